Context: an optimization exercise on an open-source flow, tuned for small area, a short achievable clock period and few clock cycles per item. The choices shown serve that exercise and are no tape-out recipe.
Where RTL was checked, it was by simulation tests only, not by an equivalence proof against the original.
Runs are listed by start time; runs that overlapped did not see each other's results, and the first one shown may already differ from the original design.
Some runs may be left out. An edit can pass the tests and still lose a function that they never use.
No functional check of the RTL was part of runs 1, 2 and 4 to 6.

File: design/flow/design.v
package apht_pkg;
  localparam int CORDIC_STAGES = 18;
  localparam logic [31:0] INV_GAIN = 32'd2608131496;
endpackage
module arc_point_hit_test_core (
  input  logic               clk,
  input  logic               rst_n,
  input  logic               in_valid,
  output logic               in_ready,
  input  logic signed [31:0] in_point_x,
  input  logic signed [31:0] in_point_y,
  output logic               out_valid,
  input  logic               out_ready,
  output logic               out_hit,
  input  logic               cfg_valid,
  output logic               cfg_ready,
  input  logic [2:0]         cfg_index,
  input  logic [31:0]        cfg_wdata
);
  logic [31:0] cx_r, cy_r;
  logic [30:0] rad_r, tol_r;
  logic [15:0] sa_r, ea_r;
  logic        div_go_r;    
  assign cfg_ready = 1'b1;
  always_ff @(posedge clk) begin
    if (!rst_n) begin
      cx_r <= '0; cy_r <= '0; rad_r <= '0; tol_r <= '0; sa_r <= '0; ea_r <= '0;
    end else if (cfg_valid) begin
      case (cfg_index)
        3'd0: cx_r  <= cfg_wdata;
        3'd1: cy_r  <= cfg_wdata;
        3'd2: rad_r <= cfg_wdata[30:0];
        3'd3: sa_r  <= cfg_wdata[15:0];
        3'd4: ea_r  <= cfg_wdata[15:0];
        3'd5: tol_r <= cfg_wdata[30:0];
        default: ;
      endcase
    end
  end
  always_ff @(posedge clk) begin
    if (!rst_n) div_go_r <= 1'b0;
    else        div_go_r <= cfg_valid && (cfg_index == 3'd2 || cfg_index == 3'd5);
  end
  logic [4:0] div_cnt_r;
  logic        lo_ok_r;
  logic [31:0] h_hi, h_lo;
  logic [32:0] h_lo_full;
  assign h_hi      = {1'b0, rad_r} + {1'b0, tol_r};
  assign h_lo_full = {2'b0, rad_r} - {2'b0, tol_r} - 33'd1;
  assign h_lo      = h_lo_full[31:0];
  logic [31:0] rem_hi_r;
  logic [1:0]  hb_hi_r;
  logic [32:0] q_hi_r;
  logic [31:0] rem_lo_r;
  logic [1:0]  hb_lo_r;
  logic [32:0] q_lo_r;
  always_ff @(posedge clk) begin
    if (!rst_n) begin
      div_cnt_r <= '0;
      lo_ok_r   <= 1'b1;
      q_hi_r    <= '0;
      q_lo_r    <= '0;
    end else if (div_go_r) begin
      div_cnt_r <= 5'd17;
      lo_ok_r   <= h_lo_full[32];
    end else if (div_cnt_r != '0) begin
      div_cnt_r <= div_cnt_r - 1'b1;
      q_hi_r    <= {q_hi_r[30:0], qb_hi};
      q_lo_r    <= {q_lo_r[30:0], qb_lo};
    end
  end
  always_ff @(posedge clk) begin
    if (div_go_r) begin
      rem_hi_r <= {2'b0, h_hi[31:2]}; hb_hi_r <= h_hi[1:0];
      rem_lo_r <= {2'b0, h_lo[31:2]}; hb_lo_r <= h_lo[1:0];
    end else if (div_cnt_r != '0) begin
      rem_hi_r <= rem_hi_n;
      rem_lo_r <= rem_lo_n;
    end
  end
  logic [1:0] nb_hi, nb_lo;
  always_comb begin
    nb_hi[1] = 1'b1; nb_lo[1] = 1'b1;
    if (div_cnt_r == 5'd17) begin nb_hi[1] = hb_hi_r[1]; nb_lo[1] = hb_lo_r[1]; end
    if (div_cnt_r == 5'd16) begin nb_hi[1] = 1'b0; nb_lo[1] = 1'b0; end
    nb_hi[0] = 1'b1; nb_lo[0] = 1'b1;
    if (div_cnt_r == 5'd17) begin nb_hi[0] = hb_hi_r[0]; nb_lo[0] = hb_lo_r[0]; end
  end
  logic [31:0] rem_hi_n;
  logic [1:0] qb_hi;
  logic [32:0] t_hi_0;
  logic [33:0] df_hi_0;
  logic [31:0] r_hi_0;
  assign t_hi_0  = {rem_hi_r, nb_hi[1]};
  assign df_hi_0 = {1'b0, t_hi_0} - 34'd2608131496;
  assign qb_hi[1] = ~df_hi_0[33];
  assign r_hi_0  = df_hi_0[33] ? t_hi_0[31:0] : df_hi_0[31:0];
  logic [32:0] t_hi_1;
  logic [33:0] df_hi_1;
  logic [31:0] r_hi_1;
  assign t_hi_1  = {r_hi_0, nb_hi[0]};
  assign df_hi_1 = {1'b0, t_hi_1} - 34'd2608131496;
  assign qb_hi[0] = ~df_hi_1[33];
  assign r_hi_1  = df_hi_1[33] ? t_hi_1[31:0] : df_hi_1[31:0];
  assign rem_hi_n = r_hi_1;
  logic [31:0] rem_lo_n;
  logic [1:0] qb_lo;
  logic [32:0] t_lo_0;
  logic [33:0] df_lo_0;
  logic [31:0] r_lo_0;
  assign t_lo_0  = {rem_lo_r, nb_lo[1]};
  assign df_lo_0 = {1'b0, t_lo_0} - 34'd2608131496;
  assign qb_lo[1] = ~df_lo_0[33];
  assign r_lo_0  = df_lo_0[33] ? t_lo_0[31:0] : df_lo_0[31:0];
  logic [32:0] t_lo_1;
  logic [33:0] df_lo_1;
  logic [31:0] r_lo_1;
  assign t_lo_1  = {r_lo_0, nb_lo[0]};
  assign df_lo_1 = {1'b0, t_lo_1} - 34'd2608131496;
  assign qb_lo[0] = ~df_lo_1[33];
  assign r_lo_1  = df_lo_1[33] ? t_lo_1[31:0] : df_lo_1[31:0];
  assign rem_lo_n = r_lo_1;
  logic accept;
  logic in_ready_r;
  assign in_ready = in_ready_r;
  assign accept   = in_valid && in_ready_r;
  logic        v0_r;
  logic [32:0] dx0_r, dy0_r;
  always_ff @(posedge clk) begin
    if (!rst_n) v0_r <= 1'b0; else v0_r <= accept;
    dx0_r <= {in_point_x[31], in_point_x} - {cx_r[31], cx_r};
    dy0_r <= {in_point_y[31], in_point_y} - {cy_r[31], cy_r};
  end
  logic sx0, sy0, dyz0, d0;
  logic [32:0] mx0, my0;
  assign sx0  = dx0_r[32];
  assign sy0  = dy0_r[32];
  assign dyz0 = (dy0_r == 33'd0);
  assign d0   = dyz0 | ~(sx0 ^ sy0);
  logic        v1_r, neg1_r;
  logic [32:0] x1_r;
  logic [32:0] y1_r;
  logic [0:0]  d1_r;
  logic [32:0] x1_n, y1_n;
  assign x1_n = (dx0_r ^ {33{sx0}}) + (dy0_r ^ {33{sy0}}) + {32'd0, sx0} + {32'd0, sy0};
  assign y1_n = (dy0_r ^ {33{sy0 ^ ~d0}}) + (dx0_r ^ {33{sx0 ^ d0}}) + {32'd0, sx0 ^ d0} + {32'd0, sy0 ^ ~d0};
  always_ff @(posedge clk) begin
    if (!rst_n) v1_r <= 1'b0; else v1_r <= v0_r;
    x1_r   <= x1_n;
    y1_r   <= y1_n;
    neg1_r <= sx0;
    d1_r   <= d0;
  end
  logic di_1;
  assign di_1 = ~y1_r[32];
  logic [32:0] ta_1;
  assign ta_1 = {{1{y1_r[32]}}, y1_r[32:1]};
  logic [33:0] xs_1;
  assign xs_1 = {x1_r, 1'b1} + {ta_1 ^ {33{~di_1}}, ~di_1};
  logic [32:0] xn_1;
  assign xn_1 = xs_1[33:1];
  logic [32:0] ua_1;
  assign ua_1 = {1'd0, x1_r[32:1]};
  logic [33:0] ys_1;
  assign ys_1 = {y1_r[32:0], 1'b1} + {ua_1 ^ {33{di_1}}, di_1};
  logic [32:0] yn_1;
  assign yn_1 = ys_1[33:1];
  logic v2_r, neg2_r;
  logic [32:0] x2_r;
  logic [32:0] y2_r;
  logic [1:0] d2_r;
  always_ff @(posedge clk) begin
    if (!rst_n) v2_r <= 1'b0; else v2_r <= v1_r;
    x2_r <= xn_1;
    y2_r <= yn_1;
    neg2_r <= neg1_r;
    d2_r <= {di_1, d1_r};
  end
  logic di_2;
  assign di_2 = ~y2_r[32];
  logic [33:0] ta_2;
  assign ta_2 = {{3{y2_r[32]}}, y2_r[32:2]};
  logic [34:0] xs_2;
  assign xs_2 = {{1{1'b0}}, x2_r, 1'b1} + {ta_2 ^ {34{~di_2}}, ~di_2};
  logic [33:0] xn_2;
  assign xn_2 = xs_2[34:1];
  logic [32:0] ua_2;
  assign ua_2 = {2'd0, x2_r[32:2]};
  logic [33:0] ys_2;
  assign ys_2 = {y2_r[32:0], 1'b1} + {ua_2 ^ {33{di_2}}, di_2};
  logic [32:0] yn_2;
  assign yn_2 = ys_2[33:1];
  logic v3_r, neg3_r;
  logic [33:0] x3_r;
  logic [32:0] y3_r;
  logic [2:0] d3_r;
  always_ff @(posedge clk) begin
    if (!rst_n) v3_r <= 1'b0; else v3_r <= v2_r;
    x3_r <= xn_2;
    y3_r <= yn_2;
    neg3_r <= neg2_r;
    d3_r <= {di_2, d2_r};
  end
  logic di_3;
  assign di_3 = ~y3_r[32];
  logic [33:0] ta_3;
  assign ta_3 = {{4{y3_r[32]}}, y3_r[32:3]};
  logic [34:0] xs_3;
  assign xs_3 = {x3_r, 1'b1} + {ta_3 ^ {34{~di_3}}, ~di_3};
  logic [33:0] xn_3;
  assign xn_3 = xs_3[34:1];
  logic [31:0] ua_3;
  assign ua_3 = {1'd0, x3_r[33:3]};
  logic [32:0] ys_3;
  assign ys_3 = {y3_r[31:0], 1'b1} + {ua_3 ^ {32{di_3}}, di_3};
  logic [31:0] yn_3;
  assign yn_3 = ys_3[32:1];
  logic v4_r, neg4_r;
  logic [33:0] x4_r;
  logic [31:0] y4_r;
  logic [3:0] d4_r;
  always_ff @(posedge clk) begin
    if (!rst_n) v4_r <= 1'b0; else v4_r <= v3_r;
    x4_r <= xn_3;
    y4_r <= yn_3;
    neg4_r <= neg3_r;
    d4_r <= {di_3, d3_r};
  end
  logic di_4;
  assign di_4 = ~y4_r[31];
  logic [33:0] ta_4;
  assign ta_4 = {{6{y4_r[31]}}, y4_r[31:4]};
  logic [34:0] xs_4;
  assign xs_4 = {x4_r, 1'b1} + {ta_4 ^ {34{~di_4}}, ~di_4};
  logic [33:0] xn_4;
  assign xn_4 = xs_4[34:1];
  logic [30:0] ua_4;
  assign ua_4 = {1'd0, x4_r[33:4]};
  logic [31:0] ys_4;
  assign ys_4 = {y4_r[30:0], 1'b1} + {ua_4 ^ {31{di_4}}, di_4};
  logic [30:0] yn_4;
  assign yn_4 = ys_4[31:1];
  logic v5_r, neg5_r;
  logic [33:0] x5_r;
  logic [30:0] y5_r;
  logic [4:0] d5_r;
  always_ff @(posedge clk) begin
    if (!rst_n) v5_r <= 1'b0; else v5_r <= v4_r;
    x5_r <= xn_4;
    y5_r <= yn_4;
    neg5_r <= neg4_r;
    d5_r <= {di_4, d4_r};
  end
  logic di_5;
  assign di_5 = ~y5_r[30];
  logic [33:0] ta_5;
  assign ta_5 = {{8{y5_r[30]}}, y5_r[30:5]};
  logic [34:0] xs_5;
  assign xs_5 = {x5_r, 1'b1} + {ta_5 ^ {34{~di_5}}, ~di_5};
  logic [33:0] xn_5;
  assign xn_5 = xs_5[34:1];
  logic [29:0] ua_5;
  assign ua_5 = {1'd0, x5_r[33:5]};
  logic [30:0] ys_5;
  assign ys_5 = {y5_r[29:0], 1'b1} + {ua_5 ^ {30{di_5}}, di_5};
  logic [29:0] yn_5;
  assign yn_5 = ys_5[30:1];
  logic v6_r, neg6_r;
  logic [33:0] x6_r;
  logic [29:0] y6_r;
  logic [5:0] d6_r;
  always_ff @(posedge clk) begin
    if (!rst_n) v6_r <= 1'b0; else v6_r <= v5_r;
    x6_r <= xn_5;
    y6_r <= yn_5;
    neg6_r <= neg5_r;
    d6_r <= {di_5, d5_r};
  end
  logic di_6;
  assign di_6 = ~y6_r[29];
  logic [33:0] ta_6;
  assign ta_6 = {{10{y6_r[29]}}, y6_r[29:6]};
  logic [34:0] xs_6;
  assign xs_6 = {x6_r, 1'b1} + {ta_6 ^ {34{~di_6}}, ~di_6};
  logic [33:0] xn_6;
  assign xn_6 = xs_6[34:1];
  logic [28:0] ua_6;
  assign ua_6 = {1'd0, x6_r[33:6]};
  logic [29:0] ys_6;
  assign ys_6 = {y6_r[28:0], 1'b1} + {ua_6 ^ {29{di_6}}, di_6};
  logic [28:0] yn_6;
  assign yn_6 = ys_6[29:1];
  logic v7_r, neg7_r;
  logic [33:0] x7_r;
  logic [28:0] y7_r;
  logic [6:0] d7_r;
  always_ff @(posedge clk) begin
    if (!rst_n) v7_r <= 1'b0; else v7_r <= v6_r;
    x7_r <= xn_6;
    y7_r <= yn_6;
    neg7_r <= neg6_r;
    d7_r <= {di_6, d6_r};
  end
  logic di_7;
  assign di_7 = ~y7_r[28];
  logic [33:0] ta_7;
  assign ta_7 = {{12{y7_r[28]}}, y7_r[28:7]};
  logic [34:0] xs_7;
  assign xs_7 = {x7_r, 1'b1} + {ta_7 ^ {34{~di_7}}, ~di_7};
  logic [33:0] xn_7;
  assign xn_7 = xs_7[34:1];
  logic [27:0] ua_7;
  assign ua_7 = {1'd0, x7_r[33:7]};
  logic [28:0] ys_7;
  assign ys_7 = {y7_r[27:0], 1'b1} + {ua_7 ^ {28{di_7}}, di_7};
  logic [27:0] yn_7;
  assign yn_7 = ys_7[28:1];
  logic v8_r, neg8_r;
  logic [33:0] x8_r;
  logic [27:0] y8_r;
  logic [7:0] d8_r;
  always_ff @(posedge clk) begin
    if (!rst_n) v8_r <= 1'b0; else v8_r <= v7_r;
    x8_r <= xn_7;
    y8_r <= yn_7;
    neg8_r <= neg7_r;
    d8_r <= {di_7, d7_r};
  end
  logic di_8;
  assign di_8 = ~y8_r[27];
  logic [33:0] ta_8;
  assign ta_8 = {{14{y8_r[27]}}, y8_r[27:8]};
  logic [34:0] xs_8;
  assign xs_8 = {x8_r, 1'b1} + {ta_8 ^ {34{~di_8}}, ~di_8};
  logic [33:0] xn_8;
  assign xn_8 = xs_8[34:1];
  logic [26:0] ua_8;
  assign ua_8 = {1'd0, x8_r[33:8]};
  logic [27:0] ys_8;
  assign ys_8 = {y8_r[26:0], 1'b1} + {ua_8 ^ {27{di_8}}, di_8};
  logic [26:0] yn_8;
  assign yn_8 = ys_8[27:1];
  logic v9_r, neg9_r;
  logic [33:0] x9_r;
  logic [26:0] y9_r;
  logic [8:0] d9_r;
  always_ff @(posedge clk) begin
    if (!rst_n) v9_r <= 1'b0; else v9_r <= v8_r;
    x9_r <= xn_8;
    y9_r <= yn_8;
    neg9_r <= neg8_r;
    d9_r <= {di_8, d8_r};
  end
  logic di_9;
  assign di_9 = ~y9_r[26];
  logic [33:0] ta_9;
  assign ta_9 = {{16{y9_r[26]}}, y9_r[26:9]};
  logic [34:0] xs_9;
  assign xs_9 = {x9_r, 1'b1} + {ta_9 ^ {34{~di_9}}, ~di_9};
  logic [33:0] xn_9;
  assign xn_9 = xs_9[34:1];
  logic [25:0] ua_9;
  assign ua_9 = {1'd0, x9_r[33:9]};
  logic [26:0] ys_9;
  assign ys_9 = {y9_r[25:0], 1'b1} + {ua_9 ^ {26{di_9}}, di_9};
  logic [25:0] yn_9;
  assign yn_9 = ys_9[26:1];
  logic v10_r, neg10_r;
  logic [33:0] x10_r;
  logic [25:0] y10_r;
  logic [9:0] d10_r;
  always_ff @(posedge clk) begin
    if (!rst_n) v10_r <= 1'b0; else v10_r <= v9_r;
    x10_r <= xn_9;
    y10_r <= yn_9;
    neg10_r <= neg9_r;
    d10_r <= {di_9, d9_r};
  end
  logic di_10;
  assign di_10 = ~y10_r[25];
  logic [33:0] ta_10;
  assign ta_10 = {{18{y10_r[25]}}, y10_r[25:10]};
  logic [34:0] xs_10;
  assign xs_10 = {x10_r, 1'b1} + {ta_10 ^ {34{~di_10}}, ~di_10};
  logic [33:0] xn_10;
  assign xn_10 = xs_10[34:1];
  logic [24:0] ua_10;
  assign ua_10 = {1'd0, x10_r[33:10]};
  logic [25:0] ys_10;
  assign ys_10 = {y10_r[24:0], 1'b1} + {ua_10 ^ {25{di_10}}, di_10};
  logic [24:0] yn_10;
  assign yn_10 = ys_10[25:1];
  logic v11_r, neg11_r;
  logic [33:0] x11_r;
  logic [24:0] y11_r;
  logic [10:0] d11_r;
  always_ff @(posedge clk) begin
    if (!rst_n) v11_r <= 1'b0; else v11_r <= v10_r;
    x11_r <= xn_10;
    y11_r <= yn_10;
    neg11_r <= neg10_r;
    d11_r <= {di_10, d10_r};
  end
  logic di_11;
  assign di_11 = ~y11_r[24];
  logic [33:0] ta_11;
  assign ta_11 = {{20{y11_r[24]}}, y11_r[24:11]};
  logic [34:0] xs_11;
  assign xs_11 = {x11_r, 1'b1} + {ta_11 ^ {34{~di_11}}, ~di_11};
  logic [33:0] xn_11;
  assign xn_11 = xs_11[34:1];
  logic [23:0] ua_11;
  assign ua_11 = {1'd0, x11_r[33:11]};
  logic [24:0] ys_11;
  assign ys_11 = {y11_r[23:0], 1'b1} + {ua_11 ^ {24{di_11}}, di_11};
  logic [23:0] yn_11;
  assign yn_11 = ys_11[24:1];
  logic v12_r, neg12_r;
  logic [33:0] x12_r;
  logic [23:0] y12_r;
  logic [11:0] d12_r;
  always_ff @(posedge clk) begin
    if (!rst_n) v12_r <= 1'b0; else v12_r <= v11_r;
    x12_r <= xn_11;
    y12_r <= yn_11;
    neg12_r <= neg11_r;
    d12_r <= {di_11, d11_r};
  end
  logic di_12;
  assign di_12 = ~y12_r[23];
  logic [33:0] ta_12;
  assign ta_12 = {{22{y12_r[23]}}, y12_r[23:12]};
  logic [34:0] xs_12;
  assign xs_12 = {x12_r, 1'b1} + {ta_12 ^ {34{~di_12}}, ~di_12};
  logic [33:0] xn_12;
  assign xn_12 = xs_12[34:1];
  logic [22:0] ua_12;
  assign ua_12 = {1'd0, x12_r[33:12]};
  logic [23:0] ys_12;
  assign ys_12 = {y12_r[22:0], 1'b1} + {ua_12 ^ {23{di_12}}, di_12};
  logic [22:0] yn_12;
  assign yn_12 = ys_12[23:1];
  logic v13_r, neg13_r;
  logic [33:0] x13_r;
  logic [22:0] y13_r;
  logic [12:0] d13_r;
  always_ff @(posedge clk) begin
    if (!rst_n) v13_r <= 1'b0; else v13_r <= v12_r;
    x13_r <= xn_12;
    y13_r <= yn_12;
    neg13_r <= neg12_r;
    d13_r <= {di_12, d12_r};
  end
  logic di_13;
  assign di_13 = ~y13_r[22];
  logic [33:0] ta_13;
  assign ta_13 = {{24{y13_r[22]}}, y13_r[22:13]};
  logic [34:0] xs_13;
  assign xs_13 = {x13_r, 1'b1} + {ta_13 ^ {34{~di_13}}, ~di_13};
  logic [33:0] xn_13;
  assign xn_13 = xs_13[34:1];
  logic [21:0] ua_13;
  assign ua_13 = {1'd0, x13_r[33:13]};
  logic [22:0] ys_13;
  assign ys_13 = {y13_r[21:0], 1'b1} + {ua_13 ^ {22{di_13}}, di_13};
  logic [21:0] yn_13;
  assign yn_13 = ys_13[22:1];
  logic v14_r, neg14_r;
  logic [33:0] x14_r;
  logic [21:0] y14_r;
  logic [13:0] d14_r;
  always_ff @(posedge clk) begin
    if (!rst_n) v14_r <= 1'b0; else v14_r <= v13_r;
    x14_r <= xn_13;
    y14_r <= yn_13;
    neg14_r <= neg13_r;
    d14_r <= {di_13, d13_r};
  end
  logic di_14;
  assign di_14 = ~y14_r[21];
  logic [33:0] ta_14;
  assign ta_14 = {{26{y14_r[21]}}, y14_r[21:14]};
  logic [34:0] xs_14;
  assign xs_14 = {x14_r, 1'b1} + {ta_14 ^ {34{~di_14}}, ~di_14};
  logic [33:0] xn_14;
  assign xn_14 = xs_14[34:1];
  logic [20:0] ua_14;
  assign ua_14 = {1'd0, x14_r[33:14]};
  logic [21:0] ys_14;
  assign ys_14 = {y14_r[20:0], 1'b1} + {ua_14 ^ {21{di_14}}, di_14};
  logic [20:0] yn_14;
  assign yn_14 = ys_14[21:1];
  logic v15_r, neg15_r;
  logic [33:0] x15_r;
  logic [20:0] y15_r;
  logic [14:0] d15_r;
  always_ff @(posedge clk) begin
    if (!rst_n) v15_r <= 1'b0; else v15_r <= v14_r;
    x15_r <= xn_14;
    y15_r <= yn_14;
    neg15_r <= neg14_r;
    d15_r <= {di_14, d14_r};
  end
  logic di_15;
  assign di_15 = ~y15_r[20];
  logic [33:0] ta_15;
  assign ta_15 = {{28{y15_r[20]}}, y15_r[20:15]};
  logic [34:0] xs_15;
  assign xs_15 = {x15_r, 1'b1} + {ta_15 ^ {34{~di_15}}, ~di_15};
  logic [33:0] xn_15;
  assign xn_15 = xs_15[34:1];
  logic [19:0] ua_15;
  assign ua_15 = {1'd0, x15_r[33:15]};
  logic [20:0] ys_15;
  assign ys_15 = {y15_r[19:0], 1'b1} + {ua_15 ^ {20{di_15}}, di_15};
  logic [19:0] yn_15;
  assign yn_15 = ys_15[20:1];
  logic v16_r, neg16_r;
  logic [33:0] x16_r;
  logic [19:0] y16_r;
  logic [15:0] d16_r;
  always_ff @(posedge clk) begin
    if (!rst_n) v16_r <= 1'b0; else v16_r <= v15_r;
    x16_r <= xn_15;
    y16_r <= yn_15;
    neg16_r <= neg15_r;
    d16_r <= {di_15, d15_r};
  end
  logic di_16;
  assign di_16 = ~y16_r[19];
  logic [33:0] ta_16;
  assign ta_16 = {{30{y16_r[19]}}, y16_r[19:16]};
  logic [34:0] xs_16;
  assign xs_16 = {x16_r, 1'b1} + {ta_16 ^ {34{~di_16}}, ~di_16};
  logic [33:0] xn_16;
  assign xn_16 = xs_16[34:1];
  logic [18:0] ua_16;
  assign ua_16 = {1'd0, x16_r[33:16]};
  logic [19:0] ys_16;
  assign ys_16 = {y16_r[18:0], 1'b1} + {ua_16 ^ {19{di_16}}, di_16};
  logic [18:0] yn_16;
  assign yn_16 = ys_16[19:1];
  logic v17_r, neg17_r;
  logic [33:0] x17_r;
  logic [18:0] y17_r;
  logic [16:0] d17_r;
  always_ff @(posedge clk) begin
    if (!rst_n) v17_r <= 1'b0; else v17_r <= v16_r;
    x17_r <= xn_16;
    y17_r <= yn_16;
    neg17_r <= neg16_r;
    d17_r <= {di_16, d16_r};
  end
  logic d17;
  assign d17 = ~y17_r[18];
  logic [1:0] t17;
  assign t17 = y17_r[18:17];
  logic [34:0] x18;
  assign x18 = {1'b0, x17_r} + ({{33{t17[1]}}, t17} ^ {35{~d17}}) + {34'd0, ~d17};
  logic rad_hi, rad_lo, zero_e;
  assign rad_hi = (x18[33:0] <= {1'b0, q_hi_r});
  assign rad_lo = lo_ok_r | (x18[33:0] > {1'b0, q_lo_r});
  assign zero_e = (x17_r == 34'd0);
  logic ct_1;
  logic ct_2;
  logic ct_3;
  logic ct_4;
  logic ct_5;
  logic ct_6;
  logic ct_7;
  logic ct_8;
  logic ct_9;
  logic ct_10;
  logic ct_11;
  logic ct_12;
  logic ct_13;
  logic ct_14;
  logic ct_15;
  logic ct_16;
  logic ct_17;
  logic ct_18;
  logic ct_19;
  logic ct_20;
  logic ct_21;
  logic ct_22;
  logic ct_23;
  logic ct_24;
  logic ct_25;
  logic ct_26;
  logic ct_27;
  logic ct_28;
  logic ct_29;
  logic ct_30;
  logic ct_31;
  logic ct_32;
  logic ct_33;
  logic ct_34;
  logic ct_35;
  logic ct_36;
  logic ct_37;
  logic ct_38;
  logic ct_39;
  logic ct_40;
  logic ct_41;
  logic ct_42;
  logic ct_43;
  logic ct_44;
  logic ct_45;
  logic ct_46;
  logic ct_47;
  logic ct_48;
  logic ct_49;
  logic ct_50;
  logic ct_51;
  logic ct_52;
  logic ct_53;
  logic ct_54;
  logic ct_55;
  logic ct_56;
  logic ct_57;
  logic ct_58;
  logic ct_59;
  logic ct_60;
  logic ct_61;
  logic ct_62;
  logic ct_63;
  logic ct_64;
  logic ct_65;
  logic ct_66;
  logic ct_67;
  logic ct_68;
  logic ct_69;
  logic ct_70;
  logic ct_71;
  logic ct_72;
  logic ct_73;
  logic ct_74;
  logic ct_75;
  logic ct_76;
  logic ct_77;
  logic ct_78;
  logic ct_79;
  logic ct_80;
  logic ct_81;
  logic ct_82;
  logic ct_83;
  logic ct_84;
  logic ct_85;
  logic ct_86;
  logic ct_87;
  logic ct_88;
  logic ct_89;
  logic ct_90;
  logic ct_91;
  logic ct_92;
  logic ct_93;
  logic ct_94;
  logic ct_95;
  logic ct_96;
  logic ct_97;
  logic ct_98;
  logic ct_99;
  logic ct_100;
  logic ct_101;
  logic ct_102;
  logic ct_103;
  logic ct_104;
  logic ct_105;
  logic ct_106;
  logic ct_107;
  logic ct_108;
  logic ct_109;
  logic ct_110;
  logic ct_111;
  logic ct_112;
  logic ct_113;
  logic ct_114;
  logic ct_115;
  logic ct_116;
  logic ct_117;
  logic ct_118;
  logic ct_119;
  logic ct_120;
  logic ct_121;
  logic ct_122;
  logic ct_123;
  logic ct_124;
  logic ct_125;
  logic ct_126;
  logic ct_127;
  logic ct_128;
  logic ct_129;
  logic ct_130;
  logic ct_131;
  logic ct_132;
  logic ct_133;
  logic ct_134;
  logic ct_135;
  logic ct_136;
  logic ct_137;
  logic ct_138;
  logic ct_139;
  logic ct_140;
  logic ct_141;
  logic ct_142;
  logic ct_143;
  logic ct_144;
  logic ct_145;
  logic ct_146;
  logic ct_147;
  logic ct_148;
  logic ct_149;
  logic ct_150;
  logic ct_151;
  logic ct_152;
  logic ct_153;
  logic ct_154;
  logic ct_155;
  logic ct_156;
  logic ct_157;
  logic ct_158;
  logic ct_159;
  logic ct_160;
  logic ct_161;
  logic ct_162;
  logic ct_163;
  logic ct_164;
  logic ct_165;
  logic ct_166;
  logic ct_167;
  logic ct_168;
  logic ct_169;
  logic ct_170;
  logic ct_171;
  logic ct_172;
  logic ct_173;
  logic ct_174;
  logic ct_175;
  logic ct_176;
  logic ct_177;
  logic ct_178;
  logic ct_179;
  logic ct_180;
  logic ct_181;
  logic ct_182;
  logic ct_183;
  logic ct_184;
  logic ct_185;
  logic ct_186;
  logic ct_187;
  logic ct_188;
  logic ct_189;
  logic ct_190;
  logic ct_191;
  logic ct_192;
  logic ct_193;
  logic ct_194;
  logic ct_195;
  logic ct_196;
  logic ct_197;
  logic ct_198;
  logic ct_199;
  logic ct_200;
  logic ct_201;
  logic ct_202;
  logic ct_203;
  logic ct_204;
  logic ct_205;
  logic ct_206;
  logic ct_207;
  logic ct_208;
  logic ct_209;
  logic ct_210;
  logic ct_211;
  logic ct_212;
  logic ct_213;
  logic ct_214;
  logic ct_215;
  logic ct_216;
  logic ct_217;
  logic ct_218;
  logic ct_219;
  logic ct_220;
  logic ct_221;
  logic ct_222;
  logic ct_223;
  logic ct_224;
  logic ct_225;
  logic ct_226;
  logic ct_227;
  logic ct_228;
  logic ct_229;
  logic ct_230;
  logic ct_231;
  logic ct_232;
  logic ct_233;
  logic ct_234;
  logic ct_235;
  logic ct_236;
  logic ct_237;
  logic ct_238;
  logic ct_239;
  logic ct_240;
  logic ct_241;
  logic ct_242;
  logic ct_243;
  logic ct_244;
  logic ct_245;
  logic ct_246;
  logic ct_247;
  logic ct_248;
  logic ct_249;
  logic ct_250;
  logic ct_251;
  logic ct_252;
  logic ct_253;
  logic ct_254;
  logic ct_255;
  logic ct_256;
  logic ct_257;
  logic ct_258;
  logic ct_259;
  logic ct_260;
  logic ct_261;
  logic ct_262;
  logic ct_263;
  logic ct_264;
  logic ct_265;
  logic ct_266;
  logic ct_267;
  logic ct_268;
  logic ct_269;
  logic ct_270;
  logic ct_271;
  logic ct_272;
  logic ct_273;
  logic ct_274;
  logic ct_275;
  logic ct_276;
  logic ct_277;
  logic ct_278;
  logic ct_279;
  logic ct_280;
  logic ct_281;
  logic ct_282;
  logic ct_283;
  logic ct_284;
  logic ct_285;
  logic ct_286;
  logic ct_287;
  logic ct_288;
  logic ct_289;
  logic ct_290;
  logic ct_291;
  logic ct_292;
  logic ct_293;
  logic ct_294;
  logic ct_295;
  logic ct_296;
  logic ct_297;
  logic ct_298;
  logic ct_299;
  logic ct_300;
  logic ct_301;
  logic ct_302;
  logic ct_303;
  logic ct_304;
  logic ct_305;
  logic ct_306;
  logic ct_307;
  logic ct_308;
  logic ct_309;
  logic ct_310;
  logic ct_311;
  logic ct_312;
  logic ct_313;
  logic ct_314;
  logic ct_315;
  logic ct_316;
  logic ct_317;
  logic ct_318;
  logic ct_319;
  logic ct_320;
  logic ct_321;
  logic ct_322;
  logic ct_323;
  logic ct_324;
  logic ct_325;
  logic ct_326;
  logic ct_327;
  logic ct_328;
  assign ct_1 = d17 ^ d17_r[16] ^ d17_r[14];
  assign ct_2 = (d17 & d17_r[16]) | (d17 & d17_r[14]) | (d17_r[16] & d17_r[14]);
  assign ct_3 = d17 ^ d17_r[16] ^ d17_r[15];
  assign ct_4 = (d17 & d17_r[16]) | (d17 & d17_r[15]) | (d17_r[16] & d17_r[15]);
  assign ct_5 = d17_r[12] ^ d17_r[11];
  assign ct_6 = d17_r[12] & d17_r[11];
  assign ct_7 = d17 ^ d17_r[16] ^ d17_r[15];
  assign ct_8 = (d17 & d17_r[16]) | (d17 & d17_r[15]) | (d17_r[16] & d17_r[15]);
  assign ct_9 = d17_r[14] ^ d17_r[11];
  assign ct_10 = d17_r[14] & d17_r[11];
  assign ct_11 = d17 ^ d17_r[16] ^ d17_r[15];
  assign ct_12 = (d17 & d17_r[16]) | (d17 & d17_r[15]) | (d17_r[16] & d17_r[15]);
  assign ct_13 = d17_r[14] ^ d17_r[13] ^ d17_r[10];
  assign ct_14 = (d17_r[14] & d17_r[13]) | (d17_r[14] & d17_r[10]) | (d17_r[13] & d17_r[10]);
  assign ct_15 = d17_r[8] ^ d17_r[7];
  assign ct_16 = d17_r[8] & d17_r[7];
  assign ct_17 = d17_r[16] ^ d17_r[15] ^ d17_r[14];
  assign ct_18 = (d17_r[16] & d17_r[15]) | (d17_r[16] & d17_r[14]) | (d17_r[15] & d17_r[14]);
  assign ct_19 = d17 ^ d17_r[15] ^ d17_r[14];
  assign ct_20 = (d17 & d17_r[15]) | (d17 & d17_r[14]) | (d17_r[15] & d17_r[14]);
  assign ct_21 = d17_r[13] ^ d17_r[12] ^ d17_r[11];
  assign ct_22 = (d17_r[13] & d17_r[12]) | (d17_r[13] & d17_r[11]) | (d17_r[12] & d17_r[11]);
  assign ct_23 = d17_r[8] ^ d17_r[7];
  assign ct_24 = d17_r[8] & d17_r[7];
  assign ct_25 = d17_r[16] ^ d17_r[14] ^ d17_r[13];
  assign ct_26 = (d17_r[16] & d17_r[14]) | (d17_r[16] & d17_r[13]) | (d17_r[14] & d17_r[13]);
  assign ct_27 = d17_r[15] ^ d17_r[13] ^ d17_r[12];
  assign ct_28 = (d17_r[15] & d17_r[13]) | (d17_r[15] & d17_r[12]) | (d17_r[13] & d17_r[12]);
  assign ct_29 = d17 ^ d17_r[13] ^ d17_r[11];
  assign ct_30 = (d17 & d17_r[13]) | (d17 & d17_r[11]) | (d17_r[13] & d17_r[11]);
  assign ct_31 = d17_r[16] ^ d17_r[12];
  assign ct_32 = d17_r[16] & d17_r[12];
  assign ct_33 = d17 ^ d17_r[15] ^ d17_r[11];
  assign ct_34 = (d17 & d17_r[15]) | (d17 & d17_r[11]) | (d17_r[15] & d17_r[11]);
  assign ct_35 = d17_r[9] ^ d17_r[8];
  assign ct_36 = d17_r[9] & d17_r[8];
  assign ct_37 = d17_r[16] ^ d17_r[14];
  assign ct_38 = d17_r[16] & d17_r[14];
  assign ct_39 = d17 ^ d17_r[15] ^ d17_r[13];
  assign ct_40 = (d17 & d17_r[15]) | (d17 & d17_r[13]) | (d17_r[15] & d17_r[13]);
  assign ct_41 = d17_r[9] ^ d17_r[8];
  assign ct_42 = d17_r[9] & d17_r[8];
  assign ct_43 = d17_r[13] ^ d17_r[12] ^ d17_r[9];
  assign ct_44 = (d17_r[13] & d17_r[12]) | (d17_r[13] & d17_r[9]) | (d17_r[12] & d17_r[9]);
  assign ct_45 = d17_r[8] ^ d17_r[6] ^ d17_r[4];
  assign ct_46 = (d17_r[8] & d17_r[6]) | (d17_r[8] & d17_r[4]) | (d17_r[6] & d17_r[4]);
  assign ct_47 = d17_r[2] ^ d17_r[1];
  assign ct_48 = d17_r[2] & d17_r[1];
  assign ct_49 = ct_2 ^ d17_r[9] ^ d17_r[7];
  assign ct_50 = (ct_2 & d17_r[9]) | (ct_2 & d17_r[7]) | (d17_r[9] & d17_r[7]);
  assign ct_51 = d17_r[6] ^ d17_r[3] ^ d17_r[1];
  assign ct_52 = (d17_r[6] & d17_r[3]) | (d17_r[6] & d17_r[1]) | (d17_r[3] & d17_r[1]);
  assign ct_53 = 1'b1 ^ ct_3 ^ ct_5;
  assign ct_54 = (1'b1 & ct_3) | (1'b1 & ct_5) | (ct_3 & ct_5);
  assign ct_55 = ct_6 ^ ct_4 ^ d17_r[10];
  assign ct_56 = (ct_6 & ct_4) | (ct_6 & d17_r[10]) | (ct_4 & d17_r[10]);
  assign ct_57 = d17_r[9] ^ d17_r[6] ^ d17_r[2];
  assign ct_58 = (d17_r[9] & d17_r[6]) | (d17_r[9] & d17_r[2]) | (d17_r[6] & d17_r[2]);
  assign ct_59 = d17_r[1] ^ ct_7 ^ ct_9;
  assign ct_60 = (d17_r[1] & ct_7) | (d17_r[1] & ct_9) | (ct_7 & ct_9);
  assign ct_61 = ct_10 ^ ct_8 ^ d17_r[6];
  assign ct_62 = (ct_10 & ct_8) | (ct_10 & d17_r[6]) | (ct_8 & d17_r[6]);
  assign ct_63 = d17_r[3] ^ d17_r[2] ^ d17_r[1];
  assign ct_64 = (d17_r[3] & d17_r[2]) | (d17_r[3] & d17_r[1]) | (d17_r[2] & d17_r[1]);
  assign ct_65 = ct_11 ^ ct_13 ^ ct_15;
  assign ct_66 = (ct_11 & ct_13) | (ct_11 & ct_15) | (ct_13 & ct_15);
  assign ct_67 = ct_16 ^ ct_14 ^ ct_12;
  assign ct_68 = (ct_16 & ct_14) | (ct_16 & ct_12) | (ct_14 & ct_12);
  assign ct_69 = d17_r[13] ^ d17_r[12] ^ d17_r[9];
  assign ct_70 = (d17_r[13] & d17_r[12]) | (d17_r[13] & d17_r[9]) | (d17_r[12] & d17_r[9]);
  assign ct_71 = d17_r[5] ^ 1'b1 ^ ct_17;
  assign ct_72 = (d17_r[5] & 1'b1) | (d17_r[5] & ct_17) | (1'b1 & ct_17);
  assign ct_73 = ct_18 ^ d17_r[5] ^ d17_r[4];
  assign ct_74 = (ct_18 & d17_r[5]) | (ct_18 & d17_r[4]) | (d17_r[5] & d17_r[4]);
  assign ct_75 = d17_r[3] ^ d17_r[2] ^ 1'b1;
  assign ct_76 = (d17_r[3] & d17_r[2]) | (d17_r[3] & 1'b1) | (d17_r[2] & 1'b1);
  assign ct_77 = ct_19 ^ ct_21 ^ ct_23;
  assign ct_78 = (ct_19 & ct_21) | (ct_19 & ct_23) | (ct_21 & ct_23);
  assign ct_79 = ct_24 ^ ct_22 ^ ct_20;
  assign ct_80 = (ct_24 & ct_22) | (ct_24 & ct_20) | (ct_22 & ct_20);
  assign ct_81 = d17_r[12] ^ d17_r[11] ^ d17_r[10];
  assign ct_82 = (d17_r[12] & d17_r[11]) | (d17_r[12] & d17_r[10]) | (d17_r[11] & d17_r[10]);
  assign ct_83 = d17_r[5] ^ d17_r[3] ^ ct_25;
  assign ct_84 = (d17_r[5] & d17_r[3]) | (d17_r[5] & ct_25) | (d17_r[3] & ct_25);
  assign ct_85 = ct_26 ^ d17_r[11] ^ d17_r[10];
  assign ct_86 = (ct_26 & d17_r[11]) | (ct_26 & d17_r[10]) | (d17_r[11] & d17_r[10]);
  assign ct_87 = d17_r[9] ^ d17_r[5] ^ d17_r[4];
  assign ct_88 = (d17_r[9] & d17_r[5]) | (d17_r[9] & d17_r[4]) | (d17_r[5] & d17_r[4]);
  assign ct_89 = d17_r[3] ^ d17_r[1] ^ ct_27;
  assign ct_90 = (d17_r[3] & d17_r[1]) | (d17_r[3] & ct_27) | (d17_r[1] & ct_27);
  assign ct_91 = ct_28 ^ d17_r[14] ^ d17_r[12];
  assign ct_92 = (ct_28 & d17_r[14]) | (ct_28 & d17_r[12]) | (d17_r[14] & d17_r[12]);
  assign ct_93 = d17_r[11] ^ d17_r[10] ^ d17_r[9];
  assign ct_94 = (d17_r[11] & d17_r[10]) | (d17_r[11] & d17_r[9]) | (d17_r[10] & d17_r[9]);
  assign ct_95 = d17_r[8] ^ d17_r[6] ^ d17_r[5];
  assign ct_96 = (d17_r[8] & d17_r[6]) | (d17_r[8] & d17_r[5]) | (d17_r[6] & d17_r[5]);
  assign ct_97 = d17_r[10] ^ d17_r[9] ^ d17_r[8];
  assign ct_98 = (d17_r[10] & d17_r[9]) | (d17_r[10] & d17_r[8]) | (d17_r[9] & d17_r[8]);
  assign ct_99 = d17_r[7] ^ d17_r[6] ^ d17_r[5];
  assign ct_100 = (d17_r[7] & d17_r[6]) | (d17_r[7] & d17_r[5]) | (d17_r[6] & d17_r[5]);
  assign ct_101 = d17_r[4] ^ d17_r[1] ^ ct_29;
  assign ct_102 = (d17_r[4] & d17_r[1]) | (d17_r[4] & ct_29) | (d17_r[1] & ct_29);
  assign ct_103 = ct_30 ^ d17_r[10] ^ d17_r[9];
  assign ct_104 = (ct_30 & d17_r[10]) | (ct_30 & d17_r[9]) | (d17_r[10] & d17_r[9]);
  assign ct_105 = d17_r[8] ^ d17_r[7] ^ d17_r[4];
  assign ct_106 = (d17_r[8] & d17_r[7]) | (d17_r[8] & d17_r[4]) | (d17_r[7] & d17_r[4]);
  assign ct_107 = d17_r[2] ^ 1'b1 ^ ct_31;
  assign ct_108 = (d17_r[2] & 1'b1) | (d17_r[2] & ct_31) | (1'b1 & ct_31);
  assign ct_109 = ct_32 ^ d17_r[7] ^ d17_r[6];
  assign ct_110 = (ct_32 & d17_r[7]) | (ct_32 & d17_r[6]) | (d17_r[7] & d17_r[6]);
  assign ct_111 = d17_r[5] ^ d17_r[3] ^ d17_r[2];
  assign ct_112 = (d17_r[5] & d17_r[3]) | (d17_r[5] & d17_r[2]) | (d17_r[3] & d17_r[2]);
  assign ct_113 = 1'b1 ^ ct_33 ^ ct_35;
  assign ct_114 = (1'b1 & ct_33) | (1'b1 & ct_35) | (ct_33 & ct_35);
  assign ct_115 = ct_36 ^ ct_34 ^ d17_r[10];
  assign ct_116 = (ct_36 & ct_34) | (ct_36 & d17_r[10]) | (ct_34 & d17_r[10]);
  assign ct_117 = d17_r[8] ^ d17_r[7] ^ d17_r[6];
  assign ct_118 = (d17_r[8] & d17_r[7]) | (d17_r[8] & d17_r[6]) | (d17_r[7] & d17_r[6]);
  assign ct_119 = d17_r[2] ^ 1'b1 ^ ct_37;
  assign ct_120 = (d17_r[2] & 1'b1) | (d17_r[2] & ct_37) | (1'b1 & ct_37);
  assign ct_121 = ct_38 ^ d17_r[15] ^ d17_r[13];
  assign ct_122 = (ct_38 & d17_r[15]) | (ct_38 & d17_r[13]) | (d17_r[15] & d17_r[13]);
  assign ct_123 = d17_r[9] ^ d17_r[7] ^ d17_r[6];
  assign ct_124 = (d17_r[9] & d17_r[7]) | (d17_r[9] & d17_r[6]) | (d17_r[7] & d17_r[6]);
  assign ct_125 = d17_r[14] ^ d17_r[12] ^ d17_r[8];
  assign ct_126 = (d17_r[14] & d17_r[12]) | (d17_r[14] & d17_r[8]) | (d17_r[12] & d17_r[8]);
  assign ct_127 = d17_r[13] ^ d17_r[11] ^ d17_r[7];
  assign ct_128 = (d17_r[13] & d17_r[11]) | (d17_r[13] & d17_r[7]) | (d17_r[11] & d17_r[7]);
  assign ct_129 = d17_r[7] ^ d17_r[5] ^ d17_r[4];
  assign ct_130 = (d17_r[7] & d17_r[5]) | (d17_r[7] & d17_r[4]) | (d17_r[5] & d17_r[4]);
  assign ct_131 = ct_42 ^ ct_40 ^ ct_1;
  assign ct_132 = (ct_42 & ct_40) | (ct_42 & ct_1) | (ct_40 & ct_1);
  assign ct_133 = ct_43 ^ ct_45;
  assign ct_134 = ct_43 & ct_45;
  assign ct_135 = ct_48 ^ ct_46 ^ ct_44;
  assign ct_136 = (ct_48 & ct_46) | (ct_48 & ct_44) | (ct_46 & ct_44);
  assign ct_137 = ct_49 ^ ct_51 ^ ct_53;
  assign ct_138 = (ct_49 & ct_51) | (ct_49 & ct_53) | (ct_51 & ct_53);
  assign ct_139 = ct_54 ^ ct_52 ^ ct_50;
  assign ct_140 = (ct_54 & ct_52) | (ct_54 & ct_50) | (ct_52 & ct_50);
  assign ct_141 = ct_55 ^ ct_57 ^ ct_59;
  assign ct_142 = (ct_55 & ct_57) | (ct_55 & ct_59) | (ct_57 & ct_59);
  assign ct_143 = ct_60 ^ ct_58 ^ ct_56;
  assign ct_144 = (ct_60 & ct_58) | (ct_60 & ct_56) | (ct_58 & ct_56);
  assign ct_145 = ct_61 ^ ct_63 ^ ct_65;
  assign ct_146 = (ct_61 & ct_63) | (ct_61 & ct_65) | (ct_63 & ct_65);
  assign ct_147 = ct_66 ^ ct_64 ^ ct_62;
  assign ct_148 = (ct_66 & ct_64) | (ct_66 & ct_62) | (ct_64 & ct_62);
  assign ct_149 = ct_67 ^ ct_69 ^ ct_71;
  assign ct_150 = (ct_67 & ct_69) | (ct_67 & ct_71) | (ct_69 & ct_71);
  assign ct_151 = ct_72 ^ ct_70 ^ ct_68;
  assign ct_152 = (ct_72 & ct_70) | (ct_72 & ct_68) | (ct_70 & ct_68);
  assign ct_153 = ct_73 ^ ct_75 ^ ct_77;
  assign ct_154 = (ct_73 & ct_75) | (ct_73 & ct_77) | (ct_75 & ct_77);
  assign ct_155 = ct_78 ^ ct_76 ^ ct_74;
  assign ct_156 = (ct_78 & ct_76) | (ct_78 & ct_74) | (ct_76 & ct_74);
  assign ct_157 = ct_79 ^ ct_81 ^ ct_83;
  assign ct_158 = (ct_79 & ct_81) | (ct_79 & ct_83) | (ct_81 & ct_83);
  assign ct_159 = ct_84 ^ ct_82 ^ ct_80;
  assign ct_160 = (ct_84 & ct_82) | (ct_84 & ct_80) | (ct_82 & ct_80);
  assign ct_161 = ct_85 ^ ct_87 ^ ct_89;
  assign ct_162 = (ct_85 & ct_87) | (ct_85 & ct_89) | (ct_87 & ct_89);
  assign ct_163 = ct_90 ^ ct_88 ^ ct_86;
  assign ct_164 = (ct_90 & ct_88) | (ct_90 & ct_86) | (ct_88 & ct_86);
  assign ct_165 = ct_91 ^ ct_93 ^ ct_95;
  assign ct_166 = (ct_91 & ct_93) | (ct_91 & ct_95) | (ct_93 & ct_95);
  assign ct_167 = ct_96 ^ ct_94 ^ ct_92;
  assign ct_168 = (ct_96 & ct_94) | (ct_96 & ct_92) | (ct_94 & ct_92);
  assign ct_169 = ct_97 ^ ct_99 ^ ct_101;
  assign ct_170 = (ct_97 & ct_99) | (ct_97 & ct_101) | (ct_99 & ct_101);
  assign ct_171 = ct_102 ^ ct_100 ^ ct_98;
  assign ct_172 = (ct_102 & ct_100) | (ct_102 & ct_98) | (ct_100 & ct_98);
  assign ct_173 = ct_103 ^ ct_105 ^ ct_107;
  assign ct_174 = (ct_103 & ct_105) | (ct_103 & ct_107) | (ct_105 & ct_107);
  assign ct_175 = ct_108 ^ ct_106 ^ ct_104;
  assign ct_176 = (ct_108 & ct_106) | (ct_108 & ct_104) | (ct_106 & ct_104);
  assign ct_177 = ct_109 ^ ct_111 ^ ct_113;
  assign ct_178 = (ct_109 & ct_111) | (ct_109 & ct_113) | (ct_111 & ct_113);
  assign ct_179 = ct_114 ^ ct_112 ^ ct_110;
  assign ct_180 = (ct_114 & ct_112) | (ct_114 & ct_110) | (ct_112 & ct_110);
  assign ct_181 = ct_115 ^ ct_117 ^ ct_119;
  assign ct_182 = (ct_115 & ct_117) | (ct_115 & ct_119) | (ct_117 & ct_119);
  assign ct_183 = ct_120 ^ ct_118 ^ ct_116;
  assign ct_184 = (ct_120 & ct_118) | (ct_120 & ct_116) | (ct_118 & ct_116);
  assign ct_185 = d17_r[5] ^ ct_121 ^ ct_123;
  assign ct_186 = (d17_r[5] & ct_121) | (d17_r[5] & ct_123) | (ct_121 & ct_123);
  assign ct_187 = ct_124 ^ ct_122 ^ d17_r[6];
  assign ct_188 = (ct_124 & ct_122) | (ct_124 & d17_r[6]) | (ct_122 & d17_r[6]);
  assign ct_189 = d17_r[5] ^ 1'b1 ^ ct_125;
  assign ct_190 = (d17_r[5] & 1'b1) | (d17_r[5] & ct_125) | (1'b1 & ct_125);
  assign ct_191 = ct_126 ^ d17_r[5] ^ d17_r[4];
  assign ct_192 = (ct_126 & d17_r[5]) | (ct_126 & d17_r[4]) | (d17_r[5] & d17_r[4]);
  assign ct_193 = d17_r[3] ^ d17_r[2] ^ ct_127;
  assign ct_194 = (d17_r[3] & d17_r[2]) | (d17_r[3] & ct_127) | (d17_r[2] & ct_127);
  assign ct_195 = ct_128 ^ d17_r[12] ^ d17_r[10];
  assign ct_196 = (ct_128 & d17_r[12]) | (ct_128 & d17_r[10]) | (d17_r[12] & d17_r[10]);
  assign ct_197 = d17_r[6] ^ d17_r[4] ^ d17_r[2];
  assign ct_198 = (d17_r[6] & d17_r[4]) | (d17_r[6] & d17_r[2]) | (d17_r[4] & d17_r[2]);
  assign ct_199 = d17_r[11] ^ d17_r[9] ^ d17_r[5];
  assign ct_200 = (d17_r[11] & d17_r[9]) | (d17_r[11] & d17_r[5]) | (d17_r[9] & d17_r[5]);
  assign ct_201 = d17_r[1] ^ 1'b1;
  assign ct_202 = d17_r[1] & 1'b1;
  assign ct_203 = d17_r[10] ^ d17_r[8] ^ d17_r[4];
  assign ct_204 = (d17_r[10] & d17_r[8]) | (d17_r[10] & d17_r[4]) | (d17_r[8] & d17_r[4]);
  assign ct_205 = d17_r[2] ^ 1'b1;
  assign ct_206 = d17_r[2] & 1'b1;
  assign ct_207 = d17_r[9] ^ d17_r[7] ^ d17_r[3];
  assign ct_208 = (d17_r[9] & d17_r[7]) | (d17_r[9] & d17_r[3]) | (d17_r[7] & d17_r[3]);
  assign ct_209 = d17_r[2] ^ 1'b1;
  assign ct_210 = d17_r[2] & 1'b1;
  assign ct_211 = d17_r[8] ^ d17_r[6] ^ d17_r[2];
  assign ct_212 = (d17_r[8] & d17_r[6]) | (d17_r[8] & d17_r[2]) | (d17_r[6] & d17_r[2]);
  assign ct_213 = d17_r[1] ^ 1'b1;
  assign ct_214 = d17_r[1] & 1'b1;
  assign ct_215 = d17_r[7] ^ d17_r[5] ^ d17_r[2];
  assign ct_216 = (d17_r[7] & d17_r[5]) | (d17_r[7] & d17_r[2]) | (d17_r[5] & d17_r[2]);
  assign ct_217 = d17_r[1] ^ 1'b1;
  assign ct_218 = d17_r[1] & 1'b1;
  assign ct_219 = d17_r[6] ^ d17_r[4] ^ d17_r[2];
  assign ct_220 = (d17_r[6] & d17_r[4]) | (d17_r[6] & d17_r[2]) | (d17_r[4] & d17_r[2]);
  assign ct_221 = d17_r[2] ^ ct_39;
  assign ct_222 = d17_r[2] & ct_39;
  assign ct_223 = ct_130 ^ ct_47 ^ ct_131;
  assign ct_224 = (ct_130 & ct_47) | (ct_130 & ct_131) | (ct_47 & ct_131);
  assign ct_225 = ct_134 ^ ct_132 ^ ct_135;
  assign ct_226 = (ct_134 & ct_132) | (ct_134 & ct_135) | (ct_132 & ct_135);
  assign ct_227 = ct_138 ^ ct_136 ^ ct_139;
  assign ct_228 = (ct_138 & ct_136) | (ct_138 & ct_139) | (ct_136 & ct_139);
  assign ct_229 = ct_142 ^ ct_140 ^ ct_143;
  assign ct_230 = (ct_142 & ct_140) | (ct_142 & ct_143) | (ct_140 & ct_143);
  assign ct_231 = ct_146 ^ ct_144 ^ ct_147;
  assign ct_232 = (ct_146 & ct_144) | (ct_146 & ct_147) | (ct_144 & ct_147);
  assign ct_233 = ct_150 ^ ct_148 ^ ct_151;
  assign ct_234 = (ct_150 & ct_148) | (ct_150 & ct_151) | (ct_148 & ct_151);
  assign ct_235 = ct_154 ^ ct_152 ^ ct_155;
  assign ct_236 = (ct_154 & ct_152) | (ct_154 & ct_155) | (ct_152 & ct_155);
  assign ct_237 = ct_158 ^ ct_156 ^ ct_159;
  assign ct_238 = (ct_158 & ct_156) | (ct_158 & ct_159) | (ct_156 & ct_159);
  assign ct_239 = ct_162 ^ ct_160 ^ ct_163;
  assign ct_240 = (ct_162 & ct_160) | (ct_162 & ct_163) | (ct_160 & ct_163);
  assign ct_241 = ct_166 ^ ct_164 ^ ct_167;
  assign ct_242 = (ct_166 & ct_164) | (ct_166 & ct_167) | (ct_164 & ct_167);
  assign ct_243 = ct_170 ^ ct_168 ^ ct_171;
  assign ct_244 = (ct_170 & ct_168) | (ct_170 & ct_171) | (ct_168 & ct_171);
  assign ct_245 = ct_174 ^ ct_172 ^ ct_175;
  assign ct_246 = (ct_174 & ct_172) | (ct_174 & ct_175) | (ct_172 & ct_175);
  assign ct_247 = ct_178 ^ ct_176 ^ ct_179;
  assign ct_248 = (ct_178 & ct_176) | (ct_178 & ct_179) | (ct_176 & ct_179);
  assign ct_249 = ct_182 ^ ct_180 ^ ct_183;
  assign ct_250 = (ct_182 & ct_180) | (ct_182 & ct_183) | (ct_180 & ct_183);
  assign ct_251 = ct_186 ^ ct_184 ^ ct_187;
  assign ct_252 = (ct_186 & ct_184) | (ct_186 & ct_187) | (ct_184 & ct_187);
  assign ct_253 = ct_190 ^ ct_188 ^ ct_191;
  assign ct_254 = (ct_190 & ct_188) | (ct_190 & ct_191) | (ct_188 & ct_191);
  assign ct_255 = ct_194 ^ ct_192 ^ ct_195;
  assign ct_256 = (ct_194 & ct_192) | (ct_194 & ct_195) | (ct_192 & ct_195);
  assign ct_257 = ct_198 ^ ct_196 ^ ct_199;
  assign ct_258 = (ct_198 & ct_196) | (ct_198 & ct_199) | (ct_196 & ct_199);
  assign ct_259 = ct_202 ^ ct_200 ^ ct_203;
  assign ct_260 = (ct_202 & ct_200) | (ct_202 & ct_203) | (ct_200 & ct_203);
  assign ct_261 = ct_206 ^ ct_204 ^ ct_207;
  assign ct_262 = (ct_206 & ct_204) | (ct_206 & ct_207) | (ct_204 & ct_207);
  assign ct_263 = ct_210 ^ ct_208 ^ ct_211;
  assign ct_264 = (ct_210 & ct_208) | (ct_210 & ct_211) | (ct_208 & ct_211);
  assign ct_265 = ct_214 ^ ct_212 ^ ct_215;
  assign ct_266 = (ct_214 & ct_212) | (ct_214 & ct_215) | (ct_212 & ct_215);
  assign ct_267 = ct_218 ^ ct_216 ^ d17_r[1];
  assign ct_268 = (ct_218 & ct_216) | (ct_218 & d17_r[1]) | (ct_216 & d17_r[1]);
  assign ct_269 = ct_220 ^ d17_r[5] ^ d17_r[3];
  assign ct_270 = (ct_220 & d17_r[5]) | (ct_220 & d17_r[3]) | (d17_r[5] & d17_r[3]);
  assign ct_271 = ct_41 ^ ct_129;
  assign ct_272 = ct_41 & ct_129;
  assign ct_273 = ct_222 ^ ct_133 ^ ct_223;
  assign ct_274 = (ct_222 & ct_133) | (ct_222 & ct_223) | (ct_133 & ct_223);
  assign ct_275 = ct_224 ^ ct_137 ^ ct_225;
  assign ct_276 = (ct_224 & ct_137) | (ct_224 & ct_225) | (ct_137 & ct_225);
  assign ct_277 = ct_226 ^ ct_141 ^ ct_227;
  assign ct_278 = (ct_226 & ct_141) | (ct_226 & ct_227) | (ct_141 & ct_227);
  assign ct_279 = ct_228 ^ ct_145 ^ ct_229;
  assign ct_280 = (ct_228 & ct_145) | (ct_228 & ct_229) | (ct_145 & ct_229);
  assign ct_281 = ct_230 ^ ct_149 ^ ct_231;
  assign ct_282 = (ct_230 & ct_149) | (ct_230 & ct_231) | (ct_149 & ct_231);
  assign ct_283 = ct_232 ^ ct_153 ^ ct_233;
  assign ct_284 = (ct_232 & ct_153) | (ct_232 & ct_233) | (ct_153 & ct_233);
  assign ct_285 = ct_234 ^ ct_157 ^ ct_235;
  assign ct_286 = (ct_234 & ct_157) | (ct_234 & ct_235) | (ct_157 & ct_235);
  assign ct_287 = ct_236 ^ ct_161 ^ ct_237;
  assign ct_288 = (ct_236 & ct_161) | (ct_236 & ct_237) | (ct_161 & ct_237);
  assign ct_289 = ct_238 ^ ct_165 ^ ct_239;
  assign ct_290 = (ct_238 & ct_165) | (ct_238 & ct_239) | (ct_165 & ct_239);
  assign ct_291 = ct_240 ^ ct_169 ^ ct_241;
  assign ct_292 = (ct_240 & ct_169) | (ct_240 & ct_241) | (ct_169 & ct_241);
  assign ct_293 = ct_242 ^ ct_173 ^ ct_243;
  assign ct_294 = (ct_242 & ct_173) | (ct_242 & ct_243) | (ct_173 & ct_243);
  assign ct_295 = ct_244 ^ ct_177 ^ ct_245;
  assign ct_296 = (ct_244 & ct_177) | (ct_244 & ct_245) | (ct_177 & ct_245);
  assign ct_297 = ct_246 ^ ct_181 ^ ct_247;
  assign ct_298 = (ct_246 & ct_181) | (ct_246 & ct_247) | (ct_181 & ct_247);
  assign ct_299 = ct_248 ^ ct_185 ^ ct_249;
  assign ct_300 = (ct_248 & ct_185) | (ct_248 & ct_249) | (ct_185 & ct_249);
  assign ct_301 = ct_250 ^ ct_189 ^ ct_251;
  assign ct_302 = (ct_250 & ct_189) | (ct_250 & ct_251) | (ct_189 & ct_251);
  assign ct_303 = ct_252 ^ ct_193 ^ ct_253;
  assign ct_304 = (ct_252 & ct_193) | (ct_252 & ct_253) | (ct_193 & ct_253);
  assign ct_305 = ct_254 ^ ct_197 ^ ct_255;
  assign ct_306 = (ct_254 & ct_197) | (ct_254 & ct_255) | (ct_197 & ct_255);
  assign ct_307 = ct_256 ^ ct_201 ^ ct_257;
  assign ct_308 = (ct_256 & ct_201) | (ct_256 & ct_257) | (ct_201 & ct_257);
  assign ct_309 = ct_258 ^ ct_205 ^ ct_259;
  assign ct_310 = (ct_258 & ct_205) | (ct_258 & ct_259) | (ct_205 & ct_259);
  assign ct_311 = ct_260 ^ ct_209 ^ ct_261;
  assign ct_312 = (ct_260 & ct_209) | (ct_260 & ct_261) | (ct_209 & ct_261);
  assign ct_313 = ct_262 ^ ct_213 ^ ct_263;
  assign ct_314 = (ct_262 & ct_213) | (ct_262 & ct_263) | (ct_213 & ct_263);
  assign ct_315 = ct_264 ^ ct_217 ^ ct_265;
  assign ct_316 = (ct_264 & ct_217) | (ct_264 & ct_265) | (ct_217 & ct_265);
  assign ct_317 = ct_266 ^ ct_219 ^ ct_267;
  assign ct_318 = (ct_266 & ct_219) | (ct_266 & ct_267) | (ct_219 & ct_267);
  assign ct_319 = ct_268 ^ d17_r[2] ^ ct_269;
  assign ct_320 = (ct_268 & d17_r[2]) | (ct_268 & ct_269) | (d17_r[2] & ct_269);
  assign ct_321 = ct_270 ^ d17_r[4] ^ d17_r[1];
  assign ct_322 = (ct_270 & d17_r[4]) | (ct_270 & d17_r[1]) | (d17_r[4] & d17_r[1]);
  assign ct_323 = d17_r[3] ^ 1'b1;
  assign ct_324 = d17_r[3] & 1'b1;
  assign ct_325 = d17_r[2] ^ 1'b1;
  assign ct_326 = d17_r[2] & 1'b1;
  assign ct_327 = d17_r[1] ^ 1'b1;
  assign ct_328 = d17_r[1] & 1'b1;
  logic [31:0] dsa, dsb;
  assign dsa = {1'b1, d17_r[0], ct_327, ct_325, ct_323, ct_321, ct_319, ct_317, ct_315, ct_313, ct_311, ct_309, ct_307, ct_305, ct_303, ct_301, ct_299, ct_297, ct_295, ct_293, ct_291, ct_289, ct_287, ct_285, ct_283, ct_281, ct_279, ct_277, ct_275, ct_273, ct_271, 1'b1};
  assign dsb = {neg17_r, ct_328, ct_326, ct_324, ct_322, ct_320, ct_318, ct_316, ct_314, ct_312, ct_310, ct_308, ct_306, ct_304, ct_302, ct_300, ct_298, ct_296, ct_294, ct_292, ct_290, ct_288, ct_286, ct_284, ct_282, ct_280, ct_278, ct_276, ct_274, ct_272, ct_221, 1'b0};
  logic        ve_r, rh_r, rl_r, ze_r;
  logic [31:0] dsa_r, dsb_r;
  always_ff @(posedge clk) begin
    if (!rst_n) ve_r <= 1'b0; else ve_r <= v17_r;
    rh_r <= rad_hi; rl_r <= rad_lo; ze_r <= zero_e;
    dsa_r <= dsa; dsb_r <= dsb;
  end
  logic [31:0] dsum;
  logic [15:0] dir;
  logic        in_sweep, res_valid, res_hit;
  assign dsum = dsa_r + dsb_r;
  assign dir  = ze_r ? 16'd0 : dsum[31:16];
  always_comb begin
    if (sa_r <= ea_r) in_sweep = (dir >= sa_r) && (dir <= ea_r);
    else              in_sweep = (dir >= sa_r) || (dir <= ea_r);
  end
  assign res_valid = ve_r;
  assign res_hit   = in_sweep && rh_r && rl_r;
  logic [4:0] owed_r, owed_n;
  logic        ov_r, oh_r, pop;
  logic [19:0] fq_r;
  logic [4:0] wp_r, rp_r;
  logic [4:0] fc_r;
  logic        fq_ne, slot_free, push, take_q;
  assign pop       = ov_r && out_ready;
  assign slot_free = !ov_r || out_ready;
  assign fq_ne     = (fc_r != '0);
  assign take_q    = slot_free && fq_ne;
  assign push      = res_valid && !(slot_free && !fq_ne);
  assign owed_n    = owed_r + {{4{1'b0}}, accept} - {{4{1'b0}}, pop};
  always_ff @(posedge clk) begin
    if (!rst_n) begin
      owed_r <= '0; in_ready_r <= 1'b1; ov_r <= 1'b0; wp_r <= '0; rp_r <= '0; fc_r <= '0;
    end else begin
      owed_r     <= owed_n;
      in_ready_r <= (owed_n < 5'd21);
      if (slot_free) ov_r <= fq_ne || res_valid;
      if (push) wp_r <= (wp_r == 5'd19) ? '0 : wp_r + 1'b1;
      if (take_q) rp_r <= (rp_r == 5'd19) ? '0 : rp_r + 1'b1;
      fc_r <= fc_r + {{4{1'b0}}, push} - {{4{1'b0}}, take_q};
    end
  end
  always_ff @(posedge clk) begin
    if (slot_free) oh_r <= fq_ne ? fq_r[rp_r] : res_hit;
    if (push) fq_r[wp_r] <= res_hit;
  end
  assign out_valid = ov_r;
  assign out_hit   = oh_r;
endmodule
File: design/flow/run.sh
#!/bin/bash
# synth_recipe.tcl (not shown) runs the flow's synth.tcl, then flattens the netlist and writes it again
# the make line also repeats each setting of config.mk as NAME=value (left out here)
make -C /OpenROAD-flow-scripts/flow DESIGN_CONFIG=/design/flow/config.mk WORK_HOME=/design/flow/orfs CLKGATE_MAP_FILE= SYNTH_SCRIPT=/design/flow/synth_recipe.tcl finish
File: design/flow/config.mk
export PLATFORM = sky130hd
export DESIGN_NAME = arc_point_hit_test_core
export DESIGN_NICKNAME = arc_point_hit_test_core
export VERILOG_FILES = /design/flow/design.v
export SDC_FILE = /design/flow/constraint.sdc
export NUM_CORES = 4
export LEC_CHECK = 0
export CAP_MARGIN = 20
export CORE_MARGIN = 2
export CORE_UTILIZATION = 30
export SLEW_MARGIN = 20
File: design/flow/constraint.sdc
create_clock -name core_clock -period 7.5 [get_ports {clk}]
set_input_delay 1.5000 -clock core_clock [delete_from_list [all_inputs] [get_ports {clk}]]
set_output_delay 1.5000 -clock core_clock [all_outputs]
set_load 0.01 [all_outputs]
==> results of run 1 <==
==> path summary, 6_finish.rpt <==
| path | from | end | slack, ns | cells past startpoint |
|---|---|---|---|---|
| worst min-delay path | neg8_r$_DFF_P_ | neg9_r$_DFF_P_ | 0.30 | 0 |
| worst max register to register | dsb_r[3]$_DFF_P_ | fq_r[11]$_DFFE_PP_ | 1.18 | 26 |
| worst min register to register | neg8_r$_DFF_P_ | neg9_r$_DFF_P_ | 0.30 | 0 |
| worst max-delay path | dsb_r[3]$_DFF_P_ | fq_r[11]$_DFFE_PP_ | 1.18 | 26 |
==> cell families (layout without fill, tap and decap cells) <==
logic type | count (synthesis) | in the layout
AND/OR/NAND/NOR | 3177 | 3177
AO/OA/AOI/OAI | 2565 | 2565
XOR/XNOR | 2019 | 2019
flip-flops | 1676 | 1676
adder cells (fa/ha/maj) | 1264 | 1264
buffers and inverters | 980 | 1179
multiplexers | 53 | 53
other | 1 | 6
==> per-layer routing <==
metal  GRT usage  wire length (um)
met5           0                36
met3      0.0264             17600
met1       0.218            136000
met2       0.253            126000
met4      0.0439              8090
==> metrics by stage <==
step	cells	worst slack [ns]	instance area (sq um)	hold slack (ns)
2_1_floorplan	11700	2.28	105000	0.310
3_5_place_dp	16200	1.18	111000	0.312
3_3_place_gp	16200	1.22	111000	0.311
5_1_grt	16500	0.663	117000	0.308
6_report	16500	1.18	117000	0.296
4_1_cts	16500	1.13	117000	0.298
==> cell type report <==
| type | instances | area [sq um] | share of cell area |
|---|---|---|---|
| multi-input combinational | 9079 | 66700 | 0.569 |
| inverter | 696 | 2620 | 0.0224 |
| clock inverter | 87 | 1120 | 0.00955 |
| timing repair buffer | 151 | 1400 | 0.0119 |
| sequential | 1676 | 34400 | 0.294 |
| clock buffer | 245 | 5220 | 0.0445 |
| antenna | 5 | 12.5 | 0.000107 |
| tap | 4578 | 5730 | 0.0489 |
==> cell usage in the layout (no fill, tap or decap), drive strengths merged, types with 40 or more instances in the layout <==
cell type	synthesis	routed
buf	69	45
nand4	76	76
ha	1126	1126
nor3	267	267
xnor2	1325	1325
or3	70	70
a21o	253	253
inv	694	708
clkdlybuf4s50	0	106
nor2	777	777
nand2b	143	143
o21bai	133	133
dfxtp	1591	1591
nand3	305	305
nor2b	143	143
mux2i	40	40
o21a	173	173
or2	45	45
a21oi	930	930
nand2	970	970
edfxtp	85	85
fa	138	138
and2	81	81
nor4	43	43
and3	146	146
clkinv	2	42
clkbuf	214	245
a31oi	58	58
o31ai	53	53
a211oi	99	99
xor2	694	694
o211ai	42	42
o21ai	424	424
==> critical path: cells and delay by family, from the launching register on <==
| kind | cells | cell delay (ns) |
|---|---|---|
| compound gates | 11 | 2.90 |
| xor+xnor | 1 | 0.14 |
| fa+ha+maj | 2 | 0.63 |
| buf+inv | 1 | 0.23 |
| flops | 1 | 0.31 |
| mux | 1 | 0.26 |
| simple gates | 10 | 1.65 |
==> impl_metrics.yaml, run 1 <==
outcome:
  outcome: "finished clean"
flow_run:
  drv_cap: 0
clocking:
  clk_pin_slew_worst_paths_ns: 0.06
  cts_tree: "done"
  cts_max_path_buffers: 4
  cts.sinks: 1676
  post_cts_buffers: 0
  cts_made_buffers: 185
  cts_root_buf: "clkbuf_16"
  h-tree-depth: 4
  cts_hold_buf: 0
  insertion_delay_ns: 0.88
  post_cts_resized: 0
synthesis:
  ys_warn_count: 1
  syn_avg_cell_area_sq_um: 8.93
  synth_fp_nets: 13100
  yosys-mux-area-fraction: 0.00587
  post_synth_and_or_nand_nor_area_fraction: 0.143
  synth_comb_area_leader: "XOR/XNOR gates"
  synth.distinct_cells: 105
  yosysMostFrequentCell: "dfxtp_1"
  synth_area_leaders: "dfxtp_1 30%, ha_1 13%, xnor2_1 11%"
  synthXorXnorAreaFrac: 0.169
  yosys_most_used_dff: "dfxtp_1"
  synth-adder-area-share: 0.161
  ys_seq_area_frac: 0.328
  async_reset_ff_frac: 0
  synth_edf_count: 85
  yosysTopAreaCell: "dfxtp_1"
  synthTopCellsByCount: "1,591 x dfxtp_1, 1,325 x xnor2_1, 1,126 x ha_1"
  synth_top_area_share: 0.304
  synth_seq_cells: 1676
  syn_inst: 11700
  synth_compound_area_frac: 0.157
  synth_area_sq_um: 105000
setup_path:
  worst-setup-path-type: "register to register"
  cpMaxStageDelayCell: "a211oi_1"
  required_ns: 8.16
  startpoint_type: "register"
  end_kind: "register"
  critPathMaxFanout: 13
  slowest_delay_ns: 0.51
  crit_arrival_ns: 6.99
route:
  drtIter0Drc: 6397
  wl_per_cell_um: 17.4
  dr.pass1.iters: 6
  drt-vias-per-instance: 4.88
  drc: 0
  drt_wl_total_um: 287000
  vias: 80700
  ant_nets: 0
layout:
  area_growth_syn_to_layout_pct: 11.9
  post-route-util: 0.338
  num-nets-final: 13200
  final_layout_size_suffix_gt1_frac: 0.0411
  n_fill_cell: 35800
sta:
  fin_crit_sh: 0.843
  fmax_ghz: 0.158
  hold_viol: 0
  slew_headroom: 0.268
  skew_ns: 0.0868
  worstMarginPinSlew_ns: 1.09
  setup_viol_count_final: 0
  rsz0062_at_grt: "false"
  finalCriticalPeriod_ns: 6.32
  tns_ns: 0
  slew_viol_final: 0
floorplanning:
  core_sq_um: 347000
  start_util: 0.302
  die_area_sq_um: 354000
  dieWidth_um: 595
  die_h_um: 595
  num_rows: 216
  ioPinCount: 108
global_route:
  grt_overflow: 0
  grt_max_degree: 128
  antenna_found_initial: 21
  grt_pass1_vias: 77200
  grt_pass1_wl_um: 446000
  grt_usage: 0.158
hold_path:
  hold_class: "register to register"
place:
  dp_hpwl_um: 228000
  port_buffers: 106
  place_congestion: 0.923
Power of run 1 is not shown: default switching activity piles up to over one toggle a cycle in this logic, so the estimate is an artifact.
==> inputs of run 2 (changes only) <==
--- a/design/flow/design.v
+++ b/design/flow/design.v
@@ -3,4 +3,43 @@
   localparam logic [31:0] INV_GAIN = 32'd2608131496;
 endpackage
+module apht_bk_add #(parameter int W = 8) (
+  input  logic [W-1:0] a,
+  input  logic [W-1:0] b,
+  input  logic         cin,
+  output logic [W-1:0] s
+);
+  localparam int LG = (W <= 1) ? 1 : $clog2(W);
+  logic [W:0] g0, p0;
+  assign g0 = {a & b, cin};
+  assign p0 = {a ^ b, 1'b0};
+  logic [W:0] g [0:2*LG];
+  logic [W:0] p [0:2*LG];
+  assign g[0] = g0;
+  assign p[0] = p0;
+  for (genvar l = 1; l <= LG; l++) begin : g_up
+    for (genvar j = 0; j <= W; j++) begin : g_b
+      if (((j + 1) % (1 << l)) == 0) begin : g_node
+        assign g[l][j] = g[l-1][j] | (p[l-1][j] & g[l-1][j - (1 << (l-1))]);
+        assign p[l][j] = p[l-1][j] & p[l-1][j - (1 << (l-1))];
+      end else begin : g_pass
+        assign g[l][j] = g[l-1][j];
+        assign p[l][j] = p[l-1][j];
+      end
+    end
+  end
+  for (genvar l = LG - 1; l >= 1; l--) begin : g_dn
+    localparam int LI = 2 * LG - l;
+    for (genvar j = 0; j <= W; j++) begin : g_b
+      if (((j + 1) % (1 << l)) == (1 << (l-1)) && j >= (1 << l)) begin : g_node
+        assign g[LI][j] = g[LI-1][j] | (p[LI-1][j] & g[LI-1][j - (1 << (l-1))]);
+        assign p[LI][j] = p[LI-1][j] & p[LI-1][j - (1 << (l-1))];
+      end else begin : g_pass
+        assign g[LI][j] = g[LI-1][j];
+        assign p[LI][j] = p[LI-1][j];
+      end
+    end
+  end
+  assign s = p0[W:1] ^ g[2*LG-1][W-1:0];
+endmodule
 module arc_point_hit_test_core (
   input  logic               clk,
@@ -88,54 +127,53 @@
   end
   logic [31:0] rem_hi_n;
-  logic [1:0] qb_hi;
-  logic [32:0] t_hi_0;
-  logic [33:0] df_hi_0;
-  logic [31:0] r_hi_0;
-  assign t_hi_0  = {rem_hi_r, nb_hi[1]};
-  assign df_hi_0 = {1'b0, t_hi_0} - 34'd2608131496;
-  assign qb_hi[1] = ~df_hi_0[33];
-  assign r_hi_0  = df_hi_0[33] ? t_hi_0[31:0] : df_hi_0[31:0];
-  logic [32:0] t_hi_1;
-  logic [33:0] df_hi_1;
-  logic [31:0] r_hi_1;
-  assign t_hi_1  = {r_hi_0, nb_hi[0]};
-  assign df_hi_1 = {1'b0, t_hi_1} - 34'd2608131496;
-  assign qb_hi[0] = ~df_hi_1[33];
-  assign r_hi_1  = df_hi_1[33] ? t_hi_1[31:0] : df_hi_1[31:0];
-  assign rem_hi_n = r_hi_1;
+  logic [1:0]  qb_hi;
+  logic [33:0] t_hi;
+  assign t_hi = {rem_hi_r, nb_hi};
+  logic [34:0] df1_hi;
+  assign df1_hi = {1'b0, t_hi} - 35'd2608131496;
+  logic [34:0] df2_hi;
+  assign df2_hi = {1'b0, t_hi} - 35'd5216262992;
+  logic [34:0] df3_hi;
+  assign df3_hi = {1'b0, t_hi} - 35'd7824394488;
+  assign qb_hi = ~df3_hi[34] ? 2'd3 : ~df2_hi[34] ? 2'd2 : ~df1_hi[34] ? 2'd1 : 2'd0;
+  assign rem_hi_n = ~df3_hi[34] ? df3_hi[31:0] : ~df2_hi[34] ? df2_hi[31:0] :
+                     ~df1_hi[34] ? df1_hi[31:0] : t_hi[31:0];
   logic [31:0] rem_lo_n;
-  logic [1:0] qb_lo;
-  logic [32:0] t_lo_0;
-  logic [33:0] df_lo_0;
-  logic [31:0] r_lo_0;
-  assign t_lo_0  = {rem_lo_r, nb_lo[1]};
-  assign df_lo_0 = {1'b0, t_lo_0} - 34'd2608131496;
-  assign qb_lo[1] = ~df_lo_0[33];
-  assign r_lo_0  = df_lo_0[33] ? t_lo_0[31:0] : df_lo_0[31:0];
-  logic [32:0] t_lo_1;
-  logic [33:0] df_lo_1;
-  logic [31:0] r_lo_1;
-  assign t_lo_1  = {r_lo_0, nb_lo[0]};
-  assign df_lo_1 = {1'b0, t_lo_1} - 34'd2608131496;
-  assign qb_lo[0] = ~df_lo_1[33];
-  assign r_lo_1  = df_lo_1[33] ? t_lo_1[31:0] : df_lo_1[31:0];
-  assign rem_lo_n = r_lo_1;
+  logic [1:0]  qb_lo;
+  logic [33:0] t_lo;
+  assign t_lo = {rem_lo_r, nb_lo};
+  logic [34:0] df1_lo;
+  assign df1_lo = {1'b0, t_lo} - 35'd2608131496;
+  logic [34:0] df2_lo;
+  assign df2_lo = {1'b0, t_lo} - 35'd5216262992;
+  logic [34:0] df3_lo;
+  assign df3_lo = {1'b0, t_lo} - 35'd7824394488;
+  assign qb_lo = ~df3_lo[34] ? 2'd3 : ~df2_lo[34] ? 2'd2 : ~df1_lo[34] ? 2'd1 : 2'd0;
+  assign rem_lo_n = ~df3_lo[34] ? df3_lo[31:0] : ~df2_lo[34] ? df2_lo[31:0] :
+                     ~df1_lo[34] ? df1_lo[31:0] : t_lo[31:0];
   logic accept;
   logic in_ready_r;
   assign in_ready = in_ready_r;
   assign accept   = in_valid && in_ready_r;
-  logic        v0_r;
-  logic [32:0] dx0_r, dy0_r;
+  logic        vi_r;
+  logic [31:0] px_r, py_r;
   always_ff @(posedge clk) begin
-    if (!rst_n) v0_r <= 1'b0; else v0_r <= accept;
-    dx0_r <= {in_point_x[31], in_point_x} - {cx_r[31], cx_r};
-    dy0_r <= {in_point_y[31], in_point_y} - {cy_r[31], cy_r};
-  end
-  logic sx0, sy0, dyz0, d0;
-  logic [32:0] mx0, my0;
-  assign sx0  = dx0_r[32];
-  assign sy0  = dy0_r[32];
-  assign dyz0 = (dy0_r == 33'd0);
-  assign d0   = dyz0 | ~(sx0 ^ sy0);
+    if (!rst_n) vi_r <= 1'b0; else vi_r <= accept;
+    px_r <= in_point_x; py_r <= in_point_y;
+  end
+  logic        v0_r, d0_r;
+  logic [32:0] dx0_n, dy0_n, dx0_r, dy0_r;
+  assign dx0_n = {px_r[31], px_r} - {cx_r[31], cx_r};
+  assign dy0_n = {py_r[31], py_r} - {cy_r[31], cy_r};
+  always_ff @(posedge clk) begin
+    if (!rst_n) v0_r <= 1'b0; else v0_r <= vi_r;
+    dx0_r <= dx0_n;
+    dy0_r <= dy0_n;
+    d0_r  <= (py_r == cy_r) | ~(dx0_n[32] ^ dy0_n[32]);
+  end
+  logic sx0, sy0, d0;
+  assign sx0 = dx0_r[32];
+  assign sy0 = dy0_r[32];
+  assign d0  = d0_r;
   logic        v1_r, neg1_r;
   logic [32:0] x1_r;
@@ -156,14 +194,10 @@
   logic [32:0] ta_1;
   assign ta_1 = {{1{y1_r[32]}}, y1_r[32:1]};
-  logic [33:0] xs_1;
-  assign xs_1 = {x1_r, 1'b1} + {ta_1 ^ {33{~di_1}}, ~di_1};
   logic [32:0] xn_1;
-  assign xn_1 = xs_1[33:1];
+  assign xn_1 = x1_r + (ta_1 ^ {33{~di_1}}) + {32'd0, ~di_1};
   logic [32:0] ua_1;
   assign ua_1 = {1'd0, x1_r[32:1]};
-  logic [33:0] ys_1;
-  assign ys_1 = {y1_r[32:0], 1'b1} + {ua_1 ^ {33{di_1}}, di_1};
   logic [32:0] yn_1;
-  assign yn_1 = ys_1[33:1];
+  assign yn_1 = y1_r[32:0] + (ua_1 ^ {33{di_1}}) + {32'd0, di_1};
   logic v2_r, neg2_r;
   logic [32:0] x2_r;
@@ -181,14 +215,10 @@
   logic [33:0] ta_2;
   assign ta_2 = {{3{y2_r[32]}}, y2_r[32:2]};
-  logic [34:0] xs_2;
-  assign xs_2 = {{1{1'b0}}, x2_r, 1'b1} + {ta_2 ^ {34{~di_2}}, ~di_2};
   logic [33:0] xn_2;
-  assign xn_2 = xs_2[34:1];
+  assign xn_2 = {1'd0, x2_r} + (ta_2 ^ {34{~di_2}}) + {33'd0, ~di_2};
   logic [32:0] ua_2;
   assign ua_2 = {2'd0, x2_r[32:2]};
-  logic [33:0] ys_2;
-  assign ys_2 = {y2_r[32:0], 1'b1} + {ua_2 ^ {33{di_2}}, di_2};
   logic [32:0] yn_2;
-  assign yn_2 = ys_2[33:1];
+  assign yn_2 = y2_r[32:0] + (ua_2 ^ {33{di_2}}) + {32'd0, di_2};
   logic v3_r, neg3_r;
   logic [33:0] x3_r;
@@ -206,14 +236,10 @@
   logic [33:0] ta_3;
   assign ta_3 = {{4{y3_r[32]}}, y3_r[32:3]};
-  logic [34:0] xs_3;
-  assign xs_3 = {x3_r, 1'b1} + {ta_3 ^ {34{~di_3}}, ~di_3};
   logic [33:0] xn_3;
-  assign xn_3 = xs_3[34:1];
+  assign xn_3 = x3_r + (ta_3 ^ {34{~di_3}}) + {33'd0, ~di_3};
   logic [31:0] ua_3;
   assign ua_3 = {1'd0, x3_r[33:3]};
-  logic [32:0] ys_3;
-  assign ys_3 = {y3_r[31:0], 1'b1} + {ua_3 ^ {32{di_3}}, di_3};
   logic [31:0] yn_3;
-  assign yn_3 = ys_3[32:1];
+  assign yn_3 = y3_r[31:0] + (ua_3 ^ {32{di_3}}) + {31'd0, di_3};
   logic v4_r, neg4_r;
   logic [33:0] x4_r;
@@ -231,14 +257,10 @@
   logic [33:0] ta_4;
   assign ta_4 = {{6{y4_r[31]}}, y4_r[31:4]};
-  logic [34:0] xs_4;
-  assign xs_4 = {x4_r, 1'b1} + {ta_4 ^ {34{~di_4}}, ~di_4};
   logic [33:0] xn_4;
-  assign xn_4 = xs_4[34:1];
+  assign xn_4 = x4_r + (ta_4 ^ {34{~di_4}}) + {33'd0, ~di_4};
   logic [30:0] ua_4;
   assign ua_4 = {1'd0, x4_r[33:4]};
-  logic [31:0] ys_4;
-  assign ys_4 = {y4_r[30:0], 1'b1} + {ua_4 ^ {31{di_4}}, di_4};
   logic [30:0] yn_4;
-  assign yn_4 = ys_4[31:1];
+  assign yn_4 = y4_r[30:0] + (ua_4 ^ {31{di_4}}) + {30'd0, di_4};
   logic v5_r, neg5_r;
   logic [33:0] x5_r;
@@ -256,14 +278,10 @@
   logic [33:0] ta_5;
   assign ta_5 = {{8{y5_r[30]}}, y5_r[30:5]};
-  logic [34:0] xs_5;
-  assign xs_5 = {x5_r, 1'b1} + {ta_5 ^ {34{~di_5}}, ~di_5};
   logic [33:0] xn_5;
-  assign xn_5 = xs_5[34:1];
+  assign xn_5 = x5_r + (ta_5 ^ {34{~di_5}}) + {33'd0, ~di_5};
   logic [29:0] ua_5;
   assign ua_5 = {1'd0, x5_r[33:5]};
-  logic [30:0] ys_5;
-  assign ys_5 = {y5_r[29:0], 1'b1} + {ua_5 ^ {30{di_5}}, di_5};
   logic [29:0] yn_5;
-  assign yn_5 = ys_5[30:1];
+  assign yn_5 = y5_r[29:0] + (ua_5 ^ {30{di_5}}) + {29'd0, di_5};
   logic v6_r, neg6_r;
   logic [33:0] x6_r;
@@ -281,14 +299,10 @@
   logic [33:0] ta_6;
   assign ta_6 = {{10{y6_r[29]}}, y6_r[29:6]};
-  logic [34:0] xs_6;
-  assign xs_6 = {x6_r, 1'b1} + {ta_6 ^ {34{~di_6}}, ~di_6};
   logic [33:0] xn_6;
-  assign xn_6 = xs_6[34:1];
+  assign xn_6 = x6_r + (ta_6 ^ {34{~di_6}}) + {33'd0, ~di_6};
   logic [28:0] ua_6;
   assign ua_6 = {1'd0, x6_r[33:6]};
-  logic [29:0] ys_6;
-  assign ys_6 = {y6_r[28:0], 1'b1} + {ua_6 ^ {29{di_6}}, di_6};
   logic [28:0] yn_6;
-  assign yn_6 = ys_6[29:1];
+  assign yn_6 = y6_r[28:0] + (ua_6 ^ {29{di_6}}) + {28'd0, di_6};
   logic v7_r, neg7_r;
   logic [33:0] x7_r;
@@ -306,14 +320,10 @@
   logic [33:0] ta_7;
   assign ta_7 = {{12{y7_r[28]}}, y7_r[28:7]};
-  logic [34:0] xs_7;
-  assign xs_7 = {x7_r, 1'b1} + {ta_7 ^ {34{~di_7}}, ~di_7};
   logic [33:0] xn_7;
-  assign xn_7 = xs_7[34:1];
+  assign xn_7 = x7_r + (ta_7 ^ {34{~di_7}}) + {33'd0, ~di_7};
   logic [27:0] ua_7;
   assign ua_7 = {1'd0, x7_r[33:7]};
-  logic [28:0] ys_7;
-  assign ys_7 = {y7_r[27:0], 1'b1} + {ua_7 ^ {28{di_7}}, di_7};
   logic [27:0] yn_7;
-  assign yn_7 = ys_7[28:1];
+  assign yn_7 = y7_r[27:0] + (ua_7 ^ {28{di_7}}) + {27'd0, di_7};
   logic v8_r, neg8_r;
   logic [33:0] x8_r;
@@ -331,14 +341,10 @@
   logic [33:0] ta_8;
   assign ta_8 = {{14{y8_r[27]}}, y8_r[27:8]};
-  logic [34:0] xs_8;
-  assign xs_8 = {x8_r, 1'b1} + {ta_8 ^ {34{~di_8}}, ~di_8};
   logic [33:0] xn_8;
-  assign xn_8 = xs_8[34:1];
+  assign xn_8 = x8_r + (ta_8 ^ {34{~di_8}}) + {33'd0, ~di_8};
   logic [26:0] ua_8;
   assign ua_8 = {1'd0, x8_r[33:8]};
-  logic [27:0] ys_8;
-  assign ys_8 = {y8_r[26:0], 1'b1} + {ua_8 ^ {27{di_8}}, di_8};
   logic [26:0] yn_8;
-  assign yn_8 = ys_8[27:1];
+  assign yn_8 = y8_r[26:0] + (ua_8 ^ {27{di_8}}) + {26'd0, di_8};
   logic v9_r, neg9_r;
   logic [33:0] x9_r;
@@ -356,14 +362,10 @@
   logic [33:0] ta_9;
   assign ta_9 = {{16{y9_r[26]}}, y9_r[26:9]};
-  logic [34:0] xs_9;
-  assign xs_9 = {x9_r, 1'b1} + {ta_9 ^ {34{~di_9}}, ~di_9};
   logic [33:0] xn_9;
-  assign xn_9 = xs_9[34:1];
+  assign xn_9 = x9_r + (ta_9 ^ {34{~di_9}}) + {33'd0, ~di_9};
   logic [25:0] ua_9;
   assign ua_9 = {1'd0, x9_r[33:9]};
-  logic [26:0] ys_9;
-  assign ys_9 = {y9_r[25:0], 1'b1} + {ua_9 ^ {26{di_9}}, di_9};
   logic [25:0] yn_9;
-  assign yn_9 = ys_9[26:1];
+  assign yn_9 = y9_r[25:0] + (ua_9 ^ {26{di_9}}) + {25'd0, di_9};
   logic v10_r, neg10_r;
   logic [33:0] x10_r;
@@ -381,14 +383,10 @@
   logic [33:0] ta_10;
   assign ta_10 = {{18{y10_r[25]}}, y10_r[25:10]};
-  logic [34:0] xs_10;
-  assign xs_10 = {x10_r, 1'b1} + {ta_10 ^ {34{~di_10}}, ~di_10};
   logic [33:0] xn_10;
-  assign xn_10 = xs_10[34:1];
+  assign xn_10 = x10_r + (ta_10 ^ {34{~di_10}}) + {33'd0, ~di_10};
   logic [24:0] ua_10;
   assign ua_10 = {1'd0, x10_r[33:10]};
-  logic [25:0] ys_10;
-  assign ys_10 = {y10_r[24:0], 1'b1} + {ua_10 ^ {25{di_10}}, di_10};
   logic [24:0] yn_10;
-  assign yn_10 = ys_10[25:1];
+  assign yn_10 = y10_r[24:0] + (ua_10 ^ {25{di_10}}) + {24'd0, di_10};
   logic v11_r, neg11_r;
   logic [33:0] x11_r;
@@ -406,14 +404,10 @@
   logic [33:0] ta_11;
   assign ta_11 = {{20{y11_r[24]}}, y11_r[24:11]};
-  logic [34:0] xs_11;
-  assign xs_11 = {x11_r, 1'b1} + {ta_11 ^ {34{~di_11}}, ~di_11};
   logic [33:0] xn_11;
-  assign xn_11 = xs_11[34:1];
+  assign xn_11 = x11_r + (ta_11 ^ {34{~di_11}}) + {33'd0, ~di_11};
   logic [23:0] ua_11;
   assign ua_11 = {1'd0, x11_r[33:11]};
-  logic [24:0] ys_11;
-  assign ys_11 = {y11_r[23:0], 1'b1} + {ua_11 ^ {24{di_11}}, di_11};
   logic [23:0] yn_11;
-  assign yn_11 = ys_11[24:1];
+  assign yn_11 = y11_r[23:0] + (ua_11 ^ {24{di_11}}) + {23'd0, di_11};
   logic v12_r, neg12_r;
   logic [33:0] x12_r;
@@ -431,14 +425,10 @@
   logic [33:0] ta_12;
   assign ta_12 = {{22{y12_r[23]}}, y12_r[23:12]};
-  logic [34:0] xs_12;
-  assign xs_12 = {x12_r, 1'b1} + {ta_12 ^ {34{~di_12}}, ~di_12};
   logic [33:0] xn_12;
-  assign xn_12 = xs_12[34:1];
+  assign xn_12 = x12_r + (ta_12 ^ {34{~di_12}}) + {33'd0, ~di_12};
   logic [22:0] ua_12;
   assign ua_12 = {1'd0, x12_r[33:12]};
-  logic [23:0] ys_12;
-  assign ys_12 = {y12_r[22:0], 1'b1} + {ua_12 ^ {23{di_12}}, di_12};
   logic [22:0] yn_12;
-  assign yn_12 = ys_12[23:1];
+  assign yn_12 = y12_r[22:0] + (ua_12 ^ {23{di_12}}) + {22'd0, di_12};
   logic v13_r, neg13_r;
   logic [33:0] x13_r;
@@ -456,14 +446,10 @@
   logic [33:0] ta_13;
   assign ta_13 = {{24{y13_r[22]}}, y13_r[22:13]};
-  logic [34:0] xs_13;
-  assign xs_13 = {x13_r, 1'b1} + {ta_13 ^ {34{~di_13}}, ~di_13};
   logic [33:0] xn_13;
-  assign xn_13 = xs_13[34:1];
+  assign xn_13 = x13_r + (ta_13 ^ {34{~di_13}}) + {33'd0, ~di_13};
   logic [21:0] ua_13;
   assign ua_13 = {1'd0, x13_r[33:13]};
-  logic [22:0] ys_13;
-  assign ys_13 = {y13_r[21:0], 1'b1} + {ua_13 ^ {22{di_13}}, di_13};
   logic [21:0] yn_13;
-  assign yn_13 = ys_13[22:1];
+  assign yn_13 = y13_r[21:0] + (ua_13 ^ {22{di_13}}) + {21'd0, di_13};
   logic v14_r, neg14_r;
   logic [33:0] x14_r;
@@ -481,14 +467,10 @@
   logic [33:0] ta_14;
   assign ta_14 = {{26{y14_r[21]}}, y14_r[21:14]};
-  logic [34:0] xs_14;
-  assign xs_14 = {x14_r, 1'b1} + {ta_14 ^ {34{~di_14}}, ~di_14};
   logic [33:0] xn_14;
-  assign xn_14 = xs_14[34:1];
+  assign xn_14 = x14_r + (ta_14 ^ {34{~di_14}}) + {33'd0, ~di_14};
   logic [20:0] ua_14;
   assign ua_14 = {1'd0, x14_r[33:14]};
-  logic [21:0] ys_14;
-  assign ys_14 = {y14_r[20:0], 1'b1} + {ua_14 ^ {21{di_14}}, di_14};
   logic [20:0] yn_14;
-  assign yn_14 = ys_14[21:1];
+  assign yn_14 = y14_r[20:0] + (ua_14 ^ {21{di_14}}) + {20'd0, di_14};
   logic v15_r, neg15_r;
   logic [33:0] x15_r;
@@ -506,14 +488,10 @@
   logic [33:0] ta_15;
   assign ta_15 = {{28{y15_r[20]}}, y15_r[20:15]};
-  logic [34:0] xs_15;
-  assign xs_15 = {x15_r, 1'b1} + {ta_15 ^ {34{~di_15}}, ~di_15};
   logic [33:0] xn_15;
-  assign xn_15 = xs_15[34:1];
+  assign xn_15 = x15_r + (ta_15 ^ {34{~di_15}}) + {33'd0, ~di_15};
   logic [19:0] ua_15;
   assign ua_15 = {1'd0, x15_r[33:15]};
-  logic [20:0] ys_15;
-  assign ys_15 = {y15_r[19:0], 1'b1} + {ua_15 ^ {20{di_15}}, di_15};
   logic [19:0] yn_15;
-  assign yn_15 = ys_15[20:1];
+  assign yn_15 = y15_r[19:0] + (ua_15 ^ {20{di_15}}) + {19'd0, di_15};
   logic v16_r, neg16_r;
   logic [33:0] x16_r;
@@ -531,14 +509,10 @@
   logic [33:0] ta_16;
   assign ta_16 = {{30{y16_r[19]}}, y16_r[19:16]};
-  logic [34:0] xs_16;
-  assign xs_16 = {x16_r, 1'b1} + {ta_16 ^ {34{~di_16}}, ~di_16};
   logic [33:0] xn_16;
-  assign xn_16 = xs_16[34:1];
+  assign xn_16 = x16_r + (ta_16 ^ {34{~di_16}}) + {33'd0, ~di_16};
   logic [18:0] ua_16;
   assign ua_16 = {1'd0, x16_r[33:16]};
-  logic [19:0] ys_16;
-  assign ys_16 = {y16_r[18:0], 1'b1} + {ua_16 ^ {19{di_16}}, di_16};
   logic [18:0] yn_16;
-  assign yn_16 = ys_16[19:1];
+  assign yn_16 = y16_r[18:0] + (ua_16 ^ {19{di_16}}) + {18'd0, di_16};
   logic v17_r, neg17_r;
   logic [33:0] x17_r;
@@ -554,11 +528,12 @@
   logic d17;
   assign d17 = ~y17_r[18];
-  logic [1:0] t17;
-  assign t17 = y17_r[18:17];
-  logic [34:0] x18;
-  assign x18 = {1'b0, x17_r} + ({{33{t17[1]}}, t17} ^ {35{~d17}}) + {34'd0, ~d17};
+  logic [1:0] e17;
+  assign e17 = d17 ? {1'b0, y17_r[17]} : (~y17_r[18:17] + 2'd1);
+  logic [35:0] cmp_hi, cmp_lo;
+  assign cmp_hi = {2'b0, x17_r} + {34'd0, e17} + ~{3'b0, q_hi_r};
+  assign cmp_lo = {2'b0, x17_r} + {34'd0, e17} + ~{3'b0, q_lo_r};
   logic rad_hi, rad_lo, zero_e;
-  assign rad_hi = (x18[33:0] <= {1'b0, q_hi_r});
-  assign rad_lo = lo_ok_r | (x18[33:0] > {1'b0, q_lo_r});
+  assign rad_hi = cmp_hi[35];                  
+  assign rad_lo = lo_ok_r | ~cmp_lo[35];       
   assign zero_e = (x17_r == 34'd0);
   logic ct_1;
@@ -1221,19 +1196,40 @@
   assign dsa = {1'b1, d17_r[0], ct_327, ct_325, ct_323, ct_321, ct_319, ct_317, ct_315, ct_313, ct_311, ct_309, ct_307, ct_305, ct_303, ct_301, ct_299, ct_297, ct_295, ct_293, ct_291, ct_289, ct_287, ct_285, ct_283, ct_281, ct_279, ct_277, ct_275, ct_273, ct_271, 1'b1};
   assign dsb = {neg17_r, ct_328, ct_326, ct_324, ct_322, ct_320, ct_318, ct_316, ct_314, ct_312, ct_310, ct_308, ct_306, ct_304, ct_302, ct_300, ct_298, ct_296, ct_294, ct_292, ct_290, ct_288, ct_286, ct_284, ct_282, ct_280, ct_278, ct_276, ct_274, ct_272, ct_221, 1'b0};
-  logic        ve_r, rh_r, rl_r, ze_r;
-  logic [31:0] dsa_r, dsb_r;
+  logic [16:0] dlo;
+  assign dlo = {1'b0, dsa[15:0]} + {1'b0, dsb[15:0]};
+  logic        ve_r, rh_r, rl_r, ze_r, dc_r;
+  logic [15:0] dsa_r, dsb_r;
   always_ff @(posedge clk) begin
     if (!rst_n) ve_r <= 1'b0; else ve_r <= v17_r;
     rh_r <= rad_hi; rl_r <= rad_lo; ze_r <= zero_e;
-    dsa_r <= dsa; dsb_r <= dsb;
+    dsa_r <= dsa[31:16]; dsb_r <= dsb[31:16]; dc_r <= dlo[16];
   end
-  logic [31:0] dsum;
-  logic [15:0] dir;
-  logic        in_sweep, res_valid, res_hit;
-  assign dsum = dsa_r + dsb_r;
-  assign dir  = ze_r ? 16'd0 : dsum[31:16];
+  logic [17:0] s_d, s_sa, s_ea;
+  assign s_d  = {2'b0, dsa_r} + {2'b0, dsb_r} + {17'd0, dc_r};
+  logic [17:0] pa0, pa1, pa2, pas, pac;
+  assign pa0 = {2'b0, dsa_r};
+  assign pa1 = {2'b0, dsb_r};
+  assign pa2 = ~{2'b0, sa_r};
+  assign pas = pa0 ^ pa1 ^ pa2;
+  assign pac = (pa0 & pa1) | (pa0 & pa2) | (pa1 & pa2);
+  assign s_sa = pas + {pac[16:0], dc_r} + 18'd1;
+  logic [17:0] pb0, pb1, pb2, pbs, pbc;
+  assign pb0 = {2'b0, ea_r};
+  assign pb1 = ~{2'b0, dsa_r};
+  assign pb2 = ~{2'b0, dsb_r};
+  assign pbs = pb0 ^ pb1 ^ pb2;
+  assign pbc = (pb0 & pb1) | (pb0 & pb2) | (pb1 & pb2);
+  assign s_ea = pbs + {pbc[16:0], ~dc_r} + 18'd1;
+  logic wrap, ge_sa, le_ea, ge_sa0, le_ea0, sa_le_ea, in_sweep, res_valid, res_hit;
+  assign wrap   = s_d[16];
+  assign ge_sa  = wrap ? (~s_sa[17] & s_sa[16]) : ~s_sa[17];             
+  assign le_ea  = wrap ? (~s_ea[17] | s_ea[16]) : ~s_ea[17];             
+  assign ge_sa0 = (sa_r == 16'd0);
+  assign le_ea0 = 1'b1;
+  assign sa_le_ea = (sa_r <= ea_r);
   always_comb begin
-    if (sa_r <= ea_r) in_sweep = (dir >= sa_r) && (dir <= ea_r);
-    else              in_sweep = (dir >= sa_r) || (dir <= ea_r);
+    if (ze_r) in_sweep = sa_le_ea ? ge_sa0 : 1'b1;
+    else if (sa_le_ea) in_sweep = ge_sa && le_ea;
+    else               in_sweep = ge_sa || le_ea;
   end
   assign res_valid = ve_r;
@@ -1241,5 +1237,5 @@
   logic [4:0] owed_r, owed_n;
   logic        ov_r, oh_r, pop;
-  logic [19:0] fq_r;
+  logic [20:0] fq_r;
   logic [4:0] wp_r, rp_r;
   logic [4:0] fc_r;
@@ -1256,8 +1252,8 @@
     end else begin
       owed_r     <= owed_n;
-      in_ready_r <= (owed_n < 5'd21);
+      in_ready_r <= (owed_n < 5'd22);
       if (slot_free) ov_r <= fq_ne || res_valid;
-      if (push) wp_r <= (wp_r == 5'd19) ? '0 : wp_r + 1'b1;
-      if (take_q) rp_r <= (rp_r == 5'd19) ? '0 : rp_r + 1'b1;
+      if (push) wp_r <= (wp_r == 5'd20) ? '0 : wp_r + 1'b1;
+      if (take_q) rp_r <= (rp_r == 5'd20) ? '0 : rp_r + 1'b1;
       fc_r <= fc_r + {{4{1'b0}}, push} - {{4{1'b0}}, take_q};
     end
--- a/design/flow/config.mk
+++ b/design/flow/config.mk
@@ -8,4 +8,5 @@
 export CAP_MARGIN = 20
 export CORE_MARGIN = 2
-export CORE_UTILIZATION = 30
+export CORE_UTILIZATION = 50
+export SETUP_SLACK_MARGIN = 3.0
 export SLEW_MARGIN = 20
==> run 2 against run 1 <==
Still clean; cell count fell by 10%; clock skew shrank 0.039 ns; first-iteration DRC count fell by 24%; wire length decreased by 4.2%; non-clock buffer count grew 26; via count grew 0.68%; global-route usage grew 9.1 points; critical path depth down 6.
==> impl_metrics.yaml, run 2 <==
layout:
  final_cell_mix: "1,597 x dfxtp_1, 1,173 x xnor2_1, 1,114 x ha_1"
  final_layout_size_suffix_gt1_frac: 0.0517
  num-nets-final: 13300
  n_fill_cell: 19300
  area_growth_syn_to_layout_pct: 10.3
  final_common_cell: "dfxtp_1"
hold_path:
  hold_class: "register to register"
  whs_endpoint: "d13_r[9]$_DFF_P_"
  min_from: "d12_r[9]$_DFF_P_"
  hold_depth: 0
synthesis:
  synth_area_sq_um: 107000
  ys_warn_count: 1
  synth.distinct_cells: 109
  yosysTopAreaCell: "dfxtp_1"
  synth_top_area_share: 0.304
  yosys_most_used_dff: "dfxtp_1"
  synthTopCellsByCount: "1,628 x dfxtp_1, 1,173 x xnor2_1, 1,119 x ha_1"
  synth_area_leaders: "dfxtp_1 30%, ha_1 13%, xnor2_1 9.6%"
  ys_seq_area_frac: 0.329
  syn_avg_cell_area_sq_um: 9.06
  synth_seq_cells: 1714
  syn_inst: 11800
  async_reset_ff_frac: 0
  synth_fp_nets: 13200
  yosysMostFrequentCell: "dfxtp_1"
  synth_edf_count: 86
sta:
  rsz0062_at_grt: "true"
  tns_ns: 0
  setup_viol_count_final: 0
  slew_viol_final: 0
  worstMarginPinSlew_ns: 1.12
  fin_crit_sh: 0.622
  finalCriticalPeriod_ns: 4.66
  fmax_ghz: 0.215
  skew_ns: 0.0481
  slew_headroom: 0.243
  hold_viol: 0
clocking:
  cts.sinks: 1714
  insertion_delay_ns: 0.85
  cts_tree: "done"
  cts_made_buffers: 190
  clk_pin_slew_worst_paths_ns: 0.06
  cts_max_path_buffers: 3
  h-tree-depth: 4
  cts_hold_buf: 0
  cts_root_buf: "clkbuf_16"
place:
  port_buffers: 106
  place_congestion: 0.921
  dp_hpwl_um: 218000
global_route:
  grt_overflow: 0
  antenna_found_initial: 10
  grt_pass1_vias: 80400
  grt_max_degree: 121
  grt_usage: 0.249
  grt_pass1_wl_um: 440000
setup_path:
  r2r_start: "d17_r[14]$_DFF_P_"
  slowest_delay_ns: 0.53
  reg2regPathDepth: 20
  critPathMaxFanout: 2
  crit_arrival_ns: 5.38
  crit_chain: "inv_4 -> fa_1 -> inv_1 -> fa_1 -> inv_2 -> fa_1 -> inv_2 -> fa_1 -> ha_1 -> a31o_2 -> a21o_1 -> a21o_1 -> a21o_1 -> a21o_1 -> a21o_1 -> a21o_1 -> a21o_1 -> a21oi_2 -> o21ai_1 -> a21o_1"
  end_kind: "register"
  cpMaxStageDelayCell: "fa_1"
  required_ns: 8.22
  worstReg2RegEnd: "dc_r$_DFF_P_"
  regToRegSetupSlack_ns: 2.84
  cpMostUsedCell: "a21o_1"
  worst-setup-path-type: "register to register"
  startpoint_type: "register"
  crit_path_start: "d17_r[14]$_DFF_P_"
route:
  drc: 0
  wl_per_cell_um: 18.5
  dr.pass1.iters: 6
  drt_wl_total_um: 275000
  vias: 81200
  ant_nets: 0
  drtIter0Drc: 4886
  drt-vias-per-instance: 5.47
floorplanning:
  core_sq_um: 213000
  die_area_sq_um: 218000
  die_h_um: 467
  ioPinCount: 108
  num_rows: 169
  dieWidth_um: 467
  start_util: 0.504
outcome:
  outcome: "finished clean"
flow_run:
  drv_cap: 0
==> run 2: cell types whose count changed after synthesis, sizes merged, moves of 37 or more <==
cell,previous run,this run
a21boi,37,287
dfxtp,1591,1628
nor2,777,694
a21oi,930,688
inv,694,749
a21o,253,322
nand3,305,253
fa,138,200
a31oi,58,95
xnor2,1325,1173
==> run 2: repair_timing <==
| item | CTS | global route |
|---|---|---|
| setup buffers | 8 | 15 |
| gates resized for setup | 26 | 46 |
| setup endpoints to repair | 26 | 93 |
| pin swaps | 13 | 11 |
==> run 2: per-layer routing <==
layer | global-route usage | vias up | share of wire
li1 | - | 41000 | -
met1 | 0.340 | 38300 | 0.48
met2 | 0.415 | 1484 | 0.46
met3 | 0.0278 | 399 | 0.036
met4 | 0.0702 | 2 | 0.027
met5 | 0 | - | 0.000047
==> run 2: metrics by stage <==
stage	cell area, sq um	setup WS [ns]	hold slack (ns)	cells	util
6_report	118000	2.84	0.307	14800	0.556
5_1_grt	118000	2.68	0.328	14800	0.556
4_1_cts	118000	2.78	0.310	14800	0.554
3_5_place_dp	111000	2.38	0.312	14500	0.522
3_3_place_gp	111000	2.44	0.310	14500	0.522
2_1_floorplan	107000	3.00	0.309	11800	-
==> run 2: final cells by class <==
cell class | instances | area (sq um) | share of cell area
diodes | 3 | 7.51 | 0.0000636
clock buffers | 249 | 5390 | 0.0457
clock inverters | 100 | 1250 | 0.0106
inverters | 751 | 2820 | 0.0239
multi-input cells | 9031 | 68100 | 0.577
flip-flops and latches | 1714 | 35300 | 0.299
well taps | 2821 | 3530 | 0.0299
repair buffers | 177 | 1690 | 0.0143
==> run 2: critical path: cells and delay by family (launching register included) <==
kind,cells,cell delay [ns]
flops,1,0.37
compound gates,11,1.78
buf+inv,4,0.17
fa+ha+maj,5,2.23
==> run 2: how the worst max path moves through the flow <==
stage / endpoint
2_1_floorplan: dc_r$_DFF_P_
3_3_place_gp: x1_r[32]$_DFF_P_
3_5_place_dp: x1_r[32]$_DFF_P_
4_1_cts: dc_r$_DFF_P_
5_1_grt: dc_r$_DFF_P_
6_report: dc_r$_DFF_P_
==> run 2: kinds of logic after synthesis <==
group | synth area share
AND/OR/NAND/NOR | 0.138
adder cells (fa/ha/maj) | 0.168
multiplexers | 0.00738
other | 0.0000350
buffers and inverters | 0.0377
AO/OA/AOI/OAI | 0.167
XOR/XNOR | 0.153
flip-flops | 0.329
Power of run 2 is left out for the same reason.
==> inputs of run 3 (changes only) <==
--- a/design/flow/design.v
+++ b/design/flow/design.v
@@ -3,43 +3,4 @@
   localparam logic [31:0] INV_GAIN = 32'd2608131496;
 endpackage
-module apht_bk_add #(parameter int W = 8) (
-  input  logic [W-1:0] a,
-  input  logic [W-1:0] b,
-  input  logic         cin,
-  output logic [W-1:0] s
-);
-  localparam int LG = (W <= 1) ? 1 : $clog2(W);
-  logic [W:0] g0, p0;
-  assign g0 = {a & b, cin};
-  assign p0 = {a ^ b, 1'b0};
-  logic [W:0] g [0:2*LG];
-  logic [W:0] p [0:2*LG];
-  assign g[0] = g0;
-  assign p[0] = p0;
-  for (genvar l = 1; l <= LG; l++) begin : g_up
-    for (genvar j = 0; j <= W; j++) begin : g_b
-      if (((j + 1) % (1 << l)) == 0) begin : g_node
-        assign g[l][j] = g[l-1][j] | (p[l-1][j] & g[l-1][j - (1 << (l-1))]);
-        assign p[l][j] = p[l-1][j] & p[l-1][j - (1 << (l-1))];
-      end else begin : g_pass
-        assign g[l][j] = g[l-1][j];
-        assign p[l][j] = p[l-1][j];
-      end
-    end
-  end
-  for (genvar l = LG - 1; l >= 1; l--) begin : g_dn
-    localparam int LI = 2 * LG - l;
-    for (genvar j = 0; j <= W; j++) begin : g_b
-      if (((j + 1) % (1 << l)) == (1 << (l-1)) && j >= (1 << l)) begin : g_node
-        assign g[LI][j] = g[LI-1][j] | (p[LI-1][j] & g[LI-1][j - (1 << (l-1))]);
-        assign p[LI][j] = p[LI-1][j] & p[LI-1][j - (1 << (l-1))];
-      end else begin : g_pass
-        assign g[LI][j] = g[LI-1][j];
-        assign p[LI][j] = p[LI-1][j];
-      end
-    end
-  end
-  assign s = p0[W:1] ^ g[2*LG-1][W-1:0];
-endmodule
 module arc_point_hit_test_core (
   input  logic               clk,
--- a/design/flow/config.mk
+++ b/design/flow/config.mk
@@ -8,5 +8,4 @@
 export CAP_MARGIN = 20
 export CORE_MARGIN = 2
-export CORE_UTILIZATION = 50
-export SETUP_SLACK_MARGIN = 3.0
+export CORE_UTILIZATION = 30
 export SLEW_MARGIN = 20
==> run 3 against run 2 <==
Global-route usage down 10 points; sequential share of layout area down 0.54 points; highest routed layer is now met4; design area up 1.7%; non-clock buffer count down 26; critical path type unchanged.
==> impl_metrics.yaml, run 3 <==
flow_run:
  drv_cap: 0
clocking:
  cts_made_buffers: 196
  cts_max_path_buffers: 4
  post_cts_buffers: 0
  cts_root_buf: "clkbuf_16"
  cts.sinks: 1714
  post_cts_resized: 0
  clk_pin_slew_worst_paths_ns: 0.06
  cts_tree: "done"
  h-tree-depth: 4
  cts_hold_buf: 0
  insertion_delay_ns: 0.92
layout:
  fin_area_sq_um: 120000
  n_fill_cell: 36600
  layoutNonFillerInstCount: 16800
  seqCellArea_sq_um: 35200
  multi_input_area_sq_um: 67900
  area_growth_syn_to_layout_pct: 12.2
  final_common_cell: "dfxtp_1"
  num-nets-final: 13300
  final_layout_size_suffix_gt1_frac: 0.0446
  final_cell_mix: "1,611 x dfxtp_1, 1,174 x xnor2_1, 1,119 x ha_1"
place:
  dpl.cell_count: 16400
  place_congestion: 0.908
  place_area_sq_um: 113000
  dp_hpwl_um: 218000
  port_buffers: 106
floorplanning:
  die_area_sq_um: 361000
  dieWidth_um: 601
  ioPinCount: 108
  num_rows: 219
  start_util: 0.301
  die_h_um: 601
  core_sq_um: 355000
synthesis:
  yosysMostFrequentCell: "dfxtp_1"
  synthTopCellsByCount: "1,628 x dfxtp_1, 1,174 x xnor2_1, 1,119 x ha_1"
  async_reset_ff_frac: 0
  yosys-mux-area-fraction: 0.00741
  yosys_most_used_dff: "dfxtp_1"
  syn_inst: 11800
  yosysTopAreaCell: "dfxtp_1"
  syn_avg_cell_area_sq_um: 9.06
  synth_seq_cells: 1714
  ys_seq_area_frac: 0.329
  synth-adder-area-share: 0.168
  synth_fp_nets: 13200
  synth_edf_count: 86
  synth_area_sq_um: 107000
  synth_top_area_share: 0.305
  synth.distinct_cells: 110
  ys_warn_count: 1
  synth_compound_area_frac: 0.166
  synthXorXnorAreaFrac: 0.153
  post_synth_and_or_nand_nor_area_fraction: 0.139
  synth_comb_area_leader: "adder cells"
  synth_area_leaders: "dfxtp_1 30%, ha_1 13%, xnor2_1 9.6%"
setup_path:
  worst-setup-path-type: "register to register"
  crit_arrival_ns: 5.99
  required_ns: 8.24
  startpoint_type: "register"
  end_kind: "register"
  critPathMaxFanout: 8
global_route:
  grt_usage: 0.148
  antenna_found_initial: 4
  grt_overflow: 0
  grt_pass1_wl_um: 435000
  grt_max_degree: 79
  grt_pass1_vias: 77500
route:
  drt_wl_total_um: 276000
  wl_per_cell_um: 16.5
  drc: 0
  drt-vias-per-instance: 4.78
  drtIter0Drc: 4977
  dr.pass1.iters: 6
  ant_nets: 0
  vias: 80200
sta:
  slew_viol_final: 0
  finalCriticalPeriod_ns: 5.26
  slew_headroom: 0.237
  worstMarginPinSlew_ns: 1.14
  hold_viol: 0
  setup_viol_count_final: 0
  rsz0062_at_grt: "false"
  fmax_ghz: 0.190
  tns_ns: 0
  fin_crit_sh: 0.701
  skew_ns: 0.129
outcome:
  outcome: "finished clean"
hold_path:
  hold_class: "register to register"
run 3: cell count changes after synthesis, sizes merged, moves of 2 or more:
cell    delta
a21o       +2
a31oi      +2
nor3       -2
buf       -18
clkbuf    +15
run 3: area by class of cell:
| cell class | count | share of cell area |
|---|---|---|
| multi-input combinational | 9032 | 0.566 |
| clock buffer | 263 | 0.0462 |
| clock inverter | 92 | 0.0102 |
| inverter | 752 | 0.0235 |
| tap | 4751 | 0.0495 |
| sequential | 1714 | 0.293 |
| antenna | 5 | 0.000104 |
| timing repair buffer | 151 | 0.0117 |
run 3: worst paths after layout:
kind | startpoint | to | slack [ns] | depth (start not counted)
worst max-delay path | d17_r[14]$_DFF_P_ | dc_r$_DFF_P_ | 2.24 | 20
worst max register to register | d17_r[14]$_DFF_P_ | dc_r$_DFF_P_ | 2.24 | 20
worst min-delay path | d13_r[4]$_DFF_P_ | d14_r[4]$_DFF_P_ | 0.24 | 0
worst min register to register | d13_r[4]$_DFF_P_ | d14_r[4]$_DFF_P_ | 0.24 | 0
run 3: logic make-up (layout without fill, tap and decap cells):
family,after synthesis,in the layout
multiplexers,69,69
AND/OR/NAND/NOR,3094,3094
XOR/XNOR,1872,1872
flip-flops,1714,1714
AO/OA/AOI/OAI,2677,2677
adder cells (fa/ha/maj),1319,1319
buffers and inverters,1062,1258
other,1,6
run 3: critical path, cell delays in order (launching register included):
cell     delay [ns]
dfxtp_1        0.60
inv_1          0.17
fa_1           0.54
inv_1          0.05
fa_1           0.50
inv_1          0.06
fa_1           0.48
inv_1          0.05
fa_1           0.44
ha_1           0.28
a31o_2         0.20
a21o_1         0.17
a21o_1         0.18
a21o_1         0.17
a21o_1         0.18
a21o_1         0.21
a21o_1         0.19
a21o_1         0.18
a21oi_1        0.18
o21ai_0        0.11
a21o_1         0.19
run 3: per-stage QoR:
| stage | hold WS, ns | worst slack (ns) | utilization |
|---|---|---|---|
| detailed placement | 0.312 | 2.29 | 0.319 |
| finish | 0.235 | 2.24 | 0.338 |
| CTS | 0.251 | 2.18 | 0.338 |
| floorplan | 0.310 | 2.77 | - |
| global placement | 0.310 | 2.22 | 0.319 |
| global route | 0.249 | 2.03 | 0.338 |
run 3: metal layers:
metal / GRT usage / vias up / wire length, um
met4: 0.0421 / 0 / 7950
met1: 0.198 / 37500 / 130000
met5: 0 / - / 0
li1: - / 41000 / -
met2: 0.249 / 1295 / 127000
met3: 0.0178 / 388 / 10600
Testbench counts for the RTL of run 3, summed over its fixed seeds: cycles 9,056, items 8,192.
Power of run 3 is left out for the same reason.
==> inputs of run 4 (changes only) <==
==> design/flow/design.v (replaced) <==
package apht_pkg;
  localparam int CORDIC_STAGES = 18;
  localparam logic [31:0] INV_GAIN = 32'd2608131496;
endpackage
module arc_point_hit_test_core (
  input  logic               clk,
  input  logic               rst_n,
  input  logic               in_valid,
  output logic               in_ready,
  input  logic signed [31:0] in_point_x,
  input  logic signed [31:0] in_point_y,
  output logic               out_valid,
  input  logic               out_ready,
  output logic               out_hit,
  input  logic               cfg_valid,
  output logic               cfg_ready,
  input  logic [2:0]         cfg_index,
  input  logic [31:0]        cfg_wdata
);
  logic [31:0] cx_r, cy_r;
  logic [30:0] rad_r, tol_r;
  logic [15:0] sa_r, ea_r;
  logic        div_go_r;    
  assign cfg_ready = 1'b1;
  always_ff @(posedge clk) begin
    if (!rst_n) begin
      cx_r <= '0; cy_r <= '0; rad_r <= '0; tol_r <= '0; sa_r <= '0; ea_r <= '0;
    end else if (cfg_valid) begin
      case (cfg_index)
        3'd0: cx_r  <= cfg_wdata;
        3'd1: cy_r  <= cfg_wdata;
        3'd2: rad_r <= cfg_wdata[30:0];
        3'd3: sa_r  <= cfg_wdata[15:0];
        3'd4: ea_r  <= cfg_wdata[15:0];
        3'd5: tol_r <= cfg_wdata[30:0];
        default: ;
      endcase
    end
  end
  always_ff @(posedge clk) begin
    if (!rst_n) div_go_r <= 1'b0;
    else        div_go_r <= cfg_valid && (cfg_index == 3'd2 || cfg_index == 3'd5);
  end
  logic [4:0] div_cnt_r;
  logic        lo_ok_r;
  logic [31:0] h_hi, h_lo;
  logic [32:0] h_lo_full;
  assign h_hi      = {1'b0, rad_r} + {1'b0, tol_r};
  assign h_lo_full = {2'b0, rad_r} - {2'b0, tol_r} - 33'd1;
  assign h_lo      = h_lo_full[31:0];
  logic [31:0] rem_hi_r;
  logic [1:0]  hb_hi_r;
  logic [32:0] q_hi_r;
  logic [31:0] rem_lo_r;
  logic [1:0]  hb_lo_r;
  logic [32:0] q_lo_r;
  always_ff @(posedge clk) begin
    if (!rst_n) begin
      div_cnt_r <= '0;
      lo_ok_r   <= 1'b1;
      q_hi_r    <= '0;
      q_lo_r    <= '0;
    end else if (div_go_r) begin
      div_cnt_r <= 5'd17;
      lo_ok_r   <= h_lo_full[32];
    end else if (div_cnt_r != '0) begin
      div_cnt_r <= div_cnt_r - 1'b1;
      q_hi_r    <= {q_hi_r[30:0], qb_hi};
      q_lo_r    <= {q_lo_r[30:0], qb_lo};
    end
  end
  always_ff @(posedge clk) begin
    if (div_go_r) begin
      rem_hi_r <= {2'b0, h_hi[31:2]}; hb_hi_r <= h_hi[1:0];
      rem_lo_r <= {2'b0, h_lo[31:2]}; hb_lo_r <= h_lo[1:0];
    end else if (div_cnt_r != '0) begin
      rem_hi_r <= rem_hi_n;
      rem_lo_r <= rem_lo_n;
    end
  end
  logic [1:0] nb_hi, nb_lo;
  always_comb begin
    nb_hi[1] = 1'b1; nb_lo[1] = 1'b1;
    if (div_cnt_r == 5'd17) begin nb_hi[1] = hb_hi_r[1]; nb_lo[1] = hb_lo_r[1]; end
    if (div_cnt_r == 5'd16) begin nb_hi[1] = 1'b0; nb_lo[1] = 1'b0; end
    nb_hi[0] = 1'b1; nb_lo[0] = 1'b1;
    if (div_cnt_r == 5'd17) begin nb_hi[0] = hb_hi_r[0]; nb_lo[0] = hb_lo_r[0]; end
  end
  logic [31:0] rem_hi_n;
  logic [1:0]  qb_hi;
  logic [33:0] t_hi;
  assign t_hi = {rem_hi_r, nb_hi};
  logic [34:0] df1_hi;
  assign df1_hi = {1'b0, t_hi} - 35'd2608131496;
  logic [34:0] df2_hi;
  assign df2_hi = {1'b0, t_hi} - 35'd5216262992;
  logic [34:0] df3_hi;
  assign df3_hi = {1'b0, t_hi} - 35'd7824394488;
  assign qb_hi = ~df3_hi[34] ? 2'd3 : ~df2_hi[34] ? 2'd2 : ~df1_hi[34] ? 2'd1 : 2'd0;
  assign rem_hi_n = ~df3_hi[34] ? df3_hi[31:0] : ~df2_hi[34] ? df2_hi[31:0] :
                     ~df1_hi[34] ? df1_hi[31:0] : t_hi[31:0];
  logic [31:0] rem_lo_n;
  logic [1:0]  qb_lo;
  logic [33:0] t_lo;
  assign t_lo = {rem_lo_r, nb_lo};
  logic [34:0] df1_lo;
  assign df1_lo = {1'b0, t_lo} - 35'd2608131496;
  logic [34:0] df2_lo;
  assign df2_lo = {1'b0, t_lo} - 35'd5216262992;
  logic [34:0] df3_lo;
  assign df3_lo = {1'b0, t_lo} - 35'd7824394488;
  assign qb_lo = ~df3_lo[34] ? 2'd3 : ~df2_lo[34] ? 2'd2 : ~df1_lo[34] ? 2'd1 : 2'd0;
  assign rem_lo_n = ~df3_lo[34] ? df3_lo[31:0] : ~df2_lo[34] ? df2_lo[31:0] :
                     ~df1_lo[34] ? df1_lo[31:0] : t_lo[31:0];
  logic accept;
  logic in_ready_r;
  assign in_ready = in_ready_r;
  assign accept   = in_valid && in_ready_r;
  logic        vi_r;
  logic [31:0] px_r, py_r;
  always_ff @(posedge clk) begin
    if (!rst_n) vi_r <= 1'b0; else vi_r <= accept;
    px_r <= in_point_x; py_r <= in_point_y;
  end
  logic        v0_r, d0_r;
  logic [32:0] dx0_n, dy0_n, dx0_r, dy0_r;
  assign dx0_n = {px_r[31], px_r} - {cx_r[31], cx_r};
  assign dy0_n = {py_r[31], py_r} - {cy_r[31], cy_r};
  always_ff @(posedge clk) begin
    if (!rst_n) v0_r <= 1'b0; else v0_r <= vi_r;
    dx0_r <= dx0_n;
    dy0_r <= dy0_n;
    d0_r  <= (py_r == cy_r) | ~(dx0_n[32] ^ dy0_n[32]);
  end
  logic sx0, sy0, d0;
  assign sx0 = dx0_r[32];
  assign sy0 = dy0_r[32];
  assign d0  = d0_r;
  logic        v1_r, neg1_r;
  logic [32:0] x1_r;
  logic [32:0] y1_r;
  logic [0:0]  d1_r;
  logic [32:0] x1_n, y1_n;
  assign x1_n = (dx0_r ^ {33{sx0}}) + (dy0_r ^ {33{sy0}}) + {32'd0, sx0} + {32'd0, sy0};
  assign y1_n = (dy0_r ^ {33{sy0 ^ ~d0}}) + (dx0_r ^ {33{sx0 ^ d0}}) + {32'd0, sx0 ^ d0} + {32'd0, sy0 ^ ~d0};
  always_ff @(posedge clk) begin
    if (!rst_n) v1_r <= 1'b0; else v1_r <= v0_r;
    x1_r   <= x1_n;
    y1_r   <= y1_n;
    neg1_r <= sx0;
    d1_r   <= d0;
  end
  logic di_1;
  assign di_1 = ~y1_r[32];
  logic [32:0] ta_1;
  assign ta_1 = {{1{y1_r[32]}}, y1_r[32:1]};
  logic [32:0] xn_1;
  assign xn_1 = x1_r + (ta_1 ^ {33{~di_1}}) + {32'd0, ~di_1};
  logic [32:0] ua_1;
  assign ua_1 = {1'd0, x1_r[32:1]};
  logic [32:0] yn_1;
  assign yn_1 = y1_r[32:0] + (ua_1 ^ {33{di_1}}) + {32'd0, di_1};
  logic v2_r, neg2_r;
  logic [32:0] x2_r;
  logic [32:0] y2_r;
  logic [1:0] d2_r;
  always_ff @(posedge clk) begin
    if (!rst_n) v2_r <= 1'b0; else v2_r <= v1_r;
    x2_r <= xn_1;
    y2_r <= yn_1;
    neg2_r <= neg1_r;
    d2_r <= {di_1, d1_r};
  end
  logic di_2;
  assign di_2 = ~y2_r[32];
  logic [33:0] ta_2;
  assign ta_2 = {{3{y2_r[32]}}, y2_r[32:2]};
  logic [33:0] xn_2;
  assign xn_2 = {1'd0, x2_r} + (ta_2 ^ {34{~di_2}}) + {33'd0, ~di_2};
  logic [32:0] ua_2;
  assign ua_2 = {2'd0, x2_r[32:2]};
  logic [32:0] yn_2;
  assign yn_2 = y2_r[32:0] + (ua_2 ^ {33{di_2}}) + {32'd0, di_2};
  logic v3_r, neg3_r;
  logic [33:0] x3_r;
  logic [32:0] y3_r;
  logic [2:0] d3_r;
  always_ff @(posedge clk) begin
    if (!rst_n) v3_r <= 1'b0; else v3_r <= v2_r;
    x3_r <= xn_2;
    y3_r <= yn_2;
    neg3_r <= neg2_r;
    d3_r <= {di_2, d2_r};
  end
  logic di_3;
  assign di_3 = ~y3_r[32];
  logic [33:0] ta_3;
  assign ta_3 = {{4{y3_r[32]}}, y3_r[32:3]};
  logic [33:0] xn_3;
  assign xn_3 = x3_r + (ta_3 ^ {34{~di_3}}) + {33'd0, ~di_3};
  logic [31:0] ua_3;
  assign ua_3 = {1'd0, x3_r[33:3]};
  logic [31:0] yn_3;
  assign yn_3 = y3_r[31:0] + (ua_3 ^ {32{di_3}}) + {31'd0, di_3};
  logic v4_r, neg4_r;
  logic [33:0] x4_r;
  logic [31:0] y4_r;
  logic [3:0] d4_r;
  always_ff @(posedge clk) begin
    if (!rst_n) v4_r <= 1'b0; else v4_r <= v3_r;
    x4_r <= xn_3;
    y4_r <= yn_3;
    neg4_r <= neg3_r;
    d4_r <= {di_3, d3_r};
  end
  logic di_4;
  assign di_4 = ~y4_r[31];
  logic [33:0] ta_4;
  assign ta_4 = {{6{y4_r[31]}}, y4_r[31:4]};
  logic [33:0] xn_4;
  assign xn_4 = x4_r + (ta_4 ^ {34{~di_4}}) + {33'd0, ~di_4};
  logic [30:0] ua_4;
  assign ua_4 = {1'd0, x4_r[33:4]};
  logic [30:0] yn_4;
  assign yn_4 = y4_r[30:0] + (ua_4 ^ {31{di_4}}) + {30'd0, di_4};
  logic v5_r, neg5_r;
  logic [33:0] x5_r;
  logic [30:0] y5_r;
  logic [4:0] d5_r;
  always_ff @(posedge clk) begin
    if (!rst_n) v5_r <= 1'b0; else v5_r <= v4_r;
    x5_r <= xn_4;
    y5_r <= yn_4;
    neg5_r <= neg4_r;
    d5_r <= {di_4, d4_r};
  end
  logic di_5;
  assign di_5 = ~y5_r[30];
  logic [33:0] ta_5;
  assign ta_5 = {{8{y5_r[30]}}, y5_r[30:5]};
  logic [33:0] xn_5;
  assign xn_5 = x5_r + (ta_5 ^ {34{~di_5}}) + {33'd0, ~di_5};
  logic [29:0] ua_5;
  assign ua_5 = {1'd0, x5_r[33:5]};
  logic [29:0] yn_5;
  assign yn_5 = y5_r[29:0] + (ua_5 ^ {30{di_5}}) + {29'd0, di_5};
  logic v6_r, neg6_r;
  logic [33:0] x6_r;
  logic [29:0] y6_r;
  logic [5:0] d6_r;
  always_ff @(posedge clk) begin
    if (!rst_n) v6_r <= 1'b0; else v6_r <= v5_r;
    x6_r <= xn_5;
    y6_r <= yn_5;
    neg6_r <= neg5_r;
    d6_r <= {di_5, d5_r};
  end
  logic di_6;
  assign di_6 = ~y6_r[29];
  logic [33:0] ta_6;
  assign ta_6 = {{10{y6_r[29]}}, y6_r[29:6]};
  logic [33:0] xn_6;
  assign xn_6 = x6_r + (ta_6 ^ {34{~di_6}}) + {33'd0, ~di_6};
  logic [28:0] ua_6;
  assign ua_6 = {1'd0, x6_r[33:6]};
  logic [28:0] yn_6;
  assign yn_6 = y6_r[28:0] + (ua_6 ^ {29{di_6}}) + {28'd0, di_6};
  logic v7_r, neg7_r;
  logic [33:0] x7_r;
  logic [28:0] y7_r;
  logic [6:0] d7_r;
  always_ff @(posedge clk) begin
    if (!rst_n) v7_r <= 1'b0; else v7_r <= v6_r;
    x7_r <= xn_6;
    y7_r <= yn_6;
    neg7_r <= neg6_r;
    d7_r <= {di_6, d6_r};
  end
  logic di_7;
  assign di_7 = ~y7_r[28];
  logic [33:0] ta_7;
  assign ta_7 = {{12{y7_r[28]}}, y7_r[28:7]};
  logic [33:0] xn_7;
  assign xn_7 = x7_r + (ta_7 ^ {34{~di_7}}) + {33'd0, ~di_7};
  logic [27:0] ua_7;
  assign ua_7 = {1'd0, x7_r[33:7]};
  logic [27:0] yn_7;
  assign yn_7 = y7_r[27:0] + (ua_7 ^ {28{di_7}}) + {27'd0, di_7};
  logic v8_r, neg8_r;
  logic [33:0] x8_r;
  logic [27:0] y8_r;
  logic [7:0] d8_r;
  always_ff @(posedge clk) begin
    if (!rst_n) v8_r <= 1'b0; else v8_r <= v7_r;
    x8_r <= xn_7;
    y8_r <= yn_7;
    neg8_r <= neg7_r;
    d8_r <= {di_7, d7_r};
  end
  logic di_8;
  assign di_8 = ~y8_r[27];
  logic [33:0] ta_8;
  assign ta_8 = {{14{y8_r[27]}}, y8_r[27:8]};
  logic [33:0] xn_8;
  assign xn_8 = x8_r + (ta_8 ^ {34{~di_8}}) + {33'd0, ~di_8};
  logic [26:0] ua_8;
  assign ua_8 = {1'd0, x8_r[33:8]};
  logic [26:0] yn_8;
  assign yn_8 = y8_r[26:0] + (ua_8 ^ {27{di_8}}) + {26'd0, di_8};
  logic v9_r, neg9_r;
  logic [33:0] x9_r;
  logic [26:0] y9_r;
  logic [8:0] d9_r;
  always_ff @(posedge clk) begin
    if (!rst_n) v9_r <= 1'b0; else v9_r <= v8_r;
    x9_r <= xn_8;
    y9_r <= yn_8;
    neg9_r <= neg8_r;
    d9_r <= {di_8, d8_r};
  end
  logic di_9;
  assign di_9 = ~y9_r[26];
  logic [33:0] ta_9;
  assign ta_9 = {{16{y9_r[26]}}, y9_r[26:9]};
  logic [33:0] xn_9;
  assign xn_9 = x9_r + (ta_9 ^ {34{~di_9}}) + {33'd0, ~di_9};
  logic [25:0] ua_9;
  assign ua_9 = {1'd0, x9_r[33:9]};
  logic [25:0] yn_9;
  assign yn_9 = y9_r[25:0] + (ua_9 ^ {26{di_9}}) + {25'd0, di_9};
  logic v10_r, neg10_r;
  logic [33:0] x10_r;
  logic [25:0] y10_r;
  logic [9:0] d10_r;
  always_ff @(posedge clk) begin
    if (!rst_n) v10_r <= 1'b0; else v10_r <= v9_r;
    x10_r <= xn_9;
    y10_r <= yn_9;
    neg10_r <= neg9_r;
    d10_r <= {di_9, d9_r};
  end
  logic di_10;
  assign di_10 = ~y10_r[25];
  logic [33:0] ta_10;
  assign ta_10 = {{18{y10_r[25]}}, y10_r[25:10]};
  logic [33:0] xn_10;
  assign xn_10 = x10_r + (ta_10 ^ {34{~di_10}}) + {33'd0, ~di_10};
  logic [24:0] ua_10;
  assign ua_10 = {1'd0, x10_r[33:10]};
  logic [24:0] yn_10;
  assign yn_10 = y10_r[24:0] + (ua_10 ^ {25{di_10}}) + {24'd0, di_10};
  logic v11_r, neg11_r;
  logic [33:0] x11_r;
  logic [24:0] y11_r;
  logic [10:0] d11_r;
  always_ff @(posedge clk) begin
    if (!rst_n) v11_r <= 1'b0; else v11_r <= v10_r;
    x11_r <= xn_10;
    y11_r <= yn_10;
    neg11_r <= neg10_r;
    d11_r <= {di_10, d10_r};
  end
  logic di_11;
  assign di_11 = ~y11_r[24];
  logic [33:0] ta_11;
  assign ta_11 = {{20{y11_r[24]}}, y11_r[24:11]};
  logic [33:0] xn_11;
  assign xn_11 = x11_r + (ta_11 ^ {34{~di_11}}) + {33'd0, ~di_11};
  logic [23:0] ua_11;
  assign ua_11 = {1'd0, x11_r[33:11]};
  logic [23:0] yn_11;
  assign yn_11 = y11_r[23:0] + (ua_11 ^ {24{di_11}}) + {23'd0, di_11};
  logic v12_r, neg12_r;
  logic [33:0] x12_r;
  logic [23:0] y12_r;
  logic [11:0] d12_r;
  always_ff @(posedge clk) begin
    if (!rst_n) v12_r <= 1'b0; else v12_r <= v11_r;
    x12_r <= xn_11;
    y12_r <= yn_11;
    neg12_r <= neg11_r;
    d12_r <= {di_11, d11_r};
  end
  logic di_12;
  assign di_12 = ~y12_r[23];
  logic [33:0] ta_12;
  assign ta_12 = {{22{y12_r[23]}}, y12_r[23:12]};
  logic [33:0] xn_12;
  assign xn_12 = x12_r + (ta_12 ^ {34{~di_12}}) + {33'd0, ~di_12};
  logic [22:0] ua_12;
  assign ua_12 = {1'd0, x12_r[33:12]};
  logic [22:0] yn_12;
  assign yn_12 = y12_r[22:0] + (ua_12 ^ {23{di_12}}) + {22'd0, di_12};
  logic v13_r, neg13_r;
  logic [33:0] x13_r;
  logic [22:0] y13_r;
  logic [12:0] d13_r;
  always_ff @(posedge clk) begin
    if (!rst_n) v13_r <= 1'b0; else v13_r <= v12_r;
    x13_r <= xn_12;
    y13_r <= yn_12;
    neg13_r <= neg12_r;
    d13_r <= {di_12, d12_r};
  end
  logic di_13;
  assign di_13 = ~y13_r[22];
  logic [33:0] ta_13;
  assign ta_13 = {{24{y13_r[22]}}, y13_r[22:13]};
  logic [33:0] xn_13;
  assign xn_13 = x13_r + (ta_13 ^ {34{~di_13}}) + {33'd0, ~di_13};
  logic [21:0] ua_13;
  assign ua_13 = {1'd0, x13_r[33:13]};
  logic [21:0] yn_13;
  assign yn_13 = y13_r[21:0] + (ua_13 ^ {22{di_13}}) + {21'd0, di_13};
  logic v14_r, neg14_r;
  logic [33:0] x14_r;
  logic [21:0] y14_r;
  logic [13:0] d14_r;
  always_ff @(posedge clk) begin
    if (!rst_n) v14_r <= 1'b0; else v14_r <= v13_r;
    x14_r <= xn_13;
    y14_r <= yn_13;
    neg14_r <= neg13_r;
    d14_r <= {di_13, d13_r};
  end
  logic di_14;
  assign di_14 = ~y14_r[21];
  logic [33:0] ta_14;
  assign ta_14 = {{26{y14_r[21]}}, y14_r[21:14]};
  logic [33:0] xn_14;
  assign xn_14 = x14_r + (ta_14 ^ {34{~di_14}}) + {33'd0, ~di_14};
  logic [20:0] ua_14;
  assign ua_14 = {1'd0, x14_r[33:14]};
  logic [20:0] yn_14;
  assign yn_14 = y14_r[20:0] + (ua_14 ^ {21{di_14}}) + {20'd0, di_14};
  logic v15_r, neg15_r;
  logic [33:0] x15_r;
  logic [20:0] y15_r;
  logic [14:0] d15_r;
  always_ff @(posedge clk) begin
    if (!rst_n) v15_r <= 1'b0; else v15_r <= v14_r;
    x15_r <= xn_14;
    y15_r <= yn_14;
    neg15_r <= neg14_r;
    d15_r <= {di_14, d14_r};
  end
  logic di_15;
  assign di_15 = ~y15_r[20];
  logic [33:0] ta_15;
  assign ta_15 = {{28{y15_r[20]}}, y15_r[20:15]};
  logic [33:0] xn_15;
  assign xn_15 = x15_r + (ta_15 ^ {34{~di_15}}) + {33'd0, ~di_15};
  logic [19:0] ua_15;
  assign ua_15 = {1'd0, x15_r[33:15]};
  logic [19:0] yn_15;
  assign yn_15 = y15_r[19:0] + (ua_15 ^ {20{di_15}}) + {19'd0, di_15};
  logic v16_r, neg16_r;
  logic [33:0] x16_r;
  logic [19:0] y16_r;
  logic [15:0] d16_r;
  always_ff @(posedge clk) begin
    if (!rst_n) v16_r <= 1'b0; else v16_r <= v15_r;
    x16_r <= xn_15;
    y16_r <= yn_15;
    neg16_r <= neg15_r;
    d16_r <= {di_15, d15_r};
  end
  logic di_16;
  assign di_16 = ~y16_r[19];
  logic [33:0] ta_16;
  assign ta_16 = {{30{y16_r[19]}}, y16_r[19:16]};
  logic [33:0] xn_16;
  assign xn_16 = x16_r + (ta_16 ^ {34{~di_16}}) + {33'd0, ~di_16};
  logic [18:0] ua_16;
  assign ua_16 = {1'd0, x16_r[33:16]};
  logic [18:0] yn_16;
  assign yn_16 = y16_r[18:0] + (ua_16 ^ {19{di_16}}) + {18'd0, di_16};
  logic v17_r, neg17_r;
  logic [33:0] x17_r;
  logic [18:0] y17_r;
  logic [16:0] d17_r;
  always_ff @(posedge clk) begin
    if (!rst_n) v17_r <= 1'b0; else v17_r <= v16_r;
    x17_r <= xn_16;
    y17_r <= yn_16;
    neg17_r <= neg16_r;
    d17_r <= {di_16, d16_r};
  end
  logic d17;
  assign d17 = ~y17_r[18];
  logic [1:0] e17;
  assign e17 = d17 ? {1'b0, y17_r[17]} : (~y17_r[18:17] + 2'd1);
  logic [35:0] cmp_hi, cmp_lo;
  assign cmp_hi = {2'b0, x17_r} + {34'd0, e17} + ~{3'b0, q_hi_r};
  assign cmp_lo = {2'b0, x17_r} + {34'd0, e17} + ~{3'b0, q_lo_r};
  logic rad_hi, rad_lo, zero_e;
  assign rad_hi = cmp_hi[35];                  
  assign rad_lo = lo_ok_r | ~cmp_lo[35];       
  assign zero_e = (x17_r == 34'd0);
  logic [31:0] drow0;
  logic [2:0] drow0_s;
  assign drow0_s = {d17_r[2], d17_r[1], d17_r[0]};
  localparam logic [7:0] tt_drow0_0 = 8'b11111111;
  assign drow0[0] = tt_drow0_0[drow0_s];
  localparam logic [7:0] tt_drow0_1 = 8'b11110000;
  assign drow0[1] = tt_drow0_1[drow0_s];
  localparam logic [7:0] tt_drow0_2 = 8'b00111100;
  assign drow0[2] = tt_drow0_2[drow0_s];
  localparam logic [7:0] tt_drow0_3 = 8'b11110011;
  assign drow0[3] = tt_drow0_3[drow0_s];
  localparam logic [7:0] tt_drow0_4 = 8'b11110000;
  assign drow0[4] = tt_drow0_4[drow0_s];
  localparam logic [7:0] tt_drow0_5 = 8'b11110000;
  assign drow0[5] = tt_drow0_5[drow0_s];
  localparam logic [7:0] tt_drow0_6 = 8'b00110011;
  assign drow0[6] = tt_drow0_6[drow0_s];
  localparam logic [7:0] tt_drow0_7 = 8'b11000011;
  assign drow0[7] = tt_drow0_7[drow0_s];
  localparam logic [7:0] tt_drow0_8 = 8'b11111100;
  assign drow0[8] = tt_drow0_8[drow0_s];
  localparam logic [7:0] tt_drow0_9 = 8'b11001100;
  assign drow0[9] = tt_drow0_9[drow0_s];
  localparam logic [7:0] tt_drow0_10 = 8'b00000000;
  assign drow0[10] = tt_drow0_10[drow0_s];
  localparam logic [7:0] tt_drow0_11 = 8'b11001100;
  assign drow0[11] = tt_drow0_11[drow0_s];
  localparam logic [7:0] tt_drow0_12 = 8'b00001111;
  assign drow0[12] = tt_drow0_12[drow0_s];
  localparam logic [7:0] tt_drow0_13 = 8'b11111111;
  assign drow0[13] = tt_drow0_13[drow0_s];
  localparam logic [7:0] tt_drow0_14 = 8'b11111111;
  assign drow0[14] = tt_drow0_14[drow0_s];
  localparam logic [7:0] tt_drow0_15 = 8'b11110000;
  assign drow0[15] = tt_drow0_15[drow0_s];
  localparam logic [7:0] tt_drow0_16 = 8'b11111111;
  assign drow0[16] = tt_drow0_16[drow0_s];
  localparam logic [7:0] tt_drow0_17 = 8'b11110000;
  assign drow0[17] = tt_drow0_17[drow0_s];
  localparam logic [7:0] tt_drow0_18 = 8'b11110000;
  assign drow0[18] = tt_drow0_18[drow0_s];
  localparam logic [7:0] tt_drow0_19 = 8'b00110011;
  assign drow0[19] = tt_drow0_19[drow0_s];
  localparam logic [7:0] tt_drow0_20 = 8'b11000011;
  assign drow0[20] = tt_drow0_20[drow0_s];
  localparam logic [7:0] tt_drow0_21 = 8'b11110011;
  assign drow0[21] = tt_drow0_21[drow0_s];
  localparam logic [7:0] tt_drow0_22 = 8'b00111111;
  assign drow0[22] = tt_drow0_22[drow0_s];
  localparam logic [7:0] tt_drow0_23 = 8'b11111111;
  assign drow0[23] = tt_drow0_23[drow0_s];
  localparam logic [7:0] tt_drow0_24 = 8'b00000000;
  assign drow0[24] = tt_drow0_24[drow0_s];
  localparam logic [7:0] tt_drow0_25 = 8'b11001100;
  assign drow0[25] = tt_drow0_25[drow0_s];
  localparam logic [7:0] tt_drow0_26 = 8'b00111100;
  assign drow0[26] = tt_drow0_26[drow0_s];
  localparam logic [7:0] tt_drow0_27 = 8'b00111111;
  assign drow0[27] = tt_drow0_27[drow0_s];
  localparam logic [7:0] tt_drow0_28 = 8'b11001111;
  assign drow0[28] = tt_drow0_28[drow0_s];
  localparam logic [7:0] tt_drow0_29 = 8'b11000011;
  assign drow0[29] = tt_drow0_29[drow0_s];
  localparam logic [7:0] tt_drow0_30 = 8'b01010110;
  assign drow0[30] = tt_drow0_30[drow0_s];
  localparam logic [7:0] tt_drow0_31 = 8'b01010111;
  assign drow0[31] = tt_drow0_31[drow0_s];
  logic [31:0] drow1;
  logic [2:0] drow1_s;
  assign drow1_s = {d17_r[5], d17_r[4], d17_r[3]};
  localparam logic [7:0] tt_drow1_0 = 8'b00000000;
  assign drow1[0] = tt_drow1_0[drow1_s];
  localparam logic [7:0] tt_drow1_1 = 8'b00111100;
  assign drow1[1] = tt_drow1_1[drow1_s];
  localparam logic [7:0] tt_drow1_2 = 8'b00001100;
  assign drow1[2] = tt_drow1_2[drow1_s];
  localparam logic [7:0] tt_drow1_3 = 8'b01101010;
  assign drow1[3] = tt_drow1_3[drow1_s];
  localparam logic [7:0] tt_drow1_4 = 8'b10000000;
  assign drow1[4] = tt_drow1_4[drow1_s];
  localparam logic [7:0] tt_drow1_5 = 8'b10101010;
  assign drow1[5] = tt_drow1_5[drow1_s];
  localparam logic [7:0] tt_drow1_6 = 8'b11110000;
  assign drow1[6] = tt_drow1_6[drow1_s];
  localparam logic [7:0] tt_drow1_7 = 8'b10010110;
  assign drow1[7] = tt_drow1_7[drow1_s];
  localparam logic [7:0] tt_drow1_8 = 8'b10110010;
  assign drow1[8] = tt_drow1_8[drow1_s];
  localparam logic [7:0] tt_drow1_9 = 8'b01111110;
  assign drow1[9] = tt_drow1_9[drow1_s];
  localparam logic [7:0] tt_drow1_10 = 8'b10011000;
  assign drow1[10] = tt_drow1_10[drow1_s];
  localparam logic [7:0] tt_drow1_11 = 8'b11011100;
  assign drow1[11] = tt_drow1_11[drow1_s];
  localparam logic [7:0] tt_drow1_12 = 8'b00101100;
  assign drow1[12] = tt_drow1_12[drow1_s];
  localparam logic [7:0] tt_drow1_13 = 8'b10011010;
  assign drow1[13] = tt_drow1_13[drow1_s];
  localparam logic [7:0] tt_drow1_14 = 8'b11100000;
  assign drow1[14] = tt_drow1_14[drow1_s];
  localparam logic [7:0] tt_drow1_15 = 8'b11110000;
  assign drow1[15] = tt_drow1_15[drow1_s];
  localparam logic [7:0] tt_drow1_16 = 8'b11110000;
  assign drow1[16] = tt_drow1_16[drow1_s];
  localparam logic [7:0] tt_drow1_17 = 8'b10010110;
  assign drow1[17] = tt_drow1_17[drow1_s];
  localparam logic [7:0] tt_drow1_18 = 8'b00100100;
  assign drow1[18] = tt_drow1_18[drow1_s];
  localparam logic [7:0] tt_drow1_19 = 8'b00111000;
  assign drow1[19] = tt_drow1_19[drow1_s];
  localparam logic [7:0] tt_drow1_20 = 8'b00001100;
  assign drow1[20] = tt_drow1_20[drow1_s];
  localparam logic [7:0] tt_drow1_21 = 8'b01101010;
  assign drow1[21] = tt_drow1_21[drow1_s];
  localparam logic [7:0] tt_drow1_22 = 8'b10000000;
  assign drow1[22] = tt_drow1_22[drow1_s];
  localparam logic [7:0] tt_drow1_23 = 8'b11110000;
  assign drow1[23] = tt_drow1_23[drow1_s];
  localparam logic [7:0] tt_drow1_24 = 8'b11001100;
  assign drow1[24] = tt_drow1_24[drow1_s];
  localparam logic [7:0] tt_drow1_25 = 8'b01011010;
  assign drow1[25] = tt_drow1_25[drow1_s];
  localparam logic [7:0] tt_drow1_26 = 8'b01101100;
  assign drow1[26] = tt_drow1_26[drow1_s];
  localparam logic [7:0] tt_drow1_27 = 8'b00101010;
  assign drow1[27] = tt_drow1_27[drow1_s];
  localparam logic [7:0] tt_drow1_28 = 8'b10000000;
  assign drow1[28] = tt_drow1_28[drow1_s];
  localparam logic [7:0] tt_drow1_29 = 8'b00000000;
  assign drow1[29] = tt_drow1_29[drow1_s];
  localparam logic [7:0] tt_drow1_30 = 8'b00000000;
  assign drow1[30] = tt_drow1_30[drow1_s];
  localparam logic [7:0] tt_drow1_31 = 8'b00000000;
  assign drow1[31] = tt_drow1_31[drow1_s];
  logic [31:0] drow2;
  logic [2:0] drow2_s;
  assign drow2_s = {d17_r[8], d17_r[7], d17_r[6]};
  localparam logic [7:0] tt_drow2_0 = 8'b00000000;
  assign drow2[0] = tt_drow2_0[drow2_s];
  localparam logic [7:0] tt_drow2_1 = 8'b00111100;
  assign drow2[1] = tt_drow2_1[drow2_s];
  localparam logic [7:0] tt_drow2_2 = 8'b10011010;
  assign drow2[2] = tt_drow2_2[drow2_s];
  localparam logic [7:0] tt_drow2_3 = 8'b10000110;
  assign drow2[3] = tt_drow2_3[drow2_s];
  localparam logic [7:0] tt_drow2_4 = 8'b01000010;
  assign drow2[4] = tt_drow2_4[drow2_s];
  localparam logic [7:0] tt_drow2_5 = 8'b00111110;
  assign drow2[5] = tt_drow2_5[drow2_s];
  localparam logic [7:0] tt_drow2_6 = 8'b01101000;
  assign drow2[6] = tt_drow2_6[drow2_s];
  localparam logic [7:0] tt_drow2_7 = 8'b10111100;
  assign drow2[7] = tt_drow2_7[drow2_s];
  localparam logic [7:0] tt_drow2_8 = 8'b11000000;
  assign drow2[8] = tt_drow2_8[drow2_s];
  localparam logic [7:0] tt_drow2_9 = 8'b00000000;
  assign drow2[9] = tt_drow2_9[drow2_s];
  localparam logic [7:0] tt_drow2_10 = 8'b01011010;
  assign drow2[10] = tt_drow2_10[drow2_s];
  localparam logic [7:0] tt_drow2_11 = 8'b00110110;
  assign drow2[11] = tt_drow2_11[drow2_s];
  localparam logic [7:0] tt_drow2_12 = 8'b01010100;
  assign drow2[12] = tt_drow2_12[drow2_s];
  localparam logic [7:0] tt_drow2_13 = 8'b11111110;
  assign drow2[13] = tt_drow2_13[drow2_s];
  localparam logic [7:0] tt_drow2_14 = 8'b11111110;
  assign drow2[14] = tt_drow2_14[drow2_s];
  localparam logic [7:0] tt_drow2_15 = 8'b00001110;
  assign drow2[15] = tt_drow2_15[drow2_s];
  localparam logic [7:0] tt_drow2_16 = 8'b00110010;
  assign drow2[16] = tt_drow2_16[drow2_s];
  localparam logic [7:0] tt_drow2_17 = 8'b10100100;
  assign drow2[17] = tt_drow2_17[drow2_s];
  localparam logic [7:0] tt_drow2_18 = 8'b01100010;
  assign drow2[18] = tt_drow2_18[drow2_s];
  localparam logic [7:0] tt_drow2_19 = 8'b10001000;
  assign drow2[19] = tt_drow2_19[drow2_s];
  localparam logic [7:0] tt_drow2_20 = 8'b11110000;
  assign drow2[20] = tt_drow2_20[drow2_s];
  localparam logic [7:0] tt_drow2_21 = 8'b11001100;
  assign drow2[21] = tt_drow2_21[drow2_s];
  localparam logic [7:0] tt_drow2_22 = 8'b01011010;
  assign drow2[22] = tt_drow2_22[drow2_s];
  localparam logic [7:0] tt_drow2_23 = 8'b01101100;
  assign drow2[23] = tt_drow2_23[drow2_s];
  localparam logic [7:0] tt_drow2_24 = 8'b00101010;
  assign drow2[24] = tt_drow2_24[drow2_s];
  localparam logic [7:0] tt_drow2_25 = 8'b10000000;
  assign drow2[25] = tt_drow2_25[drow2_s];
  localparam logic [7:0] tt_drow2_26 = 8'b00000000;
  assign drow2[26] = tt_drow2_26[drow2_s];
  localparam logic [7:0] tt_drow2_27 = 8'b00000000;
  assign drow2[27] = tt_drow2_27[drow2_s];
  localparam logic [7:0] tt_drow2_28 = 8'b00000000;
  assign drow2[28] = tt_drow2_28[drow2_s];
  localparam logic [7:0] tt_drow2_29 = 8'b00000000;
  assign drow2[29] = tt_drow2_29[drow2_s];
  localparam logic [7:0] tt_drow2_30 = 8'b00000000;
  assign drow2[30] = tt_drow2_30[drow2_s];
  localparam logic [7:0] tt_drow2_31 = 8'b00000000;
  assign drow2[31] = tt_drow2_31[drow2_s];
  logic [31:0] drow3;
  logic [2:0] drow3_s;
  assign drow3_s = {d17_r[11], d17_r[10], d17_r[9]};
  localparam logic [7:0] tt_drow3_0 = 8'b00000000;
  assign drow3[0] = tt_drow3_0[drow3_s];
  localparam logic [7:0] tt_drow3_1 = 8'b10101010;
  assign drow3[1] = tt_drow3_1[drow3_s];
  localparam logic [7:0] tt_drow3_2 = 8'b10101010;
  assign drow3[2] = tt_drow3_2[drow3_s];
  localparam logic [7:0] tt_drow3_3 = 8'b01011010;
  assign drow3[3] = tt_drow3_3[drow3_s];
  localparam logic [7:0] tt_drow3_4 = 8'b00110110;
  assign drow3[4] = tt_drow3_4[drow3_s];
  localparam logic [7:0] tt_drow3_5 = 8'b10100100;
  assign drow3[5] = tt_drow3_5[drow3_s];
  localparam logic [7:0] tt_drow3_6 = 8'b01100010;
  assign drow3[6] = tt_drow3_6[drow3_s];
  localparam logic [7:0] tt_drow3_7 = 8'b01111000;
  assign drow3[7] = tt_drow3_7[drow3_s];
  localparam logic [7:0] tt_drow3_8 = 8'b10111100;
  assign drow3[8] = tt_drow3_8[drow3_s];
  localparam logic [7:0] tt_drow3_9 = 8'b01010110;
  assign drow3[9] = tt_drow3_9[drow3_s];
  localparam logic [7:0] tt_drow3_10 = 8'b11111110;
  assign drow3[10] = tt_drow3_10[drow3_s];
  localparam logic [7:0] tt_drow3_11 = 8'b11111110;
  assign drow3[11] = tt_drow3_11[drow3_s];
  localparam logic [7:0] tt_drow3_12 = 8'b00001110;
  assign drow3[12] = tt_drow3_12[drow3_s];
  localparam logic [7:0] tt_drow3_13 = 8'b00110010;
  assign drow3[13] = tt_drow3_13[drow3_s];
  localparam logic [7:0] tt_drow3_14 = 8'b10100100;
  assign drow3[14] = tt_drow3_14[drow3_s];
  localparam logic [7:0] tt_drow3_15 = 8'b01100010;
  assign drow3[15] = tt_drow3_15[drow3_s];
  localparam logic [7:0] tt_drow3_16 = 8'b10001000;
  assign drow3[16] = tt_drow3_16[drow3_s];
  localparam logic [7:0] tt_drow3_17 = 8'b11110000;
  assign drow3[17] = tt_drow3_17[drow3_s];
  localparam logic [7:0] tt_drow3_18 = 8'b11001100;
  assign drow3[18] = tt_drow3_18[drow3_s];
  localparam logic [7:0] tt_drow3_19 = 8'b01011010;
  assign drow3[19] = tt_drow3_19[drow3_s];
  localparam logic [7:0] tt_drow3_20 = 8'b01101100;
  assign drow3[20] = tt_drow3_20[drow3_s];
  localparam logic [7:0] tt_drow3_21 = 8'b00101010;
  assign drow3[21] = tt_drow3_21[drow3_s];
  localparam logic [7:0] tt_drow3_22 = 8'b10000000;
  assign drow3[22] = tt_drow3_22[drow3_s];
  localparam logic [7:0] tt_drow3_23 = 8'b00000000;
  assign drow3[23] = tt_drow3_23[drow3_s];
  localparam logic [7:0] tt_drow3_24 = 8'b00000000;
  assign drow3[24] = tt_drow3_24[drow3_s];
  localparam logic [7:0] tt_drow3_25 = 8'b00000000;
  assign drow3[25] = tt_drow3_25[drow3_s];
  localparam logic [7:0] tt_drow3_26 = 8'b00000000;
  assign drow3[26] = tt_drow3_26[drow3_s];
  localparam logic [7:0] tt_drow3_27 = 8'b00000000;
  assign drow3[27] = tt_drow3_27[drow3_s];
  localparam logic [7:0] tt_drow3_28 = 8'b00000000;
  assign drow3[28] = tt_drow3_28[drow3_s];
  localparam logic [7:0] tt_drow3_29 = 8'b00000000;
  assign drow3[29] = tt_drow3_29[drow3_s];
  localparam logic [7:0] tt_drow3_30 = 8'b00000000;
  assign drow3[30] = tt_drow3_30[drow3_s];
  localparam logic [7:0] tt_drow3_31 = 8'b00000000;
  assign drow3[31] = tt_drow3_31[drow3_s];
  logic [31:0] drow4;
  logic [2:0] drow4_s;
  assign drow4_s = {d17_r[14], d17_r[13], d17_r[12]};
  localparam logic [7:0] tt_drow4_0 = 8'b00000000;
  assign drow4[0] = tt_drow4_0[drow4_s];
  localparam logic [7:0] tt_drow4_1 = 8'b11001100;
  assign drow4[1] = tt_drow4_1[drow4_s];
  localparam logic [7:0] tt_drow4_2 = 8'b10010110;
  assign drow4[2] = tt_drow4_2[drow4_s];
  localparam logic [7:0] tt_drow4_3 = 8'b01000010;
  assign drow4[3] = tt_drow4_3[drow4_s];
  localparam logic [7:0] tt_drow4_4 = 8'b01011000;
  assign drow4[4] = tt_drow4_4[drow4_s];
  localparam logic [7:0] tt_drow4_5 = 8'b10011100;
  assign drow4[5] = tt_drow4_5[drow4_s];
  localparam logic [7:0] tt_drow4_6 = 8'b01110110;
  assign drow4[6] = tt_drow4_6[drow4_s];
  localparam logic [7:0] tt_drow4_7 = 8'b11111110;
  assign drow4[7] = tt_drow4_7[drow4_s];
  localparam logic [7:0] tt_drow4_8 = 8'b11111110;
  assign drow4[8] = tt_drow4_8[drow4_s];
  localparam logic [7:0] tt_drow4_9 = 8'b00001110;
  assign drow4[9] = tt_drow4_9[drow4_s];
  localparam logic [7:0] tt_drow4_10 = 8'b00110010;
  assign drow4[10] = tt_drow4_10[drow4_s];
  localparam logic [7:0] tt_drow4_11 = 8'b10100100;
  assign drow4[11] = tt_drow4_11[drow4_s];
  localparam logic [7:0] tt_drow4_12 = 8'b01100010;
  assign drow4[12] = tt_drow4_12[drow4_s];
  localparam logic [7:0] tt_drow4_13 = 8'b10001000;
  assign drow4[13] = tt_drow4_13[drow4_s];
  localparam logic [7:0] tt_drow4_14 = 8'b11110000;
  assign drow4[14] = tt_drow4_14[drow4_s];
  localparam logic [7:0] tt_drow4_15 = 8'b11001100;
  assign drow4[15] = tt_drow4_15[drow4_s];
  localparam logic [7:0] tt_drow4_16 = 8'b01011010;
  assign drow4[16] = tt_drow4_16[drow4_s];
  localparam logic [7:0] tt_drow4_17 = 8'b01101100;
  assign drow4[17] = tt_drow4_17[drow4_s];
  localparam logic [7:0] tt_drow4_18 = 8'b00101010;
  assign drow4[18] = tt_drow4_18[drow4_s];
  localparam logic [7:0] tt_drow4_19 = 8'b10000000;
  assign drow4[19] = tt_drow4_19[drow4_s];
  localparam logic [7:0] tt_drow4_20 = 8'b00000000;
  assign drow4[20] = tt_drow4_20[drow4_s];
  localparam logic [7:0] tt_drow4_21 = 8'b00000000;
  assign drow4[21] = tt_drow4_21[drow4_s];
  localparam logic [7:0] tt_drow4_22 = 8'b00000000;
  assign drow4[22] = tt_drow4_22[drow4_s];
  localparam logic [7:0] tt_drow4_23 = 8'b00000000;
  assign drow4[23] = tt_drow4_23[drow4_s];
  localparam logic [7:0] tt_drow4_24 = 8'b00000000;
  assign drow4[24] = tt_drow4_24[drow4_s];
  localparam logic [7:0] tt_drow4_25 = 8'b00000000;
  assign drow4[25] = tt_drow4_25[drow4_s];
  localparam logic [7:0] tt_drow4_26 = 8'b00000000;
  assign drow4[26] = tt_drow4_26[drow4_s];
  localparam logic [7:0] tt_drow4_27 = 8'b00000000;
  assign drow4[27] = tt_drow4_27[drow4_s];
  localparam logic [7:0] tt_drow4_28 = 8'b00000000;
  assign drow4[28] = tt_drow4_28[drow4_s];
  localparam logic [7:0] tt_drow4_29 = 8'b00000000;
  assign drow4[29] = tt_drow4_29[drow4_s];
  localparam logic [7:0] tt_drow4_30 = 8'b00000000;
  assign drow4[30] = tt_drow4_30[drow4_s];
  localparam logic [7:0] tt_drow4_31 = 8'b00000000;
  assign drow4[31] = tt_drow4_31[drow4_s];
  logic [31:0] drow5;
  logic [2:0] drow5_s;
  assign drow5_s = {d17, d17_r[16], d17_r[15]};
  localparam logic [7:0] tt_drow5_0 = 8'b00000000;
  assign drow5[0] = tt_drow5_0[drow5_s];
  localparam logic [7:0] tt_drow5_1 = 8'b01011010;
  assign drow5[1] = tt_drow5_1[drow5_s];
  localparam logic [7:0] tt_drow5_2 = 8'b10011100;
  assign drow5[2] = tt_drow5_2[drow5_s];
  localparam logic [7:0] tt_drow5_3 = 8'b01110110;
  assign drow5[3] = tt_drow5_3[drow5_s];
  localparam logic [7:0] tt_drow5_4 = 8'b11111110;
  assign drow5[4] = tt_drow5_4[drow5_s];
  localparam logic [7:0] tt_drow5_5 = 8'b11111110;
  assign drow5[5] = tt_drow5_5[drow5_s];
  localparam logic [7:0] tt_drow5_6 = 8'b00001110;
  assign drow5[6] = tt_drow5_6[drow5_s];
  localparam logic [7:0] tt_drow5_7 = 8'b00110010;
  assign drow5[7] = tt_drow5_7[drow5_s];
  localparam logic [7:0] tt_drow5_8 = 8'b10100100;
  assign drow5[8] = tt_drow5_8[drow5_s];
  localparam logic [7:0] tt_drow5_9 = 8'b01100010;
  assign drow5[9] = tt_drow5_9[drow5_s];
  localparam logic [7:0] tt_drow5_10 = 8'b10001000;
  assign drow5[10] = tt_drow5_10[drow5_s];
  localparam logic [7:0] tt_drow5_11 = 8'b11110000;
  assign drow5[11] = tt_drow5_11[drow5_s];
  localparam logic [7:0] tt_drow5_12 = 8'b11001100;
  assign drow5[12] = tt_drow5_12[drow5_s];
  localparam logic [7:0] tt_drow5_13 = 8'b01011010;
  assign drow5[13] = tt_drow5_13[drow5_s];
  localparam logic [7:0] tt_drow5_14 = 8'b01101100;
  assign drow5[14] = tt_drow5_14[drow5_s];
  localparam logic [7:0] tt_drow5_15 = 8'b00101010;
  assign drow5[15] = tt_drow5_15[drow5_s];
  localparam logic [7:0] tt_drow5_16 = 8'b10000000;
  assign drow5[16] = tt_drow5_16[drow5_s];
  localparam logic [7:0] tt_drow5_17 = 8'b00000000;
  assign drow5[17] = tt_drow5_17[drow5_s];
  localparam logic [7:0] tt_drow5_18 = 8'b00000000;
  assign drow5[18] = tt_drow5_18[drow5_s];
  localparam logic [7:0] tt_drow5_19 = 8'b00000000;
  assign drow5[19] = tt_drow5_19[drow5_s];
  localparam logic [7:0] tt_drow5_20 = 8'b00000000;
  assign drow5[20] = tt_drow5_20[drow5_s];
  localparam logic [7:0] tt_drow5_21 = 8'b00000000;
  assign drow5[21] = tt_drow5_21[drow5_s];
  localparam logic [7:0] tt_drow5_22 = 8'b00000000;
  assign drow5[22] = tt_drow5_22[drow5_s];
  localparam logic [7:0] tt_drow5_23 = 8'b00000000;
  assign drow5[23] = tt_drow5_23[drow5_s];
  localparam logic [7:0] tt_drow5_24 = 8'b00000000;
  assign drow5[24] = tt_drow5_24[drow5_s];
  localparam logic [7:0] tt_drow5_25 = 8'b00000000;
  assign drow5[25] = tt_drow5_25[drow5_s];
  localparam logic [7:0] tt_drow5_26 = 8'b00000000;
  assign drow5[26] = tt_drow5_26[drow5_s];
  localparam logic [7:0] tt_drow5_27 = 8'b00000000;
  assign drow5[27] = tt_drow5_27[drow5_s];
  localparam logic [7:0] tt_drow5_28 = 8'b00000000;
  assign drow5[28] = tt_drow5_28[drow5_s];
  localparam logic [7:0] tt_drow5_29 = 8'b00000000;
  assign drow5[29] = tt_drow5_29[drow5_s];
  localparam logic [7:0] tt_drow5_30 = 8'b00000000;
  assign drow5[30] = tt_drow5_30[drow5_s];
  localparam logic [7:0] tt_drow5_31 = 8'b00000000;
  assign drow5[31] = tt_drow5_31[drow5_s];
  logic ct_1;
  logic ct_2;
  logic ct_3;
  logic ct_4;
  logic ct_5;
  logic ct_6;
  logic ct_7;
  logic ct_8;
  logic ct_9;
  logic ct_10;
  logic ct_11;
  logic ct_12;
  logic ct_13;
  logic ct_14;
  logic ct_15;
  logic ct_16;
  logic ct_17;
  logic ct_18;
  logic ct_19;
  logic ct_20;
  logic ct_21;
  logic ct_22;
  logic ct_23;
  logic ct_24;
  logic ct_25;
  logic ct_26;
  logic ct_27;
  logic ct_28;
  logic ct_29;
  logic ct_30;
  logic ct_31;
  logic ct_32;
  logic ct_33;
  logic ct_34;
  logic ct_35;
  logic ct_36;
  logic ct_37;
  logic ct_38;
  logic ct_39;
  logic ct_40;
  logic ct_41;
  logic ct_42;
  logic ct_43;
  logic ct_44;
  logic ct_45;
  logic ct_46;
  logic ct_47;
  logic ct_48;
  logic ct_49;
  logic ct_50;
  logic ct_51;
  logic ct_52;
  logic ct_53;
  logic ct_54;
  logic ct_55;
  logic ct_56;
  logic ct_57;
  logic ct_58;
  logic ct_59;
  logic ct_60;
  logic ct_61;
  logic ct_62;
  logic ct_63;
  logic ct_64;
  logic ct_65;
  logic ct_66;
  logic ct_67;
  logic ct_68;
  logic ct_69;
  logic ct_70;
  logic ct_71;
  logic ct_72;
  logic ct_73;
  logic ct_74;
  logic ct_75;
  logic ct_76;
  logic ct_77;
  logic ct_78;
  logic ct_79;
  logic ct_80;
  logic ct_81;
  logic ct_82;
  logic ct_83;
  logic ct_84;
  logic ct_85;
  logic ct_86;
  logic ct_87;
  logic ct_88;
  logic ct_89;
  logic ct_90;
  logic ct_91;
  logic ct_92;
  logic ct_93;
  logic ct_94;
  logic ct_95;
  logic ct_96;
  logic ct_97;
  logic ct_98;
  logic ct_99;
  logic ct_100;
  logic ct_101;
  logic ct_102;
  logic ct_103;
  logic ct_104;
  logic ct_105;
  logic ct_106;
  logic ct_107;
  logic ct_108;
  logic ct_109;
  logic ct_110;
  logic ct_111;
  logic ct_112;
  logic ct_113;
  logic ct_114;
  logic ct_115;
  logic ct_116;
  logic ct_117;
  logic ct_118;
  logic ct_119;
  logic ct_120;
  logic ct_121;
  logic ct_122;
  logic ct_123;
  logic ct_124;
  logic ct_125;
  logic ct_126;
  logic ct_127;
  logic ct_128;
  logic ct_129;
  logic ct_130;
  logic ct_131;
  logic ct_132;
  logic ct_133;
  logic ct_134;
  logic ct_135;
  logic ct_136;
  logic ct_137;
  logic ct_138;
  logic ct_139;
  logic ct_140;
  logic ct_141;
  logic ct_142;
  logic ct_143;
  logic ct_144;
  logic ct_145;
  logic ct_146;
  logic ct_147;
  logic ct_148;
  logic ct_149;
  logic ct_150;
  logic ct_151;
  logic ct_152;
  logic ct_153;
  logic ct_154;
  logic ct_155;
  logic ct_156;
  logic ct_157;
  logic ct_158;
  logic ct_159;
  logic ct_160;
  logic ct_161;
  logic ct_162;
  logic ct_163;
  logic ct_164;
  logic ct_165;
  logic ct_166;
  logic ct_167;
  logic ct_168;
  logic ct_169;
  logic ct_170;
  logic ct_171;
  logic ct_172;
  logic ct_173;
  logic ct_174;
  logic ct_175;
  logic ct_176;
  logic ct_177;
  logic ct_178;
  logic ct_179;
  logic ct_180;
  logic ct_181;
  logic ct_182;
  logic ct_183;
  logic ct_184;
  logic ct_185;
  logic ct_186;
  logic ct_187;
  logic ct_188;
  logic ct_189;
  logic ct_190;
  logic ct_191;
  logic ct_192;
  logic ct_193;
  logic ct_194;
  logic ct_195;
  logic ct_196;
  logic ct_197;
  logic ct_198;
  logic ct_199;
  logic ct_200;
  logic ct_201;
  logic ct_202;
  logic ct_203;
  logic ct_204;
  logic ct_205;
  logic ct_206;
  logic ct_207;
  logic ct_208;
  logic ct_209;
  logic ct_210;
  logic ct_211;
  logic ct_212;
  logic ct_213;
  logic ct_214;
  logic ct_215;
  logic ct_216;
  logic ct_217;
  logic ct_218;
  logic ct_219;
  logic ct_220;
  logic ct_221;
  logic ct_222;
  logic ct_223;
  logic ct_224;
  logic ct_225;
  logic ct_226;
  logic ct_227;
  logic ct_228;
  logic ct_229;
  logic ct_230;
  logic ct_231;
  logic ct_232;
  logic ct_233;
  logic ct_234;
  logic ct_235;
  logic ct_236;
  logic ct_237;
  logic ct_238;
  logic ct_239;
  logic ct_240;
  logic ct_241;
  logic ct_242;
  logic ct_243;
  logic ct_244;
  logic ct_245;
  logic ct_246;
  logic ct_247;
  logic ct_248;
  logic ct_249;
  logic ct_250;
  logic ct_251;
  logic ct_252;
  logic ct_253;
  logic ct_254;
  logic ct_255;
  logic ct_256;
  assign ct_1 = neg17_r ^ drow5[31];
  assign ct_2 = neg17_r & drow5[31];
  assign ct_3 = drow5[0] ^ drow4[0] ^ drow3[0];
  assign ct_4 = (drow5[0] & drow4[0]) | (drow5[0] & drow3[0]) | (drow4[0] & drow3[0]);
  assign ct_5 = drow5[1] ^ drow4[1] ^ drow3[1];
  assign ct_6 = (drow5[1] & drow4[1]) | (drow5[1] & drow3[1]) | (drow4[1] & drow3[1]);
  assign ct_7 = drow2[1] ^ drow1[1];
  assign ct_8 = drow2[1] & drow1[1];
  assign ct_9 = drow5[2] ^ drow4[2] ^ drow3[2];
  assign ct_10 = (drow5[2] & drow4[2]) | (drow5[2] & drow3[2]) | (drow4[2] & drow3[2]);
  assign ct_11 = drow2[2] ^ drow1[2] ^ drow0[2];
  assign ct_12 = (drow2[2] & drow1[2]) | (drow2[2] & drow0[2]) | (drow1[2] & drow0[2]);
  assign ct_13 = drow5[3] ^ drow4[3] ^ drow3[3];
  assign ct_14 = (drow5[3] & drow4[3]) | (drow5[3] & drow3[3]) | (drow4[3] & drow3[3]);
  assign ct_15 = drow2[3] ^ drow1[3] ^ drow0[3];
  assign ct_16 = (drow2[3] & drow1[3]) | (drow2[3] & drow0[3]) | (drow1[3] & drow0[3]);
  assign ct_17 = drow5[4] ^ drow4[4] ^ drow3[4];
  assign ct_18 = (drow5[4] & drow4[4]) | (drow5[4] & drow3[4]) | (drow4[4] & drow3[4]);
  assign ct_19 = drow2[4] ^ drow1[4] ^ drow0[4];
  assign ct_20 = (drow2[4] & drow1[4]) | (drow2[4] & drow0[4]) | (drow1[4] & drow0[4]);
  assign ct_21 = drow5[5] ^ drow4[5] ^ drow3[5];
  assign ct_22 = (drow5[5] & drow4[5]) | (drow5[5] & drow3[5]) | (drow4[5] & drow3[5]);
  assign ct_23 = drow2[5] ^ drow1[5] ^ drow0[5];
  assign ct_24 = (drow2[5] & drow1[5]) | (drow2[5] & drow0[5]) | (drow1[5] & drow0[5]);
  assign ct_25 = drow5[6] ^ drow4[6] ^ drow3[6];
  assign ct_26 = (drow5[6] & drow4[6]) | (drow5[6] & drow3[6]) | (drow4[6] & drow3[6]);
  assign ct_27 = drow2[6] ^ drow1[6] ^ drow0[6];
  assign ct_28 = (drow2[6] & drow1[6]) | (drow2[6] & drow0[6]) | (drow1[6] & drow0[6]);
  assign ct_29 = drow5[7] ^ drow4[7] ^ drow3[7];
  assign ct_30 = (drow5[7] & drow4[7]) | (drow5[7] & drow3[7]) | (drow4[7] & drow3[7]);
  assign ct_31 = drow2[7] ^ drow1[7] ^ drow0[7];
  assign ct_32 = (drow2[7] & drow1[7]) | (drow2[7] & drow0[7]) | (drow1[7] & drow0[7]);
  assign ct_33 = drow5[8] ^ drow4[8] ^ drow3[8];
  assign ct_34 = (drow5[8] & drow4[8]) | (drow5[8] & drow3[8]) | (drow4[8] & drow3[8]);
  assign ct_35 = drow2[8] ^ drow1[8] ^ drow0[8];
  assign ct_36 = (drow2[8] & drow1[8]) | (drow2[8] & drow0[8]) | (drow1[8] & drow0[8]);
  assign ct_37 = drow5[9] ^ drow4[9] ^ drow3[9];
  assign ct_38 = (drow5[9] & drow4[9]) | (drow5[9] & drow3[9]) | (drow4[9] & drow3[9]);
  assign ct_39 = drow2[9] ^ drow1[9] ^ drow0[9];
  assign ct_40 = (drow2[9] & drow1[9]) | (drow2[9] & drow0[9]) | (drow1[9] & drow0[9]);
  assign ct_41 = drow5[10] ^ drow4[10] ^ drow3[10];
  assign ct_42 = (drow5[10] & drow4[10]) | (drow5[10] & drow3[10]) | (drow4[10] & drow3[10]);
  assign ct_43 = drow2[10] ^ drow1[10] ^ drow0[10];
  assign ct_44 = (drow2[10] & drow1[10]) | (drow2[10] & drow0[10]) | (drow1[10] & drow0[10]);
  assign ct_45 = drow5[11] ^ drow4[11] ^ drow3[11];
  assign ct_46 = (drow5[11] & drow4[11]) | (drow5[11] & drow3[11]) | (drow4[11] & drow3[11]);
  assign ct_47 = drow2[11] ^ drow1[11] ^ drow0[11];
  assign ct_48 = (drow2[11] & drow1[11]) | (drow2[11] & drow0[11]) | (drow1[11] & drow0[11]);
  assign ct_49 = drow5[12] ^ drow4[12] ^ drow3[12];
  assign ct_50 = (drow5[12] & drow4[12]) | (drow5[12] & drow3[12]) | (drow4[12] & drow3[12]);
  assign ct_51 = drow2[12] ^ drow1[12] ^ drow0[12];
  assign ct_52 = (drow2[12] & drow1[12]) | (drow2[12] & drow0[12]) | (drow1[12] & drow0[12]);
  assign ct_53 = drow5[13] ^ drow4[13] ^ drow3[13];
  assign ct_54 = (drow5[13] & drow4[13]) | (drow5[13] & drow3[13]) | (drow4[13] & drow3[13]);
  assign ct_55 = drow2[13] ^ drow1[13] ^ drow0[13];
  assign ct_56 = (drow2[13] & drow1[13]) | (drow2[13] & drow0[13]) | (drow1[13] & drow0[13]);
  assign ct_57 = drow5[14] ^ drow4[14] ^ drow3[14];
  assign ct_58 = (drow5[14] & drow4[14]) | (drow5[14] & drow3[14]) | (drow4[14] & drow3[14]);
  assign ct_59 = drow2[14] ^ drow1[14] ^ drow0[14];
  assign ct_60 = (drow2[14] & drow1[14]) | (drow2[14] & drow0[14]) | (drow1[14] & drow0[14]);
  assign ct_61 = drow5[15] ^ drow4[15] ^ drow3[15];
  assign ct_62 = (drow5[15] & drow4[15]) | (drow5[15] & drow3[15]) | (drow4[15] & drow3[15]);
  assign ct_63 = drow2[15] ^ drow1[15] ^ drow0[15];
  assign ct_64 = (drow2[15] & drow1[15]) | (drow2[15] & drow0[15]) | (drow1[15] & drow0[15]);
  assign ct_65 = drow5[16] ^ drow4[16] ^ drow3[16];
  assign ct_66 = (drow5[16] & drow4[16]) | (drow5[16] & drow3[16]) | (drow4[16] & drow3[16]);
  assign ct_67 = drow2[16] ^ drow1[16] ^ drow0[16];
  assign ct_68 = (drow2[16] & drow1[16]) | (drow2[16] & drow0[16]) | (drow1[16] & drow0[16]);
  assign ct_69 = drow5[17] ^ drow4[17] ^ drow3[17];
  assign ct_70 = (drow5[17] & drow4[17]) | (drow5[17] & drow3[17]) | (drow4[17] & drow3[17]);
  assign ct_71 = drow2[17] ^ drow1[17] ^ drow0[17];
  assign ct_72 = (drow2[17] & drow1[17]) | (drow2[17] & drow0[17]) | (drow1[17] & drow0[17]);
  assign ct_73 = drow5[18] ^ drow4[18] ^ drow3[18];
  assign ct_74 = (drow5[18] & drow4[18]) | (drow5[18] & drow3[18]) | (drow4[18] & drow3[18]);
  assign ct_75 = drow2[18] ^ drow1[18] ^ drow0[18];
  assign ct_76 = (drow2[18] & drow1[18]) | (drow2[18] & drow0[18]) | (drow1[18] & drow0[18]);
  assign ct_77 = drow5[19] ^ drow4[19] ^ drow3[19];
  assign ct_78 = (drow5[19] & drow4[19]) | (drow5[19] & drow3[19]) | (drow4[19] & drow3[19]);
  assign ct_79 = drow2[19] ^ drow1[19] ^ drow0[19];
  assign ct_80 = (drow2[19] & drow1[19]) | (drow2[19] & drow0[19]) | (drow1[19] & drow0[19]);
  assign ct_81 = drow5[20] ^ drow4[20] ^ drow3[20];
  assign ct_82 = (drow5[20] & drow4[20]) | (drow5[20] & drow3[20]) | (drow4[20] & drow3[20]);
  assign ct_83 = drow2[20] ^ drow1[20] ^ drow0[20];
  assign ct_84 = (drow2[20] & drow1[20]) | (drow2[20] & drow0[20]) | (drow1[20] & drow0[20]);
  assign ct_85 = drow5[21] ^ drow4[21] ^ drow3[21];
  assign ct_86 = (drow5[21] & drow4[21]) | (drow5[21] & drow3[21]) | (drow4[21] & drow3[21]);
  assign ct_87 = drow2[21] ^ drow1[21] ^ drow0[21];
  assign ct_88 = (drow2[21] & drow1[21]) | (drow2[21] & drow0[21]) | (drow1[21] & drow0[21]);
  assign ct_89 = drow5[22] ^ drow4[22] ^ drow3[22];
  assign ct_90 = (drow5[22] & drow4[22]) | (drow5[22] & drow3[22]) | (drow4[22] & drow3[22]);
  assign ct_91 = drow2[22] ^ drow1[22] ^ drow0[22];
  assign ct_92 = (drow2[22] & drow1[22]) | (drow2[22] & drow0[22]) | (drow1[22] & drow0[22]);
  assign ct_93 = drow5[23] ^ drow4[23] ^ drow3[23];
  assign ct_94 = (drow5[23] & drow4[23]) | (drow5[23] & drow3[23]) | (drow4[23] & drow3[23]);
  assign ct_95 = drow2[23] ^ drow1[23] ^ drow0[23];
  assign ct_96 = (drow2[23] & drow1[23]) | (drow2[23] & drow0[23]) | (drow1[23] & drow0[23]);
  assign ct_97 = drow5[24] ^ drow4[24] ^ drow3[24];
  assign ct_98 = (drow5[24] & drow4[24]) | (drow5[24] & drow3[24]) | (drow4[24] & drow3[24]);
  assign ct_99 = drow2[24] ^ drow1[24] ^ drow0[24];
  assign ct_100 = (drow2[24] & drow1[24]) | (drow2[24] & drow0[24]) | (drow1[24] & drow0[24]);
  assign ct_101 = drow5[25] ^ drow4[25] ^ drow3[25];
  assign ct_102 = (drow5[25] & drow4[25]) | (drow5[25] & drow3[25]) | (drow4[25] & drow3[25]);
  assign ct_103 = drow2[25] ^ drow1[25] ^ drow0[25];
  assign ct_104 = (drow2[25] & drow1[25]) | (drow2[25] & drow0[25]) | (drow1[25] & drow0[25]);
  assign ct_105 = drow5[26] ^ drow4[26] ^ drow3[26];
  assign ct_106 = (drow5[26] & drow4[26]) | (drow5[26] & drow3[26]) | (drow4[26] & drow3[26]);
  assign ct_107 = drow2[26] ^ drow1[26] ^ drow0[26];
  assign ct_108 = (drow2[26] & drow1[26]) | (drow2[26] & drow0[26]) | (drow1[26] & drow0[26]);
  assign ct_109 = drow5[27] ^ drow4[27] ^ drow3[27];
  assign ct_110 = (drow5[27] & drow4[27]) | (drow5[27] & drow3[27]) | (drow4[27] & drow3[27]);
  assign ct_111 = drow2[27] ^ drow1[27] ^ drow0[27];
  assign ct_112 = (drow2[27] & drow1[27]) | (drow2[27] & drow0[27]) | (drow1[27] & drow0[27]);
  assign ct_113 = drow5[28] ^ drow4[28] ^ drow3[28];
  assign ct_114 = (drow5[28] & drow4[28]) | (drow5[28] & drow3[28]) | (drow4[28] & drow3[28]);
  assign ct_115 = drow2[28] ^ drow1[28] ^ drow0[28];
  assign ct_116 = (drow2[28] & drow1[28]) | (drow2[28] & drow0[28]) | (drow1[28] & drow0[28]);
  assign ct_117 = drow5[29] ^ drow4[29] ^ drow3[29];
  assign ct_118 = (drow5[29] & drow4[29]) | (drow5[29] & drow3[29]) | (drow4[29] & drow3[29]);
  assign ct_119 = drow2[29] ^ drow1[29] ^ drow0[29];
  assign ct_120 = (drow2[29] & drow1[29]) | (drow2[29] & drow0[29]) | (drow1[29] & drow0[29]);
  assign ct_121 = drow5[30] ^ drow4[30] ^ drow3[30];
  assign ct_122 = (drow5[30] & drow4[30]) | (drow5[30] & drow3[30]) | (drow4[30] & drow3[30]);
  assign ct_123 = drow2[30] ^ drow1[30] ^ drow0[30];
  assign ct_124 = (drow2[30] & drow1[30]) | (drow2[30] & drow0[30]) | (drow1[30] & drow0[30]);
  assign ct_125 = drow4[31] ^ drow3[31] ^ drow2[31];
  assign ct_126 = (drow4[31] & drow3[31]) | (drow4[31] & drow2[31]) | (drow3[31] & drow2[31]);
  assign ct_127 = drow1[31] ^ drow0[31] ^ ct_1;
  assign ct_128 = (drow1[31] & drow0[31]) | (drow1[31] & ct_1) | (drow0[31] & ct_1);
  assign ct_129 = drow2[0] ^ drow1[0];
  assign ct_130 = drow2[0] & drow1[0];
  assign ct_131 = ct_4 ^ drow0[1] ^ ct_5;
  assign ct_132 = (ct_4 & drow0[1]) | (ct_4 & ct_5) | (drow0[1] & ct_5);
  assign ct_133 = ct_8 ^ ct_6 ^ ct_9;
  assign ct_134 = (ct_8 & ct_6) | (ct_8 & ct_9) | (ct_6 & ct_9);
  assign ct_135 = ct_12 ^ ct_10 ^ ct_13;
  assign ct_136 = (ct_12 & ct_10) | (ct_12 & ct_13) | (ct_10 & ct_13);
  assign ct_137 = ct_16 ^ ct_14 ^ ct_17;
  assign ct_138 = (ct_16 & ct_14) | (ct_16 & ct_17) | (ct_14 & ct_17);
  assign ct_139 = ct_20 ^ ct_18 ^ ct_21;
  assign ct_140 = (ct_20 & ct_18) | (ct_20 & ct_21) | (ct_18 & ct_21);
  assign ct_141 = ct_24 ^ ct_22 ^ ct_25;
  assign ct_142 = (ct_24 & ct_22) | (ct_24 & ct_25) | (ct_22 & ct_25);
  assign ct_143 = ct_28 ^ ct_26 ^ ct_29;
  assign ct_144 = (ct_28 & ct_26) | (ct_28 & ct_29) | (ct_26 & ct_29);
  assign ct_145 = ct_32 ^ ct_30 ^ ct_33;
  assign ct_146 = (ct_32 & ct_30) | (ct_32 & ct_33) | (ct_30 & ct_33);
  assign ct_147 = ct_36 ^ ct_34 ^ ct_37;
  assign ct_148 = (ct_36 & ct_34) | (ct_36 & ct_37) | (ct_34 & ct_37);
  assign ct_149 = ct_40 ^ ct_38 ^ ct_41;
  assign ct_150 = (ct_40 & ct_38) | (ct_40 & ct_41) | (ct_38 & ct_41);
  assign ct_151 = ct_44 ^ ct_42 ^ ct_45;
  assign ct_152 = (ct_44 & ct_42) | (ct_44 & ct_45) | (ct_42 & ct_45);
  assign ct_153 = ct_48 ^ ct_46 ^ ct_49;
  assign ct_154 = (ct_48 & ct_46) | (ct_48 & ct_49) | (ct_46 & ct_49);
  assign ct_155 = ct_52 ^ ct_50 ^ ct_53;
  assign ct_156 = (ct_52 & ct_50) | (ct_52 & ct_53) | (ct_50 & ct_53);
  assign ct_157 = ct_56 ^ ct_54 ^ ct_57;
  assign ct_158 = (ct_56 & ct_54) | (ct_56 & ct_57) | (ct_54 & ct_57);
  assign ct_159 = ct_60 ^ ct_58 ^ ct_61;
  assign ct_160 = (ct_60 & ct_58) | (ct_60 & ct_61) | (ct_58 & ct_61);
  assign ct_161 = ct_64 ^ ct_62 ^ ct_65;
  assign ct_162 = (ct_64 & ct_62) | (ct_64 & ct_65) | (ct_62 & ct_65);
  assign ct_163 = ct_68 ^ ct_66 ^ ct_69;
  assign ct_164 = (ct_68 & ct_66) | (ct_68 & ct_69) | (ct_66 & ct_69);
  assign ct_165 = ct_72 ^ ct_70 ^ ct_73;
  assign ct_166 = (ct_72 & ct_70) | (ct_72 & ct_73) | (ct_70 & ct_73);
  assign ct_167 = ct_76 ^ ct_74 ^ ct_77;
  assign ct_168 = (ct_76 & ct_74) | (ct_76 & ct_77) | (ct_74 & ct_77);
  assign ct_169 = ct_80 ^ ct_78 ^ ct_81;
  assign ct_170 = (ct_80 & ct_78) | (ct_80 & ct_81) | (ct_78 & ct_81);
  assign ct_171 = ct_84 ^ ct_82 ^ ct_85;
  assign ct_172 = (ct_84 & ct_82) | (ct_84 & ct_85) | (ct_82 & ct_85);
  assign ct_173 = ct_88 ^ ct_86 ^ ct_89;
  assign ct_174 = (ct_88 & ct_86) | (ct_88 & ct_89) | (ct_86 & ct_89);
  assign ct_175 = ct_92 ^ ct_90 ^ ct_93;
  assign ct_176 = (ct_92 & ct_90) | (ct_92 & ct_93) | (ct_90 & ct_93);
  assign ct_177 = ct_96 ^ ct_94 ^ ct_97;
  assign ct_178 = (ct_96 & ct_94) | (ct_96 & ct_97) | (ct_94 & ct_97);
  assign ct_179 = ct_100 ^ ct_98 ^ ct_101;
  assign ct_180 = (ct_100 & ct_98) | (ct_100 & ct_101) | (ct_98 & ct_101);
  assign ct_181 = ct_104 ^ ct_102 ^ ct_105;
  assign ct_182 = (ct_104 & ct_102) | (ct_104 & ct_105) | (ct_102 & ct_105);
  assign ct_183 = ct_108 ^ ct_106 ^ ct_109;
  assign ct_184 = (ct_108 & ct_106) | (ct_108 & ct_109) | (ct_106 & ct_109);
  assign ct_185 = ct_112 ^ ct_110 ^ ct_113;
  assign ct_186 = (ct_112 & ct_110) | (ct_112 & ct_113) | (ct_110 & ct_113);
  assign ct_187 = ct_116 ^ ct_114 ^ ct_117;
  assign ct_188 = (ct_116 & ct_114) | (ct_116 & ct_117) | (ct_114 & ct_117);
  assign ct_189 = ct_120 ^ ct_118 ^ ct_121;
  assign ct_190 = (ct_120 & ct_118) | (ct_120 & ct_121) | (ct_118 & ct_121);
  assign ct_191 = ct_124 ^ ct_122 ^ ct_125;
  assign ct_192 = (ct_124 & ct_122) | (ct_124 & ct_125) | (ct_122 & ct_125);
  assign ct_193 = drow0[0] ^ ct_3;
  assign ct_194 = drow0[0] & ct_3;
  assign ct_195 = ct_130 ^ ct_7 ^ ct_131;
  assign ct_196 = (ct_130 & ct_7) | (ct_130 & ct_131) | (ct_7 & ct_131);
  assign ct_197 = ct_132 ^ ct_11 ^ ct_133;
  assign ct_198 = (ct_132 & ct_11) | (ct_132 & ct_133) | (ct_11 & ct_133);
  assign ct_199 = ct_134 ^ ct_15 ^ ct_135;
  assign ct_200 = (ct_134 & ct_15) | (ct_134 & ct_135) | (ct_15 & ct_135);
  assign ct_201 = ct_136 ^ ct_19 ^ ct_137;
  assign ct_202 = (ct_136 & ct_19) | (ct_136 & ct_137) | (ct_19 & ct_137);
  assign ct_203 = ct_138 ^ ct_23 ^ ct_139;
  assign ct_204 = (ct_138 & ct_23) | (ct_138 & ct_139) | (ct_23 & ct_139);
  assign ct_205 = ct_140 ^ ct_27 ^ ct_141;
  assign ct_206 = (ct_140 & ct_27) | (ct_140 & ct_141) | (ct_27 & ct_141);
  assign ct_207 = ct_142 ^ ct_31 ^ ct_143;
  assign ct_208 = (ct_142 & ct_31) | (ct_142 & ct_143) | (ct_31 & ct_143);
  assign ct_209 = ct_144 ^ ct_35 ^ ct_145;
  assign ct_210 = (ct_144 & ct_35) | (ct_144 & ct_145) | (ct_35 & ct_145);
  assign ct_211 = ct_146 ^ ct_39 ^ ct_147;
  assign ct_212 = (ct_146 & ct_39) | (ct_146 & ct_147) | (ct_39 & ct_147);
  assign ct_213 = ct_148 ^ ct_43 ^ ct_149;
  assign ct_214 = (ct_148 & ct_43) | (ct_148 & ct_149) | (ct_43 & ct_149);
  assign ct_215 = ct_150 ^ ct_47 ^ ct_151;
  assign ct_216 = (ct_150 & ct_47) | (ct_150 & ct_151) | (ct_47 & ct_151);
  assign ct_217 = ct_152 ^ ct_51 ^ ct_153;
  assign ct_218 = (ct_152 & ct_51) | (ct_152 & ct_153) | (ct_51 & ct_153);
  assign ct_219 = ct_154 ^ ct_55 ^ ct_155;
  assign ct_220 = (ct_154 & ct_55) | (ct_154 & ct_155) | (ct_55 & ct_155);
  assign ct_221 = ct_156 ^ ct_59 ^ ct_157;
  assign ct_222 = (ct_156 & ct_59) | (ct_156 & ct_157) | (ct_59 & ct_157);
  assign ct_223 = ct_158 ^ ct_63 ^ ct_159;
  assign ct_224 = (ct_158 & ct_63) | (ct_158 & ct_159) | (ct_63 & ct_159);
  assign ct_225 = ct_160 ^ ct_67 ^ ct_161;
  assign ct_226 = (ct_160 & ct_67) | (ct_160 & ct_161) | (ct_67 & ct_161);
  assign ct_227 = ct_162 ^ ct_71 ^ ct_163;
  assign ct_228 = (ct_162 & ct_71) | (ct_162 & ct_163) | (ct_71 & ct_163);
  assign ct_229 = ct_164 ^ ct_75 ^ ct_165;
  assign ct_230 = (ct_164 & ct_75) | (ct_164 & ct_165) | (ct_75 & ct_165);
  assign ct_231 = ct_166 ^ ct_79 ^ ct_167;
  assign ct_232 = (ct_166 & ct_79) | (ct_166 & ct_167) | (ct_79 & ct_167);
  assign ct_233 = ct_168 ^ ct_83 ^ ct_169;
  assign ct_234 = (ct_168 & ct_83) | (ct_168 & ct_169) | (ct_83 & ct_169);
  assign ct_235 = ct_170 ^ ct_87 ^ ct_171;
  assign ct_236 = (ct_170 & ct_87) | (ct_170 & ct_171) | (ct_87 & ct_171);
  assign ct_237 = ct_172 ^ ct_91 ^ ct_173;
  assign ct_238 = (ct_172 & ct_91) | (ct_172 & ct_173) | (ct_91 & ct_173);
  assign ct_239 = ct_174 ^ ct_95 ^ ct_175;
  assign ct_240 = (ct_174 & ct_95) | (ct_174 & ct_175) | (ct_95 & ct_175);
  assign ct_241 = ct_176 ^ ct_99 ^ ct_177;
  assign ct_242 = (ct_176 & ct_99) | (ct_176 & ct_177) | (ct_99 & ct_177);
  assign ct_243 = ct_178 ^ ct_103 ^ ct_179;
  assign ct_244 = (ct_178 & ct_103) | (ct_178 & ct_179) | (ct_103 & ct_179);
  assign ct_245 = ct_180 ^ ct_107 ^ ct_181;
  assign ct_246 = (ct_180 & ct_107) | (ct_180 & ct_181) | (ct_107 & ct_181);
  assign ct_247 = ct_182 ^ ct_111 ^ ct_183;
  assign ct_248 = (ct_182 & ct_111) | (ct_182 & ct_183) | (ct_111 & ct_183);
  assign ct_249 = ct_184 ^ ct_115 ^ ct_185;
  assign ct_250 = (ct_184 & ct_115) | (ct_184 & ct_185) | (ct_115 & ct_185);
  assign ct_251 = ct_186 ^ ct_119 ^ ct_187;
  assign ct_252 = (ct_186 & ct_119) | (ct_186 & ct_187) | (ct_119 & ct_187);
  assign ct_253 = ct_188 ^ ct_123 ^ ct_189;
  assign ct_254 = (ct_188 & ct_123) | (ct_188 & ct_189) | (ct_123 & ct_189);
  assign ct_255 = ct_190 ^ ct_127 ^ ct_191;
  assign ct_256 = (ct_190 & ct_127) | (ct_190 & ct_191) | (ct_127 & ct_191);
  logic [31:0] dsa, dsb;
  assign dsa = {ct_255, ct_253, ct_251, ct_249, ct_247, ct_245, ct_243, ct_241, ct_239, ct_237, ct_235, ct_233, ct_231, ct_229, ct_227, ct_225, ct_223, ct_221, ct_219, ct_217, ct_215, ct_213, ct_211, ct_209, ct_207, ct_205, ct_203, ct_201, ct_199, ct_197, ct_195, ct_193};
  assign dsb = {ct_254, ct_252, ct_250, ct_248, ct_246, ct_244, ct_242, ct_240, ct_238, ct_236, ct_234, ct_232, ct_230, ct_228, ct_226, ct_224, ct_222, ct_220, ct_218, ct_216, ct_214, ct_212, ct_210, ct_208, ct_206, ct_204, ct_202, ct_200, ct_198, ct_196, ct_194, ct_129};
  logic [16:0] dlo;
  assign dlo = {1'b0, dsa[15:0]} + {1'b0, dsb[15:0]};
  logic        ve_r, rh_r, rl_r, ze_r, dc_r;
  logic [15:0] dsa_r, dsb_r;
  always_ff @(posedge clk) begin
    if (!rst_n) ve_r <= 1'b0; else ve_r <= v17_r;
    rh_r <= rad_hi; rl_r <= rad_lo; ze_r <= zero_e;
    dsa_r <= dsa[31:16]; dsb_r <= dsb[31:16]; dc_r <= dlo[16];
  end
  logic [17:0] s_d, s_sa, s_ea;
  assign s_d  = {2'b0, dsa_r} + {2'b0, dsb_r} + {17'd0, dc_r};
  logic [17:0] pa0, pa1, pa2, pas, pac;
  assign pa0 = {2'b0, dsa_r};
  assign pa1 = {2'b0, dsb_r};
  assign pa2 = ~{2'b0, sa_r};
  assign pas = pa0 ^ pa1 ^ pa2;
  assign pac = (pa0 & pa1) | (pa0 & pa2) | (pa1 & pa2);
  assign s_sa = pas + {pac[16:0], dc_r} + 18'd1;
  logic [17:0] pb0, pb1, pb2, pbs, pbc;
  assign pb0 = {2'b0, ea_r};
  assign pb1 = ~{2'b0, dsa_r};
  assign pb2 = ~{2'b0, dsb_r};
  assign pbs = pb0 ^ pb1 ^ pb2;
  assign pbc = (pb0 & pb1) | (pb0 & pb2) | (pb1 & pb2);
  assign s_ea = pbs + {pbc[16:0], ~dc_r} + 18'd1;
  logic wrap, ge_sa, le_ea, ge_sa0, le_ea0, sa_le_ea, in_sweep, res_valid, res_hit;
  assign wrap   = s_d[16];
  assign ge_sa  = wrap ? (~s_sa[17] & s_sa[16]) : ~s_sa[17];             
  assign le_ea  = wrap ? (~s_ea[17] | s_ea[16]) : ~s_ea[17];             
  assign ge_sa0 = (sa_r == 16'd0);
  assign le_ea0 = 1'b1;
  assign sa_le_ea = (sa_r <= ea_r);
  always_comb begin
    if (ze_r) in_sweep = sa_le_ea ? ge_sa0 : 1'b1;
    else if (sa_le_ea) in_sweep = ge_sa && le_ea;
    else               in_sweep = ge_sa || le_ea;
  end
  assign res_valid = ve_r;
  assign res_hit   = in_sweep && rh_r && rl_r;
  logic [4:0] owed_r, owed_n;
  logic        ov_r, oh_r, pop;
  logic [20:0] fq_r;
  logic [4:0] wp_r, rp_r;
  logic [4:0] fc_r;
  logic        fq_ne, slot_free, push, take_q;
  assign pop       = ov_r && out_ready;
  assign slot_free = !ov_r || out_ready;
  assign fq_ne     = (fc_r != '0);
  assign take_q    = slot_free && fq_ne;
  assign push      = res_valid && !(slot_free && !fq_ne);
  assign owed_n    = owed_r + {{4{1'b0}}, accept} - {{4{1'b0}}, pop};
  always_ff @(posedge clk) begin
    if (!rst_n) begin
      owed_r <= '0; in_ready_r <= 1'b1; ov_r <= 1'b0; wp_r <= '0; rp_r <= '0; fc_r <= '0;
    end else begin
      owed_r     <= owed_n;
      in_ready_r <= (owed_n < 5'd22);
      if (slot_free) ov_r <= fq_ne || res_valid;
      if (push) wp_r <= (wp_r == 5'd20) ? '0 : wp_r + 1'b1;
      if (take_q) rp_r <= (rp_r == 5'd20) ? '0 : rp_r + 1'b1;
      fc_r <= fc_r + {{4{1'b0}}, push} - {{4{1'b0}}, take_q};
    end
  end
  always_ff @(posedge clk) begin
    if (slot_free) oh_r <= fq_ne ? fq_r[rp_r] : res_hit;
    if (push) fq_r[wp_r] <= res_hit;
  end
  assign out_valid = ov_r;
  assign out_hit   = oh_r;
endmodule
--- a/design/flow/config.mk
+++ b/design/flow/config.mk
@@ -8,4 +8,5 @@
 export CAP_MARGIN = 20
 export CORE_MARGIN = 2
-export CORE_UTILIZATION = 30
+export CORE_UTILIZATION = 50
+export SETUP_SLACK_MARGIN = 4.0
 export SLEW_MARGIN = 20
==> run 4 against run 3 <==
Die area shrank 41%; wire length increased by 4.2%; largest cell class unchanged; utilization increased by 28 points; sequential cell count did not move.
==> impl_metrics.yaml, run 4 <==
outcome:
  outcome: "finished clean"
route:
  drc: 0
  ant_nets: 0
  drt-vias-per-instance: 5.45
  drt_wl_total_um: 287000
  vias: 83300
  drtIter0Drc: 5066
  wl_per_cell_um: 18.8
  dr.pass1.iters: 6
sta:
  slew_headroom: 0.263
  hold_viol: 0
  tns_ns: 0
  finalCriticalPeriod_ns: 4.49
  slew_viol_final: 0
  fin_crit_sh: 0.598
  rsz0062_at_grt: "true"
  worstMarginPinSlew_ns: 1.09
  skew_ns: 0.0438
  setup_viol_count_final: 0
  fmax_ghz: 0.223
hold_path:
  hold_class: "register to register"
clocking:
  cts_root_buf: "clkbuf_16"
  insertion_delay_ns: 0.85
  cts.sinks: 1714
  h-tree-depth: 4
  clk_pin_slew_worst_paths_ns: 0.07
  cts_tree: "done"
  cts_hold_buf: 0
  cts_made_buffers: 191
  cts_max_path_buffers: 3
layout:
  num-nets-final: 13700
  area_growth_syn_to_layout_pct: 22.1
  final_layout_size_suffix_gt1_frac: 0.169
  seqCellArea_sq_um: 35400
  multi_input_area_sq_um: 73300
  final_cell_mix: "1,562 x dfxtp_1, 1,137 x xnor2_1, 1,063 x ha_1"
  final_common_cell: "dfxtp_1"
  n_fill_cell: 17700
setup_path:
  critPathMaxFanout: 4
  r2r_start: "d17_r[16]$_DFF_P_"
  worst-setup-path-type: "register to register"
  end_kind: "register"
  regToRegSetupSlack_ns: 3.01
  startpoint_type: "register"
  crit_path_start: "d17_r[16]$_DFF_P_"
  crit_arrival_ns: 5.23
  setup.worst_path.end: "dc_r$_DFF_P_"
  reg2regPathDepth: 22
  worstReg2RegEnd: "dc_r$_DFF_P_"
  required_ns: 8.24
place:
  dp_hpwl_um: 210000
  place_congestion: 0.900
  port_buffers: 106
flow_run:
  drv_cap: 0
floorplanning:
  start_util: 0.503
  num_rows: 168
  die_h_um: 463
  core_sq_um: 210000
  dieWidth_um: 463
  die_area_sq_um: 215000
  ioPinCount: 108
synthesis:
  yosysTopAreaCell: "dfxtp_1"
  synth_seq_cells: 1714
  synth_fp_nets: 13000
  yosys_most_used_dff: "dfxtp_1"
  syn_avg_cell_area_sq_um: 9.06
  synth_area_leaders: "dfxtp_1 31%, ha_1 14%, xnor2_1 10%"
  syn_inst: 11600
  synthTopCellsByCount: "1,628 x dfxtp_1, 1,224 x xnor2_1, 1,153 x ha_1"
  yosysMostFrequentCell: "dfxtp_1"
  synth_top_area_share: 0.309
  ys_warn_count: 1
  ys_seq_area_frac: 0.334
  async_reset_ff_frac: 0
  synth_edf_count: 86
  synth_area_sq_um: 105000
  synth.distinct_cells: 113
global_route:
  antenna_found_initial: 9
  grt_usage: 0.254
  grt_pass1_vias: 81400
  grt_pass1_wl_um: 444000
  grt_overflow: 0
  grt_max_degree: 120
-- run 4: cell types whose count changed after synthesis, sizes merged, moves of 24 or more --
cell,before,now
clkbuf,257,201
a211oi,110,81
o21ai,441,474
xnor2,1174,1224
a21oi,687,742
nor3,250,197
ha,1119,1153
and3,153,128
nand2,986,1032
a31oi,97,73
buf,53,96
fa,200,145
inv,750,680
-- run 4: worst min-delay path by stage --
stage / slack (ns) / start / depth (start not counted) / end
final: 0.29 / d13_r[12]$_DFF_P_ / 0 / d14_r[12]$_DFF_P_
after global routing: 0.29 / d13_r[12]$_DFF_P_ / 0 / d14_r[12]$_DFF_P_
after CTS: 0.28 / d9_r[4]$_DFF_P_ / 0 / d10_r[4]$_DFF_P_
after detailed placement: 0.31 / d9_r[7]$_DFF_P_ / 0 / d10_r[7]$_DFF_P_
after global placement: 0.31 / d10_r[9]$_DFF_P_ / 0 / d11_r[9]$_DFF_P_
after floorplan: 0.31 / d16_r[12]$_DFF_P_ / 0 / d17_r[12]$_DFF_P_
-- run 4: critical path: stages (launching register included) --
cell	delay, ns
dfxtp_4	0.38
inv_4	0.04
ha_4	0.25
inv_2	0.07
a21boi_4	0.06
fa_1	0.53
inv_1	0.05
fa_1	0.50
inv_1	0.05
fa_1	0.44
ha_1	0.28
a41o_1	0.18
a21o_1	0.15
a21o_1	0.15
a21o_1	0.15
a21o_1	0.15
a21o_1	0.18
a21o_1	0.17
a21oi_2	0.11
nor2b_1	0.06
o21ai_1	0.12
a21oi_1	0.08
or2_4	0.22
-- run 4: layout make-up --
type	count	area share
Antenna cell	7	0.000136
Clock buffer	247	0.0415
Clock inverter	108	0.0111
Inverter	682	0.0201
Multi-Input combinational cell	8950	0.570
Sequential cell	1714	0.275
Tap cell	2805	0.0273
Timing Repair Buffer	753	0.0557
-- run 4: routing by layer --
| metal | share of wire | wire length [um] | global-route usage | up-vias |
|---|---|---|---|---|
| li1 | - | - | - | 41500 |
| met1 | 0.46 | 133000 | 0.340 | 39700 |
| met2 | 0.47 | 135000 | 0.427 | 1568 |
| met3 | 0.035 | 10100 | 0.0301 | 484 |
| met4 | 0.030 | 8670 | 0.0795 | 4 |
| met5 | 0.000073 | 21 | 0 | - |
-- run 4: cell families after synthesis --
group,after synthesis,share of synthesized area
AO/OA/AOI/OAI,2620,0.164
XOR/XNOR,1922,0.160
adder cells (fa/ha/maj),1299,0.164
buffers and inverters,979,0.0353
flip-flops,1714,0.334
multiplexers,54,0.00609
other,1,0.0000356
AND/OR/NAND/NOR,3048,0.137
-- run 4: what timing repair did --
item | 4_1_cts | 5_1_grt
gates cloned | 18 | 6
resized for setup | 719 | 705
pin swaps | 298 | 557
setup endpoints to repair | 519 | 346
setup buffers | 311 | 279
-- run 4: metrics by stage --
stage	cell area, sq um	std cells	setup WS, ns	utilization	hold slack, ns
floorplan	106000	11600	3.23	-	0.309
global placement	110000	14300	2.63	0.523	0.311
detailed placement	110000	14300	2.57	0.523	0.312
CTS	123000	15000	2.99	0.587	0.282
global route	129000	15300	2.81	0.614	0.292
finish	129000	15300	3.01	0.614	0.286
Power of run 4 is left out for the same reason.
==> inputs of run 5 (changes only) <==
==> design/flow/design.v (replaced) <==
package apht_pkg;
  localparam int CORDIC_STAGES = 18;
  localparam logic [31:0] INV_GAIN = 32'd2608131496;
endpackage
module arc_point_hit_test_core (
  input  logic               clk,
  input  logic               rst_n,
  input  logic               in_valid,
  output logic               in_ready,
  input  logic signed [31:0] in_point_x,
  input  logic signed [31:0] in_point_y,
  output logic               out_valid,
  input  logic               out_ready,
  output logic               out_hit,
  input  logic               cfg_valid,
  output logic               cfg_ready,
  input  logic [2:0]         cfg_index,
  input  logic [31:0]        cfg_wdata
);
  logic [31:0] cx_r, cy_r;
  logic [30:0] rad_r, tol_r;
  logic [15:0] sa_r, ea_r;
  logic        div_go_r;    
  assign cfg_ready = 1'b1;
  always_ff @(posedge clk) begin
    if (!rst_n) begin
      cx_r <= '0; cy_r <= '0; rad_r <= '0; tol_r <= '0; sa_r <= '0; ea_r <= '0;
    end else if (cfg_valid) begin
      case (cfg_index)
        3'd0: cx_r  <= cfg_wdata;
        3'd1: cy_r  <= cfg_wdata;
        3'd2: rad_r <= cfg_wdata[30:0];
        3'd3: sa_r  <= cfg_wdata[15:0];
        3'd4: ea_r  <= cfg_wdata[15:0];
        3'd5: tol_r <= cfg_wdata[30:0];
        default: ;
      endcase
    end
  end
  always_ff @(posedge clk) begin
    if (!rst_n) div_go_r <= 1'b0;
    else        div_go_r <= cfg_valid && (cfg_index == 3'd2 || cfg_index == 3'd5);
  end
  logic [4:0] div_cnt_r;
  logic        lo_ok_r;
  logic [31:0] h_hi, h_lo;
  logic [32:0] h_lo_full;
  assign h_hi      = {1'b0, rad_r} + {1'b0, tol_r};
  assign h_lo_full = {2'b0, rad_r} - {2'b0, tol_r} - 33'd1;
  assign h_lo      = h_lo_full[31:0];
  logic [31:0] rem_hi_r;
  logic [1:0]  hb_hi_r;
  logic [32:0] q_hi_r;
  logic [31:0] rem_lo_r;
  logic [1:0]  hb_lo_r;
  logic [32:0] q_lo_r;
  always_ff @(posedge clk) begin
    if (!rst_n) begin
      div_cnt_r <= '0;
      lo_ok_r   <= 1'b1;
      q_hi_r    <= '0;
      q_lo_r    <= '0;
    end else if (div_go_r) begin
      div_cnt_r <= 5'd17;
      lo_ok_r   <= h_lo_full[32];
    end else if (div_cnt_r != '0) begin
      div_cnt_r <= div_cnt_r - 1'b1;
      q_hi_r    <= {q_hi_r[30:0], qb_hi};
      q_lo_r    <= {q_lo_r[30:0], qb_lo};
    end
  end
  always_ff @(posedge clk) begin
    if (div_go_r) begin
      rem_hi_r <= {2'b0, h_hi[31:2]}; hb_hi_r <= h_hi[1:0];
      rem_lo_r <= {2'b0, h_lo[31:2]}; hb_lo_r <= h_lo[1:0];
    end else if (div_cnt_r != '0) begin
      rem_hi_r <= rem_hi_n;
      rem_lo_r <= rem_lo_n;
    end
  end
  logic [1:0] nb_hi, nb_lo;
  always_comb begin
    nb_hi[1] = 1'b1; nb_lo[1] = 1'b1;
    if (div_cnt_r == 5'd17) begin nb_hi[1] = hb_hi_r[1]; nb_lo[1] = hb_lo_r[1]; end
    if (div_cnt_r == 5'd16) begin nb_hi[1] = 1'b0; nb_lo[1] = 1'b0; end
    nb_hi[0] = 1'b1; nb_lo[0] = 1'b1;
    if (div_cnt_r == 5'd17) begin nb_hi[0] = hb_hi_r[0]; nb_lo[0] = hb_lo_r[0]; end
  end
  logic [31:0] rem_hi_n;
  logic [1:0]  qb_hi;
  logic [33:0] t_hi;
  assign t_hi = {rem_hi_r, nb_hi};
  logic [34:0] df1_hi;
  assign df1_hi = {1'b0, t_hi} - 35'd2608131496;
  logic [34:0] df2_hi;
  assign df2_hi = {1'b0, t_hi} - 35'd5216262992;
  logic [34:0] df3_hi;
  assign df3_hi = {1'b0, t_hi} - 35'd7824394488;
  assign qb_hi = ~df3_hi[34] ? 2'd3 : ~df2_hi[34] ? 2'd2 : ~df1_hi[34] ? 2'd1 : 2'd0;
  assign rem_hi_n = ~df3_hi[34] ? df3_hi[31:0] : ~df2_hi[34] ? df2_hi[31:0] :
                     ~df1_hi[34] ? df1_hi[31:0] : t_hi[31:0];
  logic [31:0] rem_lo_n;
  logic [1:0]  qb_lo;
  logic [33:0] t_lo;
  assign t_lo = {rem_lo_r, nb_lo};
  logic [34:0] df1_lo;
  assign df1_lo = {1'b0, t_lo} - 35'd2608131496;
  logic [34:0] df2_lo;
  assign df2_lo = {1'b0, t_lo} - 35'd5216262992;
  logic [34:0] df3_lo;
  assign df3_lo = {1'b0, t_lo} - 35'd7824394488;
  assign qb_lo = ~df3_lo[34] ? 2'd3 : ~df2_lo[34] ? 2'd2 : ~df1_lo[34] ? 2'd1 : 2'd0;
  assign rem_lo_n = ~df3_lo[34] ? df3_lo[31:0] : ~df2_lo[34] ? df2_lo[31:0] :
                     ~df1_lo[34] ? df1_lo[31:0] : t_lo[31:0];
  logic accept;
  logic in_ready_r;
  assign in_ready = in_ready_r;
  assign accept   = in_valid && in_ready_r;
  logic        vi_r;
  logic [31:0] px_r, py_r;
  always_ff @(posedge clk) begin
    if (!rst_n) vi_r <= 1'b0; else vi_r <= accept;
    px_r <= in_point_x; py_r <= in_point_y;
  end
  logic        v0_r, d0_r;
  logic [32:0] dx0_n, dy0_n, dx0_r, dy0_r;
  assign dx0_n = {px_r[31], px_r} - {cx_r[31], cx_r};
  assign dy0_n = {py_r[31], py_r} - {cy_r[31], cy_r};
  always_ff @(posedge clk) begin
    if (!rst_n) v0_r <= 1'b0; else v0_r <= vi_r;
    dx0_r <= dx0_n;
    dy0_r <= dy0_n;
    d0_r  <= (py_r == cy_r) | ~(dx0_n[32] ^ dy0_n[32]);
  end
  logic sx0, sy0, d0;
  assign sx0 = dx0_r[32];
  assign sy0 = dy0_r[32];
  assign d0  = d0_r;
  logic        v1_r, neg1_r;
  logic [32:0] x1_r;
  logic [32:0] y1_r;
  logic [0:0]  d1_r;
  logic [32:0] x1_n, y1_n;
  assign x1_n = (dx0_r ^ {33{sx0}}) + (dy0_r ^ {33{sy0}}) + {32'd0, sx0} + {32'd0, sy0};
  assign y1_n = (dy0_r ^ {33{sy0 ^ ~d0}}) + (dx0_r ^ {33{sx0 ^ d0}}) + {32'd0, sx0 ^ d0} + {32'd0, sy0 ^ ~d0};
  always_ff @(posedge clk) begin
    if (!rst_n) v1_r <= 1'b0; else v1_r <= v0_r;
    x1_r   <= x1_n;
    y1_r   <= y1_n;
    neg1_r <= sx0;
    d1_r   <= d0;
  end
  logic di_1;
  assign di_1 = ~y1_r[32];
  logic [32:0] ta_1;
  assign ta_1 = {{1{y1_r[32]}}, y1_r[32:1]};
  logic [32:0] xn_1;
  assign xn_1 = x1_r + (ta_1 ^ {33{~di_1}}) + {32'd0, ~di_1};
  logic [32:0] ua_1;
  assign ua_1 = {1'd0, x1_r[32:1]};
  logic [32:0] yn_1;
  assign yn_1 = y1_r[32:0] + (ua_1 ^ {33{di_1}}) + {32'd0, di_1};
  logic v2_r, neg2_r;
  logic [32:0] x2_r;
  logic [32:0] y2_r;
  logic [1:0] d2_r;
  always_ff @(posedge clk) begin
    if (!rst_n) v2_r <= 1'b0; else v2_r <= v1_r;
    x2_r <= xn_1;
    y2_r <= yn_1;
    neg2_r <= neg1_r;
    d2_r <= {di_1, d1_r};
  end
  logic di_2;
  assign di_2 = ~y2_r[32];
  logic [33:0] ta_2;
  assign ta_2 = {{3{y2_r[32]}}, y2_r[32:2]};
  logic [33:0] xn_2;
  assign xn_2 = {1'd0, x2_r} + (ta_2 ^ {34{~di_2}}) + {33'd0, ~di_2};
  logic [32:0] ua_2;
  assign ua_2 = {2'd0, x2_r[32:2]};
  logic [32:0] yn_2;
  assign yn_2 = y2_r[32:0] + (ua_2 ^ {33{di_2}}) + {32'd0, di_2};
  logic v3_r, neg3_r;
  logic [33:0] x3_r;
  logic [32:0] y3_r;
  logic [2:0] d3_r;
  always_ff @(posedge clk) begin
    if (!rst_n) v3_r <= 1'b0; else v3_r <= v2_r;
    x3_r <= xn_2;
    y3_r <= yn_2;
    neg3_r <= neg2_r;
    d3_r <= {di_2, d2_r};
  end
  logic di_3;
  assign di_3 = ~y3_r[32];
  logic [33:0] ta_3;
  assign ta_3 = {{4{y3_r[32]}}, y3_r[32:3]};
  logic [33:0] xn_3;
  assign xn_3 = x3_r + (ta_3 ^ {34{~di_3}}) + {33'd0, ~di_3};
  logic [31:0] ua_3;
  assign ua_3 = {1'd0, x3_r[33:3]};
  logic [31:0] yn_3;
  assign yn_3 = y3_r[31:0] + (ua_3 ^ {32{di_3}}) + {31'd0, di_3};
  logic v4_r, neg4_r;
  logic [33:0] x4_r;
  logic [31:0] y4_r;
  logic [3:0] d4_r;
  always_ff @(posedge clk) begin
    if (!rst_n) v4_r <= 1'b0; else v4_r <= v3_r;
    x4_r <= xn_3;
    y4_r <= yn_3;
    neg4_r <= neg3_r;
    d4_r <= {di_3, d3_r};
  end
  logic di_4;
  assign di_4 = ~y4_r[31];
  logic [33:0] ta_4;
  assign ta_4 = {{6{y4_r[31]}}, y4_r[31:4]};
  logic [33:0] xn_4;
  assign xn_4 = x4_r + (ta_4 ^ {34{~di_4}}) + {33'd0, ~di_4};
  logic [30:0] ua_4;
  assign ua_4 = {1'd0, x4_r[33:4]};
  logic [30:0] yn_4;
  assign yn_4 = y4_r[30:0] + (ua_4 ^ {31{di_4}}) + {30'd0, di_4};
  logic v5_r, neg5_r;
  logic [33:0] x5_r;
  logic [30:0] y5_r;
  logic [4:0] d5_r;
  always_ff @(posedge clk) begin
    if (!rst_n) v5_r <= 1'b0; else v5_r <= v4_r;
    x5_r <= xn_4;
    y5_r <= yn_4;
    neg5_r <= neg4_r;
    d5_r <= {di_4, d4_r};
  end
  logic di_5;
  assign di_5 = ~y5_r[30];
  logic [33:0] ta_5;
  assign ta_5 = {{8{y5_r[30]}}, y5_r[30:5]};
  logic [33:0] xn_5;
  assign xn_5 = x5_r + (ta_5 ^ {34{~di_5}}) + {33'd0, ~di_5};
  logic [29:0] ua_5;
  assign ua_5 = {1'd0, x5_r[33:5]};
  logic [29:0] yn_5;
  assign yn_5 = y5_r[29:0] + (ua_5 ^ {30{di_5}}) + {29'd0, di_5};
  logic v6_r, neg6_r;
  logic [33:0] x6_r;
  logic [29:0] y6_r;
  logic [5:0] d6_r;
  always_ff @(posedge clk) begin
    if (!rst_n) v6_r <= 1'b0; else v6_r <= v5_r;
    x6_r <= xn_5;
    y6_r <= yn_5;
    neg6_r <= neg5_r;
    d6_r <= {di_5, d5_r};
  end
  logic di_6;
  assign di_6 = ~y6_r[29];
  logic [33:0] ta_6;
  assign ta_6 = {{10{y6_r[29]}}, y6_r[29:6]};
  logic [33:0] xn_6;
  assign xn_6 = x6_r + (ta_6 ^ {34{~di_6}}) + {33'd0, ~di_6};
  logic [28:0] ua_6;
  assign ua_6 = {1'd0, x6_r[33:6]};
  logic [28:0] yn_6;
  assign yn_6 = y6_r[28:0] + (ua_6 ^ {29{di_6}}) + {28'd0, di_6};
  logic v7_r, neg7_r;
  logic [33:0] x7_r;
  logic [28:0] y7_r;
  logic [6:0] d7_r;
  always_ff @(posedge clk) begin
    if (!rst_n) v7_r <= 1'b0; else v7_r <= v6_r;
    x7_r <= xn_6;
    y7_r <= yn_6;
    neg7_r <= neg6_r;
    d7_r <= {di_6, d6_r};
  end
  logic di_7;
  assign di_7 = ~y7_r[28];
  logic [33:0] ta_7;
  assign ta_7 = {{12{y7_r[28]}}, y7_r[28:7]};
  logic [33:0] xn_7;
  assign xn_7 = x7_r + (ta_7 ^ {34{~di_7}}) + {33'd0, ~di_7};
  logic [27:0] ua_7;
  assign ua_7 = {1'd0, x7_r[33:7]};
  logic [27:0] yn_7;
  assign yn_7 = y7_r[27:0] + (ua_7 ^ {28{di_7}}) + {27'd0, di_7};
  logic v8_r, neg8_r;
  logic [33:0] x8_r;
  logic [27:0] y8_r;
  logic [7:0] d8_r;
  always_ff @(posedge clk) begin
    if (!rst_n) v8_r <= 1'b0; else v8_r <= v7_r;
    x8_r <= xn_7;
    y8_r <= yn_7;
    neg8_r <= neg7_r;
    d8_r <= {di_7, d7_r};
  end
  logic di_8;
  assign di_8 = ~y8_r[27];
  logic [33:0] ta_8;
  assign ta_8 = {{14{y8_r[27]}}, y8_r[27:8]};
  logic [33:0] xn_8;
  assign xn_8 = x8_r + (ta_8 ^ {34{~di_8}}) + {33'd0, ~di_8};
  logic [26:0] ua_8;
  assign ua_8 = {1'd0, x8_r[33:8]};
  logic [26:0] yn_8;
  assign yn_8 = y8_r[26:0] + (ua_8 ^ {27{di_8}}) + {26'd0, di_8};
  logic v9_r, neg9_r;
  logic [33:0] x9_r;
  logic [26:0] y9_r;
  logic [8:0] d9_r;
  always_ff @(posedge clk) begin
    if (!rst_n) v9_r <= 1'b0; else v9_r <= v8_r;
    x9_r <= xn_8;
    y9_r <= yn_8;
    neg9_r <= neg8_r;
    d9_r <= {di_8, d8_r};
  end
  logic di_9;
  assign di_9 = ~y9_r[26];
  logic [33:0] ta_9;
  assign ta_9 = {{16{y9_r[26]}}, y9_r[26:9]};
  logic [33:0] xn_9;
  assign xn_9 = x9_r + (ta_9 ^ {34{~di_9}}) + {33'd0, ~di_9};
  logic [25:0] ua_9;
  assign ua_9 = {1'd0, x9_r[33:9]};
  logic [25:0] yn_9;
  assign yn_9 = y9_r[25:0] + (ua_9 ^ {26{di_9}}) + {25'd0, di_9};
  logic v10_r, neg10_r;
  logic [33:0] x10_r;
  logic [25:0] y10_r;
  logic [9:0] d10_r;
  always_ff @(posedge clk) begin
    if (!rst_n) v10_r <= 1'b0; else v10_r <= v9_r;
    x10_r <= xn_9;
    y10_r <= yn_9;
    neg10_r <= neg9_r;
    d10_r <= {di_9, d9_r};
  end
  logic di_10;
  assign di_10 = ~y10_r[25];
  logic [33:0] ta_10;
  assign ta_10 = {{18{y10_r[25]}}, y10_r[25:10]};
  logic [33:0] xn_10;
  assign xn_10 = x10_r + (ta_10 ^ {34{~di_10}}) + {33'd0, ~di_10};
  logic [24:0] ua_10;
  assign ua_10 = {1'd0, x10_r[33:10]};
  logic [24:0] yn_10;
  assign yn_10 = y10_r[24:0] + (ua_10 ^ {25{di_10}}) + {24'd0, di_10};
  logic v11_r, neg11_r;
  logic [33:0] x11_r;
  logic [24:0] y11_r;
  logic [10:0] d11_r;
  always_ff @(posedge clk) begin
    if (!rst_n) v11_r <= 1'b0; else v11_r <= v10_r;
    x11_r <= xn_10;
    y11_r <= yn_10;
    neg11_r <= neg10_r;
    d11_r <= {di_10, d10_r};
  end
  logic di_11;
  assign di_11 = ~y11_r[24];
  logic [33:0] ta_11;
  assign ta_11 = {{20{y11_r[24]}}, y11_r[24:11]};
  logic [33:0] xn_11;
  assign xn_11 = x11_r + (ta_11 ^ {34{~di_11}}) + {33'd0, ~di_11};
  logic [23:0] ua_11;
  assign ua_11 = {1'd0, x11_r[33:11]};
  logic [23:0] yn_11;
  assign yn_11 = y11_r[23:0] + (ua_11 ^ {24{di_11}}) + {23'd0, di_11};
  logic v12_r, neg12_r;
  logic [33:0] x12_r;
  logic [23:0] y12_r;
  logic [11:0] d12_r;
  always_ff @(posedge clk) begin
    if (!rst_n) v12_r <= 1'b0; else v12_r <= v11_r;
    x12_r <= xn_11;
    y12_r <= yn_11;
    neg12_r <= neg11_r;
    d12_r <= {di_11, d11_r};
  end
  logic di_12;
  assign di_12 = ~y12_r[23];
  logic [33:0] ta_12;
  assign ta_12 = {{22{y12_r[23]}}, y12_r[23:12]};
  logic [33:0] xn_12;
  assign xn_12 = x12_r + (ta_12 ^ {34{~di_12}}) + {33'd0, ~di_12};
  logic [22:0] ua_12;
  assign ua_12 = {1'd0, x12_r[33:12]};
  logic [22:0] yn_12;
  assign yn_12 = y12_r[22:0] + (ua_12 ^ {23{di_12}}) + {22'd0, di_12};
  logic v13_r, neg13_r;
  logic [33:0] x13_r;
  logic [22:0] y13_r;
  logic [12:0] d13_r;
  always_ff @(posedge clk) begin
    if (!rst_n) v13_r <= 1'b0; else v13_r <= v12_r;
    x13_r <= xn_12;
    y13_r <= yn_12;
    neg13_r <= neg12_r;
    d13_r <= {di_12, d12_r};
  end
  logic di_13;
  assign di_13 = ~y13_r[22];
  logic [33:0] ta_13;
  assign ta_13 = {{24{y13_r[22]}}, y13_r[22:13]};
  logic [33:0] xn_13;
  assign xn_13 = x13_r + (ta_13 ^ {34{~di_13}}) + {33'd0, ~di_13};
  logic [21:0] ua_13;
  assign ua_13 = {1'd0, x13_r[33:13]};
  logic [21:0] yn_13;
  assign yn_13 = y13_r[21:0] + (ua_13 ^ {22{di_13}}) + {21'd0, di_13};
  logic v14_r, neg14_r;
  logic [33:0] x14_r;
  logic [21:0] y14_r;
  logic [13:0] d14_r;
  always_ff @(posedge clk) begin
    if (!rst_n) v14_r <= 1'b0; else v14_r <= v13_r;
    x14_r <= xn_13;
    y14_r <= yn_13;
    neg14_r <= neg13_r;
    d14_r <= {di_13, d13_r};
  end
  logic di_14;
  assign di_14 = ~y14_r[21];
  logic [33:0] ta_14;
  assign ta_14 = {{26{y14_r[21]}}, y14_r[21:14]};
  logic [33:0] xn_14;
  assign xn_14 = x14_r + (ta_14 ^ {34{~di_14}}) + {33'd0, ~di_14};
  logic [20:0] ua_14;
  assign ua_14 = {1'd0, x14_r[33:14]};
  logic [20:0] yn_14;
  assign yn_14 = y14_r[20:0] + (ua_14 ^ {21{di_14}}) + {20'd0, di_14};
  logic v15_r, neg15_r;
  logic [33:0] x15_r;
  logic [20:0] y15_r;
  logic [14:0] d15_r;
  always_ff @(posedge clk) begin
    if (!rst_n) v15_r <= 1'b0; else v15_r <= v14_r;
    x15_r <= xn_14;
    y15_r <= yn_14;
    neg15_r <= neg14_r;
    d15_r <= {di_14, d14_r};
  end
  logic di_15;
  assign di_15 = ~y15_r[20];
  logic [33:0] ta_15;
  assign ta_15 = {{28{y15_r[20]}}, y15_r[20:15]};
  logic [33:0] xn_15;
  assign xn_15 = x15_r + (ta_15 ^ {34{~di_15}}) + {33'd0, ~di_15};
  logic [19:0] ua_15;
  assign ua_15 = {1'd0, x15_r[33:15]};
  logic [19:0] yn_15;
  assign yn_15 = y15_r[19:0] + (ua_15 ^ {20{di_15}}) + {19'd0, di_15};
  logic v16_r, neg16_r;
  logic [33:0] x16_r;
  logic [19:0] y16_r;
  logic [15:0] d16_r;
  always_ff @(posedge clk) begin
    if (!rst_n) v16_r <= 1'b0; else v16_r <= v15_r;
    x16_r <= xn_15;
    y16_r <= yn_15;
    neg16_r <= neg15_r;
    d16_r <= {di_15, d15_r};
  end
  logic di_16;
  assign di_16 = ~y16_r[19];
  logic [33:0] ta_16;
  assign ta_16 = {{30{y16_r[19]}}, y16_r[19:16]};
  logic [33:0] xn_16;
  assign xn_16 = x16_r + (ta_16 ^ {34{~di_16}}) + {33'd0, ~di_16};
  logic [18:0] ua_16;
  assign ua_16 = {1'd0, x16_r[33:16]};
  logic [18:0] yn_16;
  assign yn_16 = y16_r[18:0] + (ua_16 ^ {19{di_16}}) + {18'd0, di_16};
  logic v17_r, neg17_r;
  logic [33:0] x17_r;
  logic [18:0] y17_r;
  logic [31:0] drow1;
  logic [2:0] drow1_s;
  assign drow1_s = {d16_r[2], d16_r[1], d16_r[0]};
  localparam logic [7:0] tt_drow1_0 = 8'b11111111;
  assign drow1[0] = tt_drow1_0[drow1_s];
  localparam logic [7:0] tt_drow1_1 = 8'b11110000;
  assign drow1[1] = tt_drow1_1[drow1_s];
  localparam logic [7:0] tt_drow1_2 = 8'b00111100;
  assign drow1[2] = tt_drow1_2[drow1_s];
  localparam logic [7:0] tt_drow1_3 = 8'b11110011;
  assign drow1[3] = tt_drow1_3[drow1_s];
  localparam logic [7:0] tt_drow1_4 = 8'b11110000;
  assign drow1[4] = tt_drow1_4[drow1_s];
  localparam logic [7:0] tt_drow1_5 = 8'b11110000;
  assign drow1[5] = tt_drow1_5[drow1_s];
  localparam logic [7:0] tt_drow1_6 = 8'b00110011;
  assign drow1[6] = tt_drow1_6[drow1_s];
  localparam logic [7:0] tt_drow1_7 = 8'b11000011;
  assign drow1[7] = tt_drow1_7[drow1_s];
  localparam logic [7:0] tt_drow1_8 = 8'b11111100;
  assign drow1[8] = tt_drow1_8[drow1_s];
  localparam logic [7:0] tt_drow1_9 = 8'b11001100;
  assign drow1[9] = tt_drow1_9[drow1_s];
  localparam logic [7:0] tt_drow1_10 = 8'b00000000;
  assign drow1[10] = tt_drow1_10[drow1_s];
  localparam logic [7:0] tt_drow1_11 = 8'b11001100;
  assign drow1[11] = tt_drow1_11[drow1_s];
  localparam logic [7:0] tt_drow1_12 = 8'b00001111;
  assign drow1[12] = tt_drow1_12[drow1_s];
  localparam logic [7:0] tt_drow1_13 = 8'b11111111;
  assign drow1[13] = tt_drow1_13[drow1_s];
  localparam logic [7:0] tt_drow1_14 = 8'b11111111;
  assign drow1[14] = tt_drow1_14[drow1_s];
  localparam logic [7:0] tt_drow1_15 = 8'b11110000;
  assign drow1[15] = tt_drow1_15[drow1_s];
  localparam logic [7:0] tt_drow1_16 = 8'b11111111;
  assign drow1[16] = tt_drow1_16[drow1_s];
  localparam logic [7:0] tt_drow1_17 = 8'b11110000;
  assign drow1[17] = tt_drow1_17[drow1_s];
  localparam logic [7:0] tt_drow1_18 = 8'b11110000;
  assign drow1[18] = tt_drow1_18[drow1_s];
  localparam logic [7:0] tt_drow1_19 = 8'b00110011;
  assign drow1[19] = tt_drow1_19[drow1_s];
  localparam logic [7:0] tt_drow1_20 = 8'b11000011;
  assign drow1[20] = tt_drow1_20[drow1_s];
  localparam logic [7:0] tt_drow1_21 = 8'b11110011;
  assign drow1[21] = tt_drow1_21[drow1_s];
  localparam logic [7:0] tt_drow1_22 = 8'b00111111;
  assign drow1[22] = tt_drow1_22[drow1_s];
  localparam logic [7:0] tt_drow1_23 = 8'b11111111;
  assign drow1[23] = tt_drow1_23[drow1_s];
  localparam logic [7:0] tt_drow1_24 = 8'b00000000;
  assign drow1[24] = tt_drow1_24[drow1_s];
  localparam logic [7:0] tt_drow1_25 = 8'b11001100;
  assign drow1[25] = tt_drow1_25[drow1_s];
  localparam logic [7:0] tt_drow1_26 = 8'b00111100;
  assign drow1[26] = tt_drow1_26[drow1_s];
  localparam logic [7:0] tt_drow1_27 = 8'b00111111;
  assign drow1[27] = tt_drow1_27[drow1_s];
  localparam logic [7:0] tt_drow1_28 = 8'b11001111;
  assign drow1[28] = tt_drow1_28[drow1_s];
  localparam logic [7:0] tt_drow1_29 = 8'b11000011;
  assign drow1[29] = tt_drow1_29[drow1_s];
  localparam logic [7:0] tt_drow1_30 = 8'b01010110;
  assign drow1[30] = tt_drow1_30[drow1_s];
  localparam logic [7:0] tt_drow1_31 = 8'b01010111;
  assign drow1[31] = tt_drow1_31[drow1_s];
  logic [31:0] drow2;
  logic [2:0] drow2_s;
  assign drow2_s = {d16_r[5], d16_r[4], d16_r[3]};
  localparam logic [7:0] tt_drow2_0 = 8'b00000000;
  assign drow2[0] = tt_drow2_0[drow2_s];
  localparam logic [7:0] tt_drow2_1 = 8'b00111100;
  assign drow2[1] = tt_drow2_1[drow2_s];
  localparam logic [7:0] tt_drow2_2 = 8'b00001100;
  assign drow2[2] = tt_drow2_2[drow2_s];
  localparam logic [7:0] tt_drow2_3 = 8'b01101010;
  assign drow2[3] = tt_drow2_3[drow2_s];
  localparam logic [7:0] tt_drow2_4 = 8'b10000000;
  assign drow2[4] = tt_drow2_4[drow2_s];
  localparam logic [7:0] tt_drow2_5 = 8'b10101010;
  assign drow2[5] = tt_drow2_5[drow2_s];
  localparam logic [7:0] tt_drow2_6 = 8'b11110000;
  assign drow2[6] = tt_drow2_6[drow2_s];
  localparam logic [7:0] tt_drow2_7 = 8'b10010110;
  assign drow2[7] = tt_drow2_7[drow2_s];
  localparam logic [7:0] tt_drow2_8 = 8'b10110010;
  assign drow2[8] = tt_drow2_8[drow2_s];
  localparam logic [7:0] tt_drow2_9 = 8'b01111110;
  assign drow2[9] = tt_drow2_9[drow2_s];
  localparam logic [7:0] tt_drow2_10 = 8'b10011000;
  assign drow2[10] = tt_drow2_10[drow2_s];
  localparam logic [7:0] tt_drow2_11 = 8'b11011100;
  assign drow2[11] = tt_drow2_11[drow2_s];
  localparam logic [7:0] tt_drow2_12 = 8'b00101100;
  assign drow2[12] = tt_drow2_12[drow2_s];
  localparam logic [7:0] tt_drow2_13 = 8'b10011010;
  assign drow2[13] = tt_drow2_13[drow2_s];
  localparam logic [7:0] tt_drow2_14 = 8'b11100000;
  assign drow2[14] = tt_drow2_14[drow2_s];
  localparam logic [7:0] tt_drow2_15 = 8'b11110000;
  assign drow2[15] = tt_drow2_15[drow2_s];
  localparam logic [7:0] tt_drow2_16 = 8'b11110000;
  assign drow2[16] = tt_drow2_16[drow2_s];
  localparam logic [7:0] tt_drow2_17 = 8'b10010110;
  assign drow2[17] = tt_drow2_17[drow2_s];
  localparam logic [7:0] tt_drow2_18 = 8'b00100100;
  assign drow2[18] = tt_drow2_18[drow2_s];
  localparam logic [7:0] tt_drow2_19 = 8'b00111000;
  assign drow2[19] = tt_drow2_19[drow2_s];
  localparam logic [7:0] tt_drow2_20 = 8'b00001100;
  assign drow2[20] = tt_drow2_20[drow2_s];
  localparam logic [7:0] tt_drow2_21 = 8'b01101010;
  assign drow2[21] = tt_drow2_21[drow2_s];
  localparam logic [7:0] tt_drow2_22 = 8'b10000000;
  assign drow2[22] = tt_drow2_22[drow2_s];
  localparam logic [7:0] tt_drow2_23 = 8'b11110000;
  assign drow2[23] = tt_drow2_23[drow2_s];
  localparam logic [7:0] tt_drow2_24 = 8'b11001100;
  assign drow2[24] = tt_drow2_24[drow2_s];
  localparam logic [7:0] tt_drow2_25 = 8'b01011010;
  assign drow2[25] = tt_drow2_25[drow2_s];
  localparam logic [7:0] tt_drow2_26 = 8'b01101100;
  assign drow2[26] = tt_drow2_26[drow2_s];
  localparam logic [7:0] tt_drow2_27 = 8'b00101010;
  assign drow2[27] = tt_drow2_27[drow2_s];
  localparam logic [7:0] tt_drow2_28 = 8'b10000000;
  assign drow2[28] = tt_drow2_28[drow2_s];
  localparam logic [7:0] tt_drow2_29 = 8'b00000000;
  assign drow2[29] = tt_drow2_29[drow2_s];
  localparam logic [7:0] tt_drow2_30 = 8'b00000000;
  assign drow2[30] = tt_drow2_30[drow2_s];
  localparam logic [7:0] tt_drow2_31 = 8'b00000000;
  assign drow2[31] = tt_drow2_31[drow2_s];
  logic [31:0] drow3;
  logic [2:0] drow3_s;
  assign drow3_s = {d16_r[8], d16_r[7], d16_r[6]};
  localparam logic [7:0] tt_drow3_0 = 8'b00000000;
  assign drow3[0] = tt_drow3_0[drow3_s];
  localparam logic [7:0] tt_drow3_1 = 8'b00111100;
  assign drow3[1] = tt_drow3_1[drow3_s];
  localparam logic [7:0] tt_drow3_2 = 8'b10011010;
  assign drow3[2] = tt_drow3_2[drow3_s];
  localparam logic [7:0] tt_drow3_3 = 8'b10000110;
  assign drow3[3] = tt_drow3_3[drow3_s];
  localparam logic [7:0] tt_drow3_4 = 8'b01000010;
  assign drow3[4] = tt_drow3_4[drow3_s];
  localparam logic [7:0] tt_drow3_5 = 8'b00111110;
  assign drow3[5] = tt_drow3_5[drow3_s];
  localparam logic [7:0] tt_drow3_6 = 8'b01101000;
  assign drow3[6] = tt_drow3_6[drow3_s];
  localparam logic [7:0] tt_drow3_7 = 8'b10111100;
  assign drow3[7] = tt_drow3_7[drow3_s];
  localparam logic [7:0] tt_drow3_8 = 8'b11000000;
  assign drow3[8] = tt_drow3_8[drow3_s];
  localparam logic [7:0] tt_drow3_9 = 8'b00000000;
  assign drow3[9] = tt_drow3_9[drow3_s];
  localparam logic [7:0] tt_drow3_10 = 8'b01011010;
  assign drow3[10] = tt_drow3_10[drow3_s];
  localparam logic [7:0] tt_drow3_11 = 8'b00110110;
  assign drow3[11] = tt_drow3_11[drow3_s];
  localparam logic [7:0] tt_drow3_12 = 8'b01010100;
  assign drow3[12] = tt_drow3_12[drow3_s];
  localparam logic [7:0] tt_drow3_13 = 8'b11111110;
  assign drow3[13] = tt_drow3_13[drow3_s];
  localparam logic [7:0] tt_drow3_14 = 8'b11111110;
  assign drow3[14] = tt_drow3_14[drow3_s];
  localparam logic [7:0] tt_drow3_15 = 8'b00001110;
  assign drow3[15] = tt_drow3_15[drow3_s];
  localparam logic [7:0] tt_drow3_16 = 8'b00110010;
  assign drow3[16] = tt_drow3_16[drow3_s];
  localparam logic [7:0] tt_drow3_17 = 8'b10100100;
  assign drow3[17] = tt_drow3_17[drow3_s];
  localparam logic [7:0] tt_drow3_18 = 8'b01100010;
  assign drow3[18] = tt_drow3_18[drow3_s];
  localparam logic [7:0] tt_drow3_19 = 8'b10001000;
  assign drow3[19] = tt_drow3_19[drow3_s];
  localparam logic [7:0] tt_drow3_20 = 8'b11110000;
  assign drow3[20] = tt_drow3_20[drow3_s];
  localparam logic [7:0] tt_drow3_21 = 8'b11001100;
  assign drow3[21] = tt_drow3_21[drow3_s];
  localparam logic [7:0] tt_drow3_22 = 8'b01011010;
  assign drow3[22] = tt_drow3_22[drow3_s];
  localparam logic [7:0] tt_drow3_23 = 8'b01101100;
  assign drow3[23] = tt_drow3_23[drow3_s];
  localparam logic [7:0] tt_drow3_24 = 8'b00101010;
  assign drow3[24] = tt_drow3_24[drow3_s];
  localparam logic [7:0] tt_drow3_25 = 8'b10000000;
  assign drow3[25] = tt_drow3_25[drow3_s];
  localparam logic [7:0] tt_drow3_26 = 8'b00000000;
  assign drow3[26] = tt_drow3_26[drow3_s];
  localparam logic [7:0] tt_drow3_27 = 8'b00000000;
  assign drow3[27] = tt_drow3_27[drow3_s];
  localparam logic [7:0] tt_drow3_28 = 8'b00000000;
  assign drow3[28] = tt_drow3_28[drow3_s];
  localparam logic [7:0] tt_drow3_29 = 8'b00000000;
  assign drow3[29] = tt_drow3_29[drow3_s];
  localparam logic [7:0] tt_drow3_30 = 8'b00000000;
  assign drow3[30] = tt_drow3_30[drow3_s];
  localparam logic [7:0] tt_drow3_31 = 8'b00000000;
  assign drow3[31] = tt_drow3_31[drow3_s];
  logic [31:0] drow4;
  logic [2:0] drow4_s;
  assign drow4_s = {d16_r[11], d16_r[10], d16_r[9]};
  localparam logic [7:0] tt_drow4_0 = 8'b00000000;
  assign drow4[0] = tt_drow4_0[drow4_s];
  localparam logic [7:0] tt_drow4_1 = 8'b10101010;
  assign drow4[1] = tt_drow4_1[drow4_s];
  localparam logic [7:0] tt_drow4_2 = 8'b10101010;
  assign drow4[2] = tt_drow4_2[drow4_s];
  localparam logic [7:0] tt_drow4_3 = 8'b01011010;
  assign drow4[3] = tt_drow4_3[drow4_s];
  localparam logic [7:0] tt_drow4_4 = 8'b00110110;
  assign drow4[4] = tt_drow4_4[drow4_s];
  localparam logic [7:0] tt_drow4_5 = 8'b10100100;
  assign drow4[5] = tt_drow4_5[drow4_s];
  localparam logic [7:0] tt_drow4_6 = 8'b01100010;
  assign drow4[6] = tt_drow4_6[drow4_s];
  localparam logic [7:0] tt_drow4_7 = 8'b01111000;
  assign drow4[7] = tt_drow4_7[drow4_s];
  localparam logic [7:0] tt_drow4_8 = 8'b10111100;
  assign drow4[8] = tt_drow4_8[drow4_s];
  localparam logic [7:0] tt_drow4_9 = 8'b01010110;
  assign drow4[9] = tt_drow4_9[drow4_s];
  localparam logic [7:0] tt_drow4_10 = 8'b11111110;
  assign drow4[10] = tt_drow4_10[drow4_s];
  localparam logic [7:0] tt_drow4_11 = 8'b11111110;
  assign drow4[11] = tt_drow4_11[drow4_s];
  localparam logic [7:0] tt_drow4_12 = 8'b00001110;
  assign drow4[12] = tt_drow4_12[drow4_s];
  localparam logic [7:0] tt_drow4_13 = 8'b00110010;
  assign drow4[13] = tt_drow4_13[drow4_s];
  localparam logic [7:0] tt_drow4_14 = 8'b10100100;
  assign drow4[14] = tt_drow4_14[drow4_s];
  localparam logic [7:0] tt_drow4_15 = 8'b01100010;
  assign drow4[15] = tt_drow4_15[drow4_s];
  localparam logic [7:0] tt_drow4_16 = 8'b10001000;
  assign drow4[16] = tt_drow4_16[drow4_s];
  localparam logic [7:0] tt_drow4_17 = 8'b11110000;
  assign drow4[17] = tt_drow4_17[drow4_s];
  localparam logic [7:0] tt_drow4_18 = 8'b11001100;
  assign drow4[18] = tt_drow4_18[drow4_s];
  localparam logic [7:0] tt_drow4_19 = 8'b01011010;
  assign drow4[19] = tt_drow4_19[drow4_s];
  localparam logic [7:0] tt_drow4_20 = 8'b01101100;
  assign drow4[20] = tt_drow4_20[drow4_s];
  localparam logic [7:0] tt_drow4_21 = 8'b00101010;
  assign drow4[21] = tt_drow4_21[drow4_s];
  localparam logic [7:0] tt_drow4_22 = 8'b10000000;
  assign drow4[22] = tt_drow4_22[drow4_s];
  localparam logic [7:0] tt_drow4_23 = 8'b00000000;
  assign drow4[23] = tt_drow4_23[drow4_s];
  localparam logic [7:0] tt_drow4_24 = 8'b00000000;
  assign drow4[24] = tt_drow4_24[drow4_s];
  localparam logic [7:0] tt_drow4_25 = 8'b00000000;
  assign drow4[25] = tt_drow4_25[drow4_s];
  localparam logic [7:0] tt_drow4_26 = 8'b00000000;
  assign drow4[26] = tt_drow4_26[drow4_s];
  localparam logic [7:0] tt_drow4_27 = 8'b00000000;
  assign drow4[27] = tt_drow4_27[drow4_s];
  localparam logic [7:0] tt_drow4_28 = 8'b00000000;
  assign drow4[28] = tt_drow4_28[drow4_s];
  localparam logic [7:0] tt_drow4_29 = 8'b00000000;
  assign drow4[29] = tt_drow4_29[drow4_s];
  localparam logic [7:0] tt_drow4_30 = 8'b00000000;
  assign drow4[30] = tt_drow4_30[drow4_s];
  localparam logic [7:0] tt_drow4_31 = 8'b00000000;
  assign drow4[31] = tt_drow4_31[drow4_s];
  logic [31:0] drow5;
  logic [2:0] drow5_s;
  assign drow5_s = {d16_r[14], d16_r[13], d16_r[12]};
  localparam logic [7:0] tt_drow5_0 = 8'b00000000;
  assign drow5[0] = tt_drow5_0[drow5_s];
  localparam logic [7:0] tt_drow5_1 = 8'b11001100;
  assign drow5[1] = tt_drow5_1[drow5_s];
  localparam logic [7:0] tt_drow5_2 = 8'b10010110;
  assign drow5[2] = tt_drow5_2[drow5_s];
  localparam logic [7:0] tt_drow5_3 = 8'b01000010;
  assign drow5[3] = tt_drow5_3[drow5_s];
  localparam logic [7:0] tt_drow5_4 = 8'b01011000;
  assign drow5[4] = tt_drow5_4[drow5_s];
  localparam logic [7:0] tt_drow5_5 = 8'b10011100;
  assign drow5[5] = tt_drow5_5[drow5_s];
  localparam logic [7:0] tt_drow5_6 = 8'b01110110;
  assign drow5[6] = tt_drow5_6[drow5_s];
  localparam logic [7:0] tt_drow5_7 = 8'b11111110;
  assign drow5[7] = tt_drow5_7[drow5_s];
  localparam logic [7:0] tt_drow5_8 = 8'b11111110;
  assign drow5[8] = tt_drow5_8[drow5_s];
  localparam logic [7:0] tt_drow5_9 = 8'b00001110;
  assign drow5[9] = tt_drow5_9[drow5_s];
  localparam logic [7:0] tt_drow5_10 = 8'b00110010;
  assign drow5[10] = tt_drow5_10[drow5_s];
  localparam logic [7:0] tt_drow5_11 = 8'b10100100;
  assign drow5[11] = tt_drow5_11[drow5_s];
  localparam logic [7:0] tt_drow5_12 = 8'b01100010;
  assign drow5[12] = tt_drow5_12[drow5_s];
  localparam logic [7:0] tt_drow5_13 = 8'b10001000;
  assign drow5[13] = tt_drow5_13[drow5_s];
  localparam logic [7:0] tt_drow5_14 = 8'b11110000;
  assign drow5[14] = tt_drow5_14[drow5_s];
  localparam logic [7:0] tt_drow5_15 = 8'b11001100;
  assign drow5[15] = tt_drow5_15[drow5_s];
  localparam logic [7:0] tt_drow5_16 = 8'b01011010;
  assign drow5[16] = tt_drow5_16[drow5_s];
  localparam logic [7:0] tt_drow5_17 = 8'b01101100;
  assign drow5[17] = tt_drow5_17[drow5_s];
  localparam logic [7:0] tt_drow5_18 = 8'b00101010;
  assign drow5[18] = tt_drow5_18[drow5_s];
  localparam logic [7:0] tt_drow5_19 = 8'b10000000;
  assign drow5[19] = tt_drow5_19[drow5_s];
  localparam logic [7:0] tt_drow5_20 = 8'b00000000;
  assign drow5[20] = tt_drow5_20[drow5_s];
  localparam logic [7:0] tt_drow5_21 = 8'b00000000;
  assign drow5[21] = tt_drow5_21[drow5_s];
  localparam logic [7:0] tt_drow5_22 = 8'b00000000;
  assign drow5[22] = tt_drow5_22[drow5_s];
  localparam logic [7:0] tt_drow5_23 = 8'b00000000;
  assign drow5[23] = tt_drow5_23[drow5_s];
  localparam logic [7:0] tt_drow5_24 = 8'b00000000;
  assign drow5[24] = tt_drow5_24[drow5_s];
  localparam logic [7:0] tt_drow5_25 = 8'b00000000;
  assign drow5[25] = tt_drow5_25[drow5_s];
  localparam logic [7:0] tt_drow5_26 = 8'b00000000;
  assign drow5[26] = tt_drow5_26[drow5_s];
  localparam logic [7:0] tt_drow5_27 = 8'b00000000;
  assign drow5[27] = tt_drow5_27[drow5_s];
  localparam logic [7:0] tt_drow5_28 = 8'b00000000;
  assign drow5[28] = tt_drow5_28[drow5_s];
  localparam logic [7:0] tt_drow5_29 = 8'b00000000;
  assign drow5[29] = tt_drow5_29[drow5_s];
  localparam logic [7:0] tt_drow5_30 = 8'b00000000;
  assign drow5[30] = tt_drow5_30[drow5_s];
  localparam logic [7:0] tt_drow5_31 = 8'b00000000;
  assign drow5[31] = tt_drow5_31[drow5_s];
  logic [31:0] drow6;
  logic [1:0] drow6_s;
  assign drow6_s = {di_16, d16_r[15]};
  localparam logic [3:0] tt_drow6_0 = 4'b0000;
  assign drow6[0] = tt_drow6_0[drow6_s];
  localparam logic [3:0] tt_drow6_1 = 4'b1010;
  assign drow6[1] = tt_drow6_1[drow6_s];
  localparam logic [3:0] tt_drow6_2 = 4'b1100;
  assign drow6[2] = tt_drow6_2[drow6_s];
  localparam logic [3:0] tt_drow6_3 = 4'b0110;
  assign drow6[3] = tt_drow6_3[drow6_s];
  localparam logic [3:0] tt_drow6_4 = 4'b1110;
  assign drow6[4] = tt_drow6_4[drow6_s];
  localparam logic [3:0] tt_drow6_5 = 4'b1110;
  assign drow6[5] = tt_drow6_5[drow6_s];
  localparam logic [3:0] tt_drow6_6 = 4'b1110;
  assign drow6[6] = tt_drow6_6[drow6_s];
  localparam logic [3:0] tt_drow6_7 = 4'b0010;
  assign drow6[7] = tt_drow6_7[drow6_s];
  localparam logic [3:0] tt_drow6_8 = 4'b0100;
  assign drow6[8] = tt_drow6_8[drow6_s];
  localparam logic [3:0] tt_drow6_9 = 4'b0010;
  assign drow6[9] = tt_drow6_9[drow6_s];
  localparam logic [3:0] tt_drow6_10 = 4'b1000;
  assign drow6[10] = tt_drow6_10[drow6_s];
  localparam logic [3:0] tt_drow6_11 = 4'b0000;
  assign drow6[11] = tt_drow6_11[drow6_s];
  localparam logic [3:0] tt_drow6_12 = 4'b1100;
  assign drow6[12] = tt_drow6_12[drow6_s];
  localparam logic [3:0] tt_drow6_13 = 4'b1010;
  assign drow6[13] = tt_drow6_13[drow6_s];
  localparam logic [3:0] tt_drow6_14 = 4'b1100;
  assign drow6[14] = tt_drow6_14[drow6_s];
  localparam logic [3:0] tt_drow6_15 = 4'b1010;
  assign drow6[15] = tt_drow6_15[drow6_s];
  localparam logic [3:0] tt_drow6_16 = 4'b0000;
  assign drow6[16] = tt_drow6_16[drow6_s];
  localparam logic [3:0] tt_drow6_17 = 4'b0000;
  assign drow6[17] = tt_drow6_17[drow6_s];
  localparam logic [3:0] tt_drow6_18 = 4'b0000;
  assign drow6[18] = tt_drow6_18[drow6_s];
  localparam logic [3:0] tt_drow6_19 = 4'b0000;
  assign drow6[19] = tt_drow6_19[drow6_s];
  localparam logic [3:0] tt_drow6_20 = 4'b0000;
  assign drow6[20] = tt_drow6_20[drow6_s];
  localparam logic [3:0] tt_drow6_21 = 4'b0000;
  assign drow6[21] = tt_drow6_21[drow6_s];
  localparam logic [3:0] tt_drow6_22 = 4'b0000;
  assign drow6[22] = tt_drow6_22[drow6_s];
  localparam logic [3:0] tt_drow6_23 = 4'b0000;
  assign drow6[23] = tt_drow6_23[drow6_s];
  localparam logic [3:0] tt_drow6_24 = 4'b0000;
  assign drow6[24] = tt_drow6_24[drow6_s];
  localparam logic [3:0] tt_drow6_25 = 4'b0000;
  assign drow6[25] = tt_drow6_25[drow6_s];
  localparam logic [3:0] tt_drow6_26 = 4'b0000;
  assign drow6[26] = tt_drow6_26[drow6_s];
  localparam logic [3:0] tt_drow6_27 = 4'b0000;
  assign drow6[27] = tt_drow6_27[drow6_s];
  localparam logic [3:0] tt_drow6_28 = 4'b0000;
  assign drow6[28] = tt_drow6_28[drow6_s];
  localparam logic [3:0] tt_drow6_29 = 4'b0000;
  assign drow6[29] = tt_drow6_29[drow6_s];
  localparam logic [3:0] tt_drow6_30 = 4'b0000;
  assign drow6[30] = tt_drow6_30[drow6_s];
  localparam logic [3:0] tt_drow6_31 = 4'b0000;
  assign drow6[31] = tt_drow6_31[drow6_s];
  logic et_1;
  logic et_2;
  logic et_3;
  logic et_4;
  logic et_5;
  logic et_6;
  logic et_7;
  logic et_8;
  logic et_9;
  logic et_10;
  logic et_11;
  logic et_12;
  logic et_13;
  logic et_14;
  logic et_15;
  logic et_16;
  logic et_17;
  logic et_18;
  logic et_19;
  logic et_20;
  logic et_21;
  logic et_22;
  logic et_23;
  logic et_24;
  logic et_25;
  logic et_26;
  logic et_27;
  logic et_28;
  logic et_29;
  logic et_30;
  logic et_31;
  logic et_32;
  logic et_33;
  logic et_34;
  logic et_35;
  logic et_36;
  logic et_37;
  logic et_38;
  logic et_39;
  logic et_40;
  logic et_41;
  logic et_42;
  logic et_43;
  logic et_44;
  logic et_45;
  logic et_46;
  logic et_47;
  logic et_48;
  logic et_49;
  logic et_50;
  logic et_51;
  logic et_52;
  logic et_53;
  logic et_54;
  logic et_55;
  logic et_56;
  logic et_57;
  logic et_58;
  logic et_59;
  logic et_60;
  logic et_61;
  logic et_62;
  logic et_63;
  logic et_64;
  logic et_65;
  logic et_66;
  logic et_67;
  logic et_68;
  logic et_69;
  logic et_70;
  logic et_71;
  logic et_72;
  logic et_73;
  logic et_74;
  logic et_75;
  logic et_76;
  logic et_77;
  logic et_78;
  logic et_79;
  logic et_80;
  logic et_81;
  logic et_82;
  logic et_83;
  logic et_84;
  logic et_85;
  logic et_86;
  logic et_87;
  logic et_88;
  logic et_89;
  logic et_90;
  logic et_91;
  logic et_92;
  logic et_93;
  logic et_94;
  logic et_95;
  logic et_96;
  logic et_97;
  logic et_98;
  logic et_99;
  logic et_100;
  logic et_101;
  logic et_102;
  logic et_103;
  logic et_104;
  logic et_105;
  logic et_106;
  logic et_107;
  logic et_108;
  logic et_109;
  logic et_110;
  logic et_111;
  logic et_112;
  logic et_113;
  logic et_114;
  logic et_115;
  logic et_116;
  logic et_117;
  logic et_118;
  logic et_119;
  logic et_120;
  logic et_121;
  logic et_122;
  logic et_123;
  logic et_124;
  logic et_125;
  logic et_126;
  logic et_127;
  logic et_128;
  logic et_129;
  logic et_130;
  logic et_131;
  logic et_132;
  logic et_133;
  logic et_134;
  logic et_135;
  logic et_136;
  logic et_137;
  logic et_138;
  logic et_139;
  logic et_140;
  logic et_141;
  logic et_142;
  logic et_143;
  logic et_144;
  logic et_145;
  logic et_146;
  logic et_147;
  logic et_148;
  logic et_149;
  logic et_150;
  logic et_151;
  logic et_152;
  logic et_153;
  logic et_154;
  logic et_155;
  logic et_156;
  logic et_157;
  logic et_158;
  logic et_159;
  logic et_160;
  logic et_161;
  logic et_162;
  logic et_163;
  logic et_164;
  logic et_165;
  logic et_166;
  logic et_167;
  logic et_168;
  logic et_169;
  logic et_170;
  logic et_171;
  logic et_172;
  logic et_173;
  logic et_174;
  logic et_175;
  logic et_176;
  logic et_177;
  logic et_178;
  logic et_179;
  logic et_180;
  logic et_181;
  logic et_182;
  logic et_183;
  logic et_184;
  logic et_185;
  logic et_186;
  logic et_187;
  logic et_188;
  logic et_189;
  logic et_190;
  logic et_191;
  logic et_192;
  logic et_193;
  logic et_194;
  logic et_195;
  logic et_196;
  logic et_197;
  logic et_198;
  logic et_199;
  logic et_200;
  logic et_201;
  logic et_202;
  logic et_203;
  logic et_204;
  logic et_205;
  logic et_206;
  logic et_207;
  logic et_208;
  logic et_209;
  logic et_210;
  logic et_211;
  logic et_212;
  logic et_213;
  logic et_214;
  logic et_215;
  logic et_216;
  logic et_217;
  logic et_218;
  logic et_219;
  logic et_220;
  logic et_221;
  logic et_222;
  logic et_223;
  logic et_224;
  logic et_225;
  logic et_226;
  logic et_227;
  logic et_228;
  logic et_229;
  logic et_230;
  logic et_231;
  logic et_232;
  logic et_233;
  logic et_234;
  logic et_235;
  logic et_236;
  logic et_237;
  logic et_238;
  logic et_239;
  logic et_240;
  logic et_241;
  logic et_242;
  logic et_243;
  logic et_244;
  logic et_245;
  logic et_246;
  logic et_247;
  logic et_248;
  logic et_249;
  logic et_250;
  logic et_251;
  logic et_252;
  logic et_253;
  logic et_254;
  assign et_1 = drow6[0] ^ drow5[0] ^ drow4[0];
  assign et_2 = (drow6[0] & drow5[0]) | (drow6[0] & drow4[0]) | (drow5[0] & drow4[0]);
  assign et_3 = drow6[1] ^ drow5[1] ^ drow4[1];
  assign et_4 = (drow6[1] & drow5[1]) | (drow6[1] & drow4[1]) | (drow5[1] & drow4[1]);
  assign et_5 = drow3[1] ^ drow2[1];
  assign et_6 = drow3[1] & drow2[1];
  assign et_7 = drow6[2] ^ drow5[2] ^ drow4[2];
  assign et_8 = (drow6[2] & drow5[2]) | (drow6[2] & drow4[2]) | (drow5[2] & drow4[2]);
  assign et_9 = drow3[2] ^ drow2[2] ^ drow1[2];
  assign et_10 = (drow3[2] & drow2[2]) | (drow3[2] & drow1[2]) | (drow2[2] & drow1[2]);
  assign et_11 = drow6[3] ^ drow5[3] ^ drow4[3];
  assign et_12 = (drow6[3] & drow5[3]) | (drow6[3] & drow4[3]) | (drow5[3] & drow4[3]);
  assign et_13 = drow3[3] ^ drow2[3] ^ drow1[3];
  assign et_14 = (drow3[3] & drow2[3]) | (drow3[3] & drow1[3]) | (drow2[3] & drow1[3]);
  assign et_15 = drow6[4] ^ drow5[4] ^ drow4[4];
  assign et_16 = (drow6[4] & drow5[4]) | (drow6[4] & drow4[4]) | (drow5[4] & drow4[4]);
  assign et_17 = drow3[4] ^ drow2[4] ^ drow1[4];
  assign et_18 = (drow3[4] & drow2[4]) | (drow3[4] & drow1[4]) | (drow2[4] & drow1[4]);
  assign et_19 = drow6[5] ^ drow5[5] ^ drow4[5];
  assign et_20 = (drow6[5] & drow5[5]) | (drow6[5] & drow4[5]) | (drow5[5] & drow4[5]);
  assign et_21 = drow3[5] ^ drow2[5] ^ drow1[5];
  assign et_22 = (drow3[5] & drow2[5]) | (drow3[5] & drow1[5]) | (drow2[5] & drow1[5]);
  assign et_23 = drow6[6] ^ drow5[6] ^ drow4[6];
  assign et_24 = (drow6[6] & drow5[6]) | (drow6[6] & drow4[6]) | (drow5[6] & drow4[6]);
  assign et_25 = drow3[6] ^ drow2[6] ^ drow1[6];
  assign et_26 = (drow3[6] & drow2[6]) | (drow3[6] & drow1[6]) | (drow2[6] & drow1[6]);
  assign et_27 = drow6[7] ^ drow5[7] ^ drow4[7];
  assign et_28 = (drow6[7] & drow5[7]) | (drow6[7] & drow4[7]) | (drow5[7] & drow4[7]);
  assign et_29 = drow3[7] ^ drow2[7] ^ drow1[7];
  assign et_30 = (drow3[7] & drow2[7]) | (drow3[7] & drow1[7]) | (drow2[7] & drow1[7]);
  assign et_31 = drow6[8] ^ drow5[8] ^ drow4[8];
  assign et_32 = (drow6[8] & drow5[8]) | (drow6[8] & drow4[8]) | (drow5[8] & drow4[8]);
  assign et_33 = drow3[8] ^ drow2[8] ^ drow1[8];
  assign et_34 = (drow3[8] & drow2[8]) | (drow3[8] & drow1[8]) | (drow2[8] & drow1[8]);
  assign et_35 = drow6[9] ^ drow5[9] ^ drow4[9];
  assign et_36 = (drow6[9] & drow5[9]) | (drow6[9] & drow4[9]) | (drow5[9] & drow4[9]);
  assign et_37 = drow3[9] ^ drow2[9] ^ drow1[9];
  assign et_38 = (drow3[9] & drow2[9]) | (drow3[9] & drow1[9]) | (drow2[9] & drow1[9]);
  assign et_39 = drow6[10] ^ drow5[10] ^ drow4[10];
  assign et_40 = (drow6[10] & drow5[10]) | (drow6[10] & drow4[10]) | (drow5[10] & drow4[10]);
  assign et_41 = drow3[10] ^ drow2[10] ^ drow1[10];
  assign et_42 = (drow3[10] & drow2[10]) | (drow3[10] & drow1[10]) | (drow2[10] & drow1[10]);
  assign et_43 = drow6[11] ^ drow5[11] ^ drow4[11];
  assign et_44 = (drow6[11] & drow5[11]) | (drow6[11] & drow4[11]) | (drow5[11] & drow4[11]);
  assign et_45 = drow3[11] ^ drow2[11] ^ drow1[11];
  assign et_46 = (drow3[11] & drow2[11]) | (drow3[11] & drow1[11]) | (drow2[11] & drow1[11]);
  assign et_47 = drow6[12] ^ drow5[12] ^ drow4[12];
  assign et_48 = (drow6[12] & drow5[12]) | (drow6[12] & drow4[12]) | (drow5[12] & drow4[12]);
  assign et_49 = drow3[12] ^ drow2[12] ^ drow1[12];
  assign et_50 = (drow3[12] & drow2[12]) | (drow3[12] & drow1[12]) | (drow2[12] & drow1[12]);
  assign et_51 = drow6[13] ^ drow5[13] ^ drow4[13];
  assign et_52 = (drow6[13] & drow5[13]) | (drow6[13] & drow4[13]) | (drow5[13] & drow4[13]);
  assign et_53 = drow3[13] ^ drow2[13] ^ drow1[13];
  assign et_54 = (drow3[13] & drow2[13]) | (drow3[13] & drow1[13]) | (drow2[13] & drow1[13]);
  assign et_55 = drow6[14] ^ drow5[14] ^ drow4[14];
  assign et_56 = (drow6[14] & drow5[14]) | (drow6[14] & drow4[14]) | (drow5[14] & drow4[14]);
  assign et_57 = drow3[14] ^ drow2[14] ^ drow1[14];
  assign et_58 = (drow3[14] & drow2[14]) | (drow3[14] & drow1[14]) | (drow2[14] & drow1[14]);
  assign et_59 = drow6[15] ^ drow5[15] ^ drow4[15];
  assign et_60 = (drow6[15] & drow5[15]) | (drow6[15] & drow4[15]) | (drow5[15] & drow4[15]);
  assign et_61 = drow3[15] ^ drow2[15] ^ drow1[15];
  assign et_62 = (drow3[15] & drow2[15]) | (drow3[15] & drow1[15]) | (drow2[15] & drow1[15]);
  assign et_63 = drow6[16] ^ drow5[16] ^ drow4[16];
  assign et_64 = (drow6[16] & drow5[16]) | (drow6[16] & drow4[16]) | (drow5[16] & drow4[16]);
  assign et_65 = drow3[16] ^ drow2[16] ^ drow1[16];
  assign et_66 = (drow3[16] & drow2[16]) | (drow3[16] & drow1[16]) | (drow2[16] & drow1[16]);
  assign et_67 = drow6[17] ^ drow5[17] ^ drow4[17];
  assign et_68 = (drow6[17] & drow5[17]) | (drow6[17] & drow4[17]) | (drow5[17] & drow4[17]);
  assign et_69 = drow3[17] ^ drow2[17] ^ drow1[17];
  assign et_70 = (drow3[17] & drow2[17]) | (drow3[17] & drow1[17]) | (drow2[17] & drow1[17]);
  assign et_71 = drow6[18] ^ drow5[18] ^ drow4[18];
  assign et_72 = (drow6[18] & drow5[18]) | (drow6[18] & drow4[18]) | (drow5[18] & drow4[18]);
  assign et_73 = drow3[18] ^ drow2[18] ^ drow1[18];
  assign et_74 = (drow3[18] & drow2[18]) | (drow3[18] & drow1[18]) | (drow2[18] & drow1[18]);
  assign et_75 = drow6[19] ^ drow5[19] ^ drow4[19];
  assign et_76 = (drow6[19] & drow5[19]) | (drow6[19] & drow4[19]) | (drow5[19] & drow4[19]);
  assign et_77 = drow3[19] ^ drow2[19] ^ drow1[19];
  assign et_78 = (drow3[19] & drow2[19]) | (drow3[19] & drow1[19]) | (drow2[19] & drow1[19]);
  assign et_79 = drow6[20] ^ drow5[20] ^ drow4[20];
  assign et_80 = (drow6[20] & drow5[20]) | (drow6[20] & drow4[20]) | (drow5[20] & drow4[20]);
  assign et_81 = drow3[20] ^ drow2[20] ^ drow1[20];
  assign et_82 = (drow3[20] & drow2[20]) | (drow3[20] & drow1[20]) | (drow2[20] & drow1[20]);
  assign et_83 = drow6[21] ^ drow5[21] ^ drow4[21];
  assign et_84 = (drow6[21] & drow5[21]) | (drow6[21] & drow4[21]) | (drow5[21] & drow4[21]);
  assign et_85 = drow3[21] ^ drow2[21] ^ drow1[21];
  assign et_86 = (drow3[21] & drow2[21]) | (drow3[21] & drow1[21]) | (drow2[21] & drow1[21]);
  assign et_87 = drow6[22] ^ drow5[22] ^ drow4[22];
  assign et_88 = (drow6[22] & drow5[22]) | (drow6[22] & drow4[22]) | (drow5[22] & drow4[22]);
  assign et_89 = drow3[22] ^ drow2[22] ^ drow1[22];
  assign et_90 = (drow3[22] & drow2[22]) | (drow3[22] & drow1[22]) | (drow2[22] & drow1[22]);
  assign et_91 = drow6[23] ^ drow5[23] ^ drow4[23];
  assign et_92 = (drow6[23] & drow5[23]) | (drow6[23] & drow4[23]) | (drow5[23] & drow4[23]);
  assign et_93 = drow3[23] ^ drow2[23] ^ drow1[23];
  assign et_94 = (drow3[23] & drow2[23]) | (drow3[23] & drow1[23]) | (drow2[23] & drow1[23]);
  assign et_95 = drow6[24] ^ drow5[24] ^ drow4[24];
  assign et_96 = (drow6[24] & drow5[24]) | (drow6[24] & drow4[24]) | (drow5[24] & drow4[24]);
  assign et_97 = drow3[24] ^ drow2[24] ^ drow1[24];
  assign et_98 = (drow3[24] & drow2[24]) | (drow3[24] & drow1[24]) | (drow2[24] & drow1[24]);
  assign et_99 = drow6[25] ^ drow5[25] ^ drow4[25];
  assign et_100 = (drow6[25] & drow5[25]) | (drow6[25] & drow4[25]) | (drow5[25] & drow4[25]);
  assign et_101 = drow3[25] ^ drow2[25] ^ drow1[25];
  assign et_102 = (drow3[25] & drow2[25]) | (drow3[25] & drow1[25]) | (drow2[25] & drow1[25]);
  assign et_103 = drow6[26] ^ drow5[26] ^ drow4[26];
  assign et_104 = (drow6[26] & drow5[26]) | (drow6[26] & drow4[26]) | (drow5[26] & drow4[26]);
  assign et_105 = drow3[26] ^ drow2[26] ^ drow1[26];
  assign et_106 = (drow3[26] & drow2[26]) | (drow3[26] & drow1[26]) | (drow2[26] & drow1[26]);
  assign et_107 = drow6[27] ^ drow5[27] ^ drow4[27];
  assign et_108 = (drow6[27] & drow5[27]) | (drow6[27] & drow4[27]) | (drow5[27] & drow4[27]);
  assign et_109 = drow3[27] ^ drow2[27] ^ drow1[27];
  assign et_110 = (drow3[27] & drow2[27]) | (drow3[27] & drow1[27]) | (drow2[27] & drow1[27]);
  assign et_111 = drow6[28] ^ drow5[28] ^ drow4[28];
  assign et_112 = (drow6[28] & drow5[28]) | (drow6[28] & drow4[28]) | (drow5[28] & drow4[28]);
  assign et_113 = drow3[28] ^ drow2[28] ^ drow1[28];
  assign et_114 = (drow3[28] & drow2[28]) | (drow3[28] & drow1[28]) | (drow2[28] & drow1[28]);
  assign et_115 = drow6[29] ^ drow5[29] ^ drow4[29];
  assign et_116 = (drow6[29] & drow5[29]) | (drow6[29] & drow4[29]) | (drow5[29] & drow4[29]);
  assign et_117 = drow3[29] ^ drow2[29] ^ drow1[29];
  assign et_118 = (drow3[29] & drow2[29]) | (drow3[29] & drow1[29]) | (drow2[29] & drow1[29]);
  assign et_119 = drow6[30] ^ drow5[30] ^ drow4[30];
  assign et_120 = (drow6[30] & drow5[30]) | (drow6[30] & drow4[30]) | (drow5[30] & drow4[30]);
  assign et_121 = drow3[30] ^ drow2[30] ^ drow1[30];
  assign et_122 = (drow3[30] & drow2[30]) | (drow3[30] & drow1[30]) | (drow2[30] & drow1[30]);
  assign et_123 = drow6[31] ^ drow5[31] ^ drow4[31];
  assign et_124 = (drow6[31] & drow5[31]) | (drow6[31] & drow4[31]) | (drow5[31] & drow4[31]);
  assign et_125 = drow3[31] ^ drow2[31] ^ drow1[31];
  assign et_126 = (drow3[31] & drow2[31]) | (drow3[31] & drow1[31]) | (drow2[31] & drow1[31]);
  assign et_127 = drow3[0] ^ drow2[0];
  assign et_128 = drow3[0] & drow2[0];
  assign et_129 = et_2 ^ drow1[1] ^ et_3;
  assign et_130 = (et_2 & drow1[1]) | (et_2 & et_3) | (drow1[1] & et_3);
  assign et_131 = et_6 ^ et_4 ^ et_7;
  assign et_132 = (et_6 & et_4) | (et_6 & et_7) | (et_4 & et_7);
  assign et_133 = et_10 ^ et_8 ^ et_11;
  assign et_134 = (et_10 & et_8) | (et_10 & et_11) | (et_8 & et_11);
  assign et_135 = et_14 ^ et_12 ^ et_15;
  assign et_136 = (et_14 & et_12) | (et_14 & et_15) | (et_12 & et_15);
  assign et_137 = et_18 ^ et_16 ^ et_19;
  assign et_138 = (et_18 & et_16) | (et_18 & et_19) | (et_16 & et_19);
  assign et_139 = et_22 ^ et_20 ^ et_23;
  assign et_140 = (et_22 & et_20) | (et_22 & et_23) | (et_20 & et_23);
  assign et_141 = et_26 ^ et_24 ^ et_27;
  assign et_142 = (et_26 & et_24) | (et_26 & et_27) | (et_24 & et_27);
  assign et_143 = et_30 ^ et_28 ^ et_31;
  assign et_144 = (et_30 & et_28) | (et_30 & et_31) | (et_28 & et_31);
  assign et_145 = et_34 ^ et_32 ^ et_35;
  assign et_146 = (et_34 & et_32) | (et_34 & et_35) | (et_32 & et_35);
  assign et_147 = et_38 ^ et_36 ^ et_39;
  assign et_148 = (et_38 & et_36) | (et_38 & et_39) | (et_36 & et_39);
  assign et_149 = et_42 ^ et_40 ^ et_43;
  assign et_150 = (et_42 & et_40) | (et_42 & et_43) | (et_40 & et_43);
  assign et_151 = et_46 ^ et_44 ^ et_47;
  assign et_152 = (et_46 & et_44) | (et_46 & et_47) | (et_44 & et_47);
  assign et_153 = et_50 ^ et_48 ^ et_51;
  assign et_154 = (et_50 & et_48) | (et_50 & et_51) | (et_48 & et_51);
  assign et_155 = et_54 ^ et_52 ^ et_55;
  assign et_156 = (et_54 & et_52) | (et_54 & et_55) | (et_52 & et_55);
  assign et_157 = et_58 ^ et_56 ^ et_59;
  assign et_158 = (et_58 & et_56) | (et_58 & et_59) | (et_56 & et_59);
  assign et_159 = et_62 ^ et_60 ^ et_63;
  assign et_160 = (et_62 & et_60) | (et_62 & et_63) | (et_60 & et_63);
  assign et_161 = et_66 ^ et_64 ^ et_67;
  assign et_162 = (et_66 & et_64) | (et_66 & et_67) | (et_64 & et_67);
  assign et_163 = et_70 ^ et_68 ^ et_71;
  assign et_164 = (et_70 & et_68) | (et_70 & et_71) | (et_68 & et_71);
  assign et_165 = et_74 ^ et_72 ^ et_75;
  assign et_166 = (et_74 & et_72) | (et_74 & et_75) | (et_72 & et_75);
  assign et_167 = et_78 ^ et_76 ^ et_79;
  assign et_168 = (et_78 & et_76) | (et_78 & et_79) | (et_76 & et_79);
  assign et_169 = et_82 ^ et_80 ^ et_83;
  assign et_170 = (et_82 & et_80) | (et_82 & et_83) | (et_80 & et_83);
  assign et_171 = et_86 ^ et_84 ^ et_87;
  assign et_172 = (et_86 & et_84) | (et_86 & et_87) | (et_84 & et_87);
  assign et_173 = et_90 ^ et_88 ^ et_91;
  assign et_174 = (et_90 & et_88) | (et_90 & et_91) | (et_88 & et_91);
  assign et_175 = et_94 ^ et_92 ^ et_95;
  assign et_176 = (et_94 & et_92) | (et_94 & et_95) | (et_92 & et_95);
  assign et_177 = et_98 ^ et_96 ^ et_99;
  assign et_178 = (et_98 & et_96) | (et_98 & et_99) | (et_96 & et_99);
  assign et_179 = et_102 ^ et_100 ^ et_103;
  assign et_180 = (et_102 & et_100) | (et_102 & et_103) | (et_100 & et_103);
  assign et_181 = et_106 ^ et_104 ^ et_107;
  assign et_182 = (et_106 & et_104) | (et_106 & et_107) | (et_104 & et_107);
  assign et_183 = et_110 ^ et_108 ^ et_111;
  assign et_184 = (et_110 & et_108) | (et_110 & et_111) | (et_108 & et_111);
  assign et_185 = et_114 ^ et_112 ^ et_115;
  assign et_186 = (et_114 & et_112) | (et_114 & et_115) | (et_112 & et_115);
  assign et_187 = et_118 ^ et_116 ^ et_119;
  assign et_188 = (et_118 & et_116) | (et_118 & et_119) | (et_116 & et_119);
  assign et_189 = et_122 ^ et_120 ^ et_123;
  assign et_190 = (et_122 & et_120) | (et_122 & et_123) | (et_120 & et_123);
  assign et_191 = drow1[0] ^ et_1;
  assign et_192 = drow1[0] & et_1;
  assign et_193 = et_128 ^ et_5 ^ et_129;
  assign et_194 = (et_128 & et_5) | (et_128 & et_129) | (et_5 & et_129);
  assign et_195 = et_130 ^ et_9 ^ et_131;
  assign et_196 = (et_130 & et_9) | (et_130 & et_131) | (et_9 & et_131);
  assign et_197 = et_132 ^ et_13 ^ et_133;
  assign et_198 = (et_132 & et_13) | (et_132 & et_133) | (et_13 & et_133);
  assign et_199 = et_134 ^ et_17 ^ et_135;
  assign et_200 = (et_134 & et_17) | (et_134 & et_135) | (et_17 & et_135);
  assign et_201 = et_136 ^ et_21 ^ et_137;
  assign et_202 = (et_136 & et_21) | (et_136 & et_137) | (et_21 & et_137);
  assign et_203 = et_138 ^ et_25 ^ et_139;
  assign et_204 = (et_138 & et_25) | (et_138 & et_139) | (et_25 & et_139);
  assign et_205 = et_140 ^ et_29 ^ et_141;
  assign et_206 = (et_140 & et_29) | (et_140 & et_141) | (et_29 & et_141);
  assign et_207 = et_142 ^ et_33 ^ et_143;
  assign et_208 = (et_142 & et_33) | (et_142 & et_143) | (et_33 & et_143);
  assign et_209 = et_144 ^ et_37 ^ et_145;
  assign et_210 = (et_144 & et_37) | (et_144 & et_145) | (et_37 & et_145);
  assign et_211 = et_146 ^ et_41 ^ et_147;
  assign et_212 = (et_146 & et_41) | (et_146 & et_147) | (et_41 & et_147);
  assign et_213 = et_148 ^ et_45 ^ et_149;
  assign et_214 = (et_148 & et_45) | (et_148 & et_149) | (et_45 & et_149);
  assign et_215 = et_150 ^ et_49 ^ et_151;
  assign et_216 = (et_150 & et_49) | (et_150 & et_151) | (et_49 & et_151);
  assign et_217 = et_152 ^ et_53 ^ et_153;
  assign et_218 = (et_152 & et_53) | (et_152 & et_153) | (et_53 & et_153);
  assign et_219 = et_154 ^ et_57 ^ et_155;
  assign et_220 = (et_154 & et_57) | (et_154 & et_155) | (et_57 & et_155);
  assign et_221 = et_156 ^ et_61 ^ et_157;
  assign et_222 = (et_156 & et_61) | (et_156 & et_157) | (et_61 & et_157);
  assign et_223 = et_158 ^ et_65 ^ et_159;
  assign et_224 = (et_158 & et_65) | (et_158 & et_159) | (et_65 & et_159);
  assign et_225 = et_160 ^ et_69 ^ et_161;
  assign et_226 = (et_160 & et_69) | (et_160 & et_161) | (et_69 & et_161);
  assign et_227 = et_162 ^ et_73 ^ et_163;
  assign et_228 = (et_162 & et_73) | (et_162 & et_163) | (et_73 & et_163);
  assign et_229 = et_164 ^ et_77 ^ et_165;
  assign et_230 = (et_164 & et_77) | (et_164 & et_165) | (et_77 & et_165);
  assign et_231 = et_166 ^ et_81 ^ et_167;
  assign et_232 = (et_166 & et_81) | (et_166 & et_167) | (et_81 & et_167);
  assign et_233 = et_168 ^ et_85 ^ et_169;
  assign et_234 = (et_168 & et_85) | (et_168 & et_169) | (et_85 & et_169);
  assign et_235 = et_170 ^ et_89 ^ et_171;
  assign et_236 = (et_170 & et_89) | (et_170 & et_171) | (et_89 & et_171);
  assign et_237 = et_172 ^ et_93 ^ et_173;
  assign et_238 = (et_172 & et_93) | (et_172 & et_173) | (et_93 & et_173);
  assign et_239 = et_174 ^ et_97 ^ et_175;
  assign et_240 = (et_174 & et_97) | (et_174 & et_175) | (et_97 & et_175);
  assign et_241 = et_176 ^ et_101 ^ et_177;
  assign et_242 = (et_176 & et_101) | (et_176 & et_177) | (et_101 & et_177);
  assign et_243 = et_178 ^ et_105 ^ et_179;
  assign et_244 = (et_178 & et_105) | (et_178 & et_179) | (et_105 & et_179);
  assign et_245 = et_180 ^ et_109 ^ et_181;
  assign et_246 = (et_180 & et_109) | (et_180 & et_181) | (et_109 & et_181);
  assign et_247 = et_182 ^ et_113 ^ et_183;
  assign et_248 = (et_182 & et_113) | (et_182 & et_183) | (et_113 & et_183);
  assign et_249 = et_184 ^ et_117 ^ et_185;
  assign et_250 = (et_184 & et_117) | (et_184 & et_185) | (et_117 & et_185);
  assign et_251 = et_186 ^ et_121 ^ et_187;
  assign et_252 = (et_186 & et_121) | (et_186 & et_187) | (et_121 & et_187);
  assign et_253 = et_188 ^ et_125 ^ et_189;
  assign et_254 = (et_188 & et_125) | (et_188 & et_189) | (et_125 & et_189);
  logic [31:0] dra17_r, drb17_r;
  always_ff @(posedge clk) begin
    if (!rst_n) v17_r <= 1'b0; else v17_r <= v16_r;
    x17_r <= xn_16;
    y17_r <= yn_16;
    neg17_r <= neg16_r;
    dra17_r <= {et_253, et_251, et_249, et_247, et_245, et_243, et_241, et_239, et_237, et_235, et_233, et_231, et_229, et_227, et_225, et_223, et_221, et_219, et_217, et_215, et_213, et_211, et_209, et_207, et_205, et_203, et_201, et_199, et_197, et_195, et_193, et_191}; drb17_r <= {et_252, et_250, et_248, et_246, et_244, et_242, et_240, et_238, et_236, et_234, et_232, et_230, et_228, et_226, et_224, et_222, et_220, et_218, et_216, et_214, et_212, et_210, et_208, et_206, et_204, et_202, et_200, et_198, et_196, et_194, et_192, et_127};
  end
  logic d17;
  assign d17 = ~y17_r[18];
  logic [1:0] e17;
  assign e17 = d17 ? {1'b0, y17_r[17]} : (~y17_r[18:17] + 2'd1);
  logic [35:0] cmp_hi, cmp_lo;
  assign cmp_hi = {2'b0, x17_r} + {34'd0, e17} + ~{3'b0, q_hi_r};
  assign cmp_lo = {2'b0, x17_r} + {34'd0, e17} + ~{3'b0, q_lo_r};
  logic rad_hi, rad_lo, zero_e;
  assign rad_hi = cmp_hi[35];                  
  assign rad_lo = lo_ok_r | ~cmp_lo[35];       
  assign zero_e = (x17_r == 34'd0);
  logic ct_1;
  logic ct_2;
  logic ct_3;
  logic ct_4;
  logic ct_5;
  logic ct_6;
  logic ct_7;
  logic ct_8;
  logic ct_9;
  logic ct_10;
  logic ct_11;
  logic ct_12;
  logic ct_13;
  logic ct_14;
  logic ct_15;
  logic ct_16;
  logic ct_17;
  logic ct_18;
  logic ct_19;
  logic ct_20;
  logic ct_21;
  logic ct_22;
  logic ct_23;
  logic ct_24;
  logic ct_25;
  logic ct_26;
  logic ct_27;
  logic ct_28;
  logic ct_29;
  logic ct_30;
  logic ct_31;
  logic ct_32;
  logic ct_33;
  logic ct_34;
  logic ct_35;
  logic ct_36;
  logic ct_37;
  logic ct_38;
  logic ct_39;
  logic ct_40;
  logic ct_41;
  logic ct_42;
  logic ct_43;
  logic ct_44;
  logic ct_45;
  logic ct_46;
  logic ct_47;
  logic ct_48;
  logic ct_49;
  logic ct_50;
  logic ct_51;
  logic ct_52;
  logic ct_53;
  logic ct_54;
  logic ct_55;
  logic ct_56;
  logic ct_57;
  logic ct_58;
  logic ct_59;
  logic ct_60;
  logic ct_61;
  logic ct_62;
  assign ct_1 = d17 ^ drb17_r[1];
  assign ct_2 = d17 & drb17_r[1];
  assign ct_3 = d17 ^ drb17_r[2] ^ dra17_r[2];
  assign ct_4 = (d17 & drb17_r[2]) | (d17 & dra17_r[2]) | (drb17_r[2] & dra17_r[2]);
  assign ct_5 = d17 ^ drb17_r[3] ^ dra17_r[3];
  assign ct_6 = (d17 & drb17_r[3]) | (d17 & dra17_r[3]) | (drb17_r[3] & dra17_r[3]);
  assign ct_7 = d17 ^ drb17_r[4] ^ dra17_r[4];
  assign ct_8 = (d17 & drb17_r[4]) | (d17 & dra17_r[4]) | (drb17_r[4] & dra17_r[4]);
  assign ct_9 = d17 ^ drb17_r[5] ^ dra17_r[5];
  assign ct_10 = (d17 & drb17_r[5]) | (d17 & dra17_r[5]) | (drb17_r[5] & dra17_r[5]);
  assign ct_11 = drb17_r[6] ^ dra17_r[6];
  assign ct_12 = drb17_r[6] & dra17_r[6];
  assign ct_13 = d17 ^ drb17_r[7] ^ dra17_r[7];
  assign ct_14 = (d17 & drb17_r[7]) | (d17 & dra17_r[7]) | (drb17_r[7] & dra17_r[7]);
  assign ct_15 = drb17_r[8] ^ dra17_r[8];
  assign ct_16 = drb17_r[8] & dra17_r[8];
  assign ct_17 = drb17_r[9] ^ dra17_r[9];
  assign ct_18 = drb17_r[9] & dra17_r[9];
  assign ct_19 = drb17_r[10] ^ dra17_r[10];
  assign ct_20 = drb17_r[10] & dra17_r[10];
  assign ct_21 = d17 ^ drb17_r[11] ^ dra17_r[11];
  assign ct_22 = (d17 & drb17_r[11]) | (d17 & dra17_r[11]) | (drb17_r[11] & dra17_r[11]);
  assign ct_23 = drb17_r[12] ^ dra17_r[12];
  assign ct_24 = drb17_r[12] & dra17_r[12];
  assign ct_25 = d17 ^ drb17_r[13] ^ dra17_r[13];
  assign ct_26 = (d17 & drb17_r[13]) | (d17 & dra17_r[13]) | (drb17_r[13] & dra17_r[13]);
  assign ct_27 = drb17_r[14] ^ dra17_r[14];
  assign ct_28 = drb17_r[14] & dra17_r[14];
  assign ct_29 = drb17_r[15] ^ dra17_r[15];
  assign ct_30 = drb17_r[15] & dra17_r[15];
  assign ct_31 = drb17_r[16] ^ dra17_r[16];
  assign ct_32 = drb17_r[16] & dra17_r[16];
  assign ct_33 = drb17_r[17] ^ dra17_r[17];
  assign ct_34 = drb17_r[17] & dra17_r[17];
  assign ct_35 = drb17_r[18] ^ dra17_r[18];
  assign ct_36 = drb17_r[18] & dra17_r[18];
  assign ct_37 = drb17_r[19] ^ dra17_r[19];
  assign ct_38 = drb17_r[19] & dra17_r[19];
  assign ct_39 = drb17_r[20] ^ dra17_r[20];
  assign ct_40 = drb17_r[20] & dra17_r[20];
  assign ct_41 = drb17_r[21] ^ dra17_r[21];
  assign ct_42 = drb17_r[21] & dra17_r[21];
  assign ct_43 = drb17_r[22] ^ dra17_r[22];
  assign ct_44 = drb17_r[22] & dra17_r[22];
  assign ct_45 = drb17_r[23] ^ dra17_r[23];
  assign ct_46 = drb17_r[23] & dra17_r[23];
  assign ct_47 = drb17_r[24] ^ dra17_r[24];
  assign ct_48 = drb17_r[24] & dra17_r[24];
  assign ct_49 = drb17_r[25] ^ dra17_r[25];
  assign ct_50 = drb17_r[25] & dra17_r[25];
  assign ct_51 = drb17_r[26] ^ dra17_r[26];
  assign ct_52 = drb17_r[26] & dra17_r[26];
  assign ct_53 = drb17_r[27] ^ dra17_r[27];
  assign ct_54 = drb17_r[27] & dra17_r[27];
  assign ct_55 = drb17_r[28] ^ dra17_r[28];
  assign ct_56 = drb17_r[28] & dra17_r[28];
  assign ct_57 = drb17_r[29] ^ dra17_r[29];
  assign ct_58 = drb17_r[29] & dra17_r[29];
  assign ct_59 = drb17_r[30] ^ dra17_r[30];
  assign ct_60 = drb17_r[30] & dra17_r[30];
  assign ct_61 = neg17_r ^ drb17_r[31] ^ dra17_r[31];
  assign ct_62 = (neg17_r & drb17_r[31]) | (neg17_r & dra17_r[31]) | (drb17_r[31] & dra17_r[31]);
  logic [31:0] dsa, dsb;
  assign dsa = {ct_61, ct_59, ct_57, ct_55, ct_53, ct_51, ct_49, ct_47, ct_45, ct_43, ct_41, ct_39, ct_37, ct_35, ct_33, ct_31, ct_29, ct_27, ct_25, ct_23, ct_21, ct_19, ct_17, ct_15, ct_13, ct_11, ct_9, ct_7, ct_5, ct_3, ct_1, dra17_r[0]};
  assign dsb = {ct_60, ct_58, ct_56, ct_54, ct_52, ct_50, ct_48, ct_46, ct_44, ct_42, ct_40, ct_38, ct_36, ct_34, ct_32, ct_30, ct_28, ct_26, ct_24, ct_22, ct_20, ct_18, ct_16, ct_14, ct_12, ct_10, ct_8, ct_6, ct_4, ct_2, dra17_r[1], drb17_r[0]};
  logic [16:0] dlo;
  assign dlo = {1'b0, dsa[15:0]} + {1'b0, dsb[15:0]};
  logic        ve_r, rh_r, rl_r, ze_r, dc_r;
  logic [15:0] dsa_r, dsb_r;
  always_ff @(posedge clk) begin
    if (!rst_n) ve_r <= 1'b0; else ve_r <= v17_r;
    rh_r <= rad_hi; rl_r <= rad_lo; ze_r <= zero_e;
    dsa_r <= dsa[31:16]; dsb_r <= dsb[31:16]; dc_r <= dlo[16];
  end
  logic [17:0] s_d, s_sa, s_ea;
  assign s_d  = {2'b0, dsa_r} + {2'b0, dsb_r} + {17'd0, dc_r};
  logic [17:0] pa0, pa1, pa2, pas, pac;
  assign pa0 = {2'b0, dsa_r};
  assign pa1 = {2'b0, dsb_r};
  assign pa2 = ~{2'b0, sa_r};
  assign pas = pa0 ^ pa1 ^ pa2;
  assign pac = (pa0 & pa1) | (pa0 & pa2) | (pa1 & pa2);
  assign s_sa = pas + {pac[16:0], dc_r} + 18'd1;
  logic [17:0] pb0, pb1, pb2, pbs, pbc;
  assign pb0 = {2'b0, ea_r};
  assign pb1 = ~{2'b0, dsa_r};
  assign pb2 = ~{2'b0, dsb_r};
  assign pbs = pb0 ^ pb1 ^ pb2;
  assign pbc = (pb0 & pb1) | (pb0 & pb2) | (pb1 & pb2);
  assign s_ea = pbs + {pbc[16:0], ~dc_r} + 18'd1;
  logic wrap, ge_sa, le_ea, ge_sa0, le_ea0, sa_le_ea, in_sweep, res_valid, res_hit;
  assign wrap   = s_d[16];
  assign ge_sa  = wrap ? (~s_sa[17] & s_sa[16]) : ~s_sa[17];             
  assign le_ea  = wrap ? (~s_ea[17] | s_ea[16]) : ~s_ea[17];             
  assign ge_sa0 = (sa_r == 16'd0);
  assign le_ea0 = 1'b1;
  assign sa_le_ea = (sa_r <= ea_r);
  always_comb begin
    if (ze_r) in_sweep = sa_le_ea ? ge_sa0 : 1'b1;
    else if (sa_le_ea) in_sweep = ge_sa && le_ea;
    else               in_sweep = ge_sa || le_ea;
  end
  assign res_valid = ve_r;
  assign res_hit   = in_sweep && rh_r && rl_r;
  logic [4:0] owed_r, owed_n;
  logic        ov_r, oh_r, pop;
  logic [20:0] fq_r;
  logic [4:0] wp_r, rp_r;
  logic [4:0] fc_r;
  logic        fq_ne, slot_free, push, take_q;
  assign pop       = ov_r && out_ready;
  assign slot_free = !ov_r || out_ready;
  assign fq_ne     = (fc_r != '0);
  assign take_q    = slot_free && fq_ne;
  assign push      = res_valid && !(slot_free && !fq_ne);
  assign owed_n    = owed_r + {{4{1'b0}}, accept} - {{4{1'b0}}, pop};
  always_ff @(posedge clk) begin
    if (!rst_n) begin
      owed_r <= '0; in_ready_r <= 1'b1; ov_r <= 1'b0; wp_r <= '0; rp_r <= '0; fc_r <= '0;
    end else begin
      owed_r     <= owed_n;
      in_ready_r <= (owed_n < 5'd22);
      if (slot_free) ov_r <= fq_ne || res_valid;
      if (push) wp_r <= (wp_r == 5'd20) ? '0 : wp_r + 1'b1;
      if (take_q) rp_r <= (rp_r == 5'd20) ? '0 : rp_r + 1'b1;
      fc_r <= fc_r + {{4{1'b0}}, push} - {{4{1'b0}}, take_q};
    end
  end
  always_ff @(posedge clk) begin
    if (slot_free) oh_r <= fq_ne ? fq_r[rp_r] : res_hit;
    if (push) fq_r[wp_r] <= res_hit;
  end
  assign out_valid = ov_r;
  assign out_hit   = oh_r;
endmodule
==> run 5 against run 4 <==
First-iteration DRC count rose by 7.7%; utilization fell by 1.9 points; via count rose by 1.7%; still clean; register-to-register slack improved by 0.48 ns; clock skew fell by 0.013 ns; maximum frequency rose by 12%; worst hold slack improved by 0.032 ns; cell count rose by 0.45%; critical path type unchanged; sequential cell count rose by 44; wire length rose by 0.90%.
==> impl_metrics.yaml, run 5 <==
outcome:
  outcome: "finished clean"
setup_path:
  crit_buf_inv: 3
  regToRegSetupSlack_ns: 3.49
  reg2regPathDepth: 16
  crit_chain: "inv_2 -> ha_4 -> inv_2 -> fa_2 -> a21o_1 -> a32o_2 -> nor3_4 -> o31ai_4 -> a21oi_2 -> xnor2_2 -> or3_4 -> or4b_4 -> buf_12 -> nor4_4 -> xnor2_2 -> o21ai_1"
  required_ns: 8.08
  cp_top_family: "simple AND/OR/NAND/NOR gates"
  crit_arrival_ns: 4.58
  critPathMaxFanout: 5
  end_kind: "register"
  r2r_start: "rad_r[0]$_SDFFE_PN0P_"
  worstReg2RegEnd: "rem_lo_r[24]$_DFFE_PP_"
  worst-setup-path-type: "register to register"
  slowest_delay_ns: 0.62
  cpMaxStageDelayCell: "or4b_4"
  startpoint_type: "register"
synthesis:
  yosys_most_used_dff: "dfxtp_1"
  synth_top_area_share: 0.311
  async_reset_ff_frac: 0
  yosysTopAreaCell: "dfxtp_1"
  synth_fp_nets: 13300
  synth_area_leaders: "dfxtp_1 31%, ha_1 14%, xnor2_1 9.9%"
  ys_seq_area_frac: 0.335
  syn_avg_cell_area_sq_um: 9.05
  synth_seq_cells: 1758
  synth.distinct_cells: 99
  synthTopCellsByCount: "1,672 x dfxtp_1, 1,216 x xnor2_1, 1,176 x ha_1"
  syn_inst: 11900
  synth_edf_count: 86
  yosysMostFrequentCell: "dfxtp_1"
  synth_area_sq_um: 107000
  ys_warn_count: 1
global_route:
  grt_overflow: 0
  grt_pass1_vias: 83100
  antenna_found_initial: 8
  grt_max_degree: 132
  grt_pass1_wl_um: 451000
  grt_usage: 0.255
clocking:
  cts_max_path_buffers: 3
  cts_root_buf: "clkbuf_16"
  insertion_delay_ns: 0.86
  cts_tree: "done"
  cts_made_buffers: 194
  cts.sinks: 1758
  h-tree-depth: 4
  clk_pin_slew_worst_paths_ns: 0.06
route:
  vias: 84700
  drc: 0
  drt-vias-per-instance: 5.52
  drt_wl_total_um: 290000
  drtIter0Drc: 5458
  wl_per_cell_um: 18.9
  ant_nets: 0
  dr.pass1.iters: 5
place:
  dp_hpwl_um: 217000
  place_area_sq_um: 112000
  place_congestion: 0.911
  port_buffers: 106
layout:
  area_growth_syn_to_layout_pct: 18.6
  final_common_cell: "dfxtp_1"
  num-nets-final: 13800
  final_layout_size_suffix_gt1_frac: 0.131
  n_fill_cell: 18400
  fin_area_sq_um: 128000
  final_cell_mix: "1,631 x dfxtp_1, 1,168 x xnor2_1, 1,115 x ha_1"
sta:
  hold_viol: 0
  fin_crit_sh: 0.534
  holdWs_ns: 0.319
  finalCriticalPeriod_ns: 4.01
  rsz0062_at_grt: "true"
  slew_headroom: 0.328
  setup_viol_count_final: 0
  worstMarginPinSlew_ns: 1.00
  slew_viol_final: 0
  skew_ns: 0.0305
  tns_ns: 0
  fmax_ghz: 0.250
hold_path:
  hold_class: "register to register"
  min_from: "d6_r[0]$_DFF_P_"
  whs_endpoint: "d7_r[0]$_DFF_P_"
  hold_depth: 0
floorplanning:
  ioPinCount: 108
  die_area_sq_um: 219000
  dieWidth_um: 468
  die_h_um: 468
  core_sq_um: 214000
  start_util: 0.502
  num_rows: 170
flow_run:
  drv_cap: 0
==> run 5: changes by cell type after synthesis, sizes merged, moves of 24 or more <==
cell	delta
nor2	-45
nand3	+41
dfxtp	+44
o21ai	+32
buf	-24
nand2b	-41
clkbuf	+35
==> run 5: cells by family (layout without fill, tap and decap cells) <==
logic type | count (synthesis) | count (layout) | synth area share
simple gates | 3100 | 3102 | 0.138
compound gates | 2720 | 2722 | 0.165
xor+xnor | 1897 | 1897 | 0.155
flops | 1758 | 1758 | 0.335
fa+ha+maj | 1328 | 1328 | 0.165
buf+inv | 1008 | 1626 | 0.0356
mux | 60 | 60 | 0.00634
other cells | 1 | 4 | 0.0000349
==> run 5: how the worst max path moves through the flow <==
stage / start / endpoint / slack (ns) / depth (start not counted)
2_1_floorplan: rad_r[0]$_SDFFE_PN0P_ / rem_lo_r[25]$_DFFE_PP_ / 3.79 / 16
4_1_cts: rad_r[0]$_SDFFE_PN0P_ / rem_lo_r[26]$_DFFE_PP_ / 3.47 / 15
3_3_place_gp: dx0_r[32]$_DFF_P_ / y1_r[31]$_DFF_P_ / 2.63 / 17
6_report: rad_r[0]$_SDFFE_PN0P_ / rem_lo_r[24]$_DFFE_PP_ / 3.49 / 16
3_5_place_dp: dx0_r[32]$_DFF_P_ / y1_r[29]$_DFF_P_ / 2.74 / 17
5_1_grt: rad_r[0]$_SDFFE_PN0P_ / rem_lo_r[23]$_DFFE_PP_ / 3.32 / 14
==> run 5: final cells by class <==
type | instances | area, sq um | share of cell area
Antenna cell | 3 | 7.51 | 0.0000589
Clock buffer | 259 | 5470 | 0.0429
Clock inverter | 98 | 1370 | 0.0107
Inverter | 700 | 2640 | 0.0207
Multi-Input combinational cell | 9110 | 72700 | 0.570
Sequential cell | 1758 | 36200 | 0.283
Tap cell | 2838 | 3550 | 0.0278
Timing Repair Buffer | 569 | 5650 | 0.0443
==> run 5: metrics by stage <==
stage,util,std cells,setup slack (ns)
2_1_floorplan,-,11900,3.79
3_3_place_gp,0.522,14600,2.63
3_5_place_dp,0.522,14600,2.74
4_1_cts,0.575,15100,3.47
5_1_grt,0.595,15300,3.32
6_report,0.595,15300,3.49
==> run 5: what timing repair did <==
| item | in CTS | in global routing |
|---|---|---|
| pin swaps | 204 | 387 |
| setup buffers | 205 | 191 |
| hold endpoints to repair | 0 | 0 |
| cloned | 17 | 8 |
| resized for setup | 534 | 584 |
| hold buffers | 0 | 0 |
| endpoints found under the setup margin | 503 | 397 |
==> run 5: routing by layer <==
metal	vias to the layer above	GRT usage	part of all wire	wire (um)
li1	42100	-	-	-
met5	-	0	0	0
met1	40400	0.350	0.47	137000
met4	0	0.0631	0.022	6290
met2	1754	0.422	0.46	134000
met3	404	0.0327	0.044	12800
Power of run 5 is left out for the same reason.
==> inputs of run 6 (changes only) <==
--- a/design/flow/config.mk
+++ b/design/flow/config.mk
@@ -6,4 +6,5 @@
 export NUM_CORES = 4
 export LEC_CHECK = 0
+export ABC_AREA = 1
 export CAP_MARGIN = 20
 export CORE_MARGIN = 2
==> run 6 against run 5 <==
Still clean on timing, DRC and antenna; utilization down 3.9 points; wire length up 27%; setup slack better by 0.44 ns; maximum frequency up 12%; critical endpoint is now rl_r$_DFF_P_.
==> impl_metrics.yaml, run 6 <==
outcome:
  outcome: "finished clean"
route:
  drc: 0
  vias: 96000
  dr.pass1.iters: 8
  ant_nets: 0
  drt-vias-per-instance: 5.51
  drtIter0Drc: 6956
  drt_wl_total_um: 369000
  wl_per_cell_um: 21.2
clocking:
  h-tree-depth: 4
  insertion_delay_ns: 0.88
  cts_root_buf: "clkbuf_16"
  cts_made_buffers: 194
  cts_tree: "done"
  cts.sinks: 1758
  clk_pin_slew_worst_paths_ns: 0.06
  cts_max_path_buffers: 3
sta:
  tns_ns: 0
  holdWs_ns: 0.309
  hold_viol: 0
  worstMarginPinSlew_ns: 1.13
  rsz0062_at_grt: "true"
  fmax_ghz: 0.280
  setup_viol_count_final: 0
  skew_ns: 0.0628
  finalCriticalPeriod_ns: 3.57
  slew_headroom: 0.244
  slew_viol_final: 0
  fin_crit_sh: 0.476
hold_path:
  hold_class: "register to register"
synthesis:
  synth_area_leaders: "dfxtp_1 30%, ha_1 13%, xor2_1 8.7%"
  synth_edf_count: 86
  syn_inst: 14100
  ys_seq_area_frac: 0.320
  syn_avg_cell_area_sq_um: 7.97
  yosysTopAreaCell: "dfxtp_1"
  synthTopCellsByCount: "2,232 x nand2_1, 1,672 x dfxtp_1, 1,489 x inv_1"
  synth.distinct_cells: 80
  yosys_most_used_dff: "dfxtp_1"
  synth_fp_nets: 15600
  async_reset_ff_frac: 0
  synth_seq_cells: 1758
  ys_warn_count: 1
  synth_area_sq_um: 113000
  yosysMostFrequentCell: "nand2_1"
  synth_top_area_share: 0.297
place:
  port_buffers: 106
  dp_hpwl_um: 301000
  place_congestion: 0.993
floorplanning:
  ioPinCount: 108
  start_util: 0.502
  die_h_um: 478
  core_sq_um: 224000
  die_area_sq_um: 229000
  num_rows: 174
  dieWidth_um: 478
layout:
  area_growth_syn_to_layout_pct: 10.8
  num-nets-final: 15700
  final_cell_mix: "2,225 x nand2_1, 1,648 x dfxtp_1, 1,480 x inv_1"
  final_layout_size_suffix_gt1_frac: 0.0529
  final_common_cell: "nand2_1"
global_route:
  grt_overflow: 0
  grt_max_degree: 105
  grt_usage: 0.313
  grt_pass1_vias: 94100
  antenna_found_initial: 27
  grt_pass1_wl_um: 559000
setup_path:
  slowest_delay_ns: 0.34
  startpoint_type: "register"
  crit_buf_inv: 3
  cp_top_family: "simple AND/OR/NAND/NOR gates"
  end_kind: "register"
  cpMaxStageDelayCell: "dfxtp_4"
  worst-setup-path-type: "register to register"
  crit_arrival_ns: 4.33
  required_ns: 8.26
  critPathMaxFanout: 4
  crit_chain: "inv_2 -> nor2_4 -> ha_1 -> nand3_2 -> nand2_2 -> nand3_4 -> nor2_4 -> nand2_4 -> nor3_4 -> nand2_4 -> nor3_4 -> nand2_2 -> xor2_1 -> inv_1 -> buf_4 -> ha_1 -> nand4_1 -> nor2_1 -> a2111o_1 -> a21oi_2 -> o21ai_1 -> nand3_1 -> nand2_1"
flow_run:
  drv_cap: 0
## run 6: kinds of logic (layout without fill, tap and decap cells)
| family | Yosys count | in the layout | share of synthesized area |
|---|---|---|---|
| and+or+nand+nor | 4430 | 4430 | 0.168 |
| AOI/OAI and AO/OA | 2892 | 2892 | 0.142 |
| xor gates and xnor gates | 1918 | 1918 | 0.150 |
| buffers and inverters | 1789 | 2085 | 0.0615 |
| DFF | 1758 | 1758 | 0.320 |
| adders and majority gates | 1327 | 1327 | 0.158 |
| muxes | 4 | 4 | 0.000356 |
| other | 1 | 25 | 0.0000333 |
## run 6: what timing repair did
action	4_1_cts	5_1_grt
gates resized for setup	82	131
setup buffers	25	34
pin swaps	26	40
hold buffers	0	0
cloned	0	5
setup endpoints to repair	174	183
## run 6: worst paths after layout
check | start | endpoint | slack, ns | cells past startpoint
setup / recovery | y17_r[18]$_DFF_P_ | rl_r$_DFF_P_ | 3.93 | 23
hold / removal | d5_r[0]$_DFF_P_ | d6_r[0]$_DFF_P_ | 0.31 | 0
setup reg to reg | y17_r[18]$_DFF_P_ | rl_r$_DFF_P_ | 3.93 | 23
hold reg to reg | d5_r[0]$_DFF_P_ | d6_r[0]$_DFF_P_ | 0.31 | 0
## run 6: per-stage QoR
step	setup slack [ns]	util	instance area, sq um	instances
floorplan	4.03	-	113000	14100
global placement	2.90	0.519	116000	17000
detailed placement	2.96	0.519	116000	17000
CTS	3.87	0.552	124000	17400
global route	3.67	0.556	125000	17400
finish	3.93	0.556	125000	17400
## run 6: area by class of cell
type                            count  area [sq um]
Fill cell                       21100         99500
Multi-Input combinational cell  10600         70100
Sequential cell                  1758         36100
Inverter                         1527          5740
Clock buffer                      241          5320
Tap cell                         2992          3740
Timing Repair Buffer              196          2090
Clock inverter                    121          1530
Antenna cell                       24          60.1
## run 6: metal layers
layer  track usage  vias to the layer above  wire length [um]
met5             0                        -                49
met4         0.127                        8             16400
met3        0.0375                      655             18100
met2         0.525                     2650            172000
met1         0.409                    45400            163000
li1              -                    47300                 -
## run 6: worst register-to-register path: stages (launching register included)
cell and delay, ns:
dfxtp_4 0.34, inv_2 0.07, nor2_4 0.04, ha_1 0.28, nand3_2 0.07, nand2_2 0.12
nand3_4 0.09, nor2_4 0.18, nand2_4 0.08, nor3_4 0.23, nand2_4 0.10, nor3_4 0.28
nand2_2 0.10, xor2_1 0.14, inv_1 0.10, buf_4 0.14, ha_1 0.28, nand4_1 0.12
nor2_1 0.06, a2111o_1 0.29, a21oi_2 0.16, o21ai_1 0.09, nand3_1 0.08, nand2_1 0.05
Power of run 6 is left out for the same reason.
==> inputs of run 7 (changes only) <==
--- a/design/flow/design.v
+++ b/design/flow/design.v
@@ -1574,26 +1574,34 @@
   assign res_valid = ve_r;
   assign res_hit   = in_sweep && rh_r && rl_r;
-  logic [4:0] owed_r, owed_n;
+  logic [4:0] owed_r, owed_inc, owed_dec;
   logic        ov_r, oh_r, pop;
-  logic [20:0] fq_r;
-  logic [4:0] wp_r, rp_r;
-  logic [4:0] fc_r;
+  logic [21:0] fq_r;
+  logic [4:0] wp_r, rp_r, wp_inc, rp_inc;
   logic        fq_ne, slot_free, push, take_q;
   assign pop       = ov_r && out_ready;
   assign slot_free = !ov_r || out_ready;
-  assign fq_ne     = (fc_r != '0);
+  assign fq_ne     = (wp_r != rp_r);
   assign take_q    = slot_free && fq_ne;
   assign push      = res_valid && !(slot_free && !fq_ne);
-  assign owed_n    = owed_r + {{4{1'b0}}, accept} - {{4{1'b0}}, pop};
+  assign owed_inc  = owed_r + 1'b1;
+  assign owed_dec  = owed_r - 1'b1;
+  assign wp_inc    = (wp_r == 5'd21) ? '0 : wp_r + 1'b1;
+  assign rp_inc    = (rp_r == 5'd21) ? '0 : rp_r + 1'b1;
   always_ff @(posedge clk) begin
     if (!rst_n) begin
-      owed_r <= '0; in_ready_r <= 1'b1; ov_r <= 1'b0; wp_r <= '0; rp_r <= '0; fc_r <= '0;
+      owed_r <= '0; in_ready_r <= 1'b1; ov_r <= 1'b0; wp_r <= '0; rp_r <= '0;
     end else begin
-      owed_r     <= owed_n;
-      in_ready_r <= (owed_n < 5'd22);
+      if (accept && !pop) begin
+        owed_r     <= owed_inc;
+        in_ready_r <= (owed_r < 5'd21);
+      end else if (!accept && pop) begin
+        owed_r     <= owed_dec;
+        in_ready_r <= 1'b1;
+      end else begin
+        in_ready_r <= (owed_r < 5'd22);
+      end
       if (slot_free) ov_r <= fq_ne || res_valid;
-      if (push) wp_r <= (wp_r == 5'd20) ? '0 : wp_r + 1'b1;
-      if (take_q) rp_r <= (rp_r == 5'd20) ? '0 : rp_r + 1'b1;
-      fc_r <= fc_r + {{4{1'b0}}, push} - {{4{1'b0}}, take_q};
+      if (push) wp_r <= wp_inc;
+      if (take_q) rp_r <= rp_inc;
     end
   end
--- a/design/flow/config.mk
+++ b/design/flow/config.mk
@@ -10,4 +10,5 @@
 export CORE_MARGIN = 2
 export CORE_UTILIZATION = 50
+export CTS_BUF_LIST = sky130_fd_sc_hd__clkbuf_4 sky130_fd_sc_hd__clkbuf_8
 export SETUP_SLACK_MARGIN = 4.0
 export SLEW_MARGIN = 20
==> run 7 against run 6 <==
Critical endpoint is now x1_r[22]$_DFF_P_; worst hold slack better by 0.0037 ns; largest cell class unchanged; clock skew is 0.012 ns higher; wire length down 8.1%; utilization fell by 0.078 points; via count up 0.26%; design area down 0.14%.
==> impl_metrics.yaml, run 7 <==
layout:
  area_growth_syn_to_layout_pct: 10.7
  fin_area_sq_um: 125000
  final_layout_size_suffix_gt1_frac: 0.0599
  num-nets-final: 16000
  final_cell_mix: "2,438 x nand2_1, 1,647 x dfxtp_1, 1,546 x inv_1"
  final_common_cell: "nand2_1"
setup_path:
  critPathMaxFanout: 19
  cpMostUsedCell: "a21oi_2"
  r2r_start: "dx0_r[32]$_DFF_P_"
  cpMaxStageDelayCell: "fa_1"
  crit_arrival_ns: 4.31
  regToRegSetupSlack_ns: 4.09
  startpoint_type: "register"
  worstReg2RegEnd: "x1_r[22]$_DFF_P_"
  slowest_delay_ns: 0.47
  worst-setup-path-type: "register to register"
  crit_path_start: "dx0_r[32]$_DFF_P_"
  required_ns: 8.40
  end_kind: "register"
  setup.worst_path.end: "x1_r[22]$_DFF_P_"
  reg2regPathDepth: 13
  crit_chain: "buf_12 -> xor2_2 -> ha_1 -> inv_1 -> fa_1 -> o21ai_2 -> a21oi_2 -> o21ai_4 -> a21oi_2 -> o21ai_2 -> a21oi_2 -> o21ai_0 -> xor2_1"
synthesis:
  synth_area_leaders: "dfxtp_1 30%, ha_1 13%, xor2_1 8.5%"
  syn_avg_cell_area_sq_um: 7.84
  yosys_most_used_dff: "dfxtp_1"
  synth_edf_count: 87
  synthTopCellsByCount: "2,450 x nand2_1, 1,667 x dfxtp_1, 1,550 x inv_1"
  ys_warn_count: 1
  async_reset_ff_frac: 0
  yosysTopAreaCell: "dfxtp_1"
  synth_top_area_share: 0.297
  yosysMostFrequentCell: "nand2_1"
  syn_inst: 14300
  synth_seq_cells: 1754
  synth_fp_nets: 15800
  synth.distinct_cells: 72
  synth_area_sq_um: 113000
  ys_seq_area_frac: 0.320
clocking:
  insertion_delay_ns: 1.09
  cts_hold_buf: 0
  cts.sinks: 1754
  cts_max_path_buffers: 4
  clk_pin_slew_worst_paths_ns: 0.07
  cts_root_buf: "clkbuf_8"
  cts_tree: "done"
  cts_made_buffers: 319
  h-tree-depth: 5
place:
  place_congestion: 0.978
  place_area_sq_um: 116000
  dp_hpwl_um: 273000
  port_buffers: 106
sta:
  slew_viol_final: 0
  setup_viol_count_final: 0
  hold_viol: 0
  slew_headroom: 0.329
  skew_ns: 0.0752
  fin_crit_sh: 0.455
  finalCriticalPeriod_ns: 3.41
  tns_ns: 0
  worstMarginPinSlew_ns: 1.01
  rsz0062_at_grt: "true"
  fmax_ghz: 0.293
floorplanning:
  die_area_sq_um: 229000
  num_rows: 174
  core_sq_um: 224000
  start_util: 0.502
  ioPinCount: 108
  dieWidth_um: 478
  die_h_um: 478
route:
  dr.pass1.iters: 6
  drt_wl_total_um: 340000
  drt-vias-per-instance: 5.41
  drtIter0Drc: 7458
  drc: 0
  wl_per_cell_um: 19.1
  ant_nets: 0
  vias: 96300
outcome:
  outcome: "finished clean"
global_route:
  grt_usage: 0.287
  grt_max_degree: 171
  grt_pass1_wl_um: 526000
  antenna_found_initial: 15
  grt_overflow: 0
  grt_pass1_vias: 94200
hold_path:
  hold_class: "register to register"
  hold_depth: 0
flow_run:
  drv_cap: 0
-- run 7: what timing repair did --
| item | in CTS | in global routing |
|---|---|---|
| setup buffers | 4 | 27 |
| gates cloned | 0 | 4 |
| endpoints found under the setup margin | 177 | 200 |
| resized for setup | 71 | 143 |
| pin swaps | 6 | 18 |
-- run 7: cells by family (layout without fill, tap and decap cells) --
family                   count (synthesis)  after routing  share of synthesized area
multiplexers                             1              1                  0.0000890
AO/OA/AOI/OAI                         2794           2794                      0.135
XOR/XNOR                              1912           1912                      0.149
flip-flops                            1754           1754                      0.320
AND/OR/NAND/NOR                       4712           4712                      0.176
other                                    1              9                  0.0000333
buffers and inverters                 1854           2306                     0.0632
adder cells (fa/ha/maj)               1320           1320                      0.157
-- run 7: how the worst min path moves through the flow --
stage / startpoint / end / slack [ns]
after floorplan: d9_r[0]$_DFF_P_ / d10_r[0]$_DFF_P_ / 0.31
after global placement: neg7_r$_DFF_P_ / neg8_r$_DFF_P_ / 0.31
after detailed placement: d9_r[1]$_DFF_P_ / d10_r[1]$_DFF_P_ / 0.31
after CTS: neg16_r$_DFF_P_ / neg17_r$_DFF_P_ / 0.31
after global routing: d15_r[2]$_DFF_P_ / d16_r[2]$_DFF_P_ / 0.32
final: neg16_r$_DFF_P_ / neg17_r$_DFF_P_ / 0.31
-- run 7: metal layers --
| metal | share of wire | up-vias | global-route usage |
|---|---|---|---|
| met1 | 0.46 | 45100 | 0.394 |
| met2 | 0.45 | 2732 | 0.471 |
| met3 | 0.053 | 517 | 0.0357 |
| met5 | 0.000038 | - | 0 |
| met4 | 0.029 | 2 | 0.0846 |
| li1 | - | 47900 | - |
-- run 7: final cells by class --
class / count / area (sq um)
Multi-Input combinational cell: 10700 / 70000
Sequential cell: 1754 / 36000
Clock buffer: 460 / 5910
Antenna cell: 8 / 20.0
Tap cell: 2992 / 3740
Timing Repair Buffer: 177 / 1920
Fill cell: 21300 / 99700
Inverter: 1579 / 5950
Clock inverter: 90 / 955
-- run 7: worst max-delay path: cells and delay by family (launching register included) --
kind	cells	cell delay, ns
flip-flops	1	0.35
AO/OA/AOI/OAI	7	1.33
buffers and inverters	2	0.23
XOR/XNOR	2	0.56
adder cells (fa/ha/maj)	2	0.78
-- run 7: stage by stage --
stage / hold WS, ns / utilization / setup WS, ns / instances
global route: 0.322 / 0.555 / 3.84 / 17800
global placement: 0.310 / 0.519 / 3.01 / 17200
floorplan: 0.310 / - / 4.01 / 14300
finish: 0.313 / 0.555 / 4.09 / 17800
detailed placement: 0.312 / 0.519 / 2.94 / 17200
CTS: 0.310 / 0.551 / 4.00 / 17800
Testbench counts for the RTL of run 7, summed over its fixed seeds: cycles 9,056, items 8,192.
Power of run 7 is left out for the same reason.
==> inputs of run 8 (changes only) <==
--- a/design/flow/config.mk
+++ b/design/flow/config.mk
@@ -9,6 +9,7 @@
 export CAP_MARGIN = 20
 export CORE_MARGIN = 2
-export CORE_UTILIZATION = 50
+export CORE_UTILIZATION = 65
 export CTS_BUF_LIST = sky130_fd_sc_hd__clkbuf_4 sky130_fd_sc_hd__clkbuf_8
+export PLACE_DENSITY = 0.75
 export SETUP_SLACK_MARGIN = 4.0
 export SLEW_MARGIN = 20
==> run 8 against run 7 <==
Cell count shrank 4.0%; first-iteration DRC count grew 31%; non-clock buffer count grew 10; critical endpoint is now rl_r$_DFF_P_; sequential share of layout area grew 0.19 points; critical path depth grew 9.
==> impl_metrics.yaml, run 8 <==
hold_path:
  min_from: "d2_r[1]$_DFF_P_"
  hold_class: "register to register"
  hold_depth: 0
  whs_endpoint: "d3_r[1]$_DFF_P_"
setup_path:
  regToRegSetupSlack_ns: 4.03
  worstReg2RegEnd: "rl_r$_DFF_P_"
  crit_cells: 22
  cpMaxStageDelayCell: "dfxtp_4"
  crit_chain: "inv_2 -> nor2_4 -> ha_4 -> nand3_2 -> nand2_2 -> nand3_4 -> inv_2 -> nand4_1 -> nor2_4 -> nand2_2 -> nor3_4 -> xor2_1 -> inv_1 -> ha_1 -> nand2_1 -> nor2_1 -> a211oi_2 -> o221ai_1 -> a21oi_1 -> o21ai_1 -> nand3_1 -> nand3b_1"
  end_kind: "register"
  reg2regPathDepth: 22
  cp_top_family: "simple AND/OR/NAND/NOR gates"
  slowest_delay_ns: 0.35
  required_ns: 8.40
  crit_arrival_ns: 4.37
  worst-setup-path-type: "register to register"
  r2r_start: "y17_r[18]$_DFF_P_"
  startpoint_type: "register"
  crit_buf_inv: 3
  critPathMaxFanout: 3
layout:
  n_fill_cell: 13300
  final_common_cell: "nand2_1"
  post-route-util: 0.720
  area_growth_syn_to_layout_pct: 9.97
  final_cell_mix: "2,436 x nand2_1, 1,646 x dfxtp_1, 1,542 x inv_1"
  final_layout_size_suffix_gt1_frac: 0.0603
  num-nets-final: 16000
outcome:
  outcome: "finished clean"
route:
  drt-vias-per-instance: 5.86
  dr.pass1.iters: 9
  drc: 0
  wl_per_cell_um: 19.8
  drtIter0Drc: 9744
  vias: 100000
  drt_wl_total_um: 339000
  ant_nets: 0
sta:
  skew_ns: 0.0721
  setup_viol_count_final: 0
  fmax_ghz: 0.288
  tns_ns: 0
  worstMarginPinSlew_ns: 1.02
  fin_crit_sh: 0.463
  rsz0062_at_grt: "true"
  finalCriticalPeriod_ns: 3.47
  hold_viol: 0
  slew_headroom: 0.314
  slew_viol_final: 0
synthesis:
  ys_warn_count: 1
  yosys_most_used_dff: "dfxtp_1"
  synth_edf_count: 87
  ys_seq_area_frac: 0.320
  synth_area_leaders: "dfxtp_1 30%, ha_1 13%, xor2_1 8.5%"
  synth_area_sq_um: 113000
  syn_inst: 14300
  synth_fp_nets: 15800
  async_reset_ff_frac: 0
  syn_avg_cell_area_sq_um: 7.84
  yosysTopAreaCell: "dfxtp_1"
  yosysMostFrequentCell: "nand2_1"
  synth_seq_cells: 1754
  synth.distinct_cells: 72
  synth_top_area_share: 0.297
  synthTopCellsByCount: "2,450 x nand2_1, 1,667 x dfxtp_1, 1,550 x inv_1"
clocking:
  insertion_delay_ns: 1.08
  h-tree-depth: 5
  cts_root_buf: "clkbuf_8"
  cts.sinks: 1754
  cts_hold_buf: 0
  clk_pin_slew_worst_paths_ns: 0.07
  cts_max_path_buffers: 4
  cts_tree: "done"
  cts_made_buffers: 308
floorplanning:
  core_sq_um: 172000
  ioPinCount: 108
  die_h_um: 420
  start_util: 0.655
  die_area_sq_um: 176000
  num_rows: 152
  dieWidth_um: 420
place:
  port_buffers: 106
  dp_hpwl_um: 261000
  place_congestion: 1.04
global_route:
  grt_usage: 0.372
  antenna_found_initial: 9
  grt_overflow: 0
  grt_max_degree: 108
  grt_pass1_wl_um: 525000
  grt_pass1_vias: 97700
flow_run:
  drv_cap: 0
run 8: what timing repair did:
item | 4_1_cts | 5_1_grt
setup endpoints to repair | 213 | 202
pin swaps | 7 | 40
cloned | 1 | 2
gates resized for setup | 62 | 179
setup buffers | 10 | 37
run 8: worst max path at each step:
stage | startpoint | endpoint | slack (ns)
floorplan | d0_r$_DFF_P_ | y1_r[32]$_DFF_P_ | 4.01
finish | y17_r[18]$_DFF_P_ | rl_r$_DFF_P_ | 4.03
CTS | dx0_r[32]$_DFF_P_ | y1_r[32]$_DFF_P_ | 3.99
global placement | out_ready | wp_r[4]$_SDFFE_PN0P_ | 2.95
detailed placement | out_ready | wp_r[4]$_SDFFE_PN0P_ | 2.91
global route | y17_r[18]$_DFF_P_ | rl_r$_DFF_P_ | 3.80
run 8: layer usage:
metal,track usage,up-vias,routed length [um],part of all wire
met5,0,-,0,0
met4,0.161,0,15300,0.045
met3,0.0618,1010,26400,0.078
met2,0.606,4425,154000,0.45
met1,0.486,46800,143000,0.42
li1,-,47900,-,-
run 8: per-stage QoR:
stage,cells,hold slack (ns),setup slack (ns),area (sq um)
finish,17100,0.305,4.03,124000
floorplan,14300,0.310,4.01,113000
global route,17100,0.309,3.80,124000
detailed placement,16500,0.312,2.91,116000
CTS,17000,0.311,3.99,123000
global placement,16500,0.310,2.95,116000
run 8: layout make-up:
cell class | count | area, sq um | area share
clock inverters | 78 | 1080 | 0.00875
inverters | 1579 | 5940 | 0.0480
repair buffers | 187 | 2000 | 0.0161
well taps | 2310 | 2890 | 0.0234
clock buffers | 437 | 5570 | 0.0450
multi-input cells | 10700 | 70200 | 0.567
flip-flops and latches | 1754 | 36000 | 0.291
diodes | 3 | 7.51 | 0.0000607
run 8: worst register-to-register path, stage by stage, from the launching register on:
cell	delay (ns)
dfxtp_4	0.35
inv_2	0.07
nor2_4	0.05
ha_4	0.26
nand3_2	0.08
nand2_2	0.13
nand3_4	0.10
inv_2	0.06
nand4_1	0.17
nor2_4	0.20
nand2_2	0.10
nor3_4	0.26
xor2_1	0.18
inv_1	0.11
ha_1	0.28
nand2_1	0.08
nor2_1	0.06
a211oi_2	0.15
o221ai_1	0.12
a21oi_1	0.20
o21ai_1	0.13
nand3_1	0.08
nand3b_1	0.07
run 8: logic make-up (layout without fill, tap and decap cells):
logic type      count (synthesis)  count (layout)  share of synthesized area
fa+ha+maj                    1320            1320                      0.157
compound gates               2794            2795                      0.135
xor+xnor                     1912            1912                      0.149
buf+inv                      1854            2281                     0.0632
mux                             1               1                  0.0000890
flops                        1754            1754                      0.320
simple gates                 4712            4712                      0.176
other cells                     1               4                  0.0000333
Power of run 8 is left out for the same reason.
==> inputs of run 9 (changes only) <==
--- a/design/flow/config.mk
+++ b/design/flow/config.mk
@@ -9,7 +9,8 @@
 export CAP_MARGIN = 20
 export CORE_MARGIN = 2
-export CORE_UTILIZATION = 65
+export CORE_UTILIZATION = 50
 export CTS_BUF_LIST = sky130_fd_sc_hd__clkbuf_4 sky130_fd_sc_hd__clkbuf_8
-export PLACE_DENSITY = 0.75
+export CTS_CLUSTER_DIAMETER = 100
+export CTS_CLUSTER_SIZE = 16
 export SETUP_SLACK_MARGIN = 4.0
 export SLEW_MARGIN = 20
==> run 9 against run 8 <==
Still clean; first-iteration DRC count is 25% lower; via count down 5.3%; worst hold slack better by 0.016 ns; synthesized cell count did not move; critical path depth decreased by 9; cell count increased by 2.1%; global-route usage is 8.8 points lower; clock-buffer cell count shrank 285; clock skew fell by 0.0070 ns; utilization is 18 points lower; critical path type unchanged.
==> impl_metrics.yaml, run 9 <==
sta:
  fin_crit_sh: 0.458
  finalCriticalPeriod_ns: 3.44
  slew_headroom: 0.324
  hold_viol: 0
  worst_slack_ns: 4.06
  tns_ns: 0
  slew_viol_final: 0
  skew_ns: 0.0651
  setup_viol_count_final: 0
  fmax_ghz: 0.291
  worstMarginPinSlew_ns: 1.01
  rsz0062_at_grt: "true"
setup_path:
  crit_buf_inv: 1
  worst-setup-path-type: "register to register"
  cpMaxStageDelayCell: "dfxtp_2"
  cp_top_family: "compound AO/OA/AOI/OAI gates"
  slowest_delay_ns: 0.35
  reg2regPathDepth: 13
  startpoint_type: "register"
  required_ns: 8.32
  crit_cells: 13
  end_kind: "register"
  crit_chain: "buf_12 -> xor2_1 -> ha_1 -> ha_1 -> a21oi_1 -> o21ai_2 -> a21oi_2 -> o21ai_4 -> a21oi_2 -> o21ai_2 -> a21oi_2 -> o21ai_0 -> xor2_1"
  cpMostUsedCell: "a21oi_2"
  crit_arrival_ns: 4.26
  critPathMaxFanout: 37
global_route:
  grt_usage: 0.284
  grt_pass1_vias: 92200
  use_met2: 0.469
  antenna_found_initial: 15
  grt_max_degree: 171
  grt_use_met3: 0.0264
  grt_overflow: 0
  grt_pass1_wl_um: 520000
  grt_busiest_layer: "met2"
  met1_usage: 0.396
layout:
  layoutNonFillerInstCount: 17400
  area_growth_syn_to_layout_pct: 6.87
  num-nets-final: 15800
  final_common_cell: "nand2_1"
  fin_area_sq_um: 120000
  final_cell_mix: "2,435 x nand2_1, 1,646 x dfxtp_1, 1,545 x inv_1"
  final_layout_size_suffix_gt1_frac: 0.0374
synthesis:
  synth_top_area_share: 0.297
  synth.distinct_cells: 72
  syn_inst: 14300
  async_reset_ff_frac: 0
  synth_seq_cells: 1754
  ys_seq_area_frac: 0.320
  synth_fp_nets: 15800
  synth_area_sq_um: 113000
  synthTopCellsByCount: "2,450 x nand2_1, 1,667 x dfxtp_1, 1,550 x inv_1"
  synth_area_leaders: "dfxtp_1 30%, ha_1 13%, xor2_1 8.5%"
  synth_edf_count: 87
  yosysMostFrequentCell: "nand2_1"
  ys_warn_count: 1
  syn_avg_cell_area_sq_um: 7.84
  yosys_most_used_dff: "dfxtp_1"
  yosysTopAreaCell: "dfxtp_1"
route:
  vias: 94900
  drt_wl_total_um: 336000
  drtIter0Drc: 7283
  ant_nets: 0
  drt-vias-per-instance: 5.44
  dr.pass1.iters: 7
  drc: 0
  wl_per_cell_um: 19.3
clocking:
  cts_root_buf: "clkbuf_8"
  clk_pin_slew_worst_paths_ns: 0.10
  cts_hold_buf: 0
  insertion_delay_ns: 0.97
  cts_tree: "done"
  cts_max_path_buffers: 3
  cts.sinks: 1754
  cts_made_buffers: 136
  h-tree-depth: 4
floorplanning:
  num_rows: 174
  ioPinCount: 108
  core_sq_um: 224000
  die_area_sq_um: 229000
  dieWidth_um: 478
  die_h_um: 478
  start_util: 0.502
hold_path:
  hold_depth: 0
  hold_class: "register to register"
place:
  place_area_sq_um: 116000
  dp_hpwl_um: 273000
  dpl.cell_count: 17200
  place_congestion: 0.978
  port_buffers: 106
  dp_slack_ns: 2.94
flow_run:
  drv_cap: 0
outcome:
  outcome: "finished clean"
## run 9: worst register-to-register path: cells and delay by family (launching register included)
| family | cells | cell delay (ns) |
|---|---|---|
| xor gates and xnor gates | 2 | 0.65 |
| DFF | 1 | 0.35 |
| buffers and inverters | 1 | 0.25 |
| adders and majority gates | 2 | 0.64 |
| AOI/OAI and AO/OA | 8 | 1.43 |
## run 9: per-stage QoR
step	hold slack (ns)	utilization
2_1_floorplan	0.310	-
3_3_place_gp	0.310	0.519
3_5_place_dp	0.312	0.519
4_1_cts	0.324	0.532
5_1_grt	0.324	0.536
6_report	0.321	0.536
## run 9: what timing repair did
action | 4_1_cts | 5_1_grt
pin swaps | 6 | 21
cloned | 0 | 4
hold endpoints to repair | 0 | 0
setup buffers | 4 | 30
resized for setup | 71 | 156
setup endpoints to repair | 181 | 199
## run 9: layout make-up
class	count	area (sq um)
diodes	9	22.5
clock buffers	152	2000
clock inverters	35	490
fillers	21600	104000
inverters	1579	5950
multi-input cells	10700	70100
flip-flops and latches	1754	36000
well taps	2992	3740
repair buffers	179	1910
## run 9: per-layer routing
layer	vias to the layer above	routed length [um]
li1	47400	-
met1	44500	158000
met2	2495	153000
met3	426	16000
met4	2	9130
met5	-	10
## run 9: final timing paths
path / startpoint / end / slack, ns
setup / recovery: dx0_r[32]$_DFF_P_ / x1_r[22]$_DFF_P_ / 4.06
hold / removal: d7_r[3]$_DFF_P_ / d8_r[3]$_DFF_P_ / 0.32
setup reg to reg: dx0_r[32]$_DFF_P_ / x1_r[22]$_DFF_P_ / 4.06
hold reg to reg: d7_r[3]$_DFF_P_ / d8_r[3]$_DFF_P_ / 0.32
## run 9: cell families after synthesis
kind of cell    Yosys count  synth area share
buf+inv                1854            0.0632
flops                  1754             0.320
fa+ha+maj              1320             0.157
mux                       1         0.0000890
other cells               1         0.0000333
xor+xnor               1912             0.149
compound gates         2794             0.135
simple gates           4712             0.176
Power of run 9 is left out for the same reason.
==> inputs of run 10 (changes only) <==
--- a/design/flow/config.mk
+++ b/design/flow/config.mk
@@ -12,5 +12,5 @@
 export CTS_BUF_LIST = sky130_fd_sc_hd__clkbuf_4 sky130_fd_sc_hd__clkbuf_8
 export CTS_CLUSTER_DIAMETER = 100
-export CTS_CLUSTER_SIZE = 16
+export CTS_CLUSTER_SIZE = 12
 export SETUP_SLACK_MARGIN = 4.0
 export SLEW_MARGIN = 20
==> run 10 against run 9 <==
Utilization hardly changed; worst hold slack worse by 0.035 ns; global-route usage hardly changed; critical path type is now register to output pin; highest routed layer unchanged.
==> impl_metrics.yaml, run 10 <==
outcome:
  outcome: "finished clean"
clocking:
  cts.sinks: 1754
  cts_made_buffers: 168
  cts_max_path_buffers: 3
  insertion_delay_ns: 0.98
  clk_pin_slew_worst_paths_ns: 0.09
  h-tree-depth: 4
  cts_root_buf: "clkbuf_8"
  cts_tree: "done"
layout:
  n_fill_cell: 21600
  final_common_cell: "nand2_1"
  post-route-util: 0.537
  area_growth_syn_to_layout_pct: 6.95
  final_cell_mix: "2,437 x nand2_1, 1,646 x dfxtp_1, 1,545 x inv_1"
  num-nets-final: 15800
  final_layout_size_suffix_gt1_frac: 0.0374
sta:
  fin_crit_sh: 0.450
  slew_viol_final: 0
  slew_headroom: 0.332
  setup_viol_count_final: 0
  tns_ns: 0
  hold_viol: 0
  skew_ns: 0.0594
  worstMarginPinSlew_ns: 1.00
  rsz0062_at_grt: "true"
  finalCriticalPeriod_ns: 3.38
  fmax_ghz: 0.296
synthesis:
  ys_seq_area_frac: 0.320
  synth_top_area_share: 0.297
  syn_inst: 14300
  yosysMostFrequentCell: "nand2_1"
  synth_edf_count: 87
  syn_avg_cell_area_sq_um: 7.84
  ys_warn_count: 1
  synth_seq_cells: 1754
  synth_area_leaders: "dfxtp_1 30%, ha_1 13%, xor2_1 8.5%"
  yosys_most_used_dff: "dfxtp_1"
  synth.distinct_cells: 72
  synthTopCellsByCount: "2,450 x nand2_1, 1,667 x dfxtp_1, 1,550 x inv_1"
  async_reset_ff_frac: 0
  yosysTopAreaCell: "dfxtp_1"
  synth_area_sq_um: 113000
  synth_fp_nets: 15800
route:
  drc: 0
  drt_wl_total_um: 336000
  ant_nets: 0
  dr.pass1.iters: 6
  vias: 95000
  drtIter0Drc: 7472
  drt-vias-per-instance: 5.44
  wl_per_cell_um: 19.3
setup_path:
  crit_arrival_ns: 1.88
  required_ns: 6.00
  slowest_delay_ns: 0.54
  end_kind: "output pin"
  cp_top_family: "buffers and inverters"
  cpMaxStageDelayCell: "clkdlybuf4s50_1"
  regToRegSetupSlack_ns: 4.13
  crit_chain: "clkdlybuf4s50_1"
  crit_buf_inv: 1
  critPathMaxFanout: 2
  r2r_start: "y1_r[32]$_DFF_P_"
  worst-setup-path-type: "register to output pin"
  startpoint_type: "register"
  crit_path_start: "in_ready_r$_SDFF_PN1_"
hold_path:
  min_from: "d12_r[10]$_DFF_P_"
  hold_class: "register to register"
floorplanning:
  die_h_um: 478
  ioPinCount: 108
  num_rows: 174
  core_sq_um: 224000
  die_area_sq_um: 229000
  dieWidth_um: 478
  start_util: 0.502
global_route:
  grt_pass1_vias: 92400
  antenna_found_initial: 15
  grt_overflow: 0
  grt_max_degree: 171
  grt_usage: 0.284
  grt_pass1_wl_um: 520000
place:
  dp_hpwl_um: 273000
  port_buffers: 106
  place_congestion: 0.978
flow_run:
  drv_cap: 0
==> run 10: cell counts after synthesis <==
No cell type changed its count.
==> run 10: repair_timing <==
action | 4_1_cts | 5_1_grt
hold buffers | 0 | 0
setup buffers | 2 | 31
gates cloned | 0 | 4
resized for setup | 68 | 128
pin swaps | 5 | 20
endpoints found under the setup margin | 176 | 205
==> run 10: worst paths after layout <==
| path | depth (start not counted) | endpoint |
|---|---|---|
| hold / removal | 0 | d13_r[10]$_DFF_P_ |
| setup reg to reg | 12 | x2_r[23]$_DFF_P_ |
| hold reg to reg | 0 | d13_r[10]$_DFF_P_ |
| setup / recovery | 1 | in_ready |
==> run 10: cell families (layout without fill, tap and decap cells) <==
group	after synthesis	in the layout	share of synthesized area
fa+ha+maj	1320	1320	0.157
xor+xnor	1912	1912	0.149
simple gates	4712	4713	0.176
compound gates	2794	2794	0.135
mux	1	1	0.0000890
other cells	1	7	0.0000333
flops	1754	1754	0.320
buf+inv	1854	1967	0.0632
==> run 10: metrics by stage <==
stage	instances	hold WS [ns]	instance area, sq um	setup WS, ns
2_1_floorplan	14300	0.310	113000	4.01
3_3_place_gp	17200	0.310	116000	3.01
3_5_place_dp	17200	0.312	116000	2.94
4_1_cts	17400	0.309	119000	3.98
5_1_grt	17500	0.315	120000	3.88
6_report	17500	0.286	120000	4.12
==> run 10: routing by layer <==
metal	global-route usage	wire, um	up-vias
met3	0.0288	16700	454
li1	-	-	47500
met1	0.395	157000	44600
met2	0.469	153000	2486
met5	0	11	-
met4	0.0763	9100	2
==> run 10: layout make-up <==
cell class / count / area [sq um] / share of cell area
well taps: 2992 / 3740 / 0.0311
inverters: 1579 / 5950 / 0.0494
repair buffers: 178 / 1890 / 0.0157
diodes: 6 / 15.0 / 0.000125
flip-flops and latches: 1754 / 36000 / 0.299
multi-input cells: 10700 / 69900 / 0.581
clock inverters: 23 / 315 / 0.00262
clock buffers: 187 / 2450 / 0.0204
Power of run 10 is left out for the same reason.
==> inputs of run 11 (changes only) <==
--- a/design/flow/config.mk
+++ b/design/flow/config.mk
@@ -7,5 +7,5 @@
 export LEC_CHECK = 0
 export ABC_AREA = 1
-export CAP_MARGIN = 20
+export CAP_MARGIN = 10
 export CORE_MARGIN = 2
 export CORE_UTILIZATION = 50
@@ -14,3 +14,3 @@
 export CTS_CLUSTER_SIZE = 12
 export SETUP_SLACK_MARGIN = 4.0
-export SLEW_MARGIN = 20
+export SLEW_MARGIN = 10
==> run 11 against run 10 <==
Synthesized area did not move; non-clock buffer count did not move; maximum frequency barely moved; sequential share of layout area barely moved; utilization barely moved; still clean; sequential cell count did not move; cell count did not move; synthesized cell count did not move; die area did not move.
==> impl_metrics.yaml, run 11 <==
outcome:
  outcome: "finished clean"
synthesis:
  ys_seq_area_frac: 0.320
  ys_warn_count: 1
  synth.distinct_cells: 72
  synth_fp_nets: 15800
  yosysTopAreaCell: "dfxtp_1"
  syn_inst: 14300
  synth_top_area_share: 0.297
  synth_area_sq_um: 113000
  yosys_most_used_dff: "dfxtp_1"
  synthTopCellsByCount: "2,450 x nand2_1, 1,667 x dfxtp_1, 1,550 x inv_1"
  yosysMostFrequentCell: "nand2_1"
  synth_seq_cells: 1754
  syn_avg_cell_area_sq_um: 7.84
  synth_area_leaders: "dfxtp_1 30%, ha_1 13%, xor2_1 8.5%"
  synth_edf_count: 87
  async_reset_ff_frac: 0
hold_path:
  whs_endpoint: "d13_r[10]$_DFF_P_"
  min_from: "d12_r[10]$_DFF_P_"
  hold_class: "register to register"
  hold_depth: 0
global_route:
  grt_max_degree: 171
  grt_pass1_vias: 92400
  grt_busiest_layer: "met2"
  met1_usage: 0.395
  grt_overflow: 0
  grt_use_met3: 0.0288
  grt_usage: 0.284
  grt_pass1_wl_um: 520000
  use_met2: 0.469
  antenna_found_initial: 15
route:
  vias: 95000
  drt_wl_total_um: 336000
  drc: 0
  drt-vias-per-instance: 5.44
  drtIter0Drc: 7489
  ant_nets: 0
  wl_per_cell_um: 19.3
  dr.pass1.iters: 6
layout:
  final_common_cell: "nand2_1"
  area_growth_syn_to_layout_pct: 6.95
  final_cell_mix: "2,437 x nand2_1, 1,646 x dfxtp_1, 1,545 x inv_1"
  final_layout_size_suffix_gt1_frac: 0.0373
  num-nets-final: 15800
  seqCellArea_sq_um: 36000
  n_fill_cell: 21600
  multi_input_area_sq_um: 69900
sta:
  slew_viol_final: 0
  rsz0062_at_grt: "true"
  slew_headroom: 0.259
  finalCriticalPeriod_ns: 3.38
  tns_ns: 0
  skew_ns: 0.0592
  worstMarginPinSlew_ns: 1.10
  fin_crit_sh: 0.450
  setup_viol_count_final: 0
  hold_viol: 0
  fmax_ghz: 0.296
setup_path:
  reg2regPathDepth: 12
  worst-setup-path-type: "register to output pin"
  worstReg2RegEnd: "x2_r[23]$_DFF_P_"
  regToRegSetupSlack_ns: 4.13
  crit_arrival_ns: 1.88
  required_ns: 6.00
  cp_top_family: "buffers and inverters"
  crit_buf_inv: 1
  critPathMaxFanout: 2
  startpoint_type: "register"
  slowest_delay_ns: 0.54
  cpMaxStageDelayCell: "clkdlybuf4s50_1"
  crit_chain: "clkdlybuf4s50_1"
  end_kind: "output pin"
  r2r_start: "y1_r[32]$_DFF_P_"
floorplanning:
  num_rows: 174
  ioPinCount: 108
  die_h_um: 478
  dieWidth_um: 478
  start_util: 0.502
  die_area_sq_um: 229000
  core_sq_um: 224000
clocking:
  cts_tree: "done"
  insertion_delay_ns: 0.98
  cts_made_buffers: 168
  cts_root_buf: "clkbuf_8"
  cts_hold_buf: 0
  cts.sinks: 1754
  clk_pin_slew_worst_paths_ns: 0.08
  cts_max_path_buffers: 3
  h-tree-depth: 4
place:
  port_buffers: 106
  dp_hpwl_um: 273000
  place_congestion: 0.978
flow_run:
  drv_cap: 0
==> run 11: changes by cell type in the layout (fill, tap and decap cells not counted) <==
cell     change
xnor2_2      -1
xnor2_1      +1
==> run 11: worst max path at each step <==
stage | cells past startpoint | startpoint | endpoint
after floorplan | 16 | d0_r$_DFF_P_ | y1_r[32]$_DFF_P_
after global placement | 9 | out_ready | wp_r[4]$_SDFFE_PN0P_
after detailed placement | 9 | out_ready | wp_r[4]$_SDFFE_PN0P_
after CTS | 16 | d0_r$_DFF_P_ | y1_r[32]$_DFF_P_
after global routing | 22 | y17_r[18]$_DFF_P_ | rl_r$_DFF_P_
final | 1 | in_ready_r$_SDFF_PN1_ | in_ready
==> run 11: final cells by class <==
type / instances / share of cell area
multi-input cells: 10700 / 0.581
clock buffers: 187 / 0.0204
inverters: 1579 / 0.0494
flip-flops and latches: 1754 / 0.299
well taps: 2992 / 0.0311
repair buffers: 178 / 0.0157
diodes: 6 / 0.000125
clock inverters: 23 / 0.00262
==> run 11: per-layer routing <==
metal  vias to the layer above  wire (um)
li1                      47500          -
met1                     44600     157000
met2                      2513     153000
met3                       455      16700
met4                         2       9120
met5                         -         11
==> run 11: kinds of logic after synthesis <==
family	share of synthesized area
adder cells (fa/ha/maj)	0.157
XOR/XNOR	0.149
buffers and inverters	0.0632
AO/OA/AOI/OAI	0.135
AND/OR/NAND/NOR	0.176
multiplexers	0.0000890
other	0.0000333
flip-flops	0.320
==> run 11: stage by stage <==
stage / hold slack [ns] / utilization / instances / worst slack (ns) / instance area (sq um)
3_3_place_gp: 0.310 / 0.519 / 17200 / 3.01 / 116000
3_5_place_dp: 0.312 / 0.519 / 17200 / 2.94 / 116000
4_1_cts: 0.309 / 0.533 / 17400 / 3.98 / 119000
5_1_grt: 0.315 / 0.537 / 17500 / 3.88 / 120000
6_report: 0.286 / 0.537 / 17500 / 4.12 / 120000
2_1_floorplan: 0.310 / - / 14300 / 4.01 / 113000
==> run 11: repair_timing <==
item	CTS	global route
pin swaps	5	20
gates cloned	0	4
hold endpoints to repair	0	0
setup buffers	2	31
setup endpoints to repair	176	205
gates resized for setup	68	128
Power of run 11 is left out for the same reason.
==> inputs of run 12 (changes only) <==
--- a/design/flow/config.mk
+++ b/design/flow/config.mk
@@ -7,5 +7,5 @@
 export LEC_CHECK = 0
 export ABC_AREA = 1
-export CAP_MARGIN = 10
+export CAP_MARGIN = 20
 export CORE_MARGIN = 2
 export CORE_UTILIZATION = 50
@@ -13,4 +13,5 @@
 export CTS_CLUSTER_DIAMETER = 100
 export CTS_CLUSTER_SIZE = 12
+export PLACE_DENSITY = 0.7
 export SETUP_SLACK_MARGIN = 4.0
-export SLEW_MARGIN = 10
+export SLEW_MARGIN = 20
==> run 12 against run 11 <==
Still clean; sequential cell count did not move; first-iteration DRC count fell by 14%; setup slack improved by 0.0052 ns; clock skew fell by 0.0082 ns; sequential share of layout area rose by 0.072 points; wire length fell by 5.2%; global-route usage fell by 1.4 points; cell count barely moved; register-to-register slack barely moved; synthesized area did not move; via count fell by 1.5%; critical endpoint is now x5_r[24]$_DFF_P_; highest routed layer is now met4.
==> impl_metrics.yaml, run 12 <==
synthesis:
  synth_area_sq_um: 113000
  async_reset_ff_frac: 0
  synth_seq_cells: 1754
  yosysMostFrequentCell: "nand2_1"
  synthTopCellsByCount: "2,450 x nand2_1, 1,667 x dfxtp_1, 1,550 x inv_1"
  synth_fp_nets: 15800
  synth_top_area_share: 0.297
  synth.distinct_cells: 72
  ys_seq_area_frac: 0.320
  syn_inst: 14300
  yosys_most_used_dff: "dfxtp_1"
  synth_area_leaders: "dfxtp_1 30%, ha_1 13%, xor2_1 8.5%"
  yosysTopAreaCell: "dfxtp_1"
  syn_avg_cell_area_sq_um: 7.84
  ys_warn_count: 1
  synth_edf_count: 87
layout:
  area_growth_syn_to_layout_pct: 6.71
  n_fill_cell: 21600
  num-nets-final: 15800
  final_layout_size_suffix_gt1_frac: 0.0344
  final_common_cell: "nand2_1"
  final_cell_mix: "2,444 x nand2_1, 1,645 x dfxtp_1, 1,547 x inv_1"
sta:
  worstMarginPinSlew_ns: 0.975
  fmax_ghz: 0.297
  tns_ns: 0
  hold_viol: 0
  slew_viol_final: 0
  setup_viol_count_final: 0
  finalCriticalPeriod_ns: 3.37
  holdWs_ns: 0.306
  slew_headroom: 0.349
  rsz0062_at_grt: "true"
  fin_crit_sh: 0.449
  skew_ns: 0.0510
floorplanning:
  die_h_um: 478
  ioPinCount: 108
  core_sq_um: 224000
  die_area_sq_um: 229000
  start_util: 0.502
  dieWidth_um: 478
  num_rows: 174
setup_path:
  required_ns: 8.37
  end_kind: "register"
  startpoint_type: "register"
  critPathMaxFanout: 18
  worst-setup-path-type: "register to register"
  crit_arrival_ns: 4.24
global_route:
  antenna_found_initial: 10
  grt_usage: 0.270
  grt_max_degree: 161
  grt_pass1_wl_um: 495000
  grt_pass1_vias: 90500
  grt_overflow: 0
flow_run:
  drv_cap: 0
place:
  dp_hpwl_um: 259000
  place_congestion: 0.985
  port_buffers: 106
route:
  drt_wl_total_um: 319000
  ant_nets: 0
  wl_per_cell_um: 18.3
  drc: 0
  vias: 93600
  drt-vias-per-instance: 5.36
  dr.pass1.iters: 9
  drtIter0Drc: 6430
clocking:
  cts_tree: "done"
  cts_root_buf: "clkbuf_8"
  cts_max_path_buffers: 3
  insertion_delay_ns: 1.00
  cts.sinks: 1754
  cts_made_buffers: 168
  h-tree-depth: 4
  clk_pin_slew_worst_paths_ns: 0.09
  cts_hold_buf: 0
hold_path:
  hold_class: "register to register"
outcome:
  outcome: "finished clean"
==> run 12: changes by cell type in the layout (fill, tap and decap cells not counted), sizes merged <==
cell,change
clkbuf,+5
buf,-6
clkinv,+3
clkinvlp,+2
bufinv,-2
diode,+5
dlygate4sd2,-1
inv,-4
clkdlybuf4s15,+1
==> run 12: timing repair <==
item	in CTS	in global routing
gates cloned	0	3
setup buffers	5	25
hold endpoints to repair	0	0
endpoints found under the setup margin	171	151
gates resized for setup	44	94
pin swaps	0	10
==> run 12: logic make-up (layout without fill, tap and decap cells) <==
group / after synthesis / after routing / share of synthesized area
AO/OA/AOI/OAI: 2794 / 2794 / 0.135
XOR/XNOR: 1912 / 1912 / 0.149
adder cells (fa/ha/maj): 1320 / 1320 / 0.157
buffers and inverters: 1854 / 1965 / 0.0632
flip-flops: 1754 / 1754 / 0.320
multiplexers: 1 / 1 / 0.0000890
other: 1 / 12 / 0.0000333
AND/OR/NAND/NOR: 4712 / 4713 / 0.176
==> run 12: routing by layer <==
layer / routed length [um] / GRT usage / vias up
li1: - / - / 47500
met1: 136000 / 0.334 / 43000
met2: 153000 / 0.471 / 2418
met3: 14000 / 0.0295 / 640
met4: 15700 / 0.121 / 0
met5: 0 / 0 / -
==> run 12: stage by stage <==
step,std cells,area [sq um],setup slack [ns],utilization
3_5_place_dp,17200,116000,2.98,0.519
3_3_place_gp,17200,116000,3.00,0.519
2_1_floorplan,14300,113000,4.01,-
4_1_cts,17400,119000,3.95,0.532
6_report,17500,120000,4.13,0.535
5_1_grt,17500,120000,3.86,0.535
==> run 12: worst paths after layout <==
kind                                       start  slack (ns)  depth (start not counted)          endpoint
worst max-delay path            y4_r[31]$_DFF_P_        4.13                         13  x5_r[24]$_DFF_P_
worst min-delay path             d8_r[1]$_DFF_P_        0.31                          0   d9_r[1]$_DFF_P_
worst max register to register  y4_r[31]$_DFF_P_        4.13                         13  x5_r[24]$_DFF_P_
worst min register to register   d8_r[1]$_DFF_P_        0.31                          0   d9_r[1]$_DFF_P_
==> run 12: layout make-up <==
class                           count  area [sq um]  area share
Clock buffer                      194          2530      0.0211
Timing Repair Buffer              170          1820      0.0152
Sequential cell                  1754         36000       0.300
Multi-Input combinational cell  10700         69700       0.581
Clock inverter                     22           229     0.00191
Antenna cell                       11          27.5    0.000229
Inverter                         1579          5940      0.0495
Tap cell                         2992          3740      0.0312
==> run 12: critical path, stage by stage (launching register included) <==
cell and delay [ns]:
dfxtp_4 0.55, xor2_1 0.22, ha_1 0.31, a21oi_1 0.14
o21ai_0 0.17, a21oi_1 0.48, o21ai_0 0.16, a21oi_1 0.33
inv_1 0.07, a21oi_1 0.27, o21bai_1 0.16, nand2_1 0.08
nand2_1 0.06, xor2_1 0.22
Power of run 12 is left out for the same reason.
==> inputs of run 13 (changes only) <==
--- a/design/flow/config.mk
+++ b/design/flow/config.mk
@@ -13,5 +13,5 @@
 export CTS_CLUSTER_DIAMETER = 100
 export CTS_CLUSTER_SIZE = 12
-export PLACE_DENSITY = 0.7
+export PLACE_DENSITY = 0.8
 export SETUP_SLACK_MARGIN = 4.0
 export SLEW_MARGIN = 20
==> run 13 against run 12 <==
Still clean on timing, DRC and antenna; non-clock buffer count unchanged; maximum frequency decreased by 3.3%; first-iteration DRC count grew 12%; synthesized cell count stayed put; clock skew is 0.0064 ns lower; critical path type is now input pin to register.
==> impl_metrics.yaml, run 13 <==
sta:
  finalCriticalPeriod_ns: 3.49
  fmax_ghz: 0.287
  worstMarginPinSlew_ns: 1.24
  tns_ns: 0
  setup_viol_count_final: 0
  rsz0062_at_grt: "true"
  slew_headroom: 0.173
  slew_viol_final: 0
  fin_crit_sh: 0.465
  skew_ns: 0.0445
  hold_viol: 0
synthesis:
  syn_inst: 14300
  synth_edf_count: 87
  synthTopCellsByCount: "2,450 x nand2_1, 1,667 x dfxtp_1, 1,550 x inv_1"
  synth_fp_nets: 15800
  synth_area_leaders: "dfxtp_1 30%, ha_1 13%, xor2_1 8.5%"
  synth_top_area_share: 0.297
  async_reset_ff_frac: 0
  synth.distinct_cells: 72
  ys_seq_area_frac: 0.320
  synth_seq_cells: 1754
  yosysTopAreaCell: "dfxtp_1"
  yosysMostFrequentCell: "nand2_1"
  yosys_most_used_dff: "dfxtp_1"
  syn_avg_cell_area_sq_um: 7.84
  ys_warn_count: 1
  synth_area_sq_um: 113000
setup_path:
  end_kind: "register"
  critPathMaxFanout: 32
  required_ns: 8.33
  slowest_delay_ns: 0.92
  crit_buf_inv: 3
  startpoint_type: "input pin"
  crit_arrival_ns: 4.32
  worst-setup-path-type: "input pin to register"
  cpMaxStageDelayCell: "nor2_1"
  cp_top_family: "buffers and inverters"
  crit_chain: "clkdlybuf4s50_1 -> nor2_1 -> inv_1 -> nor2_1 -> inv_1 -> o21ai_0 -> a21oi_1"
floorplanning:
  num_rows: 174
  start_util: 0.502
  die_area_sq_um: 229000
  dieWidth_um: 478
  die_h_um: 478
  core_sq_um: 224000
  ioPinCount: 108
route:
  ant_nets: 0
  wl_per_cell_um: 18.2
  drtIter0Drc: 7175
  drc: 0
  vias: 94300
  drt_wl_total_um: 318000
  dr.pass1.iters: 7
  drt-vias-per-instance: 5.40
clocking:
  cts_made_buffers: 169
  cts_root_buf: "clkbuf_8"
  h-tree-depth: 4
  cts_hold_buf: 0
  cts_tree: "done"
  clk_pin_slew_worst_paths_ns: 0.08
  cts.sinks: 1754
  cts_max_path_buffers: 3
  insertion_delay_ns: 0.99
place:
  port_buffers: 106
  dpl.cell_count: 17200
  dp_hpwl_um: 258000
  place_congestion: 0.997
layout:
  final_layout_size_suffix_gt1_frac: 0.0351
  final_cell_mix: "2,445 x nand2_1, 1,645 x dfxtp_1, 1,548 x inv_1"
  final_common_cell: "nand2_1"
  post-route-util: 0.536
  n_fill_cell: 21300
  layoutNonFillerInstCount: 17500
  num-nets-final: 15800
  area_growth_syn_to_layout_pct: 6.77
  multi_input_area_sq_um: 69800
  seqCellArea_sq_um: 36000
global_route:
  antenna_found_initial: 9
  grt_max_degree: 97
  grt_use_met3: 0.0296
  met1_usage: 0.341
  grt_busiest_layer: "met2"
  grt_pass1_wl_um: 494000
  grt_overflow: 0
  grt_usage: 0.268
  use_met2: 0.454
  grt_pass1_vias: 90300
outcome:
  outcome: "finished clean"
hold_path:
  hold_class: "register to register"
flow_run:
  drv_cap: 0
## run 13: changes by cell type in the layout (fill, tap and decap cells not counted), moves of 4 or more
cell / previous run / this run
a21oi_1: 1368 / 1364
o21ai_2: 18 / 23
inv_4: 0 / 4
a21oi_2: 15 / 19
## run 13: layout make-up
class                   instances  share of cell area
clock inverters                25             0.00215
repair buffers                170              0.0153
diodes                          9            0.000187
inverters                    1579              0.0495
flip-flops and latches       1754               0.300
multi-input cells           10700               0.581
well taps                    2992              0.0312
clock buffers                 191              0.0208
## run 13: path summary, 6_finish.rpt
| kind | startpoint | to | slack (ns) | depth (start not counted) |
|---|---|---|---|---|
| worst max-delay path | cfg_index[1] | ea_r[5]$_SDFFE_PN0P_ | 4.01 | 7 |
| worst min-delay path | neg16_r$_DFF_P_ | neg17_r$_DFF_P_ | 0.29 | 0 |
| worst max register to register | y15_r[20]$_DFF_P_ | x16_r[30]$_DFF_P_ | 4.12 | 14 |
| worst min register to register | neg16_r$_DFF_P_ | neg17_r$_DFF_P_ | 0.29 | 0 |
## run 13: logic make-up after synthesis
| kind of cell | after synthesis | share of synthesized area |
|---|---|---|
| flip-flops | 1754 | 0.320 |
| buffers and inverters | 1854 | 0.0632 |
| AO/OA/AOI/OAI | 2794 | 0.135 |
| XOR/XNOR | 1912 | 0.149 |
| other | 1 | 0.0000333 |
| adder cells (fa/ha/maj) | 1320 | 0.157 |
| multiplexers | 1 | 0.0000890 |
| AND/OR/NAND/NOR | 4712 | 0.176 |
## run 13: per-layer routing
metal | share of wire | routed length [um]
met1 | 0.43 | 136000
met2 | 0.47 | 148000
met3 | 0.055 | 17400
met4 | 0.052 | 16500
met5 | 0.00019 | 60
## run 13: timing repair
item	CTS	global route
gates resized for setup	54	107
cloned	0	5
setup buffers	2	21
setup endpoints to repair	168	188
pin swaps	0	10
## run 13: through the flow
step | setup slack, ns | area, sq um | hold WS (ns)
2_1_floorplan | 4.01 | 113000 | 0.310
3_3_place_gp | 3.21 | 116000 | 0.311
3_5_place_dp | 3.15 | 116000 | 0.312
4_1_cts | 3.88 | 119000 | 0.301
5_1_grt | 3.75 | 120000 | 0.304
6_report | 4.01 | 120000 | 0.292
Power of run 13 is left out for the same reason.

-- afterwards: timing with drivers on the ports --
How much do the figures lean on ideal ports? The routed layouts below were timed once more, with nothing changed but the port constraints.
Step 1, drivers: a clkbuf_16 drives clk and a buf_2 each remaining input, both assumed.
Step 2 also shifts input and output timing later by t, the mid clock arrival at the registers, as if the neighbouring blocks saw the same clock.
Three values: no drivers, after step 1, after step 2; two values: the first two.
run | shift t [ns] | setup slack, ns | worst hold slack (ns) | latest minus earliest clock arrival (ns)
run 1 | 0.937 | 1.177 / 1.177 / 1.177 | 0.296 / 0.296 / 0.296 | 0.090 / 0.090
run 2 | 0.909 | 2.839 / 2.839 / 2.839 | 0.307 / 0.307 / 0.307 | 0.049 / 0.049
run 3 | 0.970 | 2.242 / 2.242 / 2.242 | 0.235 / 0.235 / 0.235 | 0.157 / 0.157
run 4 | 0.917 | 3.011 / 3.011 / 3.011 | 0.286 / 0.286 / 0.286 | 0.050 / 0.049
run 5 | 0.930 | 3.494 / 3.494 / 3.205 | 0.319 / 0.319 / 0.319 | 0.037 / 0.037
run 6 | 0.951 | 3.931 / 3.931 / 3.475 | 0.309 / 0.309 / 0.309 | 0.065 / 0.065
run 7 | 1.129 | 4.085 / 4.045 / 3.167 | 0.313 / 0.313 / 0.313 | 0.097 / 0.098
run 8 | 1.132 | 4.029 / 3.994 / 3.078 | 0.305 / 0.305 / 0.305 | 0.080 / 0.080
run 9 | 1.022 | 4.063 / 4.063 / 3.193 | 0.321 / 0.321 / 0.321 | 0.068 / 0.067
run 10 | 1.040 | 4.125 / 4.037 / 3.185 | 0.286 / 0.286 / 0.286 | 0.064 / 0.064
run 11 | 1.042 | 4.124 / 4.037 / 3.208 | 0.286 / 0.286 / 0.286 | 0.064 / 0.064
run 12 | 1.056 | 4.130 / 4.058 / 3.192 | 0.306 / 0.306 / 0.306 | 0.063 / 0.064
run 13 | 1.059 | 4.015 / 4.080 / 3.021 | 0.292 / 0.292 / 0.292 | 0.054 / 0.054
After both steps every run listed still meets setup and hold. The setup slack of run 13, which loses most, moves by +0.065 ns with the drivers and by -0.994 ns with both steps.
